Background: an optimization exercise with open tools, aiming at small area, a short achievable clock period and few clock cycles per item. Do not read the settings as production practice. At most, simulation tests tie the RTL to the original design; equivalence was not proved. Runs are listed by start time; runs that overlapped did not see each other's results, and the first one shown may already differ from the original design. Not every run is shown, and edits may drop behaviour that the tests do not exercise. No functional check of the RTL was part of runs 5 to 8, 10 to 15 and 22 to 25. No activity file was given, so power comes from the tool's default toggle rates.

===== run.sh =====
#!/bin/bash
# synth_recipe.tcl (not shown) runs the flow's synth.tcl, then flattens the netlist and writes it again
# the make line also repeats each setting of config.mk as NAME=value (left out here)
make -C /OpenROAD-flow-scripts/flow DESIGN_CONFIG=/design/flow/config.mk WORK_HOME=/design/flow/orfs CLKGATE_MAP_FILE= SYNTH_SCRIPT=/design/flow/synth_recipe.tcl finish

===== config.mk =====
export PLATFORM = sky130hd
export DESIGN_NAME = md5crypt_cmp
export DESIGN_NICKNAME = md5crypt_cmp
export VERILOG_FILES = /design/flow/design.v
export SDC_FILE = /design/flow/constraint.sdc
export NUM_CORES = 4
export LEC_CHECK = 0
export CAP_MARGIN = 20
export CORE_MARGIN = 2
export CORE_UTILIZATION = 40
export SLEW_MARGIN = 20

===== constraint.sdc =====
create_clock -name core_clock -period 5.0 [get_ports {PKT_COMM_CLK}]
set_input_delay 1.0000 -clock core_clock [delete_from_list [all_inputs] [get_ports {PKT_COMM_CLK}]]
set_output_delay 1.0000 -clock core_clock [all_outputs]
set_load 0.01 [all_outputs]

===== design.v =====
`timescale 1ns/1ns
`default_nettype none
package pkt_comm_pkg;
	typedef logic [7:0] pkt_type_t;
	typedef logic [15:0] pkt_id_t;
	typedef logic [23:0] pkt_len_t;    
	typedef logic [31:0] checksum_t;
	typedef logic [15:0] out_word_t;   
	localparam pkt_type_t PKT_COMM_VERSION = 8'd2;
	localparam pkt_type_t PKT_TYPE_WORD_LIST = 8'd1;
	localparam pkt_type_t PKT_TYPE_CMP_CONFIG = 8'd3;
	localparam int PKT_MAX_TYPE = 6;
	localparam pkt_type_t OUTPKT_TYPE_CMP_RESULT = 8'hD4;
	localparam pkt_type_t OUTPKT_TYPE_PROCESSING_DONE = 8'hD2;
	localparam int ERR_INPKT_CHECKSUM = 0;    
	localparam int ERR_INPKT_LEN = 1;         
	localparam int ERR_INPKT_TYPE = 2;        
	localparam int ERR_PKT_VERSION = 3;       
	localparam int ERR_CMP_CONFIG = 7;        
	localparam int ERR_CMP_UNCONFIGURED = 0;  
endpackage
`default_nettype wire
`timescale 1ns/1ns
`default_nettype none
package cmp_pkg;
	localparam int HASH_ADDR_BITS_MAX = 16;
	typedef logic [31:0] hash_t;
	typedef logic [31:0] word_num_t;
	typedef logic [HASH_ADDR_BITS_MAX-1:0] hash_num_t;
endpackage
`default_nettype wire
`timescale 1ns/1ns
`default_nettype none
module inpkt_header #(
	parameter pkt_comm_pkg::pkt_type_t VERSION = pkt_comm_pkg::PKT_COMM_VERSION,
	parameter int PKT_MAX_LEN = 4096
)(
	input wire PKT_COMM_CLK,
	input wire rst_n,
	input wire [7:0] din,
	input wire rd_en,                          
	output pkt_comm_pkg::pkt_type_t pkt_type,
	output pkt_comm_pkg::pkt_id_t pkt_id,
	output logic pkt_data,                     
	output logic pkt_end,
	output logic err_pkt_version,
	output logic err_pkt_type,
	output logic err_pkt_len,
	output logic err_pkt_checksum
);
	typedef enum logic [1:0] {
		ST_HEADER,
		ST_HDR_CSUM,
		ST_PAYLOAD,
		ST_DATA_CSUM
	} state_t;
	state_t state;
	pkt_comm_pkg::pkt_len_t cnt;         
	pkt_comm_pkg::pkt_len_t len;
	logic [23:0] asm_r;    
	pkt_comm_pkg::checksum_t sum;
	wire halted = err_pkt_version | err_pkt_type | err_pkt_len | err_pkt_checksum;
	wire take = rd_en & ~halted;
	wire pkt_comm_pkg::checksum_t word_in = {din, asm_r};   
	wire word_last = cnt[1:0] == 2'd3;
	wire pkt_comm_pkg::pkt_len_t len_in = {din, len[15:0]};
	wire bad_type = (din != pkt_comm_pkg::PKT_TYPE_WORD_LIST) & (din != pkt_comm_pkg::PKT_TYPE_CMP_CONFIG);
	wire bad_len = (len_in == '0) | (len_in[1:0] != 2'b00) | (len_in > PKT_MAX_LEN);
	assign pkt_data = (state == ST_PAYLOAD) & ~halted;
	always_ff @(posedge PKT_COMM_CLK or negedge rst_n) begin
		if (!rst_n) begin
			state <= ST_HEADER;
			cnt <= '0;
			sum <= '0;
			pkt_type <= '0;
			pkt_end <= 1'b0;
			err_pkt_version <= 1'b0;
			err_pkt_type <= 1'b0;
			err_pkt_len <= 1'b0;
			err_pkt_checksum <= 1'b0;
		end else begin
			pkt_end <= 1'b0;
			if (take) begin
				cnt <= cnt + 1'b1;
				case (state)
				ST_HEADER: begin
					if (word_last)
						sum <= sum + word_in;
					if (cnt[2:0] == 3'd0 && din != VERSION)
						err_pkt_version <= 1'b1;
					if (cnt[2:0] == 3'd1) begin
						pkt_type <= din;
						err_pkt_type <= bad_type;
					end
					if (cnt[2:0] == 3'd6)
						err_pkt_len <= bad_len;    
					if (cnt[2:0] == 3'd7) begin
						cnt <= '0;
						state <= ST_HDR_CSUM;
					end
				end
				ST_HDR_CSUM: if (word_last) begin
					if (word_in != ~sum)
						err_pkt_checksum <= 1'b1;
					sum <= '0;
					cnt <= '0;
					state <= ST_PAYLOAD;
				end
				ST_PAYLOAD: begin
					if (word_last)
						sum <= sum + word_in;
					if (cnt == len - 1'b1) begin
						cnt <= '0;
						state <= ST_DATA_CSUM;
					end
				end
				default: if (word_last) begin    
					if (word_in != ~sum)
						err_pkt_checksum <= 1'b1;
					else
						pkt_end <= 1'b1;
					sum <= '0;
					cnt <= '0;
					state <= ST_HEADER;
				end
				endcase
			end
		end
	end
	always_ff @(posedge PKT_COMM_CLK) begin
		if (take) begin
			asm_r <= {din, asm_r[23:8]};
			if (state == ST_HEADER) begin
				case (cnt[2:0])
				3'd2: pkt_id[7:0] <= din;
				3'd3: pkt_id[15:8] <= din;
				3'd4: len[7:0] <= din;
				3'd5: len[15:8] <= din;
				3'd6: len[23:16] <= din;
				default: ;
				endcase
			end
		end
	end
endmodule
`default_nettype wire
`timescale 1ns/1ns
`default_nettype none
module cmp_config #(
	parameter int HASH_COUNT_MAX = 16
)(
	input wire PKT_COMM_CLK,
	input wire rst_n,
	input wire [7:0] din,
	input wire wr_en,                      
	input wire pkt_end,
	output logic tbl_wr_en,
	output cmp_pkg::hash_num_t tbl_addr,
	output cmp_pkg::hash_t tbl_din,
	output cmp_pkg::hash_num_t hash_count,
	output logic cmp_configured,
	output logic err
);
	logic active;        
	logic hdr_done;      
	logic [1:0] pos;     
	cmp_pkg::hash_num_t count;
	cmp_pkg::hash_num_t num;      
	logic [23:0] asm_r;
	wire count_bad = (count == '0) | (count > HASH_COUNT_MAX);
	wire hash_last = wr_en & hdr_done & (pos == 2'd3);
	always_ff @(posedge PKT_COMM_CLK or negedge rst_n) begin
		if (!rst_n) begin
			active <= 1'b0;
			hdr_done <= 1'b0;
			pos <= 2'd0;
			count <= '0;
			num <= '0;
			tbl_wr_en <= 1'b0;
			hash_count <= '0;
			cmp_configured <= 1'b0;
			err <= 1'b0;
		end else begin
			tbl_wr_en <= 1'b0;
			if (wr_en) begin
				active <= 1'b1;
				pos <= pos + 1'b1;
				if (!hdr_done) begin
					if (pos == 2'd0)
						count[7:0] <= din;
					if (pos == 2'd1)
						count[15:8] <= din;
					if (pos == 2'd3) begin    
						hdr_done <= 1'b1;
						if (count_bad)
							err <= 1'b1;
					end
				end else if (pos == 2'd3) begin
					num <= num + 1'b1;
					if (num >= count)
						err <= 1'b1;           
					else if (!count_bad)
						tbl_wr_en <= 1'b1;
				end
			end
			if (pkt_end & active) begin
				if (num != count)
					err <= 1'b1;               
				else if (!err) begin
					hash_count <= count;       
					cmp_configured <= 1'b1;
				end
				active <= 1'b0;
				hdr_done <= 1'b0;
				pos <= 2'd0;
				num <= '0;
			end
		end
	end
	always_ff @(posedge PKT_COMM_CLK) begin
		if (wr_en)
			asm_r <= {din, asm_r[23:8]};
		if (hash_last) begin
			tbl_addr <= num;
			tbl_din <= {din, asm_r};
		end
	end
endmodule
`default_nettype wire
`timescale 1ns/1ns
`default_nettype none
module comparator #(
	parameter int HASH_COUNT_MAX = 16
)(
	input wire PKT_COMM_CLK,
	input wire rst_n,
	input wire tbl_wr_en,
	input wire cmp_pkg::hash_num_t tbl_addr,
	input wire cmp_pkg::hash_t tbl_din,
	input wire cmp_pkg::hash_num_t hash_count,
	input wire cmp_pkg::hash_t cand,
	input wire cand_start,
	output logic res_valid,
	output logic res_found,
	output cmp_pkg::hash_num_t res_hash_num,
	input wire res_ack
);
	localparam int AW = (HASH_COUNT_MAX > 1) ? $clog2(HASH_COUNT_MAX) : 1;
	cmp_pkg::hash_t tbl [HASH_COUNT_MAX];
	cmp_pkg::hash_t cand_r;
	cmp_pkg::hash_num_t pos;      
	logic busy;
	wire cmp_pkg::hash_t entry = tbl[pos[AW-1:0]];
	assign res_hash_num = pos;
	always_ff @(posedge PKT_COMM_CLK) begin
		if (tbl_wr_en)
			tbl[tbl_addr[AW-1:0]] <= tbl_din;
		if (cand_start)
			cand_r <= cand;
	end
	always_ff @(posedge PKT_COMM_CLK or negedge rst_n) begin
		if (!rst_n) begin
			busy <= 1'b0;
			pos <= '0;
			res_valid <= 1'b0;
			res_found <= 1'b0;
		end else begin
			if (res_valid & (~res_found | res_ack))
				res_valid <= 1'b0;
			if (cand_start) begin
				busy <= 1'b1;
				pos <= '0;
			end else if (busy) begin
				if (pos == hash_count) begin    
					busy <= 1'b0;
					res_valid <= 1'b1;
					res_found <= 1'b0;
				end else if (entry == cand_r) begin
					busy <= 1'b0;
					res_valid <= 1'b1;
					res_found <= 1'b1;
				end else
					pos <= pos + 1'b1;
			end
		end
	end
endmodule
`default_nettype wire
`timescale 1ns/1ns
`default_nettype none
module word_list (
	input wire PKT_COMM_CLK,
	input wire rst_n,
	input wire [7:0] din,
	input wire wr_en,                           
	input wire pkt_end,
	input wire pkt_comm_pkg::pkt_id_t pkt_id,
	output logic ready,
	input wire cmp_configured,
	output cmp_pkg::hash_t cand,
	output logic cand_start,
	output cmp_pkg::word_num_t cand_num,
	input wire res_valid,
	output logic done_req,
	output cmp_pkg::word_num_t done_num,
	output pkt_comm_pkg::pkt_id_t done_pkt_id,
	input wire done_ack,
	output logic err_unconfigured
);
	logic active;        
	logic pending;       
	logic got_res;       
	logic done_pend;
	logic [1:0] pos;
	logic [23:0] asm_r;
	cmp_pkg::word_num_t num;      
	wire cand_last = wr_en & (pos == 2'd3);
	assign ready = ~pending & ~done_pend;
	assign done_req = done_pend & ~pending;    
	always_ff @(posedge PKT_COMM_CLK or negedge rst_n) begin
		if (!rst_n) begin
			active <= 1'b0;
			pending <= 1'b0;
			got_res <= 1'b0;
			done_pend <= 1'b0;
			pos <= 2'd0;
			num <= '0;
			cand_start <= 1'b0;
			err_unconfigured <= 1'b0;
		end else begin
			cand_start <= 1'b0;
			if (pending) begin
				if (res_valid)
					got_res <= 1'b1;
				else if (got_res) begin    
					pending <= 1'b0;
					got_res <= 1'b0;
				end
			end
			if (wr_en) begin
				active <= 1'b1;
				pos <= pos + 1'b1;
			end
			if (cand_last) begin
				num <= num + 1'b1;
				if (cmp_configured) begin
					cand_start <= 1'b1;
					pending <= 1'b1;
				end else
					err_unconfigured <= 1'b1;    
			end
			if (done_ack)
				done_pend <= 1'b0;
			if (pkt_end & active) begin
				done_pend <= 1'b1;
				active <= 1'b0;
				pos <= 2'd0;
				num <= '0;
			end
		end
	end
	always_ff @(posedge PKT_COMM_CLK) begin
		if (wr_en)
			asm_r <= {din, asm_r[23:8]};
		if (wr_en & ~active)
			done_pkt_id <= pkt_id;    
		if (cand_last) begin
			cand <= {din, asm_r};
			cand_num <= num;
		end
		if (pkt_end & active)
			done_num <= num;
	end
endmodule
`default_nettype wire
`timescale 1ns/1ns
`default_nettype none
module outpkt #(
	parameter pkt_comm_pkg::pkt_type_t VERSION = pkt_comm_pkg::PKT_COMM_VERSION
)(
	input wire PKT_COMM_CLK,
	input wire rst_n,
	input wire res_valid,
	input wire res_found,
	input wire cmp_pkg::hash_num_t res_hash_num,
	input wire cmp_pkg::word_num_t cand_num,
	input wire pkt_comm_pkg::pkt_id_t done_pkt_id,
	output logic res_ack,
	input wire done_req,
	input wire cmp_pkg::word_num_t done_num,
	output logic done_ack,
	output pkt_comm_pkg::out_word_t dout,
	output logic dout_valid,
	input wire full
);
	localparam logic [31:0] PAYLOAD_LEN = 32'd8;    
	logic busy;
	logic [3:0] cnt;       
	pkt_comm_pkg::pkt_type_t type_r;
	pkt_comm_pkg::pkt_id_t id_r;
	cmp_pkg::word_num_t val_r;      
	cmp_pkg::hash_num_t hn_r;
	pkt_comm_pkg::checksum_t sum;
	pkt_comm_pkg::out_word_t lo;         
	wire take_res = res_valid & res_found;
	wire start = ~busy & (take_res | done_req);
	assign res_ack = ~busy & take_res;
	assign done_ack = ~busy & done_req & ~take_res;
	assign dout_valid = busy;
	always_comb begin
		case (cnt)
		4'd0: dout = {type_r, VERSION};
		4'd1: dout = id_r;
		4'd2: dout = PAYLOAD_LEN[15:0];
		4'd3: dout = PAYLOAD_LEN[31:16];
		4'd4, 4'd10: dout = ~sum[15:0];     
		4'd5, 4'd11: dout = ~sum[31:16];
		4'd6: dout = val_r[15:0];
		4'd7: dout = val_r[31:16];
		4'd8: dout = hn_r;
		default: dout = 16'h0000;
		endcase
	end
	always_ff @(posedge PKT_COMM_CLK or negedge rst_n) begin
		if (!rst_n) begin
			busy <= 1'b0;
			cnt <= 4'd0;
			sum <= '0;
		end else if (!busy) begin
			cnt <= 4'd0;
			sum <= '0;
			if (start)
				busy <= 1'b1;
		end else if (!full) begin
			cnt <= cnt + 1'b1;
			case (cnt)
			4'd5: sum <= '0;            
			4'd11: busy <= 1'b0;
			default: if (cnt[0])
				sum <= sum + {dout, lo};
			endcase
		end
	end
	always_ff @(posedge PKT_COMM_CLK) begin
		if (busy & ~full & ~cnt[0])
			lo <= dout;
		if (start) begin
			id_r <= done_pkt_id;
			if (take_res) begin
				type_r <= pkt_comm_pkg::OUTPKT_TYPE_CMP_RESULT;
				val_r <= cand_num;
				hn_r <= res_hash_num;
			end else begin
				type_r <= pkt_comm_pkg::OUTPKT_TYPE_PROCESSING_DONE;
				val_r <= done_num;
				hn_r <= '0;
			end
		end
	end
endmodule
`default_nettype wire
`timescale 1ns/1ns
`default_nettype none
module md5crypt_cmp #(
	parameter pkt_comm_pkg::pkt_type_t VERSION = pkt_comm_pkg::PKT_COMM_VERSION,
	parameter int PKT_MAX_LEN = 4096,
	parameter int HASH_COUNT_MAX = 16
)(
	input wire PKT_COMM_CLK,
	input wire rst_n,
	input wire [7:0] din,                    
	output logic rd_en,
	input wire empty,
	output pkt_comm_pkg::out_word_t dout,    
	output logic wr_en,
	input wire full,
	output logic [7:0] pkt_comm_status,
	output logic [7:0] app_status
);
	pkt_comm_pkg::pkt_type_t inpkt_type;
	pkt_comm_pkg::pkt_id_t inpkt_id;
	logic inpkt_data;
	logic inpkt_end;
	logic err_pkt_version;
	logic err_pkt_type;
	logic err_pkt_len;
	logic err_pkt_checksum;
	logic err_cmp_config;
	logic err_unconfigured;
	logic tbl_wr_en;
	cmp_pkg::hash_num_t tbl_addr;
	cmp_pkg::hash_t tbl_din;
	cmp_pkg::hash_num_t hash_count;
	logic cmp_configured;
	cmp_pkg::hash_t cand;
	logic cand_start;
	cmp_pkg::word_num_t cand_num;
	logic res_valid;
	logic res_found;
	cmp_pkg::hash_num_t res_hash_num;
	logic res_ack;
	logic word_list_ready;
	logic done_req;
	cmp_pkg::word_num_t done_num;
	pkt_comm_pkg::pkt_id_t done_pkt_id;
	logic done_ack;
	logic out_valid;
	wire inpkt_halt = err_pkt_version | err_pkt_type | err_pkt_len | err_pkt_checksum;
	wire is_cmp_config = inpkt_type == pkt_comm_pkg::PKT_TYPE_CMP_CONFIG;
	wire is_word_list = inpkt_type == pkt_comm_pkg::PKT_TYPE_WORD_LIST;
	assign rd_en = ~empty & ~inpkt_halt
		& (~inpkt_data | is_cmp_config | (is_word_list & word_list_ready));
	wire cmp_config_wr_en = rd_en & inpkt_data & is_cmp_config;
	wire word_list_wr_en = rd_en & inpkt_data & is_word_list;
	inpkt_header #(
		.VERSION(VERSION), .PKT_MAX_LEN(PKT_MAX_LEN)
	) inpkt_header (
		.PKT_COMM_CLK(PKT_COMM_CLK), .rst_n(rst_n),
		.din(din), .rd_en(rd_en),
		.pkt_type(inpkt_type), .pkt_id(inpkt_id),
		.pkt_data(inpkt_data), .pkt_end(inpkt_end),
		.err_pkt_version(err_pkt_version), .err_pkt_type(err_pkt_type),
		.err_pkt_len(err_pkt_len), .err_pkt_checksum(err_pkt_checksum)
	);
	cmp_config #( .HASH_COUNT_MAX(HASH_COUNT_MAX) ) cmp_config (
		.PKT_COMM_CLK(PKT_COMM_CLK), .rst_n(rst_n),
		.din(din), .wr_en(cmp_config_wr_en), .pkt_end(inpkt_end),
		.tbl_wr_en(tbl_wr_en), .tbl_addr(tbl_addr), .tbl_din(tbl_din),
		.hash_count(hash_count), .cmp_configured(cmp_configured),
		.err(err_cmp_config)
	);
	comparator #( .HASH_COUNT_MAX(HASH_COUNT_MAX) ) comparator (
		.PKT_COMM_CLK(PKT_COMM_CLK), .rst_n(rst_n),
		.tbl_wr_en(tbl_wr_en), .tbl_addr(tbl_addr), .tbl_din(tbl_din),
		.hash_count(hash_count),
		.cand(cand), .cand_start(cand_start),
		.res_valid(res_valid), .res_found(res_found),
		.res_hash_num(res_hash_num), .res_ack(res_ack)
	);
	word_list word_list (
		.PKT_COMM_CLK(PKT_COMM_CLK), .rst_n(rst_n),
		.din(din), .wr_en(word_list_wr_en), .pkt_end(inpkt_end),
		.pkt_id(inpkt_id), .ready(word_list_ready),
		.cmp_configured(cmp_configured),
		.cand(cand), .cand_start(cand_start), .cand_num(cand_num),
		.res_valid(res_valid),
		.done_req(done_req), .done_num(done_num), .done_pkt_id(done_pkt_id),
		.done_ack(done_ack), .err_unconfigured(err_unconfigured)
	);
	outpkt #( .VERSION(VERSION) ) outpkt (
		.PKT_COMM_CLK(PKT_COMM_CLK), .rst_n(rst_n),
		.res_valid(res_valid), .res_found(res_found),
		.res_hash_num(res_hash_num), .cand_num(cand_num),
		.done_pkt_id(done_pkt_id), .res_ack(res_ack),
		.done_req(done_req), .done_num(done_num), .done_ack(done_ack),
		.dout(dout), .dout_valid(out_valid), .full(full)
	);
	assign wr_en = out_valid & ~full;
	always_comb begin
		pkt_comm_status = 8'h00;
		pkt_comm_status[pkt_comm_pkg::ERR_INPKT_CHECKSUM] = err_pkt_checksum;
		pkt_comm_status[pkt_comm_pkg::ERR_INPKT_LEN] = err_pkt_len;
		pkt_comm_status[pkt_comm_pkg::ERR_INPKT_TYPE] = err_pkt_type;
		pkt_comm_status[pkt_comm_pkg::ERR_PKT_VERSION] = err_pkt_version;
		pkt_comm_status[pkt_comm_pkg::ERR_CMP_CONFIG] = err_cmp_config;
		app_status = 8'h00;
		app_status[pkt_comm_pkg::ERR_CMP_UNCONFIGURED] = err_unconfigured;
	end
endmodule
`default_nettype wire

==> qor.yml, run 1 <==
die_h_um: 347
clock.fmax_mhz: 211
hp-class: "in2async"
critPathArrivalTime_ns: 3.73
hold_violations: 0
synth_top_area_frac: 0.567
grt_max_degree: 88
critical_path_class: "reg2out"
grt_setup_unrepaired: "no"
drt_iter0_markers: 1941
status: "no timing/DRC/antenna violations"
cp_data_required_time_ns: 4.00
cts-buffers-inserted: 112
grt_pass1_wl_um: 160000
power_mw: 22.7
fp-row-count: 125
wl_per_cell_um: 22.4
layout.nets: 3211
max_slew_margin: 0.282
overflow: 0
fillers: 10000
tightest_slew_ns: 1.07
cts-root-buf: "clkbuf_16"
synth_ff_type: "edfxtp_1"
die_w_um: 347
layout_common_cells: "edfxtp_1 (886), dfrtp_1 (218), nand2_1 (140)"
place_inst: 4504
area_delta_synth_final_pct: 13.4
htreeDepth: 3
startpoint_type: "flip-flop"
multi_input_area_mm2: 0.0141
async_flop_share: 0.200
cts_sinks: 1108
final_common_cell: "edfxtp_1"
ir_worst_vdd_uv: 383
setup_violations: 0
path_max_fanout: 11
place_hpwl_um: 64500
fin_crit_sh: 0.946
synth_cell_types: 93
ctsResizeCount: 0
synth_edf_count: 886
finalSetupTns_ns: 0
clk_latency_ns: 0.73
finish.utilization: 0.458
drv_cap: 0
final.setup_skew_ns: 0.0573
cts_hold_buf: 0
yosysTopAreaCell: "edfxtp_1"
first_pass_iters: 8
grt_pass1_vias: 25600
ys_warn_count: 6
antenna_left: 0
core_mm2: 0.116
yosys-top-cells-area: "edfxtp_1 (57%), dfrtp_1 (12%), mux4_2 (5.5%), ha_1 (2.7%), xor2_1 (2.1%)"
syn_area_per_cell_um2: 15.7
gp_congestion: 0.858
post-route-min-period_ns: 4.73
ys_seq_area_frac: 0.685
cts_buffer_depth: 3
path_clk_slew_ns: 0.06
drive_above_1_share: 0.153
synth-seq-cells: 1108
grt_usage: 0.176
netlist_area_mm2: 0.0469
ioPinCount: 46
p_leak_nw: 18.6
port_buffers: 35
num_vias: 25600
cp-end-kind: "output pin"
start_util: 0.404
wl_um: 106000
p_per_area_mw_per_mm2: 426
antenna_found_initial: 0
drcViolationCount: 0
synth_cells: 2988
fin_cells: 4718
post-cts-setup-buffers: 0
drv_slew: 0
viasPerCell: 5.43
cts_tree: "built"
ff_latch_area_mm2: 0.0322
dieArea_mm2: 0.120
r2r_slack_ns: 0.47
-- final timing paths --
kind | start | end | cells after the start
max reg2reg | outpkt.cnt[0] | outpkt.sum[30] | 16
min in group core_clock | word_list.cand[23] | comparator.cand_r[23] | 0
min | rst_n | outpkt.sum[14] | 1
min reg2reg | word_list.cand[23] | comparator.cand_r[23] | 0
max in group asynchronous | rst_n | word_list.num[7] | 2
max | outpkt.cnt[0] | dout[11] | 7
-- layout make-up --
cell class / instances / area share
clock inverters: 74 / 0.0157
multi-input cells: 1701 / 0.265
flip-flops and latches: 1108 / 0.605
inverters: 72 / 0.00508
repair buffers: 101 / 0.0187
well taps: 1524 / 0.0358
clock buffers: 137 / 0.0552
diodes: 1 / 0.0000470
-- report_power, final --
| group | switching, mW | internal, mW | total, mW |
|---|---|---|---|
| sequential | 0.328 | 10.3 | 10.6 |
| clock | 3.65 | 4.80 | 8.45 |
| combinational | 2.11 | 1.49 | 3.59 |
-- stage by stage --
stage	hold WS [ns]	setup WS, ns	area (um^2)
global placement	0.401	0.627	49400
detailed placement	0.405	0.502	49400
finish	0.272	0.270	53200
CTS	0.279	0.241	53200
floorplan	0.400	0.0657	47000
global route	0.299	0.0463	53200
-- cells in the mapped netlist (all sizes together), types with 6 or more instances --
cell,instances
edfxtp,886
a22o,22
a21oi,96
buf,65
nand2b,25
o21ai,92
a21o,34
o21bai,9
inv,70
xnor2,96
nand2,140
nor3,44
and4,8
a31oi,19
nand3,59
or2,11
mux2i,88
o221ai,12
a221oi,22
o211ai,16
o21a,13
dfrtp,222
a22oi,8
clkbuf,51
o31ai,14
nor2,151
nor2b,30
or4,16
a211oi,13
and3,52
mux4,115
nor3b,6
o41ai,7
xor2,111
or3,22
nand4,49
ha,101
nor4,21
and2,19
mux2,83
-- state kept, by name, indices dropped and copies added (netlist names), 24 cells and up --
signal and count:
word_list.cand 32, inpkt_header.sum 32, word_list.asm_r 24, word_list.num 32
outpkt.val_r 32, inpkt_header.len 24, inpkt_header.asm_r 24, cmp_config.asm_r 24
comparator.tbl 512, inpkt_header.cnt 24, comparator.cand_r 32, outpkt.sum 32
cmp_config.tbl_din 32, word_list.cand_num 32, word_list.done_num 32
-- worst max-delay path, stage by stage, from the launching register on --
cell	delay, ns
dfrtp_1	0.47
inv_1	0.15
ha_1	0.34
and2_0	0.28
buf_4	0.21
a221oi_1	0.61
o221ai_1	0.39
clkdlybuf4s50_1	0.57
-- per-layer routing --
layer / wire (um) / GRT usage / part of all wire / vias to the layer above
met5: 0 / 0 / 0 / -
met4: 2310 / 0.0486 / 0.022 / 0
met3: 4980 / 0.0270 / 0.047 / 143
met2: 49200 / 0.279 / 0.47 / 534
met1: 49400 / 0.253 / 0.47 / 13200
li1: - / - / - / 11800
-- logic make-up (layout without fill, tap and decap cells) --
| family | count (synthesis) | after routing | synth area share |
|---|---|---|---|
| multiplexers | 286 | 286 | 0.0940 |
| other | 1 | 11 | 0.0000799 |
| XOR/XNOR | 207 | 207 | 0.0386 |
| buffers and inverters | 188 | 384 | 0.0183 |
| AO/OA/AOI/OAI | 429 | 429 | 0.0628 |
| adder cells (fa/ha/maj) | 103 | 103 | 0.0278 |
| AND/OR/NAND/NOR | 666 | 666 | 0.0731 |
| flip-flops | 1108 | 1108 | 0.685 |
Testbench counts, summed over its fixed seeds: cycles 151,688, items 8,714.
==> run 2, diff against run 1 <==
==> design.v (replaced) <==
`timescale 1ns/1ns
`default_nettype none
package pkt_comm_pkg;
	typedef logic [7:0] pkt_type_t;
	typedef logic [15:0] pkt_id_t;
	typedef logic [23:0] pkt_len_t;    
	typedef logic [31:0] checksum_t;
	typedef logic [15:0] out_word_t;   
	localparam pkt_type_t PKT_COMM_VERSION = 8'd2;
	localparam pkt_type_t PKT_TYPE_WORD_LIST = 8'd1;
	localparam pkt_type_t PKT_TYPE_CMP_CONFIG = 8'd3;
	localparam int PKT_MAX_TYPE = 6;
	localparam pkt_type_t OUTPKT_TYPE_CMP_RESULT = 8'hD4;
	localparam pkt_type_t OUTPKT_TYPE_PROCESSING_DONE = 8'hD2;
	localparam int ERR_INPKT_CHECKSUM = 0;    
	localparam int ERR_INPKT_LEN = 1;         
	localparam int ERR_INPKT_TYPE = 2;        
	localparam int ERR_PKT_VERSION = 3;       
	localparam int ERR_CMP_CONFIG = 7;        
	localparam int ERR_CMP_UNCONFIGURED = 0;  
endpackage
`default_nettype wire
`timescale 1ns/1ns
`default_nettype none
package cmp_pkg;
	localparam int HASH_ADDR_BITS_MAX = 16;
	typedef logic [31:0] hash_t;
	typedef logic [31:0] word_num_t;
	typedef logic [HASH_ADDR_BITS_MAX-1:0] hash_num_t;
endpackage
`default_nettype wire
`timescale 1ns/1ns
`default_nettype none
module md5crypt_cmp (
	input wire PKT_COMM_CLK,
	input wire rst_n,
	input wire [7:0] din,                    
	output logic rd_en,
	input wire empty,
	output logic [15:0] dout,                
	output logic wr_en,
	input wire full,
	output logic [7:0] pkt_comm_status,
	output logic [7:0] app_status
);
	localparam logic [2:0] H0 = 3'd0;    
	localparam logic [2:0] H1 = 3'd1;    
	localparam logic [2:0] HC = 3'd2;    
	localparam logic [2:0] PY = 3'd3;    
	localparam logic [2:0] PC = 3'd4;    
	logic [1:0] ph;           
	logic [1:0] ln;           
	logic rdy;
	logic [2:0] st;
	logic e_ver, e_type, e_len, e_chk, e_cfg, e_unc;
	logic is_cfg;             
	logic [10:0] lenw;        
	logic lbad;               
	logic mism;               
	logic [31:0] sum;         
	logic cy;                 
	logic [9:0] ci;           
	logic [4:0] count;        
	logic cbad;
	logic [4:0] hc;           
	logic [31:0] tbl [16];    
	logic [15:0] mf;          
	logic fin;                
	logic done_pend;
	logic busy;
	logic [3:0] cnt;
	logic odone;
	logic [15:0] oid;
	logic [10:0] oval;
	logic [3:0] ohn;
	assign rd_en = rdy;
	wire take = rdy & ~empty;
	wire halt = e_ver | e_type | e_len | e_chk;
	wire l0 = ph == 2'd0;
	wire l1 = ph == 2'd1;
	wire l2 = ph == 2'd2;
	wire l3 = ph == 2'd3;
	wire in_h0 = st == H0;
	wire in_h1 = st == H1;
	wire in_hc = st == HC;
	wire in_py = st == PY;
	wire in_pc = st == PC;
	wire in_cs = in_hc | in_pc;
	wire [10:0] ci_inc = {1'b0, ci} + 11'd1;
	wire last = ci_inc == lenw;
	wire byte_mm = (din ^ sum[7:0]) != 8'hFF;    
	wire ev = in_h0 & l0 & (din != 8'd2);
	wire et = in_h0 & l1 & (din != 8'd1) & (din != 8'd3);
	wire el = in_h1 & l2 & ((din != 8'd0) | lbad | (lenw == 11'd0) | (lenw[10] & (lenw[9:0] != 10'd0)));
	wire ec = in_cs & l3 & (mism | byte_mm);
	wire err_now = take & (ev | et | el | ec);
	wire pkt_end = take & in_pc & l3 & ~mism & ~byte_mm;
	logic [2:0] st_n;
	always_comb begin
		st_n = st;
		if (take & l3) begin
			case (st)
			H0: st_n = H1;
			H1: st_n = HC;
			HC: st_n = PY;
			PY: if (last) st_n = PC;
			default: st_n = H0;
			endcase
		end
	end
	wire [1:0] ln_n = ln + {1'b0, take};
	wire [9:0] widx = l0 ? ci_inc[9:0] : ci;     
	wire cw = widx == 10'd0;                     
	wire w_le = widx <= {5'd0, count};
	wire cfg_take = take & in_py & is_cfg;
	wire wl_take = take & in_py & ~is_cfg;
	wire wr_ok = cfg_take & ~cw & ~cbad & w_le;
	logic [15:0] eq, we, mask;
	always_comb begin
		for (int i = 0; i < 16; i++) begin
			eq[i] = tbl[i][7:0] == din;
			we[i] = wr_ok & (widx[3:0] == 4'(i + 1));    
			mask[i] = 5'(i) < hc;
		end
	end
	always_ff @(posedge PKT_COMM_CLK) begin
		for (int i = 0; i < 16; i++)
			tbl[i] <= {we[i] ? din : tbl[i][7:0], tbl[i][31:8]};
	end
	wire [8:0] add = {1'b0, in_h0 ? 8'h00 : sum[7:0]} + {1'b0, din} + {8'h00, ~l0 & cy};
	wire [7:0] sum_top = ~take ? sum[7:0] : in_cs ? 8'h00 : add[7:0];
	always_ff @(posedge PKT_COMM_CLK) begin
		sum <= {sum_top, sum[31:8]};
		if (take & ~in_cs)
			cy <= add[8];
		if (take & in_cs)
			mism <= (~l0 & mism) | byte_mm;
	end
	wire hit = |mf;
	wire hitpend = fin & hit;
	wire ofin = (cnt == 4'd11) & ~full;           
	wire ofree = ~busy | ofin;
	wire load_res = hitpend & ofree;
	wire pc3 = take & in_pc & l3 & ~is_cfg;
	wire load_now = pc3 & ofree & ~hitpend;        
	wire load_pend = done_pend & ofree & ~hitpend;
	logic [3:0] hn;
	always_comb begin
		hn = 4'd0;
		for (int i = 15; i >= 0; i--)
			if (mf[i]) hn = 4'(i);
	end
	wire allow_b2 = ~done_pend & ~hitpend & (~busy | (cnt >= 4'd6) | ((cnt == 4'd5) & ~full));
	wire s2 = hit & busy & ~ofin;
	wire nb_b2 = (st_n == H0) & (ln_n == 2'd2);
	wire nb_c0 = (st_n == PY) & (ln_n == 2'd0) & ~is_cfg;
	wire stall = (nb_b2 & ~allow_b2) | (nb_c0 & s2);
	always_ff @(posedge PKT_COMM_CLK or negedge rst_n) begin
		if (!rst_n) begin
			ph <= 2'd0;
			ln <= 2'd0;
			rdy <= 1'b1;
			st <= H0;
			e_ver <= 1'b0;
			e_type <= 1'b0;
			e_len <= 1'b0;
			e_chk <= 1'b0;
			e_cfg <= 1'b0;
			e_unc <= 1'b0;
			hc <= 5'd0;
			fin <= 1'b0;
			done_pend <= 1'b0;
			busy <= 1'b0;
		end else begin
			ph <= ph + 2'd1;
			ln <= ln_n;
			st <= st_n;
			rdy <= ~halt & ~err_now & ((ph + 2'd1) == ln_n) & ~stall;
			if (take & ev) e_ver <= 1'b1;
			if (take & et) e_type <= 1'b1;
			if (take & el) e_len <= 1'b1;
			if (take & ec) e_chk <= 1'b1;
			if (cfg_take & cw & l1 & (cbad | (din != 8'd0)))
				e_cfg <= 1'b1;                      
			if (cfg_take & ~cw & l3 & ~w_le)
				e_cfg <= 1'b1;                      
			if (pkt_end & is_cfg) begin
				if (ci != {5'd0, count})
					e_cfg <= 1'b1;                  
				else if (!e_cfg)
					hc <= count;
			end
			if (wl_take & l3) begin
				fin <= 1'b1;
				if (hc == 5'd0)
					e_unc <= 1'b1;
			end else if (wl_take & l0)
				fin <= 1'b0;
			else if (load_res)
				fin <= 1'b0;
			done_pend <= (done_pend & ~load_pend) | (pkt_end & ~is_cfg & ~load_now);
			if (load_res | load_pend)
				busy <= 1'b1;
			else if (load_now)
				busy <= pkt_end;
			else if (ofin)
				busy <= 1'b0;
		end
	end
	always_ff @(posedge PKT_COMM_CLK) begin
		if (take & in_h0 & l1)
			is_cfg <= din[1];
		if (take & in_h0 & l2)
			oid[7:0] <= din;
		if (take & in_h0 & l3)
			oid[15:8] <= din;
		if (take & in_h1 & l0) begin
			lenw[5:0] <= din[7:2];
			lbad <= din[1:0] != 2'd0;
		end
		if (take & in_h1 & l1) begin
			lenw[10:6] <= din[4:0];
			lbad <= lbad | (din[7:5] != 3'd0);
		end
		if (take & in_hc)
			ci <= 10'h3FF;
		else if (take & in_py & l0)
			ci <= ci_inc[9:0];
		if (cfg_take & cw & l0) begin
			count <= din[4:0];
			cbad <= (din == 8'd0) | (din > 8'd16);
		end
		if (wl_take)
			mf <= (l0 ? mask : mf) & eq;
		else if (load_res)
			mf <= 16'd0;
		if (load_res) begin
			odone <= 1'b0;
			oval <= {1'b0, ci};
			ohn <= hn;
			cnt <= 4'd0;
		end else if (load_now | load_pend) begin
			odone <= 1'b1;
			oval <= ci_inc;
			ohn <= 4'd0;
			cnt <= 4'd0;
		end else if (busy & ~full) begin
			cnt <= cnt + 4'd1;
			if (cnt == 4'd9)
				oval <= oval + {7'd0, ohn};
		end
	end
	always_comb begin
		case (cnt)
		4'd0: dout = {odone ? 8'hD2 : 8'hD4, 8'h02};
		4'd1: dout = oid;
		4'd2: dout = 16'h0008;
		4'd4: dout = odone ? 16'h2DF5 : 16'h2BF5;
		4'd5: dout = ~oid;
		4'd6: dout = {5'd0, oval};
		4'd8: dout = {12'd0, ohn};
		4'd10: dout = ~{5'd0, oval};
		4'd11: dout = 16'hFFFF;
		default: dout = 16'h0000;
		endcase
	end
	assign wr_en = busy & ~full;
	assign pkt_comm_status = {e_cfg, 3'b000, e_ver, e_type, e_len, e_chk};
	assign app_status = {7'd0, e_unc};
endmodule
`default_nettype wire
==> qor.yml, run 2 <==
ys_seq_area_frac: 0.650  # -0.0349
finish.utilization: 0.460  # +0.00245
antenna_found_initial: 0  # unchanged
antenna_left: 0  # unchanged
die_w_um: 234  # -32%
place_hpwl_um: 27700  # -57%
largest_registers: "tbl: 512 flops, sum: 32 flops"
synth_cells: 1680  # -44%
hp-class: "reg2reg"
wl_per_cell_um: 17.7  # -21%
drt_iter0_markers: 916  # -53%
post-cts-setup-buffers: 0  # unchanged
grt_max_degree: 43  # -51%
cts-buffers-inserted: 61  # -46%
htreeDepth: 2  # -1
cp-end-kind: "output pin"
grt_usage: 0.159  # -0.0168
drive_above_1_share: 0.152  # -0.00101
num_vias: 12000  # -53%
drv_cap: 0  # unchanged
synth_comb_area_leader: "simple AND/OR/NAND/NOR gates"
antenna_cells: 0  # -1
ys_warn_count: 2  # -4
critical_path_class: "reg2out"
ctsResizeCount: 0  # unchanged
synth_cell_types: 74  # -20%
grt_setup_unrepaired: "no"
cp_data_required_time_ns: 4.00  # about the same
cts_buffer_depth: 3  # unchanged
final.setup_skew_ns: 0.0373  # -0.0200 ns
synth_top_area_frac: 0.529  # -0.0376
grt_pass1_vias: 11700  # -54%
fp-row-count: 84  # -33%
ir_worst_vdd_uv: 294  # -23%
max_slew_margin: 0.397  # +0.115
grt_use_met2: 0.245  # -0.0339
cts_hold_buf: 0  # unchanged
first_pass_iters: 5  # -3
cts_sinks: 649  # -41%
layout_common_cells: "dfxtp_1 (560), xnor2_1 (121), mux2_2 (117)"
path_clk_slew_ns: 0.06  # about the same
layout.nets: 1751  # -45%
hold_violations: 0  # unchanged
async_flop_share: 0.0339  # -0.166
cts-root-buf: "clkbuf_16"
synth-seq-cells: 649  # -41%
synth_xor_area_frac: 0.0806  # +0.0420
overflow: 0  # unchanged
synth_edf_count: 67  # -92%
finalSetupTns_ns: 0  # unchanged
fin_hold_ws_ns: 0.296  # +0.0237 ns
status: "no timing/DRC/antenna violations"
yosys-top-cells-area: "dfxtp_1 (53%), edfxtp_1 (9.5%), mux2_2 (6.2%), xnor2_1 (5.0%), xor2_1 (3.0%)"
clock.fmax_mhz: 224  # +6.1%
p_leak_nw: 9.55  # -49%
drcViolationCount: 0  # unchanged
cts_tree: "built"
core_mm2: 0.0524  # -55%
design_area_mm2: 0.0241  # -55%
grt_pass1_wl_um: 68000  # -58%
p_per_area_mw_per_mm2: 447  # +5.0%
met1_usage: 0.223  # -0.0299
setup_violations: 0  # unchanged
fin_crit_sh: 0.892  # -0.0542
syn_area_per_cell_um2: 12.6  # -20%
post-route-min-period_ns: 4.46  # -0.271 ns
die_h_um: 234  # -32%
yosys.area_share.simple: 0.0943  # +0.0212
wl_um: 43200  # -59%
drv_slew: 0  # unchanged
area_delta_synth_final_pct: 14.0
synth_fa_ha_area_frac: 0.0182  # -0.00959
start_util: 0.404  # about the same
synth-compound-area-share: 0.0571  # -0.00566
placed_area_mm2: 0.0221  # -55%
critPathArrivalTime_ns: 3.46  # -0.27 ns
globalRouteMet3Util: 0.0291  # +0.00210
viasPerCell: 4.93  # -9.2%
netlist_area_mm2: 0.0212  # -55%
busiest_layer: "met2"
startpoint_type: "flip-flop"
synth_ff_type: "dfxtp_1"
dieArea_mm2: 0.0548  # -54%
port_buffers: 35  # unchanged
synth_most_common_cell: "dfxtp_1"
gp_congestion: 0.858  # about the same
path_max_fanout: 11  # unchanged
yosysTopAreaCell: "dfxtp_1"
largest_reg_flops: 512  # unchanged
clk_latency_ns: 0.63  # -0.10 ns
synth_mux_area_frac: 0.0700  # -0.0240
tightest_slew_ns: 0.901  # -0.174 ns
final_common_cell: "dfxtp_1"
synth_top_cells_by_count: "dfxtp_1 (560), xnor2_1 (122), mux2_2 (117)"
ioPinCount: 46  # unchanged
## run 2: cell families after synthesis
| family | count (synthesis) |
|---|---|
| buffers and inverters | 141 |
| AND/OR/NAND/NOR | 340 |
| AO/OA/AOI/OAI | 193 |
| flip-flops | 649 |
| XOR/XNOR | 195 |
| multiplexers | 132 |
| other | 1 |
| adder cells (fa/ha/maj) | 29 |
## run 2: per-stage QoR
| stage | setup slack (ns) | cells | power [mW] |
|---|---|---|---|
| global route | 0.357 | 2443 | 11.2 |
| detailed placement | 0.735 | 2335 | 6.29 |
| floorplan | 1.26 | 1689 | 6.07 |
| global placement | 0.827 | 2335 | 6.28 |
| CTS | 0.591 | 2443 | 10.9 |
| finish | 0.541 | 2443 | 10.8 |
## run 2: worst paths after layout
check	startpoint	to	slack, ns	depth (start not counted)
hold reg to reg	tbl[1][28]	tbl[1][20]	0.30	0
setup reg to reg	ph[0]	tbl[8][30]	0.73	13
max in group asynchronous	rst_n	hc[2]	4.25	1
setup / recovery	cnt[3]	dout[6]	0.54	7
min in group asynchronous	rst_n	e_unc	0.37	1
hold / removal	tbl[1][28]	tbl[1][20]	0.30	0
## run 2: layer usage
layer | vias up | wire (um)
met1 | 5841 | 20800
met4 | 0 | 1220
met3 | 70 | 2130
li1 | 5850 | -
met2 | 274 | 19100
met5 | - | 0
## run 2: power by group
part / internal (mW) / total (mW) / leakage [nW] / switching (mW)
logic: 0.264 / 0.666 / 3.09 / 0.402
registers: 5.40 / 5.51 / 5.46 / 0.115
clock network: 2.68 / 4.62 / 0.996 / 1.94
## run 2: worst max-delay path, cell delays in order, from the launching register on
cell	delay [ns]
dfxtp_1	0.56
clkinv_1	0.39
nor2_1	0.58
nand2_1	0.26
o22ai_1	0.23
nor2_1	0.05
o21ai_0	0.17
clkdlybuf4s50_1	0.61
## run 2: cell type report
type,instances,area [um^2]
clock inverters,22,264
inverters,42,158
fillers,4631,28300
well taps,688,861
multi-input cells,899,6830
repair buffers,57,483
clock buffers,86,1770
flip-flops and latches,649,13800
Testbench counts for the RTL of run 2, summed over its fixed seeds: cycles 37,334, items 8,714.
==> run 3, diff against run 2 <==
--- a/config.mk
+++ b/config.mk
@@ -8,4 +8,5 @@
 export CAP_MARGIN = 20
 export CORE_MARGIN = 2
 export CORE_UTILIZATION = 40
+export SETUP_SLACK_MARGIN = 2.7
 export SLEW_MARGIN = 20
==> qor.yml, run 3 <==
yosys-top-cells-area: "dfxtp_1 (53%), edfxtp_1 (9.5%), mux2_2 (6.2%), xnor2_1 (5.0%), xor2_1 (3.0%)"
hold_violations: 0  # unchanged
holdPathStages: 0  # unchanged
grt_max_degree: 37  # -14%
synth_top_area_frac: 0.529  # unchanged
antenna_found_initial: 0  # unchanged
largest_reg_flops: 512  # unchanged
final_common_cell: "dfxtp_1"
path_clk_slew_ns: 0.06  # about the same
largest_registers: "tbl: 512 flops, sum: 32 flops"
cp_slowest_stage_delay_ns: 0.40  # -0.21 ns
htreeDepth: 2  # unchanged
dieArea_mm2: 0.0548  # unchanged
placed_area_mm2: 0.0225  # +2.0%
fin_crit_sh: 0.653  # -0.238
place_hpwl_um: 28400  # +2.3%
critical_path_class: "reg2reg"
critPathBufInv: 5  # +3
max_slew_margin: 0.464  # +0.0666
synth_cells: 1680  # unchanged
post-route-min-period_ns: 3.27  # -1.19 ns
cts_buffer_depth: 3  # unchanged
status: "no timing/DRC/antenna violations"
fp-row-count: 84  # unchanged
min_to: "tbl[8][9]"
setup_violations: 0  # unchanged
hp-start: "tbl[8][17]"
drcViolationCount: 0  # unchanged
fillers: 4428  # -4.4%
ioPinCount: 46  # unchanged
place_inst: 2332  # -0.13%
tightest_slew_ns: 0.801  # -0.0995 ns
p_per_area_mw_per_mm2: 414  # -7.5%
grt_setup_unrepaired: "yes"
drv_slew: 0  # unchanged
cts-root-buf: "clkbuf_16"
layout.nets: 1880  # +7.4%
ff_latch_area_mm2: 0.0138  # +0.29%
antenna_cells: 0  # unchanged
synth_cell_types: 74  # unchanged
p_leak_nw: 10.6  # +11%
final.setup_skew_ns: 0.0204  # -0.0170 ns
r2r-start: "ph[1]"
yosysTopAreaCell: "dfxtp_1"
design_area_mm2: 0.0266  # +10%
synth-seq-cells: 649  # unchanged
cts-buffers-inserted: 61  # unchanged
fin_cells: 2577  # +5.5%
grt_pass1_wl_um: 73100  # +7.5%
overflow: 0  # unchanged
synth_edf_count: 67  # unchanged
synth_ff_type: "dfxtp_1"
layout_common_cells: "dfxtp_1 (548), xnor2_1 (119), buf_4 (100)"
path_max_fanout: 8  # -3
cp-end-kind: "flip-flop"
port_buffers: 35  # unchanged
netlist_area_mm2: 0.0212  # unchanged
critPathTopFamily: "multiplexers"
clock.fmax_mhz: 306  # +36%
multi_input_area_mm2: 0.00799  # +17%
core_mm2: 0.0524  # unchanged
ff2ff_path_depth: 15  # +2
antenna_left: 0  # unchanged
critical_path.cell_chain: "inv_2 -> ha_4 -> mux2i_4 -> inv_2 -> ha_4 -> nor2b_4 -> o21a_1 -> o21ai_2 -> a21oi_2 -> nor4b_4 -> buf_4 -> buf_12 -> buf_12 -> nand4_4 -> mux2_4"
ys_warn_count: 2  # unchanged
r2r_slack_ns: 1.73  # +1.00 ns
drive_above_1_share: 0.314  # +0.162
start_util: 0.404  # unchanged
num_vias: 12900  # +7.5%
wl_per_cell_um: 18.8  # +5.9%
synth_most_common_cell: "dfxtp_1"
hp-class: "reg2reg"
fin_hold_ws_ns: 0.310  # +0.0142 ns
reg2reg_to: "tbl[15][28]"
power_mw: 11.0  # +1.9%
die_w_um: 234  # unchanged
crit_path_top_delay_cell: "dfrtp_1"
wl_um: 48300  # +12%
clk_latency_ns: 0.62  # about the same
critPathArrivalTime_ns: 3.77  # +0.31 ns
area_delta_synth_final_pct: 25.5
ys_seq_area_frac: 0.650  # unchanged
viasPerCell: 5.02  # +1.9%
drt_iter0_markers: 766  # -16%
first_pass_iters: 6  # +1
synth_top_cells_by_count: "dfxtp_1 (560), xnor2_1 (122), mux2_2 (117)"
cts_tree: "built"
cts_hold_buf: 0  # unchanged
cp_data_required_time_ns: 5.51  # +1.51 ns
finalSetupTns_ns: 0  # unchanged
gp_congestion: 0.878  # +2.3%
grt_pass1_vias: 12800  # +8.9%
grt_usage: 0.171  # +0.0119
cts_sinks: 649  # unchanged
die_h_um: 234  # unchanged
drv_cap: 0  # unchanged
syn_area_per_cell_um2: 12.6  # unchanged
startpoint_type: "flip-flop"
async_flop_share: 0.0339  # unchanged
ir_worst_vdd_uv: 298  # +1.3%
==> run 3: cell counts after synthesis <==
No cell type changed its count.
==> run 3: worst max-delay path by stage <==
| stage | end | slack, ns | start | depth (start not counted) |
|---|---|---|---|---|
| after detailed placement | tbl[10][24] | 0.89 | ci[1] | 12 |
| final | tbl[15][28] | 1.73 | ph[1] | 15 |
| after global routing | tbl[15][28] | 1.63 | ph[1] | 15 |
| after global placement | tbl[10][24] | 1.01 | ci[1] | 12 |
| after floorplan | tbl[15][28] | 1.79 | ph[0] | 16 |
| after CTS | tbl[12][24] | 1.77 | ph[0] | 14 |
==> run 3: logic make-up (layout without fill, tap and decap cells) <==
family / after synthesis / after routing / synth area share
AO/OA/AOI/OAI: 193 / 195 / 0.0571
buffers and inverters: 141 / 337 / 0.0292
XOR/XNOR: 195 / 195 / 0.0806
flip-flops: 649 / 649 / 0.650
adder cells (fa/ha/maj): 29 / 29 / 0.0182
AND/OR/NAND/NOR: 340 / 342 / 0.0943
other: 1 / 10 / 0.000177
multiplexers: 132 / 132 / 0.0700
==> run 3: layer usage <==
metal  track usage  part of all wire
met5             0                 0
met4        0.0576             0.026
met3        0.0288             0.056
met2         0.272              0.45
met1         0.237              0.47
==> run 3: timing repair <==
| item | CTS | global route |
|---|---|---|
| resized for setup | 260 | 97 |
| setup buffers | 76 | 49 |
| setup endpoints to repair | 260 | 225 |
| cloned | 3 | 4 |
| pin swaps | 35 | 57 |
==> run 3: worst register-to-register path, stage by stage (launching register included) <==
cell	delay, ns
dfrtp_1	0.40
inv_2	0.09
ha_4	0.27
mux2i_4	0.29
inv_2	0.07
ha_4	0.21
nor2b_4	0.12
o21a_1	0.19
o21ai_2	0.12
a21oi_2	0.09
nor4b_4	0.30
buf_4	0.17
buf_12	0.12
buf_12	0.11
nand4_4	0.23
mux2_4	0.38
==> run 3: cell type report <==
class	instances	share of cell area
clock buffer	81	0.0652
clock inverter	32	0.0128
inverter	42	0.00650
multi-input combinational	903	0.300
sequential	649	0.520
tap	688	0.0324
timing repair buffer	182	0.0630
==> run 3: stage by stage <==
| step | setup slack, ns | utilization |
|---|---|---|
| after CTS | 1.77 | 0.493 |
| after global routing | 1.63 | 0.507 |
| after global placement | 1.01 | 0.430 |
| after detailed placement | 0.888 | 0.430 |
| after floorplan | 1.79 | - |
| final | 1.73 | 0.507 |
==> run 3: power breakdown <==
group          internal (mW)  total, mW  switching [mW]
clock                   2.66       4.65            1.99
combinational          0.365      0.849           0.484
sequential              5.40       5.50           0.105
total                   8.42       11.0            2.58
==> run 4, diff against run 3 <==
--- a/config.mk
+++ b/config.mk
@@ -5,6 +5,7 @@
 export SDC_FILE = /design/flow/constraint.sdc
 export NUM_CORES = 4
 export LEC_CHECK = 0
+export ABC_AREA = 1
 export CAP_MARGIN = 20
 export CORE_MARGIN = 2
 export CORE_UTILIZATION = 40
==> qor.yml, run 4 <==
status: "no timing/DRC/antenna violations"
setup_violations: 0  # unchanged
syn_area_per_cell_um2: 10.1  # -20%
crit_path_top_delay_cell: "dfxtp_4"
cts-root-buf: "clkbuf_16"
largest_reg_flops: 512  # unchanged
cp-end-kind: "output pin"
synth_cell_types: 49  # -34%
p_leak_nw: 11.6  # +9.1%
drcViolationCount: 0  # unchanged
synth_edf_count: 67  # unchanged
cts_hold_buf: 0  # unchanged
drv_cap: 0  # unchanged
ys_seq_area_frac: 0.656  # +0.00531
start_util: 0.407  # +0.00319
synth_top_cells_by_count: "dfxtp_1 (560), nand2_1 (469), nand3_1 (194)"
final_common_cell: "dfxtp_1"
wl_per_cell_um: 18.5  # -1.3%
cts_sinks: 649  # unchanged
ioPinCount: 46  # unchanged
finalSetupTns_ns: 0  # unchanged
path_max_fanout: 5  # -3
drv_slew: 0  # unchanged
clk_latency_ns: 0.61  # about the same
place_hpwl_um: 31300  # +10%
reg2reg_to: "tbl[3][29]"
port_buffers: 35  # unchanged
critPathBufInv: 4  # -1
synth_cells: 2079  # +24%
antenna_cells: 0  # unchanged
ff2ff_path_depth: 20  # +5
max_slew_margin: 0.178  # -0.286
drt_iter0_markers: 1163  # +52%
num_vias: 15200  # +18%
swShare: 0.241  # +0.00625
cp_slowest_stage_delay_ns: 0.38  # -0.02 ns
die_w_um: 233  # -0.40%
critical_path.cell_chain: "inv_4 -> ha_4 -> nand2_4 -> clkinvlp_4 -> buf_4 -> a221oi_2 -> o211ai_1 -> buf_2"
tightest_slew_ns: 1.23  # +0.428 ns
layout_common_cells: "dfxtp_1 (551), nand2_1 (312), nand3_1 (131)"
cp_data_required_time_ns: 4.00  # -1.51 ns
core_mm2: 0.0516  # -1.6%
ys_warn_count: 2  # unchanged
wl_um: 55800  # +15%
fp-row-count: 83  # -1.2%
area_delta_synth_final_pct: 32.1
synth_top_area_frac: 0.534  # +0.00432
gp_congestion: 0.895  # +2.0%
r2r_slack_ns: 1.97  # +0.24 ns
grt_usage: 0.204  # +0.0329
layout.nets: 2319  # +23%
cts_buffer_depth: 3  # unchanged
critPathTopFamily: "buffers and inverters"
synth_most_common_cell: "dfxtp_1"
drive_above_1_share: 0.283  # -0.0311
placed_area_mm2: 0.0224  # -0.75%
cts-buffers-inserted: 67  # +9.8%
grt_pass1_wl_um: 85000  # +16%
dieArea_mm2: 0.0544  # -0.80%
hp-start: "tbl[3][14]"
hp-class: "reg2reg"
die_h_um: 233  # -0.40%
p_per_area_mw_per_mm2: 416  # +0.49%
yosysTopAreaCell: "dfxtp_1"
startpoint_type: "flip-flop"
largest_registers: "tbl: 512 flops, sum: 32 flops"
grt_setup_unrepaired: "yes"
first_pass_iters: 5  # -1
cts_tree: "built"
seqPwrFrac: 0.464  # -0.036
power_switching_mw: 2.78  # +7.7%
min_to: "tbl[3][6]"
r2r-start: "ph[1]"
clock.fmax_mhz: 316  # +3.1%
synth-seq-cells: 649  # unchanged
grt_pass1_vias: 15100  # +18%
ir_worst_vdd_uv: 250  # -16%
async_flop_share: 0.0339  # unchanged
viasPerCell: 5.06  # +0.74%
netlist_area_mm2: 0.0210  # -0.81%
clkPwrFrac: 0.443  # +0.020
synth_ff_type: "dfxtp_1"
htreeDepth: 3  # +1
yosys-top-cells-area: "dfxtp_1 (53%), edfxtp_1 (9.6%), nand2_1 (8.4%), nand3_1 (4.6%), xor2_1 (2.7%)"
antenna_left: 0  # unchanged
design_area_mm2: 0.0277  # +4.4%
overflow: 0  # unchanged
hold_violations: 0  # unchanged
p_int_mw: 8.76  # +4.0%
p_comb_frac: 0.092  # +0.015
critPathArrivalTime_ns: 2.17  # -1.60 ns
fin_crit_sh: 0.634  # -0.0198
final.setup_skew_ns: 0.0353  # +0.0149 ns
critical_path_class: "reg2out"
post-route-min-period_ns: 3.17  # -0.0991 ns
grt_max_degree: 33  # -11%
path_clk_slew_ns: 0.06  # about the same
holdPathStages: 0  # unchanged
antenna_found_initial: 0  # unchanged
==> run 4: cell types whose count changed in the layout (fill, tap and decap cells not counted), sizes merged, moves of 21 or more <==
cell    delta
nor2      +69
o211ai    +21
xnor2     -70
mux2     -129
nand3    +161
inv      +102
nand2    +405
==> run 4: through the flow <==
step	hold slack, ns	power, mW	utilization	worst slack (ns)	instances
2_1_floorplan	0.310	5.90	-	2.31	2088
3_5_place_dp	0.312	6.28	0.434	1.24	2738
4_1_cts	0.314	11.5	0.523	1.86	2978
3_3_place_gp	0.310	6.27	0.434	1.28	2738
6_report	0.311	11.5	0.538	1.83	3013
5_1_grt	0.318	11.9	0.538	1.77	3013
==> run 4: logic make-up after synthesis <==
logic type / after synthesis / share of synthesized area
flops: 649 / 0.656
compound gates: 206 / 0.0610
xor+xnor: 117 / 0.0488
simple gates: 852 / 0.172
fa+ha+maj: 29 / 0.0183
other cells: 1 / 0.000179
buf+inv: 225 / 0.0438
==> run 4: area by class of cell <==
| class | count | area (um^2) |
|---|---|---|
| Fill cell | 4240 | 23900 |
| Sequential cell | 649 | 13800 |
| Multi-Input combinational cell | 1215 | 7990 |
| Timing Repair Buffer | 197 | 2180 |
| Clock buffer | 91 | 1890 |
| Tap cell | 680 | 851 |
| Inverter | 145 | 603 |
| Clock inverter | 33 | 408 |
| Timing Repair inverter | 3 | 20.0 |
==> run 4: metal layers <==
metal | part of all wire | track usage | routed length [um] | vias to the layer above
met2 | 0.47 | 0.331 | 26100 | 560
met3 | 0.058 | 0.0389 | 3260 | 144
met1 | 0.44 | 0.263 | 24300 | 7275
met5 | 0 | 0 | 0 | -
met4 | 0.038 | 0.0951 | 2150 | 0
li1 | - | - | - | 7258
==> run 4: power by group through the flow <==
stage                     clock network [mW]  logic [mW]  registers [mW]
final                                   5.11        1.07            5.36
after global routing                    5.44        1.13            5.36
after CTS                               5.21       0.937            5.34
after detailed placement                   0       0.837            5.44
after global placement                     0       0.827            5.44
after floorplan                            0       0.477            5.42
==> run 4: worst max-delay path by stage <==
stage	from	endpoint	slack, ns	depth (start not counted)
2_1_floorplan	ci[2]	tbl[13][25]	2.31	19
3_3_place_gp	empty	tbl[15][30]	1.28	10
3_5_place_dp	empty	tbl[15][29]	1.24	10
4_1_cts	cnt[1]	dout[9]	1.86	7
5_1_grt	cnt[3]	dout[5]	1.77	10
6_report	cnt[1]	dout[9]	1.83	8
==> run 4: what timing repair did <==
| item | 4_1_cts | 5_1_grt |
|---|---|---|
| pin swaps | 94 | 74 |
| setup endpoints to repair | 272 | 213 |
| resized for setup | 385 | 138 |
| gates cloned | 18 | 3 |
| setup buffers | 98 | 32 |
==> run 5, diff against run 4 <==
--- a/design.v
+++ b/design.v
@@ -62,13 +62,16 @@
 	logic [9:0] ci;           
 	logic [4:0] count;        
 	logic cbad;
+	logic cfg_end;            
 	logic [4:0] hc;           
 	logic [31:0] tbl [16];    
 	logic [15:0] mf;          
 	logic fin;                
 	logic done_pend;
+	logic [7:0] d1;
+	logic t_h0, t_h1, t_cs, t_py;
 	logic busy;
-	logic [3:0] cnt;
+	logic [3:0] cnt;          
 	logic odone;
 	logic [15:0] oid;
 	logic [10:0] oval;
@@ -80,6 +83,9 @@
 	wire l1 = ph == 2'd1;
 	wire l2 = ph == 2'd2;
 	wire l3 = ph == 2'd3;
+	wire m0 = ph == 2'd1;
+	wire m1 = ph == 2'd2;
+	wire m3 = ph == 2'd0;
 	wire in_h0 = st == H0;
 	wire in_h1 = st == H1;
 	wire in_hc = st == HC;
@@ -87,7 +93,7 @@
 	wire in_pc = st == PC;
 	wire in_cs = in_hc | in_pc;
 	wire [10:0] ci_inc = {1'b0, ci} + 11'd1;
-	wire last = ci_inc == lenw;
+	wire last = (ci + 10'd2) == lenw[9:0];        
 	wire byte_mm = (din ^ sum[7:0]) != 8'hFF;    
 	wire ev = in_h0 & l0 & (din != 8'd2);
 	wire et = in_h0 & l1 & (din != 8'd1) & (din != 8'd3);
@@ -109,29 +115,29 @@
 		end
 	end
 	wire [1:0] ln_n = ln + {1'b0, take};
-	wire [9:0] widx = l0 ? ci_inc[9:0] : ci;     
-	wire cw = widx == 10'd0;                     
-	wire w_le = widx <= {5'd0, count};
-	wire cfg_take = take & in_py & is_cfg;
-	wire wl_take = take & in_py & ~is_cfg;
-	wire wr_ok = cfg_take & ~cw & ~cbad & w_le;
+	wire s1_cfg = t_py & is_cfg;
+	wire s1_wl = t_py & ~is_cfg;
+	wire cw = ci == 10'h3FF;                       
+	wire ci_lt = (ci[9:5] == 5'd0) & (ci[4:0] < count);
+	wire wr_ok = s1_cfg & ~cbad & ci_lt;           
 	logic [15:0] eq, we, mask;
 	always_comb begin
 		for (int i = 0; i < 16; i++) begin
-			eq[i] = tbl[i][7:0] == din;
-			we[i] = wr_ok & (widx[3:0] == 4'(i + 1));    
+			eq[i] = tbl[i][31:24] == d1;
+			we[i] = wr_ok & (ci[3:0] == 4'(i));
 			mask[i] = 5'(i) < hc;
 		end
 	end
 	always_ff @(posedge PKT_COMM_CLK) begin
 		for (int i = 0; i < 16; i++)
-			tbl[i] <= {we[i] ? din : tbl[i][7:0], tbl[i][31:8]};
-	end
-	wire [8:0] add = {1'b0, in_h0 ? 8'h00 : sum[7:0]} + {1'b0, din} + {8'h00, ~l0 & cy};
-	wire [7:0] sum_top = ~take ? sum[7:0] : in_cs ? 8'h00 : add[7:0];
+			tbl[i] <= {tbl[i][7:0], we[i] ? d1 : tbl[i][31:24], tbl[i][23:8]};
+	end
+	wire s1_add = t_h0 | t_h1 | t_py;
+	wire [8:0] add = {1'b0, t_h0 ? 8'h00 : sum[31:24]} + {1'b0, d1} + {8'h00, ~m0 & cy};
+	wire [7:0] sum_2 = s1_add ? add[7:0] : t_cs ? 8'h00 : sum[31:24];
 	always_ff @(posedge PKT_COMM_CLK) begin
-		sum <= {sum_top, sum[31:8]};
-		if (take & ~in_cs)
+		sum <= {sum[7:0], sum_2, sum[23:8]};
+		if (s1_add)
 			cy <= add[8];
 		if (take & in_cs)
 			mism <= (~l0 & mism) | byte_mm;
@@ -144,14 +150,23 @@
 	wire pc3 = take & in_pc & l3 & ~is_cfg;
 	wire load_now = pc3 & ofree & ~hitpend;        
 	wire load_pend = done_pend & ofree & ~hitpend;
+	logic [15:0] mf_n;
+	always_comb begin
+		if (s1_wl)
+			mf_n = (m0 ? mask : mf) & eq;
+		else if (load_res)
+			mf_n = 16'd0;
+		else
+			mf_n = mf;
+	end
 	logic [3:0] hn;
 	always_comb begin
 		hn = 4'd0;
 		for (int i = 15; i >= 0; i--)
 			if (mf[i]) hn = 4'(i);
 	end
-	wire allow_b2 = ~done_pend & ~hitpend & (~busy | (cnt >= 4'd6) | ((cnt == 4'd5) & ~full));
-	wire s2 = hit & busy & ~ofin;
+	wire allow_b2 = ~done_pend & ~hitpend & (~busy | (cnt >= 4'd5) | ((cnt == 4'd4) & ~full));
+	wire s2 = (|mf_n) & busy & ~ofin;
 	wire nb_b2 = (st_n == H0) & (ln_n == 2'd2);
 	wire nb_c0 = (st_n == PY) & (ln_n == 2'd0) & ~is_cfg;
 	wire stall = (nb_b2 & ~allow_b2) | (nb_c0 & s2);
@@ -171,6 +186,11 @@
 			fin <= 1'b0;
 			done_pend <= 1'b0;
 			busy <= 1'b0;
+			t_h0 <= 1'b0;
+			t_h1 <= 1'b0;
+			t_cs <= 1'b0;
+			t_py <= 1'b0;
+			cfg_end <= 1'b0;
 		end else begin
 			ph <= ph + 2'd1;
 			ln <= ln_n;
@@ -180,23 +200,26 @@
 			if (take & et) e_type <= 1'b1;
 			if (take & el) e_len <= 1'b1;
 			if (take & ec) e_chk <= 1'b1;
-			if (cfg_take & cw & l1 & (cbad | (din != 8'd0)))
+			t_h0 <= take & in_h0;
+			t_h1 <= take & in_h1;
+			t_cs <= take & in_cs;
+			t_py <= take & in_py;
+			cfg_end <= pkt_end & is_cfg;
+			if (s1_cfg & cw & m1 & (cbad | (d1 != 8'd0)))
 				e_cfg <= 1'b1;                      
-			if (cfg_take & ~cw & l3 & ~w_le)
+			if (s1_cfg & ~cw & m3 & ~ci_lt)
 				e_cfg <= 1'b1;                      
-			if (pkt_end & is_cfg) begin
+			if (cfg_end) begin
 				if (ci != {5'd0, count})
 					e_cfg <= 1'b1;                  
 				else if (!e_cfg)
 					hc <= count;
 			end
-			if (wl_take & l3) begin
+			if (s1_wl & m3) begin
 				fin <= 1'b1;
 				if (hc == 5'd0)
 					e_unc <= 1'b1;
-			end else if (wl_take & l0)
-				fin <= 1'b0;
-			else if (load_res)
+			end else if ((s1_wl & m0) | load_res)
 				fin <= 1'b0;
 			done_pend <= (done_pend & ~load_pend) | (pkt_end & ~is_cfg & ~load_now);
 			if (load_res | load_pend)
@@ -207,7 +230,23 @@
 				busy <= 1'b0;
 		end
 	end
+	wire [10:0] psum = oval + {7'd0, ohn};
+	logic [15:0] nxt;
+	always_comb begin
+		case (cnt)
+		4'd0: nxt = oid;
+		4'd1: nxt = 16'h0008;
+		4'd3: nxt = odone ? 16'h2DF5 : 16'h2BF5;
+		4'd4: nxt = ~oid;
+		4'd5: nxt = {5'd0, oval};
+		4'd7: nxt = {12'd0, ohn};
+		4'd9: nxt = ~{5'd0, psum};
+		4'd10: nxt = 16'hFFFF;
+		default: nxt = 16'h0000;
+		endcase
+	end
 	always_ff @(posedge PKT_COMM_CLK) begin
+		d1 <= din;
 		if (take & in_h0 & l1)
 			is_cfg <= din[1];
 		if (take & in_h0 & l2)
@@ -224,45 +263,30 @@
 		end
 		if (take & in_hc)
 			ci <= 10'h3FF;
-		else if (take & in_py & l0)
+		else if (t_py & m3)
 			ci <= ci_inc[9:0];
-		if (cfg_take & cw & l0) begin
-			count <= din[4:0];
-			cbad <= (din == 8'd0) | (din > 8'd16);
-		end
-		if (wl_take)
-			mf <= (l0 ? mask : mf) & eq;
-		else if (load_res)
-			mf <= 16'd0;
+		if (s1_cfg & cw & m0) begin
+			count <= d1[4:0];
+			cbad <= (d1 == 8'd0) | (d1 > 8'd16);
+		end else if (s1_cfg & cw & m1)
+			cbad <= cbad | (d1 != 8'd0);
+		mf <= mf_n;
 		if (load_res) begin
 			odone <= 1'b0;
 			oval <= {1'b0, ci};
 			ohn <= hn;
 			cnt <= 4'd0;
+			dout <= 16'hD402;
 		end else if (load_now | load_pend) begin
 			odone <= 1'b1;
 			oval <= ci_inc;
 			ohn <= 4'd0;
 			cnt <= 4'd0;
+			dout <= 16'hD202;
 		end else if (busy & ~full) begin
 			cnt <= cnt + 4'd1;
-			if (cnt == 4'd9)
-				oval <= oval + {7'd0, ohn};
-		end
-	end
-	always_comb begin
-		case (cnt)
-		4'd0: dout = {odone ? 8'hD2 : 8'hD4, 8'h02};
-		4'd1: dout = oid;
-		4'd2: dout = 16'h0008;
-		4'd4: dout = odone ? 16'h2DF5 : 16'h2BF5;
-		4'd5: dout = ~oid;
-		4'd6: dout = {5'd0, oval};
-		4'd8: dout = {12'd0, ohn};
-		4'd10: dout = ~{5'd0, oval};
-		4'd11: dout = 16'hFFFF;
-		default: dout = 16'h0000;
-		endcase
+			dout <= nxt;
+		end
 	end
 	assign wr_en = busy & ~full;
 	assign pkt_comm_status = {e_cfg, 3'b000, e_ver, e_type, e_len, e_chk};
--- a/config.mk
+++ b/config.mk
@@ -5,7 +5,6 @@
 export SDC_FILE = /design/flow/constraint.sdc
 export NUM_CORES = 4
 export LEC_CHECK = 0
-export ABC_AREA = 1
 export CAP_MARGIN = 20
 export CORE_MARGIN = 2
 export CORE_UTILIZATION = 40
==> qor.yml, run 5 <==
largest_reg_flops: 512  # unchanged
wl_per_cell_um: 18.6  # +0.63%
finish.utilization: 0.497  # -0.0410
place_hpwl_um: 28900  # -7.5%
overflow: 0  # unchanged
fp-row-count: 85  # +2.4%
async_flop_share: 0.0398  # +0.00592
final.setup_skew_ns: 0.0255  # -0.00979 ns
cts-buffers-inserted: 68  # +1.5%
synth_edf_count: 51  # -24%
crit_path_top_delay_cell: "edfxtp_1"
cp_slowest_stage_delay_ns: 0.38  # about the same
tightest_slew_ns: 0.737  # -0.492 ns
cts_buffer_depth: 3  # unchanged
core_mm2: 0.0536  # +3.9%
critical_path.cell_chain: "inv_2 -> ha_4 -> nor2b_1 -> o21a_1 -> o21a_1 -> o21ai_4 -> buf_12 -> nand4_4 -> buf_6 -> nor2_4 -> buf_12 -> mux2_4"
clock.fmax_mhz: 392  # +24%
num_vias: 12600  # -17%
grt_max_degree: 35  # +6.1%
die_w_um: 237  # +1.4%
ir_worst_vdd_uv: 282  # +13%
startpoint_type: "flip-flop"
hp-class: "reg2reg"
finalSetupTns_ns: 0  # unchanged
area_delta_synth_final_pct: 23.1
status: "no timing/DRC/antenna violations"
first_pass_iters: 5  # unchanged
cp-end-kind: "flip-flop"
ff_latch_area_mm2: 0.0143  # +3.3%
synth_cells: 1717  # -17%
synth-seq-cells: 678  # +4.5%
antenna_cells: 0  # unchanged
synth_most_common_cell: "dfxtp_1"
fin_hold_ws_ns: 0.312  # +0.00150 ns
placed_area_mm2: 0.0229  # +2.2%
p_leak_nw: 10.8  # -7.4%
start_util: 0.404  # -0.00350
antenna_left: 0  # unchanged
cts-root-buf: "clkbuf_16"
gp_congestion: 0.881  # -1.6%
syn_area_per_cell_um2: 12.6  # +25%
netlist_area_mm2: 0.0216  # +3.0%
viasPerCell: 4.90  # -3.1%
fin_cells: 2579  # -14%
cp_data_required_time_ns: 5.49  # +1.49 ns
met3WireLength_um: 2090  # -36%
critical_path_class: "reg2reg"
drv_cap: 0  # unchanged
critPathTopFamily: "buffers and inverters"
path_clk_slew_ns: 0.07  # about the same
setup_violations: 0  # unchanged
cts_sinks: 678  # +4.5%
pre_cts_slack_ns: 1.52  # +0.278 ns
synth_cell_types: 78  # +59%
fin_crit_sh: 0.510  # -0.124
hold_violations: 0  # unchanged
post-route-min-period_ns: 2.55  # -0.620 ns
p_per_area_mw_per_mm2: 462  # +11%
drt_iter0_markers: 860  # -26%
grt_pass1_vias: 12800  # -15%
htreeDepth: 3  # unchanged
cts_tree: "built"
dieArea_mm2: 0.0559  # +2.9%
grt_usage: 0.174  # -0.0301
grt_setup_unrepaired: "yes"
synth_ff_type: "dfxtp_1"
cts_hold_buf: 0  # unchanged
synth_top_area_frac: 0.555  # +0.0217
design_area_mm2: 0.0266  # -4.1%
ioPinCount: 46  # unchanged
port_buffers: 35  # unchanged
ys_warn_count: 2  # unchanged
max_slew_margin: 0.505  # +0.327
wl_met2_um: 22000  # -16%
synth_top_cells_by_count: "dfxtp_1 (600), mux2_2 (121), xor2_1 (112)"
place_inst: 2385  # -13%
layout_common_cells: "dfxtp_1 (588), mux2_4 (120), xor2_1 (111)"
antenna_found_initial: 0  # unchanged
grt_pass1_wl_um: 75400  # -11%
critPathBufInv: 4  # unchanged
highest_layer: "met4"
critPathArrivalTime_ns: 3.04  # +0.87 ns
wl_um: 48100  # -14%
finalWorstSetupSlack_ns: 2.45  # +0.620 ns
ys_seq_area_frac: 0.657  # +0.00174
fillers: 4753  # +12%
yosysTopAreaCell: "dfxtp_1"
multi_input_area_mm2: 0.00773  # -3.3%
die_h_um: 237  # +1.4%
path_max_fanout: 8  # +3
drcViolationCount: 0  # unchanged
final_common_cell: "dfxtp_1"
power_mw: 12.3  # +6.5%
yosys-top-cells-area: "dfxtp_1 (56%), edfxtp_1 (7.1%), mux2_2 (6.3%), xor2_1 (4.5%), xnor2_1 (3.1%)"
drv_slew: 0  # unchanged
wl_met1_um: 22800  # -6.1%
clk_latency_ns: 0.61  # about the same
largest_registers: "tbl: 512 flops, sum: 32 flops"
layout.nets: 1873  # -19%
drive_above_1_share: 0.239  # -0.0443
==> run 5: changes by cell type in the layout (fill, tap and decap cells not counted), moves of 26 or more <==
cell / before / now
nand3_1: 131 / 42
nand3_2: 60 / 1
xor2_1: 65 / 111
buf_4: 98 / 50
mux2_4: 0 / 120
nand2_4: 28 / 1
dfxtp_1: 551 / 588
xnor2_1: 51 / 77
nand2_2: 114 / 0
nand2_1: 312 / 81
inv_1: 112 / 33
==> run 5: cell type report <==
type,count,area share
multi-input cells,917,0.290
well taps,696,0.0327
clock inverters,28,0.0115
clock buffers,97,0.0741
inverters,42,0.00677
repair inverters,2,0.000846
flip-flops and latches,678,0.536
repair buffers,119,0.0479
==> run 5: where the power goes <==
part / internal [mW] / switching [mW] / leakage, nW
Clock: 2.95 / 2.12 / 1.12
Sequential: 5.71 / 0.178 / 5.63
Combinational: 0.572 / 0.768 / 4.00
==> run 5: kinds of logic (layout without fill, tap and decap cells) <==
group           Yosys count  count (layout)  share of synthesized area
flops                   678             678                      0.657
simple gates            368             368                     0.0919
xor+xnor                189             189                     0.0765
compound gates          186             186                     0.0580
mux                     131             131                     0.0680
buf+inv                 131             288                     0.0279
fa+ha+maj                33              33                     0.0201
other cells               1              10                   0.000173
==> run 5: final timing paths <==
check	startpoint	end	slack (ns)	depth (start not counted)
worst min-delay path	tbl[13][4]	tbl[13][28]	0.31	0
max in group asynchronous	rst_n	rdy	3.88	2
worst min register to register	tbl[13][4]	tbl[13][28]	0.31	0
worst max register to register	count[1]	tbl[10][21]	2.45	12
min in group asynchronous	rst_n	t_py	0.79	2
worst max-delay path	count[1]	tbl[10][21]	2.45	12
==> run 5: layer usage <==
| layer | track usage | up-vias |
|---|---|---|
| met1 | 0.239 | 6185 |
| met5 | 0 | - |
| met2 | 0.276 | 288 |
| met3 | 0.0343 | 84 |
| met4 | 0.0573 | 0 |
| li1 | - | 6079 |
==> run 5: worst register-to-register path, stage by stage (launching register included) <==
cell,delay [ns]
edfxtp_1,0.38
inv_2,0.09
ha_4,0.20
nor2b_1,0.12
o21a_1,0.16
o21a_1,0.20
o21ai_4,0.16
buf_12,0.15
nand4_4,0.20
buf_6,0.21
nor2_4,0.09
buf_12,0.15
mux2_4,0.31
==> run 5: what timing repair did <==
item,4_1_cts,5_1_grt
gates cloned,2,0
resized for setup,207,55
setup buffers,48,19
setup endpoints to repair,233,176
endpoints found under the hold margin,0,0
pin swaps,29,22
==> run 6, diff against run 5 <==
--- a/config.mk
+++ b/config.mk
@@ -5,8 +5,9 @@
 export SDC_FILE = /design/flow/constraint.sdc
 export NUM_CORES = 4
 export LEC_CHECK = 0
+export ABC_AREA = 1
 export CAP_MARGIN = 20
 export CORE_MARGIN = 2
-export CORE_UTILIZATION = 40
+export CORE_UTILIZATION = 60
 export SETUP_SLACK_MARGIN = 2.7
 export SLEW_MARGIN = 20
==> qor.yml, run 6 <==
place_hpwl_um: 33800  # +17%
clock.fmax_mhz: 396  # +0.92%
dieArea_mm2: 0.0384  # -31%
num_vias: 15700  # +24%
ioPinCount: 46  # unchanged
fin_crit_sh: 0.505  # -0.00465
clk_latency_ns: 0.63  # +0.02 ns
critical_path.cell_chain: "inv_2 -> ha_4 -> inv_8 -> nand2_4 -> fa_2 -> inv_2 -> fa_2 -> nand2_2 -> inv_2 -> o21ai_1 -> nand2_1 -> nand2_2 -> nand2_2 -> a21oi_2 -> nor2_2 -> o21ai_1 -> nand2_1"
async_flop_share: 0.0398  # unchanged
layout.nets: 2465  # +32%
cp_slowest_stage_delay_ns: 0.39  # about the same
yosysTopAreaCell: "dfxtp_1"
synth_top_area_frac: 0.544  # -0.0118
ys_warn_count: 2  # unchanged
drcViolationCount: 0  # unchanged
drv_cap: 0  # unchanged
post-route-min-period_ns: 2.52  # -0.0232 ns
syn_area_per_cell_um2: 9.63  # -24%
path_max_fanout: 3  # -5
viasPerCell: 5.34  # +9.0%
cts-buffers-inserted: 60  # -12%
htreeDepth: 2  # -1
start_util: 0.606  # +0.203
fp-row-count: 70  # -18%
largest_registers: "tbl: 512 flops, sum: 32 flops"
cts_tree: "built"
status: "no timing/DRC/antenna violations"
cts_sinks: 678  # unchanged
antenna_cells: 0  # unchanged
final.setup_skew_ns: 0.0352  # +0.00969 ns
r2r_slack_ns: 2.48  # +0.02 ns
cp_data_required_time_ns: 5.38  # -0.11 ns
area_delta_synth_final_pct: 18.2
hp-class: "reg2reg"
p_leak_nw: 10.8  # +0.62%
grt_pass1_vias: 14900  # +16%
synth_ff_type: "dfxtp_1"
layout_common_cells: "dfxtp_1 (591), nand2_1 (531), inv_1 (179)"
synth_cells: 2295  # +34%
fillers: 2738  # -42%
synth_top_cells_by_count: "dfxtp_1 (600), nand2_1 (554), o21ai_0 (205)"
fin_hold_ws_ns: 0.316  # +0.00440 ns
grt_usage: 0.294  # +0.120
drt_iter0_markers: 1218  # +42%
synth_edf_count: 51  # unchanged
die_h_um: 196  # -17%
synth_most_common_cell: "dfxtp_1"
wl_per_cell_um: 19.4  # +4.4%
core_mm2: 0.0364  # -32%
finalSetupTns_ns: 0  # unchanged
ir_worst_vdd_uv: 356  # +26%
synth_cell_types: 50  # -36%
cts_buffer_depth: 3  # unchanged
synth-seq-cells: 678  # unchanged
cp-end-kind: "flip-flop"
cts-root-buf: "clkbuf_16"
p_per_area_mw_per_mm2: 440  # -4.7%
hold_violations: 0  # unchanged
grt_setup_unrepaired: "yes"
cts_hold_buf: 0  # unchanged
wl_um: 57100  # +19%
antenna_left: 0  # unchanged
first_pass_iters: 6  # +1
startpoint_type: "flip-flop"
critPathTopFamily: "adder cells"
path_clk_slew_ns: 0.07  # about the same
crit_path_top_delay_cell: "dfrtp_1"
gp_congestion: 1.01  # +15%
design_area_mm2: 0.0261  # -1.8%
final_common_cell: "dfxtp_1"
yosys-top-cells-area: "dfxtp_1 (54%), nand2_1 (9.4%), edfxtp_1 (6.9%), o21ai_0 (4.6%), nor2_1 (3.3%)"
drv_slew: 0  # unchanged
placed_area_mm2: 0.0228  # -0.16%
tightest_slew_ns: 1.06  # +0.325 ns
critical_path_class: "reg2reg"
antenna_found_initial: 0  # unchanged
ys_seq_area_frac: 0.644  # -0.0139
netlist_area_mm2: 0.0221  # +2.2%
port_buffers: 35  # unchanged
max_slew_margin: 0.292  # -0.213
setup_violations: 0  # unchanged
critPathArrivalTime_ns: 2.90  # -0.14 ns
overflow: 0  # unchanged
die_w_um: 196  # -17%
drive_above_1_share: 0.140  # -0.0992
grt_max_degree: 39  # +11%
grt_pass1_wl_um: 85800  # +14%
largest_reg_flops: 512  # unchanged
critPathBufInv: 4  # unchanged
==> run 6: final cells by class <==
type | count | area, um^2 | area share
Timing Repair Buffer | 129 | 1330 | 0.0509
Inverter | 204 | 828 | 0.0317
Tap cell | 468 | 586 | 0.0224
Clock inverter | 31 | 289 | 0.0111
Multi-Input combinational cell | 1343 | 7160 | 0.274
Clock buffer | 80 | 1670 | 0.0638
Sequential cell | 678 | 14200 | 0.545
Timing Repair inverter | 4 | 28.8 | 0.00110
==> run 6: stage by stage <==
stage,setup WS (ns),instances,power [mW],util
floorplan,2.48,2304,6.59,-
global placement,1.57,2746,6.97,0.626
detailed placement,1.55,2747,6.99,0.626
CTS,2.44,2910,11.5,0.701
global route,2.35,2937,11.9,0.717
finish,2.48,2937,11.5,0.717
==> run 6: cell families (layout without fill, tap and decap cells) <==
kind of cell	count (synthesis)	in the layout	share of synthesized area
xor+xnor	69	69	0.0273
fa+ha+maj	33	33	0.0197
other cells	1	10	0.000170
simple gates	890	899	0.170
flops	678	678	0.644
buf+inv	292	448	0.0584
compound gates	332	332	0.0807
==> run 6: final timing paths <==
check,start,to,depth (start not counted)
worst max-delay path,ph[1],cy,17
worst min-delay path,tbl[2][0],tbl[2][24],0
worst max register to register,ph[1],cy,17
worst min register to register,tbl[2][0],tbl[2][24],0
max in group asynchronous,rst_n,t_h0,2
min in group asynchronous,rst_n,e_chk,2
==> run 6: report_power, final <==
group / total [mW] / internal, mW / leakage [nW] / switching [mW]
clock: 4.53 / 2.52 / 0.957 / 2.02
sequential: 5.80 / 5.65 / 5.66 / 0.149
combinational: 1.17 / 0.433 / 4.20 / 0.737
total: 11.5 / 8.60 / 10.8 / 2.91
==> run 6: what timing repair did <==
action | CTS | global route
setup endpoints to repair | 243 | 210
gates cloned | 13 | 6
setup buffers | 39 | 21
resized for setup | 151 | 107
pin swaps | 25 | 31
==> run 6: worst register-to-register path, cell delays in order (launching register included) <==
cell,delay [ns]
dfrtp_1,0.39
inv_2,0.08
ha_4,0.22
inv_8,0.06
nand2_4,0.05
fa_2,0.19
inv_2,0.05
fa_2,0.35
nand2_2,0.08
inv_2,0.04
o21ai_1,0.11
nand2_1,0.10
nand2_2,0.08
nand2_2,0.06
a21oi_2,0.16
nor2_2,0.05
o21ai_1,0.13
nand2_1,0.07
==> run 6: metal layers <==
layer  GRT usage  vias to the layer above  part of all wire
li1            -                     7628                 -
met1       0.411                     7451              0.45
met2       0.473                      497              0.45
met3      0.0370                      113             0.060
met4       0.110                        0             0.034
met5           0                        -                 0
==> run 7, diff against run 6 <==
--- a/design.v
+++ b/design.v
@@ -62,6 +62,8 @@
 	logic [9:0] ci;           
 	logic [4:0] count;        
 	logic cbad;
+	logic wok;                
+	logic last;               
 	logic cfg_end;            
 	logic [4:0] hc;           
 	logic [31:0] tbl [16];    
@@ -93,7 +95,6 @@
 	wire in_pc = st == PC;
 	wire in_cs = in_hc | in_pc;
 	wire [10:0] ci_inc = {1'b0, ci} + 11'd1;
-	wire last = (ci + 10'd2) == lenw[9:0];        
 	wire byte_mm = (din ^ sum[7:0]) != 8'hFF;    
 	wire ev = in_h0 & l0 & (din != 8'd2);
 	wire et = in_h0 & l1 & (din != 8'd1) & (din != 8'd3);
@@ -119,7 +120,7 @@
 	wire s1_wl = t_py & ~is_cfg;
 	wire cw = ci == 10'h3FF;                       
 	wire ci_lt = (ci[9:5] == 5'd0) & (ci[4:0] < count);
-	wire wr_ok = s1_cfg & ~cbad & ci_lt;           
+	wire wr_ok = s1_cfg & wok;                     
 	logic [15:0] eq, we, mask;
 	always_comb begin
 		for (int i = 0; i < 16; i++) begin
@@ -133,7 +134,23 @@
 			tbl[i] <= {tbl[i][7:0], we[i] ? d1 : tbl[i][31:24], tbl[i][23:8]};
 	end
 	wire s1_add = t_h0 | t_h1 | t_py;
-	wire [8:0] add = {1'b0, t_h0 ? 8'h00 : sum[31:24]} + {1'b0, d1} + {8'h00, ~m0 & cy};
+	wire [7:0] aa = t_h0 ? 8'h00 : sum[31:24];
+	wire [7:0] ap = aa ^ d1;
+	wire [7:0] ag = aa & d1;
+	logic [8:0] ac;
+	logic [7:0] gg, gp;
+	always_comb begin
+		gg[0] = ag[0];
+		gp[0] = ap[0];
+		for (int i = 1; i < 8; i++) begin
+			gg[i] = ag[i] | (ap[i] & gg[i-1]);
+			gp[i] = ap[i] & gp[i-1];
+		end
+		ac[0] = ~m0 & cy;
+		for (int i = 1; i < 9; i++)
+			ac[i] = gg[i-1] | (gp[i-1] & ac[0]);
+	end
+	wire [8:0] add = {ac[8], ap ^ ac[7:0]};
 	wire [7:0] sum_2 = s1_add ? add[7:0] : t_cs ? 8'h00 : sum[31:24];
 	always_ff @(posedge PKT_COMM_CLK) begin
 		sum <= {sum[7:0], sum_2, sum[23:8]};
@@ -230,6 +247,23 @@
 				busy <= 1'b0;
 		end
 	end
+	logic [9:0] ci_n;
+	logic [4:0] count_n;
+	logic cbad_n;
+	always_comb begin
+		ci_n = ci;
+		if (take & in_hc)
+			ci_n = 10'h3FF;
+		else if (t_py & m3)
+			ci_n = ci_inc[9:0];
+		count_n = count;
+		cbad_n = cbad;
+		if (s1_cfg & cw & m0) begin
+			count_n = d1[4:0];
+			cbad_n = (d1 == 8'd0) | (d1 > 8'd16);
+		end else if (s1_cfg & cw & m1)
+			cbad_n = cbad | (d1 != 8'd0);
+	end
 	wire [10:0] psum = oval + {7'd0, ohn};
 	logic [15:0] nxt;
 	always_comb begin
@@ -261,15 +295,11 @@
 			lenw[10:6] <= din[4:0];
 			lbad <= lbad | (din[7:5] != 3'd0);
 		end
-		if (take & in_hc)
-			ci <= 10'h3FF;
-		else if (t_py & m3)
-			ci <= ci_inc[9:0];
-		if (s1_cfg & cw & m0) begin
-			count <= d1[4:0];
-			cbad <= (d1 == 8'd0) | (d1 > 8'd16);
-		end else if (s1_cfg & cw & m1)
-			cbad <= cbad | (d1 != 8'd0);
+		ci <= ci_n;
+		count <= count_n;
+		cbad <= cbad_n;
+		wok <= ~cbad_n & (ci_n[9:5] == 5'd0) & (ci_n[4:0] < count_n);
+		last <= (ci + 10'd2) == lenw[9:0];
 		mf <= mf_n;
 		if (load_res) begin
 			odone <= 1'b0;
--- a/config.mk
+++ b/config.mk
@@ -5,9 +5,9 @@
 export SDC_FILE = /design/flow/constraint.sdc
 export NUM_CORES = 4
 export LEC_CHECK = 0
-export ABC_AREA = 1
 export CAP_MARGIN = 20
 export CORE_MARGIN = 2
-export CORE_UTILIZATION = 60
+export CORE_UTILIZATION = 40
+export CTS_BUF_LIST = sky130_fd_sc_hd__clkbuf_4 sky130_fd_sc_hd__clkbuf_8
 export SETUP_SLACK_MARGIN = 2.7
 export SLEW_MARGIN = 20
==> qor.yml, run 7 <==
yosysTopAreaCell: "dfxtp_1"
antenna_left: 0  # unchanged
ys_warn_count: 2  # unchanged
syn_area_per_cell_um2: 12.6  # +31%
max_slew_margin: 0.568  # +0.276
ir_worst_vdd_uv: 207  # -42%
path_clk_slew_ns: 0.06  # about the same
cts_buffer_depth: 3  # unchanged
grt_use_met2: 0.280  # -0.192
grt_setup_unrepaired: "yes"
r2r_slack_ns: 2.39  # -0.09 ns
status: "no timing/DRC/antenna violations"
wl_um: 49000  # -14%
finalSetupTns_ns: 0  # unchanged
tightest_slew_ns: 0.647  # -0.415 ns
wl_per_cell_um: 18.5  # -4.7%
netlist_area_mm2: 0.0215  # -2.8%
synth_edf_count: 45  # -12%
startpoint_type: "flip-flop"
cts_tree: "built"
gp_congestion: 0.912  # -9.7%
antenna_found_initial: 2  # +2
setup_violations: 0  # unchanged
p_leak_nw: 10.7  # -0.80%
drt_iter0_markers: 784  # -36%
grt_pass1_vias: 13100  # -12%
layout.nets: 1921  # -22%
place_hpwl_um: 30000  # -11%
die_w_um: 236  # +20%
dieArea_mm2: 0.0555  # +45%
p_per_area_mw_per_mm2: 464  # +5.3%
multi_input_area_mm2: 0.00737  # +2.9%
critical_path_class: "reg2reg"
cts-root-buf: "clkbuf_8"
synth_cell_types: 73  # +46%
clk_latency_ns: 0.69  # +0.06 ns
drive_above_1_share: 0.298  # +0.158
globalRouteMet3Util: 0.0385  # +0.00150
final_common_cell: "dfxtp_1"
first_pass_iters: 5  # -1
holdPathStages: 0  # unchanged
fillers: 4595  # +68%
final.setup_skew_ns: 0.0351  # -0.0000797 ns
hold_violations: 0  # unchanged
path_max_fanout: 4  # +1
fp-row-count: 84  # +20%
synth_cells: 1706  # -26%
synth_top_cells_by_count: "dfxtp_1 (608), mux2_2 (125), xor2_1 (111)"
placed_area_mm2: 0.0225  # -1.4%
drv_slew: 0  # unchanged
fin_cells: 2644  # -10%
largest_registers: "tbl: 512 flops, sum: 32 flops"
grt_usage: 0.179  # -0.115
die_h_um: 236  # +20%
port_buffers: 35  # unchanged
ioPinCount: 46  # unchanged
busiest_layer: "met2"
post-route-min-period_ns: 2.61  # +0.0864 ns
synth_most_common_cell: "dfxtp_1"
design_area_mm2: 0.0263  # +0.51%
fin_crit_sh: 0.522  # +0.0173
ff_latch_area_mm2: 0.0143  # +0.37%
yosys-top-cells-area: "dfxtp_1 (57%), mux2_2 (6.6%), edfxtp_1 (6.3%), xor2_1 (4.5%), xnor2_1 (3.5%)"
htreeDepth: 3  # +1
place_inst: 2365  # -14%
num_vias: 12900  # -18%
synth_ff_type: "dfxtp_1"
hp-class: "reg2reg"
grt_max_degree: 31  # -21%
grt_pass1_wl_um: 76700  # -11%
viasPerCell: 4.87  # -8.9%
synth-seq-cells: 680  # +0.29%
cp-end-kind: "flip-flop"
layout_common_cells: "dfxtp_1 (575), clkbuf_8 (138), mux2_2 (125)"
largest_reg_flops: 512  # unchanged
drv_cap: 0  # unchanged
overflow: 0  # unchanged
drcViolationCount: 0  # unchanged
cts-buffers-inserted: 106  # +77%
ys_seq_area_frac: 0.661  # +0.0179
cts_sinks: 680  # +0.29%
finish.utilization: 0.498  # -0.219
area_delta_synth_final_pct: 22.3
met1_usage: 0.233  # -0.179
cts_hold_buf: 0  # unchanged
core_mm2: 0.0528  # +45%
ff2ff_path_depth: 9  # -8
clock.fmax_mhz: 383  # -3.3%
critPathArrivalTime_ns: 3.18  # +0.28 ns
synth_top_area_frac: 0.567  # +0.0234
async_flop_share: 0.0397  # -0.000117
start_util: 0.407  # -0.200
cp_data_required_time_ns: 5.57  # +0.19 ns
==> run 7: cell types whose count changed in the layout (fill, tap and decap cells not counted), moves of 63 or more <==
cell and delta:
xor2_1 +92, clkbuf_16 -63, mux2_2 +125, o21ai_0 -128, inv_1 -150, clkbuf_8 +131, nand2_1 -469, nor2_1 -122
==> run 7: worst paths after layout <==
kind / from / endpoint
worst min-delay path: tbl[0][8] / tbl[0][0]
worst max register to register: mf[1] / rdy
max in group asynchronous: rst_n / rdy
worst max-delay path: mf[1] / rdy
worst min register to register: tbl[0][8] / tbl[0][0]
min in group asynchronous: rst_n / e_ver
==> run 7: routing by layer <==
metal	vias to the layer above	share of wire	routed length [um]
met3	120	0.049	2400
met2	341	0.45	22300
met5	-	0	0
met4	0	0.043	2130
met1	6228	0.45	22200
li1	6180	-	-
==> run 7: stage by stage <==
step	setup WS (ns)	hold WS (ns)	power (mW)
CTS	2.41	0.307	12.2
floorplan	2.23	0.310	6.72
global placement	1.52	0.310	7.15
finish	2.39	0.303	12.2
global route	2.29	0.323	12.7
detailed placement	1.48	0.312	7.17
==> run 7: layout make-up <==
class,instances,share of cell area
clock inverter,20,0.00753
antenna,1,0.0000953
tap,688,0.0328
clock buffer,172,0.0820
timing repair inverter,4,0.00143
timing repair buffer,133,0.0461
sequential,680,0.544
inverter,34,0.00543
multi-input combinational,912,0.281
==> run 7: what timing repair did <==
item                                    4_1_cts  5_1_grt
gates resized for setup                     238       67
pin swaps                                    32       33
cloned                                        5        0
setup buffers                                54       27
endpoints found under the setup margin      205      105
==> run 7: cell families after synthesis <==
kind of cell / after synthesis / synth area share
compound gates: 187 / 0.0568
xor+xnor: 196 / 0.0800
fa+ha+maj: 38 / 0.0228
buf+inv: 123 / 0.0256
flops: 680 / 0.661
mux: 132 / 0.0689
other cells: 1 / 0.000175
simple gates: 349 / 0.0843
==> run 7: power by group <==
part,internal [mW],switching [mW],total [mW]
clock,2.88,2.09,4.97
sequential,5.72,0.191,5.91
combinational,0.581,0.719,1.30
total,9.18,3.00,12.2
==> run 7: worst max-delay path, cell delays in order (launching register included) <==
cell and delay (ns):
dfxtp_4 0.34, or4_4 0.53, or4_4 0.58, a31oi_4 0.29
buf_6 0.14, o2bb2a_4 0.15, o211ai_1 0.11, nor4_2 0.08
nand4_1 0.16, a41oi_2 0.12
==> run 8, diff against run 7 <==
--- a/config.mk
+++ b/config.mk
@@ -7,7 +7,6 @@
 export LEC_CHECK = 0
 export CAP_MARGIN = 20
 export CORE_MARGIN = 2
-export CORE_UTILIZATION = 40
-export CTS_BUF_LIST = sky130_fd_sc_hd__clkbuf_4 sky130_fd_sc_hd__clkbuf_8
+export CORE_UTILIZATION = 55
 export SETUP_SLACK_MARGIN = 2.7
 export SLEW_MARGIN = 20
==> qor.yml, run 8 <==
gp_congestion: 0.871  # -4.5%
synth_cell_types: 73  # unchanged
grt_max_degree: 36  # +16%
cts_tree: "built"
synth-seq-cells: 680  # unchanged
largest_registers: "tbl: 512 flops, sum: 32 flops"
htreeDepth: 2  # -1
antenna_left: 0  # unchanged
cts-root-buf: "clkbuf_16"
grt_usage: 0.230  # +0.0515
overflow: 0  # unchanged
first_pass_iters: 5  # unchanged
layout.nets: 1857  # -3.3%
cts_hold_buf: 0  # unchanged
p_per_area_mw_per_mm2: 475  # +2.4%
antenna_found_initial: 0  # -2
startpoint_type: "flip-flop"
wl_um: 46100  # -5.9%
ys_warn_count: 2  # unchanged
num_vias: 12500  # -3.0%
hold_violations: 0  # unchanged
yosys-top-cells-area: "dfxtp_1 (57%), mux2_2 (6.6%), edfxtp_1 (6.3%), xor2_1 (4.5%), xnor2_1 (3.5%)"
ioPinCount: 46  # unchanged
largest_reg_flops: 512  # unchanged
place_hpwl_um: 29100  # -2.9%
drt_iter0_markers: 613  # -22%
swShare: 0.235  # -0.0117
fin_crit_sh: 0.534  # +0.0118
dieArea_mm2: 0.0406  # -27%
cts-buffers-inserted: 61  # -42%
ff_latch_area_mm2: 0.0143  # -0.12%
async_flop_share: 0.0397  # unchanged
clk_latency_ns: 0.62  # -0.07 ns
status: "no timing/DRC/antenna violations"
synth_edf_count: 45  # unchanged
path_max_fanout: 5  # +1
synth_top_cells_by_count: "dfxtp_1 (608), mux2_2 (125), xor2_1 (111)"
syn_area_per_cell_um2: 12.6  # unchanged
cts_sinks: 680  # unchanged
synth_fa_ha_area_frac: 0.0228  # unchanged
synth_xor_area_frac: 0.0800  # unchanged
multi_input_area_mm2: 0.00725  # -1.6%
path_clk_slew_ns: 0.06  # about the same
synth-compound-area-share: 0.0568  # unchanged
setup_violations: 0  # unchanged
power_switching_mw: 2.85  # -4.8%
p_comb_frac: 0.098  # -0.009
die_h_um: 202  # -14%
synth_ff_type: "dfxtp_1"
synth_top_area_frac: 0.567  # unchanged
synth_most_common_cell: "dfxtp_1"
final.setup_skew_ns: 0.0210  # -0.0141 ns
port_buffers: 35  # unchanged
area_delta_synth_final_pct: 19.4
critPathArrivalTime_ns: 3.19  # about the same
drv_cap: 0  # unchanged
drv_slew: 0  # unchanged
hp-class: "reg2reg"
cp-end-kind: "flip-flop"
grt_setup_unrepaired: "yes"
fillers: 3015  # -34%
tightest_slew_ns: 0.684  # +0.0365 ns
yosys.area_share.simple: 0.0843  # unchanged
finalSetupTns_ns: 0  # unchanged
synth_cells: 1706  # unchanged
final_common_cell: "dfxtp_1"
ir_worst_vdd_uv: 353  # +71%
drcViolationCount: 0  # unchanged
grt_pass1_vias: 12600  # -4.1%
clock.fmax_mhz: 375  # -2.2%
wl_per_cell_um: 19.4  # +4.6%
seqPwrFrac: 0.485  # about the same
ys_seq_area_frac: 0.661  # unchanged
p_leak_nw: 10.4  # -2.7%
yosysTopAreaCell: "dfxtp_1"
p_int_mw: 9.32  # +1.5%
drive_above_1_share: 0.246  # -0.0525
synth_comb_area_leader: "simple AND/OR/NAND/NOR gates"
fp-row-count: 72  # -14%
layout_common_cells: "dfxtp_1 (581), mux2_2 (125), xor2_1 (111)"
critical_path_class: "reg2reg"
max_slew_margin: 0.541  # -0.0269
post-route-min-period_ns: 2.67  # +0.0588 ns
viasPerCell: 5.25  # +7.8%
cts_buffer_depth: 3  # unchanged
grt_pass1_wl_um: 71900  # -6.3%
start_util: 0.557  # +0.150
core_mm2: 0.0386  # -27%
clkPwrFrac: 0.416  # +0.008
netlist_area_mm2: 0.0215  # unchanged
die_w_um: 202  # -14%
synth_mux_area_frac: 0.0689  # unchanged
cp_data_required_time_ns: 5.52  # -0.05 ns
finish.utilization: 0.665  # +0.167
## run 8: power by group through the flow
stage | Clock, mW | Combinational [mW] | Sequential, mW
floorplan | 0 | 0.760 | 5.96
global placement | 0 | 1.09 | 6.02
detailed placement | 0 | 1.10 | 6.02
CTS | 5.19 | 1.11 | 5.90
global route | 5.42 | 1.32 | 5.93
finish | 5.07 | 1.20 | 5.90
## run 8: final timing paths
check | from | slack, ns | end | depth (start not counted)
hold / removal | tbl[15][19] | 0.31 | tbl[15][11] | 0
setup reg to reg | mf[8] | 2.33 | rdy | 9
max in group asynchronous | rst_n | 3.89 | rdy | 2
hold reg to reg | tbl[15][19] | 0.31 | tbl[15][11] | 0
min in group asynchronous | rst_n | 0.79 | hc[4] | 2
setup / recovery | mf[8] | 2.33 | rdy | 9
## run 8: area by class of cell
cell class / count / area share
clock buffer: 84 / 0.0693
antenna: 1 / 0.0000976
sequential: 680 / 0.557
clock inverter: 32 / 0.0184
tap: 518 / 0.0253
inverter: 34 / 0.00576
timing repair buffer: 115 / 0.0405
timing repair inverter: 3 / 0.00102
multi-input combinational: 912 / 0.283
## run 8: stage by stage
stage / instances / hold WS (ns) / setup slack (ns) / power [mW] / area (um^2)
after floorplan: 1715 / 0.310 / 2.23 / 6.72 / 21600
after global placement: 2195 / 0.310 / 1.51 / 7.11 / 22300
after detailed placement: 2195 / 0.312 / 1.42 / 7.11 / 22300
after CTS: 2355 / 0.320 / 2.38 / 12.2 / 25200
after global routing: 2378 / 0.324 / 2.27 / 12.7 / 25600
final: 2379 / 0.309 / 2.33 / 12.2 / 25600
## run 8: worst max-delay path, cell delays in order, from the launching register on
cell	delay, ns
dfxtp_4	0.35
or4_4	0.53
or4_4	0.58
a31oi_4	0.28
buf_12	0.15
buf_16	0.11
a21o_1	0.15
nor4_2	0.06
nand4_1	0.22
a41oi_2	0.15
## run 8: cell families after synthesis
logic type	Yosys count
buffers and inverters	123
flip-flops	680
AO/OA/AOI/OAI	187
multiplexers	132
adder cells (fa/ha/maj)	38
XOR/XNOR	196
other	1
AND/OR/NAND/NOR	349
## run 8: repair_timing
item | 4_1_cts | 5_1_grt
setup endpoints to repair | 196 | 118
cloned | 3 | 1
setup buffers | 41 | 22
pin swaps | 16 | 28
gates resized for setup | 142 | 79
## run 8: per-layer routing
layer	track usage	up-vias	wire [um]	share of wire
li1	-	6015	-	-
met3	0.0442	119	1900	0.041
met2	0.366	272	21200	0.46
met5	0	-	0	0
met4	0.114	0	2180	0.047
met1	0.303	6080	20800	0.45
==> run 9, diff against run 8 <==
--- a/design.v
+++ b/design.v
@@ -69,6 +69,7 @@
 	logic [31:0] tbl [16];    
 	logic [15:0] mf;          
 	logic fin;                
+	logic hit;                
 	logic done_pend;
 	logic [7:0] d1;
 	logic t_h0, t_h1, t_cs, t_py;
@@ -159,7 +160,6 @@
 		if (take & in_cs)
 			mism <= (~l0 & mism) | byte_mm;
 	end
-	wire hit = |mf;
 	wire hitpend = fin & hit;
 	wire ofin = (cnt == 4'd11) & ~full;           
 	wire ofree = ~busy | ofin;
@@ -301,6 +301,7 @@
 		wok <= ~cbad_n & (ci_n[9:5] == 5'd0) & (ci_n[4:0] < count_n);
 		last <= (ci + 10'd2) == lenw[9:0];
 		mf <= mf_n;
+		hit <= |mf_n;
 		if (load_res) begin
 			odone <= 1'b0;
 			oval <= {1'b0, ci};
--- a/config.mk
+++ b/config.mk
@@ -7,6 +7,8 @@
 export LEC_CHECK = 0
 export CAP_MARGIN = 20
 export CORE_MARGIN = 2
-export CORE_UTILIZATION = 55
+export CORE_UTILIZATION = 45
+export CTS_CLUSTER_DIAMETER = 80
+export CTS_CLUSTER_SIZE = 30
 export SETUP_SLACK_MARGIN = 2.7
 export SLEW_MARGIN = 20
==> qor.yml, run 9 <==
status: "no timing/DRC/antenna violations"
path_max_fanout: 3  # -2
critPathArrivalTime_ns: 1.45  # -1.74 ns
port_buffers: 35  # unchanged
critical_path.cell_chain: "buf_2 -> nand2b_4 -> inv_8 -> buf_6"
antenna_found_initial: 0  # unchanged
largest_reg_flops: 512  # unchanged
power_mw: 10.0  # -17%
tightest_slew_ns: 1.07  # +0.385 ns
critPathCapture: "wr_en"
wl_per_cell_um: 19.2  # -0.66%
core_mm2: 0.0475  # +23%
fp-row-count: 80  # +11%
area_delta_synth_final_pct: 15.5
grt_pass1_vias: 11900  # -5.4%
antenna_cells: 0  # -1
ys_seq_area_frac: 0.659  # -0.00245
crit_cells: 4  # -5
grt_pass1_wl_um: 71000  # -1.2%
finalWorstSetupSlack_ns: 2.55  # +0.218 ns
syn_area_per_cell_um2: 12.6  # about the same
post-route-min-period_ns: 2.45  # -0.218 ns
dieArea_mm2: 0.0497  # +22%
netlist_area_mm2: 0.0216  # +0.51%
crit_start: "full"
cts_sinks: 681  # +0.15%
largest_registers: "tbl: 512 flops, sum: 32 flops"
synth_cell_types: 80  # +9.6%
drcViolationCount: 0  # unchanged
grt_max_degree: 36  # unchanged
synth_edf_count: 45  # unchanged
die_h_um: 223  # +11%
layout_common_cells: "dfxtp_1 (586), mux2_2 (127), xor2_1 (109)"
finish.utilization: 0.524  # -0.141
finalSetupTns_ns: 0  # unchanged
critPathTopFamily: "buffers and inverters"
synth_comb_area_leader: "XOR/XNOR gates"
cts_hold_buf: 0  # unchanged
max_slew_margin: 0.281  # -0.259
synth_top_area_frac: 0.565  # -0.00196
critPathBufInv: 3  # +1
synth-seq-cells: 681  # +0.15%
p_leak_nw: 10.1  # -3.5%
drive_above_1_share: 0.235  # -0.0103
synth_mux_area_frac: 0.0701  # +0.00121
yosys-top-cells-area: "dfxtp_1 (56%), mux2_2 (6.6%), edfxtp_1 (6.3%), xor2_1 (4.5%), xnor2_1 (3.6%)"
drt_iter0_markers: 955  # +56%
drv_slew: 0  # unchanged
reg2reg_to: "cy"
critical_path_class: "in2out"
htreeDepth: 1  # -1
pre_cts_slack_ns: 1.45  # +0.0258 ns
r2r-start: "t_h0"
synth_xor_area_frac: 0.0804  # +0.000404
fin_crit_sh: 0.490  # -0.0436
cts_buffer_depth: 3  # unchanged
async_flop_share: 0.0396  # -0.0000583
r2r_slack_ns: 2.64  # +0.31 ns
fillers: 4058  # +35%
startpoint_type: "input port"
yosysTopAreaCell: "dfxtp_1"
overflow: 0  # unchanged
clk_latency_ns: 0.62  # about the same
grt_usage: 0.186  # -0.0443
cts-root-buf: "clkbuf_16"
clock.fmax_mhz: 408  # +8.9%
path_clk_slew_ns: 0.11  # +0.05 ns
wl_um: 47100  # +2.3%
layout.nets: 1871  # +0.75%
synth_fa_ha_area_frac: 0.0227  # -0.000117
hold_violations: 0  # unchanged
setup_violations: 0  # unchanged
synth_top_cells_by_count: "dfxtp_1 (609), mux2_2 (127), xor2_1 (110)"
final.setup_skew_ns: 0.0250  # +0.00395 ns
start_util: 0.454  # -0.103
ys_warn_count: 2  # unchanged
hp-class: "reg2reg"
ir_worst_vdd_uv: 345  # -2.2%
synth_cells: 1714  # +0.47%
viasPerCell: 5.05  # -3.8%
crit_path_top_delay_cell: "nand2b_4"
ff2ff_path_depth: 8  # -1
yosys.area_share.simple: 0.0803  # -0.00403
synth_most_common_cell: "dfxtp_1"
gp_congestion: 0.862  # -1.1%
cp_slowest_stage_delay_ns: 0.17  # -0.41 ns
p_per_area_mw_per_mm2: 403  # -15%
cts_tree: "built"
synth_ff_type: "dfxtp_1"
place_hpwl_um: 29000  # -0.26%
num_vias: 12400  # -0.91%
grt_setup_unrepaired: "yes"
cts-buffers-inserted: 29  # -52%
die_w_um: 223  # +11%
cp_data_required_time_ns: 4.00  # -1.52 ns
cp-end-kind: "output pin"
synth-compound-area-share: 0.0574  # +0.000580
final_common_cell: "dfxtp_1"
antenna_left: 0  # unchanged
drv_cap: 0  # unchanged
first_pass_iters: 5  # unchanged
ioPinCount: 46  # unchanged
## run 9: cell types whose count changed after synthesis, sizes merged, moves of 6 or more
| cell | before | now |
|---|---|---|
| a21oi | 32 | 46 |
| buf | 37 | 52 |
| clkbuf | 52 | 40 |
| nand2 | 67 | 84 |
| nand2b | 17 | 9 |
| nand4 | 25 | 17 |
| nor2 | 75 | 82 |
| nor2b | 20 | 14 |
| o21ai | 69 | 51 |
| o22ai | 1 | 7 |
| or4 | 11 | 3 |
## run 9: repair_timing
action | in CTS | in global routing
setup buffers | 65 | 39
endpoints found under the setup margin | 215 | 53
pin swaps | 21 | 37
gates resized for setup | 157 | 71
cloned | 2 | 1
## run 9: metal layers
| metal | vias to the layer above | global-route usage | routed length [um] |
|---|---|---|---|
| met4 | 0 | 0.0647 | 1590 |
| met3 | 71 | 0.0223 | 1980 |
| li1 | 5992 | - | - |
| met2 | 273 | 0.299 | 21400 |
| met5 | - | 0 | 0 |
| met1 | 6037 | 0.260 | 22200 |
## run 9: logic make-up (layout without fill, tap and decap cells)
| kind of cell | count (synthesis) | count (layout) |
|---|---|---|
| AOI/OAI and AO/OA | 190 | 190 |
| other | 1 | 10 |
| DFF | 681 | 681 |
| xor gates and xnor gates | 198 | 198 |
| buffers and inverters | 130 | 242 |
| and+or+nand+nor | 342 | 342 |
| adders and majority gates | 38 | 38 |
| muxes | 134 | 134 |
## run 9: worst min-delay path by stage
stage                            from     endpoint  depth (start not counted)
after floorplan                sum[8]       sum[0]                          0
after global placement     tbl[6][19]   tbl[6][11]                          0
after global routing        tbl[4][0]   tbl[4][24]                          0
final                      tbl[2][18]   tbl[2][10]                          0
after CTS                 tbl[12][13]   tbl[12][5]                          0
after detailed placement  tbl[10][21]  tbl[10][13]                          0
## run 9: worst register-to-register path, cell delays in order, from the launching register on
cell     delay (ns)
dfrtp_2        0.45
nor2b_2        0.14
ha_1           0.24
a31o_2         0.24
a21o_1         0.18
a21oi_2        0.20
o21ai_2        0.08
o41a_1         0.40
a21o_1         0.18
## run 9: final cells by class
| type | instances | area [um^2] | share of cell area |
|---|---|---|---|
| clock inverter | 10 | 119 | 0.00477 |
| sequential | 681 | 14300 | 0.574 |
| clock buffer | 35 | 768 | 0.0308 |
| timing repair buffer | 158 | 1480 | 0.0594 |
| multi-input combinational | 912 | 7300 | 0.293 |
| tap | 615 | 769 | 0.0309 |
| timing repair inverter | 2 | 12.5 | 0.000502 |
| inverter | 37 | 168 | 0.00673 |
## run 9: where the power goes
part           leakage, nW  switching (mW)  internal [mW]  total [mW]
combinational         3.94           0.733          0.574        1.31
sequential            5.71           0.187           5.72        5.91
clock                0.434            1.69           1.15        2.84
total                 10.1            2.61           7.44        10.0
## run 9: stage by stage
stage	hold slack, ns	std cells	area [um^2]
4_1_cts	0.329	2410	24300
5_1_grt	0.326	2450	24900
2_1_floorplan	0.310	1723	21800
3_3_place_gp	0.310	2298	22500
3_5_place_dp	0.312	2298	22500
6_report	0.325	2450	24900
Testbench counts for the RTL of run 9, summed over its fixed seeds: cycles 37,298, items 8,714.
==> run 10, diff against run 9 <==
--- a/design.v
+++ b/design.v
@@ -120,7 +120,6 @@
 	wire s1_cfg = t_py & is_cfg;
 	wire s1_wl = t_py & ~is_cfg;
 	wire cw = ci == 10'h3FF;                       
-	wire ci_lt = (ci[9:5] == 5'd0) & (ci[4:0] < count);
 	wire wr_ok = s1_cfg & wok;                     
 	logic [15:0] eq, we, mask;
 	always_comb begin
@@ -224,7 +223,7 @@
 			cfg_end <= pkt_end & is_cfg;
 			if (s1_cfg & cw & m1 & (cbad | (d1 != 8'd0)))
 				e_cfg <= 1'b1;                      
-			if (s1_cfg & ~cw & m3 & ~ci_lt)
+			if (s1_cfg & ~cw & m3 & ~wok)
 				e_cfg <= 1'b1;                      
 			if (cfg_end) begin
 				if (ci != {5'd0, count})
@@ -298,7 +297,10 @@
 		ci <= ci_n;
 		count <= count_n;
 		cbad <= cbad_n;
-		wok <= ~cbad_n & (ci_n[9:5] == 5'd0) & (ci_n[4:0] < count_n);
+		if (take & in_hc)
+			wok <= 1'b0;
+		else if (t_py & m3)
+			wok <= cw ? ~cbad_n : wok & (ci_inc[4:0] != count);
 		last <= (ci + 10'd2) == lenw[9:0];
 		mf <= mf_n;
 		hit <= |mf_n;
--- a/config.mk
+++ b/config.mk
@@ -10,5 +10,5 @@
 export CORE_UTILIZATION = 45
 export CTS_CLUSTER_DIAMETER = 80
 export CTS_CLUSTER_SIZE = 30
-export SETUP_SLACK_MARGIN = 2.7
+export SETUP_SLACK_MARGIN = 2.55
 export SLEW_MARGIN = 20
==> qor.yml, run 10 <==
die_h_um: 223  # about the same
antenna_found_initial: 1  # +1
wl_um: 45500  # -3.5%
multi_input_area_mm2: 0.00699  # -4.2%
cts_buffer_depth: 3  # unchanged
synth_ff_type: "dfxtp_1"
startpoint_type: "flip-flop"
synth_edf_count: 50  # +11%
largest_reg_flops: 512  # unchanged
die_w_um: 223  # about the same
cts-buffers-inserted: 30  # +3.4%
synth_cell_types: 78  # -2.5%
setup_violations: 0  # unchanged
post-route-min-period_ns: 2.52  # +0.0680 ns
fillers: 4076  # +0.44%
synth_cells: 1714  # unchanged
cts_tree: "built"
cts-root-buf: "clkbuf_16"
gp_congestion: 0.883  # +2.5%
finish.utilization: 0.506  # -0.0182
synth_most_common_cell: "dfxtp_1"
cp_data_required_time_ns: 5.52  # +1.52 ns
seqPwrFrac: 0.564  # -0.024
overflow: 0  # unchanged
ioPinCount: 46  # unchanged
place_hpwl_um: 30300  # +4.3%
hold_violations: 0  # unchanged
p_int_mw: 7.78  # +4.6%
drt_iter0_markers: 831  # -13%
fp-row-count: 80  # unchanged
grt_max_degree: 32  # -11%
yosysTopAreaCell: "dfxtp_1"
core_mm2: 0.0475  # unchanged
antenna_cells: 0  # unchanged
ys_warn_count: 2  # unchanged
design_area_mm2: 0.0241  # -3.5%
placed_area_mm2: 0.0225  # -0.11%
synth_top_cells_by_count: "dfxtp_1 (604), mux2_2 (130), xnor2_1 (103)"
ir_worst_vdd_uv: 270  # -22%
max_slew_margin: 0.482  # +0.201
hp-class: "reg2reg"
dieArea_mm2: 0.0497  # about the same
yosys-top-cells-area: "dfxtp_1 (56%), edfxtp_1 (7.0%), mux2_2 (6.8%), xnor2_1 (4.2%), xor2_1 (3.9%)"
largest_registers: "tbl: 512 flops, sum: 32 flops"
area_delta_synth_final_pct: 11.5
swShare: 0.272  # +0.0124
syn_area_per_cell_um2: 12.6  # about the same
final_common_cell: "dfxtp_1"
path_clk_slew_ns: 0.11  # about the same
num_vias: 12100  # -1.9%
power_switching_mw: 2.91  # +11%
first_pass_iters: 5  # unchanged
status: "no timing/DRC/antenna violations"
p_comb_frac: 0.156  # +0.026
synth-seq-cells: 681  # unchanged
async_flop_share: 0.0396  # unchanged
drv_slew: 0  # unchanged
htreeDepth: 1  # unchanged
drv_cap: 0  # unchanged
critPathArrivalTime_ns: 3.04  # +1.59 ns
fin_crit_sh: 0.504  # +0.0136
fin_cells: 2385  # -2.7%
port_buffers: 35  # unchanged
ff_latch_area_mm2: 0.0143  # +0.15%
critical_path_class: "reg2reg"
p_leak_nw: 9.60  # -4.7%
place_inst: 2300  # +0.087%
grt_setup_unrepaired: "yes"
viasPerCell: 5.09  # +0.77%
start_util: 0.454  # about the same
clk_latency_ns: 0.61  # about the same
grt_pass1_vias: 11900  # +0.39%
tightest_slew_ns: 0.770  # -0.299 ns
cp-end-kind: "flip-flop"
finalWorstSetupSlack_ns: 2.48  # -0.0680 ns
ys_seq_area_frac: 0.661  # +0.00247
grt_usage: 0.184  # -0.00225
p_per_area_mw_per_mm2: 444  # +10%
synth_top_area_frac: 0.560  # -0.00451
drcViolationCount: 0  # unchanged
cts_sinks: 681  # unchanged
grt_pass1_wl_um: 71200  # +0.27%
netlist_area_mm2: 0.0216  # about the same
antenna_left: 0  # unchanged
wl_per_cell_um: 19.1  # -0.85%
layout.nets: 1793  # -4.2%
clock.fmax_mhz: 397  # -2.7%
clkPwrFrac: 0.280  # -0.002
final.setup_skew_ns: 0.0284  # +0.00341 ns
finalSetupTns_ns: 0  # unchanged
pre_cts_slack_ns: 1.38  # -0.0732 ns
layout_common_cells: "dfxtp_1 (587), mux2_2 (130), xnor2_1 (103)"
path_max_fanout: 6  # +3
drive_above_1_share: 0.173  # -0.0625
run 10: changes by cell type in the layout (fill, tap and decap cells not counted), moves of 7 or more:
cell     change
nand4_1      +9
o21ai_0     +11
buf_4       -45
xor2_1      -14
buf_6       -11
nand3_1      +7
buf_12       -7
inv_1        -8
and2_1       +7
xnor2_1     +15
run 10: final cells by class:
class,count,area share
timing repair buffer,91,0.0355
clock buffer,36,0.0339
tap,615,0.0320
inverter,28,0.00468
sequential,681,0.595
clock inverter,13,0.00780
multi-input combinational,921,0.291
run 10: per-layer routing:
layer  vias up  GRT usage  wire length (um)
met3        58     0.0184              1360
met1      5940      0.258             22100
li1       5911          -                 -
met2       228      0.306             21200
met5         -          0                 0
met4         0     0.0448               884
run 10: kinds of logic after synthesis:
logic type,after synthesis,synth area share
flip-flops,681,0.661
AO/OA/AOI/OAI,198,0.0605
AND/OR/NAND/NOR,353,0.0848
multiplexers,133,0.0692
buffers and inverters,121,0.0262
other,1,0.000174
XOR/XNOR,199,0.0808
adder cells (fa/ha/maj),28,0.0169
run 10: power groups by stage:
stage | registers (mW) | logic [mW] | clock network [mW]
2_1_floorplan | 6.09 | 1.09 | 0
3_3_place_gp | 6.17 | 1.55 | 0
3_5_place_dp | 6.17 | 1.57 | 0
4_1_cts | 6.04 | 1.63 | 3.08
5_1_grt | 6.07 | 1.85 | 3.27
6_report | 6.03 | 1.67 | 2.99
run 10: worst paths after layout:
kind | startpoint | end | slack, ns | cells past startpoint
worst max-delay path | ph[1] | rdy | 2.48 | 10
worst min-delay path | tbl[10][11] | tbl[10][3] | 0.32 | 0
worst max register to register | ph[1] | rdy | 2.48 | 10
worst min register to register | tbl[10][11] | tbl[10][3] | 0.32 | 0
max in group asynchronous | rst_n | rdy | 3.87 | 2
min in group asynchronous | rst_n | e_type | 0.78 | 2
run 10: worst max-delay path: stages, from the launching register on:
cell and delay [ns]:
dfrtp_1 0.40, inv_2 0.08, ha_4 0.18, or3b_4 0.47, o32ai_4 0.26, a221o_1 0.18
o211a_1 0.16, nand4bb_1 0.16, nor4_2 0.18, nand4_1 0.19, a41oi_2 0.17
run 10: stage by stage:
step	hold slack, ns	power [mW]
after detailed placement	0.312	7.74
after global placement	0.310	7.72
after CTS	0.317	10.7
after floorplan	0.310	7.18
after global routing	0.336	11.2
final	0.317	10.7
run 10: repair_timing:
action,in CTS,in global routing
resized for setup,92,33
setup buffers,24,11
endpoints found under the setup margin,172,104
pin swaps,8,7
hold buffers,0,0
cloned,1,0
==> run 11, diff against run 10 <==
--- a/config.mk
+++ b/config.mk
@@ -10,5 +10,6 @@
 export CORE_UTILIZATION = 45
 export CTS_CLUSTER_DIAMETER = 80
 export CTS_CLUSTER_SIZE = 30
-export SETUP_SLACK_MARGIN = 2.55
+export SETUP_SLACK_MARGIN = 2.6
 export SLEW_MARGIN = 20
+export TNS_END_PERCENT = 10
==> qor.yml, run 11 <==
placed_area_mm2: 0.0225  # about the same
final.setup_skew_ns: 0.0321  # +0.00368 ns
gp_congestion: 0.862  # -2.5%
finish.utilization: 0.505  # -0.000921
async_flop_share: 0.0396  # unchanged
grt_pass1_wl_um: 71200  # unchanged
hp-class: "reg2reg"
synth_top_area_frac: 0.560  # unchanged
status: "no timing/DRC/antenna violations"
antenna_left: 0  # unchanged
synth_edf_count: 50  # unchanged
seqPwrFrac: 0.580  # +0.016
design_area_mm2: 0.0240  # -0.18%
layout_common_cells: "dfxtp_1 (586), mux2_2 (130), xnor2_1 (103)"
path_clk_slew_ns: 0.11  # about the same
overflow: 0  # unchanged
finalSetupTns_ns: 0  # unchanged
drcViolationCount: 0  # unchanged
antenna_found_initial: 0  # -1
grt_usage: 0.184  # +0.000446
critical_path_class: "reg2reg"
start_util: 0.454  # unchanged
grt_setup_unrepaired: "yes"
yosys-top-cells-area: "dfxtp_1 (56%), edfxtp_1 (7.0%), mux2_2 (6.8%), xnor2_1 (4.2%), xor2_1 (3.9%)"
netlist_area_mm2: 0.0216  # unchanged
synth-seq-cells: 681  # unchanged
largest_reg_flops: 512  # unchanged
grt_pass1_vias: 12000  # +0.49%
ys_seq_area_frac: 0.661  # unchanged
layout.nets: 1803  # +0.56%
cts-root-buf: "clkbuf_16"
num_vias: 12100  # -0.50%
post-route-min-period_ns: 2.60  # +0.0816 ns
ys_warn_count: 2  # unchanged
synth-compound-area-share: 0.0605  # unchanged
swShare: 0.269  # -0.00302
clkPwrFrac: 0.263  # -0.017
drive_above_1_share: 0.170  # -0.00293
hold_violations: 0  # unchanged
drv_cap: 0  # unchanged
wl_um: 45800  # +0.55%
viasPerCell: 5.05  # -0.79%
r2r-start: "ph[1]"
synth_most_common_cell: "dfxtp_1"
cts_sinks: 681  # unchanged
crit_start: "ph[1]"
drt_iter0_markers: 924  # +11%
htreeDepth: 1  # unchanged
first_pass_iters: 5  # unchanged
dieArea_mm2: 0.0497  # unchanged
ir_worst_vdd_uv: 244  # -9.7%
cts-buffers-inserted: 28  # -6.7%
synth_comb_area_leader: "simple AND/OR/NAND/NOR gates"
fillers: 4138  # +1.5%
finalWorstSetupSlack_ns: 2.40  # -0.0816 ns
die_w_um: 223  # unchanged
power_mw: 10.4  # -2.2%
power_switching_mw: 2.81  # -3.3%
synth_fa_ha_area_frac: 0.0169  # unchanged
die_h_um: 223  # unchanged
reg2reg_to: "rdy"
critPathArrivalTime_ns: 3.14  # +0.10 ns
clk_latency_ns: 0.61  # about the same
port_buffers: 35  # unchanged
clock.fmax_mhz: 384  # -3.1%
drv_slew: 0  # unchanged
path_max_fanout: 4  # -2
tightest_slew_ns: 0.839  # +0.0695 ns
setup_violations: 0  # unchanged
critPathCapture: "rdy"
p_int_mw: 7.64  # -1.8%
p_comb_frac: 0.157  # about the same
synth_mux_area_frac: 0.0692  # unchanged
synth_cell_types: 78  # unchanged
ff2ff_path_depth: 12  # +2
ioPinCount: 46  # unchanged
wl_per_cell_um: 19.1  # +0.26%
antenna_cells: 0  # unchanged
synth_xor_area_frac: 0.0808  # unchanged
core_mm2: 0.0475  # unchanged
max_slew_margin: 0.438  # -0.0436
syn_area_per_cell_um2: 12.6  # unchanged
fp-row-count: 80  # unchanged
place_hpwl_um: 29900  # -1.4%
startpoint_type: "flip-flop"
r2r_slack_ns: 2.40  # -0.08 ns
cts_buffer_depth: 3  # unchanged
yosys.area_share.simple: 0.0848  # unchanged
cp-end-kind: "flip-flop"
synth_ff_type: "dfxtp_1"
grt_max_degree: 32  # unchanged
fin_crit_sh: 0.520  # +0.0163
p_per_area_mw_per_mm2: 435  # -2.0%
synth_top_cells_by_count: "dfxtp_1 (604), mux2_2 (130), xnor2_1 (103)"
cts_tree: "built"
synth_cells: 1714  # unchanged
pre_cts_slack_ns: 1.42  # +0.0482 ns
final_common_cell: "dfxtp_1"
largest_registers: "tbl: 512 flops, sum: 32 flops"
cp_data_required_time_ns: 5.54  # +0.02 ns
yosysTopAreaCell: "dfxtp_1"
p_leak_nw: 9.62  # +0.12%
area_delta_synth_final_pct: 11.3
run 11: changes by cell type in the layout (fill, tap and decap cells not counted), sizes merged, moves of 5 or more:
cell / previous run / this run
clkdlybuf4s50: 2 / 19
buf: 57 / 69
clkinv: 9 / 4
dlymetal6s2s: 1 / 8
dlygate4sd2: 29 / 5
run 11: cell families after synthesis:
logic type | count (synthesis)
mux | 133
simple gates | 353
other cells | 1
xor+xnor | 199
compound gates | 198
fa+ha+maj | 28
flops | 681
buf+inv | 121
run 11: layout make-up:
class                           count  area, um^2  area share
Sequential cell                   681       14300       0.596
Timing Repair Buffer              103        1010      0.0421
Multi-Input combinational cell    921        6960       0.290
Inverter                           28         114     0.00474
Tap cell                          615         769      0.0320
Clock buffer                       36         752      0.0313
Clock inverter                      8        81.3     0.00339
run 11: what timing repair did:
| action | CTS | global route |
|---|---|---|
| pin swaps | 13 | 14 |
| setup endpoints to repair | 158 | 130 |
| cloned | 1 | 0 |
| resized for setup | 69 | 22 |
| hold buffers | 0 | 0 |
| setup buffers | 33 | 13 |
run 11: layer usage:
layer  up-vias  global-route usage  part of all wire
li1       5901                   -                 -
met1      5832               0.253              0.47
met2       273               0.299              0.45
met3        70              0.0232             0.038
met4         0              0.0686             0.035
met5         -                   0                 0
run 11: power groups by stage:
stage,Combinational (mW),Sequential (mW),Clock [mW]
6_report,1.65,6.06,2.74
5_1_grt,1.84,6.10,3.02
4_1_cts,1.63,6.06,2.83
3_5_place_dp,1.53,6.20,0
3_3_place_gp,1.51,6.20,0
2_1_floorplan,1.09,6.09,0
run 11: worst min-delay path by stage:
stage | from | end | slack [ns] | depth (start not counted)
2_1_floorplan | sum[8] | sum[0] | 0.31 | 0
3_3_place_gp | tbl[3][22] | tbl[3][14] | 0.31 | 0
3_5_place_dp | sum[11] | sum[3] | 0.31 | 0
4_1_cts | tbl[5][11] | tbl[5][3] | 0.32 | 0
5_1_grt | tbl[5][1] | tbl[5][25] | 0.33 | 0
6_report | tbl[5][11] | tbl[5][3] | 0.31 | 0
run 11: stage by stage:
step	instances	hold WS [ns]
global route	2392	0.330
global placement	2301	0.310
CTS	2379	0.318
finish	2392	0.313
floorplan	1723	0.310
detailed placement	2301	0.312
run 11: critical path, stage by stage, from the launching register on:
cell and delay (ns):
dfrtp_1 0.41, inv_2 0.08, ha_4 0.16, or3b_4 0.42, buf_4 0.17, a31oi_4 0.16, nor4_2 0.08, buf_4 0.15
or2_1 0.22, o22a_1 0.19, o22ai_1 0.11, nand4_1 0.19, a41oi_2 0.19
==> run 12, diff against run 11 <==
--- a/design.v
+++ b/design.v
@@ -49,7 +49,7 @@
 	localparam logic [2:0] PY = 3'd3;    
 	localparam logic [2:0] PC = 3'd4;    
 	logic [1:0] ph;           
-	logic [1:0] ln;           
+	logic [1:0] q;            
 	logic rdy;
 	logic [2:0] st;
 	logic e_ver, e_type, e_len, e_chk, e_cfg, e_unc;
@@ -116,7 +116,6 @@
 			endcase
 		end
 	end
-	wire [1:0] ln_n = ln + {1'b0, take};
 	wire s1_cfg = t_py & is_cfg;
 	wire s1_wl = t_py & ~is_cfg;
 	wire cw = ci == 10'h3FF;                       
@@ -183,14 +182,16 @@
 	end
 	wire allow_b2 = ~done_pend & ~hitpend & (~busy | (cnt >= 4'd5) | ((cnt == 4'd4) & ~full));
 	wire s2 = (|mf_n) & busy & ~ofin;
-	wire nb_b2 = (st_n == H0) & (ln_n == 2'd2);
-	wire nb_c0 = (st_n == PY) & (ln_n == 2'd0) & ~is_cfg;
-	wire stall = (nb_b2 & ~allow_b2) | (nb_c0 & s2);
+	wire b2_stall = in_h0 & l1 & ~allow_b2;
+	wire c0_take = l3 & ~is_cfg & (in_hc | (in_py & ~last));
+	wire c0_wait = l3 & ~is_cfg & in_py;
+	wire rdy_take = ~err_now & ~b2_stall & ~(c0_take & s2);
+	wire rdy_wait = (q == 2'd1) & ~b2_stall & ~(c0_wait & s2);
 	always_ff @(posedge PKT_COMM_CLK or negedge rst_n) begin
 		if (!rst_n) begin
-			ph <= 2'd0;
-			ln <= 2'd0;
-			rdy <= 1'b1;
+			ph <= 2'd3;
+			q <= 2'd1;
+			rdy <= 1'b0;
 			st <= H0;
 			e_ver <= 1'b0;
 			e_type <= 1'b0;
@@ -209,9 +210,9 @@
 			cfg_end <= 1'b0;
 		end else begin
 			ph <= ph + 2'd1;
-			ln <= ln_n;
+			q <= take ? 2'd0 : q - 2'd1;
 			st <= st_n;
-			rdy <= ~halt & ~err_now & ((ph + 2'd1) == ln_n) & ~stall;
+			rdy <= ~halt & (take ? rdy_take : rdy_wait);
 			if (take & ev) e_ver <= 1'b1;
 			if (take & et) e_type <= 1'b1;
 			if (take & el) e_len <= 1'b1;
--- a/config.mk
+++ b/config.mk
@@ -10,6 +10,5 @@
 export CORE_UTILIZATION = 45
 export CTS_CLUSTER_DIAMETER = 80
 export CTS_CLUSTER_SIZE = 30
-export SETUP_SLACK_MARGIN = 2.6
+export SETUP_SLACK_MARGIN = 2.7
 export SLEW_MARGIN = 20
-export TNS_END_PERCENT = 10
==> qor.yml, run 12 <==
layout_common_cells: "dfxtp_1 (590), mux2_2 (130), xnor2_1 (110)"
critical_path_class: "reg2reg"
largest_reg_flops: 512  # unchanged
drcViolationCount: 0  # unchanged
grt_max_degree: 32  # unchanged
cts_sinks: 681  # unchanged
place_hpwl_um: 29300  # -2.0%
synth_top_area_frac: 0.563  # +0.00278
max_slew_margin: 0.513  # +0.0744
critPathArrivalTime_ns: 3.42  # +0.28 ns
cp-end-kind: "flip-flop"
yosys-top-cells-area: "dfxtp_1 (56%), edfxtp_1 (7.0%), mux2_2 (6.8%), xnor2_1 (4.5%), xor2_1 (3.4%)"
grt_setup_unrepaired: "yes"
syn_area_per_cell_um2: 12.6  # +0.15%
ys_warn_count: 2  # unchanged
start_util: 0.452  # -0.00128
p_comb_frac: 0.125  # -0.032
synth_top_cells_by_count: "dfxtp_1 (604), mux2_2 (130), xnor2_1 (110)"
cts_tree: "built"
ff_latch_area_mm2: 0.0143  # about the same
layout.nets: 1809  # +0.33%
synth_ff_type: "dfxtp_1"
die_h_um: 222  # -0.24%
ioPinCount: 46  # unchanged
wl_met1_um: 21900  # +0.95%
clock.fmax_mhz: 342  # -11%
area_delta_synth_final_pct: 12.8
netlist_area_mm2: 0.0215  # -0.49%
fin_crit_sh: 0.585  # +0.0650
antenna_cells: 0  # unchanged
port_buffers: 35  # unchanged
synth_cells: 1703  # -0.64%
multi_input_area_mm2: 0.00706  # +1.4%
dieArea_mm2: 0.0495  # -0.48%
core_mm2: 0.0474  # -0.21%
finish.utilization: 0.511  # +0.00552
ys_seq_area_frac: 0.665  # +0.00339
overflow: 0  # unchanged
path_clk_slew_ns: 0.11  # about the same
startpoint_type: "flip-flop"
status: "no timing/DRC/antenna violations"
hp-class: "reg2reg"
power_switching_mw: 2.63  # -6.3%
post-route-min-period_ns: 2.93  # +0.325 ns
antenna_found_initial: 1  # +1
p_leak_nw: 9.57  # -0.50%
antenna_left: 0  # unchanged
wl_met2_um: 21000  # +1.3%
largest_registers: "tbl: 512 flops, sum: 32 flops"
synth_cell_types: 71  # -9.0%
path_max_fanout: 5  # +1
num_vias: 12200  # +1.0%
yosysTopAreaCell: "dfxtp_1"
finalSetupTns_ns: 0  # unchanged
seqPwrFrac: 0.589  # +0.009
ir_worst_vdd_uv: 247  # +1.5%
hold_violations: 0  # unchanged
final_common_cell: "dfxtp_1"
cts_buffer_depth: 3  # unchanged
power_mw: 10.2  # -2.7%
drive_above_1_share: 0.196  # +0.0256
final.setup_skew_ns: 0.0312  # -0.000837 ns
async_flop_share: 0.0396  # unchanged
synth_edf_count: 50  # unchanged
cts_hold_buf: 0  # unchanged
wl_um: 45800  # +0.13%
clk_latency_ns: 0.62  # about the same
synth-seq-cells: 681  # unchanged
grt_pass1_wl_um: 70100  # -1.6%
drt_iter0_markers: 816  # -12%
drv_cap: 0  # unchanged
gp_congestion: 0.900  # +4.5%
htreeDepth: 1  # unchanged
setup_violations: 0  # unchanged
clkPwrFrac: 0.286  # +0.023
wl_per_cell_um: 19.1  # about the same
fin_cells: 2395  # +0.13%
viasPerCell: 5.09  # +0.92%
cts-root-buf: "clkbuf_16"
met3WireLength_um: 1720  # -0.86%
first_pass_iters: 5  # unchanged
highest_layer: "met4"
grt_pass1_vias: 11800  # -1.3%
grt_usage: 0.181  # -0.00277
place_inst: 2294  # -0.30%
drv_slew: 0  # unchanged
swShare: 0.259  # -0.0100
cp_data_required_time_ns: 5.49  # -0.05 ns
cts-buffers-inserted: 29  # +3.6%
fp-row-count: 80  # unchanged
fillers: 4153  # +0.36%
p_per_area_mw_per_mm2: 420  # -3.6%
p_int_mw: 7.53  # -1.4%
die_w_um: 222  # -0.24%
synth_most_common_cell: "dfxtp_1"
tightest_slew_ns: 0.724  # -0.115 ns
run 12: cell types whose count changed after synthesis, moves of 8 or more:
cell	previous run	this run
buf_2	34	21
clkbuf_1	38	46
xor2_1	96	83
nand2b_1	14	23
a21oi_1	40	24
nor3_1	41	33
run 12: per-layer routing:
layer	global-route usage	up-vias
met2	0.297	248
met5	0	-
met4	0.0550	0
met1	0.252	5989
li1	-	5904
met3	0.0229	61
run 12: timing repair:
action | 4_1_cts | 5_1_grt
pin swaps | 9 | 14
resized for setup | 144 | 35
endpoints found under the setup margin | 196 | 157
gates cloned | 2 | 0
setup buffers | 35 | 22
run 12: through the flow:
step / worst slack (ns) / hold slack [ns] / cell area [um^2]
finish: 2.07 / 0.319 / 24200
global route: 2.02 / 0.322 / 24200
CTS: 2.10 / 0.323 / 24000
detailed placement: 0.948 / 0.312 / 22400
global placement: 0.979 / 0.310 / 22400
floorplan: 1.85 / 0.310 / 21600
run 12: power groups by stage:
stage               clock, mW  sequential (mW)  combinational [mW]
floorplan                   0             6.04               0.803
global placement            0             6.11                1.15
detailed placement          0             6.12                1.17
CTS                      2.99             5.99                1.23
global route             3.17             6.02                1.40
finish                   2.91             5.99                1.27
run 12: cells by family after synthesis:
family | count (synthesis) | synth area share
buffers and inverters | 118 | 0.0248
adders and majority gates | 28 | 0.0170
other | 1 | 0.000175
and+or+nand+nor | 358 | 0.0857
xor gates and xnor gates | 193 | 0.0787
DFF | 681 | 0.665
muxes | 134 | 0.0701
AOI/OAI and AO/OA | 190 | 0.0587
run 12: final cells by class:
cell class              instances  share of cell area
flip-flops and latches        681               0.591
multi-input cells             913               0.292
inverters                      30             0.00511
clock inverters                11             0.00739
repair inverters                1            0.000258
well taps                     615              0.0318
repair buffers                113              0.0427
clock buffers                  31              0.0303
run 12: path summary, 6_finish.rpt:
check                            from     endpoint  slack [ns]  depth (start not counted)
min                        tbl[12][3]  tbl[12][27]        0.32                          0
max reg2reg                     ph[0]          hit        2.07                          8
max in group asynchronous       rst_n        ph[1]        3.88                          2
min in group asynchronous       rst_n         q[1]        0.77                          2
max                             ph[0]          hit        2.07                          8
min reg2reg                tbl[12][3]  tbl[12][27]        0.32                          0
run 12: worst max-delay path: stages, from the launching register on:
cell and delay, ns:
dfstp_2 0.56, ha_4 0.20, nor3b_4 0.20, buf_6 0.15
a2111oi_2 0.07, a22o_1 0.21, or4_1 0.51, or4_4 0.44
or4b_1 0.47
==> run 13, diff against run 12 <==
--- a/design.v
+++ b/design.v
@@ -71,8 +71,6 @@
 	logic fin;                
 	logic hit;                
 	logic done_pend;
-	logic [7:0] d1;
-	logic t_h0, t_h1, t_cs, t_py;
 	logic busy;
 	logic [3:0] cnt;          
 	logic odone;
@@ -86,9 +84,6 @@
 	wire l1 = ph == 2'd1;
 	wire l2 = ph == 2'd2;
 	wire l3 = ph == 2'd3;
-	wire m0 = ph == 2'd1;
-	wire m1 = ph == 2'd2;
-	wire m3 = ph == 2'd0;
 	wire in_h0 = st == H0;
 	wire in_h1 = st == H1;
 	wire in_hc = st == HC;
@@ -116,26 +111,27 @@
 			endcase
 		end
 	end
-	wire s1_cfg = t_py & is_cfg;
-	wire s1_wl = t_py & ~is_cfg;
+	wire py_take = take & in_py;
+	wire s1_cfg = py_take & is_cfg;
+	wire s1_wl = py_take & ~is_cfg;
 	wire cw = ci == 10'h3FF;                       
 	wire wr_ok = s1_cfg & wok;                     
 	logic [15:0] eq, we, mask;
 	always_comb begin
 		for (int i = 0; i < 16; i++) begin
-			eq[i] = tbl[i][31:24] == d1;
+			eq[i] = tbl[i][7:0] == din;
 			we[i] = wr_ok & (ci[3:0] == 4'(i));
 			mask[i] = 5'(i) < hc;
 		end
 	end
 	always_ff @(posedge PKT_COMM_CLK) begin
 		for (int i = 0; i < 16; i++)
-			tbl[i] <= {tbl[i][7:0], we[i] ? d1 : tbl[i][31:24], tbl[i][23:8]};
+			tbl[i] <= {we[i] ? din : tbl[i][7:0], tbl[i][31:8]};
 	end
-	wire s1_add = t_h0 | t_h1 | t_py;
-	wire [7:0] aa = t_h0 ? 8'h00 : sum[31:24];
-	wire [7:0] ap = aa ^ d1;
-	wire [7:0] ag = aa & d1;
+	wire s1_add = take & ~in_cs;
+	wire [7:0] aa = in_h0 ? 8'h00 : sum[7:0];
+	wire [7:0] ap = aa ^ din;
+	wire [7:0] ag = aa & din;
 	logic [8:0] ac;
 	logic [7:0] gg, gp;
 	always_comb begin
@@ -145,14 +141,14 @@
 			gg[i] = ag[i] | (ap[i] & gg[i-1]);
 			gp[i] = ap[i] & gp[i-1];
 		end
-		ac[0] = ~m0 & cy;
+		ac[0] = ~l0 & cy;
 		for (int i = 1; i < 9; i++)
 			ac[i] = gg[i-1] | (gp[i-1] & ac[0]);
 	end
 	wire [8:0] add = {ac[8], ap ^ ac[7:0]};
-	wire [7:0] sum_2 = s1_add ? add[7:0] : t_cs ? 8'h00 : sum[31:24];
+	wire [7:0] sum_3 = s1_add ? add[7:0] : (take & in_cs) ? 8'h00 : sum[7:0];
 	always_ff @(posedge PKT_COMM_CLK) begin
-		sum <= {sum[7:0], sum_2, sum[23:8]};
+		sum <= {sum_3, sum[31:8]};
 		if (s1_add)
 			cy <= add[8];
 		if (take & in_cs)
@@ -168,7 +164,7 @@
 	logic [15:0] mf_n;
 	always_comb begin
 		if (s1_wl)
-			mf_n = (m0 ? mask : mf) & eq;
+			mf_n = (l0 ? mask : mf) & eq;
 		else if (load_res)
 			mf_n = 16'd0;
 		else
@@ -203,10 +199,6 @@
 			fin <= 1'b0;
 			done_pend <= 1'b0;
 			busy <= 1'b0;
-			t_h0 <= 1'b0;
-			t_h1 <= 1'b0;
-			t_cs <= 1'b0;
-			t_py <= 1'b0;
 			cfg_end <= 1'b0;
 		end else begin
 			ph <= ph + 2'd1;
@@ -217,14 +209,10 @@
 			if (take & et) e_type <= 1'b1;
 			if (take & el) e_len <= 1'b1;
 			if (take & ec) e_chk <= 1'b1;
-			t_h0 <= take & in_h0;
-			t_h1 <= take & in_h1;
-			t_cs <= take & in_cs;
-			t_py <= take & in_py;
 			cfg_end <= pkt_end & is_cfg;
-			if (s1_cfg & cw & m1 & (cbad | (d1 != 8'd0)))
+			if (s1_cfg & cw & l1 & (cbad | (din != 8'd0)))
 				e_cfg <= 1'b1;                      
-			if (s1_cfg & ~cw & m3 & ~wok)
+			if (s1_cfg & ~cw & l3 & ~wok)
 				e_cfg <= 1'b1;                      
 			if (cfg_end) begin
 				if (ci != {5'd0, count})
@@ -232,11 +220,11 @@
 				else if (!e_cfg)
 					hc <= count;
 			end
-			if (s1_wl & m3) begin
+			if (s1_wl & l3) begin
 				fin <= 1'b1;
 				if (hc == 5'd0)
 					e_unc <= 1'b1;
-			end else if ((s1_wl & m0) | load_res)
+			end else if ((s1_wl & l0) | load_res)
 				fin <= 1'b0;
 			done_pend <= (done_pend & ~load_pend) | (pkt_end & ~is_cfg & ~load_now);
 			if (load_res | load_pend)
@@ -254,15 +242,15 @@
 		ci_n = ci;
 		if (take & in_hc)
 			ci_n = 10'h3FF;
-		else if (t_py & m3)
+		else if (py_take & l3)
 			ci_n = ci_inc[9:0];
 		count_n = count;
 		cbad_n = cbad;
-		if (s1_cfg & cw & m0) begin
-			count_n = d1[4:0];
-			cbad_n = (d1 == 8'd0) | (d1 > 8'd16);
-		end else if (s1_cfg & cw & m1)
-			cbad_n = cbad | (d1 != 8'd0);
+		if (s1_cfg & cw & l0) begin
+			count_n = din[4:0];
+			cbad_n = (din == 8'd0) | (din > 8'd16);
+		end else if (s1_cfg & cw & l1)
+			cbad_n = cbad | (din != 8'd0);
 	end
 	wire [10:0] psum = oval + {7'd0, ohn};
 	logic [15:0] nxt;
@@ -280,7 +268,6 @@
 		endcase
 	end
 	always_ff @(posedge PKT_COMM_CLK) begin
-		d1 <= din;
 		if (take & in_h0 & l1)
 			is_cfg <= din[1];
 		if (take & in_h0 & l2)
@@ -300,7 +287,7 @@
 		cbad <= cbad_n;
 		if (take & in_hc)
 			wok <= 1'b0;
-		else if (t_py & m3)
+		else if (py_take & l3)
 			wok <= cw ? ~cbad_n : wok & (ci_inc[4:0] != count);
 		last <= (ci + 10'd2) == lenw[9:0];
 		mf <= mf_n;
==> qor.yml, run 13 <==
status: "no timing/DRC/antenna violations"
netlist_area_mm2: 0.0213  # -0.91%
fillers: 4047  # -2.6%
grt_usage: 0.180  # -0.00128
ys_warn_count: 2  # unchanged
drv_cap: 0  # unchanged
grt_use_met2: 0.297  # about the same
critical_path.cell_chain: "or3_4 -> and2_4 -> ha_4 -> and3b_1 -> o21ai_2 -> a21oi_2 -> o31a_1 -> o21a_1 -> or3_1 -> a32o_1"
grt_max_degree: 34  # +6.3%
grt_pass1_wl_um: 69600  # -0.74%
cts-root-buf: "clkbuf_16"
globalRouteMet3Util: 0.0234  # +0.000493
p_comb_frac: 0.168  # +0.043
swShare: 0.279  # +0.0201
synth_top_area_frac: 0.561  # -0.00236
synth_cells: 1710  # +0.41%
start_util: 0.456  # +0.00349
antenna_found_initial: 0  # -1
synth_ff_type: "dfxtp_1"
synth_top_cells_by_count: "dfxtp_1 (596), mux2_2 (113), nand2_1 (103)"
dieArea_mm2: 0.0490  # -0.89%
first_pass_iters: 18  # +13
path_max_fanout: 5  # unchanged
critPathArrivalTime_ns: 3.27  # -0.15 ns
area_delta_synth_final_pct: 12.3
critical_path_class: "reg2reg"
yosys-top-cells-area: "dfxtp_1 (56%), edfxtp_1 (7.1%), mux2_2 (6.0%), xor2_1 (4.2%), xnor2_1 (3.7%)"
cp-end-kind: "flip-flop"
synth_most_common_cell: "dfxtp_1"
startpoint_type: "flip-flop"
p_per_area_mw_per_mm2: 447  # +6.6%
max_slew_margin: 0.418  # -0.0945
htreeDepth: 1  # unchanged
drcViolationCount: 0  # unchanged
cts-buffers-inserted: 29  # unchanged
gp_congestion: 0.893  # -0.83%
wl_um: 44400  # -3.0%
synth_edf_count: 50  # unchanged
post-route-min-period_ns: 2.75  # -0.181 ns
drv_slew: 0  # unchanged
antenna_cells: 0  # unchanged
clkPwrFrac: 0.273  # -0.013
cts_buffer_depth: 3  # unchanged
yosysTopAreaCell: "dfxtp_1"
die_h_um: 221  # -0.45%
num_vias: 12000  # -1.7%
p_leak_nw: 9.52  # -0.55%
drt_iter0_markers: 675  # -17%
syn_area_per_cell_um2: 12.4  # -1.3%
fin_crit_sh: 0.549  # -0.0362
synth_cell_types: 86  # +21%
hp-class: "reg2reg"
place_hpwl_um: 30100  # +2.9%
hold_violations: 0  # unchanged
ys_seq_area_frac: 0.659  # -0.00613
layout_common_cells: "dfxtp_1 (587), mux2_2 (113), xor2_1 (101)"
overflow: 0  # unchanged
clock.fmax_mhz: 364  # +6.6%
wl_per_cell_um: 18.7  # -2.1%
drive_above_1_share: 0.193  # -0.00298
ioPinCount: 46  # unchanged
tightest_slew_ns: 0.873  # +0.148 ns
fin_hold_ws_ns: 0.321  # +0.00212 ns
largest_registers: "tbl: 512 flops, sum: 32 flops"
met1_usage: 0.248  # -0.00394
design_area_mm2: 0.0239  # -1.4%
power_switching_mw: 2.98  # +13%
layout.nets: 1791  # -1.0%
path_clk_slew_ns: 0.10  # about the same
cts_sinks: 669  # -1.8%
crit_path_top_delay_cell: "dfrtp_2"
port_buffers: 35  # unchanged
ir_worst_vdd_uv: 308  # +24%
cp_data_required_time_ns: 5.52  # +0.03 ns
grt_pass1_vias: 11900  # +0.96%
synth-seq-cells: 669  # -1.8%
p_int_mw: 7.71  # +2.3%
cp_slowest_stage_delay_ns: 0.42  # -0.14 ns
fp-row-count: 79  # -1.3%
die_w_um: 221  # -0.45%
viasPerCell: 5.05  # -0.81%
cts_hold_buf: 0  # unchanged
clk_latency_ns: 0.63  # about the same
seqPwrFrac: 0.559  # -0.030
async_flop_share: 0.0344  # -0.00527
grt_setup_unrepaired: "yes"
largest_reg_flops: 512  # unchanged
placed_area_mm2: 0.0223  # -0.34%
busiest_layer: "met2"
final.setup_skew_ns: 0.0219  # -0.00930 ns
core_mm2: 0.0467  # -1.7%
setup_violations: 0  # unchanged
finish.utilization: 0.512  # +0.00157
antenna_left: 0  # unchanged
final_common_cell: "dfxtp_1"
finalSetupTns_ns: 0  # unchanged
cts_tree: "built"
run 13: final timing paths:
path / start / slack (ns) / endpoint / depth (start not counted)
worst min register to register: tbl[4][15] / 0.32 / tbl[4][7] / 0
worst max-delay path: st[0] / 2.25 / sum[30] / 10
worst min-delay path: tbl[4][15] / 0.32 / tbl[4][7] / 0
max in group asynchronous: rst_n / 4.25 / st[2] / 1
min in group asynchronous: rst_n / 0.35 / st[1] / 1
worst max register to register: st[0] / 2.25 / sum[30] / 10
run 13: stage by stage:
step | total power [mW] | std cells | setup WS, ns
floorplan | 7.22 | 1719 | 2.08
global placement | 7.67 | 2291 | 1.36
detailed placement | 7.69 | 2291 | 1.35
CTS | 10.7 | 2365 | 2.20
global route | 11.2 | 2373 | 2.14
finish | 10.7 | 2373 | 2.25
run 13: layout make-up:
class,instances,area [um^2],share of cell area
well taps,607,759,0.0318
multi-input cells,919,7130,0.298
clock buffers,35,778,0.0326
clock inverters,11,169,0.00707
flip-flops and latches,669,14000,0.587
repair buffers,99,880,0.0368
inverters,33,143,0.00597
run 13: per-layer routing:
metal / part of all wire / wire length [um]
met1: 0.48 / 21300
met2: 0.46 / 20300
met3: 0.038 / 1700
met4: 0.026 / 1150
met5: 0 / 0
run 13: repair_timing:
item	in CTS	in global routing
setup buffers	28	8
resized for setup	106	39
setup endpoints to repair	242	145
pin swaps	22	13
run 13: cells by family (layout without fill, tap and decap cells):
| logic type | count (synthesis) | after routing | synth area share |
|---|---|---|---|
| fa+ha+maj | 28 | 28 | 0.0172 |
| other cells | 1 | 10 | 0.000176 |
| buf+inv | 131 | 178 | 0.0286 |
| flops | 669 | 669 | 0.659 |
| xor+xnor | 190 | 190 | 0.0782 |
| mux | 121 | 121 | 0.0648 |
| simple gates | 363 | 363 | 0.0880 |
| compound gates | 207 | 207 | 0.0643 |
run 13: critical path, delay by kind of cell, from the launching register on:
kind | cells | cell delay, ns
fa+ha+maj | 1 | 0.20
compound gates | 5 | 0.96
simple gates | 4 | 1.07
flops | 1 | 0.42
run 13: power groups by stage:
stage | Clock (mW) | Sequential [mW] | Combinational (mW)
CTS | 3.01 | 5.96 | 1.73
global placement | 0 | 6.09 | 1.58
global route | 3.21 | 6.01 | 1.97
finish | 2.92 | 5.97 | 1.80
floorplan | 0 | 5.97 | 1.24
detailed placement | 0 | 6.09 | 1.60
==> run 14, diff against run 13 <==
--- a/design.v
+++ b/design.v
@@ -51,6 +51,7 @@
 	logic [1:0] ph;           
 	logic [1:0] q;            
 	logic rdy;
+	logic nro;                
 	logic [2:0] st;
 	logic e_ver, e_type, e_len, e_chk, e_cfg, e_unc;
 	logic is_cfg;             
@@ -72,12 +73,13 @@
 	logic hit;                
 	logic done_pend;
 	logic busy;
+	logic nbo;                
 	logic [3:0] cnt;          
 	logic odone;
 	logic [15:0] oid;
 	logic [10:0] oval;
 	logic [3:0] ohn;
-	assign rd_en = rdy;
+	assign rd_en = ~nro;
 	wire take = rdy & ~empty;
 	wire halt = e_ver | e_type | e_len | e_chk;
 	wire l0 = ph == 2'd0;
@@ -161,6 +163,7 @@
 	wire pc3 = take & in_pc & l3 & ~is_cfg;
 	wire load_now = pc3 & ofree & ~hitpend;        
 	wire load_pend = done_pend & ofree & ~hitpend;
+	wire busy_n = load_res | load_pend | (load_now ? pkt_end : busy & ~ofin);
 	logic [15:0] mf_n;
 	always_comb begin
 		if (s1_wl)
@@ -183,11 +186,13 @@
 	wire c0_wait = l3 & ~is_cfg & in_py;
 	wire rdy_take = ~err_now & ~b2_stall & ~(c0_take & s2);
 	wire rdy_wait = (q == 2'd1) & ~b2_stall & ~(c0_wait & s2);
+	wire rdy_n = ~halt & (take ? rdy_take : rdy_wait);
 	always_ff @(posedge PKT_COMM_CLK or negedge rst_n) begin
 		if (!rst_n) begin
 			ph <= 2'd3;
 			q <= 2'd1;
 			rdy <= 1'b0;
+			nro <= 1'b1;
 			st <= H0;
 			e_ver <= 1'b0;
 			e_type <= 1'b0;
@@ -199,12 +204,14 @@
 			fin <= 1'b0;
 			done_pend <= 1'b0;
 			busy <= 1'b0;
+			nbo <= 1'b1;
 			cfg_end <= 1'b0;
 		end else begin
 			ph <= ph + 2'd1;
 			q <= take ? 2'd0 : q - 2'd1;
 			st <= st_n;
-			rdy <= ~halt & (take ? rdy_take : rdy_wait);
+			rdy <= rdy_n;
+			nro <= ~rdy_n;
 			if (take & ev) e_ver <= 1'b1;
 			if (take & et) e_type <= 1'b1;
 			if (take & el) e_len <= 1'b1;
@@ -227,12 +234,8 @@
 			end else if ((s1_wl & l0) | load_res)
 				fin <= 1'b0;
 			done_pend <= (done_pend & ~load_pend) | (pkt_end & ~is_cfg & ~load_now);
-			if (load_res | load_pend)
-				busy <= 1'b1;
-			else if (load_now)
-				busy <= pkt_end;
-			else if (ofin)
-				busy <= 1'b0;
+			busy <= busy_n;
+			nbo <= ~busy_n;
 		end
 	end
 	logic [9:0] ci_n;
@@ -309,7 +312,7 @@
 			dout <= nxt;
 		end
 	end
-	assign wr_en = busy & ~full;
+	assign wr_en = ~(nbo | full);
 	assign pkt_comm_status = {e_cfg, 3'b000, e_ver, e_type, e_len, e_chk};
 	assign app_status = {7'd0, e_unc};
 endmodule
--- a/config.mk
+++ b/config.mk
@@ -5,6 +5,7 @@
 export SDC_FILE = /design/flow/constraint.sdc
 export NUM_CORES = 4
 export LEC_CHECK = 0
+export ABC_CLOCK_PERIOD_IN_PS = 2400
 export CAP_MARGIN = 20
 export CORE_MARGIN = 2
 export CORE_UTILIZATION = 45
==> qor.yml, run 14 <==
status: "no timing/DRC/antenna violations"
critPathArrivalTime_ns: 3.25  # -0.02 ns
place_hpwl_um: 28700  # -4.7%
startpoint_type: "flip-flop"
fp-row-count: 79  # unchanged
largest_reg_flops: 512  # unchanged
cp_data_required_time_ns: 5.50  # -0.02 ns
grt_max_degree: 32  # -5.9%
syn_area_per_cell_um2: 12.5  # +0.69%
synth_ff_type: "dfxtp_1"
drt_iter0_markers: 726  # +7.6%
synth_cells: 1705  # -0.29%
layout_common_cells: "dfxtp_1 (591), xor2_1 (144), mux2_4 (120)"
yosysTopAreaCell: "dfxtp_1"
antenna_cells: 0  # unchanged
cts-buffers-inserted: 29  # unchanged
final.setup_skew_ns: 0.0251  # +0.00318 ns
synth_cell_types: 83  # -3.5%
start_util: 0.458  # +0.00182
fin_crit_sh: 0.550  # +0.000944
synth_top_cells_by_count: "dfxtp_1 (596), xor2_1 (144), mux2_2 (131)"
layout.nets: 1838  # +2.6%
path_max_fanout: 4  # -1
core_mm2: 0.0467  # unchanged
fin_hold_ws_ns: 0.323  # +0.00135 ns
yosys-top-cells-area: "dfxtp_1 (56%), edfxtp_1 (7.0%), mux2_2 (6.9%), xor2_1 (5.9%), dfrtp_1 (2.3%)"
cts_tree: "built"
post-route-min-period_ns: 2.75  # +0.00472 ns
ir_worst_vdd_uv: 319  # +3.5%
cp-end-kind: "flip-flop"
critical_path.cell_chain: "or3_4 -> and2_4 -> ha_4 -> and3b_1 -> o21ai_2 -> a21boi_2 -> o21ai_2 -> a21boi_2 -> o21a_1 -> or3_1 -> a32o_1"
drcViolationCount: 0  # unchanged
grt_pass1_wl_um: 70200  # +0.89%
async_flop_share: 0.0373  # +0.00288
gp_congestion: 0.874  # -2.1%
netlist_area_mm2: 0.0214  # +0.40%
grt_setup_unrepaired: "yes"
drive_above_1_share: 0.228  # +0.0357
cts-root-buf: "clkbuf_16"
num_vias: 12100  # +1.1%
power_mw: 10.7  # +0.56%
place_inst: 2297  # +0.26%
die_w_um: 222  # +0.20%
antenna_left: 0  # unchanged
p_leak_nw: 10.1  # +5.9%
clk_latency_ns: 0.61  # -0.02 ns
finalSetupTns_ns: 0  # unchanged
ys_warn_count: 2  # unchanged
hp-class: "reg2reg"
grt_usage: 0.182  # +0.00200
wl_per_cell_um: 18.7  # -0.39%
htreeDepth: 1  # unchanged
ioPinCount: 46  # unchanged
critical_path_class: "reg2reg"
crit_path_top_delay_cell: "dfrtp_2"
swShare: 0.285  # +0.00648
clkPwrFrac: 0.259  # -0.014
final_common_cell: "dfxtp_1"
wl_um: 45100  # +1.5%
largest_registers: "tbl: 512 flops, sum: 32 flops"
drv_slew: 0  # unchanged
power_switching_mw: 3.07  # +2.9%
setup_violations: 0  # unchanged
die_h_um: 222  # +0.20%
cp_slowest_stage_delay_ns: 0.43  # about the same
cts_sinks: 671  # +0.30%
dieArea_mm2: 0.0492  # +0.39%
seqPwrFrac: 0.557  # -0.002
first_pass_iters: 5  # -13
fin_cells: 2417  # +1.9%
cts_buffer_depth: 3  # unchanged
critPathBufInv: 0  # unchanged
ys_seq_area_frac: 0.659  # about the same
overflow: 0  # unchanged
drv_cap: 0  # unchanged
pre_cts_slack_ns: 1.06  # -0.298 ns
p_int_mw: 7.68  # -0.34%
clock.fmax_mhz: 364  # -0.17%
synth_top_area_frac: 0.559  # -0.00223
p_comb_frac: 0.184  # +0.016
path_clk_slew_ns: 0.10  # about the same
tightest_slew_ns: 0.858  # -0.0147 ns
synth_most_common_cell: "dfxtp_1"
finalWorstSetupSlack_ns: 2.25  # -0.00472 ns
viasPerCell: 5.02  # -0.76%
synth_edf_count: 50  # unchanged
port_buffers: 35  # unchanged
max_slew_margin: 0.426  # +0.00770
critPathTopFamily: "simple AND/OR/NAND/NOR gates"
grt_pass1_vias: 12000  # +0.75%
p_per_area_mw_per_mm2: 431  # -3.6%
synth-seq-cells: 671  # +0.30%
area_delta_synth_final_pct: 16.8
antenna_found_initial: 0  # unchanged
hold_violations: 0  # unchanged
==> run 14: layout make-up <==
cell class / count / area (um^2)
Tap cell: 607 / 759
Inverter: 36 / 143
Multi-Input combinational cell: 916 / 7670
Sequential cell: 671 / 14100
Timing Repair Buffer: 143 / 1400
Clock inverter: 11 / 136
Timing Repair inverter: 1 / 7.51
Clock buffer: 32 / 737
Fill cell: 3969 / 21700
==> run 14: cells by family (layout without fill, tap and decap cells) <==
| kind of cell | count (synthesis) | in the layout | share of synthesized area |
|---|---|---|---|
| flops | 671 | 671 | 0.659 |
| other cells | 1 | 10 | 0.000176 |
| buf+inv | 129 | 223 | 0.0284 |
| compound gates | 186 | 186 | 0.0581 |
| xor+xnor | 190 | 190 | 0.0779 |
| mux | 134 | 134 | 0.0706 |
| simple gates | 366 | 368 | 0.0892 |
| fa+ha+maj | 28 | 28 | 0.0171 |
==> run 14: worst paths after layout <==
kind / from / endpoint / slack [ns] / depth (start not counted)
max: st[2] / sum[30] / 2.25 / 11
min: tbl[13][29] / tbl[13][21] / 0.32 / 0
max reg2reg: st[2] / sum[30] / 2.25 / 11
min reg2reg: tbl[13][29] / tbl[13][21] / 0.32 / 0
max in group asynchronous: rst_n / ph[1] / 3.89 / 2
min in group asynchronous: rst_n / hc[2] / 0.79 / 2
==> run 14: timing repair <==
action | 4_1_cts | 5_1_grt
setup buffers | 57 | 17
pin swaps | 42 | 27
gates resized for setup | 144 | 34
gates cloned | 2 | 1
endpoints found under the hold margin | 0 | 0
endpoints found under the setup margin | 241 | 155
hold buffers | 0 | 0
==> run 14: stage by stage <==
| stage | utilization | instance area (um^2) |
|---|---|---|
| floorplan | - | 22100 |
| global placement | 0.490 | 22900 |
| detailed placement | 0.490 | 22900 |
| CTS | 0.529 | 24700 |
| global route | 0.535 | 24900 |
| finish | 0.535 | 24900 |
==> run 14: power by group through the flow <==
stage | Sequential (mW) | Combinational, mW | Clock (mW)
6_report | 5.98 | 1.98 | 2.79
5_1_grt | 6.02 | 2.16 | 3.05
4_1_cts | 5.97 | 1.85 | 2.87
3_5_place_dp | 6.10 | 1.78 | 0
3_3_place_gp | 6.09 | 1.76 | 0
2_1_floorplan | 5.98 | 1.33 | 0
==> run 14: worst register-to-register path, delay by kind of cell, from the launching register on <==
| kind | cells | cell delay [ns] |
|---|---|---|
| simple gates | 4 | 1.07 |
| compound gates | 6 | 0.98 |
| flops | 1 | 0.43 |
| fa+ha+maj | 1 | 0.20 |
==> run 14: routing by layer <==
layer,vias up,GRT usage,part of all wire
met5,-,0,0
met1,5880,0.263,0.50
met3,72,0.0216,0.035
li1,5932,-,-
met4,0,0.0538,0.030
met2,238,0.288,0.44
==> run 15, diff against run 14 <==
--- a/design.v
+++ b/design.v
@@ -43,16 +43,16 @@
 	output logic [7:0] pkt_comm_status,
 	output logic [7:0] app_status
 );
-	localparam logic [2:0] H0 = 3'd0;    
-	localparam logic [2:0] H1 = 3'd1;    
-	localparam logic [2:0] HC = 3'd2;    
-	localparam logic [2:0] PY = 3'd3;    
-	localparam logic [2:0] PC = 3'd4;    
-	logic [1:0] ph;           
+	localparam int H0 = 0;    
+	localparam int H1 = 1;    
+	localparam int HC = 2;    
+	localparam int PY = 3;    
+	localparam int PC = 4;    
+	logic [3:0] ph;           
 	logic [1:0] q;            
 	logic rdy;
 	logic nro;                
-	logic [2:0] st;
+	logic [4:0] st;           
 	logic e_ver, e_type, e_len, e_chk, e_cfg, e_unc;
 	logic is_cfg;             
 	logic [10:0] lenw;        
@@ -82,15 +82,15 @@
 	assign rd_en = ~nro;
 	wire take = rdy & ~empty;
 	wire halt = e_ver | e_type | e_len | e_chk;
-	wire l0 = ph == 2'd0;
-	wire l1 = ph == 2'd1;
-	wire l2 = ph == 2'd2;
-	wire l3 = ph == 2'd3;
-	wire in_h0 = st == H0;
-	wire in_h1 = st == H1;
-	wire in_hc = st == HC;
-	wire in_py = st == PY;
-	wire in_pc = st == PC;
+	wire l0 = ph[0];
+	wire l1 = ph[1];
+	wire l2 = ph[2];
+	wire l3 = ph[3];
+	wire in_h0 = st[H0];
+	wire in_h1 = st[H1];
+	wire in_hc = st[HC];
+	wire in_py = st[PY];
+	wire in_pc = st[PC];
 	wire in_cs = in_hc | in_pc;
 	wire [10:0] ci_inc = {1'b0, ci} + 11'd1;
 	wire byte_mm = (din ^ sum[7:0]) != 8'hFF;    
@@ -100,19 +100,13 @@
 	wire ec = in_cs & l3 & (mism | byte_mm);
 	wire err_now = take & (ev | et | el | ec);
 	wire pkt_end = take & in_pc & l3 & ~mism & ~byte_mm;
-	logic [2:0] st_n;
-	always_comb begin
-		st_n = st;
-		if (take & l3) begin
-			case (st)
-			H0: st_n = H1;
-			H1: st_n = HC;
-			HC: st_n = PY;
-			PY: if (last) st_n = PC;
-			default: st_n = H0;
-			endcase
-		end
-	end
+	wire adv = take & l3;    
+	wire [4:0] st_n = {
+		(in_pc & ~adv) | (in_py & adv & last),
+		(in_py & ~(adv & last)) | (in_hc & adv),
+		(in_hc & ~adv) | (in_h1 & adv),
+		(in_h1 & ~adv) | (in_h0 & adv),
+		(in_h0 & ~adv) | (in_pc & adv)};
 	wire py_take = take & in_py;
 	wire s1_cfg = py_take & is_cfg;
 	wire s1_wl = py_take & ~is_cfg;
@@ -160,10 +154,10 @@
 	wire ofin = (cnt == 4'd11) & ~full;           
 	wire ofree = ~busy | ofin;
 	wire load_res = hitpend & ofree;
-	wire pc3 = take & in_pc & l3 & ~is_cfg;
-	wire load_now = pc3 & ofree & ~hitpend;        
+	wire done_now = ofree & ~hitpend & ~is_cfg;
+	wire load_now = rdy & in_pc & l3 & done_now;
 	wire load_pend = done_pend & ofree & ~hitpend;
-	wire busy_n = load_res | load_pend | (load_now ? pkt_end : busy & ~ofin);
+	wire busy_n = load_res | load_pend | (pkt_end & done_now) | (busy & ~ofin);
 	logic [15:0] mf_n;
 	always_comb begin
 		if (s1_wl)
@@ -189,11 +183,11 @@
 	wire rdy_n = ~halt & (take ? rdy_take : rdy_wait);
 	always_ff @(posedge PKT_COMM_CLK or negedge rst_n) begin
 		if (!rst_n) begin
-			ph <= 2'd3;
+			ph <= 4'b1000;
 			q <= 2'd1;
 			rdy <= 1'b0;
 			nro <= 1'b1;
-			st <= H0;
+			st <= 5'b00001;
 			e_ver <= 1'b0;
 			e_type <= 1'b0;
 			e_len <= 1'b0;
@@ -207,7 +201,7 @@
 			nbo <= 1'b1;
 			cfg_end <= 1'b0;
 		end else begin
-			ph <= ph + 2'd1;
+			ph <= {ph[2:0], ph[3]};
 			q <= take ? 2'd0 : q - 2'd1;
 			st <= st_n;
 			rdy <= rdy_n;
@@ -233,7 +227,7 @@
 					e_unc <= 1'b1;
 			end else if ((s1_wl & l0) | load_res)
 				fin <= 1'b0;
-			done_pend <= (done_pend & ~load_pend) | (pkt_end & ~is_cfg & ~load_now);
+			done_pend <= (done_pend & ~load_pend) | (pkt_end & ~is_cfg & ~done_now);
 			busy <= busy_n;
 			nbo <= ~busy_n;
 		end
--- a/config.mk
+++ b/config.mk
@@ -5,7 +5,6 @@
 export SDC_FILE = /design/flow/constraint.sdc
 export NUM_CORES = 4
 export LEC_CHECK = 0
-export ABC_CLOCK_PERIOD_IN_PS = 2400
 export CAP_MARGIN = 20
 export CORE_MARGIN = 2
 export CORE_UTILIZATION = 45
==> qor.yml, run 15 <==
status: "no timing/DRC/antenna violations"
largest_reg_flops: 512  # unchanged
grt_pass1_wl_um: 70800  # +0.84%
dieArea_mm2: 0.0491  # -0.16%
cp-end-kind: "flip-flop"
p_per_area_mw_per_mm2: 386  # -10%
clk_latency_ns: 0.61  # about the same
critPathBufInv: 4  # +4
first_pass_iters: 17  # +12
clock.fmax_mhz: 414  # +14%
path_clk_slew_ns: 0.11  # about the same
final.setup_skew_ns: 0.0244  # -0.000676 ns
cts-root-buf: "clkbuf_16"
critPathTopFamily: "simple AND/OR/NAND/NOR gates"
synth_cells: 1691  # -0.82%
yosysTopAreaCell: "dfxtp_1"
synth_cell_types: 83  # unchanged
hold_violations: 0  # unchanged
syn_area_per_cell_um2: 12.6  # +0.67%
cpMostUsedCell: "buf_6"
fin_hold_ws_ns: 0.317  # -0.00536 ns
cts_tree: "built"
crit_cells: 9  # -2
final_common_cell: "dfxtp_1"
critPathCapture: "rdy"
viasPerCell: 5.15  # +2.7%
pre_cts_slack_ns: 1.12  # +0.0632 ns
async_flop_share: 0.0430  # +0.00571
ff_latch_area_mm2: 0.0142  # +0.79%
startpoint_type: "input port"
cp_slowest_stage_delay_ns: 0.50  # +0.07 ns
layout.nets: 1805  # -1.8%
drcViolationCount: 0  # unchanged
finish.utilization: 0.528  # -0.00673
grt_pass1_vias: 11900  # -1.1%
multi_input_area_mm2: 0.00716  # -6.6%
die_h_um: 222  # about the same
port_buffers: 35  # unchanged
finalWorstSetupSlack_ns: 2.58  # +0.335 ns
r2r-start: "is_cfg"
p_leak_nw: 9.77  # -3.0%
r2r_slack_ns: 2.62  # +0.37 ns
critPathArrivalTime_ns: 2.97  # -0.28 ns
holdPathStages: 0  # unchanged
cts_sinks: 675  # +0.60%
critical_path.cell_chain: "buf_2 -> and4bb_4 -> buf_6 -> buf_6 -> buf_4 -> o311ai_1 -> or4_4 -> nor4_4 -> a31o_1"
wl_per_cell_um: 19.4  # +4.0%
core_mm2: 0.0467  # unchanged
ys_seq_area_frac: 0.664  # +0.00574
hp-class: "reg2reg"
start_util: 0.457  # -0.000724
antenna_found_initial: 0  # unchanged
fillers: 3958  # -0.28%
drt_iter0_markers: 748  # +3.0%
crit_start: "empty"
fin_crit_sh: 0.483  # -0.0670
overflow: 0  # unchanged
drv_cap: 0  # unchanged
finalSetupTns_ns: 0  # unchanged
synth_most_common_cell: "dfxtp_1"
antenna_cells: 0  # unchanged
post-route-min-period_ns: 2.42  # -0.335 ns
cp_data_required_time_ns: 5.55  # +0.05 ns
yosys-top-cells-area: "dfxtp_1 (56%), edfxtp_1 (7.0%), mux2_2 (6.2%), xnor2_1 (4.2%), xor2_1 (3.6%)"
crit_path_top_delay_cell: "or4_4"
grt_setup_unrepaired: "yes"
max_slew_margin: 0.276  # -0.150
ys_warn_count: 2  # unchanged
reg2reg_to: "rdy"
htreeDepth: 1  # unchanged
netlist_area_mm2: 0.0213  # -0.16%
layout_common_cells: "dfxtp_1 (588), mux2_2 (116), xnor2_1 (102)"
synth_top_cells_by_count: "dfxtp_1 (596), mux2_2 (117), xnor2_1 (103)"
largest_registers: "tbl: 512 flops, sum: 32 flops"
cts-buffers-inserted: 29  # unchanged
ir_worst_vdd_uv: 300  # -5.8%
synth-seq-cells: 675  # +0.60%
synth_edf_count: 50  # unchanged
area_delta_synth_final_pct: 15.5
drv_slew: 0  # unchanged
tightest_slew_ns: 1.08  # +0.225 ns
wl_um: 46300  # +2.7%
ioPinCount: 46  # unchanged
setup_violations: 0  # unchanged
grt_max_degree: 32  # unchanged
num_vias: 12300  # +1.4%
synth_top_area_frac: 0.560  # +0.000885
cts_buffer_depth: 3  # unchanged
fp-row-count: 79  # unchanged
fin_cells: 2387  # -1.2%
synth_ff_type: "dfxtp_1"
die_w_um: 222  # about the same
critical_path_class: "in2reg"
gp_congestion: 0.833  # -4.6%
path_max_fanout: 4  # unchanged
grt_usage: 0.184  # +0.00143
place_inst: 2271  # -1.1%
drive_above_1_share: 0.220  # -0.00851
place_hpwl_um: 28300  # -1.5%
antenna_left: 0  # unchanged
ff2ff_path_depth: 8  # -3
[run 15: area by class of cell]
class	instances	share of cell area
tap	607	0.0308
sequential	675	0.576
multi-input combinational	902	0.291
inverter	29	0.00467
clock inverter	11	0.00559
clock buffer	32	0.0308
timing repair buffer	131	0.0607
[run 15: what timing repair did]
item,CTS,global route
pin swaps,28,21
gates cloned,6,2
hold buffers,0,0
endpoints found under the setup margin,241,28
setup buffers,43,22
gates resized for setup,157,54
hold endpoints to repair,0,0
[run 15: cells by family (layout without fill, tap and decap cells)]
group	Yosys count	count (layout)	share of synthesized area
AOI/OAI and AO/OA	208	208	0.0648
xor gates and xnor gates	190	190	0.0780
muxes	118	118	0.0623
other	1	10	0.000176
and+or+nand+nor	351	351	0.0863
buffers and inverters	123	203	0.0288
DFF	675	675	0.664
adders and majority gates	25	25	0.0154
[run 15: through the flow]
step	total power, mW	cell area [um^2]
2_1_floorplan	6.32	21800
3_3_place_gp	6.63	22400
3_5_place_dp	6.64	22400
4_1_cts	9.53	24200
5_1_grt	9.89	24600
6_report	9.51	24600
[run 15: power by group]
part / switching [mW] / total, mW / internal [mW]
Combinational: 0.585 / 1.05 / 0.470
Sequential: 0.0731 / 5.61 / 5.54
Clock: 1.70 / 2.84 / 1.15
Total: 2.36 / 9.51 / 7.16
[run 15: worst register-to-register path, cell delays in order, from the launching register on]
cell and delay [ns]:
edfxtp_1 0.43, and4bb_4 0.42, buf_6 0.14, buf_6 0.11, buf_4 0.11, o311ai_1 0.10, or4_4 0.50, nor4_4 0.32
a31o_1 0.19
[run 15: worst min path at each step]
| stage | from | to | slack (ns) |
|---|---|---|---|
| after CTS | tbl[5][19] | tbl[5][11] | 0.32 |
| after detailed placement | sum[17] | sum[9] | 0.31 |
| final | tbl[5][19] | tbl[5][11] | 0.32 |
| after global routing | tbl[5][19] | tbl[5][11] | 0.33 |
| after floorplan | sum[8] | sum[0] | 0.31 |
| after global placement | tbl[2][23] | tbl[2][15] | 0.31 |
[run 15: layer usage]
layer	wire, um	global-route usage
met1	22200	0.259
met2	21700	0.302
met3	1600	0.0228
met4	738	0.0414
met5	0	0
==> run 16, diff against run 15 <==
--- a/design.v
+++ b/design.v
@@ -72,9 +72,12 @@
 	logic fin;                
 	logic hit;                
 	logic done_pend;
+	logic [7:0] d1;
+	logic t_h0, t_h1, t_cs, t_py;
 	logic busy;
 	logic nbo;                
 	logic [3:0] cnt;          
+	logic c11;                
 	logic odone;
 	logic [15:0] oid;
 	logic [10:0] oval;
@@ -86,6 +89,9 @@
 	wire l1 = ph[1];
 	wire l2 = ph[2];
 	wire l3 = ph[3];
+	wire m0 = ph[1];
+	wire m1 = ph[2];
+	wire m3 = ph[0];
 	wire in_h0 = st[H0];
 	wire in_h1 = st[H1];
 	wire in_hc = st[HC];
@@ -107,27 +113,26 @@
 		(in_hc & ~adv) | (in_h1 & adv),
 		(in_h1 & ~adv) | (in_h0 & adv),
 		(in_h0 & ~adv) | (in_pc & adv)};
-	wire py_take = take & in_py;
-	wire s1_cfg = py_take & is_cfg;
-	wire s1_wl = py_take & ~is_cfg;
+	wire s1_cfg = t_py & is_cfg;
+	wire s1_wl = t_py & ~is_cfg;
 	wire cw = ci == 10'h3FF;                       
 	wire wr_ok = s1_cfg & wok;                     
 	logic [15:0] eq, we, mask;
 	always_comb begin
 		for (int i = 0; i < 16; i++) begin
-			eq[i] = tbl[i][7:0] == din;
+			eq[i] = tbl[i][31:24] == d1;
 			we[i] = wr_ok & (ci[3:0] == 4'(i));
 			mask[i] = 5'(i) < hc;
 		end
 	end
 	always_ff @(posedge PKT_COMM_CLK) begin
 		for (int i = 0; i < 16; i++)
-			tbl[i] <= {we[i] ? din : tbl[i][7:0], tbl[i][31:8]};
+			tbl[i] <= {tbl[i][7:0], we[i] ? d1 : tbl[i][31:24], tbl[i][23:8]};
 	end
-	wire s1_add = take & ~in_cs;
-	wire [7:0] aa = in_h0 ? 8'h00 : sum[7:0];
-	wire [7:0] ap = aa ^ din;
-	wire [7:0] ag = aa & din;
+	wire s1_add = t_h0 | t_h1 | t_py;
+	wire [7:0] aa = t_h0 ? 8'h00 : sum[31:24];
+	wire [7:0] ap = aa ^ d1;
+	wire [7:0] ag = aa & d1;
 	logic [8:0] ac;
 	logic [7:0] gg, gp;
 	always_comb begin
@@ -137,21 +142,21 @@
 			gg[i] = ag[i] | (ap[i] & gg[i-1]);
 			gp[i] = ap[i] & gp[i-1];
 		end
-		ac[0] = ~l0 & cy;
+		ac[0] = ~m0 & cy;
 		for (int i = 1; i < 9; i++)
 			ac[i] = gg[i-1] | (gp[i-1] & ac[0]);
 	end
 	wire [8:0] add = {ac[8], ap ^ ac[7:0]};
-	wire [7:0] sum_3 = s1_add ? add[7:0] : (take & in_cs) ? 8'h00 : sum[7:0];
+	wire [7:0] sum_2 = s1_add ? add[7:0] : t_cs ? 8'h00 : sum[31:24];
 	always_ff @(posedge PKT_COMM_CLK) begin
-		sum <= {sum_3, sum[31:8]};
+		sum <= {sum[7:0], sum_2, sum[23:8]};
 		if (s1_add)
 			cy <= add[8];
 		if (take & in_cs)
 			mism <= (~l0 & mism) | byte_mm;
 	end
 	wire hitpend = fin & hit;
-	wire ofin = (cnt == 4'd11) & ~full;           
+	wire ofin = c11 & ~full;                      
 	wire ofree = ~busy | ofin;
 	wire load_res = hitpend & ofree;
 	wire done_now = ofree & ~hitpend & ~is_cfg;
@@ -161,7 +166,7 @@
 	logic [15:0] mf_n;
 	always_comb begin
 		if (s1_wl)
-			mf_n = (l0 ? mask : mf) & eq;
+			mf_n = (m0 ? mask : mf) & eq;
 		else if (load_res)
 			mf_n = 16'd0;
 		else
@@ -200,6 +205,10 @@
 			busy <= 1'b0;
 			nbo <= 1'b1;
 			cfg_end <= 1'b0;
+			t_h0 <= 1'b0;
+			t_h1 <= 1'b0;
+			t_cs <= 1'b0;
+			t_py <= 1'b0;
 		end else begin
 			ph <= {ph[2:0], ph[3]};
 			q <= take ? 2'd0 : q - 2'd1;
@@ -211,9 +220,13 @@
 			if (take & el) e_len <= 1'b1;
 			if (take & ec) e_chk <= 1'b1;
 			cfg_end <= pkt_end & is_cfg;
-			if (s1_cfg & cw & l1 & (cbad | (din != 8'd0)))
+			t_h0 <= take & in_h0;
+			t_h1 <= take & in_h1;
+			t_cs <= take & in_cs;
+			t_py <= take & in_py;
+			if (s1_cfg & cw & m1 & (cbad | (d1 != 8'd0)))
 				e_cfg <= 1'b1;                      
-			if (s1_cfg & ~cw & l3 & ~wok)
+			if (s1_cfg & ~cw & m3 & ~wok)
 				e_cfg <= 1'b1;                      
 			if (cfg_end) begin
 				if (ci != {5'd0, count})
@@ -221,11 +234,11 @@
 				else if (!e_cfg)
 					hc <= count;
 			end
-			if (s1_wl & l3) begin
+			if (s1_wl & m3) begin
 				fin <= 1'b1;
 				if (hc == 5'd0)
 					e_unc <= 1'b1;
-			end else if ((s1_wl & l0) | load_res)
+			end else if ((s1_wl & m0) | load_res)
 				fin <= 1'b0;
 			done_pend <= (done_pend & ~load_pend) | (pkt_end & ~is_cfg & ~done_now);
 			busy <= busy_n;
@@ -239,15 +252,15 @@
 		ci_n = ci;
 		if (take & in_hc)
 			ci_n = 10'h3FF;
-		else if (py_take & l3)
+		else if (t_py & m3)
 			ci_n = ci_inc[9:0];
 		count_n = count;
 		cbad_n = cbad;
-		if (s1_cfg & cw & l0) begin
-			count_n = din[4:0];
-			cbad_n = (din == 8'd0) | (din > 8'd16);
-		end else if (s1_cfg & cw & l1)
-			cbad_n = cbad | (din != 8'd0);
+		if (s1_cfg & cw & m0) begin
+			count_n = d1[4:0];
+			cbad_n = (d1 == 8'd0) | (d1 > 8'd16);
+		end else if (s1_cfg & cw & m1)
+			cbad_n = cbad | (d1 != 8'd0);
 	end
 	wire [10:0] psum = oval + {7'd0, ohn};
 	logic [15:0] nxt;
@@ -265,6 +278,7 @@
 		endcase
 	end
 	always_ff @(posedge PKT_COMM_CLK) begin
+		d1 <= din;
 		if (take & in_h0 & l1)
 			is_cfg <= din[1];
 		if (take & in_h0 & l2)
@@ -284,8 +298,8 @@
 		cbad <= cbad_n;
 		if (take & in_hc)
 			wok <= 1'b0;
-		else if (py_take & l3)
-			wok <= cw ? ~cbad_n : wok & (ci_inc[4:0] != count);
+		else if (t_py & m3)
+			wok <= cw ? ~cbad : wok & (ci_inc[4:0] != count);
 		last <= (ci + 10'd2) == lenw[9:0];
 		mf <= mf_n;
 		hit <= |mf_n;
@@ -294,15 +308,18 @@
 			oval <= {1'b0, ci};
 			ohn <= hn;
 			cnt <= 4'd0;
+			c11 <= 1'b0;
 			dout <= 16'hD402;
 		end else if (load_now | load_pend) begin
 			odone <= 1'b1;
 			oval <= ci_inc;
 			ohn <= 4'd0;
 			cnt <= 4'd0;
+			c11 <= 1'b0;
 			dout <= 16'hD202;
 		end else if (busy & ~full) begin
 			cnt <= cnt + 4'd1;
+			c11 <= cnt == 4'd10;
 			dout <= nxt;
 		end
 	end
--- a/config.mk
+++ b/config.mk
@@ -7,7 +7,7 @@
 export LEC_CHECK = 0
 export CAP_MARGIN = 20
 export CORE_MARGIN = 2
-export CORE_UTILIZATION = 45
+export CORE_UTILIZATION = 55
 export CTS_CLUSTER_DIAMETER = 80
 export CTS_CLUSTER_SIZE = 30
 export SETUP_SLACK_MARGIN = 2.7
==> qor.yml, run 16 <==
overflow: 0  # unchanged
antenna_left: 0  # unchanged
htreeDepth: 1  # unchanged
p_int_mw: 7.26  # +1.5%
num_vias: 12500  # +1.4%
antenna_found_initial: 0  # unchanged
gp_congestion: 0.888  # +6.5%
area_delta_synth_final_pct: 13.6
yosys-top-cells-area: "dfxtp_1 (56%), edfxtp_1 (7.1%), mux2_2 (6.6%), xor2_1 (4.4%), xnor2_1 (3.4%)"
swShare: 0.246  # -0.00131
path_max_fanout: 6  # +2
power_switching_mw: 2.37  # +0.79%
setup_violations: 0  # unchanged
dieArea_mm2: 0.0409  # -17%
grt_max_degree: 34  # +6.3%
drv_cap: 0  # unchanged
p_leak_nw: 9.95  # +1.9%
synth_edf_count: 51  # +2.0%
wl_um: 47700  # +3.0%
cp-end-kind: "flip-flop"
drt_iter0_markers: 696  # -7.0%
place_inst: 2220  # -2.2%
design_area_mm2: 0.0246  # -0.21%
seqPwrFrac: 0.597  # +0.007
critPathArrivalTime_ns: 2.87  # -0.10 ns
ys_warn_count: 2  # unchanged
synth_top_area_frac: 0.559  # -0.000687
hp-class: "reg2reg"
netlist_area_mm2: 0.0216  # +1.5%
grt_usage: 0.234  # +0.0501
largest_reg_flops: 512  # unchanged
cts-root-buf: "clkbuf_16"
final.setup_skew_ns: 0.0210  # -0.00345 ns
die_w_um: 202  # -8.7%
synth_ff_type: "dfxtp_1"
layout.nets: 1855  # +2.8%
layout_common_cells: "dfxtp_1 (592), mux2_2 (127), xor2_1 (108)"
drcViolationCount: 0  # unchanged
synth-seq-cells: 688  # +1.9%
async_flop_share: 0.0480  # +0.00500
finalSetupTns_ns: 0  # unchanged
fin_cells: 2350  # -1.6%
core_mm2: 0.0387  # -17%
cts_tree: "built"
fillers: 3070  # -22%
synth_cell_types: 68  # -18%
synth_cells: 1731  # +2.4%
wl_per_cell_um: 20.3  # +4.6%
place_hpwl_um: 29100  # +2.9%
largest_registers: "tbl: 512 flops, sum: 32 flops"
fin_hold_ws_ns: 0.325  # +0.00784 ns
viasPerCell: 5.30  # +3.0%
cts_sinks: 688  # +1.9%
clk_latency_ns: 0.61  # about the same
first_pass_iters: 7  # -10
ys_seq_area_frac: 0.668  # +0.00381
ioPinCount: 46  # unchanged
synth_most_common_cell: "dfxtp_1"
drive_above_1_share: 0.213  # -0.00623
final_common_cell: "dfxtp_1"
hold_violations: 0  # unchanged
clock.fmax_mhz: 420  # +1.3%
cts-buffers-inserted: 30  # +3.4%
antenna_cells: 0  # unchanged
grt_setup_unrepaired: "yes"
die_h_um: 202  # -8.7%
cp_data_required_time_ns: 5.49  # -0.06 ns
synth_top_cells_by_count: "dfxtp_1 (604), mux2_2 (127), xor2_1 (109)"
cts_buffer_depth: 3  # unchanged
max_slew_margin: 0.355  # +0.0791
critical_path_class: "reg2reg"
tightest_slew_ns: 0.960  # -0.124 ns
p_per_area_mw_per_mm2: 392  # +1.5%
cts_hold_buf: 0  # unchanged
post-route-min-period_ns: 2.38  # -0.0319 ns
port_buffers: 35  # unchanged
status: "no timing/DRC/antenna violations"
placed_area_mm2: 0.0224  # -0.31%
start_util: 0.559  # +0.101
fp-row-count: 72  # -8.9%
drv_slew: 0  # unchanged
yosysTopAreaCell: "dfxtp_1"
p_comb_frac: 0.094  # -0.017
path_clk_slew_ns: 0.11  # about the same
grt_pass1_wl_um: 73300  # +3.5%
grt_pass1_vias: 12200  # +2.8%
startpoint_type: "flip-flop"
ir_worst_vdd_uv: 333  # +11%
syn_area_per_cell_um2: 12.5  # -0.88%
clkPwrFrac: 0.309  # +0.010
fin_crit_sh: 0.477  # -0.00637
[run 16: kinds of logic (layout without fill, tap and decap cells)]
family	after synthesis	count (layout)	synth area share
other	1	10	0.000173
xor gates and xnor gates	194	194	0.0785
DFF	688	688	0.668
AOI/OAI and AO/OA	186	186	0.0580
buffers and inverters	131	223	0.0280
and+or+nand+nor	377	377	0.0851
adders and majority gates	25	25	0.0152
muxes	129	129	0.0670
[run 16: stage by stage]
step           setup slack, ns  utilization  total power, mW
6_report                  2.62        0.634             9.64
5_1_grt                   2.59        0.634             10.0
4_1_cts                   2.57        0.629             9.71
3_5_place_dp              1.39        0.577             6.74
3_3_place_gp              1.41        0.577             6.73
2_1_floorplan             2.34            -             6.41
[run 16: metal layers]
| metal | vias to the layer above | track usage | part of all wire |
|---|---|---|---|
| met4 | 0 | 0.0631 | 0.028 |
| met5 | - | 0 | 0 |
| met1 | 6061 | 0.336 | 0.47 |
| met3 | 74 | 0.0285 | 0.043 |
| met2 | 314 | 0.375 | 0.46 |
| li1 | 6017 | - | - |
[run 16: worst paths after layout]
check | start | endpoint | slack (ns) | cells past startpoint
min | tbl[1][4] | tbl[1][28] | 0.33 | 0
min in group asynchronous | rst_n | e_type | 0.80 | 2
min reg2reg | tbl[1][4] | tbl[1][28] | 0.33 | 0
max | d1[7] | rdy | 2.62 | 9
max in group asynchronous | rst_n | ph[1] | 3.83 | 2
max reg2reg | d1[7] | rdy | 2.62 | 9
[run 16: worst max-delay path: stages (launching register included)]
cell	delay, ns
dfxtp_4	0.43
buf_4	0.16
xor2_1	0.16
nor4_2	0.39
o2111ai_1	0.19
o2bb2ai_1	0.33
nor4_4	0.07
nand4_1	0.14
nor4_4	0.07
o31a_1	0.29
[run 16: area by class of cell]
cell class	count	area [um^2]	share of cell area
clock buffers	36	836	0.0340
clock inverters	10	138	0.00560
inverters	41	156	0.00637
multi-input cells	921	7030	0.286
flip-flops and latches	688	14500	0.590
well taps	518	648	0.0264
repair buffers	136	1260	0.0512
[run 16: power by group through the flow]
stage / Combinational [mW] / Sequential, mW / Clock [mW]
detailed placement: 0.828 / 5.91 / 0
global route: 0.990 / 5.78 / 3.25
finish: 0.903 / 5.76 / 2.98
CTS: 0.887 / 5.76 / 3.06
floorplan: 0.557 / 5.85 / 0
global placement: 0.818 / 5.91 / 0
[run 16: what timing repair did]
action / 4_1_cts / 5_1_grt
setup buffers: 77 / 7
resized for setup: 138 / 70
pin swaps: 24 / 27
endpoints found under the setup margin: 173 / 113
Testbench counts for the RTL of run 16, summed over its fixed seeds: cycles 37,298, items 8,714.
==> run 17, diff against run 16 <==
--- a/config.mk
+++ b/config.mk
@@ -7,8 +7,9 @@
 export LEC_CHECK = 0
 export CAP_MARGIN = 20
 export CORE_MARGIN = 2
-export CORE_UTILIZATION = 55
-export CTS_CLUSTER_DIAMETER = 80
-export CTS_CLUSTER_SIZE = 30
+export CORE_UTILIZATION = 45
+export CTS_BUF_LIST = sky130_fd_sc_hd__clkbuf_8
+export CTS_CLUSTER_DIAMETER = 60
+export CTS_CLUSTER_SIZE = 20
 export SETUP_SLACK_MARGIN = 2.7
 export SLEW_MARGIN = 20
==> qor.yml, run 17 <==
critPathBufInv: 2  # +1
grt_usage: 0.188  # -0.0455
fin_hold_ws_ns: 0.305  # -0.0200 ns
fin_crit_sh: 0.476  # -0.000554
fin_cells: 2441  # +3.9%
dieArea_mm2: 0.0499  # +22%
p_per_area_mw_per_mm2: 387  # -1.4%
ir_worst_vdd_uv: 254  # -24%
htreeDepth: 2  # +1
cp_slowest_stage_delay_ns: 0.15  # -0.28 ns
final_common_cell: "dfxtp_1"
critical_path.cell_chain: "buf_2 -> nor2_1 -> buf_2"
design_area_mm2: 0.0243  # -1.2%
setup_violations: 0  # unchanged
clock.fmax_mhz: 420  # +0.12%
cts_buffer_depth: 3  # unchanged
drv_slew: 0  # unchanged
antenna_cells: 0  # unchanged
crit_start: "full"
finalSetupTns_ns: 0  # unchanged
yosys-top-cells-area: "dfxtp_1 (56%), edfxtp_1 (7.1%), mux2_2 (6.6%), xor2_1 (4.4%), xnor2_1 (3.4%)"
place_hpwl_um: 29000  # -0.61%
ioPinCount: 46  # unchanged
synth_ff_type: "dfxtp_1"
path_clk_slew_ns: 0.12  # about the same
core_mm2: 0.0476  # +23%
drv_cap: 0  # unchanged
p_leak_nw: 9.73  # -2.3%
critPathArrivalTime_ns: 1.38  # -1.49 ns
cts_hold_buf: 0  # unchanged
hp-class: "reg2reg"
die_w_um: 223  # +10%
synth_edf_count: 51  # unchanged
synth_cells: 1731  # unchanged
pre_cts_slack_ns: 1.39  # +0.00157 ns
ys_seq_area_frac: 0.668  # unchanged
grt_setup_unrepaired: "yes"
grt_pass1_vias: 12400  # +1.3%
synth_most_common_cell: "dfxtp_1"
synth_top_area_frac: 0.559  # unchanged
netlist_area_mm2: 0.0216  # unchanged
path_max_fanout: 5  # -1
antenna_left: 0  # unchanged
synth_cell_types: 68  # unchanged
post-route-min-period_ns: 2.38  # -0.00277 ns
tightest_slew_ns: 0.945  # -0.0147 ns
cts_sinks: 688  # unchanged
drcViolationCount: 0  # unchanged
wl_um: 46700  # -2.0%
synth-seq-cells: 688  # unchanged
syn_area_per_cell_um2: 12.5  # unchanged
finalWorstSetupSlack_ns: 2.62  # +0.00277 ns
r2r-start: "t_h0"
num_vias: 12400  # -0.31%
wl_per_cell_um: 19.1  # -5.7%
first_pass_iters: 5  # -2
port_buffers: 35  # unchanged
cp_data_required_time_ns: 4.00  # -1.49 ns
ys_warn_count: 2  # unchanged
async_flop_share: 0.0480  # unchanged
cp-end-kind: "output pin"
hold_violations: 0  # unchanged
fp-row-count: 80  # +11%
critical_path_class: "in2out"
gp_congestion: 0.884  # -0.45%
start_util: 0.454  # -0.104
yosysTopAreaCell: "dfxtp_1"
overflow: 0  # unchanged
viasPerCell: 5.09  # -4.0%
cpMostUsedCell: "buf_2"
crit_path_top_delay_cell: "buf_2"
drive_above_1_share: 0.219  # +0.00508
clk_latency_ns: 0.67  # +0.06 ns
synth_top_cells_by_count: "dfxtp_1 (604), mux2_2 (127), xor2_1 (109)"
area_delta_synth_final_pct: 12.1
cts-root-buf: "clkbuf_8"
largest_registers: "tbl: 512 flops, sum: 32 flops"
startpoint_type: "input port"
place_inst: 2314  # +4.2%
grt_max_degree: 36  # +5.9%
final.setup_skew_ns: 0.0395  # +0.0185 ns
status: "no timing/DRC/antenna violations"
drt_iter0_markers: 829  # +19%
placed_area_mm2: 0.0225  # +0.50%
antenna_found_initial: 0  # unchanged
max_slew_margin: 0.365  # +0.00990
grt_pass1_wl_um: 72100  # -1.6%
critPathTopFamily: "buffers and inverters"
cts-buffers-inserted: 45  # +50%
cts_tree: "built"
die_h_um: 223  # +10%
hp-start: "tbl[6][6]"
layout_common_cells: "dfxtp_1 (579), mux2_2 (127), xor2_1 (109)"
largest_reg_flops: 512  # unchanged
layout.nets: 1840  # -0.81%
## run 17: report_power, final
part           total (mW)  internal (mW)  switching (mW)
logic               0.912          0.375           0.537
registers            5.77           5.65           0.112
clock network        2.71          0.956            1.75
total                9.38           6.99            2.40
## run 17: per-stage QoR
step	power (mW)	util
after global placement	6.73	0.472
final	9.38	0.509
after detailed placement	6.74	0.472
after CTS	9.47	0.504
after floorplan	6.41	-
after global routing	9.80	0.509
## run 17: cell type report
type                       count  area (um^2)
sequential                   688        14500
timing repair buffer         106          995
fill                        4173        23400
multi-input combinational    921         6970
inverter                      41          154
clock inverter                21          180
tap                          615          769
clock buffer                  49          674
## run 17: path summary, 6_finish.rpt
kind                            cells after the start         end  slack [ns]
worst max-delay path                                3       wr_en        2.62
worst min-delay path                                0  tbl[6][30]        0.31
max in group asynchronous                           2       ph[1]        3.90
min in group asynchronous                           2       ph[2]        0.74
worst min register to register                      0  tbl[6][30]        0.31
worst max register to register                     10     sum[23]        2.63
## run 17: cell families (layout without fill, tap and decap cells)
group / Yosys count / in the layout / synth area share
flops: 688 / 688 / 0.668
simple gates: 377 / 377 / 0.0851
xor+xnor: 194 / 194 / 0.0785
compound gates: 186 / 186 / 0.0580
buf+inv: 131 / 217 / 0.0280
mux: 129 / 129 / 0.0670
fa+ha+maj: 25 / 25 / 0.0152
other cells: 1 / 10 / 0.000173
## run 17: layer usage
metal / wire, um / vias to the layer above / GRT usage
met2: 21100 / 286 / 0.300
met4: 1460 / 0 / 0.0641
met5: 0 / - / 0
li1: - / 5983 / -
met3: 2260 / 76 / 0.0354
met1: 21900 / 6082 / 0.258
## run 17: what timing repair did
item                       in CTS  in global routing
setup buffers                  46                 11
pin swaps                      12                 15
resized for setup             186                 42
setup endpoints to repair     153                103
## run 17: worst reg2reg max path, stage by stage (launching register included)
cell	delay, ns
dfrtp_2	0.44
nor2b_4	0.15
ha_4	0.21
and3b_1	0.18
o21ai_2	0.17
a21boi_2	0.09
o31a_1	0.27
nor4_1	0.18
nor3_1	0.11
xnor2_1	0.24
o32ai_1	0.13
==> run 18, diff against run 17 <==
--- a/config.mk
+++ b/config.mk
@@ -8,8 +8,7 @@
 export CAP_MARGIN = 20
 export CORE_MARGIN = 2
 export CORE_UTILIZATION = 45
-export CTS_BUF_LIST = sky130_fd_sc_hd__clkbuf_8
-export CTS_CLUSTER_DIAMETER = 60
-export CTS_CLUSTER_SIZE = 20
+export CTS_CLUSTER_DIAMETER = 80
+export CTS_CLUSTER_SIZE = 30
 export SETUP_SLACK_MARGIN = 2.7
 export SLEW_MARGIN = 20
==> qor.yml, run 18 <==
grt_pass1_vias: 12100  # -2.0%
first_pass_iters: 6  # +1
synth_cell_types: 68  # unchanged
largest_reg_flops: 512  # unchanged
wl_per_cell_um: 19.1  # -0.20%
synth_top_area_frac: 0.559  # unchanged
gp_congestion: 0.884  # unchanged
synth_top_cells_by_count: "dfxtp_1 (604), mux2_2 (127), xor2_1 (109)"
tightest_slew_ns: 0.937  # -0.00747 ns
num_vias: 12200  # -1.5%
fin_crit_sh: 0.470  # -0.00607
crit_path_top_delay_cell: "dfxtp_4"
drive_above_1_share: 0.195  # -0.0237
port_buffers: 35  # unchanged
ir_worst_vdd_uv: 270  # +6.5%
hold_violations: 0  # unchanged
synth_fa_ha_area_frac: 0.0152  # unchanged
yosysTopAreaCell: "dfxtp_1"
clkPwrFrac: 0.298  # +0.010
synth_edf_count: 51  # unchanged
synth_mux_area_frac: 0.0670  # unchanged
synth_most_common_cell: "dfxtp_1"
finalSetupTns_ns: 0  # unchanged
fin_cells: 2412  # -1.2%
p_comb_frac: 0.094  # -0.003
max_slew_margin: 0.370  # +0.00502
critPathArrivalTime_ns: 2.86  # +1.48 ns
start_util: 0.454  # unchanged
cp_data_required_time_ns: 5.51  # +1.51 ns
path_max_fanout: 11  # +6
final.setup_skew_ns: 0.0383  # -0.00123 ns
overflow: 0  # unchanged
drv_cap: 0  # unchanged
cts_sinks: 688  # unchanged
wl_um: 46100  # -1.4%
syn_area_per_cell_um2: 12.5  # unchanged
ys_warn_count: 2  # unchanged
swShare: 0.246  # -0.00957
synth_comb_area_leader: "simple AND/OR/NAND/NOR gates"
final_common_cell: "dfxtp_1"
async_flop_share: 0.0480  # unchanged
cp_slowest_stage_delay_ns: 0.39  # +0.24 ns
antenna_found_initial: 0  # unchanged
critical_path.cell_chain: "buf_12 -> buf_4 -> xor2_1 -> nor4_2 -> o2111ai_1 -> and4_1 -> nand4_1 -> nor4_4 -> o31a_1"
grt_usage: 0.184  # -0.00370
layout.nets: 1823  # -0.92%
pre_cts_slack_ns: 1.39  # unchanged
finalWorstSetupSlack_ns: 2.65  # +0.0303 ns
power_switching_mw: 2.33  # -2.8%
p_int_mw: 7.15  # +2.3%
synth_ff_type: "dfxtp_1"
synth-compound-area-share: 0.0580  # unchanged
synth_cells: 1731  # unchanged
p_leak_nw: 9.71  # -0.17%
drv_slew: 0  # unchanged
antenna_left: 0  # unchanged
dieArea_mm2: 0.0499  # unchanged
critPathTopFamily: "simple AND/OR/NAND/NOR gates"
path_clk_slew_ns: 0.12  # about the same
clk_latency_ns: 0.62  # -0.05 ns
die_w_um: 223  # unchanged
core_mm2: 0.0476  # unchanged
grt_setup_unrepaired: "yes"
drt_iter0_markers: 807  # -2.7%
yosys.area_share.simple: 0.0851  # unchanged
die_h_um: 223  # unchanged
antenna_cells: 0  # unchanged
status: "no timing/DRC/antenna violations"
critPathBufInv: 2  # unchanged
clock.fmax_mhz: 425  # +1.3%
area_delta_synth_final_pct: 12.1  # unchanged
critical_path_class: "reg2reg"
cts_hold_buf: 0  # unchanged
p_per_area_mw_per_mm2: 391  # +0.99%
synth-seq-cells: 688  # unchanged
setup_violations: 0  # unchanged
cts_buffer_depth: 3  # unchanged
grt_pass1_wl_um: 71300  # -1.1%
cts-root-buf: "clkbuf_16"
netlist_area_mm2: 0.0216  # unchanged
ioPinCount: 46  # unchanged
drcViolationCount: 0  # unchanged
seqPwrFrac: 0.607  # -0.007
largest_registers: "tbl: 512 flops, sum: 32 flops"
startpoint_type: "flip-flop"
place_inst: 2314  # unchanged
ys_seq_area_frac: 0.668  # unchanged
viasPerCell: 5.08  # -0.30%
hp-class: "reg2reg"
cts_tree: "built"
layout_common_cells: "dfxtp_1 (588), mux2_2 (127), xor2_1 (109)"
synth_xor_area_frac: 0.0785  # unchanged
fp-row-count: 80  # unchanged
cp-end-kind: "flip-flop"
post-route-min-period_ns: 2.35  # -0.0303 ns
cts-buffers-inserted: 29  # -36%
place_hpwl_um: 29000  # unchanged
grt_max_degree: 36  # unchanged
htreeDepth: 1  # -1
yosys-top-cells-area: "dfxtp_1 (56%), edfxtp_1 (7.1%), mux2_2 (6.6%), xor2_1 (4.4%), xnor2_1 (3.4%)"
==> run 18: cell count changes in the layout (fill, tap and decap cells not counted), sizes merged <==
cell	previous run	this run
dlygate4sd2	8	18
buf	83	74
clkbuf	50	41
clkdlybuf4s15	12	5
inv	53	46
clkinv	7	1
clkinvlp	2	1
==> run 18: area by class of cell <==
cell class / instances / area (um^2)
inverters: 41 / 154
fillers: 4191 / 23400
flip-flops and latches: 688 / 14500
clock buffers: 35 / 768
well taps: 615 / 769
repair buffers: 105 / 961
multi-input cells: 921 / 6990
clock inverters: 7 / 109
==> run 18: path summary, 6_finish.rpt <==
kind	startpoint	endpoint	slack [ns]	depth (start not counted)
setup / recovery	d1[0]	rdy	2.65	9
hold / removal	tbl[8][17]	tbl[8][9]	0.31	0
setup reg to reg	d1[0]	rdy	2.65	9
hold reg to reg	tbl[8][17]	tbl[8][9]	0.31	0
max in group asynchronous	rst_n	ph[3]	3.85	2
min in group asynchronous	rst_n	hc[0]	0.79	2
==> run 18: logic make-up (layout without fill, tap and decap cells) <==
group,count (synthesis),in the layout
mux,129,129
xor+xnor,194,194
other cells,1,10
buf+inv,131,188
flops,688,688
fa+ha+maj,25,25
compound gates,186,186
simple gates,377,377
==> run 18: what timing repair did <==
item | in CTS | in global routing
endpoints found under the setup margin | 180 | 95
setup buffers | 43 | 13
gates cloned | 0 | 0
pin swaps | 11 | 19
resized for setup | 131 | 65
==> run 18: per-stage QoR <==
| stage | utilization | total power, mW | hold slack, ns | cell area (um^2) |
|---|---|---|---|---|
| 6_report | 0.509 | 9.48 | 0.308 | 24300 |
| 2_1_floorplan | - | 6.41 | 0.310 | 21700 |
| 5_1_grt | 0.509 | 9.87 | 0.333 | 24300 |
| 3_3_place_gp | 0.472 | 6.73 | 0.310 | 22500 |
| 4_1_cts | 0.504 | 9.54 | 0.321 | 24000 |
| 3_5_place_dp | 0.472 | 6.74 | 0.312 | 22500 |
==> run 18: layer usage <==
layer / global-route usage / share of wire / wire (um)
met1: 0.257 / 0.47 / 21800
met4: 0.0533 / 0.032 / 1460
met3: 0.0241 / 0.036 / 1670
met5: 0 / 0 / 0
met2: 0.302 / 0.46 / 21100
==> run 18: worst register-to-register path, cell delays in order (launching register included) <==
cell	delay (ns)
dfxtp_4	0.39
buf_12	0.15
buf_4	0.19
xor2_1	0.18
nor4_2	0.37
o2111ai_1	0.22
and4_1	0.25
nand4_1	0.18
nor4_4	0.08
o31a_1	0.25
==> run 18: power groups by stage <==
stage               clock, mW  sequential, mW  combinational, mW
floorplan                   0            5.85              0.557
global placement            0            5.90              0.829
detailed placement          0            5.90              0.841
CTS                      2.91            5.75              0.870
global route             3.11            5.77              0.985
finish                   2.83            5.75              0.894
==> run 19, diff against run 18 <==
--- a/config.mk
+++ b/config.mk
@@ -10,5 +10,5 @@
 export CORE_UTILIZATION = 45
 export CTS_CLUSTER_DIAMETER = 80
 export CTS_CLUSTER_SIZE = 30
-export SETUP_SLACK_MARGIN = 2.7
+export SETUP_SLACK_MARGIN = 2.62
 export SLEW_MARGIN = 20
==> qor.yml, run 19 <==
largest_registers: "tbl: 512 flops, sum: 32 flops"
drv_cap: 0  # unchanged
die_w_um: 223  # unchanged
async_flop_share: 0.0480  # unchanged
cts-buffers-inserted: 29  # unchanged
num_vias: 12300  # +0.14%
ioPinCount: 46  # unchanged
hold_violations: 0  # unchanged
critPathArrivalTime_ns: 2.86  # about the same
grt_pass1_vias: 12200  # +0.18%
syn_area_per_cell_um2: 12.5  # unchanged
fp-row-count: 80  # unchanged
largest_reg_flops: 512  # unchanged
grt_usage: 0.185  # +0.000995
cts_hold_buf: 0  # unchanged
status: "no timing/DRC/antenna violations"
antenna_found_initial: 1  # +1
cp-end-kind: "flip-flop"
fin_cells: 2405  # -0.29%
grt_pass1_wl_um: 72000  # +0.85%
layout.nets: 1817  # -0.33%
synth-seq-cells: 688  # unchanged
yosys-top-cells-area: "dfxtp_1 (56%), edfxtp_1 (7.1%), mux2_2 (6.6%), xor2_1 (4.4%), xnor2_1 (3.4%)"
dieArea_mm2: 0.0499  # unchanged
final_common_cell: "dfxtp_1"
setup_violations: 0  # unchanged
fin_crit_sh: 0.473  # +0.00240
placed_area_mm2: 0.0225  # +0.16%
clock.fmax_mhz: 423  # -0.51%
core_mm2: 0.0476  # unchanged
ys_seq_area_frac: 0.668  # unchanged
viasPerCell: 5.10  # +0.43%
finalSetupTns_ns: 0  # unchanged
startpoint_type: "flip-flop"
overflow: 0  # unchanged
synth_cell_types: 68  # unchanged
path_clk_slew_ns: 0.11  # about the same
grt_max_degree: 36  # unchanged
synth_top_cells_by_count: "dfxtp_1 (604), mux2_2 (127), xor2_1 (109)"
antenna_left: 0  # unchanged
start_util: 0.454  # unchanged
synth_edf_count: 51  # unchanged
place_inst: 2319  # +0.22%
p_per_area_mw_per_mm2: 394  # +0.88%
yosysTopAreaCell: "dfxtp_1"
drt_iter0_markers: 974  # +21%
synth_top_area_frac: 0.559  # unchanged
path_max_fanout: 18  # +7
cts_buffer_depth: 3  # unchanged
p_leak_nw: 9.63  # -0.87%
ir_worst_vdd_uv: 227  # -16%
netlist_area_mm2: 0.0216  # unchanged
drv_slew: 0  # unchanged
cts_sinks: 688  # unchanged
first_pass_iters: 5  # -1
drcViolationCount: 0  # unchanged
layout_common_cells: "dfxtp_1 (590), mux2_2 (127), xor2_1 (108)"
htreeDepth: 1  # unchanged
synth_most_common_cell: "dfxtp_1"
critical_path_class: "reg2reg"
wl_per_cell_um: 19.3  # +0.82%
wl_um: 46300  # +0.52%
synth_ff_type: "dfxtp_1"
gp_congestion: 0.876  # -0.87%
port_buffers: 35  # unchanged
area_delta_synth_final_pct: 10.9
design_area_mm2: 0.0240  # -1.1%
antenna_cells: 0  # unchanged
clk_latency_ns: 0.61  # about the same
post-route-min-period_ns: 2.36  # +0.0120 ns
synth_cells: 1731  # unchanged
fin_hold_ws_ns: 0.318  # +0.00984 ns
die_h_um: 223  # unchanged
cts-root-buf: "clkbuf_16"
tightest_slew_ns: 0.880  # -0.0576 ns
hp-class: "reg2reg"
final.setup_skew_ns: 0.0267  # -0.0116 ns
drive_above_1_share: 0.171  # -0.0238
cts_tree: "built"
fillers: 4184  # -0.17%
cp_data_required_time_ns: 5.50  # about the same
ys_warn_count: 2  # unchanged
grt_setup_unrepaired: "yes"
place_hpwl_um: 29600  # +2.4%
max_slew_margin: 0.411  # +0.0411
r2r_slack_ns: 2.64  # about the same
-- run 19: cell counts after synthesis --
Identical to the previous run, type by type.
-- run 19: what timing repair did --
| action | in CTS | in global routing |
|---|---|---|
| setup buffers | 40 | 4 |
| pin swaps | 8 | 11 |
| gates resized for setup | 98 | 32 |
| endpoints found under the setup margin | 130 | 98 |
| cloned | 1 | 0 |
-- run 19: per-layer routing --
layer  vias up  GRT usage  wire (um)  share of wire
met3        78     0.0230       1790          0.039
li1       5908          -          -              -
met2       292      0.305      21300           0.46
met1      5981      0.261      22000           0.47
met5         -          0          0              0
met4         0     0.0460       1260          0.027
-- run 19: critical path, cell delays in order, from the launching register on --
cell       delay, ns
dfxtp_2         0.48
buf_6           0.27
xor2_1          0.10
nor3_1          0.40
o2111ai_1       0.24
and4_1          0.26
nand4_1         0.16
nor4_4          0.07
o31a_1          0.25
-- run 19: cell type report --
class / instances / area [um^2] / area share
Clock inverter: 7 / 106 / 0.00443
Multi-Input combinational cell: 921 / 6840 / 0.285
Clock buffer: 34 / 766 / 0.0319
Sequential cell: 688 / 14500 / 0.604
Tap cell: 615 / 769 / 0.0321
Timing Repair Buffer: 98 / 852 / 0.0355
Inverter: 41 / 158 / 0.00657
Timing Repair inverter: 1 / 7.51 / 0.000313
-- run 19: logic make-up (layout without fill, tap and decap cells) --
family	count (synthesis)	after routing	synth area share
buffers and inverters	131	181	0.0280
DFF	688	688	0.668
muxes	129	129	0.0670
adders and majority gates	25	25	0.0152
and+or+nand+nor	377	377	0.0851
other	1	10	0.000173
xor gates and xnor gates	194	194	0.0785
AOI/OAI and AO/OA	186	186	0.0580
-- run 19: power breakdown --
part	switching [mW]	internal, mW
combinational	0.528	0.350
sequential	0.110	5.65
clock	1.69	1.14
-- run 19: path summary, 6_finish.rpt --
kind,start,to,cells past startpoint
setup / recovery,d1[2],rdy,8
max in group asynchronous,rst_n,ph[1],2
hold / removal,tbl[8][22],tbl[8][14],0
hold reg to reg,tbl[8][22],tbl[8][14],0
setup reg to reg,d1[2],rdy,8
min in group asynchronous,rst_n,done_pend,2
-- run 19: metrics by stage --
step           setup slack, ns   util  power, mW
6_report                  2.64  0.504       9.46
5_1_grt                   2.54  0.504       9.84
4_1_cts                   2.51  0.501       9.52
3_5_place_dp              1.27  0.472       6.75
3_3_place_gp              1.38  0.472       6.74
2_1_floorplan             2.34      -       6.41
==> run 20, diff against run 19 <==
--- a/config.mk
+++ b/config.mk
@@ -10,5 +10,6 @@
 export CORE_UTILIZATION = 45
 export CTS_CLUSTER_DIAMETER = 80
 export CTS_CLUSTER_SIZE = 30
+export PLACE_DENSITY = 0.75
 export SETUP_SLACK_MARGIN = 2.62
 export SLEW_MARGIN = 20
==> qor.yml, run 20 <==
power_switching_mw: 2.27  # -2.4%
htreeDepth: 1  # unchanged
synth_cell_types: 68  # unchanged
ys_warn_count: 2  # unchanged
r2r_slack_ns: 2.58  # -0.06 ns
holdPathStages: 0  # unchanged
wl_um: 46600  # +0.55%
cp_data_required_time_ns: 5.51  # about the same
cts_buffer_depth: 3  # unchanged
finalSetupTns_ns: 0  # unchanged
layout.nets: 1818  # +0.055%
status: "no timing/DRC/antenna violations"
seqPwrFrac: 0.619  # +0.010
synth_ff_type: "dfxtp_1"
antenna_found_initial: 1  # unchanged
final.setup_skew_ns: 0.0253  # -0.00137 ns
clk_latency_ns: 0.62  # about the same
synth_cells: 1731  # unchanged
viasPerCell: 5.21  # +2.2%
dieArea_mm2: 0.0499  # unchanged
cts_tree: "built"
yosysTopAreaCell: "dfxtp_1"
setup_violations: 0  # unchanged
synth_edf_count: 51  # unchanged
r2r-start: "is_cfg"
antenna_left: 0  # unchanged
grt_pass1_wl_um: 72600  # +0.87%
grt_setup_unrepaired: "yes"
swShare: 0.244  # -0.00196
clkPwrFrac: 0.285  # -0.013
p_leak_nw: 9.64  # +0.14%
drcViolationCount: 0  # unchanged
fin_cells: 2406  # +0.042%
startpoint_type: "flip-flop"
synth_top_cells_by_count: "dfxtp_1 (604), mux2_2 (127), xor2_1 (109)"
first_pass_iters: 5  # unchanged
clock.fmax_mhz: 413  # -2.5%
cts_sinks: 688  # unchanged
synth-seq-cells: 688  # unchanged
fin_crit_sh: 0.485  # +0.0121
post-route-min-period_ns: 2.42  # +0.0604 ns
num_vias: 12500  # +2.2%
ioPinCount: 46  # unchanged
drv_cap: 0  # unchanged
core_mm2: 0.0476  # unchanged
cts-root-buf: "clkbuf_16"
fp-row-count: 80  # unchanged
cts_hold_buf: 0  # unchanged
final_common_cell: "dfxtp_1"
synth_most_common_cell: "dfxtp_1"
max_slew_margin: 0.356  # -0.0549
ff2ff_path_depth: 8  # unchanged
die_h_um: 223  # unchanged
hp-start: "tbl[5][18]"
gp_congestion: 0.877  # about the same
finish.utilization: 0.506  # +0.00205
ys_seq_area_frac: 0.668  # unchanged
yosys-top-cells-area: "dfxtp_1 (56%), edfxtp_1 (7.1%), mux2_2 (6.6%), xor2_1 (4.4%), xnor2_1 (3.4%)"
largest_registers: "tbl: 512 flops, sum: 32 flops"
p_per_area_mw_per_mm2: 386  # -2.0%
overflow: 0  # unchanged
ir_worst_vdd_uv: 380  # +68%
synth_top_area_frac: 0.559  # unchanged
grt_pass1_vias: 12400  # +2.2%
port_buffers: 35  # unchanged
drt_iter0_markers: 1099  # +13%
syn_area_per_cell_um2: 12.5  # unchanged
area_delta_synth_final_pct: 11.4
power_mw: 9.30  # -1.7%
path_max_fanout: 7  # -11
p_comb_frac: 0.096  # +0.003
drive_above_1_share: 0.183  # +0.0116
p_int_mw: 7.03  # -1.4%
hold_violations: 0  # unchanged
async_flop_share: 0.0480  # unchanged
netlist_area_mm2: 0.0216  # unchanged
die_w_um: 223  # unchanged
drv_slew: 0  # unchanged
tightest_slew_ns: 0.958  # +0.0783 ns
place_hpwl_um: 28900  # -2.6%
grt_usage: 0.187  # +0.00127
largest_reg_flops: 512  # unchanged
wl_per_cell_um: 19.4  # +0.51%
path_clk_slew_ns: 0.12  # about the same
critical_path_class: "reg2reg"
cts-buffers-inserted: 27  # -6.9%
start_util: 0.454  # unchanged
place_inst: 2315  # -0.17%
grt_max_degree: 36  # unchanged
antenna_cells: 0  # unchanged
min_to: "tbl[5][10]"
reg2reg_to: "rdy"
cp-end-kind: "flip-flop"
critPathArrivalTime_ns: 2.93  # +0.07 ns
layout_common_cells: "dfxtp_1 (588), mux2_2 (127), xor2_1 (109)"
hp-class: "reg2reg"
run 20: cell count changes in the layout (fill, tap and decap cells not counted), moves of 3 or more:
| cell | before | now |
|---|---|---|
| buf_4 | 55 | 52 |
| clkbuf_16 | 30 | 27 |
| dfrtp_1 | 23 | 20 |
| nor4_1 | 17 | 14 |
| clkbuf_1 | 4 | 7 |
| nor2_1 | 79 | 72 |
| nor2_2 | 5 | 12 |
| dfrtp_2 | 4 | 8 |
| buf_12 | 3 | 6 |
run 20: power groups by stage:
| stage | registers [mW] | logic (mW) | clock network, mW |
|---|---|---|---|
| 2_1_floorplan | 5.85 | 0.556 | 0 |
| 6_report | 5.76 | 0.890 | 2.65 |
| 5_1_grt | 5.78 | 0.969 | 2.90 |
| 3_3_place_gp | 5.90 | 0.834 | 0 |
| 3_5_place_dp | 5.91 | 0.854 | 0 |
| 4_1_cts | 5.76 | 0.877 | 2.70 |
run 20: metal layers:
metal | vias to the layer above | track usage | share of wire
met5 | - | 0 | 0
met4 | 0 | 0.0703 | 0.042
met3 | 97 | 0.0246 | 0.057
met2 | 380 | 0.293 | 0.44
met1 | 6132 | 0.264 | 0.46
li1 | 5924 | - | -
run 20: worst max-delay path: stages (launching register included):
cell and delay [ns]:
edfxtp_1 0.54, nand2b_4 0.25, buf_4 0.16, a2111oi_0 0.40, nand3_1 0.21, and4_1 0.25, nand4_1 0.17, nor4_4 0.09
o31a_1 0.25
run 20: through the flow:
step	worst slack [ns]	area [um^2]	hold slack (ns)
final	2.58	24100	0.325
after global routing	2.46	24100	0.332
after detailed placement	1.36	22500	0.312
after CTS	2.54	23900	0.329
after global placement	1.48	22500	0.310
after floorplan	2.34	21700	0.310
run 20: logic make-up (layout without fill, tap and decap cells):
group | Yosys count | in the layout | share of synthesized area
simple gates | 377 | 377 | 0.0851
mux | 129 | 129 | 0.0670
other cells | 1 | 10 | 0.000173
compound gates | 186 | 186 | 0.0580
buf+inv | 131 | 182 | 0.0280
fa+ha+maj | 25 | 25 | 0.0152
flops | 688 | 688 | 0.668
xor+xnor | 194 | 194 | 0.0785
run 20: how the worst max path moves through the flow:
stage,from,end,slack (ns)
global placement,full,rdy,1.48
detailed placement,full,oval[1],1.36
global route,is_cfg,nro,2.46
finish,is_cfg,rdy,2.58
floorplan,full,rdy,2.34
CTS,full,wr_en,2.54
run 20: final cells by class:
type,instances,area [um^2]
fill,4088,23500
sequential,688,14500
multi-input combinational,921,6940
timing repair buffer,101,950
tap,615,769
clock buffer,35,716
inverter,41,158
clock inverter,4,55.1
timing repair inverter,1,7.51
run 20: repair_timing:
action | CTS | global route
pin swaps | 7 | 7
endpoints found under the setup margin | 122 | 94
resized for setup | 119 | 44
setup buffers | 40 | 10
cloned | 2 | 0
==> run 21, diff against run 20 <==
--- a/config.mk
+++ b/config.mk
@@ -8,8 +8,7 @@
 export CAP_MARGIN = 20
 export CORE_MARGIN = 2
 export CORE_UTILIZATION = 45
-export CTS_CLUSTER_DIAMETER = 80
-export CTS_CLUSTER_SIZE = 30
-export PLACE_DENSITY = 0.75
-export SETUP_SLACK_MARGIN = 2.62
+export CTS_CLUSTER_DIAMETER = 60
+export CTS_CLUSTER_SIZE = 34
+export SETUP_SLACK_MARGIN = 2.7
 export SLEW_MARGIN = 20
==> qor.yml, run 21 <==
drcViolationCount: 0  # unchanged
port_buffers: 35  # unchanged
path_max_fanout: 4  # -3
cts_tree: "built"
ioPinCount: 46  # unchanged
clk_latency_ns: 0.58  # -0.04 ns
final_common_cell: "dfxtp_1"
grt_usage: 0.189  # +0.00207
yosysTopAreaCell: "dfxtp_1"
grt_setup_unrepaired: "yes"
start_util: 0.454  # unchanged
die_w_um: 223  # unchanged
yosys-top-cells-area: "dfxtp_1 (56%), edfxtp_1 (7.1%), mux2_2 (6.6%), xor2_1 (4.4%), xnor2_1 (3.4%)"
finalWorstSetupSlack_ns: 2.67  # +0.0951 ns
final.setup_skew_ns: 0.0181  # -0.00725 ns
hold_violations: 0  # unchanged
critical_path_class: "reg2reg"
setup_violations: 0  # unchanged
crit_path_top_delay_cell: "dfrtp_2"
synth_top_area_frac: 0.559  # unchanged
synth_cells: 1731  # unchanged
layout_common_cells: "dfxtp_1 (590), mux2_2 (127), xor2_1 (109)"
dieArea_mm2: 0.0499  # unchanged
area_delta_synth_final_pct: 14.7
cp_slowest_stage_delay_ns: 0.44  # -0.10 ns
ff2ff_path_depth: 10  # +2
syn_area_per_cell_um2: 12.5  # unchanged
clock.fmax_mhz: 430  # +4.1%
gp_congestion: 0.884  # +0.81%
hp-class: "reg2reg"
layout.nets: 1834  # +0.88%
largest_reg_flops: 512  # unchanged
ys_warn_count: 2  # unchanged
place_hpwl_um: 29000  # +0.26%
wl_um: 46600  # about the same
finalSetupTns_ns: 0  # unchanged
p_int_mw: 7.54  # +7.2%
drv_cap: 0  # unchanged
r2r_slack_ns: 2.67  # +0.10 ns
cts_sinks: 688  # unchanged
p_comb_frac: 0.089  # -0.007
seqPwrFrac: 0.567  # -0.052
status: "no timing/DRC/antenna violations"
ff_latch_area_mm2: 0.0145  # about the same
netlist_area_mm2: 0.0216  # unchanged
grt_pass1_wl_um: 72200  # -0.49%
num_vias: 12400  # -1.3%
synth_edf_count: 51  # unchanged
async_flop_share: 0.0480  # unchanged
synth_most_common_cell: "dfxtp_1"
multi_input_area_mm2: 0.00706  # +1.8%
hp-start: "tbl[9][13]"
min_to: "tbl[9][5]"
p_leak_nw: 9.95  # +3.2%
viasPerCell: 5.08  # -2.5%
antenna_left: 0  # unchanged
antenna_cells: 0  # unchanged
cp-end-kind: "flip-flop"
reg2reg_to: "sum[23]"
fp-row-count: 80  # unchanged
startpoint_type: "flip-flop"
clkPwrFrac: 0.344  # +0.059
ys_seq_area_frac: 0.668  # unchanged
die_h_um: 223  # unchanged
fillers: 4088  # unchanged
power_switching_mw: 2.60  # +15%
drive_above_1_share: 0.208  # +0.0253
grt_max_degree: 36  # unchanged
synth_cell_types: 68  # unchanged
pre_cts_slack_ns: 1.39  # +0.0292 ns
core_mm2: 0.0476  # unchanged
p_per_area_mw_per_mm2: 409  # +5.9%
grt_pass1_vias: 12200  # -1.8%
tightest_slew_ns: 0.995  # +0.0370 ns
wl_per_cell_um: 19.1  # -1.3%
drv_slew: 0  # unchanged
htreeDepth: 2  # +1
cp_data_required_time_ns: 5.41  # -0.10 ns
largest_registers: "tbl: 512 flops, sum: 32 flops"
first_pass_iters: 5  # unchanged
holdPathStages: 0  # unchanged
max_slew_margin: 0.332  # -0.0248
overflow: 0  # unchanged
post-route-min-period_ns: 2.33  # -0.0951 ns
ir_worst_vdd_uv: 231  # -39%
synth-seq-cells: 688  # unchanged
swShare: 0.257  # +0.0127
cts-buffers-inserted: 35  # +30%
r2r-start: "t_h0"
cts-root-buf: "clkbuf_16"
synth_ff_type: "dfxtp_1"
critical_path.cell_chain: "nor2b_4 -> ha_4 -> and3b_1 -> o21ai_2 -> a21boi_4 -> o31a_1 -> nor4_1 -> nor3_1 -> xnor2_1 -> o32ai_1"
fin_crit_sh: 0.466  # -0.0190
cts_buffer_depth: 3  # unchanged
critPathArrivalTime_ns: 2.74  # -0.19 ns
drt_iter0_markers: 895  # -19%
antenna_found_initial: 0  # -1
path_clk_slew_ns: 0.11  # about the same
synth_top_cells_by_count: "dfxtp_1 (604), mux2_2 (127), xor2_1 (109)"
==> run 21: logic make-up after synthesis <==
logic type,share of synthesized area
buffers and inverters,0.0280
other,0.000173
multiplexers,0.0670
flip-flops,0.668
adder cells (fa/ha/maj),0.0152
AND/OR/NAND/NOR,0.0851
AO/OA/AOI/OAI,0.0580
XOR/XNOR,0.0785
==> run 21: repair_timing <==
item | in CTS | in global routing
setup buffers | 50 | 11
endpoints found under the setup margin | 174 | 99
pin swaps | 19 | 18
hold buffers | 0 | 0
gates resized for setup | 128 | 81
==> run 21: routing by layer <==
metal	routed length, um	GRT usage	up-vias
met5	0	0	-
met4	1320	0.0628	0
met3	2150	0.0319	73
met2	21300	0.300	280
met1	21800	0.263	6047
li1	-	-	5976
==> run 21: cell type report <==
cell class,instances,area share
Inverter,41,0.00630
Clock inverter,23,0.0134
Multi-Input combinational cell,921,0.284
Timing Repair Buffer,110,0.0415
Tap cell,615,0.0310
Clock buffer,40,0.0386
Sequential cell,688,0.585
==> run 21: critical path, delay by kind of cell, from the launching register on <==
kind | cells | cell delay, ns
AOI/OAI and AO/OA | 4 | 0.66
xor gates and xnor gates | 1 | 0.21
adders and majority gates | 1 | 0.21
DFF | 1 | 0.44
and+or+nand+nor | 4 | 0.63
==> run 21: through the flow <==
step | hold slack, ns | cell area (um^2) | instances | util | total power [mW]
after detailed placement | 0.312 | 22500 | 2314 | 0.472 | 6.74
after global routing | 0.321 | 24800 | 2438 | 0.521 | 10.5
after floorplan | 0.310 | 21700 | 1740 | - | 6.41
final | 0.321 | 24800 | 2438 | 0.521 | 10.1
after CTS | 0.322 | 24500 | 2427 | 0.514 | 10.2
after global placement | 0.310 | 22500 | 2314 | 0.472 | 6.73
==> run 21: worst max path at each step <==
stage	startpoint	endpoint	slack (ns)	cells after the start
global route	t_h0	sum[23]	2.57	10
global placement	full	rdy	1.35	9
finish	t_h0	sum[23]	2.67	10
detailed placement	full	rdy	1.39	9
floorplan	full	rdy	2.34	9
CTS	full	wr_en	2.57	3
==> run 21: power by group through the flow <==
stage               combinational (mW)  clock, mW  sequential [mW]
CTS                              0.878       3.58             5.75
detailed placement               0.841          0             5.90
finish                           0.904       3.48             5.75
floorplan                        0.557          0             5.85
global route                     0.993       3.79             5.77
global placement                 0.829          0             5.90
==> run 22, diff against run 21 <==
--- a/design.v
+++ b/design.v
@@ -179,7 +179,7 @@
 			if (mf[i]) hn = 4'(i);
 	end
 	wire allow_b2 = ~done_pend & ~hitpend & (~busy | (cnt >= 4'd5) | ((cnt == 4'd4) & ~full));
-	wire s2 = (|mf_n) & busy & ~ofin;
+	wire s2 = hit & busy & ~ofin;    
 	wire b2_stall = in_h0 & l1 & ~allow_b2;
 	wire c0_take = l3 & ~is_cfg & (in_hc | (in_py & ~last));
 	wire c0_wait = l3 & ~is_cfg & in_py;
--- a/config.mk
+++ b/config.mk
@@ -8,7 +8,7 @@
 export CAP_MARGIN = 20
 export CORE_MARGIN = 2
 export CORE_UTILIZATION = 45
-export CTS_CLUSTER_DIAMETER = 60
-export CTS_CLUSTER_SIZE = 34
+export CTS_CLUSTER_DIAMETER = 80
+export CTS_CLUSTER_SIZE = 30
 export SETUP_SLACK_MARGIN = 2.7
 export SLEW_MARGIN = 20
==> qor.yml, run 22 <==
cts_hold_buf: 0  # unchanged
hold_violations: 0  # unchanged
ir_worst_vdd_uv: 229  # -1.2%
reg2reg_to: "dout[6]"
htreeDepth: 1  # -1
die_h_um: 223  # -0.22%
die_w_um: 223  # -0.22%
startpoint_type: "flip-flop"
cp-end-kind: "flip-flop"
holdPathStages: 0  # unchanged
async_flop_share: 0.0480  # unchanged
layout_common_cells: "dfxtp_1 (586), mux2_2 (129), xor2_1 (113)"
largest_registers: "tbl: 512 flops, sum: 32 flops"
synth_most_common_cell: "dfxtp_1"
cp_data_required_time_ns: 5.51  # +0.10 ns
hp-class: "reg2reg"
synth_top_cells_by_count: "dfxtp_1 (604), mux2_2 (129), xor2_1 (114)"
clock.fmax_mhz: 426  # -0.75%
clk_latency_ns: 0.64  # +0.06 ns
synth_cell_types: 73  # +7.4%
p_per_area_mw_per_mm2: 403  # -1.4%
critical_path_class: "reg2reg"
cts-root-buf: "clkbuf_16"
synth-seq-cells: 688  # unchanged
grt_pass1_wl_um: 68900  # -4.6%
start_util: 0.454  # about the same
status: "no timing/DRC/antenna violations"
core_mm2: 0.0474  # -0.42%
cts_tree: "built"
netlist_area_mm2: 0.0215  # -0.45%
viasPerCell: 5.03  # -0.94%
grt_usage: 0.179  # -0.0102
cts_sinks: 688  # unchanged
hp-start: "tbl[8][18]"
syn_area_per_cell_um2: 12.7  # +1.4%
yosysTopAreaCell: "dfxtp_1"
drt_iter0_markers: 990  # +11%
synth_ff_type: "dfxtp_1"
p_leak_nw: 9.80  # -1.5%
synth_cells: 1699  # -1.8%
final.setup_skew_ns: 0.0513  # +0.0332 ns
power_mw: 9.81  # -3.2%
drcViolationCount: 0  # unchanged
r2r_slack_ns: 2.65  # -0.02 ns
min_to: "tbl[8][10]"
antenna_left: 0  # unchanged
synth_top_area_frac: 0.561  # +0.00250
fin_crit_sh: 0.469  # +0.00354
pre_cts_slack_ns: 1.50  # +0.115 ns
layout.nets: 1803  # -1.7%
port_buffers: 35  # unchanged
synth_edf_count: 51  # unchanged
tightest_slew_ns: 0.839  # -0.156 ns
finalSetupTns_ns: 0  # unchanged
yosys-top-cells-area: "dfxtp_1 (56%), edfxtp_1 (7.1%), mux2_2 (6.7%), xor2_1 (4.6%), dfrtp_1 (3.3%)"
ioPinCount: 46  # unchanged
drv_slew: 0  # unchanged
max_slew_margin: 0.439  # +0.108
wl_per_cell_um: 18.9  # -0.77%
ys_warn_count: 2  # unchanged
antenna_found_initial: 0  # unchanged
setup_violations: 0  # unchanged
critPathArrivalTime_ns: 2.86  # +0.12 ns
fp-row-count: 80  # unchanged
cts-buffers-inserted: 30  # -14%
area_delta_synth_final_pct: 13.0
grt_pass1_vias: 11800  # -3.3%
path_clk_slew_ns: 0.11  # about the same
path_max_fanout: 5  # +1
dieArea_mm2: 0.0496  # -0.44%
largest_reg_flops: 512  # unchanged
overflow: 0  # unchanged
gp_congestion: 0.858  # -2.9%
grt_max_degree: 34  # -5.6%
cts_buffer_depth: 3  # unchanged
finalWorstSetupSlack_ns: 2.65  # -0.0177 ns
drv_cap: 0  # unchanged
ys_seq_area_frac: 0.671  # +0.00299
post-route-min-period_ns: 2.35  # +0.0177 ns
num_vias: 12000  # -2.7%
r2r-start: "oval[0]"
wl_um: 45400  # -2.6%
first_pass_iters: 5  # unchanged
drive_above_1_share: 0.201  # -0.00722
grt_setup_unrepaired: "yes"
final_common_cell: "dfxtp_1"
ff2ff_path_depth: 10  # unchanged
place_hpwl_um: 28800  # -0.47%
antenna_cells: 0  # unchanged
run 22: cell type report:
| class | instances | area (um^2) |
|---|---|---|
| inverters | 35 | 136 |
| repair buffers | 114 | 1040 |
| fillers | 4120 | 23100 |
| well taps | 615 | 769 |
| multi-input cells | 897 | 6890 |
| flip-flops and latches | 688 | 14500 |
| clock buffers | 35 | 822 |
| clock inverters | 10 | 181 |
run 22: report_power, final:
group | leakage, nW | internal [mW] | total (mW) | switching, mW
Clock | 0.489 | 1.34 | 3.07 | 1.73
Sequential | 5.78 | 5.66 | 5.78 | 0.115
Combinational | 3.53 | 0.393 | 0.958 | 0.565
Total | 9.80 | 7.39 | 9.81 | 2.42
run 22: worst max-delay path by stage:
stage	start	end	slack, ns	cells past startpoint
6_report	oval[0]	dout[6]	2.65	10
3_5_place_dp	full	hit	1.50	8
2_1_floorplan	full	hit	2.35	8
4_1_cts	t_py	tbl[3][22]	2.45	5
3_3_place_gp	full	hit	1.54	8
5_1_grt	oval[0]	dout[6]	2.59	10
run 22: logic make-up (layout without fill, tap and decap cells):
logic type               count (synthesis)  count (layout)  synth area share
buffers and inverters                  123             194            0.0260
AND/OR/NAND/NOR                        343             343            0.0799
AO/OA/AOI/OAI                          194             194            0.0604
adder cells (fa/ha/maj)                 25              25            0.0152
other                                    1              10          0.000174
multiplexers                           132             132            0.0688
flip-flops                             688             688             0.671
XOR/XNOR                               193             193            0.0785
run 22: metal layers:
layer / track usage / wire length, um / share of wire
met1: 0.246 / 21400 / 0.47
met2: 0.293 / 21100 / 0.46
met3: 0.0291 / 1800 / 0.040
met4: 0.0476 / 1120 / 0.025
met5: 0 / 0 / 0
run 22: what timing repair did:
item                                    4_1_cts  5_1_grt
gates cloned                                  0        0
setup buffers                                32       27
gates resized for setup                     127       76
pin swaps                                    11       25
endpoints found under the setup margin      188      165
hold endpoints to repair                      0        0
run 22: per-stage QoR:
step | hold WS (ns) | util | std cells | instance area (um^2)
after CTS | 0.310 | 0.504 | 2367 | 23900
after global placement | 0.310 | 0.473 | 2290 | 22500
final | 0.296 | 0.513 | 2394 | 24300
after detailed placement | 0.312 | 0.473 | 2290 | 22500
after floorplan | 0.310 | - | 1708 | 21600
after global routing | 0.324 | 0.513 | 2394 | 24300
run 22: critical path, stage by stage (launching register included):
cell and delay (ns):
edfxtp_1 0.40, ha_2 0.20, inv_1 0.06, fa_2 0.36
inv_1 0.06, a21o_1 0.15, a21oi_4 0.08, or3_1 0.32
a32o_2 0.30, a221oi_2 0.24, nor2_1 0.06
==> run 23, diff against run 22 <==
--- a/config.mk
+++ b/config.mk
@@ -10,5 +10,5 @@
 export CORE_UTILIZATION = 45
 export CTS_CLUSTER_DIAMETER = 80
 export CTS_CLUSTER_SIZE = 30
-export SETUP_SLACK_MARGIN = 2.7
+export SETUP_SLACK_MARGIN = 2.62
 export SLEW_MARGIN = 20
==> qor.yml, run 23 <==
die_w_um: 223  # unchanged
cp-end-kind: "flip-flop"
grt_max_degree: 34  # unchanged
status: "no timing/DRC/antenna violations"
post-route-min-period_ns: 2.40  # +0.0529 ns
synth_most_common_cell: "dfxtp_1"
drv_cap: 0  # unchanged
yosys.area_share.simple: 0.0799  # unchanged
ir_worst_vdd_uv: 288  # +26%
critical_path_class: "reg2reg"
gp_congestion: 0.843  # -1.7%
hp-class: "reg2reg"
yosysTopAreaCell: "dfxtp_1"
holdPathStages: 0  # unchanged
yosys-top-cells-area: "dfxtp_1 (56%), edfxtp_1 (7.1%), mux2_2 (6.7%), xor2_1 (4.6%), dfrtp_1 (3.3%)"
synth_xor_area_frac: 0.0785  # unchanged
path_max_fanout: 8  # +3
synth_cells: 1699  # unchanged
dieArea_mm2: 0.0496  # unchanged
critical_path.cell_chain: "nand2_1 -> nor2_1 -> nand2_1 -> nor2_2 -> mux2_2"
htreeDepth: 1  # unchanged
antenna_found_initial: 0  # unchanged
core_mm2: 0.0474  # unchanged
antenna_cells: 0  # unchanged
synth_edf_count: 51  # unchanged
layout_common_cells: "dfxtp_1 (590), mux2_2 (129), xor2_1 (114)"
largest_reg_flops: 512  # unchanged
async_flop_share: 0.0480  # unchanged
cp_data_required_time_ns: 5.51  # about the same
clock.fmax_mhz: 417  # -2.2%
synth_top_area_frac: 0.561  # unchanged
first_pass_iters: 5  # unchanged
cts_tree: "built"
syn_area_per_cell_um2: 12.7  # unchanged
hold_violations: 0  # unchanged
cpMostUsedCell: "nand2_1"
place_hpwl_um: 29200  # +1.2%
cts_sinks: 688  # unchanged
synth_mux_area_frac: 0.0688  # unchanged
drcViolationCount: 0  # unchanged
ys_seq_area_frac: 0.671  # unchanged
port_buffers: 35  # unchanged
viasPerCell: 5.06  # +0.57%
ys_warn_count: 2  # unchanged
synth-compound-area-share: 0.0604  # unchanged
final.setup_skew_ns: 0.0272  # -0.0241 ns
drive_above_1_share: 0.172  # -0.0290
area_delta_synth_final_pct: 10.8
pre_cts_slack_ns: 1.49  # -0.0139 ns
startpoint_type: "flip-flop"
tightest_slew_ns: 0.964  # +0.124 ns
wl_um: 44300  # -2.4%
grt_pass1_vias: 11600  # -1.4%
fin_crit_sh: 0.480  # +0.0106
die_h_um: 223  # unchanged
max_slew_margin: 0.356  # -0.0830
wl_per_cell_um: 18.7  # -1.1%
start_util: 0.454  # unchanged
grt_pass1_wl_um: 67600  # -1.9%
cts-buffers-inserted: 31  # +3.3%
cp_slowest_stage_delay_ns: 0.52  # +0.12 ns
synth_cell_types: 73  # unchanged
grt_usage: 0.175  # -0.00335
layout.nets: 1771  # -1.8%
cts_buffer_depth: 3  # unchanged
clk_latency_ns: 0.61  # -0.03 ns
grt_setup_unrepaired: "yes"
final_common_cell: "dfxtp_1"
critPathArrivalTime_ns: 2.91  # +0.05 ns
ff2ff_path_depth: 5  # -5
synth-seq-cells: 688  # unchanged
netlist_area_mm2: 0.0215  # unchanged
fp-row-count: 80  # unchanged
p_leak_nw: 9.59  # -2.2%
path_clk_slew_ns: 0.10  # about the same
finalWorstSetupSlack_ns: 2.60  # -0.0529 ns
synth_comb_area_leader: "simple AND/OR/NAND/NOR gates"
cts-root-buf: "clkbuf_16"
synth_ff_type: "dfxtp_1"
drt_iter0_markers: 930  # -6.1%
finish.utilization: 0.503  # -0.0103
antenna_left: 0  # unchanged
ioPinCount: 46  # unchanged
drv_slew: 0  # unchanged
p_per_area_mw_per_mm2: 407  # +0.95%
num_vias: 11900  # -0.77%
setup_violations: 0  # unchanged
largest_registers: "tbl: 512 flops, sum: 32 flops"
overflow: 0  # unchanged
synth_fa_ha_area_frac: 0.0152  # unchanged
crit_path_top_delay_cell: "edfxtp_1"
synth_top_cells_by_count: "dfxtp_1 (604), mux2_2 (129), xor2_1 (114)"
finalSetupTns_ns: 0  # unchanged
==> run 23: per-stage QoR <==
| stage | total power, mW | instance area (um^2) | cells | hold slack (ns) |
|---|---|---|---|---|
| floorplan | 6.46 | 21600 | 1708 | 0.310 |
| global placement | 6.81 | 22400 | 2290 | 0.310 |
| detailed placement | 6.83 | 22400 | 2290 | 0.312 |
| CTS | 9.77 | 23600 | 2347 | 0.315 |
| global route | 10.1 | 23900 | 2362 | 0.301 |
| finish | 9.70 | 23900 | 2362 | 0.316 |
==> run 23: area by class of cell <==
type                       count  area (um^2)
clock inverter                11          173
clock buffer                  35          821
tap                          615          769
fill                        4215        23600
timing repair buffer          81          704
inverter                      35          133
multi-input combinational    897         6760
sequential                   688        14500
==> run 23: critical path, delay by kind of cell (launching register included) <==
| family | cells | cell delay [ns] |
|---|---|---|
| muxes | 1 | 0.40 |
| DFF | 1 | 0.52 |
| and+or+nand+nor | 4 | 1.39 |
==> run 23: timing repair <==
action,CTS,global route
pin swaps,2,11
setup buffers,11,15
setup endpoints to repair,164,150
hold buffers,0,0
gates cloned,0,0
resized for setup,92,39
==> run 23: worst paths after layout <==
kind	from	endpoint	slack, ns
worst min register to register	tbl[6][0]	tbl[6][24]	0.32
worst min-delay path	tbl[6][0]	tbl[6][24]	0.32
min in group asynchronous	rst_n	fin	0.80
worst max register to register	is_cfg	tbl[8][23]	2.60
worst max-delay path	is_cfg	tbl[8][23]	2.60
max in group asynchronous	rst_n	ph[1]	3.82
==> run 23: metal layers <==
layer | vias to the layer above | wire (um) | global-route usage
met5 | - | 0 | 0
met2 | 230 | 20600 | 0.287
met3 | 67 | 1630 | 0.0202
met4 | 0 | 1130 | 0.0535
met1 | 5837 | 20900 | 0.244
li1 | 5812 | - | -
==> run 23: logic make-up (layout without fill, tap and decap cells) <==
| group | Yosys count | after routing |
|---|---|---|
| DFF | 688 | 688 |
| and+or+nand+nor | 343 | 343 |
| AOI/OAI and AO/OA | 194 | 194 |
| xor gates and xnor gates | 193 | 193 |
| muxes | 132 | 132 |
| buffers and inverters | 123 | 162 |
| adders and majority gates | 25 | 25 |
| other | 1 | 10 |
==> run 23: report_power, final <==
group          internal (mW)  leakage (nW)  switching [mW]
clock network           1.24         0.474            1.76
logic                  0.372          3.33           0.552
registers               5.67          5.79           0.113
==> run 24, diff against run 23 <==
--- a/config.mk
+++ b/config.mk
@@ -7,8 +7,8 @@
 export LEC_CHECK = 0
 export CAP_MARGIN = 20
 export CORE_MARGIN = 2
-export CORE_UTILIZATION = 45
+export CORE_UTILIZATION = 50
 export CTS_CLUSTER_DIAMETER = 80
 export CTS_CLUSTER_SIZE = 30
-export SETUP_SLACK_MARGIN = 2.62
+export SETUP_SLACK_MARGIN = 2.7
 export SLEW_MARGIN = 20
==> qor.yml, run 24 <==
port_buffers: 35  # unchanged
layout.nets: 1805  # +1.9%
fp-row-count: 76  # -5.0%
syn_area_per_cell_um2: 12.7  # unchanged
critPathBufInv: 2  # +2
path_max_fanout: 2  # -6
cp_data_required_time_ns: 5.50  # about the same
grt_use_met2: 0.320  # +0.0331
critical_path.cell_chain: "ha_2 -> inv_2 -> fa_2 -> inv_2 -> a21o_1 -> a21oi_4 -> or3_1 -> a32o_2 -> a221oi_2 -> nor2_1"
cts_buffer_depth: 3  # unchanged
post-route-min-period_ns: 2.32  # -0.0754 ns
multi_input_area_mm2: 0.00689  # +2.0%
fin_crit_sh: 0.465  # -0.0151
cp-end-kind: "flip-flop"
grt_pass1_vias: 11500  # -1.2%
finalSetupTns_ns: 0  # unchanged
clock.fmax_mhz: 430  # +3.2%
swShare: 0.247  # -0.00264
ir_worst_vdd_uv: 264  # -8.4%
overflow: 0  # unchanged
hp-class: "reg2reg"
ff2ff_path_depth: 10  # +5
synth_top_area_frac: 0.561  # unchanged
htreeDepth: 1  # unchanged
p_leak_nw: 9.80  # +2.1%
holdPathStages: 0  # unchanged
die_h_um: 212  # -5.0%
p_comb_frac: 0.097  # +0.002
ys_seq_area_frac: 0.671  # unchanged
die_w_um: 212  # -5.0%
layout_common_cells: "dfxtp_1 (586), mux2_2 (129), xor2_1 (114)"
core_mm2: 0.0428  # -9.8%
dieArea_mm2: 0.0448  # -9.8%
final.setup_skew_ns: 0.0183  # -0.00892 ns
r2r-start: "ohn[0]"
drv_slew: 0  # unchanged
largest_registers: "tbl: 512 flops, sum: 32 flops"
fillers: 3643  # -14%
synth_cell_types: 73  # unchanged
critPathArrivalTime_ns: 2.82  # -0.09 ns
async_flop_share: 0.0480  # unchanged
busiest_layer: "met2"
grt_pass1_wl_um: 67100  # -0.76%
hp-start: "tbl[11][14]"
power_switching_mw: 2.41  # -0.24%
cts_tree: "built"
cts-buffers-inserted: 30  # -3.2%
cts-root-buf: "clkbuf_16"
max_slew_margin: 0.482  # +0.126
power_mw: 9.78  # +0.83%
gp_congestion: 0.868  # +2.9%
antenna_cells: 0  # unchanged
critical_path_class: "reg2reg"
place_hpwl_um: 29000  # -0.54%
wl_um: 44600  # +0.83%
yosysTopAreaCell: "dfxtp_1"
synth_cells: 1699  # unchanged
grt_usage: 0.196  # +0.0208
drcViolationCount: 0  # unchanged
grt_setup_unrepaired: "yes"
crit_start: "ohn[0]"
r2r_slack_ns: 2.68  # +0.08 ns
drive_above_1_share: 0.202  # +0.0306
drv_cap: 0  # unchanged
globalRouteMet3Util: 0.0255  # +0.00528
final_common_cell: "dfxtp_1"
num_vias: 12000  # +0.55%
min_to: "tbl[11][6]"
synth-seq-cells: 688  # unchanged
cpMostUsedCell: "inv_2"
netlist_area_mm2: 0.0215  # unchanged
cp_slowest_stage_delay_ns: 0.39  # -0.13 ns
p_int_mw: 7.37  # +1.2%
clk_latency_ns: 0.62  # about the same
synth_top_cells_by_count: "dfxtp_1 (604), mux2_2 (129), xor2_1 (114)"
critPathTopFamily: "compound AO/OA/AOI/OAI gates"
met1_usage: 0.269  # +0.0243
synth_ff_type: "dfxtp_1"
antenna_found_initial: 0  # unchanged
setup_violations: 0  # unchanged
drt_iter0_markers: 768  # -17%
cts_hold_buf: 0  # unchanged
status: "no timing/DRC/antenna violations"
reg2reg_to: "dout[6]"
first_pass_iters: 7  # +2
path_clk_slew_ns: 0.11  # about the same
viasPerCell: 5.16  # +1.9%
ys_warn_count: 2  # unchanged
antenna_left: 0  # unchanged
ioPinCount: 46  # unchanged
start_util: 0.503  # +0.0494
wl_per_cell_um: 19.2  # +2.2%
synth_edf_count: 51  # unchanged
startpoint_type: "flip-flop"
crit_path_top_delay_cell: "edfxtp_1"
ff_latch_area_mm2: 0.0145  # about the same
p_per_area_mw_per_mm2: 404  # -0.60%
area_delta_synth_final_pct: 12.3
seqPwrFrac: 0.590  # -0.006
largest_reg_flops: 512  # unchanged
cts_sinks: 688  # unchanged
crit_cells: 10  # +5
tightest_slew_ns: 0.777  # -0.187 ns
synth_most_common_cell: "dfxtp_1"
yosys-top-cells-area: "dfxtp_1 (56%), edfxtp_1 (7.1%), mux2_2 (6.7%), xor2_1 (4.6%), dfrtp_1 (3.3%)"
grt_max_degree: 34  # unchanged
hold_violations: 0  # unchanged
clkPwrFrac: 0.312  # +0.003
==> run 24: how the worst max path moves through the flow <==
stage / endpoint / slack [ns]
after detailed placement: hit / 1.44
after CTS: tbl[3][20] / 2.46
after global routing: dout[6] / 2.58
after global placement: hit / 1.49
after floorplan: hit / 2.35
final: dout[6] / 2.68
==> run 24: area by class of cell <==
class | instances | area share
Clock buffer | 39 | 0.0350
Clock inverter | 9 | 0.00672
Inverter | 35 | 0.00574
Multi-Input combinational cell | 898 | 0.285
Sequential cell | 688 | 0.599
Tap cell | 546 | 0.0282
Timing Repair Buffer | 115 | 0.0401
==> run 24: kinds of logic after synthesis <==
group	Yosys count	synth area share
adder cells (fa/ha/maj)	25	0.0152
AND/OR/NAND/NOR	343	0.0799
buffers and inverters	123	0.0260
other	1	0.000174
multiplexers	132	0.0688
AO/OA/AOI/OAI	194	0.0604
XOR/XNOR	193	0.0785
flip-flops	688	0.671
==> run 24: metal layers <==
| metal | share of wire | routed length [um] |
|---|---|---|
| met2 | 0.46 | 20700 |
| met1 | 0.47 | 20900 |
| met3 | 0.036 | 1590 |
| met5 | 0 | 0 |
| met4 | 0.032 | 1430 |
==> run 24: through the flow <==
step                cells  hold slack [ns]  utilization  setup WS, ns  area [um^2]
finish               2330            0.316        0.566          2.68        24200
global route         2330            0.319        0.566          2.58        24200
floorplan            1708            0.310            -          2.35        21600
global placement     2220            0.310        0.523          1.49        22400
detailed placement   2220            0.312        0.523          1.44        22400
CTS                  2280            0.316        0.552          2.46        23600
==> run 24: power groups by stage <==
stage | logic [mW] | registers, mW | clock network [mW]
final | 0.951 | 5.78 | 3.05
after floorplan | 0.587 | 5.87 | 0
after detailed placement | 0.907 | 5.92 | 0
after global placement | 0.895 | 5.91 | 0
after global routing | 1.05 | 5.79 | 3.33
after CTS | 0.889 | 5.79 | 3.14
==> run 24: timing repair <==
action                                  in CTS  in global routing
pin swaps                                   10                 20
endpoints found under the hold margin        0                  0
endpoints found under the setup margin     207                150
gates cloned                                 0                  2
setup buffers                               12                 48
gates resized for setup                    113                 78
==> run 25, diff against run 24 <==
--- a/config.mk
+++ b/config.mk
@@ -7,8 +7,8 @@
 export LEC_CHECK = 0
 export CAP_MARGIN = 20
 export CORE_MARGIN = 2
-export CORE_UTILIZATION = 50
+export CORE_UTILIZATION = 42
 export CTS_CLUSTER_DIAMETER = 80
 export CTS_CLUSTER_SIZE = 30
-export SETUP_SLACK_MARGIN = 2.7
+export SETUP_SLACK_MARGIN = 2.75
 export SLEW_MARGIN = 20
==> qor.yml, run 25 <==
drv_cap: 0  # unchanged
post-route-min-period_ns: 2.36  # +0.0359 ns
synth_most_common_cell: "dfxtp_1"
final.setup_skew_ns: 0.0422  # +0.0239 ns
cpMostUsedCell: "buf_2"
startpoint_type: "input port"
cts-buffers-inserted: 29  # -3.3%
ff_latch_area_mm2: 0.0145  # +0.14%
wl_um: 45900  # +3.0%
ioPinCount: 46  # unchanged
largest_reg_flops: 512  # unchanged
status: "no timing/DRC/antenna violations"
synth_cells: 1699  # unchanged
setup_violations: 0  # unchanged
start_util: 0.428  # -0.0758
grt_max_degree: 34  # unchanged
ff2ff_path_depth: 10  # unchanged
layout.nets: 1808  # +0.17%
yosys-top-cells-area: "dfxtp_1 (56%), edfxtp_1 (7.1%), mux2_2 (6.7%), xor2_1 (4.6%), dfrtp_1 (3.3%)"
die_w_um: 230  # +8.9%
async_flop_share: 0.0480  # unchanged
viasPerCell: 4.96  # -3.7%
cp-end-kind: "output pin"
r2r_slack_ns: 2.71  # +0.03 ns
hold_violations: 0  # unchanged
cts-root-buf: "clkbuf_16"
cts_tree: "built"
core_mm2: 0.0504  # +18%
cp_slowest_stage_delay_ns: 0.13  # -0.26 ns
grt_pass1_wl_um: 69500  # +3.6%
dieArea_mm2: 0.0531  # +19%
wl_per_cell_um: 18.7  # -2.4%
synth_ff_type: "dfxtp_1"
first_pass_iters: 7  # unchanged
multi_input_area_mm2: 0.00692  # +0.33%
grt_usage: 0.168  # -0.0277
path_clk_slew_ns: 0.11  # about the same
place_hpwl_um: 29300  # +1.1%
syn_area_per_cell_um2: 12.7  # unchanged
path_max_fanout: 5  # +3
grt_pass1_vias: 11900  # +3.7%
p_int_mw: 7.22  # -2.1%
port_buffers: 35  # unchanged
clkPwrFrac: 0.294  # -0.018
area_delta_synth_final_pct: 13.2
die_h_um: 230  # +8.9%
finalSetupTns_ns: 0  # unchanged
yosysTopAreaCell: "dfxtp_1"
p_per_area_mw_per_mm2: 394  # -2.6%
final_common_cell: "dfxtp_1"
seqPwrFrac: 0.604  # +0.014
critical_path.cell_chain: "buf_2 -> nor2_2 -> buf_2"
drv_slew: 0  # unchanged
drcViolationCount: 0  # unchanged
hp-class: "reg2reg"
antenna_left: 0  # unchanged
critPathTopFamily: "buffers and inverters"
crit_path_top_delay_cell: "buf_2"
design_area_mm2: 0.0244  # +0.72%
max_slew_margin: 0.433  # -0.0491
fp-row-count: 82  # +7.9%
p_leak_nw: 9.79  # about the same
p_comb_frac: 0.102  # +0.005
power_mw: 9.60  # -1.9%
synth-seq-cells: 688  # unchanged
synth_top_area_frac: 0.561  # unchanged
synth_edf_count: 51  # unchanged
num_vias: 12200  # +1.5%
cts_sinks: 688  # unchanged
critPathArrivalTime_ns: 1.36  # -1.46 ns
ys_warn_count: 2  # unchanged
drt_iter0_markers: 983  # +28%
ys_seq_area_frac: 0.671  # unchanged
ir_worst_vdd_uv: 285  # +7.9%
clock.fmax_mhz: 424  # -1.5%
synth_top_cells_by_count: "dfxtp_1 (604), mux2_2 (129), xor2_1 (114)"
overflow: 0  # unchanged
critPathBufInv: 2  # unchanged
cts_hold_buf: 0  # unchanged
drive_above_1_share: 0.213  # +0.0111
gp_congestion: 0.870  # +0.30%
synth_cell_types: 73  # unchanged
holdPathStages: 0  # unchanged
critical_path_class: "in2out"
htreeDepth: 1  # unchanged
fillers: 4439  # +22%
fin_crit_sh: 0.472  # +0.00718
clk_latency_ns: 0.63  # about the same
tightest_slew_ns: 0.844  # +0.0672 ns
layout_common_cells: "dfxtp_1 (579), mux2_2 (129), xor2_1 (113)"
antenna_found_initial: 1  # +1
swShare: 0.248  # +0.00124
placed_area_mm2: 0.0225  # +0.78%
largest_registers: "tbl: 512 flops, sum: 32 flops"
grt_setup_unrepaired: "yes"
netlist_area_mm2: 0.0215  # unchanged
power_switching_mw: 2.38  # -1.4%
cp_data_required_time_ns: 4.00  # -1.50 ns
cts_buffer_depth: 3  # unchanged
crit_cells: 3  # -7
## run 25: cell counts after synthesis
Identical to the previous run, type by type.
## run 25: timing repair
item                       4_1_cts  5_1_grt
pin swaps                       13       24
gates cloned                     0        2
hold endpoints to repair         0        0
setup endpoints to repair      229      136
resized for setup              173       62
setup buffers                   26       41
## run 25: cell families (layout without fill, tap and decap cells)
| group | Yosys count | count (layout) | synth area share |
|---|---|---|---|
| flops | 688 | 688 | 0.671 |
| simple gates | 343 | 344 | 0.0799 |
| compound gates | 194 | 195 | 0.0604 |
| xor+xnor | 193 | 193 | 0.0785 |
| mux | 132 | 132 | 0.0688 |
| buf+inv | 123 | 198 | 0.0260 |
| fa+ha+maj | 25 | 25 | 0.0152 |
| other cells | 1 | 11 | 0.000174 |
## run 25: layer usage
metal | share of wire | global-route usage | up-vias
met2 | 0.45 | 0.271 | 284
met4 | 0.035 | 0.0550 | 0
li1 | - | - | 5896
met1 | 0.47 | 0.230 | 5928
met5 | 0 | 0 | -
met3 | 0.045 | 0.0292 | 89
## run 25: final timing paths
check	start	to
hold / removal	tbl[9][23]	tbl[9][15]
min in group asynchronous	rst_n	fin
setup / recovery	full	wr_en
max in group asynchronous	rst_n	ph[1]
hold reg to reg	tbl[9][23]	tbl[9][15]
setup reg to reg	oval[0]	dout[6]
## run 25: area by class of cell
class                      count  area share
tap                          672      0.0345
inverter                      35     0.00616
multi-input combinational    899       0.284
sequential                   688       0.596
clock inverter                10     0.00493
clock buffer                  35      0.0315
antenna                        1    0.000103
timing repair buffer         118      0.0432
## run 25: through the flow
step | setup slack [ns] | instances | util | hold WS, ns
2_1_floorplan | 2.35 | 1708 | - | 0.310
3_3_place_gp | 1.49 | 2343 | 0.447 | 0.310
3_5_place_dp | 1.49 | 2343 | 0.447 | 0.312
4_1_cts | 2.50 | 2414 | 0.474 | 0.331
5_1_grt | 2.60 | 2457 | 0.484 | 0.335
6_report | 2.64 | 2458 | 0.484 | 0.320
## run 25: worst register-to-register path, delay by kind of cell, from the launching register on
family	cells	cell delay, ns
adder cells (fa/ha/maj)	2	0.54
buffers and inverters	2	0.09
AO/OA/AOI/OAI	4	0.79
AND/OR/NAND/NOR	2	0.37
flip-flops	1	0.38
## run 25: power by group through the flow
stage          sequential (mW)  combinational [mW]  clock, mW
6_report                  5.80               0.981       2.82
3_3_place_gp              5.92               0.904          0
4_1_cts                   5.79               0.954       2.91
3_5_place_dp              5.92               0.916          0
5_1_grt                   5.81                1.08       3.10
2_1_floorplan             5.87               0.590          0
==> run 26, diff against run 25 <==
--- a/design.v
+++ b/design.v
@@ -178,7 +178,7 @@
 		for (int i = 15; i >= 0; i--)
 			if (mf[i]) hn = 4'(i);
 	end
-	wire allow_b2 = ~done_pend & ~hitpend & (~busy | (cnt >= 4'd5) | ((cnt == 4'd4) & ~full));
+	wire allow_b2 = ~done_pend & ~hitpend & (~busy | (cnt >= 4'd6) | ((cnt == 4'd5) & ~full));
 	wire s2 = hit & busy & ~ofin;    
 	wire b2_stall = in_h0 & l1 & ~allow_b2;
 	wire c0_take = l3 & ~is_cfg & (in_hc | (in_py & ~last));
@@ -263,17 +263,19 @@
 			cbad_n = cbad | (d1 != 8'd0);
 	end
 	wire [10:0] psum = oval + {7'd0, ohn};
+	wire [3:0] cnt_n = cnt + {3'd0, busy & ~full};
 	logic [15:0] nxt;
 	always_comb begin
-		case (cnt)
-		4'd0: nxt = oid;
-		4'd1: nxt = 16'h0008;
-		4'd3: nxt = odone ? 16'h2DF5 : 16'h2BF5;
-		4'd4: nxt = ~oid;
-		4'd5: nxt = {5'd0, oval};
-		4'd7: nxt = {12'd0, ohn};
-		4'd9: nxt = ~{5'd0, psum};
-		4'd10: nxt = 16'hFFFF;
+		case (cnt_n)
+		4'd0: nxt = odone ? 16'hD202 : 16'hD402;
+		4'd1: nxt = oid;
+		4'd2: nxt = 16'h0008;
+		4'd4: nxt = odone ? 16'h2DF5 : 16'h2BF5;
+		4'd5: nxt = ~oid;
+		4'd6: nxt = {5'd0, oval};
+		4'd8: nxt = {12'd0, ohn};
+		4'd10: nxt = ~{5'd0, psum};
+		4'd11: nxt = 16'hFFFF;
 		default: nxt = 16'h0000;
 		endcase
 	end
@@ -309,19 +311,22 @@
 			ohn <= hn;
 			cnt <= 4'd0;
 			c11 <= 1'b0;
-			dout <= 16'hD402;
 		end else if (load_now | load_pend) begin
 			odone <= 1'b1;
 			oval <= ci_inc;
 			ohn <= 4'd0;
 			cnt <= 4'd0;
 			c11 <= 1'b0;
-			dout <= 16'hD202;
 		end else if (busy & ~full) begin
 			cnt <= cnt + 4'd1;
 			c11 <= cnt == 4'd10;
-			dout <= nxt;
 		end
+		if (load_res)
+			dout <= 16'hD402;
+		else if (load_now | load_pend)
+			dout <= 16'hD202;
+		else
+			dout <= nxt;
 	end
 	assign wr_en = ~(nbo | full);
 	assign pkt_comm_status = {e_cfg, 3'b000, e_ver, e_type, e_len, e_chk};
--- a/config.mk
+++ b/config.mk
@@ -7,7 +7,7 @@
 export LEC_CHECK = 0
 export CAP_MARGIN = 20
 export CORE_MARGIN = 2
-export CORE_UTILIZATION = 42
+export CORE_UTILIZATION = 50
 export CTS_CLUSTER_DIAMETER = 80
 export CTS_CLUSTER_SIZE = 30
 export SETUP_SLACK_MARGIN = 2.75
==> qor.yml, run 26 <==
cts_hold_buf: 0  # unchanged
first_pass_iters: 5  # -2
final_common_cell: "dfxtp_1"
ff2ff_path_depth: 11  # +1
antenna_left: 0  # unchanged
cts_tree: "built"
antenna_cells: 0  # -1
synth_ff_type: "dfxtp_1"
grt_usage: 0.206  # +0.0380
path_max_fanout: 4  # -1
crit_path_top_delay_cell: "buf_4"
port_buffers: 35  # unchanged
synth_cells: 1688  # -0.65%
synth-seq-cells: 688  # unchanged
cp-end-kind: "output pin"
yosys-top-cells-area: "dfxtp_1 (56%), edfxtp_1 (7.1%), xor2_1 (4.0%), mux2_1 (3.7%), xnor2_1 (3.3%)"
overflow: 0  # unchanged
finalWorstSetupSlack_ns: 2.65  # +0.00468 ns
hp-start: "tbl[5][9]"
startpoint_type: "input port"
drcViolationCount: 0  # unchanged
layout.nets: 1793  # -0.83%
area_delta_synth_final_pct: 12.7
synth_top_cells_by_count: "dfxtp_1 (604), xor2_1 (99), nand2_1 (83)"
drv_cap: 0  # unchanged
critPathArrivalTime_ns: 1.35  # about the same
critical_path.cell_chain: "buf_4 -> nor2_2 -> buf_2"
reg2reg_to: "dout[7]"
finalSetupTns_ns: 0  # unchanged
fin_cells: 2317  # -5.7%
setup_violations: 0  # unchanged
grt_setup_unrepaired: "yes"
fin_crit_sh: 0.471  # -0.000936
viasPerCell: 5.18  # +4.3%
r2r_slack_ns: 2.72  # about the same
layout_common_cells: "dfxtp_1 (590), xor2_1 (98), xnor2_1 (82)"
gp_congestion: 0.853  # -1.9%
ir_worst_vdd_uv: 274  # -4.0%
cp_slowest_stage_delay_ns: 0.14  # about the same
cts_buffer_depth: 3  # unchanged
drt_iter0_markers: 786  # -20%
async_flop_share: 0.0480  # unchanged
holdPathStages: 0  # unchanged
place_hpwl_um: 27800  # -5.2%
cts_sinks: 688  # unchanged
tightest_slew_ns: 0.896  # +0.0521 ns
place_inst: 2201  # -6.1%
max_slew_margin: 0.403  # -0.0304
hold_violations: 0  # unchanged
dieArea_mm2: 0.0447  # -16%
htreeDepth: 1  # unchanged
clock.fmax_mhz: 425  # +0.20%
die_h_um: 212  # -8.2%
r2r-start: "busy"
wl_um: 45800  # -0.25%
grt_pass1_vias: 12000  # +0.53%
post-route-min-period_ns: 2.35  # -0.00468 ns
largest_registers: "tbl: 512 flops, sum: 32 flops"
synth_cell_types: 77  # +5.5%
largest_reg_flops: 512  # unchanged
core_mm2: 0.0428  # -15%
cts-buffers-inserted: 30  # +3.4%
final.setup_skew_ns: 0.0256  # -0.0167 ns
min_to: "tbl[5][1]"
p_per_area_mw_per_mm2: 423  # +7.4%
grt_max_degree: 34  # unchanged
fp-row-count: 76  # -7.3%
synth_top_area_frac: 0.562  # about the same
pre_cts_slack_ns: 1.12  # -0.372 ns
num_vias: 12000  # -1.6%
wl_per_cell_um: 19.8  # +5.8%
grt_pass1_wl_um: 70300  # +1.1%
yosysTopAreaCell: "dfxtp_1"
status: "no timing/DRC/antenna violations"
synth_most_common_cell: "dfxtp_1"
path_clk_slew_ns: 0.11  # about the same
hp-class: "reg2reg"
drv_slew: 0  # unchanged
ys_seq_area_frac: 0.671  # about the same
drive_above_1_share: 0.174  # -0.0395
die_w_um: 212  # -8.2%
netlist_area_mm2: 0.0215  # about the same
critical_path_class: "in2out"
antenna_found_initial: 0  # -1
cts-root-buf: "clkbuf_16"
power_mw: 10.3  # +7.0%
syn_area_per_cell_um2: 12.8  # +0.59%
fin_hold_ws_ns: 0.319  # -0.000869 ns
clk_latency_ns: 0.62  # about the same
start_util: 0.503  # +0.0755
synth_edf_count: 51  # unchanged
ioPinCount: 46  # unchanged
ys_warn_count: 2  # unchanged
p_leak_nw: 10.0  # +2.3%
cp_data_required_time_ns: 4.00  # about the same
## run 26: cell types whose count changed after synthesis, moves of 12 or more
cell,delta
a21oi_1,+12
mux2_1,+70
mux2_2,-75
nor2_1,-12
o21ai_0,-18
o21ai_1,+12
xor2_1,-15
## run 26: report_power, final
group | internal (mW) | switching [mW]
Clock | 1.20 | 1.74
Combinational | 0.656 | 0.815
Sequential | 5.70 | 0.151
Total | 7.56 | 2.71
## run 26: stage by stage
step | area [um^2] | utilization
floorplan | 21700 | -
global placement | 22400 | 0.523
detailed placement | 22400 | 0.523
CTS | 24000 | 0.560
global route | 24300 | 0.567
finish | 24300 | 0.567
## run 26: kinds of logic (layout without fill, tap and decap cells)
group	count (synthesis)	in the layout	synth area share
compound gates	196	196	0.0601
mux	135	135	0.0711
other cells	1	10	0.000174
xor+xnor	181	181	0.0736
flops	688	688	0.671
fa+ha+maj	25	25	0.0152
simple gates	339	339	0.0812
buf+inv	123	197	0.0271
## run 26: how the worst max path moves through the flow
stage               from       end
finish              full     wr_en
floorplan           full   dout[0]
global placement    full  dout[10]
global route        busy  dout[10]
detailed placement  full   dout[7]
CTS                  nbo     wr_en
## run 26: layer usage
metal	up-vias	wire length (um)	global-route usage
met2	238	20600	0.332
met3	83	1610	0.0248
li1	5851	-	-
met4	0	1820	0.0833
met5	-	0	0
met1	5825	21800	0.285
## run 26: what timing repair did
item                                    4_1_cts  5_1_grt
pin swaps                                     5       18
resized for setup                           134       57
endpoints found under the setup margin      205       89
setup buffers                                50       19
## run 26: cell type report
class / instances / area [um^2]
Timing Repair Buffer: 119 / 1040
Clock inverter: 11 / 160
Sequential cell: 688 / 14500
Multi-Input combinational cell: 886 / 6970
Clock buffer: 36 / 795
Inverter: 31 / 116
Tap cell: 546 / 683
Fill cell: 3505 / 18500
## run 26: worst max-delay path: cells and delay by family
family | cells | cell delay [ns]
and+or+nand+nor | 1 | 0.09
buffers and inverters | 2 | 0.27
Testbench counts for the RTL of run 26, summed over its fixed seeds: cycles 37,387, items 8,714.
==> run 27, diff against run 26 <==
--- a/config.mk
+++ b/config.mk
@@ -10,5 +10,5 @@
 export CORE_UTILIZATION = 50
 export CTS_CLUSTER_DIAMETER = 80
 export CTS_CLUSTER_SIZE = 30
-export SETUP_SLACK_MARGIN = 2.75
+export SETUP_SLACK_MARGIN = 2.7
 export SLEW_MARGIN = 20
==> qor.yml, run 27 <==
cts_hold_buf: 0  # unchanged
grt_pass1_wl_um: 66600  # -5.3%
ys_seq_area_frac: 0.671  # unchanged
cp_slowest_stage_delay_ns: 0.13  # about the same
drt_iter0_markers: 696  # -11%
p_per_area_mw_per_mm2: 421  # -0.51%
die_w_um: 212  # unchanged
ir_worst_vdd_uv: 287  # +5.0%
drcViolationCount: 0  # unchanged
antenna_cells: 0  # unchanged
path_clk_slew_ns: 0.11  # about the same
finalSetupTns_ns: 0  # unchanged
overflow: 0  # unchanged
first_pass_iters: 5  # unchanged
critPathArrivalTime_ns: 1.33  # -0.02 ns
cts_sinks: 688  # unchanged
r2r_slack_ns: 2.72  # about the same
fin_crit_sh: 0.466  # -0.00470
tightest_slew_ns: 0.849  # -0.0475 ns
port_buffers: 35  # unchanged
hold_violations: 0  # unchanged
synth_top_area_frac: 0.562  # unchanged
cp_data_required_time_ns: 4.00  # about the same
critPathTopFamily: "buffers and inverters"
synth_edf_count: 51  # unchanged
ioPinCount: 46  # unchanged
synth-seq-cells: 688  # unchanged
layout_common_cells: "dfxtp_1 (592), xor2_1 (98), xnor2_1 (82), nand2_1 (82), mux2_1 (70)"
grt_setup_unrepaired: "yes"
drive_above_1_share: 0.144  # -0.0297
grt_max_degree: 34  # unchanged
clk_latency_ns: 0.60  # -0.02 ns
gp_congestion: 0.891  # +4.4%
layout.nets: 1764  # -1.6%
drv_slew: 0  # unchanged
finalWorstSetupSlack_ns: 2.67  # +0.0235 ns
largest_registers: "tbl: 512 flops, sum: 32 flops"
grt_pass1_vias: 11400  # -5.0%
wl_per_cell_um: 19.0  # -4.2%
num_vias: 11900  # -1.2%
area_delta_synth_final_pct: 10.8
holdPathStages: 0  # unchanged
netlist_area_mm2: 0.0215  # unchanged
post-route-min-period_ns: 2.33  # -0.0235 ns
cts_buffer_depth: 3  # unchanged
async_flop_share: 0.0480  # unchanged
htreeDepth: 1  # unchanged
final_common_cell: "dfxtp_1"
critical_path.cell_chain: "buf_6 -> nor2_2 -> buf_2"
syn_area_per_cell_um2: 12.8  # unchanged
cts-buffers-inserted: 29  # -3.3%
viasPerCell: 5.18  # +0.12%
drv_cap: 0  # unchanged
critical_path_class: "in2out"
synth_top_cells_by_count: "dfxtp_1 (604), xor2_1 (99), nand2_1 (83)"
cts_tree: "built"
crit_cells: 3  # unchanged
core_mm2: 0.0428  # unchanged
ys_warn_count: 2  # unchanged
final.setup_skew_ns: 0.0261  # +0.000514 ns
synth_ff_type: "dfxtp_1"
pre_cts_slack_ns: 1.13  # +0.00902 ns
wl_um: 43300  # -5.5%
place_inst: 2197  # -0.18%
synth_cell_types: 77  # unchanged
grt_usage: 0.194  # -0.0123
design_area_mm2: 0.0239  # -1.7%
max_slew_margin: 0.434  # +0.0316
ff2ff_path_depth: 7  # -4
start_util: 0.503  # unchanged
p_leak_nw: 9.82  # -1.9%
status: "no timing/DRC/antenna violations"
clock.fmax_mhz: 429  # +1.0%
setup_violations: 0  # unchanged
largest_reg_flops: 512  # unchanged
fin_cells: 2286  # -1.3%
synth_most_common_cell: "dfxtp_1"
yosysTopAreaCell: "dfxtp_1"
synth_cells: 1688  # unchanged
yosys-top-cells-area: "dfxtp_1 (56%), edfxtp_1 (7.1%), xor2_1 (4.0%), mux2_1 (3.7%), xnor2_1 (3.3%)"
cts-root-buf: "clkbuf_16"
die_h_um: 212  # unchanged
antenna_left: 0  # unchanged
startpoint_type: "input port"
antenna_found_initial: 2  # +2
crit_path_top_delay_cell: "buf_2"
path_max_fanout: 4  # unchanged
placed_area_mm2: 0.0224  # about the same
place_hpwl_um: 27700  # -0.43%
hp-class: "reg2reg"
fp-row-count: 76  # unchanged
critPathBufInv: 2  # unchanged
cp-end-kind: "output pin"
fin_hold_ws_ns: 0.324  # +0.00487 ns
dieArea_mm2: 0.0447  # unchanged
-- run 27: cell counts after synthesis --
Identical to the previous run, type by type.
-- run 27: final timing paths --
kind / from / to
max in group asynchronous: rst_n / ph[1]
min in group asynchronous: rst_n / q[1]
worst max register to register: hc[3] / hit
worst min-delay path: tbl[15][11] / tbl[15][3]
worst max-delay path: full / wr_en
worst min register to register: tbl[15][11] / tbl[15][3]
-- run 27: timing repair --
action                                 in CTS  in global routing
setup endpoints to repair                 251                 61
resized for setup                         118                 27
pin swaps                                   5                  8
endpoints found under the hold margin       0                  0
setup buffers                              39                  6
-- run 27: worst register-to-register path, stage by stage, from the launching register on --
cell and delay [ns]:
dfrtp_2 0.42, or3_1 0.44, nor3_4 0.20, a2111oi_1 0.17, a22o_1 0.24, or3_1 0.36
nor4_1 0.24, nand3_1 0.09
-- run 27: per-stage QoR --
stage           util  power, mW
2_1_floorplan      -       6.91
3_5_place_dp   0.523       7.23
6_report       0.557       10.0
5_1_grt        0.557       10.5
4_1_cts        0.554       10.1
3_3_place_gp   0.523       7.21
-- run 27: power breakdown --
part / internal [mW] / switching (mW)
clock network: 1.12 / 1.68
registers: 5.70 / 0.158
logic: 0.629 / 0.748
total: 7.45 / 2.59
-- run 27: per-layer routing --
| metal | share of wire | track usage |
|---|---|---|
| met2 | 0.44 | 0.305 |
| met5 | 0.00030 | 0 |
| met1 | 0.47 | 0.270 |
| met3 | 0.039 | 0.0267 |
| met4 | 0.044 | 0.0838 |
-- run 27: cells by family (layout without fill, tap and decap cells) --
| kind of cell | count (synthesis) | after routing | share of synthesized area |
|---|---|---|---|
| AOI/OAI and AO/OA | 196 | 196 | 0.0601 |
| xor gates and xnor gates | 181 | 181 | 0.0736 |
| adders and majority gates | 25 | 25 | 0.0152 |
| buffers and inverters | 123 | 166 | 0.0271 |
| DFF | 688 | 688 | 0.671 |
| muxes | 135 | 135 | 0.0711 |
| other | 1 | 10 | 0.000174 |
| and+or+nand+nor | 339 | 339 | 0.0812 |
-- run 27: cell type report --
class / instances / area [um^2]
clock buffers: 36 / 752
multi-input cells: 886 / 6860
clock inverters: 8 / 106
well taps: 546 / 683
repair buffers: 91 / 821
inverters: 31 / 116
flip-flops and latches: 688 / 14500
fillers: 3625 / 18900
==> run 28, diff against run 27 <==
--- a/config.mk
+++ b/config.mk
@@ -7,7 +7,7 @@
 export LEC_CHECK = 0
 export CAP_MARGIN = 20
 export CORE_MARGIN = 2
-export CORE_UTILIZATION = 50
+export CORE_UTILIZATION = 52
 export CTS_CLUSTER_DIAMETER = 80
 export CTS_CLUSTER_SIZE = 30
 export SETUP_SLACK_MARGIN = 2.7
==> qor.yml, run 28 <==
startpoint_type: "flip-flop"
core_mm2: 0.0408  # -4.6%
synth_top_cells_by_count: "dfxtp_1 (604), xor2_1 (99), nand2_1 (83)"
drcViolationCount: 0  # unchanged
layout_common_cells: "dfxtp_1 (592), xor2_1 (98), xnor2_1 (82)"
ys_warn_count: 2  # unchanged
synth_top_area_frac: 0.562  # unchanged
finalSetupTns_ns: 0  # unchanged
fin_hold_ws_ns: 0.317  # -0.00672 ns
start_util: 0.527  # +0.0241
drive_above_1_share: 0.163  # +0.0189
synth_mux_area_frac: 0.0711  # unchanged
cp_data_required_time_ns: 4.00  # about the same
async_flop_share: 0.0480  # unchanged
cts_hold_buf: 0  # unchanged
layout.nets: 1793  # +1.6%
synth_xor_area_frac: 0.0736  # unchanged
drt_iter0_markers: 766  # +10%
hold_violations: 0  # unchanged
max_slew_margin: 0.361  # -0.0736
wl_per_cell_um: 19.4  # +2.3%
fin_crit_sh: 0.472  # +0.00627
cts_buffer_depth: 3  # unchanged
largest_reg_flops: 512  # unchanged
synth-compound-area-share: 0.0601  # unchanged
netlist_area_mm2: 0.0215  # unchanged
grt_setup_unrepaired: "yes"
p_leak_nw: 9.98  # +1.6%
post-route-min-period_ns: 2.36  # +0.0313 ns
setup_violations: 0  # unchanged
drv_slew: 0  # unchanged
synth_fa_ha_area_frac: 0.0152  # unchanged
ys_seq_area_frac: 0.671  # unchanged
critPathBufInv: 1  # -1
overflow: 0  # unchanged
synth_edf_count: 51  # unchanged
grt_pass1_vias: 11500  # +0.87%
crit_path_top_delay_cell: "dfstp_2"
finish.utilization: 0.591  # +0.0337
fillers: 3353  # -7.5%
synth_comb_area_leader: "simple AND/OR/NAND/NOR gates"
cts_sinks: 688  # unchanged
cp_slowest_stage_delay_ns: 0.59  # +0.46 ns
gp_congestion: 0.846  # -5.0%
path_clk_slew_ns: 0.12  # about the same
syn_area_per_cell_um2: 12.8  # unchanged
htreeDepth: 1  # unchanged
p_per_area_mw_per_mm2: 422  # +0.26%
grt_pass1_wl_um: 67600  # +1.6%
synth_most_common_cell: "dfxtp_1"
hp-class: "reg2reg"
die_w_um: 207  # -1.9%
synth_cell_types: 77  # unchanged
tightest_slew_ns: 0.935  # +0.0862 ns
num_vias: 12000  # +1.3%
grt_max_degree: 34  # unchanged
cts-buffers-inserted: 29  # unchanged
yosys.area_share.simple: 0.0812  # unchanged
first_pass_iters: 5  # unchanged
critPathTopFamily: "flip-flops"
synth-seq-cells: 688  # unchanged
wl_um: 44700  # +3.1%
cts-root-buf: "clkbuf_16"
antenna_cells: 0  # unchanged
synth_ff_type: "dfxtp_1"
clock.fmax_mhz: 423  # -1.3%
grt_usage: 0.202  # +0.00743
yosys-top-cells-area: "dfxtp_1 (56%), edfxtp_1 (7.1%), xor2_1 (4.0%), mux2_1 (3.7%), xnor2_1 (3.3%)"
drv_cap: 0  # unchanged
final.setup_skew_ns: 0.0216  # -0.00449 ns
viasPerCell: 5.21  # +0.56%
ioPinCount: 46  # unchanged
die_h_um: 207  # -1.9%
power_mw: 10.2  # +1.5%
fp-row-count: 74  # -2.6%
yosysTopAreaCell: "dfxtp_1"
ir_worst_vdd_uv: 361  # +26%
critPathArrivalTime_ns: 1.36  # +0.03 ns
placed_area_mm2: 0.0223  # -0.12%
largest_registers: "tbl: 512 flops, sum: 32 flops"
antenna_left: 0  # unchanged
synth_cells: 1688  # unchanged
cts_tree: "built"
path_max_fanout: 1  # -3
design_area_mm2: 0.0241  # +1.2%
final_common_cell: "dfxtp_1"
area_delta_synth_final_pct: 12.1
critical_path.cell_chain: "nor2_2 -> buf_2"
cp-end-kind: "output pin"
clk_latency_ns: 0.62  # +0.02 ns
place_hpwl_um: 27800  # +0.51%
dieArea_mm2: 0.0430  # -3.8%
antenna_found_initial: 1  # -1
critical_path_class: "reg2out"
status: "no timing/DRC/antenna violations"
port_buffers: 35  # unchanged
==> run 28: cell count changes in the layout (fill, tap and decap cells not counted), sizes merged <==
cell           previous run  this run
a32o                      3         4
buf                      62        89
clkbuf                   39        43
clkdlybuf4s15             7         3
dlygate4sd2              17        21
dlymetal6s2s              1         0
==> run 28: power by group <==
group / switching (mW) / internal, mW
Sequential: 0.159 / 5.70
Combinational: 0.827 / 0.646
Clock: 1.71 / 1.14
==> run 28: cell type report <==
type / count / area, um^2 / area share
clock inverters: 8 / 113 / 0.00467
inverters: 31 / 116 / 0.00482
flip-flops and latches: 688 / 14500 / 0.601
well taps: 532 / 666 / 0.0276
multi-input cells: 887 / 6940 / 0.287
repair buffers: 119 / 1030 / 0.0425
clock buffers: 38 / 769 / 0.0319
==> run 28: worst paths after layout <==
kind | cells after the start | startpoint | slack [ns] | to
min in group asynchronous | 1 | rst_n | 0.47 | q[1]
worst max-delay path | 2 | nbo | 2.64 | wr_en
max in group asynchronous | 1 | rst_n | 3.92 | ph[1]
worst min-delay path | 0 | tbl[6][16] | 0.32 | tbl[6][8]
worst min register to register | 0 | tbl[6][16] | 0.32 | tbl[6][8]
worst max register to register | 10 | busy | 2.71 | dout[10]
==> run 28: repair_timing <==
item                       CTS  global route
pin swaps                    4            11
resized for setup          107            50
setup buffers               33            38
setup endpoints to repair  195            92
cloned                       0             1
==> run 28: cell families after synthesis <==
kind of cell / Yosys count
muxes: 135
xor gates and xnor gates: 181
and+or+nand+nor: 339
other: 1
adders and majority gates: 25
AOI/OAI and AO/OA: 196
DFF: 688
buffers and inverters: 123
==> run 28: per-layer routing <==
layer | vias to the layer above | track usage | share of wire
li1 | 5865 | - | -
met1 | 5854 | 0.290 | 0.49
met2 | 225 | 0.316 | 0.44
met3 | 62 | 0.0265 | 0.036
met4 | 0 | 0.0670 | 0.034
met5 | - | 0 | 0
==> run 28: worst register-to-register path, stage by stage (launching register included) <==
cell,delay [ns]
dfrtp_2,0.47
nor2b_4,0.16
ha_4,0.17
ha_4,0.17
nor2b_4,0.14
a21oi_4,0.15
o22ai_4,0.11
and3b_2,0.33
a41o_1,0.24
a211oi_2,0.17
o21ai_1,0.07
==> run 28: per-stage QoR <==
step / instances / setup slack [ns]
final: 2303 / 2.64
after detailed placement: 2185 / 0.516
after CTS: 2264 / 2.56
after global placement: 2185 / 0.639
after floorplan: 1697 / 2.23
after global routing: 2303 / 2.60
==> run 29, diff against run 28 <==
--- a/config.mk
+++ b/config.mk
@@ -7,8 +7,8 @@
 export LEC_CHECK = 0
 export CAP_MARGIN = 20
 export CORE_MARGIN = 2
-export CORE_UTILIZATION = 52
+export CORE_UTILIZATION = 50
 export CTS_CLUSTER_DIAMETER = 80
 export CTS_CLUSTER_SIZE = 30
-export SETUP_SLACK_MARGIN = 2.7
+export SETUP_SLACK_MARGIN = 2.8
 export SLEW_MARGIN = 20
==> qor.yml, run 29 <==
wl_per_cell_um: 19.5  # +0.73%
drv_slew: 0  # unchanged
r2r_slack_ns: 2.73  # +0.02 ns
cts_hold_buf: 0  # unchanged
fin_crit_sh: 0.465  # -0.00702
synth_mux_area_frac: 0.0711  # unchanged
yosysTopAreaCell: "dfxtp_1"
critPathBufInv: 2  # +1
cts-buffers-inserted: 31  # +6.9%
hp-start: "tbl[6][13]"
cts_buffer_depth: 3  # unchanged
tightest_slew_ns: 0.911  # -0.0238 ns
async_flop_share: 0.0480  # unchanged
viasPerCell: 5.18  # -0.59%
critical_path.cell_chain: "buf_8 -> nor2_1 -> buf_2"
layout_common_cells: "dfxtp_1 (581), xor2_1 (98), buf_4 (90)"
dieArea_mm2: 0.0447  # +3.9%
critPathTopFamily: "buffers and inverters"
crit_path_top_delay_cell: "buf_2"
grt_pass1_wl_um: 69400  # +2.7%
place_hpwl_um: 28000  # +0.57%
drcViolationCount: 0  # unchanged
die_h_um: 212  # +1.9%
synth_ff_type: "dfxtp_1"
overflow: 0  # unchanged
core_mm2: 0.0428  # +4.8%
cts_sinks: 688  # unchanged
grt_setup_unrepaired: "yes"
largest_registers: "tbl: 512 flops, sum: 32 flops"
hp-class: "reg2reg"
min_to: "tbl[6][5]"
final.setup_skew_ns: 0.0269  # +0.00533 ns
drv_cap: 0  # unchanged
critPathArrivalTime_ns: 1.33  # -0.03 ns
ir_worst_vdd_uv: 322  # -11%
path_max_fanout: 4  # +3
cp_slowest_stage_delay_ns: 0.13  # -0.46 ns
gp_congestion: 0.897  # +6.0%
clk_latency_ns: 0.62  # about the same
path_clk_slew_ns: 0.11  # about the same
status: "no timing/DRC/antenna violations"
holdPathStages: 0  # unchanged
antenna_left: 0  # unchanged
fp-row-count: 76  # +2.7%
synth_most_common_cell: "dfxtp_1"
num_vias: 12100  # +1.2%
netlist_area_mm2: 0.0215  # unchanged
wl_um: 45800  # +2.5%
p_leak_nw: 10.1  # +1.5%
p_per_area_mw_per_mm2: 423  # +0.17%
synth_fa_ha_area_frac: 0.0152  # unchanged
antenna_found_initial: 0  # -1
drt_iter0_markers: 855  # +12%
clock.fmax_mhz: 430  # +1.5%
synth_cells: 1688  # unchanged
synth_comb_area_leader: "simple AND/OR/NAND/NOR gates"
synth_top_cells_by_count: "dfxtp_1 (604), xor2_1 (99), nand2_1 (83)"
grt_max_degree: 34  # unchanged
first_pass_iters: 5  # unchanged
htreeDepth: 1  # unchanged
synth-seq-cells: 688  # unchanged
fillers: 3515  # +4.8%
syn_area_per_cell_um2: 12.8  # unchanged
ys_warn_count: 2  # unchanged
final_common_cell: "dfxtp_1"
synth_edf_count: 51  # unchanged
cts_tree: "built"
max_slew_margin: 0.393  # +0.0320
reg2reg_to: "dout[7]"
grt_usage: 0.205  # +0.00344
yosys.area_share.simple: 0.0812  # unchanged
ys_seq_area_frac: 0.671  # unchanged
post-route-min-period_ns: 2.33  # -0.0351 ns
layout.nets: 1818  # +1.4%
die_w_um: 212  # +1.9%
cts-root-buf: "clkbuf_16"
synth_cell_types: 77  # unchanged
synth_xor_area_frac: 0.0736  # unchanged
r2r-start: "busy"
critical_path_class: "in2out"
finalSetupTns_ns: 0  # unchanged
pre_cts_slack_ns: 1.09  # +0.578 ns
largest_reg_flops: 512  # unchanged
grt_pass1_vias: 11700  # +2.1%
synth-compound-area-share: 0.0601  # unchanged
cp-end-kind: "output pin"
start_util: 0.503  # -0.0241
port_buffers: 35  # unchanged
ff2ff_path_depth: 11  # +1
drive_above_1_share: 0.198  # +0.0344
cp_data_required_time_ns: 4.00  # about the same
startpoint_type: "input port"
yosys-top-cells-area: "dfxtp_1 (56%), edfxtp_1 (7.1%), xor2_1 (4.0%), mux2_1 (3.7%), xnor2_1 (3.3%)"
setup_violations: 0  # unchanged
hold_violations: 0  # unchanged
finalWorstSetupSlack_ns: 2.67  # +0.0351 ns
ioPinCount: 46  # unchanged
synth_top_area_frac: 0.562  # unchanged
area_delta_synth_final_pct: 14.0
run 29: how the worst max path moves through the flow:
stage | from | to | cells after the start
after floorplan | full | dout[0] | 13
after global placement | full | dout[10] | 12
after detailed placement | full | dout[8] | 12
after CTS | nbo | wr_en | 2
after global routing | busy | dout[10] | 11
final | full | wr_en | 3
run 29: cell type report:
type | count | area, um^2 | share of cell area
Tap cell | 546 | 683 | 0.0278
Multi-Input combinational cell | 887 | 7020 | 0.286
Inverter | 31 | 121 | 0.00495
Timing Repair Buffer | 142 | 1200 | 0.0488
Sequential cell | 688 | 14500 | 0.592
Clock buffer | 34 | 797 | 0.0325
Antenna cell | 1 | 2.50 | 0.000102
Clock inverter | 15 | 189 | 0.00770
run 29: worst reg2reg max path, cell delays in order (launching register included):
cell	delay (ns)
dfrtp_1	0.40
nor2b_4	0.14
ha_4	0.17
ha_4	0.17
nor2b_4	0.13
a21oi_2	0.13
o22ai_1	0.09
buf_4	0.17
and3b_2	0.27
buf_4	0.15
a221oi_2	0.22
a31oi_1	0.10
run 29: repair_timing:
item	in CTS	in global routing
setup buffers	59	32
cloned	1	0
endpoints found under the setup margin	228	87
pin swaps	10	30
gates resized for setup	174	79
run 29: through the flow:
| stage | util | hold WS (ns) | power (mW) | std cells | cell area (um^2) |
|---|---|---|---|---|---|
| after floorplan | - | 0.310 | 6.92 | 1697 | 21800 |
| after global placement | 0.523 | 0.310 | 7.24 | 2202 | 22400 |
| after detailed placement | 0.523 | 0.312 | 7.25 | 2202 | 22400 |
| after CTS | 0.564 | 0.318 | 10.4 | 2311 | 24100 |
| after global routing | 0.573 | 0.323 | 10.8 | 2343 | 24500 |
| final | 0.573 | 0.310 | 10.4 | 2344 | 24500 |
run 29: routing by layer:
metal / wire [um] / vias to the layer above / GRT usage
met1: 21600 / 5926 / 0.281
met3: 1640 / 73 / 0.0292
met4: 1570 / 0 / 0.0697
li1: - / 5919 / -
met5: 0 / - / 0
met2: 21000 / 230 / 0.334
run 29: logic make-up (layout without fill, tap and decap cells):
group,Yosys count,after routing
muxes,135,135
other,1,11
DFF,688,688
and+or+nand+nor,339,339
xor gates and xnor gates,181,181
adders and majority gates,25,25
buffers and inverters,123,222
AOI/OAI and AO/OA,196,197
run 29: power by group:
part / internal (mW) / total (mW) / switching [mW]
logic: 0.703 / 1.52 / 0.822
clock network: 1.22 / 2.98 / 1.76
registers: 5.71 / 5.86 / 0.155
==> run 30, diff against run 29 <==
--- a/config.mk
+++ b/config.mk
@@ -7,8 +7,8 @@
 export LEC_CHECK = 0
 export CAP_MARGIN = 20
 export CORE_MARGIN = 2
-export CORE_UTILIZATION = 50
+export CORE_UTILIZATION = 48
 export CTS_CLUSTER_DIAMETER = 80
 export CTS_CLUSTER_SIZE = 30
-export SETUP_SLACK_MARGIN = 2.8
+export SETUP_SLACK_MARGIN = 2.7
 export SLEW_MARGIN = 20
==> qor.yml, run 30 <==
status: "no timing/DRC/antenna violations"
dieArea_mm2: 0.0466  # +4.1%
cp_data_required_time_ns: 4.00  # about the same
ys_seq_area_frac: 0.671  # unchanged
tightest_slew_ns: 0.816  # -0.0947 ns
wl_um: 46000  # +0.55%
gp_congestion: 0.832  # -7.3%
post-route-min-period_ns: 2.34  # +0.0104 ns
async_flop_share: 0.0480  # unchanged
swShare: 0.262  # -0.00235
fin_hold_ws_ns: 0.324  # +0.0147 ns
cp_slowest_stage_delay_ns: 0.57  # +0.44 ns
layout_common_cells: "dfxtp_1 (592), xor2_1 (98), xnor2_1 (82)"
start_util: 0.487  # -0.0163
path_clk_slew_ns: 0.11  # about the same
die_w_um: 216  # +2.0%
finalSetupTns_ns: 0  # unchanged
ir_worst_vdd_uv: 270  # -16%
clkPwrFrac: 0.291  # +0.003
crit_start: "nbo"
p_comb_frac: 0.144  # -0.003
path_max_fanout: 1  # -3
drcViolationCount: 0  # unchanged
final.setup_skew_ns: 0.0231  # -0.00377 ns
netlist_area_mm2: 0.0215  # unchanged
viasPerCell: 5.09  # -1.7%
yosysTopAreaCell: "dfxtp_1"
hp-start: "tbl[4][20]"
fin_cells: 2354  # +0.43%
antenna_cells: 0  # -1
largest_reg_flops: 512  # unchanged
drv_cap: 0  # unchanged
area_delta_synth_final_pct: 13.1
critical_path.cell_chain: "nor2_2 -> buf_2"
p_per_area_mw_per_mm2: 426  # +0.73%
finalWorstSetupSlack_ns: 2.66  # -0.0104 ns
cp-end-kind: "output pin"
critPathArrivalTime_ns: 1.34  # about the same
antenna_left: 0  # unchanged
grt_max_degree: 37  # +8.8%
multi_input_area_mm2: 0.00696  # -0.89%
startpoint_type: "flip-flop"
wl_per_cell_um: 19.6  # +0.13%
clock.fmax_mhz: 428  # -0.44%
critical_path_class: "reg2out"
crit_path_top_delay_cell: "dfstp_2"
largest_registers: "tbl: 512 flops, sum: 32 flops"
p_int_mw: 7.65  # +0.28%
hp-class: "reg2reg"
overflow: 0  # unchanged
layout.nets: 1788  # -1.7%
r2r_slack_ns: 2.66  # -0.07 ns
seqPwrFrac: 0.565  # about the same
port_buffers: 35  # unchanged
synth_most_common_cell: "dfxtp_1"
clk_latency_ns: 0.62  # about the same
synth-seq-cells: 688  # unchanged
core_mm2: 0.0442  # +3.3%
synth_ff_type: "dfxtp_1"
max_slew_margin: 0.456  # +0.0632
drv_slew: 0  # unchanged
grt_pass1_wl_um: 69800  # +0.55%
critPathBufInv: 1  # -1
yosys-top-cells-area: "dfxtp_1 (56%), edfxtp_1 (7.1%), xor2_1 (4.0%), mux2_1 (3.7%), xnor2_1 (3.3%)"
cts_buffer_depth: 3  # unchanged
ys_warn_count: 2  # unchanged
synth_edf_count: 51  # unchanged
fin_crit_sh: 0.467  # +0.00208
place_inst: 2244  # +1.9%
cts-buffers-inserted: 30  # -3.2%
die_h_um: 216  # +2.0%
antenna_found_initial: 1  # +1
fp-row-count: 77  # +1.3%
ioPinCount: 46  # unchanged
r2r-start: "busy"
p_leak_nw: 10.0  # -0.98%
pre_cts_slack_ns: 1.04  # -0.0556 ns
htreeDepth: 1  # unchanged
synth_top_cells_by_count: "dfxtp_1 (604), xor2_1 (99), nand2_1 (83)"
critPathTopFamily: "flip-flops"
synth_cell_types: 77  # unchanged
grt_pass1_vias: 11800  # +0.49%
cts-root-buf: "clkbuf_16"
ff_latch_area_mm2: 0.0145  # -0.14%
cts_tree: "built"
power_switching_mw: 2.71  # -0.92%
setup_violations: 0  # unchanged
final_common_cell: "dfxtp_1"
grt_setup_unrepaired: "yes"
fillers: 3712  # +5.6%
grt_usage: 0.195  # -0.0104
first_pass_iters: 5  # unchanged
cts_sinks: 688  # unchanged
num_vias: 12000  # -1.3%
place_hpwl_um: 28000  # about the same
drt_iter0_markers: 729  # -15%
synth_cells: 1688  # unchanged
drive_above_1_share: 0.166  # -0.0313
synth_top_area_frac: 0.562  # unchanged
syn_area_per_cell_um2: 12.8  # unchanged
cts_hold_buf: 0  # unchanged
hold_violations: 0  # unchanged
run 30: cell counts after synthesis:
No cell type changed its count.
run 30: power groups by stage:
| stage | Combinational [mW] | Clock [mW] | Sequential, mW |
|---|---|---|---|
| after floorplan | 0.988 | 0 | 5.93 |
| after global placement | 1.22 | 0 | 6.00 |
| after detailed placement | 1.24 | 0 | 6.00 |
| after CTS | 1.38 | 3.11 | 5.85 |
| after global routing | 1.63 | 3.30 | 5.87 |
| final | 1.49 | 3.02 | 5.85 |
run 30: what timing repair did:
item	in CTS	in global routing
resized for setup	109	64
hold endpoints to repair	0	0
setup buffers	36	28
setup endpoints to repair	254	73
gates cloned	1	2
pin swaps	1	16
run 30: metal layers:
layer  share of wire  GRT usage  up-vias
met2            0.46      0.309      235
met1            0.48      0.273     5848
met4           0.033     0.0784        0
met5               0          0        -
li1                -          -     5848
met3           0.034     0.0206       58
run 30: final timing paths:
path                                    to  cells after the start
worst max-delay path                 wr_en                      2
worst min-delay path            tbl[4][12]                      0
worst max register to register     dout[2]                     13
worst min register to register  tbl[4][12]                      0
max in group asynchronous             busy                      1
min in group asynchronous             q[1]                      1
run 30: logic make-up after synthesis:
| group | Yosys count | synth area share |
|---|---|---|
| other | 1 | 0.000174 |
| flip-flops | 688 | 0.671 |
| XOR/XNOR | 181 | 0.0736 |
| AO/OA/AOI/OAI | 196 | 0.0601 |
| buffers and inverters | 123 | 0.0271 |
| multiplexers | 135 | 0.0711 |
| AND/OR/NAND/NOR | 339 | 0.0812 |
| adder cells (fa/ha/maj) | 25 | 0.0152 |
run 30: stage by stage:
| step | util | power [mW] | instance area [um^2] |
|---|---|---|---|
| floorplan | - | 6.91 | 21700 |
| global placement | 0.507 | 7.22 | 22400 |
| detailed placement | 0.507 | 7.25 | 22400 |
| CTS | 0.540 | 10.3 | 23900 |
| global route | 0.551 | 10.8 | 24400 |
| finish | 0.551 | 10.4 | 24400 |
run 30: cell type report:
| class | count | share of cell area |
|---|---|---|
| multi-input cells | 887 | 0.286 |
| clock inverters | 10 | 0.00689 |
| clock buffers | 33 | 0.0330 |
| inverters | 31 | 0.00478 |
| well taps | 592 | 0.0304 |
| flip-flops and latches | 688 | 0.596 |
| repair buffers | 113 | 0.0435 |
==> run 31, diff against run 30 <==
--- a/config.mk
+++ b/config.mk
@@ -7,8 +7,9 @@
 export LEC_CHECK = 0
 export CAP_MARGIN = 20
 export CORE_MARGIN = 2
-export CORE_UTILIZATION = 48
+export CORE_UTILIZATION = 50
 export CTS_CLUSTER_DIAMETER = 80
 export CTS_CLUSTER_SIZE = 30
+export GPL_ROUTABILITY_DRIVEN = 0
 export SETUP_SLACK_MARGIN = 2.7
 export SLEW_MARGIN = 20
==> qor.yml, run 31 <==
setup_violations: 0  # unchanged
synth_ff_type: "dfxtp_1"
path_max_fanout: 8  # +7
ff_latch_area_mm2: 0.0145  # about the same
critPathArrivalTime_ns: 2.79  # +1.45 ns
die_h_um: 212  # -2.0%
p_per_area_mw_per_mm2: 438  # +2.8%
critical_path_class: "in2reg"
overflow: 0  # unchanged
crit_path_top_delay_cell: "or4_4"
grt_setup_unrepaired: "yes"
cts-root-buf: "clkbuf_16"
clk_latency_ns: 0.58  # -0.04 ns
p_leak_nw: 10.1  # +0.91%
finalSetupTns_ns: 0  # unchanged
r2r_slack_ns: 2.71  # +0.05 ns
startpoint_type: "input port"
layout.nets: 1798  # +0.56%
drv_slew: 0  # unchanged
critPathBufInv: 1  # unchanged
fillers: 3540  # -4.6%
start_util: 0.503  # +0.0163
reg2reg_to: "tbl[7][17]"
holdPathStages: 0  # unchanged
first_pass_iters: 4  # -1
hp-start: "tbl[4][12]"
synth_most_common_cell: "dfxtp_1"
dieArea_mm2: 0.0447  # -3.9%
max_slew_margin: 0.445  # -0.0109
yosys-top-cells-area: "dfxtp_1 (56%), edfxtp_1 (7.1%), xor2_1 (4.0%), mux2_1 (3.7%), xnor2_1 (3.3%)"
core_mm2: 0.0428  # -3.2%
largest_registers: "tbl: 512 flops, sum: 32 flops"
viasPerCell: 5.14  # +0.86%
cp_slowest_stage_delay_ns: 0.55  # -0.02 ns
drt_iter0_markers: 672  # -7.8%
cts_tree: "built"
fp-row-count: 76  # -1.3%
cts_sinks: 688  # unchanged
cts_hold_buf: 0  # unchanged
antenna_found_initial: 0  # -1
multi_input_area_mm2: 0.00694  # -0.25%
num_vias: 12000  # -0.29%
hold_violations: 0  # unchanged
layout_common_cells: "dfxtp_1 (592), xor2_1 (98), xnor2_1 (82), nand2_1 (82), buf_4 (74)"
synth_cells: 1688  # unchanged
p_int_mw: 7.91  # +3.4%
async_flop_share: 0.0480  # unchanged
synth_top_area_frac: 0.562  # unchanged
port_buffers: 35  # unchanged
critPathTopFamily: "simple AND/OR/NAND/NOR gates"
cp-end-kind: "flip-flop"
grt_max_degree: 35  # -5.4%
pre_cts_slack_ns: 1.10  # +0.0576 ns
grt_pass1_wl_um: 67300  # -3.6%
fin_crit_sh: 0.467  # about the same
drv_cap: 0  # unchanged
syn_area_per_cell_um2: 12.8  # unchanged
swShare: 0.261  # -0.000948
ff2ff_path_depth: 4  # -9
synth_cell_types: 77  # unchanged
yosysTopAreaCell: "dfxtp_1"
place_hpwl_um: 27800  # -0.74%
ir_worst_vdd_uv: 283  # +4.9%
wl_per_cell_um: 18.8  # -4.0%
post-route-min-period_ns: 2.34  # -0.000120 ns
path_clk_slew_ns: 0.10  # about the same
ioPinCount: 46  # unchanged
area_delta_synth_final_pct: 13.5
wl_um: 43700  # -5.1%
status: "no timing/DRC/antenna violations"
critical_path.cell_chain: "buf_6 -> nand2b_4 -> a21o_4 -> and2_4 -> a22o_1 -> or4_4 -> nor4_4 -> nand3_1"
ys_warn_count: 2  # unchanged
cts_buffer_depth: 3  # unchanged
antenna_left: 0  # unchanged
clkPwrFrac: 0.320  # +0.029
drive_above_1_share: 0.172  # +0.00562
grt_usage: 0.197  # +0.00257
synth_edf_count: 51  # unchanged
power_switching_mw: 2.79  # +2.9%
drcViolationCount: 0  # unchanged
finalWorstSetupSlack_ns: 2.66  # +0.000120 ns
hp-class: "reg2reg"
r2r-start: "is_cfg"
largest_reg_flops: 512  # unchanged
clock.fmax_mhz: 428  # about the same
htreeDepth: 2  # +1
min_to: "tbl[4][4]"
p_comb_frac: 0.133  # -0.011
tightest_slew_ns: 0.833  # +0.0163 ns
cts-buffers-inserted: 34  # +13%
netlist_area_mm2: 0.0215  # unchanged
seqPwrFrac: 0.547  # -0.018
grt_pass1_vias: 11700  # -1.1%
final_common_cell: "dfxtp_1"
final.setup_skew_ns: 0.0240  # +0.000857 ns
synth_top_cells_by_count: "dfxtp_1 (604), xor2_1 (99), nand2_1 (83)"
ys_seq_area_frac: 0.671  # unchanged
die_w_um: 212  # -2.0%
synth-seq-cells: 688  # unchanged
cp_data_required_time_ns: 5.46  # +1.46 ns
## run 31: cell counts after synthesis
No cell type changed its count.
## run 31: what timing repair did
item | 4_1_cts | 5_1_grt
setup buffers | 27 | 43
pin swaps | 2 | 15
setup endpoints to repair | 253 | 54
gates resized for setup | 119 | 48
cloned | 1 | 0
## run 31: worst max path at each step
stage               startpoint        to  slack [ns]  cells past startpoint
floorplan                 full   dout[0]        2.23                     13
global placement          full  dout[10]        1.21                     12
detailed placement        full   dout[2]        1.10                     10
CTS                       busy   dout[6]        2.64                     10
global route              full       hit        2.61                      8
finish                    full       hit        2.66                      8
## run 31: layout make-up
cell class | count | share of cell area
clock buffer | 40 | 0.0387
sequential | 688 | 0.593
inverter | 31 | 0.00476
multi-input combinational | 887 | 0.284
antenna | 1 | 0.000102
tap | 546 | 0.0279
clock inverter | 15 | 0.0108
timing repair buffer | 119 | 0.0404
## run 31: power groups by stage
stage / Combinational (mW) / Clock (mW) / Sequential, mW
2_1_floorplan: 0.988 / 0 / 5.93
3_3_place_gp: 1.21 / 0 / 5.99
3_5_place_dp: 1.23 / 0 / 6.00
4_1_cts: 1.28 / 3.52 / 5.86
5_1_grt: 1.56 / 3.71 / 5.87
6_report: 1.42 / 3.43 / 5.85
## run 31: layer usage
layer	vias to the layer above	global-route usage	wire length, um
met1	5780	0.268	20600
li1	5874	-	-
met2	211	0.309	19500
met3	89	0.0374	1750
met5	-	0	0
met4	0	0.0840	1840
## run 31: cells by family after synthesis
kind of cell	count (synthesis)	share of synthesized area
AOI/OAI and AO/OA	196	0.0601
xor gates and xnor gates	181	0.0736
adders and majority gates	25	0.0152
buffers and inverters	123	0.0271
DFF	688	0.671
muxes	135	0.0711
other	1	0.000174
and+or+nand+nor	339	0.0812
## run 31: stage by stage
stage | instance area, um^2 | hold slack, ns | util | power, mW | instances
after floorplan | 21700 | 0.310 | - | 6.91 | 1697
after global placement | 22400 | 0.310 | 0.523 | 7.20 | 2200
after detailed placement | 22400 | 0.312 | 0.523 | 7.23 | 2200
after CTS | 24000 | 0.315 | 0.560 | 10.7 | 2283
after global routing | 24400 | 0.323 | 0.571 | 11.1 | 2326
final | 24400 | 0.317 | 0.571 | 10.7 | 2327
==> run 32, diff against run 31 <==
--- a/config.mk
+++ b/config.mk
@@ -8,8 +8,7 @@
 export CAP_MARGIN = 20
 export CORE_MARGIN = 2
 export CORE_UTILIZATION = 50
-export CTS_CLUSTER_DIAMETER = 80
-export CTS_CLUSTER_SIZE = 30
-export GPL_ROUTABILITY_DRIVEN = 0
+export CTS_CLUSTER_DIAMETER = 70
+export CTS_CLUSTER_SIZE = 32
 export SETUP_SLACK_MARGIN = 2.7
 export SLEW_MARGIN = 20
==> qor.yml, run 32 <==
status: "no timing/DRC/antenna violations"
p_leak_nw: 10.1  # -0.36%
gp_congestion: 0.891
holdPathStages: 0  # unchanged
tightest_slew_ns: 0.848  # +0.0154 ns
dieArea_mm2: 0.0447  # unchanged
cts_sinks: 688  # unchanged
clock.fmax_mhz: 433  # +1.2%
antenna_left: 0  # unchanged
wl_um: 44400  # +1.7%
ir_worst_vdd_uv: 323  # +14%
grt_setup_unrepaired: "yes"
path_clk_slew_ns: 0.11  # about the same
grt_pass1_vias: 11500  # -1.5%
synth_cell_types: 77  # unchanged
synth-seq-cells: 688  # unchanged
cts_buffer_depth: 3  # unchanged
antenna_found_initial: 2  # +2
area_delta_synth_final_pct: 13.3
seqPwrFrac: 0.549  # +0.002
netlist_area_mm2: 0.0215  # unchanged
cp-end-kind: "output pin"
drive_above_1_share: 0.164  # -0.00798
max_slew_margin: 0.435  # -0.0103
fin_cells: 2317  # -0.43%
cts_hold_buf: 0  # unchanged
drv_slew: 0  # unchanged
clkPwrFrac: 0.320  # about the same
fp-row-count: 76  # unchanged
placed_area_mm2: 0.0224  # about the same
synth_most_common_cell: "dfxtp_1"
largest_registers: "tbl: 512 flops, sum: 32 flops"
ioPinCount: 46  # unchanged
drv_cap: 0  # unchanged
wl_per_cell_um: 19.2  # +2.1%
num_vias: 12000  # +0.60%
fin_crit_sh: 0.462  # -0.00541
synth_ff_type: "dfxtp_1"
overflow: 0  # unchanged
design_area_mm2: 0.0244  # -0.24%
grt_pass1_wl_um: 67000  # -0.43%
setup_violations: 0  # unchanged
synth_cells: 1688  # unchanged
yosys-top-cells-area: "dfxtp_1 (56%), edfxtp_1 (7.1%), xor2_1 (4.0%), mux2_1 (3.7%), xnor2_1 (3.3%)"
path_max_fanout: 4  # -4
synth_top_cells_by_count: "dfxtp_1 (604), xor2_1 (99), nand2_1 (83)"
final_common_cell: "dfxtp_1"
clk_latency_ns: 0.57  # about the same
yosysTopAreaCell: "dfxtp_1"
crit_start: "full"
syn_area_per_cell_um2: 12.8  # unchanged
hold_violations: 0  # unchanged
layout_common_cells: "dfxtp_1 (592), xor2_1 (98), xnor2_1 (82), nand2_1 (82), mux2_1 (70)"
ff2ff_path_depth: 11  # +7
ys_seq_area_frac: 0.671  # unchanged
htreeDepth: 2  # unchanged
cts-buffers-inserted: 34  # unchanged
largest_reg_flops: 512  # unchanged
r2r-start: "busy"
async_flop_share: 0.0480  # unchanged
drt_iter0_markers: 704  # +4.8%
port_buffers: 35  # unchanged
place_inst: 2197  # -0.14%
synth_top_area_frac: 0.562  # unchanged
critical_path_class: "in2out"
startpoint_type: "input port"
cts-root-buf: "clkbuf_16"
synth_edf_count: 51  # unchanged
core_mm2: 0.0428  # unchanged
p_per_area_mw_per_mm2: 438  # about the same
place_hpwl_um: 27700  # -0.26%
swShare: 0.261  # about the same
die_w_um: 212  # unchanged
final.setup_skew_ns: 0.0247  # +0.000728 ns
drcViolationCount: 0  # unchanged
cp_data_required_time_ns: 4.00  # -1.46 ns
hp-class: "reg2reg"
ys_warn_count: 2  # unchanged
layout.nets: 1787  # -0.61%
p_int_mw: 7.89  # -0.27%
start_util: 0.503  # unchanged
grt_max_degree: 34  # -2.9%
power_switching_mw: 2.79  # -0.15%
grt_usage: 0.197  # -0.000462
hp-start: "tbl[6][3]"
die_h_um: 212  # unchanged
p_comb_frac: 0.132  # about the same
cts_tree: "built"
first_pass_iters: 5  # +1
viasPerCell: 5.19  # +1.0%
post-route-min-period_ns: 2.31  # -0.0270 ns
finalSetupTns_ns: 0  # unchanged
critPathArrivalTime_ns: 1.31  # -1.48 ns
## run 32: logic make-up (layout without fill, tap and decap cells)
logic type               Yosys count  after routing  synth area share
flip-flops                       688            688             0.671
AND/OR/NAND/NOR                  339            339            0.0812
AO/OA/AOI/OAI                    196            197            0.0601
XOR/XNOR                         181            181            0.0736
multiplexers                     135            135            0.0711
buffers and inverters            123            194            0.0271
adder cells (fa/ha/maj)           25             25            0.0152
other                              1             12          0.000174
## run 32: worst paths after layout
check	endpoint	slack (ns)
worst max register to register	dout[7]	2.71
min in group asynchronous	q[1]	0.53
worst max-delay path	wr_en	2.69
max in group asynchronous	ph[1]	3.84
worst min-delay path	tbl[6][27]	0.30
worst min register to register	tbl[6][27]	0.30
## run 32: repair_timing
item                                    in CTS  in global routing
pin swaps                                    5                 18
setup buffers                               30                 31
gates cloned                                 1                  1
gates resized for setup                    113                 40
endpoints found under the setup margin     249                 67
## run 32: power groups by stage
stage,Combinational [mW],Sequential (mW),Clock [mW]
3_3_place_gp,1.20,6.01,0
5_1_grt,1.54,5.88,3.70
3_5_place_dp,1.22,6.01,0
6_report,1.40,5.86,3.41
4_1_cts,1.30,5.87,3.51
2_1_floorplan,0.988,5.93,0
## run 32: layout make-up
type                            instances  area (um^2)
Antenna cell                            2         5.00
Clock buffer                           40          937
Clock inverter                         15          287
Fill cell                            3565        18400
Inverter                               31          116
Multi-Input combinational cell        887         6900
Sequential cell                       688        14500
Tap cell                              546          683
Timing Repair Buffer                  108          951
## run 32: through the flow
step	power, mW	util	setup WS [ns]	hold slack (ns)
global placement	7.21	0.523	1.21	0.310
floorplan	6.91	-	2.23	0.310
global route	11.1	0.570	2.54	0.302
CTS	10.7	0.561	2.63	0.304
detailed placement	7.23	0.523	1.13	0.312
finish	10.7	0.570	2.69	0.303
## run 32: routing by layer
metal / wire [um] / share of wire / GRT usage / vias up
li1: - / - / - / 5865
met1: 20800 / 0.47 / 0.270 / 5831
met2: 20200 / 0.45 / 0.309 / 248
met3: 1820 / 0.041 / 0.0323 / 80
met4: 1660 / 0.037 / 0.0852 / 2
met5: 13 / 0.00029 / 0 / -
## run 32: worst max-delay path, cell delays in order
cell	delay [ns]
buf_6	0.11
nor2_4	0.10
buf_6	0.10

-- port drivers added, routing unchanged --
Ports are ideal in the flow. The routed layouts listed here were re-timed in OpenROAD. Step 1 assumes that a clkbuf_16 drives the clock port and a buf_2 every other input. Step 2 adds t to the input delays and takes it off the output delays; t is the mean of the earliest and latest rising clock arrival at the registers after step 1. Input paths then give back, and output paths get back, about the clock's delay inside the block. a / b / c = no drivers / after step 1 / after step 2; a / b = the first two.
| run | shift t [ns] | setup slack, ns | hold WS [ns] | latest minus earliest clock arrival (ns) | worst data-port slew with drivers (ns) |
|---|---|---|---|---|---|
| run 1 | 0.773 | 0.270 / 0.203 / 0.470 | 0.272 / 0.257 / 0.408 | 0.060 / 0.060 | 0.08 |
| run 2 | 0.673 | 0.541 / 0.484 / 0.727 | 0.296 / 0.296 / 0.296 | 0.038 / 0.038 | 0.08 |
| run 3 | 0.672 | 1.733 / 1.700 / 1.733 | 0.310 / 0.310 / 0.310 | 0.024 / 0.024 | 0.07 |
| run 4 | 0.647 | 1.832 / 1.774 / 1.906 | 0.311 / 0.311 / 0.311 | 0.036 / 0.035 | 0.07 |
| run 5 | 0.658 | 2.452 / 2.452 / 2.002 | 0.312 / 0.312 / 0.312 | 0.026 / 0.026 | 0.06 |
| run 6 | 0.665 | 2.475 / 2.475 / 2.048 | 0.316 / 0.316 / 0.316 | 0.036 / 0.036 | 0.05 |
| run 7 | 0.734 | 2.389 / 2.389 / 1.822 | 0.303 / 0.303 / 0.303 | 0.038 / 0.037 | 0.05 |
| run 8 | 0.666 | 2.330 / 2.330 / 1.716 | 0.309 / 0.309 / 0.309 | 0.022 / 0.022 | 0.04 |
| run 9 | 0.660 | 2.548 / 2.527 / 2.105 | 0.325 / 0.325 / 0.325 | 0.026 / 0.026 | 0.04 |
| run 10 | 0.651 | 2.480 / 2.480 / 1.873 | 0.317 / 0.317 / 0.317 | 0.030 / 0.029 | 0.06 |
| run 11 | 0.651 | 2.399 / 2.399 / 1.854 | 0.313 / 0.313 / 0.313 | 0.033 / 0.033 | 0.04 |
| run 12 | 0.659 | 2.073 / 2.073 / 1.611 | 0.319 / 0.319 / 0.319 | 0.032 / 0.031 | 0.05 |
| run 13 | 0.671 | 2.254 / 2.254 / 1.689 | 0.321 / 0.321 / 0.321 | 0.025 / 0.024 | 0.04 |
| run 14 | 0.658 | 2.250 / 2.250 / 1.781 | 0.323 / 0.323 / 0.323 | 0.028 / 0.028 | 0.05 |
| run 15 | 0.657 | 2.584 / 2.557 / 1.900 | 0.317 / 0.317 / 0.317 | 0.025 / 0.025 | 0.17 |
| run 16 | 0.657 | 2.616 / 2.616 / 2.080 | 0.325 / 0.325 / 0.325 | 0.023 / 0.023 | 0.05 |
| run 17 | 0.694 | 2.619 / 2.590 / 2.064 | 0.305 / 0.305 / 0.305 | 0.042 / 0.043 | 0.04 |
| run 18 | 0.660 | 2.649 / 2.632 / 2.070 | 0.308 / 0.308 / 0.308 | 0.039 / 0.040 | 0.04 |
| run 19 | 0.655 | 2.637 / 2.609 / 2.028 | 0.318 / 0.318 / 0.318 | 0.030 / 0.029 | 0.03 |
| run 20 | 0.659 | 2.577 / 2.577 / 1.982 | 0.325 / 0.325 / 0.325 | 0.027 / 0.027 | 0.04 |
| run 21 | 0.629 | 2.672 / 2.651 / 2.093 | 0.321 / 0.321 / 0.321 | 0.024 / 0.024 | 0.05 |
| run 22 | 0.669 | 2.655 / 2.637 / 2.052 | 0.296 / 0.296 / 0.296 | 0.051 / 0.051 | 0.05 |
| run 23 | 0.658 | 2.602 / 2.602 / 2.076 | 0.316 / 0.316 / 0.316 | 0.032 / 0.032 | 0.04 |
| run 24 | 0.664 | 2.677 / 2.641 / 2.129 | 0.316 / 0.316 / 0.316 | 0.023 / 0.022 | 0.04 |
| run 25 | 0.664 | 2.641 / 2.619 / 2.159 | 0.320 / 0.320 / 0.320 | 0.043 / 0.042 | 0.05 |
| run 26 | 0.671 | 2.646 / 2.616 / 2.062 | 0.319 / 0.319 / 0.319 | 0.032 / 0.032 | 0.03 |
| run 27 | 0.641 | 2.669 / 2.638 / 2.061 | 0.324 / 0.324 / 0.324 | 0.027 / 0.027 | 0.04 |
| run 28 | 0.661 | 2.638 / 2.585 / 2.044 | 0.317 / 0.317 / 0.317 | 0.024 / 0.025 | 0.05 |
| run 29 | 0.661 | 2.673 / 2.628 / 2.086 | 0.310 / 0.310 / 0.310 | 0.028 / 0.028 | 0.06 |
| run 30 | 0.666 | 2.663 / 2.604 / 2.061 | 0.324 / 0.324 / 0.324 | 0.030 / 0.030 | 0.04 |
| run 31 | 0.619 | 2.663 / 2.645 / 2.063 | 0.317 / 0.317 / 0.317 | 0.032 / 0.031 | 0.04 |
| run 32 | 0.613 | 2.690 / 2.658 / 2.098 | 0.303 / 0.303 / 0.303 | 0.030 / 0.031 | 0.04 |
After both steps every run listed still meets setup and hold. The setup slack of run 15, which loses most, moves by -0.027 ns with the drivers and by -0.684 ns with both steps.
